What follows belongs to an exercise in optimizing a design on an open flow for small area, a short achievable clock period and few clock cycles per item; a production flow would make more cautious choices.
Where RTL was checked, it was by simulation tests only, not by an equivalence proof against the original.
Runs are listed by start time; runs that overlapped did not see each other's results, and the first one shown may already differ from the original design.
Some runs may be left out. An edit can pass the tests and still lose a function that they never use.
Only the layout flow was run in runs 3 to 9, 13 to 18, 21, 28 and 29; the RTL was not checked for function there.
Power and IR drop assume default switching activity.

==> flow/config.mk <==
export PLATFORM = sky130hd
export DESIGN_NAME = record_batch_validator
export DESIGN_NICKNAME = record_batch_validator
export VERILOG_FILES = /design/flow/design.v
export SDC_FILE = /design/flow/constraint.sdc
export NUM_CORES = 4
export LEC_CHECK = 0
export CAP_MARGIN = 20
export CORE_MARGIN = 2
export CORE_UTILIZATION = 40
export PLACE_DENSITY = 0.6
export SLEW_MARGIN = 20
==> flow/constraint.sdc <==
create_clock -name core_clock -period 7.0 [get_ports {clk}]
set_input_delay 1.4000 -clock core_clock [delete_from_list [all_inputs] [get_ports {clk}]]
set_output_delay 1.4000 -clock core_clock [all_outputs]
set_load 0.01 [all_outputs]
==> flow/run.sh <==
#!/bin/bash
# synth_recipe.tcl (not shown) runs the flow's synth.tcl, then flattens the netlist and writes it again
# the make line also repeats each setting of config.mk as NAME=value (left out here)
make -C /OpenROAD-flow-scripts/flow DESIGN_CONFIG=/design/flow/config.mk WORK_HOME=/design/flow/orfs CLKGATE_MAP_FILE= SYNTH_SCRIPT=/design/flow/synth_recipe.tcl finish
==> flow/design.v <==
`timescale 1ns / 1ps
`default_nettype none
package rbv_pkg;
  localparam logic [31:0] POS_LEN   = 32'd8;
  localparam logic [31:0] POS_CRC   = 32'd12;
  localparam logic [31:0] POS_ATTR  = 32'd16;
  localparam logic [31:0] POS_PID   = 32'd18;
  localparam logic [31:0] POS_EPOCH = 32'd26;
  localparam logic [31:0] POS_SEQ   = 32'd28;
  localparam logic [31:0] POS_RC    = 32'd32;
  localparam logic [31:0] HDR_BYTES = 32'd36;
  localparam logic [31:0] HDR_LAST  = HDR_BYTES - 32'd1;
  localparam logic [31:0] LEN_END   = POS_CRC;
  localparam logic [31:0] CRC_POLY  = 32'h82F6_3B78;
  localparam logic [31:0] CRC_INIT  = 32'hFFFF_FFFF;
  localparam logic KIND_PAYLOAD = 1'b0;
  localparam logic KIND_VERDICT = 1'b1;
  localparam int QDEPTH = 2;
  localparam int QPTR_W = $clog2(QDEPTH);
  localparam int QCNT_W = $clog2(QDEPTH + 1);
  typedef enum logic [2:0] {
    ST_OK      = 3'd0,
    ST_TRUNC   = 3'd1,
    ST_NEG_LEN = 3'd2,
    ST_BAD_LEN = 3'd3,
    ST_CRC     = 3'd4
  } status_t;
  typedef struct packed {
    logic        has_payload;
    logic [7:0]  payload_byte;
    logic        has_verdict;
    status_t     status;
    logic        hdr_valid;
    logic [63:0] batch_base;
    logic [15:0] attributes;
    logic [63:0] writer_id;
    logic [15:0] writer_epoch;
    logic [31:0] first_seq;
    logic [31:0] rec_count;
    logic [31:0] batch_size;
  } rbv_entry_t;
  localparam int ENTRY_W = 270;
  typedef struct packed {
    logic valid;
    logic full;
  } rbv_qstat_t;
  function automatic logic [31:0] crc32c_byte(input logic [31:0] crc, input logic [7:0] b);
    logic [31:0] c;
    c = crc ^ {24'h0, b};
    for (int k = 0; k < 8; k++) begin
      c = c[0] ? ((c >> 1) ^ CRC_POLY) : (c >> 1);
    end
    crc32c_byte = c;
  endfunction
endpackage
`default_nettype wire
`timescale 1ns / 1ps
`default_nettype none
import rbv_pkg::*;
module rbv_front
(
  input  logic       clk,
  input  logic       rst,
  input  logic       in_valid,
  output logic       in_ready,
  input  logic [7:0] data_byte,
  input  logic       end_of_span,
  input  logic       cfg_write,
  input  logic       cfg_data,
  input  rbv_pkg::rbv_qstat_t q_stat,
  output logic       q_push,
  output rbv_pkg::rbv_entry_t q_entry
);
  logic [31:0] byte_position;
  logic        verdict_done;
  logic [31:0] running_crc;
  logic        peek_mode;
  logic [63:0] batch_base_reg;
  logic [31:0] length_reg;
  logic [31:0] header_crc_reg;
  logic [15:0] attributes_reg;
  logic [63:0] writer_id_reg;
  logic [15:0] writer_epoch_reg;
  logic [31:0] first_seq_reg;
  logic [31:0] rec_count_reg;
  logic [63:0] batch_base_next;
  logic [31:0] length_next;
  logic [31:0] header_crc_next;
  logic [15:0] attributes_next;
  logic [63:0] writer_id_next;
  logic [15:0] writer_epoch_next;
  logic [31:0] first_seq_next;
  logic [31:0] rec_count_next;
  logic [31:0] running_crc_next;
  logic [31:0] total;
  logic        crc_match;
  logic [2:0]  pid_lane;
  logic        accept;
  assign in_ready = !q_stat.full;
  assign accept   = in_valid && in_ready;
  assign pid_lane = byte_position[2:0] - POS_PID[2:0];
  always_comb begin
    batch_base_next   = batch_base_reg;
    length_next       = length_reg;
    header_crc_next   = header_crc_reg;
    attributes_next   = attributes_reg;
    writer_id_next    = writer_id_reg;
    writer_epoch_next = writer_epoch_reg;
    first_seq_next    = first_seq_reg;
    rec_count_next    = rec_count_reg;
    if (byte_position < POS_LEN) begin
      batch_base_next[{byte_position[2:0], 3'b000} +: 8] = data_byte;
    end else if (byte_position < POS_CRC) begin
      length_next[{byte_position[1:0], 3'b000} +: 8] = data_byte;
    end else if (byte_position < POS_ATTR) begin
      header_crc_next[{byte_position[1:0], 3'b000} +: 8] = data_byte;
    end else if (byte_position < POS_PID) begin
      attributes_next[{byte_position[0], 3'b000} +: 8] = data_byte;
    end else if (byte_position < POS_EPOCH) begin
      writer_id_next[{pid_lane, 3'b000} +: 8] = data_byte;
    end else if (byte_position < POS_SEQ) begin
      writer_epoch_next[{byte_position[0], 3'b000} +: 8] = data_byte;
    end else if (byte_position < POS_RC) begin
      first_seq_next[{byte_position[1:0], 3'b000} +: 8] = data_byte;
    end else if (byte_position < HDR_BYTES) begin
      rec_count_next[{byte_position[1:0], 3'b000} +: 8] = data_byte;
    end
  end
  always_comb begin
    running_crc_next = running_crc;
    if (byte_position >= POS_ATTR) begin
      running_crc_next = rbv_pkg::crc32c_byte(running_crc, data_byte);
    end
  end
  assign total     = LEN_END + {1'b0, length_next[30:0]};
  assign crc_match = ((running_crc_next ^ CRC_INIT) == header_crc_next);
  always_comb begin
    q_entry = '0;
    if (byte_position >= HDR_LAST) begin
      q_entry.hdr_valid    = 1'b1;
      q_entry.batch_base   = batch_base_next;
      q_entry.attributes   = attributes_next;
      q_entry.writer_id    = writer_id_next;
      q_entry.writer_epoch = writer_epoch_next;
      q_entry.first_seq    = first_seq_next;
      q_entry.rec_count    = rec_count_next;
      q_entry.batch_size   = total;
    end
    if (byte_position < HDR_LAST) begin
      q_entry.has_verdict = end_of_span;
      q_entry.status      = ST_TRUNC;
    end else if (byte_position == HDR_LAST) begin
      q_entry.has_verdict = 1'b1;
      if (length_next[31]) begin
        q_entry.status     = ST_NEG_LEN;
        q_entry.batch_size = '0;
      end else if (total < HDR_BYTES) begin
        q_entry.status = ST_BAD_LEN;
      end else if (peek_mode) begin
        q_entry.status = ST_OK;
      end else if (total == HDR_BYTES) begin
        q_entry.status = crc_match ? ST_OK : ST_CRC;
      end else begin
        q_entry.has_verdict = end_of_span;
        q_entry.status      = ST_BAD_LEN;
      end
    end else begin
      q_entry.has_payload  = 1'b1;
      q_entry.payload_byte = data_byte;
      if (byte_position == total - 32'd1) begin
        q_entry.has_verdict = 1'b1;
        q_entry.status      = crc_match ? ST_OK : ST_CRC;
      end else if (end_of_span) begin
        q_entry.has_verdict = 1'b1;
        q_entry.status      = ST_BAD_LEN;
      end
    end
  end
  assign q_push = accept && !verdict_done && (q_entry.has_payload || q_entry.has_verdict);
  always_ff @(posedge clk) begin
    if (rst) begin
      byte_position <= '0;
      verdict_done  <= 1'b0;
      running_crc   <= CRC_INIT;
    end else if (accept) begin
      if (end_of_span) begin
        byte_position <= '0;
        verdict_done  <= 1'b0;
        running_crc   <= CRC_INIT;
      end else if (!verdict_done) begin
        byte_position <= byte_position + 32'd1;
        verdict_done  <= q_entry.has_verdict;
        running_crc   <= running_crc_next;
      end
    end
  end
  always_ff @(posedge clk) begin
    if (accept && !verdict_done) begin
      batch_base_reg   <= batch_base_next;
      length_reg       <= length_next;
      header_crc_reg   <= header_crc_next;
      attributes_reg   <= attributes_next;
      writer_id_reg    <= writer_id_next;
      writer_epoch_reg <= writer_epoch_next;
      first_seq_reg    <= first_seq_next;
      rec_count_reg    <= rec_count_next;
    end
  end
  always_ff @(posedge clk) begin
    if (rst) begin
      peek_mode <= 1'b0;
    end else if (cfg_write) begin
      peek_mode <= cfg_data;
    end
  end
endmodule
`default_nettype wire
`timescale 1ns / 1ps
`default_nettype none
import rbv_pkg::*;
module rbv_queue
(
  input  logic       clk,
  input  logic       rst,
  input  logic       push,
  input  rbv_pkg::rbv_entry_t push_entry,
  input  logic       pop,
  output rbv_pkg::rbv_qstat_t stat,
  output rbv_pkg::rbv_entry_t head
);
  logic [ENTRY_W-1:0] slots [QDEPTH];
  logic [QPTR_W-1:0] wr_ptr;
  logic [QPTR_W-1:0] rd_ptr;
  logic [QCNT_W-1:0] count;
  assign stat.valid = (count != '0);
  assign stat.full  = (count == QCNT_W'(QDEPTH));
  assign head       = slots[rd_ptr];
  always_ff @(posedge clk) begin
    if (rst) begin
      wr_ptr <= '0;
      rd_ptr <= '0;
      count  <= '0;
    end else begin
      if (push) begin
        wr_ptr <= wr_ptr + 1'b1;
      end
      if (pop) begin
        rd_ptr <= rd_ptr + 1'b1;
      end
      if (push && !pop) begin
        count <= count + 1'b1;
      end else if (pop && !push) begin
        count <= count - 1'b1;
      end
    end
  end
  always_ff @(posedge clk) begin
    if (push) begin
      slots[wr_ptr] <= push_entry;
    end
  end
endmodule
`default_nettype wire
`timescale 1ns / 1ps
`default_nettype none
import rbv_pkg::*;
module rbv_back
(
  input  logic               clk,
  input  logic               rst,
  input  rbv_pkg::rbv_qstat_t         q_stat,
  input  rbv_pkg::rbv_entry_t         q_head,
  output logic               q_pop,
  output logic               out_valid,
  input  logic               out_ready,
  output logic               kind,
  output logic [7:0]         payload_byte,
  output logic [2:0]         status,
  output logic signed [63:0] batch_base,
  output logic [15:0]        attributes,
  output logic signed [63:0] writer_id,
  output logic signed [15:0] writer_epoch,
  output logic signed [31:0] first_seq,
  output logic signed [31:0] rec_count,
  output logic [31:0]        batch_size,
  output logic signed [63:0] final_offset,
  output logic               is_last
);
  logic        payload_sent;
  logic        load;
  logic        sel_payload;
  logic [63:0] final_offset_calc;
  assign load        = q_stat.valid && (!out_valid || out_ready);
  assign sel_payload = q_head.has_payload && !payload_sent;
  assign q_pop       = load && (!sel_payload || !q_head.has_verdict);
  assign final_offset_calc = q_head.hdr_valid
    ? (q_head.batch_base + {{32{q_head.rec_count[31]}}, q_head.rec_count} - 64'd1)
    : 64'd0;
  always_ff @(posedge clk) begin
    if (rst) begin
      out_valid    <= 1'b0;
      payload_sent <= 1'b0;
    end else begin
      if (load) begin
        out_valid    <= 1'b1;
        payload_sent <= sel_payload && q_head.has_verdict;
      end else if (out_ready) begin
        out_valid <= 1'b0;
      end
    end
  end
  always_ff @(posedge clk) begin
    if (load) begin
      if (sel_payload) begin
        kind         <= KIND_PAYLOAD;
        payload_byte <= q_head.payload_byte;
        status       <= ST_OK;
        batch_base   <= '0;
        attributes   <= '0;
        writer_id    <= '0;
        writer_epoch <= '0;
        first_seq    <= '0;
        rec_count    <= '0;
        batch_size   <= '0;
        final_offset <= '0;
        is_last      <= 1'b0;
      end else begin
        kind         <= KIND_VERDICT;
        payload_byte <= '0;
        status       <= q_head.status;
        batch_base   <= q_head.batch_base;
        attributes   <= q_head.attributes;
        writer_id    <= q_head.writer_id;
        writer_epoch <= q_head.writer_epoch;
        first_seq    <= q_head.first_seq;
        rec_count    <= q_head.rec_count;
        batch_size   <= q_head.batch_size;
        final_offset <= final_offset_calc;
        is_last      <= 1'b1;
      end
    end
  end
endmodule
`default_nettype wire
`timescale 1ns / 1ps
`default_nettype none
import rbv_pkg::*;
module record_batch_validator
(
  input  logic               clk,
  input  logic               rst,
  input  logic               in_valid,
  output logic               in_ready,
  input  logic [7:0]         data_byte,
  input  logic               end_of_span,
  input  logic               cfg_write,
  input  logic               cfg_data,
  output logic               out_valid,
  input  logic               out_ready,
  output logic               kind,
  output logic [7:0]         payload_byte,
  output logic [2:0]         status,
  output logic signed [63:0] batch_base,
  output logic [15:0]        attributes,
  output logic signed [63:0] writer_id,
  output logic signed [15:0] writer_epoch,
  output logic signed [31:0] first_seq,
  output logic signed [31:0] rec_count,
  output logic [31:0]        batch_size,
  output logic signed [63:0] final_offset,
  output logic               is_last
);
  rbv_pkg::rbv_qstat_t q_stat;
  rbv_pkg::rbv_entry_t q_entry;
  rbv_pkg::rbv_entry_t q_head;
  logic       q_push;
  logic       q_pop;
  rbv_front u_front (
    .clk         (clk),
    .rst         (rst),
    .in_valid    (in_valid),
    .in_ready    (in_ready),
    .data_byte   (data_byte),
    .end_of_span (end_of_span),
    .cfg_write   (cfg_write),
    .cfg_data    (cfg_data),
    .q_stat      (q_stat),
    .q_push      (q_push),
    .q_entry     (q_entry)
  );
  rbv_queue u_queue (
    .clk        (clk),
    .rst        (rst),
    .push       (q_push),
    .push_entry (q_entry),
    .pop        (q_pop),
    .stat       (q_stat),
    .head       (q_head)
  );
  rbv_back u_back (
    .clk          (clk),
    .rst          (rst),
    .q_stat       (q_stat),
    .q_head       (q_head),
    .q_pop        (q_pop),
    .out_valid    (out_valid),
    .out_ready    (out_ready),
    .kind         (kind),
    .payload_byte (payload_byte),
    .status       (status),
    .batch_base   (batch_base),
    .attributes   (attributes),
    .writer_id    (writer_id),
    .batch_size   (batch_size),
    .writer_epoch (writer_epoch),
    .first_seq    (first_seq),
    .rec_count    (rec_count),
    .final_offset (final_offset),
    .is_last      (is_last)
  );
endmodule
`default_nettype wire
==> qor_table.md, run 1 <==
| Step | Result | Value |
| --- | --- | --- |
| synth | Fraction of registers with async set/reset | 0% |
| drt | Wire per inst | 23.12 um |
| grt | Vias in the first global route | 35296 |
| setup path | Number of cell instances on the worst register-to-register path | 16 |
| synth | Net Count, Synth | 4484 |
| setup path | Chain of cells forming the critical path | inv_1, ha_1, nand2_1, or2_2, a2111oi_2, o22ai_1, or4_4, or4_4, o221ai_4, and4_1, nand4_1, xnor2_1, nor4b_1, nand4_1, nand2_1, o22ai_1 |
| grt | Largest net degree at the start of global routing | 151 |
| setup path | Critical path capture point | u_queue.slots[0][258]$_DFFE_PP_ |
| drt | Number of optimization iterations in the first detailed-route pass | 5 |
| placement | Count of buffers from port buffering | 349 |
| setup path | Biggest fanout along the worst timing path | 14 |
| grt | Wire length of the first global-routing pass | 230.1 mm |
| synth | Netlist Area Pre-Place | 0.05665 mm^2 |
| setup path | Critical path start-end classification | reg -> reg |
| drt | Antenna viol nets, final | 0 |
| synth | Cell variety after synth | 94 |
| sta | Highest achievable clock rate | 0.1581 GHz |
| clock network | Quantity of hold-fixing buffers added after cts | 0 |
| sta | Slew at the pin closest to its max-slew limit | 1.085 ns |
| setup path | Slowest stage cell, crit path | sky130_fd_sc_hd__ha_1 |
| worst hold path | Type of the tightest min-delay check | reg -> reg |
| clock network | Number of clock buffers inserted by TritonCTS | 134 |
| setup path | Max incr delay on CP | 0.85 ns |
| clock network | Post-CTS Resized | 0 |
| finish | Number of fill cells in the layout | 12385 |
| clock network | Clock tree buffer depth | 3 |
| sta | Worst relative slew slack | 26.90% |
| placement | Global placer's final weighted congestion | 0.9313 |
| grt | Total track usage | 21.11% |
| synth | Post-synth EDFFs | 1160 |
| setup path | Capturing element type of the critical path | register |
| grt | Number of antenna violations at the first check in global routing | 6 |
| finish | Relative area change from synthesis to final layout | 19.10% |
| synth | Yosys synthesis warning count | 3 |
| die | Starting Density | 40.16% |
| flow run | # Max-Cap Violations | 0 |
| synth | Sequential cell area fraction in the yosys report | 64.07% |
| synth | Post-synthesis sequential element count | 1233 |
| grt | Remaining global-route overflow | 0 |
| die | Die span in x | 380.3 um |
| synth | Count of mapped cells out of synthesis | 4321 |
| die | Standard-cell rows | 138 |
| finish | Register with the most flip-flops | u_queue.slots |
| synth | Top flip-flop cell by instance count after synthesis | sky130_fd_sc_hd__edfxtp_1 |
| clock network | Post-CTS Setup Bufs | 0 |
| finish | Flip-flop count of the largest register after layout | 540 |
| pwr | Power density over cell area | 387.7 mW/mm^2 |
| setup path | Critical R2R Capture | u_queue.slots[0][258]$_DFFE_PP_ |
| finish | Layout net count | 4906 |
| finish | Post-route insts no fill | 6737 |
| pwr | Maximum vdd ir drop | 0.2743 mV |
| pwr | Leak pwr | 24.10 nW |
| clock network | Buffer type at the clock tree root | sky130_fd_sc_hd__clkbuf_16 |
| finish | Share of layout cells above drive strength 1 | 9.494% |
| synth | Synthesized area per cell | 13.11 um^2 |
| setup path | Crit-path leading delay family | simple AND/OR/NAND/NOR gates |
| die | Floorplan Core Area | 0.1411 mm^2 |
| die | Die Y | 380.3 um |
| sta | Part of the cycle the worst path needs | 90.36% |
| sta | Final Critical Period | 6.325 ns |
| drt | Final routed wirelength across all metal layers | 155.7 mm |
| clock network | Total number of H-tree levels | 4 |
| clock network | Clock input transition at the sequential cells of the worst setup and hold paths | 0.06 ns |
| finish | Cell area after layout | 0.06747 mm^2 |
| clock network | TritonCTS clock tree | done |
| setup path | Buf/Inv on CP | 1 |
| setup path | Worst EP arrival | 6.82 ns |
| setup path | Worst setup path startpoint | u_front.byte_position[0]$_SDFFE_PP0P_ |
| setup path | Kind of start point of the critical path | register |
| clock network | Count of clock tree sinks | 1233 |
| clock network | Clock latency at the later pin of the worst-skew pair | 0.78 ns |
| setup path | Startpoint of the worst-slack reg-to-reg timing path | u_front.byte_position[0]$_SDFFE_PP0P_ |
| drt | Final routed DRC violation total | 0 |
| die | Boundary pin count | 350 |
| die | Die area | 0.1447 mm^2 |
| placement | Pre-CTS setup slack | 0.3999 ns |
| run status | Status | no timing/DRC/antenna violations |
| drt | Detailed router's first-iteration violation count | 3062 |
| placement | Placed cell count | 6496 |
| pwr | Overall power of the completed layout | 26.16 mW |
| drt | Total via count in the routed design | 36014 |
| sta | Final WS setup | 0.6746 ns |
| drt | DR vias/cell | 5.346 |
| synth | Leading post-synthesis cells by cell area | sky130_fd_sc_hd__edfxtp_1, sky130_fd_sc_hd__mux2i_1, sky130_fd_sc_hd__ha_1 |
| setup path | Slack of the worst reg-to-reg path | 0.67 ns |
| sta | Worst setup skew after layout | 0.04290 ns |
| setup path | Crit path depth | 16 |
| sta | Max Transition Viols Final | 0 |
| placement | Placement-stage cell area | 0.06324 mm^2 |
| synth | Cell type with the highest aggregate area in the netlist | sky130_fd_sc_hd__edfxtp_1 |
| sta | RSZ-0062 raised after global routing | false |
| setup path | Required time of the critical path | 7.49 ns |
| synth | Share of the synthesized area in the top cell type | 61.49% |
| sta | Final Hold Vio Count | 0 |
| placement | Dpl hpwl | 109.4 mm |
| sta | Final setup vio count | 0 |
worst min-delay path by stage:
stage | end | slack (ns) | start | cells past startpoint
global placement | u_front.verdict_done$_SDFFE_PP0P_ | 0.45 | u_front.verdict_done$_SDFFE_PP0P_ | 1
detailed placement | u_front.verdict_done$_SDFFE_PP0P_ | 0.46 | u_front.verdict_done$_SDFFE_PP0P_ | 1
CTS | u_front.verdict_done$_SDFFE_PP0P_ | 0.47 | u_front.verdict_done$_SDFFE_PP0P_ | 1
floorplan | u_front.verdict_done$_SDFFE_PP0P_ | 0.44 | u_front.verdict_done$_SDFFE_PP0P_ | 1
global route | register | 0.50 | u_queue.rd_ptr$_SDFFE_PP0P_ | 2
finish | u_front.verdict_done$_SDFFE_PP0P_ | 0.48 | u_front.verdict_done$_SDFFE_PP0P_ | 1
kinds of logic (layout without fill, tap and decap cells):
group,count (synthesis),in the layout,share of synthesized area (%)
mux,311,311,5.568
compound gates,651,651,8.444
simple gates,1320,1320,11.78
other cells,0,2,0
xor+xnor,269,269,4.234
fa+ha+maj,148,148,3.282
flops,1233,1233,64.07
buf+inv,389,913,2.624
layout by cell type (no fill, tap or decap), types with 136 or more instances in the layout:
| cell | synthesis | final |
|---|---|---|
| sky130_fd_sc_hd__ha_1 | 147 | 146 |
| sky130_fd_sc_hd__clkbuf_16 | 0 | 136 |
| sky130_fd_sc_hd__inv_1 | 183 | 183 |
| sky130_fd_sc_hd__nand2_1 | 204 | 200 |
| sky130_fd_sc_hd__mux2i_1 | 278 | 277 |
| sky130_fd_sc_hd__xnor2_1 | 172 | 172 |
| sky130_fd_sc_hd__edfxtp_1 | 1160 | 1160 |
| sky130_fd_sc_hd__a22o_1 | 156 | 156 |
| sky130_fd_sc_hd__nor2_1 | 483 | 479 |
| sky130_fd_sc_hd__and2_1 | 265 | 264 |
| sky130_fd_sc_hd__clkdlybuf4s50_1 | 0 | 343 |
worst reg2reg max path, stage by stage (launching register included):
cell and delay, ns:
sky130_fd_sc_hd__dfxtp_1 0.33, sky130_fd_sc_hd__inv_1 0.06, sky130_fd_sc_hd__ha_1 0.85, sky130_fd_sc_hd__nand2_1 0.47
sky130_fd_sc_hd__or2_2 0.50, sky130_fd_sc_hd__a2111oi_2 0.37, sky130_fd_sc_hd__o22ai_1 0.31, sky130_fd_sc_hd__or4_4 0.50
sky130_fd_sc_hd__or4_4 0.54, sky130_fd_sc_hd__o221ai_4 0.24, sky130_fd_sc_hd__and4_1 0.38, sky130_fd_sc_hd__nand4_1 0.15
sky130_fd_sc_hd__xnor2_1 0.17, sky130_fd_sc_hd__nor4b_1 0.41, sky130_fd_sc_hd__nand4_1 0.43, sky130_fd_sc_hd__nand2_1 0.22
sky130_fd_sc_hd__o22ai_1 0.12
routing by layer:
| layer | vias up | GRT usage [%] | part of all wire [%] |
|---|---|---|---|
| met5 | - | 0 | 0.0083 |
| met4 | 2 | 8.385 | 3.9 |
| met3 | 287 | 3.602 | 5.6 |
| met2 | 1198 | 33.89 | 47 |
| met1 | 17728 | 28.49 | 44 |
| li1 | 16799 | - | - |
cell type report:
class                           count  area, um^2  area share (%)
Clock buffer                      162        3521           5.218
Clock inverter                     76       684.4           1.014
Inverter                          184       698.2           1.035
Multi-Input combinational cell   2699       19090           28.29
Timing Repair Buffer              491        4810           7.128
Tap cell                         1890        2365           3.505
Sequential cell                  1233       36300           53.80
Antenna cell                        2       5.005        0.007418
report_power, final:
group	internal (mW)	switching, mW	total, mW
registers	10.1	0.541	10.6
logic	3.73	4.95	8.68
clock network	3.93	2.93	6.87
total	17.7	8.42	26.2
per-stage QoR:
step           hold WS [ns]  util, %  setup TNS (ns)
6_report             0.4813    47.83               0
5_1_grt              0.4977    47.83               0
4_1_cts              0.4698    47.81               0
3_5_place_dp         0.4557    44.83               0
3_3_place_gp         0.4497    44.83               0
2_1_floorplan        0.4360        -         -940.64
synthesized netlist by cell type, types with 104 or more instances:
library cell	count
sky130_fd_sc_hd__mux2i_1	278
sky130_fd_sc_hd__and2_1	265
sky130_fd_sc_hd__inv_1	183
sky130_fd_sc_hd__ha_1	147
sky130_fd_sc_hd__clkbuf_1	164
sky130_fd_sc_hd__a22o_1	156
sky130_fd_sc_hd__nand2_1	204
sky130_fd_sc_hd__nor2_1	483
sky130_fd_sc_hd__o21ai_0	113
sky130_fd_sc_hd__edfxtp_1	1160
sky130_fd_sc_hd__a21oi_1	104
sky130_fd_sc_hd__xnor2_1	172
Testbench counts, summed over its fixed seeds: cycles 30,207, bytes 30,182.
==> run 2: changes to the inputs <==
==> flow/design.v (replaced) <==
`timescale 1ns / 1ps
`default_nettype none
package rbv_pkg;
  localparam logic [31:0] CRC_POLY  = 32'h82F6_3B78;
  localparam logic [31:0] CRC_INIT  = 32'hFFFF_FFFF;
  localparam logic [2:0] ST_OK      = 3'd0;
  localparam logic [2:0] ST_TRUNC   = 3'd1;
  localparam logic [2:0] ST_NEG_LEN = 3'd2;
  localparam logic [2:0] ST_BAD_LEN = 3'd3;
  localparam logic [2:0] ST_CRC     = 3'd4;
  function automatic logic [31:0] crc32c_byte(input logic [31:0] crc, input logic [7:0] b);
    logic [31:0] c;
    c = crc ^ {24'h0, b};
    for (int k = 0; k < 8; k++) begin
      c = c[0] ? ((c >> 1) ^ CRC_POLY) : (c >> 1);
    end
    crc32c_byte = c;
  endfunction
endpackage
`default_nettype wire
`timescale 1ns / 1ps
`default_nettype none
module record_batch_validator
(
  input  logic               clk,
  input  logic               rst,
  input  logic               in_valid,
  output logic               in_ready,
  input  logic [7:0]         data_byte,
  input  logic               end_of_span,
  input  logic               cfg_write,
  input  logic               cfg_data,
  output logic               out_valid,
  input  logic               out_ready,
  output logic               kind,
  output logic [7:0]         payload_byte,
  output logic [2:0]         status,
  output logic signed [63:0] batch_base,
  output logic [15:0]        attributes,
  output logic signed [63:0] writer_id,
  output logic signed [15:0] writer_epoch,
  output logic signed [31:0] first_seq,
  output logic signed [31:0] rec_count,
  output logic [31:0]        batch_size,
  output logic signed [63:0] final_offset,
  output logic               is_last
);
  logic       sv;
  logic [7:0] sb;
  logic       se;
  logic       xv;
  logic [7:0] xb;
  logic       xe;
  assign in_ready = !sv;
  assign xv = sv || in_valid;
  assign xb = sv ? sb : data_byte;
  assign xe = sv ? se : end_of_span;
  logic [31:0] cnt;        
  logic        pay;        
  logic        vdone;      
  logic        peek_mode;
  logic [63:0] bb;
  logic [31:0] tot;        
  logic        tcarry;
  logic        neg;        
  logic [31:0] hcrc;
  logic [15:0] attr;
  logic [63:0] wid;
  logic [15:0] ep;
  logic [31:0] seq;
  logic [31:0] rc;
  logic [31:0] crc;
  logic [63:0] fo;
  logic        ov;
  logic        okind;
  logic [2:0]  ost;
  logic        ofen;       
  logic        obsen;      
  logic [7:0]  pr;         
  logic        vpend;      
  logic        vchk;       
  logic [2:0]  vst;        
  logic [5:0]  hp;         
  logic        outfree;    
  logic        payfree;    
  logic        p0;
  logic        proceed;
  logic        act;
  logic        crcok;
  logic        is_last_pl;
  assign hp       = cnt[5:0] - 6'd1;
  assign outfree  = !vpend && (!ov || out_ready);
  assign payfree  = !(ov && !okind && !out_ready);
  assign p0       = !pay && (cnt[5:0] == 6'd1);
  assign proceed  = xv && (vdone || ((p0 && !xe) ? payfree : outfree));
  assign act      = proceed && !vdone;
  assign crcok    = ((crc ^ rbv_pkg::CRC_INIT) == hcrc);
  assign is_last_pl = (cnt == tot);
  logic [7:0] tsum;
  logic       tco;
  assign {tco, tsum} = {1'b0, (hp == 6'd11) ? {1'b0, xb[6:0]} : xb}
                     + ((hp == 6'd8) ? 9'd12 : {8'd0, tcarry});
  always_ff @(posedge clk) begin
    if (rst) begin
      cnt   <= 32'd1;
      pay   <= 1'b0;
      vdone <= 1'b0;
    end else if (proceed) begin
      if (xe) begin
        cnt   <= 32'd1;
        pay   <= 1'b0;
        vdone <= 1'b0;
      end else if (!vdone) begin
        cnt <= cnt + 32'd1;
        if (!pay && hp == 6'd35) begin
          pay   <= 1'b1;
          vdone <= neg || (tot < 32'd36) || peek_mode || (tot == 32'd36);
        end else if (pay) begin
          vdone <= is_last_pl;
        end
      end
    end
  end
  always_ff @(posedge clk) begin
    if (rst) begin
      sv <= 1'b0;
    end else if (sv) begin
      if (proceed) sv <= 1'b0;
    end else if (in_valid && !proceed) begin
      sv <= 1'b1;
    end
  end
  always_ff @(posedge clk) begin
    if (!sv) begin
      sb <= data_byte;
      se <= end_of_span;
    end
  end
  always_ff @(posedge clk) begin
    if (act && !pay) begin
      case (hp)
        6'd1:  bb[15:0]  <= {xb, pr};
        6'd2:  bb[23:16] <= xb;
        6'd3:  bb[31:24] <= xb;
        6'd4:  bb[39:32] <= xb;
        6'd5:  bb[47:40] <= xb;
        6'd6:  bb[55:48] <= xb;
        6'd7:  bb[63:56] <= xb;
        6'd8:  begin tot[7:0]   <= tsum; tcarry <= tco; end
        6'd9:  begin tot[15:8]  <= tsum; tcarry <= tco; end
        6'd10: begin tot[23:16] <= tsum; tcarry <= tco; end
        6'd11: begin tot[31:24] <= tsum; neg <= xb[7]; end
        6'd12: hcrc[7:0]   <= xb;
        6'd13: hcrc[15:8]  <= xb;
        6'd14: hcrc[23:16] <= xb;
        6'd15: hcrc[31:24] <= xb;
        6'd16: attr[7:0]   <= xb;
        6'd17: attr[15:8]  <= xb;
        6'd18: wid[7:0]    <= xb;
        6'd19: wid[15:8]   <= xb;
        6'd20: wid[23:16]  <= xb;
        6'd21: wid[31:24]  <= xb;
        6'd22: wid[39:32]  <= xb;
        6'd23: wid[47:40]  <= xb;
        6'd24: wid[55:48]  <= xb;
        6'd25: wid[63:56]  <= xb;
        6'd26: ep[7:0]     <= xb;
        6'd27: ep[15:8]    <= xb;
        6'd28: seq[7:0]    <= xb;
        6'd29: seq[15:8]   <= xb;
        6'd30: seq[23:16]  <= xb;
        6'd31: seq[31:24]  <= xb;
        6'd32: rc[7:0]     <= xb;
        6'd33: rc[15:8]    <= xb;
        6'd34: rc[23:16]   <= xb;
        6'd35: rc[31:24]   <= xb;
        default: ;
      endcase
    end
  end
  always_ff @(posedge clk) begin
    if (act) begin
      if (!pay && hp < 6'd16) crc <= rbv_pkg::CRC_INIT;
      else                    crc <= rbv_pkg::crc32c_byte(crc, xb);
    end
  end
  always_ff @(posedge clk) begin
    fo <= bb + {{32{rc[31]}}, rc} - 64'd1;
  end
  always_ff @(posedge clk) begin
    if (rst) begin
      peek_mode <= 1'b0;
    end else if (cfg_write) begin
      peek_mode <= cfg_data;
    end
  end
  always_ff @(posedge clk) begin
    if (act) pr <= xb;
  end
  always_ff @(posedge clk) begin
    if (rst) begin
      ov    <= 1'b0;
      vpend <= 1'b0;
    end else begin
      if (act && !pay && hp < 6'd35 && xe) begin
        ov    <= 1'b1;
        okind <= 1'b1;
        ost   <= rbv_pkg::ST_TRUNC;
        ofen  <= 1'b0;
        obsen <= 1'b0;
      end else if (act && pay) begin
        ov    <= 1'b1;
        okind <= 1'b0;
        ost   <= rbv_pkg::ST_OK;
        ofen  <= 1'b0;
        obsen <= 1'b0;
        if (is_last_pl) begin
          vpend <= 1'b1;
          vchk  <= 1'b1;
          vst   <= rbv_pkg::ST_OK;
        end else if (xe) begin
          vpend <= 1'b1;
          vchk  <= 1'b0;
          vst   <= rbv_pkg::ST_BAD_LEN;
        end
      end else if (vpend && (!ov || out_ready)) begin
        ov    <= 1'b1;
        okind <= 1'b1;
        ost   <= vchk ? (crcok ? rbv_pkg::ST_OK : rbv_pkg::ST_CRC) : vst;
        ofen  <= 1'b1;
        obsen <= vchk || (vst != rbv_pkg::ST_NEG_LEN);
        vpend <= 1'b0;
      end else if (ov && out_ready) begin
        ov <= 1'b0;
      end
      if (act && !pay && hp == 6'd35) begin
        if (neg) begin
          vpend <= 1'b1; vchk <= 1'b0; vst <= rbv_pkg::ST_NEG_LEN;
        end else if (tot < 32'd36) begin
          vpend <= 1'b1; vchk <= 1'b0; vst <= rbv_pkg::ST_BAD_LEN;
        end else if (peek_mode) begin
          vpend <= 1'b1; vchk <= 1'b0; vst <= rbv_pkg::ST_OK;
        end else if (tot == 32'd36) begin
          vpend <= 1'b1; vchk <= 1'b1; vst <= rbv_pkg::ST_OK;
        end else if (xe) begin
          vpend <= 1'b1; vchk <= 1'b0; vst <= rbv_pkg::ST_BAD_LEN;
        end
      end
    end
  end
  assign out_valid    = ov;
  assign kind         = okind;
  assign is_last      = okind;
  assign status       = ost;
  assign payload_byte = pr & {8{!okind}};
  assign batch_base   = bb & {64{ofen}};
  assign attributes   = attr & {16{ofen}};
  assign writer_id    = wid & {64{ofen}};
  assign writer_epoch = ep & {16{ofen}};
  assign first_seq    = seq & {32{ofen}};
  assign rec_count    = rc & {32{ofen}};
  assign batch_size   = tot & {32{obsen}};
  assign final_offset = fo & {64{ofen}};
endmodule
`default_nettype wire
==> run 2 against run 1 <==
Compared with the run above: clock power shrank 61%; final cell count down 50%; critical path depth shrank 8; combinational power fell by 76%; core utilization rose by 3.1 points; design area down 56%; worst hold slack worse by 0.039 ns; synthesized area shrank 58%; die area is 58% lower; worst setup slack improved by 1.9 ns; largest cell class unchanged; highest routed layer is now met4.
==> qor_table.md, run 2 <==
| Step | Result | Value | Change |
| --- | --- | --- | --- |
| run status | Status | no timing/DRC/antenna violations |  |
| drt | Final routed DRC violation total | 0 | unchanged |
| grt | Largest net degree at the start of global routing | 289 | +91% |
| finish | Number of fill cells in the layout | 5285 | -57% |
| clock network | Clock input transition at the sequential cells of the worst setup and hold paths | 0.06 ns | about the same |
| finish | Area used by multi-input combinational logic | 0.009878 mm^2 | -48% |
| die | Floorplan Core Area | 0.05792 mm^2 | -59% |
| synth | Post-synth EDFFs | 340 | -71% |
| finish | Relative area change from synthesis to final layout | 25.15% |  |
| finish | Register area | 0.01243 mm^2 | -66% |
| synth | Net Count, Synth | 2356 | -47% |
| synth | Library cell with the highest instance count after synthesis | sky130_fd_sc_hd__and2_1 |  |
| sta | Final sum of negative setup slack | 0 ns | unchanged |
| setup path | Biggest fanout along the worst timing path | 8 | -6 |
| synth | Cell variety after synth | 66 | -30% |
| synth | Leading post-synthesis cells by cell area | sky130_fd_sc_hd__edfxtp_1, sky130_fd_sc_hd__dfxtp_1, sky130_fd_sc_hd__and2_1 |  |
| die | Die area | 0.06086 mm^2 | -58% |
| sta | RSZ-0062 raised after global routing | false |  |
| finish | Diodes inserted | 0 | -2 |
| pwr | Maximum vdd ir drop | 0.2307 mV | -16% |
| placement | Dpl hpwl | 50.90 mm | -53% |
| clock network | Post-CTS Resized | 0 | unchanged |
| synth | Synthesized area per cell | 10.69 um^2 | -18% |
| sta | Final Critical Period | 4.451 ns | -1.875 ns |
| clock network | Quantity of hold-fixing buffers added after cts | 0 | unchanged |
| synth | Cell type with the highest aggregate area in the netlist | sky130_fd_sc_hd__edfxtp_1 |  |
| pwr | Leak pwr | 11.16 nW | -54% |
| grt | Remaining global-route overflow | 0 | unchanged |
| worst hold path | Type of the tightest min-delay check | reg -> reg |  |
| setup path | Worst EP arrival | 4.70 ns | -2.12 ns |
| finish | Leading cell types in the layout, fill and taps excluded | sky130_fd_sc_hd__clkdlybuf4s50_1, sky130_fd_sc_hd__and2_1, sky130_fd_sc_hd__edfxtp_1 |  |
| placement | Global placer's final weighted congestion | 0.9067 | -2.6% |
| synth | Cell types with the highest counts after synthesis | sky130_fd_sc_hd__and2_1, sky130_fd_sc_hd__edfxtp_1, sky130_fd_sc_hd__inv_1 |  |
| setup path | Critical path start-end classification | in -> reg |  |
| clock network | Total number of H-tree levels | 2 | -2 |
| clock network | Buffer type at the clock tree root | sky130_fd_sc_hd__clkbuf_16 |  |
| setup path | Slowest stage cell, crit path | sky130_fd_sc_hd__nand3_1 |  |
| drt | Final routed wirelength across all metal layers | 69.73 mm | -55% |
| clock network | Post-CTS Setup Bufs | 0 | unchanged |
| clock network | TritonCTS clock tree | done |  |
| drt | Total via count in the routed design | 16869 | -53% |
| grt | Number of antenna violations at the first check in global routing | 0 | -6 |
| synth | Count of mapped cells out of synthesis | 2205 | -49% |
| drt | Number of optimization iterations in the first detailed-route pass | 7 | +2 |
| die | Boundary pin count | 350 | unchanged |
| setup path | Chain of cells forming the critical path | clkdlybuf4s50_1, mux2i_4, and3_1, o22ai_2, nor4_1, nand3_1, nor2_1, and2_1 |  |
| drt | Detailed router's first-iteration violation count | 1189 | -61% |
| sta | Part of the cycle the worst path needs | 63.58% | -27 points |
| synth | Share of the synthesized area in the top cell type | 43.33% | -18 points |
| grt | Total track usage | 22.55% | +1.4 points |
| die | Standard-cell rows | 88 | -36% |
| synth | Fraction of registers with async set/reset | 0% | unchanged |
| pwr | Power density over cell area | 271.7 mW/mm^2 | -30% |
| grt | Vias in the first global route | 16641 | -53% |
| die | Die span in x | 246.7 um | -35% |
| die | Die Y | 246.7 um | -35% |
| setup path | Capturing element type of the critical path | register |  |
| sta | Final Hold Vio Count | 0 | unchanged |
| placement | Pre-CTS setup slack | 1.931 ns | +1.531 ns |
| placement | Count of buffers from port buffering | 349 | unchanged |
| sta | Worst relative slew slack | 27.30% | +0.40 points |
| setup path | Kind of start point of the critical path | input port |  |
| clock network | Count of clock tree sinks | 451 | -63% |
| finish | Share of layout cells above drive strength 1 | 4.620% | -4.9 points |
| synth | Post-synthesis sequential element count | 451 | -63% |
| synth | Yosys synthesis warning count | 1 | -2 |
| grt | Wire length of the first global-routing pass | 103.2 mm | -55% |
| synth | Sequential cell area fraction in the yosys report | 52.76% | -11 points |
| sta | Final setup vio count | 0 | unchanged |
| drt | Wire per inst | 20.87 um | -9.7% |
| sta | Max Transition Viols Final | 0 | unchanged |
| drt | Antenna viol nets, final | 0 | unchanged |
| sta | Highest achievable clock rate | 0.2247 GHz | +42% |
| synth | Netlist Area Pre-Place | 0.02356 mm^2 | -58% |
| clock network | Number of clock buffers inserted by TritonCTS | 50 | -63% |
| finish | Layout net count | 2685 | -45% |
| setup path | Max incr delay on CP | 0.63 ns | -0.22 ns |
| sta | Slew at the pin closest to its max-slew limit | 1.083 ns | -0.002296 ns |
| clock network | Clock tree buffer depth | 3 | unchanged |
| sta | Final WS setup | 2.549 ns | +1.875 ns |
| die | Starting Density | 40.68% | +0.53 points |
| synth | Top flip-flop cell by instance count after synthesis | sky130_fd_sc_hd__edfxtp_1 |  |
| flow run | # Max-Cap Violations | 0 | unchanged |
| setup path | Required time of the critical path | 7.25 ns | -0.24 ns |
| finish | Largest registers in the final layout | bb x64, fo x64, wid x64 |  |
| drt | DR vias/cell | 5.049 | -5.5% |
| clock network | Clock latency at the later pin of the worst-skew pair | 0.60 ns | -0.18 ns |
| finish | Most common cell after layout, fill and taps aside | sky130_fd_sc_hd__clkdlybuf4s50_1 |  |
| sta | Worst setup skew after layout | 0.02112 ns | -0.02177 ns |
-- run 2: final timing paths --
path | startpoint | to | slack [ns] | cells after the start
max | end_of_span | ep[8]$_DFFE_PP_ | 2.55 | 8
min reg2reg | pr[5]$_DFFE_PN_ | bb[5]$_DFFE_PP_ | 0.44 | 0
max reg2reg | rc[31]$_DFFE_PP_ | fo[60]$_DFF_P_ | 2.64 | 14
min | pr[5]$_DFFE_PN_ | bb[5]$_DFFE_PP_ | 0.44 | 0
-- run 2: area by class of cell --
cell class                      instances  area share [%]
Sequential cell                       451           42.16
Inverter                              257           3.271
Tap cell                              765           3.246
Multi-Input combinational cell       1419           33.50
Clock buffer                           69           4.828
Clock inverter                         25          0.9589
Timing Repair Buffer                  355           12.04
-- run 2: routing by layer --
layer | wire [um] | global-route usage, % | up-vias
met2 | 32240 | 36.32 | 554
met1 | 32090 | 31.81 | 8106
li1 | - | - | 8115
met3 | 3863 | 3.321 | 94
met5 | 0 | 0 | -
met4 | 1533 | 5.882 | 0
-- run 2: cell families (layout without fill, tap and decap cells) --
logic type,after synthesis,after routing,share of synthesized area (%)
muxes,10,10,0.5204
and+or+nand+nor,751,751,17.43
DFF,451,451,52.76
AOI/OAI and AO/OA,286,286,7.392
adders and majority gates,136,136,7.254
buffers and inverters,335,706,5.406
xor gates and xnor gates,236,236,9.234
-- run 2: through the flow --
step | cells | hold slack (ns) | utilization, % | instance area [um^2] | power [mW]
2_1_floorplan | 2205 | 0.4180 | - | 23560 | 4.837
3_3_place_gp | 3247 | 0.4348 | 47.95 | 27770 | 5.364
3_5_place_dp | 3247 | 0.4257 | 47.96 | 27780 | 5.375
4_1_cts | 3341 | 0.4404 | 50.91 | 29480 | 8.094
5_1_grt | 3341 | 0.4640 | 50.92 | 29490 | 8.371
6_report | 3341 | 0.4421 | 50.92 | 29490 | 8.013
-- run 2: worst max-delay path, delay by kind of cell --
family	cells	cell delay [ns]
AO/OA/AOI/OAI	1	0.11
buffers and inverters	1	0.50
multiplexers	1	0.32
AND/OR/NAND/NOR	5	2.35
-- run 2: where the power goes --
group	switching (mW)	internal (mW)	total, mW
Sequential	0.125	3.09	3.21
Combinational	1.12	0.977	2.10
Clock	1.09	1.62	2.70
Total	2.33	5.68	8.01
Testbench counts for the RTL of run 2, summed over its fixed seeds: cycles 30,199, bytes 30,182.
==> run 3: changes to the inputs <==
--- a/flow/design.v
+++ b/flow/design.v
@@ -185,6 +185,36 @@
     end
   end
-  always_ff @(posedge clk) begin
-    fo <= bb + {{32{rc[31]}}, rc} - 64'd1;
+  logic [2:0] fsq;         
+  logic [1:0] fcar;
+  logic       f_shift;
+  logic       f_add;
+  logic [7:0] f_addend;
+  logic [9:0] f_sum;
+  logic       fbusy;
+  assign f_shift  = act && !pay && (hp >= 6'd1) && (hp <= 6'd8);
+  assign f_add    = (act && !pay && (hp >= 6'd33) && (hp <= 6'd35)) || (fsq != 3'd0);
+  assign f_addend = (fsq >= 3'd2) ? {8{rc[31]}} : pr;
+  assign f_sum    = {2'b00, fo[7:0]} + {2'b00, f_addend} + {8'd0, fcar} + 10'd255;
+  assign fbusy    = (fsq != 3'd0) && (fsq != 3'd5);
+  always_ff @(posedge clk) begin
+    if (f_shift || f_add) begin
+      fo <= {f_shift ? pr : f_sum[7:0], fo[63:8]};
+    end
+    if (act && !pay && hp == 6'd32) begin
+      fcar <= 2'd0;
+    end else if (f_add) begin
+      fcar <= f_sum[9:8];
+    end
+  end
+  always_ff @(posedge clk) begin
+    if (rst) begin
+      fsq <= 3'd0;
+    end else if (act && !pay && hp == 6'd35) begin
+      fsq <= 3'd1;
+    end else if (fsq == 3'd5) begin
+      fsq <= 3'd0;
+    end else if (fsq != 3'd0) begin
+      fsq <= fsq + 3'd1;
+    end
   end
   always_ff @(posedge clk) begin
@@ -224,5 +254,5 @@
           vst   <= rbv_pkg::ST_BAD_LEN;
         end
-      end else if (vpend && (!ov || out_ready)) begin
+      end else if (vpend && (!ov || out_ready) && !fbusy) begin
         ov    <= 1'b1;
         okind <= 1'b1;
@@ -233,4 +263,8 @@
       end else if (ov && out_ready) begin
         ov <= 1'b0;
+      end
+      if (vpend && vchk) begin
+        vchk <= 1'b0;
+        vst  <= crcok ? rbv_pkg::ST_OK : rbv_pkg::ST_CRC;
       end
       if (act && !pay && hp == 6'd35) begin
--- a/flow/config.mk
+++ b/flow/config.mk
@@ -10,3 +10,4 @@
 export CORE_UTILIZATION = 40
 export PLACE_DENSITY = 0.6
+export SETUP_SLACK_MARGIN = 4.0
 export SLEW_MARGIN = 20
==> run 3 against run 2 <==
Compared with the run above: sequential power grew 17%; clock power is essentially flat; synthesized cell count shrank 31%; final cell count shrank 17%; power grew 30%; flip-flop and latch count grew 5; via count shrank 15%; design area shrank 0.88%; wire length shrank 2.7%; worst setup slack gained 0.86 ns; largest cell class unchanged; highest routed layer unchanged.
==> qor_table.md, run 3 <==
| Step | Result | Value | Change |
| --- | --- | --- | --- |
| synth | Netlist Area Pre-Place | 0.02014 mm^2 | -15% |
| finish | Most common cell after layout, fill and taps aside | sky130_fd_sc_hd__edfxtp_1 |  |
| sta | Part of the cycle the worst path needs | 51.34% | -12 points |
| grt | Largest net degree at the start of global routing | 73 | -75% |
| synth | Fraction of registers with async set/reset | 0% | unchanged |
| synth | Cell variety after synth | 77 | +17% |
| drt | Number of optimization iterations in the first detailed-route pass | 5 | -2 |
| sta | Worst relative slew slack | 47.02% | +20 points |
| synth | Library cell with the highest instance count after synthesis | sky130_fd_sc_hd__edfxtp_1 |  |
| sta | Final WS setup | 3.406 ns | +0.8570 ns |
| drt | Wire per inst | 24.36 um | +17% |
| clock network | Buffer type at the clock tree root | sky130_fd_sc_hd__clkbuf_16 |  |
| grt | Total track usage | 23.87% | +1.3 points |
| sta | RSZ-0062 raised after global routing | true |  |
| clock network | Count of clock tree sinks | 456 | +1.1% |
| sta | Worst setup skew after layout | 0.01269 ns | -0.008432 ns |
| synth | Leading post-synthesis cells by cell area | sky130_fd_sc_hd__edfxtp_1, sky130_fd_sc_hd__and2_1, sky130_fd_sc_hd__dfxtp_1 |  |
| synth | Sequential cell area fraction in the yosys report | 65.40% | +13 points |
| sta | Final Critical Period | 3.594 ns | -0.8570 ns |
| synth | Count of mapped cells out of synthesis | 1518 | -31% |
| grt | Vias in the first global route | 13689 | -18% |
| finish | Largest registers in the final layout | bb x64, fo x64, wid x64 |  |
| sta | Final setup vio count | 0 | unchanged |
| finish | Layout net count | 2130 | -21% |
| synth | Synthesized area per cell | 13.27 um^2 | +24% |
| setup path | Required time of the critical path | 5.60 ns | -1.65 ns |
| setup path | Biggest fanout along the worst timing path | 9 | +1 |
| placement | Count of buffers from port buffering | 349 | unchanged |
| sta | Hold Slack | 0.4404 ns | -0.001707 ns |
| setup path | Critical path start-end classification | reg -> out |  |
| synth | Post-synth EDFFs | 404 | +19% |
| placement | Dpl hpwl | 39.07 mm | -23% |
| sta | Slew at the pin closest to its max-slew limit | 0.7916 ns | -0.2912 ns |
| clock network | Quantity of hold-fixing buffers added after cts | 0 | unchanged |
| flow run | # Max-Cap Violations | 0 | unchanged |
| finish | Relative area change from synthesis to final layout | 45.13% |  |
| run status | Status | no timing/DRC/antenna violations |  |
| clock network | Clock latency at the later pin of the worst-skew pair | 0.59 ns | about the same |
| clock network | Number of clock buffers inserted by TritonCTS | 49 | -2.0% |
| synth | Net Count, Synth | 1572 | -33% |
| grt | Number of antenna violations at the first check in global routing | 0 | unchanged |
| synth | Cell type with the highest aggregate area in the netlist | sky130_fd_sc_hd__edfxtp_1 |  |
| finish | Leading cell types in the layout, fill and taps excluded | sky130_fd_sc_hd__edfxtp_1, sky130_fd_sc_hd__and2_1, sky130_fd_sc_hd__and2_4 |  |
| pwr | Leak pwr | 11.61 nW | +4.0% |
| placement | Placed cell count | 2490 | -23% |
| placement | Global placer's final weighted congestion | 0.8803 | -2.9% |
| worst hold path | Type of the tightest min-delay check | reg -> reg |  |
| placement | Pre-CTS setup slack | 2.213 ns | +0.2816 ns |
| setup path | Worst EP arrival | 2.19 ns | -2.51 ns |
| drt | Detailed router's first-iteration violation count | 1298 | +9.2% |
| finish | Number of fill cells in the layout | 3979 | -25% |
| die | Die area | 0.05216 mm^2 | -14% |
| setup path | Capturing element type of the critical path | output port |  |
| drt | Total via count in the routed design | 14332 | -15% |
| clock network | Clock input transition at the sequential cells of the worst setup and hold paths | 0.06 ns | about the same |
| drt | Final routed wirelength across all metal layers | 67.84 mm | -2.7% |
| synth | Share of the synthesized area in the top cell type | 60.23% | +17 points |
| clock network | Total number of H-tree levels | 2 | unchanged |
| pwr | Overall power of the completed layout | 10.40 mW | +30% |
| die | Die span in x | 228.4 um | -7.4% |
| clock network | Clock tree buffer depth | 3 | unchanged |
| sta | Max Transition Viols Final | 0 | unchanged |
| setup path | Kind of start point of the critical path | register |  |
| placement | Placement-stage cell area | 0.02477 mm^2 | -11% |
| finish | Post-route insts no fill | 2785 | -17% |
| sta | Highest achievable clock rate | 0.2783 GHz | +24% |
| drt | DR vias/cell | 5.146 | +1.9% |
| pwr | Power density over cell area | 356.0 mW/mm^2 | +31% |
| clock network | TritonCTS clock tree | done |  |
| grt | Wire length of the first global-routing pass | 92.05 mm | -11% |
| die | Boundary pin count | 350 | unchanged |
| synth | Top flip-flop cell by instance count after synthesis | sky130_fd_sc_hd__edfxtp_1 |  |
| die | Standard-cell rows | 82 | -6.8% |
| sta | Final Hold Vio Count | 0 | unchanged |
| sta | Final sum of negative setup slack | 0 ns | unchanged |
| drt | Final routed DRC violation total | 0 | unchanged |
| finish | Diodes inserted | 0 | unchanged |
| die | Starting Density | 40.31% | -0.38 points |
| synth | Cell types with the highest counts after synthesis | sky130_fd_sc_hd__edfxtp_1, sky130_fd_sc_hd__and2_1, sky130_fd_sc_hd__xor2_1 |  |
| die | Floorplan Core Area | 0.04997 mm^2 | -14% |
| die | Die Y | 228.4 um | -7.4% |
| finish | Share of layout cells above drive strength 1 | 37.91% | +33 points |
| pwr | Maximum vdd ir drop | 0.2987 mV | +29% |
| finish | Cell area after layout | 0.02923 mm^2 | -0.88% |
| drt | Antenna viol nets, final | 0 | unchanged |
| grt | Remaining global-route overflow | 0 | unchanged |
| finish | Final design utilization | 58.50% | +7.6 points |
| synth | Post-synthesis sequential element count | 456 | +1.1% |
| synth | Yosys synthesis warning count | 1 | unchanged |
-- run 3: power by group --
group	leakage [nW]	internal, mW	switching [mW]
Combinational	6.72	2.05	1.94
Sequential	4.09	3.49	0.250
Clock	0.787	1.58	1.09
Total	11.6	7.13	3.28
-- run 3: worst paths after layout --
check,startpoint,endpoint,slack (ns),cells after the start
setup / recovery,ofen$_SDFFCE_PP0P_,writer_id[28],3.41,5
setup reg to reg,fo[1]$_DFFE_PP_,fo[63]$_DFFE_PP_,3.83,14
hold reg to reg,fo[26]$_DFFE_PP_,fo[18]$_DFFE_PP_,0.44,0
hold / removal,fo[26]$_DFFE_PP_,fo[18]$_DFFE_PP_,0.44,0
-- run 3: area by class of cell --
| class | count | area (um^2) | area share (%) |
|---|---|---|---|
| clock buffer | 57 | 1256 | 4.298 |
| sequential | 456 | 13200 | 45.15 |
| inverter | 64 | 289.0 | 0.9888 |
| multi-input combinational | 950 | 7948 | 27.19 |
| clock inverter | 31 | 377.9 | 1.293 |
| timing repair buffer | 555 | 5321 | 18.21 |
| tap | 672 | 840.8 | 2.877 |
-- run 3: kinds of logic after synthesis --
family                     after synthesis  synth area share, %
adders and majority gates               39                2.497
AOI/OAI and AO/OA                       92                2.994
muxes                                   19                1.038
DFF                                    456                65.40
and+or+nand+nor                        612                17.46
buffers and inverters                  121                2.460
xor gates and xnor gates               179                8.151
-- run 3: worst max-delay path: stages (launching register included) --
cell,delay [ns]
sky130_fd_sc_hd__edfxtp_1,0.37
sky130_fd_sc_hd__buf_6,0.13
sky130_fd_sc_hd__buf_12,0.18
sky130_fd_sc_hd__buf_6,0.21
sky130_fd_sc_hd__and2_1,0.14
sky130_fd_sc_hd__clkdlybuf4s50_1,0.54
-- run 3: timing repair --
action	in CTS	in global routing
pin swaps	31	40
cloned	21	16
resized for setup	533	596
setup endpoints to repair	845	588
setup buffers	97	73
-- run 3: routing by layer --
layer | routed length [um] | GRT usage [%]
met1 | 29280 | 32.93
met2 | 32610 | 38.66
met3 | 4239 | 4.778
met4 | 1715 | 6.270
met5 | 0 | 0
==> run 4: changes to the inputs <==
--- a/flow/config.mk
+++ b/flow/config.mk
@@ -6,8 +6,9 @@
 export NUM_CORES = 4
 export LEC_CHECK = 0
+export ABC_CLOCK_PERIOD_IN_PS = 2800
 export CAP_MARGIN = 20
 export CORE_MARGIN = 2
-export CORE_UTILIZATION = 40
-export PLACE_DENSITY = 0.6
+export CORE_UTILIZATION = 60
+export PLACE_DENSITY = 0.75
 export SETUP_SLACK_MARGIN = 4.0
 export SLEW_MARGIN = 20
==> run 4 against run 3 <==
Compared with the run above: core utilization is 28 points higher; final cell count decreased by 9.5%; worst hold slack improved by 0.0042 ns; global-route usage is 11 points higher; synthesized cell count unchanged; sequential power about the same; combinational power grew 4%; maximum frequency rose by 9.2%; clock skew up 0.0062 ns; largest cell class unchanged; highest routed layer is now met5.
==> qor_table.md, run 4 <==
| Step | Result | Value | Change |
| --- | --- | --- | --- |
| drt | DR vias/cell | 6.118 | +19% |
| setup path | Worst EP arrival | 1.89 ns | -0.30 ns |
| synth | Netlist Area Pre-Place | 0.02014 mm^2 | unchanged |
| synth | Top flip-flop cell by instance count after synthesis | sky130_fd_sc_hd__edfxtp_1 |  |
| clock network | Number of clock buffers inserted by TritonCTS | 45 | -8.2% |
| drt | Final routed wirelength across all metal layers | 71.55 mm | +5.5% |
| setup path | Buf/Inv on CP | 4 | unchanged |
| finish | Leading cell types in the layout, fill and taps excluded | sky130_fd_sc_hd__edfxtp_1, sky130_fd_sc_hd__and2_4, sky130_fd_sc_hd__and2_1 |  |
| grt | Largest net degree at the start of global routing | 39 | -47% |
| synth | Net Count, Synth | 1572 | unchanged |
| setup path | Capturing element type of the critical path | output port |  |
| clock network | TritonCTS clock tree | done |  |
| synth | Cell type with the highest aggregate area in the netlist | sky130_fd_sc_hd__edfxtp_1 |  |
| pwr | Maximum vdd ir drop | 0.5917 mV | +98% |
| synth | Post-synthesis sequential element count | 456 | unchanged |
| setup path | Required time of the critical path | 5.60 ns | about the same |
| finish | Relative area change from synthesis to final layout | 43.11% |  |
| die | Boundary pin count | 350 | unchanged |
| grt | Total track usage | 34.42% | +11 points |
| setup path | Critical path start-end classification | reg -> out |  |
| synth | Post-synth EDFFs | 404 | unchanged |
| run status | Status | no timing/DRC/antenna violations |  |
| die | Die area | 0.03505 mm^2 | -33% |
| placement | Global placer's final weighted congestion | 0.8917 | +1.3% |
| synth | Cell types with the highest counts after synthesis | sky130_fd_sc_hd__edfxtp_1, sky130_fd_sc_hd__and2_1, sky130_fd_sc_hd__xor2_1 |  |
| finish | Layout net count | 2088 | -2.0% |
| sta | Worst relative slew slack | 35.91% | -11 points |
| pwr | Power density over cell area | 353.6 mW/mm^2 | -0.65% |
| grt | Wire length of the first global-routing pass | 89.91 mm | -2.3% |
| flow run | # Max-Cap Violations | 0 | unchanged |
| placement | Dpl hpwl | 36.99 mm | -5.3% |
| sta | Part of the cycle the worst path needs | 47.02% | -4.3 points |
| pwr | Leak pwr | 11.87 nW | +2.3% |
| sta | Worst setup skew after layout | 0.01886 ns | +0.006170 ns |
| setup path | Kind of start point of the critical path | register |  |
| setup path | Chain of cells forming the critical path | buf_4, clkbuf_16, bufbuf_16, and2_1, clkbuf_2 |  |
| sta | Slew at the pin closest to its max-slew limit | 0.9614 ns | +0.1698 ns |
| die | Standard-cell rows | 67 | -18% |
| setup path | Max incr delay on CP | 0.40 ns | -0.14 ns |
| clock network | Total number of H-tree levels | 2 | unchanged |
| clock network | Clock latency at the later pin of the worst-skew pair | 0.55 ns | -0.04 ns |
| finish | Largest registers in the final layout | bb x64, fo x64, wid x64 |  |
| synth | Cell variety after synth | 77 | unchanged |
| setup path | Slowest stage cell, crit path | sky130_fd_sc_hd__edfxtp_1 |  |
| die | Die Y | 187.2 um | -18% |
| sta | Max Transition Viols Final | 0 | unchanged |
| sta | Final setup vio count | 0 | unchanged |
| drt | Total via count in the routed design | 15424 | +7.6% |
| grt | Remaining global-route overflow | 0 | unchanged |
| die | Floorplan Core Area | 0.03328 mm^2 | -33% |
| drt | Wire per inst | 28.38 um | +17% |
| drt | Number of optimization iterations in the first detailed-route pass | 6 | +1 |
| sta | RSZ-0062 raised after global routing | true |  |
| synth | Library cell with the highest instance count after synthesis | sky130_fd_sc_hd__edfxtp_1 |  |
| drt | Final routed DRC violation total | 0 | unchanged |
| sta | Final sum of negative setup slack | 0 ns | unchanged |
| placement | Count of buffers from port buffering | 349 | unchanged |
| synth | Share of the synthesized area in the top cell type | 60.23% | unchanged |
| setup path | Crit-path leading delay family | buffers and inverters |  |
| grt | Vias in the first global route | 14224 | +3.9% |
| synth | Synthesized area per cell | 13.27 um^2 | unchanged |
| setup path | Biggest fanout along the worst timing path | 19 | +10 |
| die | Die span in x | 187.2 um | -18% |
| grt | Number of antenna violations at the first check in global routing | 6 | +6 |
| clock network | Quantity of hold-fixing buffers added after cts | 0 | unchanged |
| finish | Most common cell after layout, fill and taps aside | sky130_fd_sc_hd__edfxtp_1 |  |
| drt | Detailed router's first-iteration violation count | 1963 | +51% |
| die | Starting Density | 60.52% | +20 points |
| finish | Number of fill cells in the layout | 1497 | -62% |
| sta | Final Hold Vio Count | 0 | unchanged |
| clock network | Clock tree buffer depth | 3 | unchanged |
| finish | Share of layout cells above drive strength 1 | 40.86% | +3.0 points |
| synth | Yosys synthesis warning count | 1 | unchanged |
| synth | Leading post-synthesis cells by cell area | sky130_fd_sc_hd__edfxtp_1, sky130_fd_sc_hd__and2_1, sky130_fd_sc_hd__dfxtp_1 |  |
| synth | Count of mapped cells out of synthesis | 1518 | unchanged |
| clock network | Clock input transition at the sequential cells of the worst setup and hold paths | 0.07 ns | about the same |
| sta | Highest achievable clock rate | 0.3038 GHz | +9.2% |
| worst hold path | Type of the tightest min-delay check | reg -> reg |  |
| clock network | Count of clock tree sinks | 456 | unchanged |
| synth | Sequential cell area fraction in the yosys report | 65.40% | unchanged |
| synth | Fraction of registers with async set/reset | 0% | unchanged |
| drt | Antenna viol nets, final | 0 | unchanged |
| clock network | Buffer type at the clock tree root | sky130_fd_sc_hd__clkbuf_16 |  |
| sta | Hold Slack | 0.4447 ns | +0.004240 ns |
| sta | Final Critical Period | 3.291 ns | -0.3024 ns |
-- run 4: cell types whose count changed in the layout (fill, tap and decap cells not counted), sizes merged, moves of 2 or more --
cell	delta
buf	-6
bufbuf	+2
bufinv	-6
clkbuf	+21
clkdlybuf4s50	-78
clkinv	+4
clkinvlp	-2
diode	+5
dlymetal6s2s	+24
nand2	-4
-- run 4: repair_timing --
item | 4_1_cts | 5_1_grt
endpoints found under the setup margin | 846 | 586
setup buffers | 73 | 49
gates resized for setup | 432 | 1021
gates cloned | 18 | 31
pin swaps | 42 | 34
-- run 4: worst paths after layout --
kind | startpoint | end | slack, ns | cells past startpoint
hold reg to reg | fo[52]$_DFFE_PP_ | fo[44]$_DFFE_PP_ | 0.44 | 0
setup reg to reg | rc[31]$_DFFE_PP_ | fo[63]$_DFFE_PP_ | 3.78 | 15
setup / recovery | ofen$_SDFFCE_PP0P_ | final_offset[50] | 3.71 | 5
hold / removal | fo[52]$_DFFE_PP_ | fo[44]$_DFFE_PP_ | 0.44 | 0
-- run 4: kinds of logic after synthesis --
kind of cell | after synthesis | share of synthesized area (%)
simple gates | 612 | 17.46
flops | 456 | 65.40
buf+inv | 121 | 2.460
xor+xnor | 179 | 8.151
fa+ha+maj | 39 | 2.497
compound gates | 92 | 2.994
mux | 19 | 1.038
-- run 4: routing by layer --
metal | up-vias | routed length (um) | share of wire, % | GRT usage (%)
met5 | - | 13 | 0.018 | 0
met4 | 2 | 3898 | 5.4 | 11.39
met3 | 266 | 7991 | 11 | 6.811
met2 | 1309 | 34600 | 48 | 58.09
met1 | 7531 | 25040 | 35 | 45.15
li1 | 6316 | - | - | -
-- run 4: power breakdown --
| group | switching [mW] | internal, mW |
|---|---|---|
| logic | 2.09 | 2.04 |
| registers | 0.275 | 3.49 |
| clock network | 1.03 | 1.26 |
| total | 3.40 | 6.80 |
-- run 4: through the flow --
| step | instances | utilization, % | cell area [um^2] | setup slack (ns) | power (mW) |
|---|---|---|---|---|---|
| CTS | 2436 | 81.96 | 27280 | 3.519 | 9.537 |
| global placement | 2264 | 73.50 | 24460 | 1.954 | 6.663 |
| finish | 2521 | 86.61 | 28820 | 3.709 | 10.19 |
| floorplan | 1518 | - | 20610 | 3.041 | 5.886 |
| detailed placement | 2264 | 73.50 | 24460 | 1.921 | 6.765 |
| global route | 2517 | 86.58 | 28810 | 3.661 | 10.53 |
-- run 4: final cells by class --
class                   instances  area [um^2]  area share (%)
well taps                     448        560.5           1.945
clock buffers                  55         1164           4.037
clock inverters                26        186.4          0.6468
flip-flops and latches        456        13200           45.80
repair inverters                1        7.507         0.02605
inverters                      64        276.5          0.9593
multi-input cells             948         8087           28.05
repair buffers                518         5330           18.49
diodes                          5        12.51         0.04341
-- run 4: worst register-to-register path: cells and delay by family (launching register included) --
kind / cells / cell delay (ns)
simple gates: 3 / 0.47
fa+ha+maj: 3 / 0.98
compound gates: 5 / 0.62
flops: 1 / 0.38
buf+inv: 3 / 0.26
mux: 1 / 0.25
==> run 5: changes to the inputs <==
==> flow/flow/run.sh (new file) <==
#!/bin/bash
# Standard layout, except that the port buffers are the small sky130 buffer
# instead of the delay buffer buffer_ports picks by default.
set -uo pipefail
bash standard.sh synth > synth.log 2>&1 || exit 1
export BUFFER_PORTS_ARGS="-buffer_cell sky130_fd_sc_hd__buf_1"
bash standard.sh > layout.log 2>&1
==> flow/standard.sh (new file) <==
#!/bin/bash
# synth_recipe.tcl (not shown) runs the flow's synth.tcl, then flattens the netlist and writes it again
# the make line also repeats each setting of config.mk as NAME=value (left out here)
make -C /OpenROAD-flow-scripts/flow DESIGN_CONFIG=/design/flow/config.mk WORK_HOME=/design/flow/orfs CLKGATE_MAP_FILE= SYNTH_SCRIPT=/design/flow/synth_recipe.tcl "${@:-finish}"
--- a/flow/config.mk
+++ b/flow/config.mk
@@ -6,9 +6,8 @@
 export NUM_CORES = 4
 export LEC_CHECK = 0
-export ABC_CLOCK_PERIOD_IN_PS = 2800
 export CAP_MARGIN = 20
 export CORE_MARGIN = 2
-export CORE_UTILIZATION = 60
-export PLACE_DENSITY = 0.75
+export CORE_UTILIZATION = 40
+export PLACE_DENSITY = 0.6
 export SETUP_SLACK_MARGIN = 4.0
 export SLEW_MARGIN = 20
removed: flow/run.sh
==> run 5 against run 4 <==
Compared with the run above: maximum frequency rose by 1.8%; core utilization fell by 34 points; final cell count increased by 5.5%; sequential share of layout area rose by 4.7 points; worst setup slack better by 0.059 ns; global-route usage is 12 points lower; design area fell by 9.4%; critical endpoint is now final_offset[38].
==> qor_table.md, run 5 <==
| Step | Result | Value | Change |
| --- | --- | --- | --- |
| clock network | Clock input transition at the sequential cells of the worst setup and hold paths | 0.06 ns | about the same |
| drt | DR vias/cell | 5.067 | -17% |
| synth | Fraction of registers with async set/reset | 0% | unchanged |
| die | Floorplan Core Area | 0.04997 mm^2 | +50% |
| sta | Slew at the pin closest to its max-slew limit | 0.8338 ns | -0.1276 ns |
| synth | Netlist Area Pre-Place | 0.02014 mm^2 | unchanged |
| setup path | Max incr delay on CP | 0.42 ns | +0.02 ns |
| clock network | Clock tree buffer depth | 3 | unchanged |
| placement | Count of buffers from port buffering | 349 | unchanged |
| grt | Largest net degree at the start of global routing | 73 | +87% |
| synth | Net Count, Synth | 1572 | unchanged |
| clock network | Quantity of hold-fixing buffers added after cts | 0 | unchanged |
| grt | Number of antenna violations at the first check in global routing | 2 | -4 |
| setup path | Startpoint of the worst-slack reg-to-reg timing path | fo[1]$_DFFE_PP_ |  |
| clock network | TritonCTS clock tree | done |  |
| setup path | Biggest fanout along the worst timing path | 18 | -1 |
| setup path | Number of cell instances on the worst register-to-register path | 14 | -1 |
| worst hold path | Hold wc startpoint | fo[40]$_DFFE_PP_ |  |
| finish | Most common cell after layout, fill and taps aside | sky130_fd_sc_hd__edfxtp_1 |  |
| sta | Final Hold Vio Count | 0 | unchanged |
| synth | Synthesized area per cell | 13.27 um^2 | unchanged |
| drt | Wire per inst | 22.46 um | -21% |
| placement | Dpl hpwl | 37.46 mm | +1.3% |
| sta | Final sum of negative setup slack | 0 ns | unchanged |
| setup path | Kind of start point of the critical path | register |  |
| grt | Wire length of the first global-routing pass | 85.35 mm | -5.1% |
| placement | Placement-stage cell area | 0.02260 mm^2 | -7.6% |
| synth | Post-synth EDFFs | 404 | unchanged |
| sta | Highest achievable clock rate | 0.3094 GHz | +1.8% |
| flow run | # Max-Cap Violations | 0 | unchanged |
| clock network | Count of clock tree sinks | 456 | unchanged |
| synth | Count of mapped cells out of synthesis | 1518 | unchanged |
| setup path | Crit-path leading delay family | buffers and inverters |  |
| setup path | Slack of the worst reg-to-reg path | 3.81 ns | +0.03 ns |
| synth | Post-synthesis sequential element count | 456 | unchanged |
| synth | Cell type with the highest aggregate area in the netlist | sky130_fd_sc_hd__edfxtp_1 |  |
| worst hold path | Type of the tightest min-delay check | reg -> reg |  |
| drt | Antenna viol nets, final | 0 | unchanged |
| die | Boundary pin count | 350 | unchanged |
| sta | Max Transition Viols Final | 0 | unchanged |
| clock network | Total number of H-tree levels | 2 | unchanged |
| die | Standard-cell rows | 82 | +22% |
| synth | Sequential cell area fraction in the yosys report | 65.40% | unchanged |
| sta | Worst setup skew after layout | 0.01918 ns | +0.0003131 ns |
| setup path | Buf/Inv on CP | 4 | unchanged |
| setup path | Required time of the critical path | 5.60 ns | about the same |
| finish | Layout net count | 2002 | -4.1% |
| die | Die span in x | 228.4 um | +22% |
| grt | Remaining global-route overflow | 0 | unchanged |
| setup path | Chain of cells forming the critical path | buf_12, buf_12, buf_16, and2_1, buf_1 |  |
| sta | RSZ-0062 raised after global routing | true |  |
| die | Die Y | 228.4 um | +22% |
| setup path | Capturing element type of the critical path | output port |  |
| finish | Leading cell types in the layout, fill and taps excluded | sky130_fd_sc_hd__edfxtp_1, sky130_fd_sc_hd__buf_1, sky130_fd_sc_hd__and2_1 |  |
| clock network | Number of clock buffers inserted by TritonCTS | 48 | +6.7% |
| finish | Final design utilization | 52.29% | -34 points |
| run status | Status | no timing/DRC/antenna violations |  |
| setup path | Most frequent cell on the critical path | sky130_fd_sc_hd__buf_12 |  |
| finish | Largest registers in the final layout | bb x64, fo x64, wid x64 |  |
| drt | Detailed router's first-iteration violation count | 1122 | -43% |
| setup path | Slowest stage cell, crit path | sky130_fd_sc_hd__edfxtp_1 |  |
| pwr | Leak pwr | 9.291 nW | -22% |
| synth | Share of the synthesized area in the top cell type | 60.23% | unchanged |
| worst hold path | Sink of the worst hold path | fo[32]$_DFFE_PP_ |  |
| finish | Cell area after layout | 0.02613 mm^2 | -9.4% |
| placement | Global placer's final weighted congestion | 0.8993 | +0.85% |
| finish | Number of fill cells in the layout | 4281 | +190% |
| drt | Total via count in the routed design | 13477 | -13% |
| clock network | Clock latency at the later pin of the worst-skew pair | 0.58 ns | +0.03 ns |
| sta | Final Critical Period | 3.232 ns | -0.05917 ns |
| drt | Final routed wirelength across all metal layers | 59.76 mm | -16% |
| finish | Relative area change from synthesis to final layout | 29.73% |  |
| die | Starting Density | 40.31% | -20 points |
| setup path | Worst EP arrival | 1.83 ns | -0.06 ns |
| synth | Cell types with the highest counts after synthesis | sky130_fd_sc_hd__edfxtp_1, sky130_fd_sc_hd__and2_1, sky130_fd_sc_hd__xor2_1 |  |
| synth | Cell variety after synth | 77 | unchanged |
| grt | Total track usage | 21.92% | -12 points |
| pwr | Maximum vdd ir drop | 0.2332 mV | -61% |
| synth | Leading post-synthesis cells by cell area | sky130_fd_sc_hd__edfxtp_1, sky130_fd_sc_hd__and2_1, sky130_fd_sc_hd__dfxtp_1 |  |
| drt | Final routed DRC violation total | 0 | unchanged |
| sta | Part of the cycle the worst path needs | 46.17% | -0.85 points |
| sta | Final setup vio count | 0 | unchanged |
| drt | Number of optimization iterations in the first detailed-route pass | 5 | -1 |
| sta | Worst relative slew slack | 44.20% | +8.3 points |
| setup path | Critical path start-end classification | reg -> out |  |
| synth | Top flip-flop cell by instance count after synthesis | sky130_fd_sc_hd__edfxtp_1 |  |
| synth | Library cell with the highest instance count after synthesis | sky130_fd_sc_hd__edfxtp_1 |  |
| finish | Share of layout cells above drive strength 1 | 21.44% | -19 points |
| die | Die area | 0.05216 mm^2 | +49% |
| synth | Yosys synthesis warning count | 1 | unchanged |
| clock network | Buffer type at the clock tree root | sky130_fd_sc_hd__clkbuf_16 |  |
| pwr | Overall power of the completed layout | 9.750 mW | -4.3% |
| pwr | Power density over cell area | 373.2 mW/mm^2 | +5.5% |
| setup path | Critical R2R Capture | fo[63]$_DFFE_PP_ |  |
| worst hold path | Hold path depth | 0 | unchanged |
| grt | Vias in the first global route | 13121 | -7.8% |
-- run 5: cell counts after synthesis --
Identical to the previous run, type by type.
-- run 5: final cells by class --
class                      count  area [um^2]  share of cell area (%)
clock buffer                  57         1277                   4.889
multi-input combinational    951         7665                   29.34
inverter                      64        276.5                   1.058
clock inverter                32        320.3                   1.226
antenna                        1        2.502                0.009578
timing repair buffer         427         2546                   9.745
sequential                   456        13200                   50.52
tap                          672        840.8                   3.218
-- run 5: power by group --
| part | switching, mW | internal (mW) |
|---|---|---|
| Clock | 1.06 | 1.52 |
| Combinational | 1.77 | 1.66 |
| Sequential | 0.239 | 3.49 |
| Total | 3.07 | 6.68 |
-- run 5: what timing repair did --
| action | in CTS | in global routing |
|---|---|---|
| resized for setup | 205 | 52 |
| pin swaps | 15 | 37 |
| cloned | 14 | 9 |
| setup endpoints to repair | 770 | 599 |
| setup buffers | 27 | 28 |
| hold endpoints to repair | 0 | 0 |
-- run 5: cells by family after synthesis --
group                      Yosys count  synth area share (%)
AOI/OAI and AO/OA                   92                 2.994
xor gates and xnor gates           179                 8.151
adders and majority gates           39                 2.497
buffers and inverters              121                 2.460
DFF                                456                 65.40
muxes                               19                 1.038
and+or+nand+nor                    612                 17.46
-- run 5: through the flow --
step           hold slack [ns]  std cells  setup WS (ns)
6_report                0.4386       2660          3.768
5_1_grt                 0.4494       2659          3.701
3_3_place_gp            0.4243       2492          2.799
2_1_floorplan           0.4181       1518          3.041
3_5_place_dp            0.4277       2492          2.730
4_1_cts                 0.4416       2622          3.770
-- run 5: layer usage --
metal  GRT usage (%)  part of all wire [%]  wire length (um)
met4           5.596                   2.1              1242
met3           4.304                   6.2              3705
met2           35.71                    48             28670
met1           30.19                    44             26140
met5               0                     0                 0
-- run 5: worst max path at each step --
stage	startpoint	endpoint	slack, ns	cells after the start
after floorplan	out_ready	vchk$_DFFE_PN_	3.04	7
after global placement	end_of_span	seq[17]$_DFFE_PP_	2.80	9
after detailed placement	end_of_span	seq[30]$_DFFE_PP_	2.73	9
after CTS	ofen$_SDFFCE_PP0P_	rec_count[27]	3.77	4
after global routing	ofen$_SDFFCE_PP0P_	writer_id[9]	3.70	4
final	ofen$_SDFFCE_PP0P_	final_offset[38]	3.77	5
==> run 6: changes to the inputs <==
--- a/flow/design.v
+++ b/flow/design.v
@@ -46,14 +46,35 @@
   output logic               is_last
 );
-  logic       sv;
+  logic       rv;          
+  logic [7:0] rb;
+  logic       re;
+  logic       sv;          
   logic [7:0] sb;
   logic       se;
-  logic       xv;
-  logic [7:0] xb;
-  logic       xe;
+  logic       consume;     
   assign in_ready = !sv;
-  assign xv = sv || in_valid;
-  assign xb = sv ? sb : data_byte;
-  assign xe = sv ? se : end_of_span;
+  always_ff @(posedge clk) begin
+    if (rst) begin
+      rv <= 1'b0;
+      sv <= 1'b0;
+    end else if (rv && !consume) begin
+      if (in_valid && !sv) sv <= 1'b1;
+    end else if (sv) begin
+      rv <= 1'b1;
+      sv <= 1'b0;
+    end else begin
+      rv <= in_valid;
+    end
+  end
+  always_ff @(posedge clk) begin
+    if (!sv) begin
+      sb <= data_byte;
+      se <= end_of_span;
+    end
+    if (!rv || consume) begin
+      rb <= sv ? sb : data_byte;
+      re <= sv ? se : end_of_span;
+    end
+  end
   logic [31:0] cnt;        
   logic        pay;        
@@ -81,24 +102,28 @@
   logic        vchk;       
   logic [2:0]  vst;        
-  logic [5:0]  hp;         
+  logic        fbusy;      
+  logic [5:0]  cl;         
+  logic        hdr;        
   logic        outfree;    
   logic        payfree;    
   logic        p0;
-  logic        proceed;
   logic        act;
   logic        crcok;
   logic        is_last_pl;
-  assign hp       = cnt[5:0] - 6'd1;
+  logic        at35;
+  assign cl       = cnt[5:0];
   assign outfree  = !vpend && (!ov || out_ready);
-  assign payfree  = !(ov && !okind && !out_ready);
-  assign p0       = !pay && (cnt[5:0] == 6'd1);
-  assign proceed  = xv && (vdone || ((p0 && !xe) ? payfree : outfree));
-  assign act      = proceed && !vdone;
+  assign payfree  = !ov || okind || out_ready;
+  assign p0       = !pay && (cl == 6'd1);
+  assign consume  = rv && (vdone || outfree || (p0 && !re && payfree));
+  assign act      = consume && !vdone;
+  assign hdr      = !pay && !vdone;
+  assign at35     = !pay && (cl == 6'd36);
   assign crcok    = ((crc ^ rbv_pkg::CRC_INIT) == hcrc);
   assign is_last_pl = (cnt == tot);
   logic [7:0] tsum;
   logic       tco;
-  assign {tco, tsum} = {1'b0, (hp == 6'd11) ? {1'b0, xb[6:0]} : xb}
-                     + ((hp == 6'd8) ? 9'd12 : {8'd0, tcarry});
+  assign {tco, tsum} = {1'b0, (cl == 6'd12) ? {1'b0, rb[6:0]} : rb}
+                     + ((cl == 6'd9) ? 9'd12 : {8'd0, tcarry});
   always_ff @(posedge clk) begin
     if (rst) begin
@@ -106,6 +131,6 @@
       pay   <= 1'b0;
       vdone <= 1'b0;
-    end else if (proceed) begin
-      if (xe) begin
+    end else if (consume) begin
+      if (re) begin
         cnt   <= 32'd1;
         pay   <= 1'b0;
@@ -113,5 +138,5 @@
       end else if (!vdone) begin
         cnt <= cnt + 32'd1;
-        if (!pay && hp == 6'd35) begin
+        if (at35) begin
           pay   <= 1'b1;
           vdone <= neg || (tot < 32'd36) || peek_mode || (tot == 32'd36);
@@ -123,56 +148,41 @@
   end
   always_ff @(posedge clk) begin
-    if (rst) begin
-      sv <= 1'b0;
-    end else if (sv) begin
-      if (proceed) sv <= 1'b0;
-    end else if (in_valid && !proceed) begin
-      sv <= 1'b1;
-    end
-  end
-  always_ff @(posedge clk) begin
-    if (!sv) begin
-      sb <= data_byte;
-      se <= end_of_span;
-    end
-  end
-  always_ff @(posedge clk) begin
     if (act && !pay) begin
-      case (hp)
-        6'd1:  bb[15:0]  <= {xb, pr};
-        6'd2:  bb[23:16] <= xb;
-        6'd3:  bb[31:24] <= xb;
-        6'd4:  bb[39:32] <= xb;
-        6'd5:  bb[47:40] <= xb;
-        6'd6:  bb[55:48] <= xb;
-        6'd7:  bb[63:56] <= xb;
-        6'd8:  begin tot[7:0]   <= tsum; tcarry <= tco; end
-        6'd9:  begin tot[15:8]  <= tsum; tcarry <= tco; end
-        6'd10: begin tot[23:16] <= tsum; tcarry <= tco; end
-        6'd11: begin tot[31:24] <= tsum; neg <= xb[7]; end
-        6'd12: hcrc[7:0]   <= xb;
-        6'd13: hcrc[15:8]  <= xb;
-        6'd14: hcrc[23:16] <= xb;
-        6'd15: hcrc[31:24] <= xb;
-        6'd16: attr[7:0]   <= xb;
-        6'd17: attr[15:8]  <= xb;
-        6'd18: wid[7:0]    <= xb;
-        6'd19: wid[15:8]   <= xb;
-        6'd20: wid[23:16]  <= xb;
-        6'd21: wid[31:24]  <= xb;
-        6'd22: wid[39:32]  <= xb;
-        6'd23: wid[47:40]  <= xb;
-        6'd24: wid[55:48]  <= xb;
-        6'd25: wid[63:56]  <= xb;
-        6'd26: ep[7:0]     <= xb;
-        6'd27: ep[15:8]    <= xb;
-        6'd28: seq[7:0]    <= xb;
-        6'd29: seq[15:8]   <= xb;
-        6'd30: seq[23:16]  <= xb;
-        6'd31: seq[31:24]  <= xb;
-        6'd32: rc[7:0]     <= xb;
-        6'd33: rc[15:8]    <= xb;
-        6'd34: rc[23:16]   <= xb;
-        6'd35: rc[31:24]   <= xb;
+      case (cl)
+        6'd2:  bb[15:0]  <= {rb, pr};
+        6'd3:  bb[23:16] <= rb;
+        6'd4:  bb[31:24] <= rb;
+        6'd5:  bb[39:32] <= rb;
+        6'd6:  bb[47:40] <= rb;
+        6'd7:  bb[55:48] <= rb;
+        6'd8:  bb[63:56] <= rb;
+        6'd9:  begin tot[7:0]   <= tsum; tcarry <= tco; end
+        6'd10: begin tot[15:8]  <= tsum; tcarry <= tco; end
+        6'd11: begin tot[23:16] <= tsum; tcarry <= tco; end
+        6'd12: begin tot[31:24] <= tsum; neg <= rb[7]; end
+        6'd13: hcrc[7:0]   <= rb;
+        6'd14: hcrc[15:8]  <= rb;
+        6'd15: hcrc[23:16] <= rb;
+        6'd16: hcrc[31:24] <= rb;
+        6'd17: attr[7:0]   <= rb;
+        6'd18: attr[15:8]  <= rb;
+        6'd19: wid[7:0]    <= rb;
+        6'd20: wid[15:8]   <= rb;
+        6'd21: wid[23:16]  <= rb;
+        6'd22: wid[31:24]  <= rb;
+        6'd23: wid[39:32]  <= rb;
+        6'd24: wid[47:40]  <= rb;
+        6'd25: wid[55:48]  <= rb;
+        6'd26: wid[63:56]  <= rb;
+        6'd27: ep[7:0]     <= rb;
+        6'd28: ep[15:8]    <= rb;
+        6'd29: seq[7:0]    <= rb;
+        6'd30: seq[15:8]   <= rb;
+        6'd31: seq[23:16]  <= rb;
+        6'd32: seq[31:24]  <= rb;
+        6'd33: rc[7:0]     <= rb;
+        6'd34: rc[15:8]    <= rb;
+        6'd35: rc[23:16]   <= rb;
+        6'd36: rc[31:24]   <= rb;
         default: ;
       endcase
@@ -181,6 +191,6 @@
   always_ff @(posedge clk) begin
     if (act) begin
-      if (!pay && hp < 6'd16) crc <= rbv_pkg::CRC_INIT;
-      else                    crc <= rbv_pkg::crc32c_byte(crc, xb);
+      if (!pay && cl <= 6'd16) crc <= rbv_pkg::CRC_INIT;
+      else                     crc <= rbv_pkg::crc32c_byte(crc, rb);
     end
   end
@@ -191,7 +201,6 @@
   logic [7:0] f_addend;
   logic [9:0] f_sum;
-  logic       fbusy;
-  assign f_shift  = act && !pay && (hp >= 6'd1) && (hp <= 6'd8);
-  assign f_add    = (act && !pay && (hp >= 6'd33) && (hp <= 6'd35)) || (fsq != 3'd0);
+  assign f_shift  = act && !pay && (cl >= 6'd2) && (cl <= 6'd9);
+  assign f_add    = (act && !pay && (cl >= 6'd34) && (cl <= 6'd36)) || (fsq != 3'd0);
   assign f_addend = (fsq >= 3'd2) ? {8{rc[31]}} : pr;
   assign f_sum    = {2'b00, fo[7:0]} + {2'b00, f_addend} + {8'd0, fcar} + 10'd255;
@@ -201,5 +210,5 @@
       fo <= {f_shift ? pr : f_sum[7:0], fo[63:8]};
     end
-    if (act && !pay && hp == 6'd32) begin
+    if (act && !pay && cl == 6'd33) begin
       fcar <= 2'd0;
     end else if (f_add) begin
@@ -210,5 +219,5 @@
     if (rst) begin
       fsq <= 3'd0;
-    end else if (act && !pay && hp == 6'd35) begin
+    end else if (act && at35) begin
       fsq <= 3'd1;
     end else if (fsq == 3'd5) begin
@@ -226,5 +235,5 @@
   end
   always_ff @(posedge clk) begin
-    if (act) pr <= xb;
+    if (act) pr <= rb;
   end
   always_ff @(posedge clk) begin
@@ -233,5 +242,5 @@
       vpend <= 1'b0;
     end else begin
-      if (act && !pay && hp < 6'd35 && xe) begin
+      if (act && !pay && cl < 6'd36 && re) begin
         ov    <= 1'b1;
         okind <= 1'b1;
@@ -249,5 +258,5 @@
           vchk  <= 1'b1;
           vst   <= rbv_pkg::ST_OK;
-        end else if (xe) begin
+        end else if (re) begin
           vpend <= 1'b1;
           vchk  <= 1'b0;
@@ -268,5 +277,5 @@
         vst  <= crcok ? rbv_pkg::ST_OK : rbv_pkg::ST_CRC;
       end
-      if (act && !pay && hp == 6'd35) begin
+      if (act && at35) begin
         if (neg) begin
           vpend <= 1'b1; vchk <= 1'b0; vst <= rbv_pkg::ST_NEG_LEN;
@@ -277,5 +286,5 @@
         end else if (tot == 32'd36) begin
           vpend <= 1'b1; vchk <= 1'b1; vst <= rbv_pkg::ST_OK;
-        end else if (xe) begin
+        end else if (re) begin
           vpend <= 1'b1; vchk <= 1'b0; vst <= rbv_pkg::ST_BAD_LEN;
         end
--- a/flow/config.mk
+++ b/flow/config.mk
@@ -6,8 +6,9 @@
 export NUM_CORES = 4
 export LEC_CHECK = 0
+export ABC_CLOCK_PERIOD_IN_PS = 2800
 export CAP_MARGIN = 20
 export CORE_MARGIN = 2
-export CORE_UTILIZATION = 40
-export PLACE_DENSITY = 0.6
+export CORE_UTILIZATION = 60
+export PLACE_DENSITY = 0.75
 export SETUP_SLACK_MARGIN = 4.0
 export SLEW_MARGIN = 20
==> run 6 against run 5 <==
Compared with the run above: still clean; sequential power is 9.4% lower; first-iteration DRC count is 130% higher; clock power is 3% lower; critical path depth is 11 higher; critical path type is now reg -> reg; largest power group unchanged.
==> qor_table.md, run 6 <==
| Step | Result | Value | Change |
| --- | --- | --- | --- |
| synth | Net Count, Synth | 1578 | +0.38% |
| grt | Vias in the first global route | 13215 | +0.72% |
| sta | Final sum of negative setup slack | 0 ns | unchanged |
| grt | Remaining global-route overflow | 0 | unchanged |
| sta | Worst relative slew slack | 39.29% | -4.9 points |
| sta | Max Transition Viols Final | 0 | unchanged |
| pwr | Power density over cell area | 260.4 mW/mm^2 | -30% |
| sta | Part of the cycle the worst path needs | 51.34% | +5.2 points |
| synth | Cell types with the highest counts after synthesis | sky130_fd_sc_hd__edfxtp_1, sky130_fd_sc_hd__and2_1, sky130_fd_sc_hd__xnor2_1 |  |
| clock network | Quantity of hold-fixing buffers added after cts | 0 | unchanged |
| grt | Largest net degree at the start of global routing | 52 | -29% |
| grt | Total track usage | 30.63% | +8.7 points |
| finish | Final design utilization | 85.51% | +33 points |
| finish | Number of fill cells in the layout | 1269 | -70% |
| worst hold path | Type of the tightest min-delay check | reg -> reg |  |
| sta | Hold Slack | 0.4641 ns | +0.02552 ns |
| setup path | Biggest fanout along the worst timing path | 6 | -12 |
| finish | Leading cell types in the layout, fill and taps excluded | sky130_fd_sc_hd__edfxtp_1, sky130_fd_sc_hd__buf_6, sky130_fd_sc_hd__and2_4 |  |
| setup path | Capturing element type of the critical path | register |  |
| die | Standard-cell rows | 67 | -18% |
| sta | Worst setup skew after layout | 0.02833 ns | +0.009150 ns |
| synth | Top flip-flop cell by instance count after synthesis | sky130_fd_sc_hd__edfxtp_1 |  |
| synth | Leading post-synthesis cells by cell area | sky130_fd_sc_hd__edfxtp_1, sky130_fd_sc_hd__and2_1, sky130_fd_sc_hd__dfxtp_1 |  |
| sta | Slew at the pin closest to its max-slew limit | 0.9041 ns | +0.07038 ns |
| clock network | TritonCTS clock tree | done |  |
| drt | Number of optimization iterations in the first detailed-route pass | 6 | +1 |
| die | Die Y | 188.7 um | -17% |
| finish | Diodes inserted | 0 | -1 |
| synth | Share of the synthesized area in the top cell type | 60.58% | +0.34 points |
| clock network | Clock latency at the later pin of the worst-skew pair | 0.56 ns | -0.02 ns |
| clock network | Number of clock buffers inserted by TritonCTS | 46 | -4.2% |
| synth | Post-synth EDFFs | 413 | +2.2% |
| flow run | # Max-Cap Violations | 0 | unchanged |
| setup path | Critical path start-end classification | reg -> reg |  |
| clock network | Clock tree buffer depth | 3 | unchanged |
| finish | Largest registers in the final layout | bb x64, fo x64, wid x64 |  |
| drt | Final routed wirelength across all metal layers | 76.93 mm | +29% |
| synth | Library cell with the highest instance count after synthesis | sky130_fd_sc_hd__edfxtp_1 |  |
| setup path | Kind of start point of the critical path | register |  |
| sta | Final Critical Period | 3.594 ns | +0.3619 ns |
| pwr | Maximum vdd ir drop | 0.2186 mV | -6.3% |
| drt | Antenna viol nets, final | 0 | unchanged |
| die | Boundary pin count | 350 | unchanged |
| grt | Number of antenna violations at the first check in global routing | 2 | unchanged |
| placement | Global placer's final weighted congestion | 0.8992 | about the same |
| die | Die span in x | 188.7 um | -17% |
| synth | Netlist Area Pre-Place | 0.02047 mm^2 | +1.7% |
| grt | Wire length of the first global-routing pass | 81.21 mm | -4.9% |
| die | Floorplan Core Area | 0.03353 mm^2 | -33% |
| synth | Fraction of registers with async set/reset | 0% | unchanged |
| finish | Most common cell after layout, fill and taps aside | sky130_fd_sc_hd__edfxtp_1 |  |
| synth | Cell variety after synth | 63 | -18% |
| placement | Placement-stage cell area | 0.02234 mm^2 | -1.1% |
| clock network | Clock input transition at the sequential cells of the worst setup and hold paths | 0.07 ns | about the same |
| placement | Dpl hpwl | 34.22 mm | -8.7% |
| drt | Wire per inst | 31.41 um | +40% |
| drt | DR vias/cell | 6.512 | +29% |
| drt | Total via count in the routed design | 15948 | +18% |
| run status | Status | no timing/DRC/antenna violations |  |
| synth | Sequential cell area fraction in the yosys report | 65.76% | +0.35 points |
| synth | Count of mapped cells out of synthesis | 1525 | +0.46% |
| synth | Cell type with the highest aggregate area in the netlist | sky130_fd_sc_hd__edfxtp_1 |  |
| pwr | Overall power of the completed layout | 7.467 mW | -23% |
| pwr | Leak pwr | 10.76 nW | +16% |
| setup path | Number of cell instances on the worst register-to-register path | 16 | +2 |
| finish | Relative area change from synthesis to final layout | 40.05% |  |
| placement | Count of buffers from port buffering | 349 | unchanged |
| die | Starting Density | 61.06% | +21 points |
| worst hold path | Hold path depth | 0 | unchanged |
| setup path | Worst EP arrival | 3.91 ns | +2.08 ns |
| clock network | Count of clock tree sinks | 466 | +2.2% |
| finish | Cell area after layout | 0.02867 mm^2 | +9.7% |
| sta | Final setup vio count | 0 | unchanged |
| setup path | Required time of the critical path | 7.32 ns | +1.72 ns |
| drt | Detailed router's first-iteration violation count | 2552 | +130% |
| synth | Synthesized area per cell | 13.43 um^2 | +1.2% |
| finish | Share of layout cells above drive strength 1 | 41.33% | +20 points |
| drt | Final routed DRC violation total | 0 | unchanged |
| sta | Final Hold Vio Count | 0 | unchanged |
| sta | Highest achievable clock rate | 0.2782 GHz | -10% |
| die | Die area | 0.03562 mm^2 | -32% |
| clock network | Total number of H-tree levels | 2 | unchanged |
| finish | Layout net count | 2019 | +0.85% |
| synth | Post-synthesis sequential element count | 466 | +2.2% |
| synth | Yosys synthesis warning count | 1 | unchanged |
| sta | RSZ-0062 raised after global routing | true |  |
| clock network | Buffer type at the clock tree root | sky130_fd_sc_hd__clkbuf_16 |  |
## run 6: cell types whose count changed in the layout (fill, tap and decap cells not counted), moves of 27 or more
cell,delta
sky130_fd_sc_hd__and2_4,+218
sky130_fd_sc_hd__clkbuf_16,+27
sky130_fd_sc_hd__xnor2_1,+54
sky130_fd_sc_hd__xor2_1,-40
sky130_fd_sc_hd__and2_1,-226
sky130_fd_sc_hd__buf_2,-36
sky130_fd_sc_hd__buf_1,-214
sky130_fd_sc_hd__buf_6,+251
## run 6: final timing paths
path / start / endpoint / slack [ns]
max: fsq[0]$_SDFFE_PP0P_ / fo[63]$_DFFE_PP_ / 3.41
min: fo[14]$_DFFE_PP_ / fo[6]$_DFFE_PP_ / 0.46
max reg2reg: fsq[0]$_SDFFE_PP0P_ / fo[63]$_DFFE_PP_ / 3.41
min reg2reg: fo[14]$_DFFE_PP_ / fo[6]$_DFFE_PP_ / 0.46
## run 6: layout make-up
cell class | count | area (um^2) | area share, %
clock buffer | 59 | 1221 | 4.259
tap | 448 | 560.5 | 1.955
clock inverter | 24 | 229.0 | 0.7986
sequential | 466 | 13470 | 46.99
timing repair buffer | 462 | 5418 | 18.90
multi-input combinational | 934 | 7541 | 26.30
inverter | 56 | 230.2 | 0.8029
## run 6: kinds of logic after synthesis
group	Yosys count	synth area share, %
DFF	466	65.76
muxes	14	0.7578
and+or+nand+nor	593	16.44
xor gates and xnor gates	181	8.580
buffers and inverters	126	2.377
AOI/OAI and AO/OA	107	3.691
adders and majority gates	38	2.396
## run 6: routing by layer
metal / global-route usage [%] / share of wire (%)
met5: 0 / 0.013
met4: 9.645 / 7.6
met3: 4.843 / 13
met2: 50.34 / 45
met1: 42.36 / 34
## run 6: worst max-delay path, stage by stage (launching register included)
cell and delay (ns):
sky130_fd_sc_hd__dfxtp_2 0.34, sky130_fd_sc_hd__inv_2 0.06, sky130_fd_sc_hd__ha_4 0.17, sky130_fd_sc_hd__nor3_4 0.13, sky130_fd_sc_hd__buf_6 0.15, sky130_fd_sc_hd__nor2b_4 0.06
sky130_fd_sc_hd__a21o_1 0.19, sky130_fd_sc_hd__fa_1 0.54, sky130_fd_sc_hd__ha_2 0.22, sky130_fd_sc_hd__inv_2 0.05, sky130_fd_sc_hd__fa_2 0.39, sky130_fd_sc_hd__nor2b_1 0.17
sky130_fd_sc_hd__o21a_1 0.21, sky130_fd_sc_hd__o21ai_2 0.10, sky130_fd_sc_hd__a21boi_2 0.18, sky130_fd_sc_hd__o21ai_1 0.12, sky130_fd_sc_hd__a31o_2 0.27
## run 6: stage by stage
| step | worst slack [ns] | std cells |
|---|---|---|
| after global routing | 3.357 | 2449 |
| after CTS | 3.785 | 2392 |
| after detailed placement | 3.242 | 2265 |
| after floorplan | 3.700 | 1525 |
| final | 3.406 | 2449 |
| after global placement | 3.274 | 2265 |
## run 6: report_power, final
group	internal [mW]	switching (mW)	leakage, nW
clock	1.39	1.11	0.701
combinational	0.721	0.867	5.98
sequential	3.26	0.123	4.08
## run 6: what timing repair did
action,CTS,global route
endpoints found under the setup margin,685,467
resized for setup,120,1055
pin swaps,18,14
setup buffers,25,8
gates cloned,19,49
hold endpoints to repair,0,0
==> run 7: changes to the inputs <==
--- a/flow/design.v
+++ b/flow/design.v
@@ -81,21 +81,21 @@
   logic        vdone;      
   logic        peek_mode;
-  logic [63:0] bb;
-  logic [31:0] tot;        
+  logic [63:0] bb_n;
+  logic [31:0] tot_n;      
   logic        tcarry;
   logic        neg;        
-  logic [31:0] hcrc;
-  logic [15:0] attr;
-  logic [63:0] wid;
-  logic [15:0] ep;
-  logic [31:0] seq;
-  logic [31:0] rc;
+  logic [31:0] hcrc_n;
+  logic [15:0] attr_n;
+  logic [63:0] wid_n;
+  logic [15:0] ep_n;
+  logic [31:0] seq_n;
+  logic [31:0] rc_n;
   logic [31:0] crc;
-  logic [63:0] fo;
+  logic [63:0] fo_n;
   logic        ov;
   logic        okind;
   logic [2:0]  ost;
-  logic        ofen;       
-  logic        obsen;      
+  logic        ohide;      
+  logic        obhide;     
   logic [7:0]  pr;         
   logic        vpend;      
@@ -120,6 +120,6 @@
   assign hdr      = !pay && !vdone;
   assign at35     = !pay && (cl == 6'd36);
-  assign crcok    = ((crc ^ rbv_pkg::CRC_INIT) == hcrc);
-  assign is_last_pl = (cnt == tot);
+  assign crcok    = (crc == hcrc_n);
+  assign is_last_pl = (cnt == ~tot_n);
   logic [7:0] tsum;
   logic       tco;
@@ -140,5 +140,5 @@
         if (at35) begin
           pay   <= 1'b1;
-          vdone <= neg || (tot < 32'd36) || peek_mode || (tot == 32'd36);
+          vdone <= neg || (~tot_n < 32'd36) || peek_mode || (~tot_n == 32'd36);
         end else if (pay) begin
           vdone <= is_last_pl;
@@ -150,39 +150,39 @@
     if (act && !pay) begin
       case (cl)
-        6'd2:  bb[15:0]  <= {rb, pr};
-        6'd3:  bb[23:16] <= rb;
-        6'd4:  bb[31:24] <= rb;
-        6'd5:  bb[39:32] <= rb;
-        6'd6:  bb[47:40] <= rb;
-        6'd7:  bb[55:48] <= rb;
-        6'd8:  bb[63:56] <= rb;
-        6'd9:  begin tot[7:0]   <= tsum; tcarry <= tco; end
-        6'd10: begin tot[15:8]  <= tsum; tcarry <= tco; end
-        6'd11: begin tot[23:16] <= tsum; tcarry <= tco; end
-        6'd12: begin tot[31:24] <= tsum; neg <= rb[7]; end
-        6'd13: hcrc[7:0]   <= rb;
-        6'd14: hcrc[15:8]  <= rb;
-        6'd15: hcrc[23:16] <= rb;
-        6'd16: hcrc[31:24] <= rb;
-        6'd17: attr[7:0]   <= rb;
-        6'd18: attr[15:8]  <= rb;
-        6'd19: wid[7:0]    <= rb;
-        6'd20: wid[15:8]   <= rb;
-        6'd21: wid[23:16]  <= rb;
-        6'd22: wid[31:24]  <= rb;
-        6'd23: wid[39:32]  <= rb;
-        6'd24: wid[47:40]  <= rb;
-        6'd25: wid[55:48]  <= rb;
-        6'd26: wid[63:56]  <= rb;
-        6'd27: ep[7:0]     <= rb;
-        6'd28: ep[15:8]    <= rb;
-        6'd29: seq[7:0]    <= rb;
-        6'd30: seq[15:8]   <= rb;
-        6'd31: seq[23:16]  <= rb;
-        6'd32: seq[31:24]  <= rb;
-        6'd33: rc[7:0]     <= rb;
-        6'd34: rc[15:8]    <= rb;
-        6'd35: rc[23:16]   <= rb;
-        6'd36: rc[31:24]   <= rb;
+        6'd2:  bb_n[15:0] <= ~{rb, pr};
+        6'd3:  bb_n[23:16] <= ~rb;
+        6'd4:  bb_n[31:24] <= ~rb;
+        6'd5:  bb_n[39:32] <= ~rb;
+        6'd6:  bb_n[47:40] <= ~rb;
+        6'd7:  bb_n[55:48] <= ~rb;
+        6'd8:  bb_n[63:56] <= ~rb;
+        6'd9:  begin tot_n[7:0] <= ~tsum; tcarry <= tco; end
+        6'd10: begin tot_n[15:8] <= ~tsum; tcarry <= tco; end
+        6'd11: begin tot_n[23:16] <= ~tsum; tcarry <= tco; end
+        6'd12: begin tot_n[31:24] <= ~tsum; neg <= rb[7]; end
+        6'd13: hcrc_n[7:0] <= ~rb;
+        6'd14: hcrc_n[15:8] <= ~rb;
+        6'd15: hcrc_n[23:16] <= ~rb;
+        6'd16: hcrc_n[31:24] <= ~rb;
+        6'd17: attr_n[7:0] <= ~rb;
+        6'd18: attr_n[15:8] <= ~rb;
+        6'd19: wid_n[7:0] <= ~rb;
+        6'd20: wid_n[15:8] <= ~rb;
+        6'd21: wid_n[23:16] <= ~rb;
+        6'd22: wid_n[31:24] <= ~rb;
+        6'd23: wid_n[39:32] <= ~rb;
+        6'd24: wid_n[47:40] <= ~rb;
+        6'd25: wid_n[55:48] <= ~rb;
+        6'd26: wid_n[63:56] <= ~rb;
+        6'd27: ep_n[7:0] <= ~rb;
+        6'd28: ep_n[15:8] <= ~rb;
+        6'd29: seq_n[7:0] <= ~rb;
+        6'd30: seq_n[15:8] <= ~rb;
+        6'd31: seq_n[23:16] <= ~rb;
+        6'd32: seq_n[31:24] <= ~rb;
+        6'd33: rc_n[7:0] <= ~rb;
+        6'd34: rc_n[15:8] <= ~rb;
+        6'd35: rc_n[23:16] <= ~rb;
+        6'd36: rc_n[31:24] <= ~rb;
         default: ;
       endcase
@@ -196,22 +196,32 @@
   end
   logic [2:0] fsq;         
-  logic [1:0] fcar;
+  logic       fcar;        
+  logic       fbw;         
   logic       f_shift;
   logic       f_add;
   logic [7:0] f_addend;
-  logic [9:0] f_sum;
+  logic [7:0] f_lane0;
+  logic [8:0] f_sum;
+  logic [7:0] f_dec;
   assign f_shift  = act && !pay && (cl >= 6'd2) && (cl <= 6'd9);
   assign f_add    = (act && !pay && (cl >= 6'd34) && (cl <= 6'd36)) || (fsq != 3'd0);
-  assign f_addend = (fsq >= 3'd2) ? {8{rc[31]}} : pr;
-  assign f_sum    = {2'b00, fo[7:0]} + {2'b00, f_addend} + {8'd0, fcar} + 10'd255;
+  assign f_addend = (fsq >= 3'd2) ? {8{!rc_n[31]}} : pr;
+  assign f_lane0  = ~fo_n[7:0];
+  assign f_sum    = {1'b0, f_lane0} + {1'b0, f_addend} + {8'd0, fcar};
+  assign f_dec    = pr - {7'd0, fbw};
   assign fbusy    = (fsq != 3'd0) && (fsq != 3'd5);
   always_ff @(posedge clk) begin
     if (f_shift || f_add) begin
-      fo <= {f_shift ? pr : f_sum[7:0], fo[63:8]};
+      fo_n <= {f_shift ? ~f_dec : ~f_sum[7:0], fo_n[63:8]};
+    end
+    if (act && p0) begin
+      fbw <= 1'b1;
+    end else if (f_shift) begin
+      fbw <= fbw && (pr == 8'd0);
     end
     if (act && !pay && cl == 6'd33) begin
-      fcar <= 2'd0;
+      fcar <= 1'b0;
     end else if (f_add) begin
-      fcar <= f_sum[9:8];
+      fcar <= f_sum[8];
     end
   end
@@ -246,12 +256,12 @@
         okind <= 1'b1;
         ost   <= rbv_pkg::ST_TRUNC;
-        ofen  <= 1'b0;
-        obsen <= 1'b0;
+        ohide <= 1'b1;
+        obhide <= 1'b1;
       end else if (act && pay) begin
         ov    <= 1'b1;
         okind <= 1'b0;
         ost   <= rbv_pkg::ST_OK;
-        ofen  <= 1'b0;
-        obsen <= 1'b0;
+        ohide <= 1'b1;
+        obhide <= 1'b1;
         if (is_last_pl) begin
           vpend <= 1'b1;
@@ -267,6 +277,6 @@
         okind <= 1'b1;
         ost   <= vchk ? (crcok ? rbv_pkg::ST_OK : rbv_pkg::ST_CRC) : vst;
-        ofen  <= 1'b1;
-        obsen <= vchk || (vst != rbv_pkg::ST_NEG_LEN);
+        ohide <= 1'b0;
+        obhide <= !vchk && (vst == rbv_pkg::ST_NEG_LEN);
         vpend <= 1'b0;
       end else if (ov && out_ready) begin
@@ -280,9 +290,9 @@
         if (neg) begin
           vpend <= 1'b1; vchk <= 1'b0; vst <= rbv_pkg::ST_NEG_LEN;
-        end else if (tot < 32'd36) begin
+        end else if (~tot_n < 32'd36) begin
           vpend <= 1'b1; vchk <= 1'b0; vst <= rbv_pkg::ST_BAD_LEN;
         end else if (peek_mode) begin
           vpend <= 1'b1; vchk <= 1'b0; vst <= rbv_pkg::ST_OK;
-        end else if (tot == 32'd36) begin
+        end else if (~tot_n == 32'd36) begin
           vpend <= 1'b1; vchk <= 1'b1; vst <= rbv_pkg::ST_OK;
         end else if (re) begin
@@ -297,12 +307,12 @@
   assign status       = ost;
   assign payload_byte = pr & {8{!okind}};
-  assign batch_base   = bb & {64{ofen}};
-  assign attributes   = attr & {16{ofen}};
-  assign writer_id    = wid & {64{ofen}};
-  assign writer_epoch = ep & {16{ofen}};
-  assign first_seq    = seq & {32{ofen}};
-  assign rec_count    = rc & {32{ofen}};
-  assign batch_size   = tot & {32{obsen}};
-  assign final_offset = fo & {64{ofen}};
+  assign batch_base   = ~(bb_n | {64{ohide}});
+  assign attributes   = ~(attr_n | {16{ohide}});
+  assign writer_id    = ~(wid_n | {64{ohide}});
+  assign writer_epoch = ~(ep_n | {16{ohide}});
+  assign first_seq    = ~(seq_n | {32{ohide}});
+  assign rec_count    = ~(rc_n | {32{ohide}});
+  assign batch_size   = ~(tot_n | {32{obhide}});
+  assign final_offset = ~(fo_n | {64{ohide}});
 endmodule
 `default_nettype wire
==> run 7 against run 6 <==
Compared with the run above: clock power is 7% lower; synthesized area down 5.3%; synthesized cell count is 2.0% lower; core utilization is 8.6 points lower; global-route usage grew 1.5 points; clock skew is 0.013 ns lower; worst hold slack got worse by 0.014 ns; design area decreased by 15%; power down 15%; via count shrank 14%; non-clock buffer count fell by 61; critical path type is now reg -> out; critical endpoint is now final_offset[53]; largest cell class unchanged; highest routed layer is now met4.
==> qor_table.md, run 7 <==
| Step | Result | Value | Change |
| --- | --- | --- | --- |
| synth | Share of the synthesized area in the top cell type | 63.96% | +3.4 points |
| drt | Wire per inst | 23.85 um | -24% |
| sta | Final setup vio count | 0 | unchanged |
| synth | Leading post-synthesis cells by cell area | sky130_fd_sc_hd__edfxtp_1, sky130_fd_sc_hd__nor2_1, sky130_fd_sc_hd__xnor2_1 |  |
| synth | Cell type with the highest aggregate area in the netlist | sky130_fd_sc_hd__edfxtp_1 |  |
| drt | Number of optimization iterations in the first detailed-route pass | 5 | -1 |
| finish | Largest registers in the final layout | bb_n x64, fo_n x64, wid_n x64 |  |
| synth | Cell types with the highest counts after synthesis | sky130_fd_sc_hd__edfxtp_1, sky130_fd_sc_hd__nor2_1, sky130_fd_sc_hd__xnor2_1 |  |
| pwr | Power density over cell area | 261.2 mW/mm^2 | +0.30% |
| synth | Synthesized area per cell | 12.98 um^2 | -3.3% |
| drt | Antenna viol nets, final | 0 | unchanged |
| sta | Final Hold Vio Count | 0 | unchanged |
| grt | Wire length of the first global-routing pass | 80.50 mm | -0.88% |
| setup path | Slowest stage cell, crit path | sky130_fd_sc_hd__edfxtp_1 |  |
| placement | Placement-stage cell area | 0.02123 mm^2 | -5.0% |
| drt | Final routed DRC violation total | 0 | unchanged |
| finish | Relative area change from synthesis to final layout | 25.87% |  |
| grt | Largest net degree at the start of global routing | 63 | +21% |
| setup path | Required time of the critical path | 5.60 ns | -1.72 ns |
| grt | Number of antenna violations at the first check in global routing | 0 | -2 |
| drt | Detailed router's first-iteration violation count | 1440 | -44% |
| die | Boundary pin count | 350 | unchanged |
| clock network | Count of clock tree sinks | 466 | unchanged |
| synth | Netlist Area Pre-Place | 0.01939 mm^2 | -5.3% |
| setup path | Number of cell instances on the worst register-to-register path | 9 | -7 |
| drt | Final routed wirelength across all metal layers | 55.40 mm | -28% |
| sta | Max Transition Viols Final | 0 | unchanged |
| die | Die area | 0.03377 mm^2 | -5.2% |
| setup path | Kind of start point of the critical path | register |  |
| setup path | Chain of cells forming the critical path | buf_4, buf_4, bufbuf_16, nor2_2, buf_2 |  |
| die | Standard-cell rows | 65 | -3.0% |
| synth | Post-synth EDFFs | 413 | unchanged |
| sta | Highest achievable clock rate | 0.3077 GHz | +11% |
| clock network | Buffer type at the clock tree root | sky130_fd_sc_hd__clkbuf_16 |  |
| placement | Global placer's final weighted congestion | 0.8840 | -1.7% |
| synth | Fraction of registers with async set/reset | 0% | unchanged |
| clock network | Clock tree buffer depth | 3 | unchanged |
| clock network | Clock input transition at the sequential cells of the worst setup and hold paths | 0.06 ns | about the same |
| grt | Total track usage | 32.12% | +1.5 points |
| sta | Final Critical Period | 3.250 ns | -0.3437 ns |
| finish | Diodes inserted | 0 | unchanged |
| pwr | Maximum vdd ir drop | 0.2291 mV | +4.8% |
| synth | Net Count, Synth | 1532 | -2.9% |
| clock network | Total number of H-tree levels | 2 | unchanged |
| synth | Count of mapped cells out of synthesis | 1494 | -2.0% |
| die | Floorplan Core Area | 0.03172 mm^2 | -5.4% |
| grt | Vias in the first global route | 13122 | -0.70% |
| finish | Post-route insts no fill | 2323 | -5.1% |
| synth | Cell variety after synth | 57 | -9.5% |
| finish | Final design utilization | 76.94% | -8.6 points |
| setup path | Crit path depth | 5 | -11 |
| sta | Part of the cycle the worst path needs | 46.43% | -4.9 points |
| setup path | Buf/Inv on CP | 4 | +1 |
| placement | Placed cell count | 2198 | -3.0% |
| synth | Top flip-flop cell by instance count after synthesis | sky130_fd_sc_hd__edfxtp_1 |  |
| flow run | # Max-Cap Violations | 0 | unchanged |
| sta | Slew at the pin closest to its max-slew limit | 1.073 ns | +0.1688 ns |
| worst hold path | Type of the tightest min-delay check | reg -> reg |  |
| drt | Total via count in the routed design | 13751 | -14% |
| clock network | Quantity of hold-fixing buffers added after cts | 0 | unchanged |
| setup path | Capturing element type of the critical path | output port |  |
| finish | Number of fill cells in the layout | 1853 | +46% |
| placement | Count of buffers from port buffering | 349 | unchanged |
| clock network | Clock latency at the later pin of the worst-skew pair | 0.55 ns | about the same |
| placement | Dpl hpwl | 34.08 mm | -0.39% |
| finish | Layout net count | 1924 | -4.7% |
| run status | Status | no timing/DRC/antenna violations |  |
| synth | Sequential cell area fraction in the yosys report | 69.44% | +3.7 points |
| setup path | Crit-path leading delay family | buffers and inverters |  |
| finish | Area used by multi-input combinational logic | 0.006311 mm^2 | -16% |
| die | Die span in x | 183.8 um | -2.6% |
| sta | Worst setup skew after layout | 0.01525 ns | -0.01308 ns |
| finish | Cell area after layout | 0.02440 mm^2 | -15% |
| clock network | TritonCTS clock tree | done |  |
| setup path | Biggest fanout along the worst timing path | 22 | +16 |
| worst hold path | Hold path depth | 0 | unchanged |
| finish | Register area | 0.01347 mm^2 | about the same |
| finish | Share of layout cells above drive strength 1 | 31.08% | -10 points |
| die | Starting Density | 61.13% | +0.072 points |
| finish | Leading cell types in the layout, fill and taps excluded | sky130_fd_sc_hd__edfxtp_1, sky130_fd_sc_hd__nor2_1, sky130_fd_sc_hd__buf_2 |  |
| die | Die Y | 183.8 um | -2.6% |
| setup path | Max incr delay on CP | 0.44 ns | -0.10 ns |
| sta | Worst relative slew slack | 28.30% | -11 points |
| drt | DR vias/cell | 5.920 | -9.1% |
| synth | Yosys synthesis warning count | 1 | unchanged |
| grt | Remaining global-route overflow | 0 | unchanged |
| synth | Post-synthesis sequential element count | 466 | unchanged |
| clock network | Number of clock buffers inserted by TritonCTS | 46 | unchanged |
| sta | Final sum of negative setup slack | 0 ns | unchanged |
| setup path | Most frequent cell on the critical path | sky130_fd_sc_hd__buf_4 |  |
| finish | Most common cell after layout, fill and taps aside | sky130_fd_sc_hd__edfxtp_1 |  |
| synth | Library cell with the highest instance count after synthesis | sky130_fd_sc_hd__edfxtp_1 |  |
| pwr | Leak pwr | 9.090 nW | -16% |
| sta | RSZ-0062 raised after global routing | true |  |
| setup path | Worst EP arrival | 1.85 ns | -2.06 ns |
| setup path | Critical path start-end classification | reg -> out |  |
[run 7: cell types whose count changed after synthesis, moves of 9 or more]
cell,delta
sky130_fd_sc_hd__and2_1,-318
sky130_fd_sc_hd__nor2_1,+318
sky130_fd_sc_hd__xnor2_1,+23
sky130_fd_sc_hd__nand2_1,+22
sky130_fd_sc_hd__a2111oi_0,-17
sky130_fd_sc_hd__a21oi_1,-17
sky130_fd_sc_hd__ha_1,-15
sky130_fd_sc_hd__xor2_1,-13
sky130_fd_sc_hd__inv_1,-9
[run 7: timing repair]
item	4_1_cts	5_1_grt
setup buffers	17	9
gates cloned	14	2
pin swaps	15	4
setup endpoints to repair	692	484
resized for setup	400	146
[run 7: cell families (layout without fill, tap and decap cells)]
logic type	after synthesis	in the layout	share of synthesized area, %
multiplexers	11	11	0.6324
adder cells (fa/ha/maj)	23	23	1.562
flip-flops	466	466	69.44
AND/OR/NAND/NOR	614	617	13.65
XOR/XNOR	193	193	9.725
AO/OA/AOI/OAI	79	79	2.865
buffers and inverters	108	532	2.130
[run 7: per-stage QoR]
stage          hold slack [ns]  power [mW]  worst slack, ns
2_1_floorplan           0.4275       3.769            3.670
3_3_place_gp            0.4306       3.962            2.470
4_1_cts                 0.4483       6.314            3.773
3_5_place_dp            0.4349       3.985            2.346
6_report                0.4499       6.375            3.750
5_1_grt                 0.4542       6.564            3.694
[run 7: final timing paths]
path                  startpoint              endpoint  slack, ns
max          ohide$_SDFFCE_PP1P_      final_offset[53]       3.75
min           fo_n[44]$_DFFE_PP_    fo_n[36]$_DFFE_PP_       0.45
max reg2reg  cnt[1]$_SDFFE_PP0P_  attr_n[12]$_DFFE_PP_       4.13
min reg2reg   fo_n[44]$_DFFE_PP_    fo_n[36]$_DFFE_PP_       0.45
[run 7: area by class of cell]
| type | count | share of cell area (%) |
|---|---|---|
| Sequential cell | 466 | 55.19 |
| Multi-Input combinational cell | 923 | 25.86 |
| Timing Repair Buffer | 401 | 10.34 |
| Clock buffer | 60 | 5.019 |
| Tap cell | 402 | 2.061 |
| Inverter | 47 | 0.8306 |
| Clock inverter | 23 | 0.6614 |
| Timing Repair inverter | 1 | 0.03589 |
[run 7: per-layer routing]
layer	up-vias	wire, um	GRT usage (%)
met5	-	0	0
met4	0	2079	11.17
met3	155	5277	6.280
met2	893	27080	53.55
met1	6729	20960	42.57
li1	5974	-	-
[run 7: report_power, final]
group / internal [mW] / switching, mW
clock network: 1.31 / 1.01
logic: 0.275 / 0.457
registers: 3.23 / 0.102
total: 4.80 / 1.57
==> run 8: changes to the inputs <==
--- a/flow/config.mk
+++ b/flow/config.mk
@@ -6,9 +6,9 @@
 export NUM_CORES = 4
 export LEC_CHECK = 0
-export ABC_CLOCK_PERIOD_IN_PS = 2800
 export CAP_MARGIN = 20
 export CORE_MARGIN = 2
-export CORE_UTILIZATION = 60
-export PLACE_DENSITY = 0.75
+export CORE_UTILIZATION = 40
+export CTS_BUF_LIST = sky130_fd_sc_hd__clkbuf_4 sky130_fd_sc_hd__clkbuf_8
+export PLACE_DENSITY = 0.6
 export SETUP_SLACK_MARGIN = 4.0
 export SLEW_MARGIN = 20
==> run 8 against run 7 <==
Compared with the run above: maximum frequency is 1.5% lower; register-to-register slack worse by 0.05 ns; first-iteration DRC count is 22% lower; critical path type unchanged; core utilization is 24 points lower; flip-flop and latch count stayed put; combinational power is 3.0% lower; worst hold slack worse by 0.0056 ns; sequential power hardly changed; sequential share of layout area is 1.7 points lower.
==> qor_table.md, run 8 <==
| Step | Result | Value | Change |
| --- | --- | --- | --- |
| run status | Status | no timing/DRC/antenna violations |  |
| placement | Dpl hpwl | 36.94 mm | +8.4% |
| setup path | Number of cell instances on the worst register-to-register path | 6 | -3 |
| drt | Final routed DRC violation total | 0 | unchanged |
| placement | Global placer's final weighted congestion | 0.8820 | -0.23% |
| finish | Diodes inserted | 0 | unchanged |
| sta | Part of the cycle the worst path needs | 47.15% | +0.72 points |
| synth | Synthesized area per cell | 12.98 um^2 | unchanged |
| finish | Largest registers in the final layout | bb_n x64, fo_n x64, wid_n x64 |  |
| grt | Remaining global-route overflow | 0 | unchanged |
| setup path | Startpoint of the worst-slack reg-to-reg timing path | cnt[4]$_SDFFE_PP0P_ |  |
| drt | DR vias/cell | 5.255 | -11% |
| synth | Cell type with the highest aggregate area in the netlist | sky130_fd_sc_hd__edfxtp_1 |  |
| setup path | Worst EP arrival | 1.90 ns | +0.05 ns |
| drt | Detailed router's first-iteration violation count | 1130 | -22% |
| setup path | Capturing element type of the critical path | output port |  |
| pwr | Overall power of the completed layout | 6.537 mW | +2.6% |
| sta | Final WS setup | 3.699 ns | -0.05044 ns |
| setup path | Biggest fanout along the worst timing path | 10 | -55% |
| drt | Final routed wirelength across all metal layers | 59.60 mm | +7.6% |
| synth | Leading post-synthesis cells by cell area | sky130_fd_sc_hd__edfxtp_1, sky130_fd_sc_hd__nor2_1, sky130_fd_sc_hd__xnor2_1 |  |
| sta | Worst relative slew slack | 39.04% | +11 points |
| setup path | Critical R2R Capture | ep_n[4]$_DFFE_PP_ |  |
| drt | Wire per inst | 23.02 um | -3.5% |
| synth | Cell variety after synth | 57 | unchanged |
| placement | Placement-stage cell area | 0.02147 mm^2 | +1.1% |
| grt | Largest net degree at the start of global routing | 73 | +16% |
| synth | Netlist Area Pre-Place | 0.01939 mm^2 | unchanged |
| sta | Slew at the pin closest to its max-slew limit | 0.9132 ns | -0.1597 ns |
| clock network | TritonCTS clock tree | done |  |
| clock network | Quantity of hold-fixing buffers added after cts | 0 | unchanged |
| synth | Sequential cell area fraction in the yosys report | 69.44% | unchanged |
| setup path | Worst setup path startpoint | ohide$_SDFFCE_PP1P_ |  |
| finish | Layout net count | 1948 | +1.2% |
| clock network | Total number of H-tree levels | 3 | +1 |
| pwr | Leak pwr | 9.140 nW | +0.55% |
| synth | Net Count, Synth | 1532 | unchanged |
| sta | Final Critical Period | 3.301 ns | +0.05044 ns |
| die | Die area | 0.05025 mm^2 | +49% |
| die | Starting Density | 40.61% | -21 points |
| synth | Fraction of registers with async set/reset | 0% | unchanged |
| finish | Share of layout cells above drive strength 1 | 35.06% | +4.0 points |
| placement | Count of buffers from port buffering | 349 | unchanged |
| die | Standard-cell rows | 80 | +23% |
| drt | Number of optimization iterations in the first detailed-route pass | 5 | unchanged |
| die | Die span in x | 224.2 um | +22% |
| die | Boundary pin count | 350 | unchanged |
| placement | Pre-CTS setup slack | 2.203 ns | -0.1436 ns |
| synth | Count of mapped cells out of synthesis | 1494 | unchanged |
| clock network | Clock tree buffer depth | 3 | unchanged |
| finish | Relative area change from synthesis to final layout | 29.76% |  |
| synth | Top flip-flop cell by instance count after synthesis | sky130_fd_sc_hd__edfxtp_1 |  |
| die | Die Y | 224.2 um | +22% |
| synth | Cell types with the highest counts after synthesis | sky130_fd_sc_hd__edfxtp_1, sky130_fd_sc_hd__nor2_1, sky130_fd_sc_hd__xnor2_1 |  |
| synth | Library cell with the highest instance count after synthesis | sky130_fd_sc_hd__edfxtp_1 |  |
| synth | Yosys synthesis warning count | 1 | unchanged |
| sta | Max Transition Viols Final | 0 | unchanged |
| drt | Total via count in the routed design | 13606 | -1.1% |
| pwr | Power density over cell area | 259.9 mW/mm^2 | -0.52% |
| finish | Most common cell after layout, fill and taps aside | sky130_fd_sc_hd__edfxtp_1 |  |
| synth | Post-synth EDFFs | 413 | unchanged |
| sta | Highest achievable clock rate | 0.3030 GHz | -1.5% |
| drt | Antenna viol nets, final | 0 | unchanged |
| setup path | Critical path start-end classification | reg -> out |  |
| grt | Number of antenna violations at the first check in global routing | 1 | +1 |
| clock network | Clock latency at the later pin of the worst-skew pair | 0.66 ns | +0.11 ns |
| finish | Number of fill cells in the layout | 4030 | +120% |
| sta | Worst setup skew after layout | 0.03600 ns | +0.02075 ns |
| clock network | Count of clock tree sinks | 466 | unchanged |
| clock network | Buffer type at the clock tree root | sky130_fd_sc_hd__clkbuf_8 |  |
| setup path | Kind of start point of the critical path | register |  |
| synth | Share of the synthesized area in the top cell type | 63.96% | unchanged |
| finish | Leading cell types in the layout, fill and taps excluded | sky130_fd_sc_hd__edfxtp_1, sky130_fd_sc_hd__nor2_1, sky130_fd_sc_hd__buf_2 |  |
| clock network | Clock input transition at the sequential cells of the worst setup and hold paths | 0.06 ns | about the same |
| setup path | Slack of the worst reg-to-reg path | 4.08 ns | -0.05 ns |
| grt | Vias in the first global route | 12995 | -0.97% |
| sta | RSZ-0062 raised after global routing | true |  |
| synth | Post-synthesis sequential element count | 466 | unchanged |
| flow run | # Max-Cap Violations | 0 | unchanged |
| die | Floorplan Core Area | 0.04775 mm^2 | +51% |
| pwr | Maximum vdd ir drop | 0.1634 mV | -29% |
| finish | Cell area after layout | 0.02516 mm^2 | +3.1% |
| finish | Post-route insts no fill | 2589 | +11% |
| worst hold path | Type of the tightest min-delay check | reg -> reg |  |
| grt | Wire length of the first global-routing pass | 82.31 mm | +2.3% |
| placement | Placed cell count | 2407 | +9.5% |
| grt | Total track usage | 22.55% | -9.6 points |
| setup path | Required time of the critical path | 5.60 ns | about the same |
| sta | Final setup vio count | 0 | unchanged |
| setup path | Critical path capture point | first_seq[15] |  |
| sta | Final sum of negative setup slack | 0 ns | unchanged |
| clock network | Number of clock buffers inserted by TritonCTS | 79 | +72% |
| sta | Final Hold Vio Count | 0 | unchanged |
## run 8: cell counts after synthesis
No cell type changed its count.
## run 8: stage by stage
| step | hold slack (ns) | util, % |
|---|---|---|
| finish | 0.4442 | 52.69 |
| global route | 0.4603 | 52.69 |
| CTS | 0.4461 | 51.09 |
| detailed placement | 0.4353 | 44.97 |
| global placement | 0.4328 | 44.95 |
| floorplan | 0.4275 | - |
## run 8: how the worst min path moves through the flow
| stage | startpoint | endpoint | slack, ns | depth (start not counted) |
|---|---|---|---|---|
| final | fo_n[15]$_DFFE_PP_ | fo_n[7]$_DFFE_PP_ | 0.44 | 0 |
| after global routing | fo_n[38]$_DFFE_PP_ | fo_n[30]$_DFFE_PP_ | 0.46 | 0 |
| after CTS | fo_n[15]$_DFFE_PP_ | fo_n[7]$_DFFE_PP_ | 0.45 | 0 |
| after detailed placement | fo_n[42]$_DFFE_PP_ | fo_n[34]$_DFFE_PP_ | 0.44 | 0 |
| after global placement | fo_n[28]$_DFFE_PP_ | fo_n[20]$_DFFE_PP_ | 0.43 | 0 |
| after floorplan | fo_n[8]$_DFFE_PP_ | fo_n[0]$_DFFE_PP_ | 0.43 | 0 |
## run 8: per-layer routing
metal / track usage, % / vias to the layer above / wire (um)
met3: 5.470 / 126 / 4714
met2: 35.77 / 658 / 28120
met5: 0 / - / 0
met4: 7.634 / 0 / 1753
met1: 30.46 / 6768 / 25010
li1: - / 6054 / -
## run 8: cells by family after synthesis
logic type / synth area share (%)
compound gates: 2.865
xor+xnor: 9.725
fa+ha+maj: 1.562
buf+inv: 2.130
flops: 69.44
mux: 0.6324
simple gates: 13.65
## run 8: worst max-delay path, stage by stage (launching register included)
cell and delay (ns):
sky130_fd_sc_hd__edfxtp_1 0.42, sky130_fd_sc_hd__buf_12 0.20, sky130_fd_sc_hd__bufbuf_16 0.31, sky130_fd_sc_hd__nor2_2 0.15, sky130_fd_sc_hd__buf_2 0.15
## run 8: cell type report
class | count | area (um^2) | area share [%]
Tap cell | 615 | 769.5 | 3.059
Timing Repair Buffer | 393 | 2572 | 10.23
Inverter | 47 | 202.7 | 0.8057
Multi-Input combinational cell | 922 | 6500 | 25.84
Sequential cell | 466 | 13470 | 53.53
Clock inverter | 28 | 221.5 | 0.8803
Timing Repair inverter | 1 | 8.758 | 0.03481
Clock buffer | 117 | 1416 | 5.630
## run 8: timing repair
| action | CTS | global route |
|---|---|---|
| endpoints found under the setup margin | 770 | 509 |
| gates cloned | 11 | 4 |
| pin swaps | 18 | 2 |
| setup buffers | 16 | 6 |
| gates resized for setup | 346 | 257 |
## run 8: power breakdown
part | switching (mW) | total (mW) | internal [mW]
registers | 0.100 | 3.33 | 3.23
clock network | 1.11 | 2.50 | 1.39
logic | 0.449 | 0.710 | 0.262
==> run 9: changes to the inputs <==
--- a/flow/design.v
+++ b/flow/design.v
@@ -147,6 +147,8 @@
     end
   end
+  logic hw;
+  assign hw = rv && !vdone && !pay && outfree;
   always_ff @(posedge clk) begin
-    if (act && !pay) begin
+    if (hw) begin
       case (cl)
         6'd2:  bb_n[15:0] <= ~{rb, pr};
@@ -247,4 +249,33 @@
     if (act) pr <= rb;
   end
+  logic       ov_d;
+  logic       okind_d;
+  logic [2:0] ost_d;
+  always_comb begin
+    ov_d    = ov;
+    okind_d = okind;
+    ost_d   = ost;
+    if (act && !pay && cl < 6'd36 && re) begin
+      ov_d    = 1'b1;
+      okind_d = 1'b1;
+      ost_d   = rbv_pkg::ST_TRUNC;
+    end else if (act && pay) begin
+      ov_d    = 1'b1;
+      okind_d = 1'b0;
+      ost_d   = rbv_pkg::ST_OK;
+    end else if (vpend && (!ov || out_ready) && !fbusy) begin
+      ov_d    = 1'b1;
+      okind_d = 1'b1;
+      ost_d   = vchk ? (crcok ? rbv_pkg::ST_OK : rbv_pkg::ST_CRC) : vst;
+    end else if (ov && out_ready) begin
+      ov_d    = 1'b0;
+    end
+  end
+  always_ff @(posedge clk) begin
+    okind  <= okind_d;
+    ost    <= ost_d;
+    ohide  <= !okind_d || (ost_d == rbv_pkg::ST_TRUNC);
+    obhide <= !okind_d || (ost_d == rbv_pkg::ST_TRUNC) || (ost_d == rbv_pkg::ST_NEG_LEN);
+  end
   always_ff @(posedge clk) begin
     if (rst) begin
@@ -252,16 +283,6 @@
       vpend <= 1'b0;
     end else begin
-      if (act && !pay && cl < 6'd36 && re) begin
-        ov    <= 1'b1;
-        okind <= 1'b1;
-        ost   <= rbv_pkg::ST_TRUNC;
-        ohide <= 1'b1;
-        obhide <= 1'b1;
-      end else if (act && pay) begin
-        ov    <= 1'b1;
-        okind <= 1'b0;
-        ost   <= rbv_pkg::ST_OK;
-        ohide <= 1'b1;
-        obhide <= 1'b1;
+      ov <= ov_d;
+      if (act && pay) begin
         if (is_last_pl) begin
           vpend <= 1'b1;
@@ -273,13 +294,6 @@
           vst   <= rbv_pkg::ST_BAD_LEN;
         end
-      end else if (vpend && (!ov || out_ready) && !fbusy) begin
-        ov    <= 1'b1;
-        okind <= 1'b1;
-        ost   <= vchk ? (crcok ? rbv_pkg::ST_OK : rbv_pkg::ST_CRC) : vst;
-        ohide <= 1'b0;
-        obhide <= !vchk && (vst == rbv_pkg::ST_NEG_LEN);
+      end else if (!(act && !pay && cl < 6'd36 && re) && vpend && (!ov || out_ready) && !fbusy) begin
         vpend <= 1'b0;
-      end else if (ov && out_ready) begin
-        ov <= 1'b0;
       end
       if (vpend && vchk) begin
--- a/flow/config.mk
+++ b/flow/config.mk
@@ -6,9 +6,9 @@
 export NUM_CORES = 4
 export LEC_CHECK = 0
+export ABC_CLOCK_PERIOD_IN_PS = 2800
 export CAP_MARGIN = 20
 export CORE_MARGIN = 2
-export CORE_UTILIZATION = 40
-export CTS_BUF_LIST = sky130_fd_sc_hd__clkbuf_4 sky130_fd_sc_hd__clkbuf_8
-export PLACE_DENSITY = 0.6
+export CORE_UTILIZATION = 60
+export PLACE_DENSITY = 0.75
 export SETUP_SLACK_MARGIN = 4.0
 export SLEW_MARGIN = 20
==> run 9 against run 8 <==
Compared with the run above: sequential power hardly changed; first-iteration DRC count is 55% higher; clock-buffer cell count is 62 lower; clock skew is 0.023 ns lower; synthesized cell count is 2.3% higher.
==> qor_table.md, run 9 <==
| Step | Result | Value | Change |
| --- | --- | --- | --- |
| die | Die area | 0.03408 mm^2 | -32% |
| pwr | Clk pwr share | 39.4% | +1.2 points |
| synth | Net Count, Synth | 1567 | +2.3% |
| drt | Antenna viol nets, final | 0 | unchanged |
| setup path | Biggest fanout along the worst timing path | 29 | +19 |
| grt | Largest net degree at the start of global routing | 51 | -30% |
| placement | Dpl hpwl | 35.45 mm | -4.0% |
| run status | Status | no timing/DRC/antenna violations |  |
| die | Starting Density | 60.61% | +20 points |
| setup path | Max incr delay on CP | 0.40 ns | -0.02 ns |
| sta | Final sum of negative setup slack | 0 ns | unchanged |
| sta | Final setup vio count | 0 | unchanged |
| finish | Relative area change from synthesis to final layout | 24.55% |  |
| setup path | Chain of cells forming the critical path | buf_6, buf_16, nor2_1, clkbuf_2 |  |
| finish | Layout net count | 1947 | -0.051% |
| drt | Detailed router's first-iteration violation count | 1749 | +55% |
| sta | Highest achievable clock rate | 0.3256 GHz | +7.5% |
| synth | Cell type with the highest aggregate area in the netlist | sky130_fd_sc_hd__edfxtp_1 |  |
| finish | Diodes inserted | 0 | unchanged |
| flow run | # Max-Cap Violations | 0 | unchanged |
| synth | Library cell with the highest instance count after synthesis | sky130_fd_sc_hd__nor2_1 |  |
| finish | Most common cell after layout, fill and taps aside | sky130_fd_sc_hd__edfxtp_1 |  |
| finish | Leading cell types in the layout, fill and taps excluded | sky130_fd_sc_hd__edfxtp_1, sky130_fd_sc_hd__nor2_1, sky130_fd_sc_hd__buf_1 |  |
| placement | Global placer's final weighted congestion | 0.9196 | +4.3% |
| finish | Area used by multi-input combinational logic | 0.006456 mm^2 | -0.67% |
| clock network | Count of clock tree sinks | 466 | unchanged |
| die | Boundary pin count | 350 | unchanged |
| drt | Total via count in the routed design | 14010 | +3.0% |
| clock network | TritonCTS clock tree | done |  |
| die | Standard-cell rows | 66 | -18% |
| setup path | Buf/Inv on CP | 3 | unchanged |
| synth | Post-synth EDFFs | 407 | -1.5% |
| finish | Largest registers in the final layout | bb_n x64, fo_n x64, wid_n x64 |  |
| synth | Count of mapped cells out of synthesis | 1529 | +2.3% |
| synth | Yosys synthesis warning count | 1 | unchanged |
| synth | Sequential cell area fraction in the yosys report | 68.49% | -0.95 points |
| sta | Worst relative slew slack | 30.90% | -8.1 points |
| die | Floorplan Core Area | 0.03229 mm^2 | -32% |
| synth | Fraction of registers with async set/reset | 0% | unchanged |
| clock network | Total number of H-tree levels | 2 | -1 |
| pwr | Leak pwr | 8.685 nW | -5.0% |
| synth | Synthesized area per cell | 12.80 um^2 | -1.4% |
| setup path | Crit-path leading delay family | buffers and inverters |  |
| synth | Post-synthesis sequential element count | 466 | unchanged |
| sta | Final Hold Vio Count | 0 | unchanged |
| sta | Final Critical Period | 3.072 ns | -0.2291 ns |
| pwr | Psw | 1.542 mW | -7.2% |
| die | Die span in x | 184.6 um | -18% |
| sta | Slew at the pin closest to its max-slew limit | 1.036 ns | +0.1233 ns |
| clock network | Clock input transition at the sequential cells of the worst setup and hold paths | 0.06 ns | about the same |
| clock network | Buffer type at the clock tree root | sky130_fd_sc_hd__clkbuf_16 |  |
| setup path | Kind of start point of the critical path | register |  |
| pwr | Power density over cell area | 268.2 mW/mm^2 | +3.2% |
| worst hold path | Type of the tightest min-delay check | reg -> reg |  |
| setup path | Required time of the critical path | 5.60 ns | about the same |
| synth | Cell variety after synth | 62 | +8.8% |
| grt | Total track usage | 30.60% | +8.0 points |
| clock network | Clock latency at the later pin of the worst-skew pair | 0.56 ns | -0.10 ns |
| setup path | Slowest stage cell, crit path | sky130_fd_sc_hd__dfxtp_4 |  |
| finish | Number of fill cells in the layout | 1960 | -51% |
| sta | Part of the cycle the worst path needs | 43.88% | -3.3 points |
| grt | Number of antenna violations at the first check in global routing | 0 | -1 |
| synth | Leading post-synthesis cells by cell area | sky130_fd_sc_hd__edfxtp_1, sky130_fd_sc_hd__nor2_1, sky130_fd_sc_hd__dfxtp_1 |  |
| setup path | Capturing element type of the critical path | output port |  |
| sta | Worst setup skew after layout | 0.01300 ns | -0.02300 ns |
| pwr | Seq pwr share | 51.2% | +0.3 points |
| drt | DR vias/cell | 5.867 | +12% |
| sta | RSZ-0062 raised after global routing | true |  |
| grt | Wire length of the first global-routing pass | 77.12 mm | -6.3% |
| sta | Max Transition Viols Final | 0 | unchanged |
| drt | Wire per inst | 23.28 um | +1.2% |
| setup path | Critical path start-end classification | reg -> out |  |
| finish | Share of layout cells above drive strength 1 | 24.51% | -11 points |
| synth | Netlist Area Pre-Place | 0.01957 mm^2 | +0.93% |
| placement | Count of buffers from port buffering | 349 | unchanged |
| pwr | Maximum vdd ir drop | 0.2138 mV | +31% |
| synth | Cell types with the highest counts after synthesis | sky130_fd_sc_hd__nor2_1, sky130_fd_sc_hd__edfxtp_1, sky130_fd_sc_hd__xnor2_1 |  |
| pwr | Net Sw Frac | 23.58% | -1.8 points |
| drt | Final routed wirelength across all metal layers | 55.60 mm | -6.7% |
| synth | Top flip-flop cell by instance count after synthesis | sky130_fd_sc_hd__edfxtp_1 |  |
| synth | Share of the synthesized area in the top cell type | 62.46% | -1.5 points |
| pwr | Int Pwr | 4.996 mW | +2.5% |
| setup path | Worst EP arrival | 1.67 ns | -0.23 ns |
| drt | Final routed DRC violation total | 0 | unchanged |
| die | Die Y | 184.6 um | -18% |
| clock network | Quantity of hold-fixing buffers added after cts | 0 | unchanged |
| grt | Vias in the first global route | 12790 | -1.6% |
| finish | Register area | 0.01342 mm^2 | -0.38% |
| drt | Number of optimization iterations in the first detailed-route pass | 6 | +1 |
| clock network | Number of clock buffers inserted by TritonCTS | 46 | -42% |
| clock network | Clock tree buffer depth | 3 | unchanged |
| grt | Remaining global-route overflow | 0 | unchanged |
| pwr | Combinational power share | 9.4% | -1.5 points |
| sta | Hold Slack | 0.4444 ns | +0.0001630 ns |
## run 9: changes by cell type after synthesis, sizes merged, moves of 7 or more
cell | previous run | this run
nand2 | 82 | 74
nor2 | 391 | 414
and2 | 7 | 15
a21oi | 11 | 33
xnor2 | 145 | 116
nor3b | 0 | 7
xor2 | 48 | 71
and3 | 29 | 6
## run 9: power by group through the flow
stage                     clock network (mW)  registers (mW)  logic (mW)
after floorplan                            0            3.35       0.403
after global placement                     0            3.39       0.511
after detailed placement                   0            3.40       0.524
after CTS                               2.58            3.34       0.573
after global routing                    2.69            3.36       0.657
final                                   2.58            3.35       0.612
## run 9: layout make-up
class                   instances  area share, %
flip-flops and latches        466          55.04
multi-input cells             964          26.49
repair buffers                388          8.994
clock inverters                30          1.617
well taps                     442          2.269
inverters                      43         0.7290
clock buffers                  55          4.861
## run 9: path summary, 6_finish.rpt
| path | from | to | slack, ns | cells after the start |
|---|---|---|---|---|
| max | ohide$_DFF_P_ | writer_id[9] | 3.93 | 4 |
| min reg2reg | fo_n[57]$_DFFE_PP_ | fo_n[49]$_DFFE_PP_ | 0.44 | 0 |
| min | fo_n[57]$_DFFE_PP_ | fo_n[49]$_DFFE_PP_ | 0.44 | 0 |
| max reg2reg | cnt[1]$_SDFFE_PP0P_ | cnt[12]$_SDFFE_PP0P_ | 4.08 | 6 |
## run 9: layer usage
layer	vias to the layer above	wire [um]	track usage, %
met3	137	5193	4.070
met2	880	27170	49.68
met1	6888	21120	42.26
li1	6105	-	-
met5	-	0	0
met4	0	2125	12.26
## run 9: cell families after synthesis
family | synth area share (%)
flops | 68.49
buf+inv | 2.212
compound gates | 3.638
mux | 0.6266
simple gates | 14.04
xor+xnor | 9.444
fa+ha+maj | 1.547
## run 9: stage by stage
| step | area (um^2) | setup slack [ns] | utilization (%) | instances | power (mW) |
|---|---|---|---|---|---|
| global placement | 21590 | 3.152 | 66.88 | 2269 | 3.905 |
| finish | 24370 | 3.928 | 75.49 | 2388 | 6.538 |
| CTS | 23790 | 3.878 | 73.68 | 2374 | 6.498 |
| detailed placement | 21590 | 3.069 | 66.88 | 2269 | 3.928 |
| global route | 24370 | 3.919 | 75.49 | 2388 | 6.703 |
| floorplan | 19920 | 3.779 | - | 1529 | 3.757 |
## run 9: repair_timing
item | CTS | global route
gates resized for setup | 134 | 210
gates cloned | 9 | 9
pin swaps | 2 | 4
setup endpoints to repair | 563 | 351
setup buffers | 11 | 5
==> run 10: changes to the inputs <==
--- a/flow/design.v
+++ b/flow/design.v
@@ -206,11 +206,11 @@
   logic [8:0] f_sum;
   logic [7:0] f_dec;
-  assign f_shift  = act && !pay && (cl >= 6'd2) && (cl <= 6'd9);
-  assign f_add    = (act && !pay && (cl >= 6'd34) && (cl <= 6'd36)) || (fsq != 3'd0);
-  assign f_addend = (fsq >= 3'd2) ? {8{!rc_n[31]}} : pr;
+  assign f_shift  = hw && (cl >= 6'd2) && (cl <= 6'd9);
+  assign f_add    = (hw && (cl >= 6'd33) && (cl <= 6'd36)) || (fsq != 3'd0);
+  assign f_addend = (fsq != 3'd0) ? {8{!rc_n[31]}} : rb;
   assign f_lane0  = ~fo_n[7:0];
   assign f_sum    = {1'b0, f_lane0} + {1'b0, f_addend} + {8'd0, fcar};
   assign f_dec    = pr - {7'd0, fbw};
-  assign fbusy    = (fsq != 3'd0) && (fsq != 3'd5);
+  assign fbusy    = (fsq != 3'd0) && (fsq != 3'd4);
   always_ff @(posedge clk) begin
     if (f_shift || f_add) begin
@@ -222,5 +222,5 @@
       fbw <= fbw && (pr == 8'd0);
     end
-    if (act && !pay && cl == 6'd33) begin
+    if (hw && cl == 6'd2) begin
       fcar <= 1'b0;
     end else if (f_add) begin
@@ -233,5 +233,5 @@
     end else if (act && at35) begin
       fsq <= 3'd1;
-    end else if (fsq == 3'd5) begin
+    end else if (fsq == 3'd4) begin
       fsq <= 3'd0;
     end else if (fsq != 3'd0) begin
==> run 10 against run 9 <==
Compared with the run above: flip-flop and latch count unchanged; synthesized cell count grew 1.4%; synthesized area shrank 0.24%; die area decreased by 0.23%; wire length increased by 32%; maximum frequency is 11% lower; non-clock buffer count up 22; critical path depth up 10; first-iteration DRC count grew 57%; critical endpoint is now fo_n[62]$_DFFE_PP_.
==> qor_table.md, run 10 <==
| Step | Result | Value | Change |
| --- | --- | --- | --- |
| pwr | Net Sw Frac | 26.50% | +2.9 points |
| pwr | Seq pwr share | 51.7% | +0.5 points |
| setup path | Kind of start point of the critical path | register |  |
| clock network | Buffer type at the clock tree root | sky130_fd_sc_hd__clkbuf_16 |  |
| sta | Final Hold Vio Count | 0 | unchanged |
| clock network | Number of clock buffers inserted by TritonCTS | 45 | -2.2% |
| synth | Share of the synthesized area in the top cell type | 62.60% | +0.15 points |
| run status | Status | no timing/DRC/antenna violations |  |
| finish | Final design utilization | 82.09% | +6.6 points |
| setup path | Number of cell instances on the worst register-to-register path | 14 | +8 |
| pwr | Psw | 1.719 mW | +11% |
| finish | Area used by multi-input combinational logic | 0.007303 mm^2 | +13% |
| setup path | Critical path capture point | fo_n[62]$_DFFE_PP_ |  |
| setup path | Critical R2R Capture | fo_n[62]$_DFFE_PP_ |  |
| setup path | Biggest fanout along the worst timing path | 8 | -72% |
| clock network | TritonCTS clock tree | done |  |
| finish | Most common cell after layout, fill and taps aside | sky130_fd_sc_hd__edfxtp_1 |  |
| synth | Cell type with the highest aggregate area in the netlist | sky130_fd_sc_hd__edfxtp_1 |  |
| finish | Layout net count | 1984 | +1.9% |
| grt | Largest net degree at the start of global routing | 53 | +3.9% |
| flow run | # Max-Cap Violations | 0 | unchanged |
| synth | Cell variety after synth | 68 | +9.7% |
| die | Standard-cell rows | 66 | unchanged |
| pwr | Clk pwr share | 38.1% | -1.3 points |
| setup path | Slack of the worst reg-to-reg path | 3.54 ns | -0.54 ns |
| synth | Post-synth EDFFs | 407 | unchanged |
| pwr | Leak pwr | 9.169 nW | +5.6% |
| synth | Yosys synthesis warning count | 1 | unchanged |
| grt | Vias in the first global route | 13068 | +2.2% |
| drt | Antenna viol nets, final | 0 | unchanged |
| pwr | Combinational power share | 10.2% | +0.8 points |
| synth | Cell types with the highest counts after synthesis | sky130_fd_sc_hd__edfxtp_1, sky130_fd_sc_hd__nor2_1, sky130_fd_sc_hd__xnor2_1 |  |
| sta | Slew at the pin closest to its max-slew limit | 1.007 ns | -0.02917 ns |
| synth | Fraction of registers with async set/reset | 0% | unchanged |
| synth | Library cell with the highest instance count after synthesis | sky130_fd_sc_hd__edfxtp_1 |  |
| clock network | Count of clock tree sinks | 466 | unchanged |
| pwr | Int Pwr | 4.767 mW | -4.6% |
| finish | Relative area change from synthesis to final layout | 35.77% |  |
| synth | Top flip-flop cell by instance count after synthesis | sky130_fd_sc_hd__edfxtp_1 |  |
| sta | Final Critical Period | 3.461 ns | +0.3897 ns |
| die | Boundary pin count | 350 | unchanged |
| die | Floorplan Core Area | 0.03229 mm^2 | unchanged |
| die | Die Y | 184.4 um | -0.12% |
| synth | Sequential cell area fraction in the yosys report | 68.65% | +0.16 points |
| placement | Dpl hpwl | 35.73 mm | +0.78% |
| finish | Largest registers in the final layout | bb_n x64, fo_n x64, wid_n x64 |  |
| die | Die area | 0.03400 mm^2 | -0.23% |
| drt | Total via count in the routed design | 15859 | +13% |
| finish | Register area | 0.01341 mm^2 | about the same |
| worst hold path | Type of the tightest min-delay check | reg -> reg |  |
| clock network | Clock tree buffer depth | 3 | unchanged |
| worst hold path | Hold path depth | 0 | unchanged |
| grt | Remaining global-route overflow | 0 | unchanged |
| drt | Wire per inst | 30.19 um | +30% |
| grt | Wire length of the first global-routing pass | 79.01 mm | +2.5% |
| finish | Leading cell types in the layout, fill and taps excluded | sky130_fd_sc_hd__edfxtp_1, sky130_fd_sc_hd__nor2_1, sky130_fd_sc_hd__nor2_4 |  |
| clock network | Clock input transition at the sequential cells of the worst setup and hold paths | 0.07 ns | about the same |
| pwr | Power density over cell area | 244.7 mW/mm^2 | -8.8% |
| placement | Count of buffers from port buffering | 349 | unchanged |
| sta | RSZ-0062 raised after global routing | true |  |
| finish | Number of fill cells in the layout | 1432 | -27% |
| clock network | Total number of H-tree levels | 2 | unchanged |
| setup path | Startpoint of the worst-slack reg-to-reg timing path | fsq[0]$_SDFFE_PP0P_ |  |
| synth | Leading post-synthesis cells by cell area | sky130_fd_sc_hd__edfxtp_1, sky130_fd_sc_hd__nor2_1, sky130_fd_sc_hd__dfxtp_1 |  |
| setup path | Capturing element type of the critical path | register |  |
| synth | Netlist Area Pre-Place | 0.01952 mm^2 | -0.24% |
| synth | Post-synthesis sequential element count | 466 | unchanged |
| grt | Total track usage | 31.14% | +0.54 points |
| clock network | Quantity of hold-fixing buffers added after cts | 0 | unchanged |
| setup path | Worst EP arrival | 3.84 ns | +2.17 ns |
| finish | Diodes inserted | 0 | unchanged |
| sta | Worst relative slew slack | 32.85% | +1.9 points |
| pwr | Maximum vdd ir drop | 0.2249 mV | +5.2% |
| finish | Share of layout cells above drive strength 1 | 34.07% | +9.6 points |
| die | Starting Density | 60.46% | -0.14 points |
| sta | Part of the cycle the worst path needs | 49.45% | +5.6 points |
| setup path | Critical path start-end classification | reg -> reg |  |
| sta | Max Transition Viols Final | 0 | unchanged |
| grt | Number of antenna violations at the first check in global routing | 0 | unchanged |
| setup path | Required time of the critical path | 7.38 ns | +1.78 ns |
| synth | Net Count, Synth | 1587 | +1.3% |
| synth | Synthesized area per cell | 12.60 um^2 | -1.6% |
| synth | Count of mapped cells out of synthesis | 1550 | +1.4% |
| drt | Final routed DRC violation total | 0 | unchanged |
| placement | Global placer's final weighted congestion | 0.9012 | -2.0% |
| sta | Final setup vio count | 0 | unchanged |
| drt | Number of optimization iterations in the first detailed-route pass | 6 | unchanged |
| drt | Final routed wirelength across all metal layers | 73.24 mm | +32% |
| sta | Final sum of negative setup slack | 0 ns | unchanged |
| drt | Detailed router's first-iteration violation count | 2749 | +57% |
| die | Die span in x | 184.4 um | -0.12% |
| sta | Highest achievable clock rate | 0.2889 GHz | -11% |
| drt | DR vias/cell | 6.537 | +11% |
| setup path | Worst setup path startpoint | fsq[0]$_SDFFE_PP0P_ |  |
| clock network | Clock latency at the later pin of the worst-skew pair | 0.57 ns | about the same |
| sta | Worst setup skew after layout | 0.02858 ns | +0.01558 ns |
## run 10: cell types whose count changed in the layout (fill, tap and decap cells not counted), sizes merged, moves of 5 or more
cell    previous run  this run
buf              306       338
xor2              71        57
and2              15         5
o31a              10         0
nand3             15        23
nor2             414       406
inv               45        52
nor3              18        25
xnor2            116       123
and3               6        12
bufinv             8         2
o21a               5        11
or4                1         7
clkbuf           136       131
## run 10: power groups by stage
stage	clock (mW)	combinational (mW)	sequential, mW
floorplan	0	0.408	3.31
global placement	0	0.514	3.34
detailed placement	0	0.526	3.35
CTS	2.36	0.560	3.29
global route	2.55	0.689	3.35
finish	2.47	0.665	3.35
## run 10: metal layers
metal / up-vias / wire [um] / global-route usage, % / share of wire (%)
met4: 0 / 5739 / 11.87 / 7.8
met3: 414 / 10310 / 4.209 / 14
li1: 6230 / - / - / -
met1: 7504 / 23050 / 41.58 / 31
met2: 1711 / 34150 / 52.39 / 47
met5: - / 0 / 0 / 0
## run 10: kinds of logic (layout without fill, tap and decap cells)
logic type,count (synthesis),in the layout,synth area share [%]
xor+xnor,181,181,8.421
compound gates,120,120,4.237
fa+ha+maj,22,22,1.487
mux,13,13,0.7306
buf+inv,113,544,2.282
flops,466,466,68.65
simple gates,635,638,14.19
## run 10: worst min path at each step
stage | slack, ns | endpoint | start
CTS | 0.45 | fo_n[39]$_DFFE_PP_ | fo_n[47]$_DFFE_PP_
global placement | 0.43 | fo_n[13]$_DFFE_PP_ | fo_n[21]$_DFFE_PP_
global route | 0.48 | fo_n[52]$_DFFE_PP_ | fo_n[60]$_DFFE_PP_
floorplan | 0.43 | fo_n[0]$_DFFE_PP_ | fo_n[8]$_DFFE_PP_
finish | 0.45 | fo_n[52]$_DFFE_PP_ | fo_n[60]$_DFFE_PP_
detailed placement | 0.43 | fo_n[8]$_DFFE_PP_ | fo_n[16]$_DFFE_PP_
## run 10: final cells by class
type	count	share of cell area (%)
Inverter	50	0.7553
Clock buffer	59	4.645
Clock inverter	25	0.7931
Tap cell	442	2.086
Sequential cell	466	50.59
Multi-Input combinational cell	974	27.55
Timing Repair Buffer	410	13.57
## run 10: critical path, stage by stage, from the launching register on
cell and delay, ns:
sky130_fd_sc_hd__dfxtp_1 0.33, sky130_fd_sc_hd__inv_1 0.08, sky130_fd_sc_hd__ha_2 0.28, sky130_fd_sc_hd__nand2b_4 0.10, sky130_fd_sc_hd__nand2_2 0.19, sky130_fd_sc_hd__o21a_1 0.17, sky130_fd_sc_hd__fa_1 0.22, sky130_fd_sc_hd__inv_1 0.08
sky130_fd_sc_hd__fa_1 0.42, sky130_fd_sc_hd__nor2b_1 0.26, sky130_fd_sc_hd__o21a_1 0.20, sky130_fd_sc_hd__o21ai_2 0.09, sky130_fd_sc_hd__a21boi_0 0.39, sky130_fd_sc_hd__o21ai_0 0.23, sky130_fd_sc_hd__a31oi_1 0.24
## run 10: repair_timing
item / CTS / global route
pin swaps: 3 / 120
resized for setup: 213 / 734
gates cloned: 6 / 24
endpoints found under the setup margin: 488 / 612
setup buffers: 12 / 7
## run 10: metrics by stage
step	cell area, um^2	setup slack, ns	cells	power, mW	hold slack (ns)
4_1_cts	23580	3.891	2395	6.215	0.4473
3_3_place_gp	21370	2.896	2293	3.857	0.4298
5_1_grt	26510	3.547	2426	6.590	0.4783
6_report	26510	3.539	2426	6.486	0.4535
2_1_floorplan	19660	3.995	1550	3.714	0.4275
3_5_place_dp	21370	2.788	2293	3.874	0.4332
Testbench counts for the RTL of run 10, summed over its fixed seeds: cycles 30,292, bytes 30,182.
==> run 11: changes to the inputs <==
--- a/flow/config.mk
+++ b/flow/config.mk
@@ -9,6 +9,8 @@
 export CAP_MARGIN = 20
 export CORE_MARGIN = 2
-export CORE_UTILIZATION = 60
-export PLACE_DENSITY = 0.75
+export CORE_UTILIZATION = 50
+export CTS_CLUSTER_DIAMETER = 80
+export CTS_CLUSTER_SIZE = 22
+export PLACE_DENSITY = 0.7
 export SETUP_SLACK_MARGIN = 4.0
 export SLEW_MARGIN = 20
==> run 11 against run 10 <==
Compared with the run above: still clean on timing, DRC and antenna; worst hold slack improved by 0.0049 ns; clock power decreased by 32%; worst setup slack improved by 0.18 ns; clock-buffer cell count decreased by 28; power decreased by 13%; first-iteration DRC count decreased by 35%; register-to-register slack improved by 0.52 ns; combinational power decreased by 5.9%; critical path depth decreased by 10; synthesized area unchanged; critical endpoint is now final_offset[10].
==> qor_table.md, run 11 <==
| Step | Result | Value | Change |
| --- | --- | --- | --- |
| sta | Worst setup skew after layout | 0.03388 ns | +0.005301 ns |
| placement | Count of buffers from port buffering | 349 | unchanged |
| clock network | TritonCTS clock tree | done |  |
| die | Starting Density | 50.63% | -9.8 points |
| setup path | Biggest fanout along the worst timing path | 23 | +15 |
| sta | Final sum of negative setup slack | 0 ns | unchanged |
| synth | Count of mapped cells out of synthesis | 1550 | unchanged |
| pwr | Psw | 1.465 mW | -15% |
| clock network | Clock input transition at the sequential cells of the worst setup and hold paths | 0.09 ns | +0.02 ns |
| drt | Detailed router's first-iteration violation count | 1800 | -35% |
| grt | Largest net degree at the start of global routing | 52 | -1.9% |
| pwr | Leak pwr | 9.399 nW | +2.5% |
| die | Die area | 0.04064 mm^2 | +20% |
| drt | Wire per inst | 27.77 um | -8.0% |
| clock network | Count of clock tree sinks | 466 | unchanged |
| sta | Highest achievable clock rate | 0.3045 GHz | +5.4% |
| synth | Share of the synthesized area in the top cell type | 62.60% | unchanged |
| die | Die Y | 201.6 um | +9.3% |
| setup path | Startpoint of the worst-slack reg-to-reg timing path | rb[2]$_DFFE_PN_ |  |
| setup path | Critical path start-end classification | reg -> out |  |
| pwr | Power density over cell area | 208.2 mW/mm^2 | -15% |
| placement | Pre-CTS setup slack | 2.729 ns | -0.05900 ns |
| synth | Cell types with the highest counts after synthesis | sky130_fd_sc_hd__edfxtp_1, sky130_fd_sc_hd__nor2_1, sky130_fd_sc_hd__xnor2_1 |  |
| synth | Fraction of registers with async set/reset | 0% | unchanged |
| placement | Dpl hpwl | 35.88 mm | +0.41% |
| clock network | Number of clock buffers inserted by TritonCTS | 27 | -40% |
| sta | Final setup vio count | 0 | unchanged |
| sta | RSZ-0062 raised after global routing | true |  |
| finish | Leading cell types in the layout, fill and taps excluded | sky130_fd_sc_hd__edfxtp_1, sky130_fd_sc_hd__nor2_4, sky130_fd_sc_hd__buf_6 |  |
| die | Boundary pin count | 350 | unchanged |
| setup path | Number of cell instances on the worst register-to-register path | 6 | -8 |
| pwr | Net Sw Frac | 25.98% | -0.52 points |
| finish | Number of fill cells in the layout | 2276 | +59% |
| setup path | Worst EP arrival | 1.88 ns | -1.96 ns |
| sta | Worst relative slew slack | 27.85% | -5.0 points |
| pwr | Maximum vdd ir drop | 0.2293 mV | +2.0% |
| sta | Final Critical Period | 3.284 ns | -0.1770 ns |
| synth | Post-synth EDFFs | 407 | unchanged |
| drt | Number of optimization iterations in the first detailed-route pass | 7 | +1 |
| sta | Part of the cycle the worst path needs | 46.92% | -2.5 points |
| clock network | Clock tree buffer depth | 3 | unchanged |
| drt | Total via count in the routed design | 14955 | -5.7% |
| die | Floorplan Core Area | 0.03856 mm^2 | +19% |
| synth | Share of the synthesized netlist area taken by xor and xnor gates | 8.421% | unchanged |
| die | Die span in x | 201.6 um | +9.3% |
| synth | Library cell with the highest instance count after synthesis | sky130_fd_sc_hd__edfxtp_1 |  |
| placement | Global placer's final weighted congestion | 0.9134 | +1.4% |
| finish | Layout net count | 1993 | +0.45% |
| setup path | Required time of the critical path | 5.60 ns | -1.78 ns |
| worst hold path | Type of the tightest min-delay check | reg -> reg |  |
| setup path | Critical path capture point | final_offset[10] |  |
| grt | Number of antenna violations at the first check in global routing | 2 | +2 |
| synth | Leading post-synthesis cells by cell area | sky130_fd_sc_hd__edfxtp_1, sky130_fd_sc_hd__nor2_1, sky130_fd_sc_hd__dfxtp_1 |  |
| synth | Cell variety after synth | 68 | unchanged |
| setup path | Critical R2R Capture | crc[6]$_SDFFCE_PP1N_ |  |
| synth | Dominant combinational cell family by area after synthesis | simple AND/OR/NAND/NOR gates |  |
| synth | Netlist Area Pre-Place | 0.01952 mm^2 | unchanged |
| synth | Mux share of post-synthesis cell area | 0.7306% | unchanged |
| synth | Net Count, Synth | 1587 | unchanged |
| pwr | Clk pwr share | 29.9% | -8.2 points |
| clock network | Total number of H-tree levels | 1 | -1 |
| flow run | # Max-Cap Violations | 0 | unchanged |
| drt | DR vias/cell | 6.018 | -7.9% |
| synth | Top flip-flop cell by instance count after synthesis | sky130_fd_sc_hd__edfxtp_1 |  |
| sta | Final Hold Vio Count | 0 | unchanged |
| run status | Status | no timing/DRC/antenna violations |  |
| sta | Max Transition Viols Final | 0 | unchanged |
| drt | Final routed wirelength across all metal layers | 69.01 mm | -5.8% |
| finish | Relative area change from synthesis to final layout | 38.67% |  |
| die | Standard-cell rows | 72 | +9.1% |
| grt | Vias in the first global route | 13891 | +6.3% |
| clock network | Clock latency at the later pin of the worst-skew pair | 0.60 ns | +0.03 ns |
| sta | Slew at the pin closest to its max-slew limit | 1.082 ns | +0.07495 ns |
| finish | Most common cell after layout, fill and taps aside | sky130_fd_sc_hd__edfxtp_1 |  |
| clock network | Buffer type at the clock tree root | sky130_fd_sc_hd__clkbuf_16 |  |
| synth | Sequential cell area fraction in the yosys report | 68.65% | unchanged |
| synth | Post-synthesis share of cell area spent on and, or, nand and nor gates | 14.19% | unchanged |
| synth | Cell type with the highest aggregate area in the netlist | sky130_fd_sc_hd__edfxtp_1 |  |
| grt | Total track usage | 29.09% | -2.1 points |
| finish | Register area | 0.01341 mm^2 | about the same |
| synth | Compound-Gate Fraction of Synth Area | 4.236% | unchanged |
| pwr | Seq pwr share | 59.0% | +7.3 points |
| finish | Area used by multi-input combinational logic | 0.007555 mm^2 | +3.4% |
| pwr | Combinational power share | 11.1% | +0.9 points |
| drt | Final routed DRC violation total | 0 | unchanged |
| finish | Largest registers in the final layout | bb_n x64, fo_n x64, wid_n x64 |  |
| drt | Antenna viol nets, final | 0 | unchanged |
| grt | Remaining global-route overflow | 0 | unchanged |
| setup path | Kind of start point of the critical path | register |  |
| finish | Share of layout cells above drive strength 1 | 36.52% | +2.4 points |
| setup path | Slack of the worst reg-to-reg path | 4.06 ns | +0.52 ns |
| grt | Wire length of the first global-routing pass | 89.36 mm | +13% |
| worst hold path | Hold path depth | 0 | unchanged |
| setup path | Worst setup path startpoint | ohide$_DFF_P_ |  |
| synth | Post-synthesis sequential element count | 466 | unchanged |
| synth | Synthesized area per cell | 12.60 um^2 | unchanged |
| sta | Final WS setup | 3.716 ns | +0.1770 ns |
| setup path | Capturing element type of the critical path | output port |  |
| synth | Yosys synthesis warning count | 1 | unchanged |
| synth | Adder-cell share of the synthesized area | 1.487% | unchanged |
| pwr | Int Pwr | 4.173 mW | -12% |
run 11: cell count changes in the layout (fill, tap and decap cells not counted), moves of 4 or more:
cell and change:
sky130_fd_sc_hd__buf_6 +36, sky130_fd_sc_hd__clkinv_2 -13, sky130_fd_sc_hd__clkbuf_1 -7, sky130_fd_sc_hd__clkbuf_2 -22, sky130_fd_sc_hd__clkbuf_16 -32, sky130_fd_sc_hd__buf_8 +4
sky130_fd_sc_hd__buf_1 -24, sky130_fd_sc_hd__nor2_1 -22, sky130_fd_sc_hd__nor2_4 +34, sky130_fd_sc_hd__buf_2 +12, sky130_fd_sc_hd__buf_16 +21, sky130_fd_sc_hd__nor2_2 -12
sky130_fd_sc_hd__buf_12 +9
run 11: logic make-up (layout without fill, tap and decap cells):
group           count (synthesis)  after routing
buf+inv                       113            528
simple gates                  635            636
xor+xnor                      181            181
other cells                     0              1
flops                         466            466
compound gates                120            120
mux                            13             13
fa+ha+maj                      22             22
run 11: how the worst min path moves through the flow:
stage,startpoint,to,slack (ns)
floorplan,fo_n[8]$_DFFE_PP_,fo_n[0]$_DFFE_PP_,0.43
global placement,fo_n[41]$_DFFE_PP_,fo_n[33]$_DFFE_PP_,0.43
detailed placement,fo_n[36]$_DFFE_PP_,fo_n[28]$_DFFE_PP_,0.43
CTS,fo_n[27]$_DFFE_PP_,fo_n[19]$_DFFE_PP_,0.46
global route,fo_n[50]$_DFFE_PP_,fo_n[42]$_DFFE_PP_,0.48
finish,fo_n[41]$_DFFE_PP_,fo_n[33]$_DFFE_PP_,0.46
run 11: metrics by stage:
| stage | hold slack [ns] | total power, mW | cells | utilization, % | area (um^2) |
|---|---|---|---|---|---|
| finish | 0.4584 | 5.637 | 2485 | 70.21 | 27070 |
| global route | 0.4765 | 5.773 | 2485 | 70.21 | 27070 |
| CTS | 0.4551 | 5.544 | 2471 | 65.41 | 25220 |
| detailed placement | 0.4341 | 3.883 | 2367 | 55.66 | 21460 |
| global placement | 0.4293 | 3.869 | 2367 | 55.66 | 21460 |
| floorplan | 0.4275 | 3.714 | 1550 | - | 19660 |
run 11: what timing repair did:
item	CTS	global route
resized for setup	545	505
setup endpoints to repair	489	505
cloned	32	5
setup buffers	33	8
pin swaps	119	66
hold buffers	0	0
run 11: cell type report:
cell class,instances,area share [%]
Tap cell,518,2.394
Clock buffer,31,2.551
Inverter,50,0.7395
Multi-Input combinational cell,972,27.91
Sequential cell,466,49.55
Clock inverter,8,0.3466
Timing Repair Buffer,439,16.50
Antenna cell,1,0.009244
run 11: metal layers:
layer | part of all wire [%] | up-vias | GRT usage, %
li1 | - | 6224 | -
met1 | 36 | 7328 | 39.00
met2 | 49 | 1165 | 50.15
met3 | 9.9 | 236 | 3.855
met4 | 5.1 | 2 | 7.799
met5 | 0.020 | - | 0
run 11: worst max-delay path, stage by stage (launching register included):
cell and delay [ns]:
sky130_fd_sc_hd__dfxtp_4 0.42, sky130_fd_sc_hd__buf_12 0.17, sky130_fd_sc_hd__bufbuf_16 0.30, sky130_fd_sc_hd__nor2_1 0.18
sky130_fd_sc_hd__buf_1 0.22
run 11: power groups by stage:
stage / logic [mW] / registers, mW / clock network, mW
2_1_floorplan: 0.408 / 3.31 / 0
3_3_place_gp: 0.524 / 3.34 / 0
4_1_cts: 0.582 / 3.30 / 1.66
3_5_place_dp: 0.536 / 3.35 / 0
6_report: 0.626 / 3.32 / 1.69
5_1_grt: 0.674 / 3.33 / 1.77
==> run 12: changes to the inputs <==
--- a/flow/design.v
+++ b/flow/design.v
@@ -96,6 +96,5 @@
   logic        okind;
   logic [2:0]  ost;
-  logic        ohide;      
-  logic        obhide;     
+  logic        h_bb, h_attr, h_wid, h_ep, h_seq, h_rc, h_fol, h_foh, h_tot;
   logic [7:0]  pr;         
   logic        vpend;      
@@ -252,4 +251,6 @@
   logic       okind_d;
   logic [2:0] ost_d;
+  logic       ohide_d;
+  assign ohide_d = !okind_d || (ost_d == rbv_pkg::ST_TRUNC);
   always_comb begin
     ov_d    = ov;
@@ -275,6 +276,13 @@
     okind  <= okind_d;
     ost    <= ost_d;
-    ohide  <= !okind_d || (ost_d == rbv_pkg::ST_TRUNC);
-    obhide <= !okind_d || (ost_d == rbv_pkg::ST_TRUNC) || (ost_d == rbv_pkg::ST_NEG_LEN);
+    h_bb   <= ohide_d || (hw && cl >= 6'd2  && cl <= 6'd8);
+    h_tot  <= ohide_d || (hw && cl >= 6'd9  && cl <= 6'd12) || (ost_d == rbv_pkg::ST_NEG_LEN);
+    h_attr <= ohide_d || (hw && cl >= 6'd17 && cl <= 6'd18);
+    h_wid  <= ohide_d || (hw && cl >= 6'd19 && cl <= 6'd26);
+    h_ep   <= ohide_d || (hw && cl >= 6'd27 && cl <= 6'd28);
+    h_seq  <= ohide_d || (hw && cl >= 6'd29 && cl <= 6'd32);
+    h_rc   <= ohide_d || (hw && cl >= 6'd33 && cl <= 6'd36);
+    h_fol  <= ohide_d || (hw && cl >= 6'd2  && cl <= 6'd5);
+    h_foh  <= ohide_d || (hw && cl >= 6'd6  && cl <= 6'd9);
   end
   always_ff @(posedge clk) begin
@@ -321,12 +329,12 @@
   assign status       = ost;
   assign payload_byte = pr & {8{!okind}};
-  assign batch_base   = ~(bb_n | {64{ohide}});
-  assign attributes   = ~(attr_n | {16{ohide}});
-  assign writer_id    = ~(wid_n | {64{ohide}});
-  assign writer_epoch = ~(ep_n | {16{ohide}});
-  assign first_seq    = ~(seq_n | {32{ohide}});
-  assign rec_count    = ~(rc_n | {32{ohide}});
-  assign batch_size   = ~(tot_n | {32{obhide}});
-  assign final_offset = ~(fo_n | {64{ohide}});
+  assign batch_base   = ~(bb_n | {64{h_bb}});
+  assign attributes   = ~(attr_n | {16{h_attr}});
+  assign writer_id    = ~(wid_n | {64{h_wid}});
+  assign writer_epoch = ~(ep_n | {16{h_ep}});
+  assign first_seq    = ~(seq_n | {32{h_seq}});
+  assign rec_count    = ~(rc_n | {32{h_rc}});
+  assign batch_size   = ~(tot_n | {32{h_tot}});
+  assign final_offset = ~(fo_n | {{32{h_foh}}, {32{h_fol}}});
 endmodule
 `default_nettype wire
--- a/flow/config.mk
+++ b/flow/config.mk
@@ -9,8 +9,6 @@
 export CAP_MARGIN = 20
 export CORE_MARGIN = 2
-export CORE_UTILIZATION = 50
-export CTS_CLUSTER_DIAMETER = 80
-export CTS_CLUSTER_SIZE = 22
-export PLACE_DENSITY = 0.7
+export CORE_UTILIZATION = 60
+export PLACE_DENSITY = 0.75
 export SETUP_SLACK_MARGIN = 4.0
 export SLEW_MARGIN = 20
==> run 12 against run 11 <==
Compared with the run above: still clean; worst setup slack improved by 0.23 ns; power rose by 14%; wire length fell by 22%; register-to-register slack got worse by 0.08 ns; sequential share of layout area rose by 7.9 points; critical endpoint is now cnt[1]$_SDFFE_PP0P_; largest power group unchanged.
==> qor_table.md, run 12 <==
| Step | Result | Value | Change |
| --- | --- | --- | --- |
| placement | Count of buffers from port buffering | 349 | unchanged |
| clock network | Clock input transition at the sequential cells of the worst setup and hold paths | 0.06 ns | -0.03 ns |
| sta | Final sum of negative setup slack | 0 ns | unchanged |
| synth | Leading post-synthesis cells by cell area | sky130_fd_sc_hd__edfxtp_1, sky130_fd_sc_hd__nor2_1, sky130_fd_sc_hd__xnor2_1 |  |
| clock network | Buffer type at the clock tree root | sky130_fd_sc_hd__clkbuf_16 |  |
| worst hold path | Type of the tightest min-delay check | reg -> reg |  |
| finish | Largest registers in the final layout | bb_n x64, fo_n x64, wid_n x64 |  |
| synth | Fraction of registers with async set/reset | 0% | unchanged |
| synth | Synthesized area per cell | 12.42 um^2 | -1.4% |
| sta | Final setup vio count | 0 | unchanged |
| pwr | Maximum vdd ir drop | 0.2158 mV | -5.9% |
| synth | Cell type with the highest aggregate area in the netlist | sky130_fd_sc_hd__edfxtp_1 |  |
| sta | Worst relative slew slack | 30.71% | +2.9 points |
| drt | DR vias/cell | 5.734 | -4.7% |
| sta | Max Transition Viols Final | 0 | unchanged |
| drt | Final routed DRC violation total | 0 | unchanged |
| drt | Wire per inst | 22.06 um | -21% |
| synth | Yosys synthesis warning count | 1 | unchanged |
| synth | Library cell with the highest instance count after synthesis | sky130_fd_sc_hd__edfxtp_1 |  |
| pwr | Leak pwr | 7.824 nW | -17% |
| sta | RSZ-0062 raised after global routing | true |  |
| setup path | Worst EP arrival | 3.48 ns | +1.60 ns |
| die | Standard-cell rows | 66 | -8.3% |
| synth | Cell types with the highest counts after synthesis | sky130_fd_sc_hd__edfxtp_1, sky130_fd_sc_hd__nor2_1, sky130_fd_sc_hd__xnor2_1 |  |
| sta | Part of the cycle the worst path needs | 43.63% | -3.3 points |
| synth | Post-synth EDFFs | 407 | unchanged |
| drt | Detailed router's first-iteration violation count | 1569 | -13% |
| setup path | Capturing element type of the critical path | register |  |
| clock network | Clock latency at the later pin of the worst-skew pair | 0.54 ns | -0.06 ns |
| clock network | Total number of H-tree levels | 2 | +1 |
| synth | Sequential cell area fraction in the yosys report | 68.60% | about the same |
| clock network | Number of clock buffers inserted by TritonCTS | 46 | +70% |
| die | Die Y | 185.4 um | -8.0% |
| placement | Dpl hpwl | 35.93 mm | +0.13% |
| grt | Wire length of the first global-routing pass | 76.56 mm | -14% |
| die | Die span in x | 185.4 um | -8.0% |
| drt | Final routed wirelength across all metal layers | 53.66 mm | -22% |
| die | Floorplan Core Area | 0.03245 mm^2 | -16% |
| grt | Remaining global-route overflow | 0 | unchanged |
| drt | Total via count in the routed design | 13946 | -6.7% |
| finish | Share of layout cells above drive strength 1 | 10.46% | -26 points |
| synth | Netlist Area Pre-Place | 0.01974 mm^2 | +1.1% |
| synth | Count of mapped cells out of synthesis | 1589 | +2.5% |
| clock network | Clock tree buffer depth | 3 | unchanged |
| placement | Global placer's final weighted congestion | 0.8921 | -2.3% |
| clock network | TritonCTS clock tree | done |  |
| setup path | Critical path start-end classification | in -> reg |  |
| grt | Largest net degree at the start of global routing | 65 | +25% |
| drt | Number of optimization iterations in the first detailed-route pass | 6 | -1 |
| setup path | Required time of the critical path | 7.43 ns | +1.83 ns |
| synth | Cell variety after synth | 59 | -13% |
| synth | Net Count, Synth | 1626 | +2.5% |
| drt | Antenna viol nets, final | 0 | unchanged |
| clock network | Count of clock tree sinks | 473 | +1.5% |
| setup path | Kind of start point of the critical path | input port |  |
| die | Boundary pin count | 350 | unchanged |
| finish | Leading cell types in the layout, fill and taps excluded | sky130_fd_sc_hd__edfxtp_1, sky130_fd_sc_hd__nor2_1, sky130_fd_sc_hd__buf_1 |  |
| flow run | # Max-Cap Violations | 0 | unchanged |
| sta | Final Critical Period | 3.054 ns | -0.2304 ns |
| finish | Layout net count | 1990 | -0.15% |
| grt | Vias in the first global route | 13141 | -5.4% |
| sta | Worst setup skew after layout | 0.01146 ns | -0.02242 ns |
| die | Starting Density | 60.83% | +10 points |
| sta | Slew at the pin closest to its max-slew limit | 1.039 ns | -0.04291 ns |
| clock network | Quantity of hold-fixing buffers added after cts | 0 | unchanged |
| setup path | Biggest fanout along the worst timing path | 11 | -52% |
| finish | Most common cell after layout, fill and taps aside | sky130_fd_sc_hd__edfxtp_1 |  |
| synth | Share of the synthesized area in the top cell type | 61.91% | -0.70 points |
| grt | Number of antenna violations at the first check in global routing | 1 | -1 |
| synth | Post-synthesis sequential element count | 473 | +1.5% |
| die | Die area | 0.03437 mm^2 | -15% |
| synth | Top flip-flop cell by instance count after synthesis | sky130_fd_sc_hd__edfxtp_1 |  |
| grt | Total track usage | 30.07% | +0.99 points |
| pwr | Power density over cell area | 272.1 mW/mm^2 | +31% |
| run status | Status | no timing/DRC/antenna violations |  |
| sta | Final Hold Vio Count | 0 | unchanged |
| sta | Highest achievable clock rate | 0.3274 GHz | +7.5% |
| sta | Final WS setup | 3.946 ns | +0.2304 ns |
| placement | Pre-CTS setup slack | 2.686 ns | -0.04359 ns |
| finish | Relative area change from synthesis to final layout | 19.86% |  |
==> run 12: critical path: stages <==
cell,delay [ns]
sky130_fd_sc_hd__buf_1,0.09
sky130_fd_sc_hd__nor2b_2,0.41
sky130_fd_sc_hd__a2111oi_4,0.16
sky130_fd_sc_hd__buf_4,0.18
sky130_fd_sc_hd__o21ai_4,0.41
sky130_fd_sc_hd__clkinvlp_4,0.46
sky130_fd_sc_hd__a32oi_1,0.31
sky130_fd_sc_hd__nor2_1,0.05
==> run 12: cells by family (layout without fill, tap and decap cells) <==
kind of cell	count (synthesis)	count (layout)	share of synthesized area (%)
simple gates	656	656	14.65
flops	473	473	68.60
xor+xnor	180	180	8.023
buf+inv	125	525	2.415
compound gates	115	115	3.866
fa+ha+maj	22	22	1.470
mux	18	18	0.9823
other cells	0	1	0
==> run 12: final timing paths <==
kind	from	end	slack, ns	cells after the start
setup / recovery	out_ready	cnt[1]$_SDFFE_PP0P_	3.95	8
hold / removal	fo_n[41]$_DFFE_PP_	fo_n[33]$_DFFE_PP_	0.45	0
setup reg to reg	fsq[0]$_SDFFE_PP0P_	fo_n[62]$_DFFE_PP_	3.98	14
hold reg to reg	fo_n[41]$_DFFE_PP_	fo_n[33]$_DFFE_PP_	0.45	0
==> run 12: metrics by stage <==
| stage | hold WS, ns | instance area [um^2] | instances | utilization, % | power (mW) |
|---|---|---|---|---|---|
| 6_report | 0.4501 | 23660 | 2432 | 72.91 | 6.438 |
| 5_1_grt | 0.4588 | 23660 | 2431 | 72.90 | 6.640 |
| 4_1_cts | 0.4514 | 23480 | 2422 | 72.33 | 6.421 |
| 3_5_place_dp | 0.4328 | 21610 | 2322 | 66.60 | 3.946 |
| 3_3_place_gp | 0.4308 | 21610 | 2322 | 66.60 | 3.918 |
| 2_1_floorplan | 0.4274 | 19930 | 1589 | - | 3.767 |
==> run 12: area by class of cell <==
type,count,area (um^2)
diodes,1,2.502
clock buffers,65,1399
clock inverters,19,148.9
fillers,2162,8791
inverters,54,209.0
multi-input cells,991,6117
flip-flops and latches,473,13580
well taps,442,553.0
repair buffers,384,1627
repair inverters,3,22.52
==> run 12: where the power goes <==
part           switching (mW)  leakage, nW  internal, mW
clock                    1.02        0.776          1.47
combinational           0.383         2.92         0.236
sequential             0.0832         4.13          3.25
total                    1.49         7.82          4.95
==> run 12: layer usage <==
metal | part of all wire, % | GRT usage (%) | vias up
met5 | 0 | 0 | -
met4 | 4.3 | 12.60 | 0
met3 | 8.5 | 5.092 | 140
met2 | 49 | 50.34 | 717
met1 | 38 | 39.10 | 6810
li1 | - | - | 6279
==> run 12: timing repair <==
action | in CTS | in global routing
pin swaps | 3 | 5
setup buffers | 13 | 8
cloned | 3 | 1
resized for setup | 47 | 27
setup endpoints to repair | 622 | 179
Testbench counts for the RTL of run 12, summed over its fixed seeds: cycles 30,292, bytes 30,182.
==> run 13: changes to the inputs <==
--- a/flow/design.v
+++ b/flow/design.v
@@ -17,4 +17,27 @@
     crc32c_byte = c;
   endfunction
+  function automatic logic [8:0] add8_ks(input logic [7:0] a, input logic [7:0] b, input logic ci);
+    logic [8:0] g;
+    logic [8:0] p;
+    g = {a & b, ci};
+    p = {a ^ b, 1'b0};
+    for (int d = 1; d < 9; d = d * 2) begin
+      for (int i = 8; i >= d; i--) begin
+        g[i] = g[i] | (p[i] & g[i - d]);
+        p[i] = p[i] & p[i - d];
+      end
+    end
+    add8_ks = {g[8], (a ^ b) ^ g[7:0]};
+  endfunction
+  function automatic logic [31:0] inc32_pp(input logic [31:0] x);
+    logic [31:0] c;
+    c = {x[30:0], 1'b1};
+    for (int d = 1; d < 32; d = d * 2) begin
+      for (int i = 31; i >= d + 1; i--) begin
+        c[i] = c[i] & c[i - d];
+      end
+    end
+    inc32_pp = x ^ c;
+  endfunction
 endpackage
 `default_nettype wire
@@ -136,5 +159,5 @@
         vdone <= 1'b0;
       end else if (!vdone) begin
-        cnt <= cnt + 32'd1;
+        cnt <= rbv_pkg::inc32_pp(cnt);
         if (at35) begin
           pay   <= 1'b1;
@@ -209,5 +232,5 @@
   assign f_addend = (fsq != 3'd0) ? {8{!rc_n[31]}} : rb;
   assign f_lane0  = ~fo_n[7:0];
-  assign f_sum    = {1'b0, f_lane0} + {1'b0, f_addend} + {8'd0, fcar};
+  assign f_sum    = rbv_pkg::add8_ks(f_lane0, f_addend, fcar);
   assign f_dec    = pr - {7'd0, fbw};
   assign fbusy    = (fsq != 3'd0) && (fsq != 3'd4);
==> run 13 against run 12 <==
Compared with the run above: still clean; global-route usage is 2.4 points lower; synthesized area is 1.3% higher; sequential power about the same; flip-flop and latch count unchanged; clock-buffer cell count down 3; worst setup slack worse by 0.018 ns; non-clock buffer count decreased by 19; design area shrank 0.59%; final cell count decreased by 0.90%; critical endpoint is now bb_n[41]$_DFFE_PP_.
==> qor_table.md, run 13 <==
| Step | Result | Value | Change |
| --- | --- | --- | --- |
| sta | RSZ-0062 raised after global routing | true |  |
| sta | Final Hold Vio Count | 0 | unchanged |
| clock network | Buffer type at the clock tree root | sky130_fd_sc_hd__clkbuf_16 |  |
| finish | Relative area change from synthesis to final layout | 17.56% |  |
| die | Standard-cell rows | 66 | unchanged |
| sta | Final Critical Period | 3.072 ns | +0.01780 ns |
| finish | Area used by multi-input combinational logic | 0.006165 mm^2 | +0.78% |
| setup path | Critical path start-end classification | in -> reg |  |
| finish | Share of layout cells above drive strength 1 | 8.638% | -1.8 points |
| drt | Detailed router's first-iteration violation count | 1135 | -28% |
| die | Starting Density | 61.19% | +0.35 points |
| grt | Wire length of the first global-routing pass | 74.12 mm | -3.2% |
| drt | Final routed DRC violation total | 0 | unchanged |
| drt | Total via count in the routed design | 13448 | -3.6% |
| sta | Worst relative slew slack | 29.29% | -1.4 points |
| synth | Netlist Area Pre-Place | 0.02001 mm^2 | +1.3% |
| synth | Count of mapped cells out of synthesis | 1579 | -0.63% |
| synth | Share of the synthesized area in the top cell type | 61.08% | -0.82 points |
| clock network | Clock latency at the later pin of the worst-skew pair | 0.56 ns | +0.02 ns |
| setup path | Biggest fanout along the worst timing path | 12 | +1 |
| finish | Final design utilization | 71.93% | -0.98 points |
| synth | Sequential cell area fraction in the yosys report | 67.68% | -0.91 points |
| clock network | Clock input transition at the sequential cells of the worst setup and hold paths | 0.07 ns | about the same |
| sta | Worst setup skew after layout | 0.02190 ns | +0.01044 ns |
| worst hold path | Type of the tightest min-delay check | reg -> reg |  |
| setup path | Capturing element type of the critical path | register |  |
| die | Floorplan Core Area | 0.03270 mm^2 | +0.76% |
| setup path | Max incr delay on CP | 0.80 ns | +0.34 ns |
| grt | Vias in the first global route | 12413 | -5.5% |
| synth | Library cell with the highest instance count after synthesis | sky130_fd_sc_hd__nor2_1 |  |
| synth | Cell type with the highest aggregate area in the netlist | sky130_fd_sc_hd__edfxtp_1 |  |
| worst hold path | Hold path depth | 0 | unchanged |
| sta | Max Transition Viols Final | 0 | unchanged |
| setup path | Most frequent cell on the critical path | sky130_fd_sc_hd__nor3_2 |  |
| placement | Dpl hpwl | 33.78 mm | -6.0% |
| placement | Count of buffers from port buffering | 349 | unchanged |
| pwr | Leak pwr | 7.812 nW | -0.14% |
| setup path | Required time of the critical path | 7.17 ns | -0.26 ns |
| clock network | TritonCTS clock tree | done |  |
| flow run | # Max-Cap Violations | 0 | unchanged |
| finish | Layout net count | 1969 | -1.1% |
| grt | Number of antenna violations at the first check in global routing | 0 | -1 |
| synth | Cell variety after synth | 76 | +29% |
| drt | Met3 routed WL | 4.311 mm | -5.6% |
| drt | Highest metal layer used by the detailed router | met4 |  |
| die | Die span in x | 186.6 um | +0.66% |
| drt | Number of optimization iterations in the first detailed-route pass | 5 | -1 |
| setup path | Kind of start point of the critical path | input port |  |
| drt | DR vias/cell | 5.580 | -2.7% |
| synth | Synthesized area per cell | 12.67 um^2 | +2.0% |
| run status | Status | no timing/DRC/antenna violations |  |
| setup path | Worst EP arrival | 3.24 ns | -0.24 ns |
| drt | Wire per inst | 20.46 um | -7.3% |
| finish | Diodes inserted | 0 | -1 |
| synth | Post-synthesis sequential element count | 473 | unchanged |
| synth | Top flip-flop cell by instance count after synthesis | sky130_fd_sc_hd__edfxtp_1 |  |
| setup path | Number of cell instances on the worst register-to-register path | 8 | -6 |
| drt | Antenna viol nets, final | 0 | unchanged |
| pwr | Maximum vdd ir drop | 0.2446 mV | +13% |
| drt | Detailed-routing wirelength on met1 | 20.80 mm | +1.3% |
| finish | Register area | 0.01357 mm^2 | about the same |
| synth | Yosys synthesis warning count | 1 | unchanged |
| setup path | Buf/Inv on CP | 1 | -2 |
| sta | Final setup vio count | 0 | unchanged |
| synth | Fraction of registers with async set/reset | 0% | unchanged |
| grt | Largest net degree at the start of global routing | 65 | unchanged |
| clock network | Clock tree buffer depth | 3 | unchanged |
| setup path | Chain of cells forming the critical path | buf_1, nor2b_4, nor3_2, nand2_1, nor3_2 |  |
| sta | Final sum of negative setup slack | 0 ns | unchanged |
| setup path | Crit-path leading delay family | simple AND/OR/NAND/NOR gates |  |
| finish | Most common cell after layout, fill and taps aside | sky130_fd_sc_hd__edfxtp_1 |  |
| pwr | Power density over cell area | 273.4 mW/mm^2 | +0.47% |
| finish | Leading cell types in the layout, fill and taps excluded | sky130_fd_sc_hd__edfxtp_1, sky130_fd_sc_hd__nor2_1, sky130_fd_sc_hd__buf_1 |  |
| setup path | Slowest stage cell, crit path | sky130_fd_sc_hd__nor3_2 |  |
| die | Die area | 0.03483 mm^2 | +1.3% |
| grt | Total track usage | 27.68% | -2.4 points |
| die | Die Y | 186.6 um | +0.66% |
| clock network | Count of clock tree sinks | 473 | unchanged |
| placement | Placed cell count | 2317 | -0.22% |
| clock network | Quantity of hold-fixing buffers added after cts | 0 | unchanged |
| finish | Post-route insts no fill | 2410 | -0.90% |
| clock network | Number of clock buffers inserted by TritonCTS | 46 | unchanged |
| sta | Highest achievable clock rate | 0.3255 GHz | -0.58% |
| synth | Leading post-synthesis cells by cell area | sky130_fd_sc_hd__edfxtp_1, sky130_fd_sc_hd__nor2_1, sky130_fd_sc_hd__dfxtp_1 |  |
| drt | Final routed wirelength across all metal layers | 49.31 mm | -8.1% |
| synth | Net Count, Synth | 1616 | -0.62% |
| die | Boundary pin count | 350 | unchanged |
| clock network | Total number of H-tree levels | 2 | unchanged |
| sta | Part of the cycle the worst path needs | 43.88% | +0.25 points |
| sta | Slew at the pin closest to its max-slew limit | 1.061 ns | +0.02136 ns |
| drt | Met2 wire length | 23.07 mm | -12% |
| setup path | Crit path depth | 5 | -3 |
| finish | Number of fill cells in the layout | 2228 | +3.1% |
| finish | Largest registers in the final layout | bb_n x64, fo_n x64, wid_n x64 |  |
| grt | Remaining global-route overflow | 0 | unchanged |
| synth | Post-synth EDFFs | 407 | unchanged |
| synth | Cell types with the highest counts after synthesis | sky130_fd_sc_hd__nor2_1, sky130_fd_sc_hd__edfxtp_1, sky130_fd_sc_hd__xnor2_1 |  |
| placement | Global placer's final weighted congestion | 0.9383 | +5.2% |
## run 13: changes by cell type in the layout (fill, tap and decap cells not counted), moves of 7 or more
cell / change
sky130_fd_sc_hd__a21oi_1: -14
sky130_fd_sc_hd__nor4_1: -12
sky130_fd_sc_hd__buf_4: -16
sky130_fd_sc_hd__xor2_1: +34
sky130_fd_sc_hd__nor2_1: +22
sky130_fd_sc_hd__nor3_4: -9
sky130_fd_sc_hd__xnor2_2: +7
sky130_fd_sc_hd__and2_1: -8
sky130_fd_sc_hd__clkinv_2: -8
sky130_fd_sc_hd__xnor2_1: -33
sky130_fd_sc_hd__nand2_1: -7
## run 13: cells by family (layout without fill, tap and decap cells)
family | Yosys count | count (layout) | synth area share [%]
AO/OA/AOI/OAI | 115 | 115 | 3.952
adder cells (fa/ha/maj) | 22 | 22 | 1.413
buffers and inverters | 123 | 511 | 2.489
multiplexers | 14 | 14 | 0.7629
flip-flops | 473 | 473 | 67.68
AND/OR/NAND/NOR | 639 | 640 | 14.28
XOR/XNOR | 193 | 193 | 9.424
## run 13: cell type report
cell class                 count  area share [%]
clock buffer                  62           5.410
multi-input combinational    984           26.21
timing repair inverter         2         0.05319
clock inverter                22           1.043
tap                          442           2.351
inverter                      60          0.9734
timing repair buffer         365           6.266
sequential                   473           57.70
## run 13: through the flow
step | setup WS, ns | hold slack (ns) | instance area [um^2] | total power [mW]
global placement | 2.625 | 0.4293 | 21760 | 3.955
CTS | 4.004 | 0.4478 | 23430 | 6.422
finish | 3.928 | 0.4453 | 23520 | 6.430
detailed placement | 2.515 | 0.4349 | 21760 | 3.977
global route | 3.861 | 0.4530 | 23520 | 6.634
floorplan | 3.764 | 0.4272 | 20090 | 3.792
## run 13: final timing paths
| path | from | slack [ns] | end |
|---|---|---|---|
| max | out_ready | 3.93 | bb_n[41]$_DFFE_PP_ |
| min | fo_n[14]$_DFFE_PP_ | 0.45 | fo_n[6]$_DFFE_PP_ |
| max reg2reg | cnt[0]$_SDFFE_PP1P_ | 4.15 | vchk$_DFFE_PN_ |
| min reg2reg | fo_n[14]$_DFFE_PP_ | 0.45 | fo_n[6]$_DFFE_PP_ |
## run 13: metal layers
| metal | vias up | track usage (%) |
|---|---|---|
| li1 | 6212 | - |
| met1 | 6453 | 40.04 |
| met2 | 693 | 44.02 |
| met3 | 90 | 4.589 |
| met4 | 0 | 7.479 |
| met5 | - | 0 |
## run 13: worst register-to-register path: stages (launching register included)
cell and delay, ns:
sky130_fd_sc_hd__dfxtp_1 0.44, sky130_fd_sc_hd__inv_1 0.25, sky130_fd_sc_hd__ha_1 0.31, sky130_fd_sc_hd__inv_1 0.15, sky130_fd_sc_hd__nor4_2 0.61, sky130_fd_sc_hd__o21ai_1 0.35
sky130_fd_sc_hd__o21ai_0 0.24, sky130_fd_sc_hd__a21oi_1 0.06, sky130_fd_sc_hd__a31o_2 0.22
## run 13: what timing repair did
| action | CTS | global route |
|---|---|---|
| setup buffers | 4 | 2 |
| gates resized for setup | 22 | 21 |
| pin swaps | 1 | 4 |
| endpoints found under the setup margin | 553 | 375 |
| cloned | 2 | 1 |
## run 13: power breakdown
| group | switching (mW) | leakage, nW | internal, mW |
|---|---|---|---|
| clock network | 1.03 | 0.733 | 1.43 |
| logic | 0.410 | 2.94 | 0.240 |
| registers | 0.0816 | 4.14 | 3.23 |
| total | 1.53 | 7.81 | 4.90 |
==> run 14: changes to the inputs <==
--- a/flow/config.mk
+++ b/flow/config.mk
@@ -10,4 +10,6 @@
 export CORE_MARGIN = 2
 export CORE_UTILIZATION = 60
+export CTS_CLUSTER_DIAMETER = 60
+export CTS_CLUSTER_SIZE = 24
 export PLACE_DENSITY = 0.75
 export SETUP_SLACK_MARGIN = 4.0
==> run 14 against run 13 <==
Compared with the run above: design area fell by 1.7%; critical path type unchanged; maximum frequency rose by 0.41%; largest cell class unchanged; clock power fell by 21%; power fell by 8.3%; register-to-register slack barely moved; sequential share of layout area rose by 1.0 points; flip-flop and latch count did not move; synthesized cell count did not move; worst hold slack improved by 0.0063 ns; combinational power fell by 0.9%; critical endpoint is now seq_n[11]$_DFFE_PP_.
==> qor_table.md, run 14 <==
| Step | Result | Value | Change |
| --- | --- | --- | --- |
| die | Floorplan Core Area | 0.03270 mm^2 | unchanged |
| setup path | Capturing element type of the critical path | register |  |
| finish | Relative area change from synthesis to final layout | 15.53% |  |
| synth | Yosys synthesis warning count | 1 | unchanged |
| drt | DR vias/cell | 5.568 | -0.22% |
| synth | Count of mapped cells out of synthesis | 1579 | unchanged |
| worst hold path | Type of the tightest min-delay check | reg -> reg |  |
| clock network | Buffer type at the clock tree root | sky130_fd_sc_hd__clkbuf_16 |  |
| setup path | Biggest fanout along the worst timing path | 12 | unchanged |
| sta | Worst setup skew after layout | 0.02040 ns | -0.001493 ns |
| setup path | Most frequent cell on the critical path | sky130_fd_sc_hd__nor2_1 |  |
| die | Starting Density | 61.19% | unchanged |
| synth | Share of the synthesized area in the top cell type | 61.08% | unchanged |
| die | Die span in x | 186.6 um | unchanged |
| grt | Wire length of the first global-routing pass | 72.91 mm | -1.6% |
| synth | Library cell with the highest instance count after synthesis | sky130_fd_sc_hd__nor2_1 |  |
| clock network | Clock latency at the later pin of the worst-skew pair | 0.58 ns | +0.02 ns |
| synth | Leading post-synthesis cells by cell area | sky130_fd_sc_hd__edfxtp_1, sky130_fd_sc_hd__nor2_1, sky130_fd_sc_hd__dfxtp_1 |  |
| grt | Total track usage | 27.16% | -0.52 points |
| setup path | Critical path start-end classification | in -> reg |  |
| placement | Count of buffers from port buffering | 349 | unchanged |
| placement | Global placer's final weighted congestion | 0.9383 | unchanged |
| synth | Net Count, Synth | 1616 | unchanged |
| clock network | Clock tree buffer depth | 3 | unchanged |
| pwr | Maximum vdd ir drop | 0.2716 mV | +11% |
| setup path | Max incr delay on CP | 0.56 ns | -0.24 ns |
| drt | Final routed wirelength across all metal layers | 48.72 mm | -1.2% |
| setup path | Slack of the worst reg-to-reg path | 4.16 ns | about the same |
| flow run | # Max-Cap Violations | 0 | unchanged |
| setup path | Required time of the critical path | 7.21 ns | +0.04 ns |
| synth | Top flip-flop cell by instance count after synthesis | sky130_fd_sc_hd__edfxtp_1 |  |
| synth | Cell variety after synth | 76 | unchanged |
| finish | Cell area after layout | 0.02312 mm^2 | -1.7% |
| sta | Final sum of negative setup slack | 0 ns | unchanged |
| grt | Largest net degree at the start of global routing | 65 | unchanged |
| die | Die area | 0.03483 mm^2 | unchanged |
| synth | Post-synthesis sequential element count | 473 | unchanged |
| placement | Placement-stage cell area | 0.02176 mm^2 | unchanged |
| sta | Final Hold Vio Count | 0 | unchanged |
| pwr | Combinational power share | 10.9% | +0.8 points |
| worst hold path | Hold path depth | 0 | unchanged |
| finish | Final design utilization | 70.69% | -1.2 points |
| clock network | Count of clock tree sinks | 473 | unchanged |
| clock network | Number of clock buffers inserted by TritonCTS | 31 | -33% |
| finish | Most common cell after layout, fill and taps aside | sky130_fd_sc_hd__edfxtp_1 |  |
| pwr | Seq pwr share | 56.1% | +4.5 points |
| drt | Wire per inst | 20.44 um | about the same |
| setup path | Number of cell instances on the worst register-to-register path | 12 | +4 |
| finish | Leading cell types in the layout, fill and taps excluded | sky130_fd_sc_hd__edfxtp_1, sky130_fd_sc_hd__nor2_1, sky130_fd_sc_hd__buf_1 |  |
| sta | Part of the cycle the worst path needs | 43.70% | -0.18 points |
| die | Standard-cell rows | 66 | unchanged |
| drt | Number of optimization iterations in the first detailed-route pass | 5 | unchanged |
| grt | Vias in the first global route | 12283 | -1.0% |
| setup path | Startpoint of the worst-slack reg-to-reg timing path | fsq[0]$_SDFFE_PP0P_ |  |
| pwr | Psw | 1.486 mW | -2.7% |
| grt | Number of antenna violations at the first check in global routing | 0 | unchanged |
| finish | Largest registers in the final layout | bb_n x64, fo_n x64, wid_n x64 |  |
| clock network | Total number of H-tree levels | 1 | -1 |
| sta | Final Critical Period | 3.059 ns | -0.01264 ns |
| drt | Final routed DRC violation total | 0 | unchanged |
| finish | Layout net count | 1958 | -0.56% |
| setup path | Slowest stage cell, crit path | sky130_fd_sc_hd__nor2_1 |  |
| finish | Share of layout cells above drive strength 1 | 8.144% | -0.49 points |
| sta | RSZ-0062 raised after global routing | true |  |
| sta | Worst relative slew slack | 28.65% | -0.64 points |
| placement | Placed cell count | 2317 | unchanged |
| setup path | Chain of cells forming the critical path | buf_1, nor2b_4, nor2_1, nand2_1, or2_2, nor2_1 |  |
| pwr | Net Sw Frac | 25.20% | +1.5 points |
| synth | Synthesized area per cell | 12.67 um^2 | unchanged |
| grt | Remaining global-route overflow | 0 | unchanged |
| synth | Cell type with the highest aggregate area in the netlist | sky130_fd_sc_hd__edfxtp_1 |  |
| die | Boundary pin count | 350 | unchanged |
| worst hold path | Hold wc startpoint | fo_n[21]$_DFFE_PP_ |  |
| drt | Total via count in the routed design | 13268 | -1.3% |
| synth | Sequential cell area fraction in the yosys report | 67.68% | unchanged |
| synth | Netlist Area Pre-Place | 0.02001 mm^2 | unchanged |
| drt | Antenna viol nets, final | 0 | unchanged |
| die | Die Y | 186.6 um | unchanged |
| synth | Fraction of registers with async set/reset | 0% | unchanged |
| setup path | Kind of start point of the critical path | input port |  |
| drt | Detailed router's first-iteration violation count | 1194 | +5.2% |
| worst hold path | Sink of the worst hold path | fo_n[13]$_DFFE_PP_ |  |
| pwr | Clk pwr share | 33.0% | -5.3 points |
| synth | Cell types with the highest counts after synthesis | sky130_fd_sc_hd__nor2_1, sky130_fd_sc_hd__edfxtp_1, sky130_fd_sc_hd__xnor2_1 |  |
| placement | Dpl hpwl | 33.78 mm | unchanged |
| setup path | Critical R2R Capture | fo_n[62]$_DFFE_PP_ |  |
| setup path | Worst EP arrival | 3.27 ns | +0.03 ns |
| pwr | Leak pwr | 7.625 nW | -2.4% |
| finish | Post-route insts no fill | 2383 | -1.1% |
| pwr | Overall power of the completed layout | 5.897 mW | -8.3% |
| synth | Post-synth EDFFs | 407 | unchanged |
| pwr | Int Pwr | 4.411 mW | -10% |
| pwr | Power density over cell area | 255.1 mW/mm^2 | -6.7% |
| clock network | TritonCTS clock tree | done |  |
| clock network | Clock input transition at the sequential cells of the worst setup and hold paths | 0.09 ns | +0.02 ns |
| sta | Final setup vio count | 0 | unchanged |
| sta | Slew at the pin closest to its max-slew limit | 1.070 ns | +0.009601 ns |
| sta | Highest achievable clock rate | 0.3269 GHz | +0.41% |
| run status | Status | no timing/DRC/antenna violations |  |
| sta | Max Transition Viols Final | 0 | unchanged |
[run 14: cell counts after synthesis]
No cell type changed its count.
[run 14: metrics by stage]
step	hold WS (ns)	worst slack, ns
finish	0.4517	3.941
floorplan	0.4272	3.764
global placement	0.4293	2.625
global route	0.4590	3.813
detailed placement	0.4349	2.515
CTS	0.4547	3.878
[run 14: critical path: cells and delay by family]
kind	cells	cell delay, ns
and+or+nand+nor	5	1.63
buffers and inverters	1	0.24
[run 14: cell families (layout without fill, tap and decap cells)]
group,count (synthesis),in the layout,synth area share [%]
and+or+nand+nor,639,640,14.28
DFF,473,473,67.68
xor gates and xnor gates,193,193,9.424
buffers and inverters,123,483,2.489
AOI/OAI and AO/OA,115,115,3.952
adders and majority gates,22,22,1.413
muxes,14,14,0.7629
other,0,1,0
[run 14: area by class of cell]
type,count,area [um^2]
clock buffer,32,779.5
antenna,1,2.502
tap,442,553.0
inverter,60,229.0
multi-input combinational,984,6176
clock inverter,20,282.8
timing repair inverter,3,22.52
sequential,473,13570
fill,2292,9585
timing repair buffer,368,1501
[run 14: how the worst max path moves through the flow]
stage	from	end	slack (ns)
finish	out_ready	seq_n[11]$_DFFE_PP_	3.94
global route	out_ready	seq_n[11]$_DFFE_PP_	3.81
CTS	out_ready	vchk$_DFFE_PN_	3.88
detailed placement	out_ready	vchk$_DFFE_PN_	2.52
global placement	out_ready	vchk$_DFFE_PN_	2.62
floorplan	out_ready	vchk$_DFFE_PN_	3.76
[run 14: metal layers]
layer / GRT usage (%) / vias to the layer above / part of all wire, %
li1: - / 6176 / -
met1: 39.36 / 6342 / 42
met2: 43.84 / 670 / 47
met3: 4.251 / 80 / 8.6
met4: 6.197 / 0 / 2.2
met5: 0 / - / 0
[run 14: repair_timing]
action                                  4_1_cts  5_1_grt
setup buffers                                 3        6
endpoints found under the setup margin      501      341
cloned                                        3        1
hold endpoints to repair                      0        0
gates resized for setup                      23       22
hold buffers                                  0        0
pin swaps                                     1        3
[run 14: power groups by stage]
| stage | sequential (mW) | clock [mW] | combinational, mW |
|---|---|---|---|
| after detailed placement | 3.37 | 0 | 0.602 |
| after CTS | 3.31 | 1.96 | 0.616 |
| after floorplan | 3.34 | 0 | 0.456 |
| final | 3.31 | 1.94 | 0.644 |
| after global routing | 3.32 | 2.07 | 0.709 |
| after global placement | 3.37 | 0 | 0.586 |
==> run 15: changes to the inputs <==
--- a/flow/config.mk
+++ b/flow/config.mk
@@ -10,6 +10,6 @@
 export CORE_MARGIN = 2
 export CORE_UTILIZATION = 60
-export CTS_CLUSTER_DIAMETER = 60
-export CTS_CLUSTER_SIZE = 24
+export CTS_CLUSTER_DIAMETER = 50
+export CTS_CLUSTER_SIZE = 30
 export PLACE_DENSITY = 0.75
 export SETUP_SLACK_MARGIN = 4.0
==> run 15 against run 14 <==
Compared with the run above: clock-buffer cell count up 7; worst setup slack better by 0.036 ns; core utilization up 0.86 points; flip-flop and latch count unchanged; design area up 1.2%; sequential share of layout area down 0.72 points; register-to-register slack worse by 0.12 ns; first-iteration DRC count up 5.1%; clock skew up 0.0010 ns; die area unchanged; worst hold slack about the same; via count up 0.81%; critical path type unchanged.
==> qor_table.md, run 15 <==
| Step | Result | Value | Change |
| --- | --- | --- | --- |
| setup path | Most frequent cell on the critical path | sky130_fd_sc_hd__nor2_1 |  |
| finish | Share of layout cells above drive strength 1 | 8.705% | +0.56 points |
| clock network | Count of clock tree sinks | 473 | unchanged |
| drt | Antenna viol nets, final | 0 | unchanged |
| run status | Status | no timing/DRC/antenna violations |  |
| clock network | Buffer type at the clock tree root | sky130_fd_sc_hd__clkbuf_16 |  |
| setup path | Chain of cells forming the critical path | buf_1, nor2b_4, nor2_1, nand2_1, or2_2, nor2_1 |  |
| sta | Final Critical Period | 3.023 ns | -0.03618 ns |
| clock network | Clock latency at the later pin of the worst-skew pair | 0.56 ns | -0.02 ns |
| synth | Top flip-flop cell by instance count after synthesis | sky130_fd_sc_hd__edfxtp_1 |  |
| finish | Leading cell types in the layout, fill and taps excluded | sky130_fd_sc_hd__edfxtp_1, sky130_fd_sc_hd__nor2_1, sky130_fd_sc_hd__buf_1 |  |
| die | Die span in x | 186.6 um | unchanged |
| setup path | Critical path start-end classification | in -> reg |  |
| drt | DR vias/cell | 5.585 | +0.30% |
| sta | Highest achievable clock rate | 0.3308 GHz | +1.2% |
| sta | Hold Slack | 0.4520 ns | +0.0003580 ns |
| worst hold path | Type of the tightest min-delay check | reg -> reg |  |
| synth | Cell types with the highest counts after synthesis | sky130_fd_sc_hd__nor2_1, sky130_fd_sc_hd__edfxtp_1, sky130_fd_sc_hd__xnor2_1 |  |
| placement | Dpl hpwl | 33.78 mm | unchanged |
| synth | Yosys synthesis warning count | 1 | unchanged |
| pwr | Combinational power share | 10.2% | -0.7 points |
| synth | Library cell with the highest instance count after synthesis | sky130_fd_sc_hd__nor2_1 |  |
| setup path | Max incr delay on CP | 0.55 ns | about the same |
| finish | Layout net count | 1961 | +0.15% |
| finish | Relative area change from synthesis to final layout | 16.94% |  |
| synth | Fraction of registers with async set/reset | 0% | unchanged |
| grt | Vias in the first global route | 12341 | +0.47% |
| setup path | Capturing element type of the critical path | register |  |
| die | Starting Density | 61.19% | unchanged |
| drt | Final routed wirelength across all metal layers | 49.00 mm | +0.57% |
| synth | Net Count, Synth | 1616 | unchanged |
| grt | Largest net degree at the start of global routing | 65 | unchanged |
| sta | RSZ-0062 raised after global routing | true |  |
| sta | Worst relative slew slack | 29.87% | +1.2 points |
| die | Floorplan Core Area | 0.03270 mm^2 | unchanged |
| synth | Share of the synthesized area in the top cell type | 61.08% | unchanged |
| sta | Slew at the pin closest to its max-slew limit | 1.052 ns | -0.01831 ns |
| sta | Final sum of negative setup slack | 0 ns | unchanged |
| flow run | # Max-Cap Violations | 0 | unchanged |
| placement | Global placer's final weighted congestion | 0.9383 | unchanged |
| synth | Leading post-synthesis cells by cell area | sky130_fd_sc_hd__edfxtp_1, sky130_fd_sc_hd__nor2_1, sky130_fd_sc_hd__dfxtp_1 |  |
| synth | Synthesized area per cell | 12.67 um^2 | unchanged |
| pwr | Seq pwr share | 52.7% | -3.4 points |
| grt | Remaining global-route overflow | 0 | unchanged |
| drt | Total via count in the routed design | 13375 | +0.81% |
| sta | Max Transition Viols Final | 0 | unchanged |
| pwr | Int Pwr | 4.678 mW | +6.1% |
| drt | Detailed router's first-iteration violation count | 1255 | +5.1% |
| pwr | Maximum vdd ir drop | 0.2666 mV | -1.8% |
| setup path | Worst EP arrival | 3.22 ns | -0.05 ns |
| pwr | Leak pwr | 7.764 nW | +1.8% |
| pwr | Power density over cell area | 268.2 mW/mm^2 | +5.1% |
| clock network | TritonCTS clock tree | done |  |
| finish | Post-route insts no fill | 2395 | +0.50% |
| synth | Netlist Area Pre-Place | 0.02001 mm^2 | unchanged |
| placement | Placed cell count | 2317 | unchanged |
| synth | Sequential cell area fraction in the yosys report | 67.68% | unchanged |
| drt | Number of optimization iterations in the first detailed-route pass | 5 | unchanged |
| synth | Post-synth EDFFs | 407 | unchanged |
| die | Standard-cell rows | 66 | unchanged |
| die | Boundary pin count | 350 | unchanged |
| sta | Final Hold Vio Count | 0 | unchanged |
| setup path | Biggest fanout along the worst timing path | 12 | unchanged |
| finish | Most common cell after layout, fill and taps aside | sky130_fd_sc_hd__edfxtp_1 |  |
| clock network | Number of clock buffers inserted by TritonCTS | 38 | +23% |
| setup path | Slowest stage cell, crit path | sky130_fd_sc_hd__nor2_1 |  |
| die | Die area | 0.03483 mm^2 | unchanged |
| sta | Part of the cycle the worst path needs | 43.18% | -0.52 points |
| synth | Cell variety after synth | 76 | unchanged |
| setup path | Required time of the critical path | 7.19 ns | -0.02 ns |
| finish | Diodes inserted | 0 | -1 |
| grt | Number of antenna violations at the first check in global routing | 0 | unchanged |
| pwr | Clk pwr share | 37.1% | +4.1 points |
| placement | Count of buffers from port buffering | 349 | unchanged |
| die | Die Y | 186.6 um | unchanged |
| clock network | Total number of H-tree levels | 2 | +1 |
| grt | Wire length of the first global-routing pass | 73.57 mm | +0.90% |
| pwr | Net Sw Frac | 25.46% | +0.26 points |
| sta | Worst setup skew after layout | 0.02141 ns | +0.001007 ns |
| pwr | Psw | 1.598 mW | +7.5% |
| clock network | Clock tree buffer depth | 3 | unchanged |
| synth | Count of mapped cells out of synthesis | 1579 | unchanged |
| finish | Largest registers in the final layout | bb_n x64, fo_n x64, wid_n x64 |  |
| grt | Total track usage | 27.57% | +0.41 points |
| drt | Final routed DRC violation total | 0 | unchanged |
| synth | Post-synthesis sequential element count | 473 | unchanged |
| clock network | Clock input transition at the sequential cells of the worst setup and hold paths | 0.08 ns | about the same |
| finish | Number of fill cells in the layout | 2274 | -0.79% |
| synth | Cell type with the highest aggregate area in the netlist | sky130_fd_sc_hd__edfxtp_1 |  |
| sta | Final setup vio count | 0 | unchanged |
| drt | Wire per inst | 20.46 um | about the same |
| setup path | Kind of start point of the critical path | input port |  |
run 15: stage by stage:
stage	total power [mW]	utilization (%)	cell area [um^2]	setup slack, ns
after floorplan	3.792	-	20090	3.764
after global placement	3.955	66.54	21760	2.625
after detailed placement	3.977	66.54	21760	2.515
after CTS	6.286	71.21	23290	4.005
after global routing	6.485	71.55	23400	3.853
final	6.276	71.55	23400	3.977
run 15: path summary, 6_finish.rpt:
kind	startpoint	endpoint	slack [ns]	cells past startpoint
max	out_ready	hcrc_n[29]$_DFFE_PP_	3.98	6
min	fo_n[10]$_DFFE_PP_	fo_n[2]$_DFFE_PP_	0.45	0
max reg2reg	cnt[1]$_SDFFE_PP0P_	vchk$_DFFE_PN_	4.04	7
min reg2reg	fo_n[10]$_DFFE_PP_	fo_n[2]$_DFFE_PP_	0.45	0
run 15: cell type report:
| type | count | area [um^2] | area share (%) |
|---|---|---|---|
| Timing Repair inverter | 1 | 7.507 | 0.03208 |
| Tap cell | 442 | 553.0 | 2.364 |
| Clock buffer | 39 | 975.9 | 4.171 |
| Sequential cell | 473 | 13570 | 57.99 |
| Timing Repair Buffer | 366 | 1481 | 6.331 |
| Clock inverter | 30 | 411.6 | 1.759 |
| Multi-Input combinational cell | 984 | 6172 | 26.38 |
| Inverter | 60 | 229.0 | 0.9786 |
run 15: repair_timing:
| item | CTS | global route |
|---|---|---|
| setup buffers | 3 | 4 |
| cloned | 2 | 0 |
| endpoints found under the setup margin | 558 | 360 |
| pin swaps | 1 | 4 |
| resized for setup | 22 | 19 |
| hold buffers | 0 | 0 |
| hold endpoints to repair | 0 | 0 |
run 15: critical path: cells and delay by family:
| kind | cells | cell delay (ns) |
|---|---|---|
| buffers and inverters | 1 | 0.23 |
| and+or+nand+nor | 5 | 1.58 |
run 15: metal layers:
metal	track usage, %	vias to the layer above	routed length, um
met5	0	-	0
met4	7.265	0	1147
met3	4.363	85	4026
met2	44.14	685	23070
met1	39.84	6408	20750
li1	-	6197	-
run 15: kinds of logic after synthesis:
kind of cell	share of synthesized area, %
compound gates	3.952
xor+xnor	9.424
fa+ha+maj	1.413
buf+inv	2.489
flops	67.68
mux	0.7629
simple gates	14.28
run 15: power by group through the flow:
stage | clock network, mW | registers (mW) | logic [mW]
6_report | 2.33 | 3.31 | 0.640
5_1_grt | 2.46 | 3.33 | 0.702
4_1_cts | 2.35 | 3.31 | 0.625
3_5_place_dp | 0 | 3.37 | 0.602
3_3_place_gp | 0 | 3.37 | 0.586
2_1_floorplan | 0 | 3.34 | 0.456
==> run 16: changes to the inputs <==
--- a/flow/design.v
+++ b/flow/design.v
@@ -130,4 +130,5 @@
   logic        payfree;    
   logic        p0;
+  logic        hdr2;
   logic        act;
   logic        crcok;
@@ -136,7 +137,8 @@
   assign cl       = cnt[5:0];
   assign outfree  = !vpend && (!ov || out_ready);
+  assign hdr2     = !pay && (cl >= 6'd3);
   assign payfree  = !ov || okind || out_ready;
   assign p0       = !pay && (cl == 6'd1);
-  assign consume  = rv && (vdone || outfree || (p0 && !re && payfree));
+  assign consume  = rv && (vdone || hdr2 || outfree || (p0 && !re && payfree));
   assign act      = consume && !vdone;
   assign hdr      = !pay && !vdone;
@@ -170,5 +172,5 @@
   end
   logic hw;
-  assign hw = rv && !vdone && !pay && outfree;
+  assign hw = rv && !vdone && !pay && (hdr2 || outfree);
   always_ff @(posedge clk) begin
     if (hw) begin
--- a/flow/config.mk
+++ b/flow/config.mk
@@ -10,6 +10,6 @@
 export CORE_MARGIN = 2
 export CORE_UTILIZATION = 60
-export CTS_CLUSTER_DIAMETER = 50
-export CTS_CLUSTER_SIZE = 30
+export CTS_CLUSTER_DIAMETER = 60
+export CTS_CLUSTER_SIZE = 24
 export PLACE_DENSITY = 0.75
 export SETUP_SLACK_MARGIN = 4.0
==> run 16 against run 15 <==
Compared with the run above: synthesized area decreased by 0.84%; sequential share of layout area increased by 0.97 points; non-clock buffer count grew 12; design area is 1.6% lower.
==> qor_table.md, run 16 <==
| Step | Result | Value | Change |
| --- | --- | --- | --- |
| run status | Status | no timing/DRC/antenna violations |  |
| drt | Number of optimization iterations in the first detailed-route pass | 8 | +3 |
| sta | Final WS setup | 4.057 ns | +0.07946 ns |
| setup path | Worst EP arrival | 3.24 ns | +0.02 ns |
| grt | Largest net degree at the start of global routing | 65 | unchanged |
| pwr | Power density over cell area | 252.5 mW/mm^2 | -5.9% |
| finish | Share of layout cells above drive strength 1 | 8.526% | -0.18 points |
| synth | Sequential cell area fraction in the yosys report | 68.26% | +0.57 points |
| die | Starting Density | 60.98% | -0.20 points |
| pwr | Seq pwr share | 56.9% | +4.2 points |
| synth | Cell type with the highest aggregate area in the netlist | sky130_fd_sc_hd__edfxtp_1 |  |
| synth | Netlist Area Pre-Place | 0.01984 mm^2 | -0.84% |
| synth | Net Count, Synth | 1614 | -0.12% |
| sta | Final sum of negative setup slack | 0 ns | unchanged |
| synth | Leading post-synthesis cells by cell area | sky130_fd_sc_hd__edfxtp_1, sky130_fd_sc_hd__nor2_1, sky130_fd_sc_hd__xnor2_1 |  |
| clock network | Clock input transition at the sequential cells of the worst setup and hold paths | 0.09 ns | about the same |
| synth | Post-synthesis sequential element count | 473 | unchanged |
| synth | Top flip-flop cell by instance count after synthesis | sky130_fd_sc_hd__edfxtp_1 |  |
| finish | Layout net count | 1961 | unchanged |
| setup path | Required time of the critical path | 7.30 ns | +0.11 ns |
| synth | Cell variety after synth | 67 | -12% |
| placement | Global placer's final weighted congestion | 0.9175 | -2.2% |
| clock network | Buffer type at the clock tree root | sky130_fd_sc_hd__clkbuf_16 |  |
| pwr | Combinational power share | 10.1% | about the same |
| worst hold path | Type of the tightest min-delay check | reg -> reg |  |
| die | Die Y | 185.9 um | -0.41% |
| clock network | Clock latency at the later pin of the worst-skew pair | 0.58 ns | +0.02 ns |
| die | Boundary pin count | 350 | unchanged |
| grt | Number of antenna violations at the first check in global routing | 1 | +1 |
| synth | Count of mapped cells out of synthesis | 1576 | -0.19% |
| drt | DR vias/cell | 5.633 | +0.87% |
| grt | Total track usage | 27.90% | +0.33 points |
| setup path | Critical path start-end classification | reg -> reg |  |
| sta | Part of the cycle the worst path needs | 42.05% | -1.1 points |
| pwr | Psw | 1.442 mW | -9.8% |
| setup path | Kind of start point of the critical path | register |  |
| sta | Final setup vio count | 0 | unchanged |
| finish | Leading cell types in the layout, fill and taps excluded | sky130_fd_sc_hd__edfxtp_1, sky130_fd_sc_hd__nor2_1, sky130_fd_sc_hd__buf_1 |  |
| pwr | Clk pwr share | 33.1% | -4.0 points |
| pwr | Maximum vdd ir drop | 0.2124 mV | -20% |
| clock network | Count of clock tree sinks | 473 | unchanged |
| grt | Remaining global-route overflow | 0 | unchanged |
| pwr | Int Pwr | 4.372 mW | -6.5% |
| pwr | Net Sw Frac | 24.80% | -0.66 points |
| finish | Most common cell after layout, fill and taps aside | sky130_fd_sc_hd__edfxtp_1 |  |
| placement | Placed cell count | 2309 | -0.35% |
| synth | Library cell with the highest instance count after synthesis | sky130_fd_sc_hd__edfxtp_1 |  |
| sta | Hold Slack | 0.4486 ns | -0.003431 ns |
| drt | Antenna viol nets, final | 0 | unchanged |
| clock network | Total number of H-tree levels | 1 | -1 |
| setup path | Biggest fanout along the worst timing path | 17 | +5 |
| drt | Detailed router's first-iteration violation count | 1357 | +8.1% |
| setup path | Capturing element type of the critical path | register |  |
| clock network | TritonCTS clock tree | done |  |
| die | Die area | 0.03454 mm^2 | -0.82% |
| finish | Cell area after layout | 0.02303 mm^2 | -1.6% |
| synth | Synthesized area per cell | 12.59 um^2 | -0.65% |
| flow run | # Max-Cap Violations | 0 | unchanged |
| grt | Wire length of the first global-routing pass | 71.93 mm | -2.2% |
| finish | Largest registers in the final layout | bb_n x64, fo_n x64, wid_n x64 |  |
| finish | Relative area change from synthesis to final layout | 16.07% |  |
| synth | Cell types with the highest counts after synthesis | sky130_fd_sc_hd__edfxtp_1, sky130_fd_sc_hd__nor2_1, sky130_fd_sc_hd__xnor2_1 |  |
| clock network | Quantity of hold-fixing buffers added after cts | 0 | unchanged |
| sta | Worst setup skew after layout | 0.02196 ns | +0.0005519 ns |
| drt | Final routed DRC violation total | 0 | unchanged |
| placement | Count of buffers from port buffering | 349 | unchanged |
| clock network | Number of clock buffers inserted by TritonCTS | 30 | -21% |
| die | Floorplan Core Area | 0.03254 mm^2 | -0.51% |
| sta | Slew at the pin closest to its max-slew limit | 1.051 ns | -0.0006310 ns |
| sta | RSZ-0062 raised after global routing | false |  |
| pwr | Leak pwr | 7.448 nW | -4.1% |
| synth | Fraction of registers with async set/reset | 0% | unchanged |
| drt | Wire per inst | 20.71 um | +1.2% |
| synth | Share of the synthesized area in the top cell type | 61.60% | +0.52 points |
| grt | Vias in the first global route | 12260 | -0.66% |
| placement | Dpl hpwl | 33.26 mm | -1.5% |
| drt | Total via count in the routed design | 13458 | +0.62% |
| synth | Post-synth EDFFs | 407 | unchanged |
| die | Standard-cell rows | 66 | unchanged |
| die | Die span in x | 185.9 um | -0.41% |
| clock network | Clock tree buffer depth | 3 | unchanged |
| placement | Placement-stage cell area | 0.02159 mm^2 | -0.78% |
| placement | Pre-CTS setup slack | 2.637 ns | +0.1216 ns |
| pwr | Overall power of the completed layout | 5.814 mW | -7.4% |
| sta | Worst relative slew slack | 29.74% | -0.13 points |
| finish | Final design utilization | 70.79% | -0.77 points |
| sta | Max Transition Viols Final | 0 | unchanged |
| sta | Highest achievable clock rate | 0.3397 GHz | +2.7% |
| finish | Post-route insts no fill | 2389 | -0.25% |
| synth | Yosys synthesis warning count | 1 | unchanged |
| drt | Final routed wirelength across all metal layers | 49.47 mm | +0.96% |
| sta | Final Critical Period | 2.943 ns | -0.07946 ns |
| sta | Final Hold Vio Count | 0 | unchanged |
| finish | Diodes inserted | 0 | unchanged |
==> run 16: final timing paths <==
check | depth (start not counted) | endpoint | from | slack, ns
worst max-delay path | 9 | tot_n[6]$_DFFE_PP_ | cnt[3]$_SDFFE_PP0P_ | 4.06
worst min-delay path | 0 | fo_n[37]$_DFFE_PP_ | fo_n[45]$_DFFE_PP_ | 0.45
worst max register to register | 9 | tot_n[6]$_DFFE_PP_ | cnt[3]$_SDFFE_PP0P_ | 4.06
worst min register to register | 0 | fo_n[37]$_DFFE_PP_ | fo_n[45]$_DFFE_PP_ | 0.45
==> run 16: cells by family (layout without fill, tap and decap cells) <==
family                     Yosys count  in the layout  share of synthesized area [%]
and+or+nand+nor                    648            649                          14.76
DFF                                473            473                          68.26
xor gates and xnor gates           195            195                          8.835
buffers and inverters              117            486                          2.264
AOI/OAI and AO/OA                  106            107                          3.626
adders and majority gates           23             23                          1.488
muxes                               14             14                         0.7693
==> run 16: worst max-delay path, stage by stage, from the launching register on <==
cell                      delay (ns)
sky130_fd_sc_hd__dfxtp_2        0.55
sky130_fd_sc_hd__nor2b_2        0.40
sky130_fd_sc_hd__nand3_1        0.24
sky130_fd_sc_hd__and2_1         0.24
sky130_fd_sc_hd__ha_1           0.19
sky130_fd_sc_hd__ha_1           0.21
sky130_fd_sc_hd__a21o_1         0.18
sky130_fd_sc_hd__a21oi_1        0.30
sky130_fd_sc_hd__nor3_1         0.13
sky130_fd_sc_hd__xnor2_2        0.23
==> run 16: what timing repair did <==
action | in CTS | in global routing
setup buffers | 18 | 1
endpoints found under the hold margin | 0 | 0
pin swaps | 6 | 6
endpoints found under the setup margin | 487 | 172
resized for setup | 38 | 12
cloned | 4 | 1
==> run 16: cell type report <==
type,instances,area (um^2)
fillers,2288,9505
flip-flops and latches,473,13580
well taps,442,553.0
inverters,49,187.7
repair inverters,3,22.52
repair buffers,378,1590
clock inverters,18,234.0
clock buffers,38,823.3
multi-input cells,988,6042
==> run 16: metal layers <==
metal	up-vias	global-route usage (%)	wire length, um
met4	2	7.559	1308
met1	6490	39.80	20700
met2	710	45.07	23000
met3	82	4.441	4441
met5	-	0	13
li1	6174	-	-
==> run 16: power groups by stage <==
stage	logic, mW	registers [mW]	clock network, mW
global placement	0.525	3.37	0
CTS	0.565	3.31	1.95
detailed placement	0.531	3.37	0
global route	0.637	3.32	2.05
finish	0.587	3.31	1.92
floorplan	0.406	3.33	0
==> run 17: changes to the inputs <==
--- a/flow/design.v
+++ b/flow/design.v
@@ -121,4 +121,5 @@
   logic        h_bb, h_attr, h_wid, h_ep, h_seq, h_rc, h_fol, h_foh, h_tot;
   logic [7:0]  pr;         
+  logic [7:0]  pr2;        
   logic        vpend;      
   logic        vchk;       
@@ -172,10 +173,9 @@
   end
   logic hw;
-  assign hw = rv && !vdone && !pay && (hdr2 || outfree);
+  assign hw = rv && !vdone && hdr2;
   always_ff @(posedge clk) begin
     if (hw) begin
       case (cl)
-        6'd2:  bb_n[15:0] <= ~{rb, pr};
-        6'd3:  bb_n[23:16] <= ~rb;
+        6'd3:  bb_n[23:0] <= ~{rb, pr, pr2};
         6'd4:  bb_n[31:24] <= ~rb;
         6'd5:  bb_n[39:32] <= ~rb;
@@ -230,10 +230,10 @@
   logic [8:0] f_sum;
   logic [7:0] f_dec;
-  assign f_shift  = hw && (cl >= 6'd2) && (cl <= 6'd9);
+  assign f_shift  = hw && (cl >= 6'd3) && (cl <= 6'd10);
   assign f_add    = (hw && (cl >= 6'd33) && (cl <= 6'd36)) || (fsq != 3'd0);
   assign f_addend = (fsq != 3'd0) ? {8{!rc_n[31]}} : rb;
   assign f_lane0  = ~fo_n[7:0];
   assign f_sum    = rbv_pkg::add8_ks(f_lane0, f_addend, fcar);
-  assign f_dec    = pr - {7'd0, fbw};
+  assign f_dec    = pr2 - {7'd0, fbw};
   assign fbusy    = (fsq != 3'd0) && (fsq != 3'd4);
   always_ff @(posedge clk) begin
@@ -244,7 +244,7 @@
       fbw <= 1'b1;
     end else if (f_shift) begin
-      fbw <= fbw && (pr == 8'd0);
+      fbw <= fbw && (pr2 == 8'd0);
     end
-    if (hw && cl == 6'd2) begin
+    if (hw && cl == 6'd3) begin
       fcar <= 1'b0;
     end else if (f_add) begin
@@ -271,5 +271,8 @@
   end
   always_ff @(posedge clk) begin
-    if (act) pr <= rb;
+    if (act) begin
+      pr  <= rb;
+      pr2 <= pr;
+    end
   end
   logic       ov_d;
@@ -301,5 +304,5 @@
     okind  <= okind_d;
     ost    <= ost_d;
-    h_bb   <= ohide_d || (hw && cl >= 6'd2  && cl <= 6'd8);
+    h_bb   <= ohide_d || (hw && cl >= 6'd3  && cl <= 6'd8);
     h_tot  <= ohide_d || (hw && cl >= 6'd9  && cl <= 6'd12) || (ost_d == rbv_pkg::ST_NEG_LEN);
     h_attr <= ohide_d || (hw && cl >= 6'd17 && cl <= 6'd18);
@@ -308,6 +311,6 @@
     h_seq  <= ohide_d || (hw && cl >= 6'd29 && cl <= 6'd32);
     h_rc   <= ohide_d || (hw && cl >= 6'd33 && cl <= 6'd36);
-    h_fol  <= ohide_d || (hw && cl >= 6'd2  && cl <= 6'd5);
-    h_foh  <= ohide_d || (hw && cl >= 6'd6  && cl <= 6'd9);
+    h_fol  <= ohide_d || (hw && cl >= 6'd3  && cl <= 6'd6);
+    h_foh  <= ohide_d || (hw && cl >= 6'd7  && cl <= 6'd10);
   end
   always_ff @(posedge clk) begin
==> run 17 against run 16 <==
Compared with the run above: still clean; via count is 2.3% higher; sequential share of layout area is 0.40 points higher; clock power is 7% higher; power is 4.0% higher; die area is 1.1% higher; synthesized area is 1.2% higher; core utilization is 0.42 points higher; first-iteration DRC count is 18% higher; final cell count is 1.3% higher; critical path type is now reg -> out; highest routed layer is now met4.
==> qor_table.md, run 17 <==
| Step | Result | Value | Change |
| --- | --- | --- | --- |
| synth | Mux share of post-synthesis cell area | 0.6545% | -0.11 points |
| drt | Number of optimization iterations in the first detailed-route pass | 5 | -3 |
| setup path | Kind of start point of the critical path | register |  |
| clock network | TritonCTS clock tree | done |  |
| synth | Sequential cell area fraction in the yosys report | 68.67% | +0.41 points |
| finish | Largest registers in the final layout | bb_n x64, fo_n x64, wid_n x64 |  |
| die | Die span in x | 186.9 um | +0.56% |
| grt | Met2 track utilization from global routing | 48.18% | +3.1 points |
| clock network | Total number of H-tree levels | 2 | +1 |
| synth | Post-synth EDFFs | 415 | +2.0% |
| die | Starting Density | 61.38% | +0.40 points |
| setup path | Critical path start-end classification | reg -> out |  |
| die | Die area | 0.03493 mm^2 | +1.1% |
| grt | Total track usage | 28.97% | +1.1 points |
| clock network | Clock latency at the later pin of the worst-skew pair | 0.54 ns | -0.04 ns |
| sta | Slew at the pin closest to its max-slew limit | 1.177 ns | +0.1256 ns |
| placement | Count of buffers from port buffering | 349 | unchanged |
| finish | Post-route insts no fill | 2419 | +1.3% |
| grt | Grt met1 use | 38.08% | -1.7 points |
| die | Boundary pin count | 350 | unchanged |
| synth | Share of the synthesized area in the top cell type | 62.09% | +0.49 points |
| sta | Worst setup skew after layout | 0.02844 ns | +0.006481 ns |
| synth | Post-synthesis sequential element count | 481 | +1.7% |
| synth | Yosys synthesis warning count | 1 | unchanged |
| grt | Remaining global-route overflow | 0 | unchanged |
| synth | Cell variety after synth | 66 | -1.5% |
| drt | Detailed router's first-iteration violation count | 1606 | +18% |
| synth | Top flip-flop cell by instance count after synthesis | sky130_fd_sc_hd__edfxtp_1 |  |
| finish | Leading cell types in the layout, fill and taps excluded | sky130_fd_sc_hd__edfxtp_1, sky130_fd_sc_hd__nor2_1, sky130_fd_sc_hd__buf_1 |  |
| synth | Cell type with the highest aggregate area in the netlist | sky130_fd_sc_hd__edfxtp_1 |  |
| sta | Final setup vio count | 0 | unchanged |
| sta | Highest achievable clock rate | 0.3413 GHz | +0.47% |
| die | Die Y | 186.9 um | +0.56% |
| drt | Final routed DRC violation total | 0 | unchanged |
| grt | Wire length of the first global-routing pass | 77.64 mm | +7.9% |
| sta | Worst relative slew slack | 21.24% | -8.5 points |
| finish | Diodes inserted | 0 | unchanged |
| flow run | # Max-Cap Violations | 0 | unchanged |
| clock network | Number of clock buffers inserted by TritonCTS | 34 | +13% |
| drt | Antenna viol nets, final | 0 | unchanged |
| drt | Total via count in the routed design | 13773 | +2.3% |
| synth | Fraction of registers with async set/reset | 0% | unchanged |
| grt | Largest net degree at the start of global routing | 65 | unchanged |
| synth | Dominant combinational cell family by area after synthesis | simple AND/OR/NAND/NOR gates |  |
| synth | Post-synthesis share of cell area spent on and, or, nand and nor gates | 14.14% | -0.62 points |
| drt | Wire per inst | 21.32 um | +3.0% |
| sta | RSZ-0062 raised after global routing | false |  |
| drt | Final routed wirelength across all metal layers | 51.58 mm | +4.3% |
| synth | Library cell with the highest instance count after synthesis | sky130_fd_sc_hd__edfxtp_1 |  |
| pwr | Leak pwr | 7.533 nW | +1.1% |
| setup path | Worst EP arrival | 1.53 ns | -1.71 ns |
| grt | Number of antenna violations at the first check in global routing | 0 | -1 |
| synth | Share of the synthesized netlist area taken by xor and xnor gates | 8.715% | -0.12 points |
| synth | Synthesized area per cell | 12.50 um^2 | -0.73% |
| synth | Compound-Gate Fraction of Synth Area | 3.983% | +0.36 points |
| clock network | Count of clock tree sinks | 481 | +1.7% |
| sta | Final sum of negative setup slack | 0 ns | unchanged |
| clock network | Clock input transition at the sequential cells of the worst setup and hold paths | 0.09 ns | about the same |
| worst hold path | Type of the tightest min-delay check | reg -> reg |  |
| setup path | Biggest fanout along the worst timing path | 18 | +1 |
| pwr | Power density over cell area | 259.7 mW/mm^2 | +2.9% |
| drt | DR vias/cell | 5.694 | +1.1% |
| sta | Hold Slack | 0.4462 ns | -0.002418 ns |
| sta | Final WS setup | 4.070 ns | +0.01384 ns |
| synth | Adder-cell share of the synthesized area | 1.471% | -0.017 points |
| placement | Pre-CTS setup slack | 2.588 ns | -0.04902 ns |
| grt | Vias in the first global route | 13295 | +8.4% |
| sta | Max Transition Viols Final | 0 | unchanged |
| setup path | Required time of the critical path | 5.60 ns | -1.70 ns |
| grt | Most Used Layer, Global Route | met2 |  |
| synth | Count of mapped cells out of synthesis | 1606 | +1.9% |
| die | Floorplan Core Area | 0.03270 mm^2 | +0.51% |
| synth | Net Count, Synth | 1644 | +1.9% |
| synth | Netlist Area Pre-Place | 0.02007 mm^2 | +1.2% |
| die | Standard-cell rows | 66 | unchanged |
| clock network | Buffer type at the clock tree root | sky130_fd_sc_hd__clkbuf_16 |  |
| grt | Global routing usage on met3 | 5.591% | +1.1 points |
| sta | Final Hold Vio Count | 0 | unchanged |
| finish | Share of layout cells above drive strength 1 | 7.486% | -1.0 points |
| finish | Relative area change from synthesis to final layout | 16.01% | about the same |
| pwr | Maximum vdd ir drop | 0.2234 mV | +5.2% |
| clock network | Clock tree buffer depth | 3 | unchanged |
| placement | Global placer's final weighted congestion | 0.9199 | +0.26% |
| synth | Leading post-synthesis cells by cell area | sky130_fd_sc_hd__edfxtp_1, sky130_fd_sc_hd__nor2_1, sky130_fd_sc_hd__dfxtp_1 |  |
| run status | Status | no timing/DRC/antenna violations |  |
| setup path | Capturing element type of the critical path | output port |  |
| finish | Layout net count | 1991 | +1.5% |
| finish | Most common cell after layout, fill and taps aside | sky130_fd_sc_hd__edfxtp_1 |  |
| sta | Final Critical Period | 2.930 ns | -0.01384 ns |
| synth | Cell types with the highest counts after synthesis | sky130_fd_sc_hd__edfxtp_1, sky130_fd_sc_hd__nor2_1, sky130_fd_sc_hd__xnor2_1 |  |
| placement | Dpl hpwl | 35.74 mm | +7.4% |
| placement | Placed cell count | 2346 | +1.6% |
| sta | Part of the cycle the worst path needs | 41.85% | -0.20 points |
==> run 17: cell types whose count changed after synthesis, sizes merged, moves of 5 or more <==
cell    delta
edfxtp     +8
nand2     +15
inv        +7
xor2      +38
a21oi     +12
o31ai      +5
xnor2     -46
o211ai     +5
and3      -14
nand4      -7
a31oi      -5
==> run 17: worst paths after layout <==
| kind | startpoint | slack, ns | depth (start not counted) | end |
|---|---|---|---|---|
| hold / removal | fo_n[55]$_DFFE_PP_ | 0.45 | 0 | fo_n[47]$_DFFE_PP_ |
| setup / recovery | h_wid$_DFF_P_ | 4.07 | 3 | writer_id[31] |
| setup reg to reg | fsq[0]$_SDFFE_PP0P_ | 4.17 | 12 | fo_n[63]$_DFFE_PP_ |
| hold reg to reg | fo_n[55]$_DFFE_PP_ | 0.45 | 0 | fo_n[47]$_DFFE_PP_ |
==> run 17: final cells by class <==
class	instances	area, um^2
Multi-Input combinational cell	1002	5967
Tap cell	442	553.0
Inverter	57	217.7
Clock inverter	20	231.5
Fill cell	2311	9417
Timing Repair inverter	3	22.52
Clock buffer	40	915.9
Timing Repair Buffer	374	1556
Sequential cell	481	13820
==> run 17: kinds of logic after synthesis <==
family | Yosys count
AO/OA/AOI/OAI | 122
XOR/XNOR | 189
adder cells (fa/ha/maj) | 23
buffers and inverters | 123
flip-flops | 481
multiplexers | 12
AND/OR/NAND/NOR | 656
==> run 17: repair_timing <==
action                                  in CTS  in global routing
resized for setup                           23                 27
endpoints found under the setup margin     454                274
hold buffers                                 0                  0
pin swaps                                    2                  2
cloned                                       3                  0
setup buffers                                9                  1
==> run 17: critical path, stage by stage (launching register included) <==
cell                      delay [ns]
sky130_fd_sc_hd__dfxtp_4        0.50
sky130_fd_sc_hd__buf_6          0.24
sky130_fd_sc_hd__nor2_1         0.07
sky130_fd_sc_hd__buf_1          0.17
==> run 17: metal layers <==
metal	vias to the layer above	wire length (um)
li1	6273	-
met1	6690	20220
met2	692	25060
met3	118	4307
met4	0	1990
met5	-	0
==> run 17: stage by stage <==
step / cell area [um^2] / utilization [%] / power [mW]
after floorplan: 20110 / - / 3.857
after global placement: 21810 / 66.69 / 4.006
after detailed placement: 21840 / 66.78 / 4.025
after CTS: 23180 / 70.88 / 6.049
after global routing: 23280 / 71.20 / 6.239
final: 23280 / 71.20 / 6.048
==> run 17: where the power goes <==
group	switching [mW]	total, mW	internal (mW)
clock network	1.03	2.05	1.03
registers	0.0821	3.38	3.30
logic	0.380	0.612	0.233
==> run 18: changes to the inputs <==
--- a/flow/config.mk
+++ b/flow/config.mk
@@ -9,8 +9,8 @@
 export CAP_MARGIN = 20
 export CORE_MARGIN = 2
-export CORE_UTILIZATION = 60
+export CORE_UTILIZATION = 55
 export CTS_CLUSTER_DIAMETER = 60
 export CTS_CLUSTER_SIZE = 24
-export PLACE_DENSITY = 0.75
-export SETUP_SLACK_MARGIN = 4.0
+export PLACE_DENSITY = 0.72
+export SETUP_SLACK_MARGIN = 4.25
 export SLEW_MARGIN = 20
==> run 18 against run 17 <==
Compared with the run above: sequential share of layout area is 9.6 points lower; die area grew 8.9%; core utilization up 6.5 points; synthesized area stayed put; critical path depth unchanged; wire length is 28% higher; first-iteration DRC count increased by 18%; clock skew is 0.015 ns higher; combinational power increased by 22%; worst hold slack better by 0.0098 ns; largest cell class unchanged.
==> qor_table.md, run 18 <==
| Step | Result | Value | Change |
| --- | --- | --- | --- |
| synth | Leading post-synthesis cells by cell area | sky130_fd_sc_hd__edfxtp_1, sky130_fd_sc_hd__nor2_1, sky130_fd_sc_hd__dfxtp_1 |  |
| die | Die Y | 195.0 um | +4.4% |
| synth | Sequential cell area fraction in the yosys report | 68.67% | unchanged |
| sta | Slew at the pin closest to its max-slew limit | 1.125 ns | -0.05171 ns |
| finish | Share of layout cells above drive strength 1 | 38.66% | +31 points |
| finish | Final design utilization | 77.75% | +6.5 points |
| finish | Largest registers in the final layout | bb_n x64, fo_n x64, wid_n x64 |  |
| synth | Cell variety after synth | 66 | unchanged |
| sta | RSZ-0062 raised after global routing | true |  |
| sta | Worst relative slew slack | 24.70% | +3.5 points |
| synth | Count of mapped cells out of synthesis | 1606 | unchanged |
| grt | Number of antenna violations at the first check in global routing | 1 | +1 |
| synth | Share of the synthesized area in the top cell type | 62.09% | unchanged |
| setup path | Required time of the critical path | 5.60 ns | about the same |
| grt | Total track usage | 28.83% | -0.15 points |
| grt | Remaining global-route overflow | 0 | unchanged |
| sta | Final sum of negative setup slack | 0 ns | unchanged |
| finish | Area used by multi-input combinational logic | 0.007794 mm^2 | +31% |
| synth | Library cell with the highest instance count after synthesis | sky130_fd_sc_hd__edfxtp_1 |  |
| synth | Post-synthesis sequential element count | 481 | unchanged |
| flow run | # Max-Cap Violations | 0 | unchanged |
| die | Standard-cell rows | 69 | +4.5% |
| setup path | Critical path start-end classification | reg -> out |  |
| drt | Final routed wirelength across all metal layers | 65.97 mm | +28% |
| placement | Global placer's final weighted congestion | 0.9378 | +1.9% |
| sta | Final Critical Period | 2.973 ns | +0.04375 ns |
| drt | DR vias/cell | 6.055 | +6.4% |
| synth | Yosys synthesis warning count | 1 | unchanged |
| finish | Relative area change from synthesis to final layout | 38.46% |  |
| setup path | Slack of the worst reg-to-reg path | 4.23 ns | +0.06 ns |
| clock network | Quantity of hold-fixing buffers added after cts | 0 | unchanged |
| grt | Largest net degree at the start of global routing | 33 | -49% |
| setup path | Slowest stage cell, crit path | sky130_fd_sc_hd__dfxtp_4 |  |
| synth | Net Count, Synth | 1644 | unchanged |
| synth | Cell types with the highest counts after synthesis | sky130_fd_sc_hd__edfxtp_1, sky130_fd_sc_hd__nor2_1, sky130_fd_sc_hd__xnor2_1 |  |
| drt | Antenna viol nets, final | 0 | unchanged |
| finish | Number of fill cells in the layout | 1870 | -19% |
| finish | Diodes inserted | 0 | unchanged |
| clock network | Clock latency at the later pin of the worst-skew pair | 0.56 ns | +0.02 ns |
| drt | Number of optimization iterations in the first detailed-route pass | 6 | +1 |
| finish | Layout net count | 2064 | +3.7% |
| clock network | Clock tree buffer depth | 3 | unchanged |
| setup path | Biggest fanout along the worst timing path | 8 | -10 |
| finish | Leading cell types in the layout, fill and taps excluded | sky130_fd_sc_hd__edfxtp_1, sky130_fd_sc_hd__nor2_4, sky130_fd_sc_hd__buf_6 |  |
| sta | Highest achievable clock rate | 0.3363 GHz | -1.5% |
| drt | Final routed DRC violation total | 0 | unchanged |
| clock network | Buffer type at the clock tree root | sky130_fd_sc_hd__clkbuf_16 |  |
| die | Starting Density | 56.16% | -5.2 points |
| worst hold path | Hold wc startpoint | pr[4]$_DFFE_PN_ |  |
| die | Die area | 0.03804 mm^2 | +8.9% |
| synth | Fraction of registers with async set/reset | 0% | unchanged |
| grt | Wire length of the first global-routing pass | 82.32 mm | +6.0% |
| setup path | Worst setup path startpoint | h_wid$_DFF_P_ |  |
| run status | Status | no timing/DRC/antenna violations |  |
| pwr | Power density over cell area | 225.7 mW/mm^2 | -13% |
| synth | Post-synth EDFFs | 415 | unchanged |
| clock network | Number of clock buffers inserted by TritonCTS | 34 | unchanged |
| placement | Dpl hpwl | 35.61 mm | -0.36% |
| clock network | Count of clock tree sinks | 481 | unchanged |
| synth | Cell type with the highest aggregate area in the netlist | sky130_fd_sc_hd__edfxtp_1 |  |
| finish | Post-route insts no fill | 2512 | +3.8% |
| worst hold path | Type of the tightest min-delay check | reg -> reg |  |
| placement | Count of buffers from port buffering | 349 | unchanged |
| finish | Register area | 0.01383 mm^2 | about the same |
| worst hold path | Hold path depth | 0 | unchanged |
| finish | Most common cell after layout, fill and taps aside | sky130_fd_sc_hd__edfxtp_1 |  |
| synth | Synthesized area per cell | 12.50 um^2 | unchanged |
| drt | Detailed router's first-iteration violation count | 1896 | +18% |
| setup path | Critical R2R Capture | fo_n[63]$_DFFE_PP_ |  |
| clock network | Total number of H-tree levels | 2 | unchanged |
| clock network | TritonCTS clock tree | done |  |
| synth | Netlist Area Pre-Place | 0.02007 mm^2 | unchanged |
| setup path | Startpoint of the worst-slack reg-to-reg timing path | fsq[1]$_SDFFE_PP0N_ |  |
| setup path | Worst EP arrival | 1.57 ns | +0.04 ns |
| drt | Wire per inst | 26.26 um | +23% |
| die | Die span in x | 195.0 um | +4.4% |
| setup path | Chain of cells forming the critical path | bufbuf_16, nor2_2, buf_2 |  |
| synth | Top flip-flop cell by instance count after synthesis | sky130_fd_sc_hd__edfxtp_1 |  |
| worst hold path | Sink of the worst hold path | pr2[4]$_DFFE_PN_ |  |
| die | Boundary pin count | 350 | unchanged |
| drt | Total via count in the routed design | 15211 | +10% |
| sta | Final Hold Vio Count | 0 | unchanged |
| sta | Max Transition Viols Final | 0 | unchanged |
| die | Floorplan Core Area | 0.03574 mm^2 | +9.3% |
| grt | Vias in the first global route | 13630 | +2.5% |
| setup path | Number of cell instances on the worst register-to-register path | 12 | unchanged |
| sta | Worst setup skew after layout | 0.04315 ns | +0.01470 ns |
| setup path | Kind of start point of the critical path | register |  |
| placement | Placed cell count | 2366 | +0.85% |
| pwr | Leak pwr | 9.683 nW | +29% |
| setup path | Capturing element type of the critical path | output port |  |
| sta | Part of the cycle the worst path needs | 42.48% | +0.63 points |
| pwr | Maximum vdd ir drop | 0.1854 mV | -17% |
| clock network | Clock input transition at the sequential cells of the worst setup and hold paths | 0.09 ns | about the same |
| setup path | Max incr delay on CP | 0.41 ns | -0.09 ns |
| sta | Final setup vio count | 0 | unchanged |
run 18: worst max-delay path by stage:
stage	to	slack, ns
after floorplan	crc[0]$_SDFFCE_PP1N_	3.52
after detailed placement	crc[23]$_SDFFCE_PP1N_	2.56
final	writer_id[43]	4.03
after CTS	batch_base[51]	4.07
after global routing	writer_id[9]	4.00
after global placement	crc[31]$_SDFFCE_PP1N_	2.65
run 18: where the power goes:
group | internal [mW] | leakage (nW) | switching [mW] | total (mW)
clock network | 1.03 | 0.558 | 1.06 | 2.09
registers | 3.30 | 4.21 | 0.133 | 3.44
logic | 0.288 | 4.92 | 0.457 | 0.745
run 18: final cells by class:
type | instances | area share [%]
well taps | 461 | 2.076
repair buffers | 446 | 15.14
flip-flops and latches | 481 | 49.78
multi-input cells | 1003 | 28.04
inverters | 57 | 0.7834
repair inverters | 3 | 0.08104
clock inverters | 19 | 0.7699
clock buffers | 42 | 3.323
run 18: critical path, delay by kind of cell, from the launching register on:
family	cells	cell delay, ns
buffers and inverters	2	0.46
flip-flops	1	0.41
AND/OR/NAND/NOR	1	0.15
run 18: per-stage QoR:
stage	power, mW	hold WS [ns]	area, um^2	setup slack (ns)
2_1_floorplan	3.867	0.4264	20160	3.519
3_3_place_gp	4.018	0.4324	21900	2.650
3_5_place_dp	4.038	0.4338	21900	2.563
4_1_cts	6.089	0.4462	24560	4.072
5_1_grt	6.447	0.4545	27790	4.000
6_report	6.273	0.4560	27790	4.027
run 18: cells by family (layout without fill, tap and decap cells):
family | count (synthesis) | in the layout | synth area share, %
XOR/XNOR | 189 | 189 | 8.715
AND/OR/NAND/NOR | 656 | 657 | 14.14
buffers and inverters | 123 | 567 | 2.369
adder cells (fa/ha/maj) | 23 | 23 | 1.471
AO/OA/AOI/OAI | 122 | 122 | 3.983
multiplexers | 12 | 12 | 0.6546
flip-flops | 481 | 481 | 68.67
run 18: layer usage:
layer / vias to the layer above / track usage [%] / share of wire (%)
met5: - / 0 / 0.020
met4: 2 / 9.500 / 4.6
met1: 7475 / 37.73 / 35
met3: 216 / 4.162 / 9.3
li1: 6440 / - / -
met2: 1078 / 49.84 / 51
run 18: what timing repair did:
item | in CTS | in global routing
pin swaps | 49 | 149
cloned | 13 | 10
setup buffers | 39 | 22
resized for setup | 323 | 870
endpoints found under the setup margin | 538 | 519
==> run 19: changes to the inputs <==
--- a/flow/design.v
+++ b/flow/design.v
@@ -149,6 +149,7 @@
   logic [7:0] tsum;
   logic       tco;
-  assign {tco, tsum} = {1'b0, (cl == 6'd12) ? {1'b0, rb[6:0]} : rb}
-                     + ((cl == 6'd9) ? 9'd12 : {8'd0, tcarry});
+  assign {tco, tsum} = rbv_pkg::add8_ks((cl == 6'd12) ? {1'b0, rb[6:0]} : rb,
+                                        (cl == 6'd9) ? 8'd12 : 8'd0,
+                                        (cl != 6'd9) && tcarry);
   always_ff @(posedge clk) begin
     if (rst) begin
--- a/flow/config.mk
+++ b/flow/config.mk
@@ -9,8 +9,8 @@
 export CAP_MARGIN = 20
 export CORE_MARGIN = 2
-export CORE_UTILIZATION = 55
+export CORE_UTILIZATION = 60
 export CTS_CLUSTER_DIAMETER = 60
 export CTS_CLUSTER_SIZE = 24
-export PLACE_DENSITY = 0.72
-export SETUP_SLACK_MARGIN = 4.25
+export PLACE_DENSITY = 0.75
+export SETUP_SLACK_MARGIN = 4.0
 export SLEW_MARGIN = 20
==> run 19 against run 18 <==
Compared with the run above: final cell count decreased by 4.3%; design area fell by 16%; synthesized cell count shrank 1.1%; first-iteration DRC count fell by 36%; highest routed layer is now met4; clock power is 3% lower; via count down 9.1%; wire length shrank 19%; worst setup slack gained 0.031 ns; critical endpoint is now rec_count[12]; flip-flop and latch count unchanged; synthesized area about the same; register-to-register slack worse by 0.17 ns; non-clock buffer count down 73.
==> qor_table.md, run 19 <==
| Step | Result | Value | Change |
| --- | --- | --- | --- |
| setup path | Kind of start point of the critical path | register |  |
| grt | Vias in the first global route | 13216 | -3.0% |
| placement | Global placer's final weighted congestion | 0.9450 | +0.77% |
| pwr | Power density over cell area | 257.9 mW/mm^2 | +14% |
| flow run | # Max-Cap Violations | 0 | unchanged |
| placement | Dpl hpwl | 36.42 mm | +2.3% |
| sta | Worst relative slew slack | 21.23% | -3.5 points |
| finish | Diodes inserted | 0 | unchanged |
| drt | Wire per inst | 22.15 um | -16% |
| pwr | Leak pwr | 7.610 nW | -21% |
| clock network | TritonCTS clock tree | done |  |
| synth | Fraction of registers with async set/reset | 0% | unchanged |
| grt | Wire length of the first global-routing pass | 79.41 mm | -3.5% |
| synth | Post-synthesis sequential element count | 481 | unchanged |
| synth | Synthesized area per cell | 12.64 um^2 | +1.1% |
| die | Standard-cell rows | 66 | -4.3% |
| synth | Count of mapped cells out of synthesis | 1588 | -1.1% |
| placement | Placed cell count | 2330 | -1.5% |
| synth | Yosys synthesis warning count | 1 | unchanged |
| finish | Layout net count | 1973 | -4.4% |
| finish | Cell area after layout | 0.02333 mm^2 | -16% |
| die | Starting Density | 61.38% | +5.2 points |
| drt | Antenna viol nets, final | 0 | unchanged |
| setup path | Chain of cells forming the critical path | buf_4, nor2_1, buf_1 |  |
| drt | Final routed wirelength across all metal layers | 53.25 mm | -19% |
| synth | Net Count, Synth | 1625 | -1.2% |
| pwr | Maximum vdd ir drop | 0.1962 mV | +5.8% |
| finish | Relative area change from synthesis to final layout | 16.23% |  |
| worst hold path | Type of the tightest min-delay check | reg -> reg |  |
| finish | Final design utilization | 71.33% | -6.4 points |
| setup path | Buf/Inv on CP | 2 | unchanged |
| finish | Leading cell types in the layout, fill and taps excluded | sky130_fd_sc_hd__edfxtp_1, sky130_fd_sc_hd__nor2_1, sky130_fd_sc_hd__buf_1 |  |
| clock network | Clock latency at the later pin of the worst-skew pair | 0.53 ns | -0.03 ns |
| drt | Total via count in the routed design | 13820 | -9.1% |
| sta | Highest achievable clock rate | 0.3399 GHz | +1.1% |
| setup path | Max incr delay on CP | 0.37 ns | -0.04 ns |
| synth | Top flip-flop cell by instance count after synthesis | sky130_fd_sc_hd__edfxtp_1 |  |
| sta | Final setup vio count | 0 | unchanged |
| finish | Share of layout cells above drive strength 1 | 8.257% | -30 points |
| synth | Netlist Area Pre-Place | 0.02007 mm^2 | about the same |
| clock network | Clock input transition at the sequential cells of the worst setup and hold paths | 0.08 ns | about the same |
| finish | Largest registers in the final layout | bb_n x64, fo_n x64, wid_n x64 |  |
| sta | Worst setup skew after layout | 0.02246 ns | -0.02069 ns |
| drt | Number of optimization iterations in the first detailed-route pass | 7 | +1 |
| run status | Status | no timing/DRC/antenna violations |  |
| die | Floorplan Core Area | 0.03270 mm^2 | -8.5% |
| drt | DR vias/cell | 5.749 | -5.1% |
| finish | Post-route insts no fill | 2404 | -4.3% |
| synth | Sequential cell area fraction in the yosys report | 68.67% | about the same |
| sta | Final Critical Period | 2.942 ns | -0.03143 ns |
| clock network | Quantity of hold-fixing buffers added after cts | 0 | unchanged |
| setup path | Worst EP arrival | 1.54 ns | -0.03 ns |
| finish | Most common cell after layout, fill and taps aside | sky130_fd_sc_hd__edfxtp_1 |  |
| synth | Share of the synthesized area in the top cell type | 62.09% | about the same |
| synth | Cell variety after synth | 75 | +14% |
| setup path | Capturing element type of the critical path | output port |  |
| setup path | Critical path start-end classification | reg -> out |  |
| synth | Library cell with the highest instance count after synthesis | sky130_fd_sc_hd__edfxtp_1 |  |
| die | Die span in x | 186.9 um | -4.2% |
| die | Boundary pin count | 350 | unchanged |
| sta | Slew at the pin closest to its max-slew limit | 1.177 ns | +0.05198 ns |
| clock network | Number of clock buffers inserted by TritonCTS | 36 | +5.9% |
| clock network | Count of clock tree sinks | 481 | unchanged |
| synth | Cell type with the highest aggregate area in the netlist | sky130_fd_sc_hd__edfxtp_1 |  |
| setup path | Biggest fanout along the worst timing path | 32 | +24 |
| drt | Final routed DRC violation total | 0 | unchanged |
| sta | Max Transition Viols Final | 0 | unchanged |
| sta | RSZ-0062 raised after global routing | true |  |
| setup path | Crit-path leading delay family | buffers and inverters |  |
| grt | Largest net degree at the start of global routing | 65 | +97% |
| pwr | Overall power of the completed layout | 6.016 mW | -4.1% |
| grt | Total track usage | 29.78% | +0.95 points |
| placement | Count of buffers from port buffering | 349 | unchanged |
| synth | Leading post-synthesis cells by cell area | sky130_fd_sc_hd__edfxtp_1, sky130_fd_sc_hd__nor2_1, sky130_fd_sc_hd__dfxtp_1 |  |
| grt | Remaining global-route overflow | 0 | unchanged |
| sta | Final WS setup | 4.058 ns | +0.03143 ns |
| die | Die Y | 186.9 um | -4.2% |
| sta | Hold Slack | 0.4510 ns | -0.004935 ns |
| synth | Post-synth EDFFs | 415 | unchanged |
| synth | Cell types with the highest counts after synthesis | sky130_fd_sc_hd__edfxtp_1, sky130_fd_sc_hd__nor2_1, sky130_fd_sc_hd__xnor2_1 |  |
| clock network | Total number of H-tree levels | 2 | unchanged |
| grt | Number of antenna violations at the first check in global routing | 0 | -1 |
| die | Die area | 0.03493 mm^2 | -8.2% |
| placement | Placement-stage cell area | 0.02188 mm^2 | about the same |
| sta | Part of the cycle the worst path needs | 42.03% | -0.45 points |
| setup path | Required time of the critical path | 5.60 ns | about the same |
| drt | Detailed router's first-iteration violation count | 1213 | -36% |
| placement | Pre-CTS setup slack | 3.144 ns | +0.5811 ns |
| sta | Final Hold Vio Count | 0 | unchanged |
| setup path | Slowest stage cell, crit path | sky130_fd_sc_hd__buf_4 |  |
| clock network | Buffer type at the clock tree root | sky130_fd_sc_hd__clkbuf_16 |  |
| clock network | Clock tree buffer depth | 3 | unchanged |
| sta | Final sum of negative setup slack | 0 ns | unchanged |
-- run 19: worst reg2reg max path, cell delays in order, from the launching register on --
cell                        delay, ns
sky130_fd_sc_hd__dfxtp_1         0.38
sky130_fd_sc_hd__inv_1           0.07
sky130_fd_sc_hd__ha_2            0.22
sky130_fd_sc_hd__nor2b_4         0.14
sky130_fd_sc_hd__buf_4           0.20
sky130_fd_sc_hd__a21o_1          0.22
sky130_fd_sc_hd__fa_1            0.41
sky130_fd_sc_hd__a21o_1          0.19
sky130_fd_sc_hd__a21oi_2         0.17
sky130_fd_sc_hd__o21bai_1        0.11
sky130_fd_sc_hd__a2111oi_2       0.35
sky130_fd_sc_hd__or3_1           0.16
sky130_fd_sc_hd__a31oi_1         0.07
-- run 19: worst paths after layout --
| path | startpoint | endpoint | slack (ns) | depth (start not counted) |
|---|---|---|---|---|
| hold / removal | pr[6]$_DFFE_PN_ | pr2[6]$_DFFE_PN_ | 0.45 | 0 |
| setup / recovery | h_rc$_DFF_P_ | rec_count[12] | 4.06 | 3 |
| setup reg to reg | fsq[0]$_SDFFE_PP0P_ | fo_n[63]$_DFFE_PP_ | 4.06 | 12 |
| hold reg to reg | pr[6]$_DFFE_PN_ | pr2[6]$_DFFE_PN_ | 0.45 | 0 |
-- run 19: area by class of cell --
class | instances | area, um^2
Multi-Input combinational cell | 985 | 6016
Tap cell | 442 | 553.0
Fill cell | 2234 | 9374
Timing Repair Buffer | 373 | 1521
Clock inverter | 23 | 224.0
Sequential cell | 481 | 13810
Inverter | 58 | 251.5
Clock buffer | 41 | 940.9
Timing Repair inverter | 1 | 8.758
-- run 19: kinds of logic (layout without fill, tap and decap cells) --
| kind of cell | count (synthesis) | in the layout | share of synthesized area (%) |
|---|---|---|---|
| xor+xnor | 185 | 185 | 8.665 |
| simple gates | 656 | 657 | 14.43 |
| flops | 481 | 481 | 68.67 |
| mux | 13 | 13 | 0.7045 |
| fa+ha+maj | 22 | 22 | 1.409 |
| compound gates | 107 | 108 | 3.691 |
| buf+inv | 124 | 496 | 2.431 |
-- run 19: repair_timing --
action	in CTS	in global routing
gates resized for setup	28	21
setup buffers	3	3
pin swaps	0	5
cloned	1	2
setup endpoints to repair	444	219
-- run 19: routing by layer --
layer / GRT usage [%] / part of all wire [%] / up-vias / wire [um]
met4: 12.36 / 4.5 / 0 / 2380
met3: 4.991 / 8.4 / 146 / 4458
li1: - / - / 6257 / -
met2: 49.36 / 48 / 751 / 25430
met1: 39.45 / 39 / 6666 / 20980
met5: 0 / 0 / - / 0
-- run 19: power breakdown --
group          switching (mW)  internal, mW  leakage (nW)
clock                    1.02          1.02         0.557
combinational           0.370         0.223          2.85
sequential             0.0854          3.30          4.20
Testbench counts for the RTL of run 19, summed over its fixed seeds: cycles 30,292, bytes 30,182.
==> run 20: changes to the inputs <==
--- a/flow/config.mk
+++ b/flow/config.mk
@@ -13,4 +13,4 @@
 export CTS_CLUSTER_SIZE = 24
 export PLACE_DENSITY = 0.75
-export SETUP_SLACK_MARGIN = 4.0
+export SETUP_SLACK_MARGIN = 4.1
 export SLEW_MARGIN = 20
==> run 20 against run 19 <==
Compared with the run above: core utilization increased by 0.19 points; via count increased by 0.82%; final cell count decreased by 0.17%.
==> qor_table.md, run 20 <==
| Step | Result | Value | Change |
| --- | --- | --- | --- |
| pwr | Power density over cell area | 260.3 mW/mm^2 | +0.93% |
| synth | Top flip-flop cell by instance count after synthesis | sky130_fd_sc_hd__edfxtp_1 |  |
| pwr | Combinational power share | 10.1% | +0.2 points |
| synth | Post-synthesis sequential element count | 481 | unchanged |
| grt | Total track usage | 29.82% | +0.040 points |
| drt | Wire per inst | 22.12 um | -0.15% |
| finish | Diodes inserted | 0 | unchanged |
| finish | Relative area change from synthesis to final layout | 16.53% |  |
| run status | Status | no timing/DRC/antenna violations |  |
| synth | Cell types with the highest counts after synthesis | sky130_fd_sc_hd__edfxtp_1, sky130_fd_sc_hd__nor2_1, sky130_fd_sc_hd__xnor2_1 |  |
| pwr | Overall power of the completed layout | 6.087 mW | +1.2% |
| drt | Final routed wirelength across all metal layers | 53.08 mm | -0.31% |
| synth | Net Count, Synth | 1625 | unchanged |
| pwr | Psw | 1.500 mW | +1.7% |
| sta | Highest achievable clock rate | 0.3486 GHz | +2.6% |
| synth | Count of mapped cells out of synthesis | 1588 | unchanged |
| sta | Max Transition Viols Final | 0 | unchanged |
| sta | RSZ-0062 raised after global routing | true |  |
| drt | DR vias/cell | 5.805 | +0.99% |
| clock network | Total number of H-tree levels | 2 | unchanged |
| sta | Part of the cycle the worst path needs | 40.98% | -1.1 points |
| synth | Cell variety after synth | 75 | unchanged |
| synth | Leading post-synthesis cells by cell area | sky130_fd_sc_hd__edfxtp_1, sky130_fd_sc_hd__nor2_1, sky130_fd_sc_hd__dfxtp_1 |  |
| clock network | Number of clock buffers inserted by TritonCTS | 35 | -2.8% |
| setup path | Critical path start-end classification | reg -> out |  |
| placement | Pre-CTS setup slack | 3.151 ns | +0.007280 ns |
| die | Starting Density | 61.38% | unchanged |
| clock network | Count of clock tree sinks | 481 | unchanged |
| finish | Layout net count | 1970 | -0.15% |
| clock network | Clock latency at the later pin of the worst-skew pair | 0.54 ns | about the same |
| clock network | Clock tree buffer depth | 3 | unchanged |
| synth | Post-synth EDFFs | 415 | unchanged |
| setup path | Capturing element type of the critical path | output port |  |
| synth | Cell type with the highest aggregate area in the netlist | sky130_fd_sc_hd__edfxtp_1 |  |
| worst hold path | Type of the tightest min-delay check | reg -> reg |  |
| sta | Worst relative slew slack | 32.54% | +11 points |
| sta | Final sum of negative setup slack | 0 ns | unchanged |
| pwr | Maximum vdd ir drop | 0.1521 mV | -22% |
| finish | Most common cell after layout, fill and taps aside | sky130_fd_sc_hd__edfxtp_1 |  |
| finish | Largest registers in the final layout | bb_n x64, fo_n x64, wid_n x64 |  |
| die | Die span in x | 186.9 um | unchanged |
| grt | Remaining global-route overflow | 0 | unchanged |
| finish | Final design utilization | 71.52% | +0.19 points |
| setup path | Slack of the worst reg-to-reg path | 4.16 ns | +0.10 ns |
| grt | Number of antenna violations at the first check in global routing | 0 | unchanged |
| finish | Share of layout cells above drive strength 1 | 9.346% | +1.1 points |
| clock network | Quantity of hold-fixing buffers added after cts | 0 | unchanged |
| pwr | Seq pwr share | 55.7% | -0.6 points |
| drt | Total via count in the routed design | 13933 | +0.82% |
| synth | Sequential cell area fraction in the yosys report | 68.67% | unchanged |
| synth | Yosys synthesis warning count | 1 | unchanged |
| die | Die area | 0.03493 mm^2 | unchanged |
| synth | Netlist Area Pre-Place | 0.02007 mm^2 | unchanged |
| sta | Hold Slack | 0.4522 ns | +0.001139 ns |
| placement | Placement-stage cell area | 0.02189 mm^2 | about the same |
| synth | Fraction of registers with async set/reset | 0% | unchanged |
| clock network | Clock input transition at the sequential cells of the worst setup and hold paths | 0.07 ns | about the same |
| setup path | Required time of the critical path | 5.60 ns | about the same |
| sta | Final Hold Vio Count | 0 | unchanged |
| die | Boundary pin count | 350 | unchanged |
| sta | Worst setup skew after layout | 0.01574 ns | -0.006721 ns |
| clock network | Buffer type at the clock tree root | sky130_fd_sc_hd__clkbuf_16 |  |
| synth | Share of the synthesized area in the top cell type | 62.09% | unchanged |
| sta | Final Critical Period | 2.868 ns | -0.07357 ns |
| finish | Cell area after layout | 0.02339 mm^2 | +0.26% |
| flow run | # Max-Cap Violations | 0 | unchanged |
| placement | Dpl hpwl | 36.57 mm | +0.39% |
| clock network | TritonCTS clock tree | done |  |
| setup path | Biggest fanout along the worst timing path | 64 | +100% |
| pwr | Clk pwr share | 34.2% | +0.4 points |
| placement | Placed cell count | 2330 | unchanged |
| grt | Vias in the first global route | 13060 | -1.2% |
| synth | Synthesized area per cell | 12.64 um^2 | unchanged |
| finish | Post-route insts no fill | 2400 | -0.17% |
| synth | Library cell with the highest instance count after synthesis | sky130_fd_sc_hd__edfxtp_1 |  |
| setup path | Kind of start point of the critical path | register |  |
| die | Floorplan Core Area | 0.03270 mm^2 | unchanged |
| placement | Count of buffers from port buffering | 349 | unchanged |
| grt | Wire length of the first global-routing pass | 79.18 mm | -0.28% |
| sta | Final WS setup | 4.132 ns | +0.07357 ns |
| sta | Slew at the pin closest to its max-slew limit | 1.005 ns | -0.1726 ns |
| drt | Detailed router's first-iteration violation count | 1637 | +35% |
| drt | Final routed DRC violation total | 0 | unchanged |
| grt | Largest net degree at the start of global routing | 65 | unchanged |
| die | Standard-cell rows | 66 | unchanged |
| finish | Leading cell types in the layout, fill and taps excluded | sky130_fd_sc_hd__edfxtp_1, sky130_fd_sc_hd__nor2_1, sky130_fd_sc_hd__buf_1 |  |
| drt | Number of optimization iterations in the first detailed-route pass | 7 | unchanged |
| placement | Global placer's final weighted congestion | 0.9133 | -3.4% |
| pwr | Leak pwr | 7.670 nW | +0.80% |
| setup path | Worst EP arrival | 1.47 ns | -0.07 ns |
| drt | Antenna viol nets, final | 0 | unchanged |
| sta | Final setup vio count | 0 | unchanged |
| pwr | Int Pwr | 4.587 mW | +1.0% |
| die | Die Y | 186.9 um | unchanged |
| pwr | Net Sw Frac | 24.64% | +0.13 points |
-- run 20: path summary, 6_finish.rpt --
check | startpoint | end | depth (start not counted)
hold / removal | pr[5]$_DFFE_PN_ | pr2[5]$_DFFE_PN_ | 0
setup reg to reg | rb[2]$_DFFE_PN_ | crc[3]$_SDFFCE_PP1N_ | 6
hold reg to reg | pr[5]$_DFFE_PN_ | pr2[5]$_DFFE_PN_ | 0
setup / recovery | h_bb$_DFF_P_ | batch_base[41] | 3
-- run 20: cell type report --
cell class	instances	area, um^2
sequential	481	13810
clock buffer	37	883.3
timing repair inverter	1	8.758
fill	2260	9313
tap	442	553.0
clock inverter	25	290.3
inverter	58	251.5
timing repair buffer	372	1562
multi-input combinational	984	6026
-- run 20: what timing repair did --
item                                   in CTS  in global routing
pin swaps                                   0                  6
gates resized for setup                    40                 37
cloned                                      1                  1
setup buffers                               4                  2
endpoints found under the hold margin       0                  0
setup endpoints to repair                 521                243
-- run 20: metal layers --
metal | global-route usage, % | routed length, um | up-vias
li1 | - | - | 6228
met1 | 41.06 | 21050 | 6746
met2 | 48.00 | 24880 | 810
met3 | 4.653 | 4846 | 149
met4 | 12.33 | 2309 | 0
met5 | 0 | 0 | -
-- run 20: cells by family (layout without fill, tap and decap cells) --
logic type / count (synthesis) / after routing / share of synthesized area [%]
AO/OA/AOI/OAI: 107 / 107 / 3.691
buffers and inverters: 124 / 493 / 2.431
adder cells (fa/ha/maj): 22 / 22 / 1.409
XOR/XNOR: 185 / 185 / 8.665
flip-flops: 481 / 481 / 68.67
multiplexers: 13 / 13 / 0.7045
AND/OR/NAND/NOR: 656 / 657 / 14.43
-- run 20: critical path, cell delays in order (launching register included) --
cell and delay, ns:
sky130_fd_sc_hd__dfxtp_2 0.33, sky130_fd_sc_hd__buf_12 0.18, sky130_fd_sc_hd__nor2_1 0.22, sky130_fd_sc_hd__buf_1 0.18
-- run 20: power by group through the flow --
stage	combinational [mW]	clock, mW	sequential (mW)
4_1_cts	0.584	2.10	3.39
6_report	0.618	2.08	3.39
2_1_floorplan	0.431	0	3.41
3_5_place_dp	0.558	0	3.46
5_1_grt	0.675	2.21	3.40
3_3_place_gp	0.543	0	3.45
==> run 21: changes to the inputs <==
--- a/flow/design.v
+++ b/flow/design.v
@@ -119,5 +119,6 @@
   logic        okind;
   logic [2:0]  ost;
-  logic        h_bb, h_attr, h_wid, h_ep, h_seq, h_rc, h_fol, h_foh, h_tot;
+  logic        h_bbl, h_bbh, h_attr, h_widl, h_widh, h_ep, h_seq, h_rc, h_fol, h_foh, h_tot;
+  logic        ps;         
   logic [7:0]  pr;         
   logic [7:0]  pr2;        
@@ -305,8 +306,11 @@
     okind  <= okind_d;
     ost    <= ost_d;
-    h_bb   <= ohide_d || (hw && cl >= 6'd3  && cl <= 6'd8);
+    h_bbl  <= ohide_d || (hw && cl >= 6'd3  && cl <= 6'd4);
+    h_bbh  <= ohide_d || (hw && cl >= 6'd5  && cl <= 6'd8);
     h_tot  <= ohide_d || (hw && cl >= 6'd9  && cl <= 6'd12) || (ost_d == rbv_pkg::ST_NEG_LEN);
     h_attr <= ohide_d || (hw && cl >= 6'd17 && cl <= 6'd18);
-    h_wid  <= ohide_d || (hw && cl >= 6'd19 && cl <= 6'd26);
+    h_widl <= ohide_d || (hw && cl >= 6'd19 && cl <= 6'd22);
+    h_widh <= ohide_d || (hw && cl >= 6'd23 && cl <= 6'd26);
+    ps     <= ov_d && !okind_d;
     h_ep   <= ohide_d || (hw && cl >= 6'd27 && cl <= 6'd28);
     h_seq  <= ohide_d || (hw && cl >= 6'd29 && cl <= 6'd32);
@@ -357,8 +361,8 @@
   assign is_last      = okind;
   assign status       = ost;
-  assign payload_byte = pr & {8{!okind}};
-  assign batch_base   = ~(bb_n | {64{h_bb}});
+  assign payload_byte = pr & {8{ps}};
+  assign batch_base   = ~(bb_n | {{32{h_bbh}}, {32{h_bbl}}});
   assign attributes   = ~(attr_n | {16{h_attr}});
-  assign writer_id    = ~(wid_n | {64{h_wid}});
+  assign writer_id    = ~(wid_n | {{32{h_widh}}, {32{h_widl}}});
   assign writer_epoch = ~(ep_n | {16{h_ep}});
   assign first_seq    = ~(seq_n | {32{h_seq}});
==> run 21 against run 20 <==
Compared with the run above: die area is 0.98% higher; maximum frequency is 1.5% higher; clock skew is 0.0042 ns higher; register-to-register slack hardly changed; design area is 0.65% higher; worst hold slack hardly changed; combinational power is 2% higher; sequential share of layout area is 0.061 points lower; worst setup slack better by 0.042 ns; critical path type is now reg -> reg; largest power group unchanged; highest routed layer unchanged.
==> qor_table.md, run 21 <==
| Step | Result | Value | Change |
| --- | --- | --- | --- |
| run status | Status | no timing/DRC/antenna violations |  |
| finish | Largest registers in the final layout | bb_n x64, fo_n x64, wid_n x64 |  |
| sta | RSZ-0062 raised after global routing | true |  |
| clock network | Buffer type at the clock tree root | sky130_fd_sc_hd__clkbuf_16 |  |
| finish | Most common cell after layout, fill and taps aside | sky130_fd_sc_hd__edfxtp_1 |  |
| placement | Count of buffers from port buffering | 349 | unchanged |
| worst hold path | Type of the tightest min-delay check | reg -> reg |  |
| sta | Highest achievable clock rate | 0.3539 GHz | +1.5% |
| finish | Diodes inserted | 0 | unchanged |
| drt | Total via count in the routed design | 13976 | +0.31% |
| pwr | Power density over cell area | 262.4 mW/mm^2 | +0.84% |
| grt | Wire length of the first global-routing pass | 77.62 mm | -2.0% |
| setup path | Kind of start point of the critical path | register |  |
| sta | Slew at the pin closest to its max-slew limit | 1.052 ns | +0.04707 ns |
| setup path | Required time of the critical path | 7.15 ns | +1.55 ns |
| finish | Leading cell types in the layout, fill and taps excluded | sky130_fd_sc_hd__edfxtp_1, sky130_fd_sc_hd__nor2_1, sky130_fd_sc_hd__buf_1 |  |
| drt | Antenna viol nets, final | 0 | unchanged |
| grt | Vias in the first global route | 13228 | +1.3% |
| grt | Remaining global-route overflow | 0 | unchanged |
| placement | Dpl hpwl | 35.53 mm | -2.8% |
| placement | Global placer's final weighted congestion | 0.9186 | +0.58% |
| finish | Area used by multi-input combinational logic | 0.006110 mm^2 | +1.4% |
| placement | Placement-stage cell area | 0.02203 mm^2 | +0.66% |
| grt | Total track usage | 29.06% | -0.76 points |
| finish | Layout net count | 1998 | +1.4% |
| synth | Leading post-synthesis cells by cell area | sky130_fd_sc_hd__edfxtp_1, sky130_fd_sc_hd__nor2_1, sky130_fd_sc_hd__dfxtp_1 |  |
| setup path | Biggest fanout along the worst timing path | 9 | -86% |
| drt | Final routed wirelength across all metal layers | 52.21 mm | -1.6% |
| drt | Detailed router's first-iteration violation count | 1612 | -1.5% |
| sta | Max Transition Viols Final | 0 | unchanged |
| clock network | TritonCTS clock tree | done |  |
| synth | Netlist Area Pre-Place | 0.02027 mm^2 | +1.0% |
| drt | DR vias/cell | 5.737 | -1.2% |
| synth | Cell types with the highest counts after synthesis | sky130_fd_sc_hd__edfxtp_1, sky130_fd_sc_hd__nor2_1, sky130_fd_sc_hd__xnor2_1 |  |
| finish | Final design utilization | 70.55% | -0.97 points |
| drt | Wire per inst | 21.43 um | -3.1% |
| synth | Sequential cell area fraction in the yosys report | 68.29% | -0.39 points |
| pwr | Leak pwr | 7.617 nW | -0.69% |
| finish | Share of layout cells above drive strength 1 | 8.149% | -1.2 points |
| finish | Relative area change from synthesis to final layout | 16.12% |  |
| finish | Number of fill cells in the layout | 2351 | +4.0% |
| synth | Count of mapped cells out of synthesis | 1616 | +1.8% |
| die | Standard-cell rows | 67 | +1.5% |
| synth | Cell variety after synth | 69 | -8.0% |
| sta | Worst relative slew slack | 29.71% | -2.8 points |
| die | Die area | 0.03527 mm^2 | +0.98% |
| setup path | Max incr delay on CP | 0.86 ns | +0.53 ns |
| synth | Post-synthesis sequential element count | 484 | +0.62% |
| clock network | Total number of H-tree levels | 2 | unchanged |
| synth | Post-synth EDFFs | 415 | unchanged |
| sta | Final sum of negative setup slack | 0 ns | unchanged |
| setup path | Chain of cells forming the critical path | nor2b_1, nand3_1, nor2_1 |  |
| die | Die span in x | 187.8 um | +0.49% |
| setup path | Critical path start-end classification | reg -> reg |  |
| setup path | Worst EP arrival | 2.97 ns | +1.50 ns |
| grt | Number of antenna violations at the first check in global routing | 0 | unchanged |
| finish | Register area | 0.01389 mm^2 | +0.54% |
| clock network | Number of clock buffers inserted by TritonCTS | 35 | unchanged |
| synth | Library cell with the highest instance count after synthesis | sky130_fd_sc_hd__edfxtp_1 |  |
| grt | Largest net degree at the start of global routing | 65 | unchanged |
| setup path | Capturing element type of the critical path | register |  |
| die | Boundary pin count | 350 | unchanged |
| synth | Synthesized area per cell | 12.54 um^2 | -0.75% |
| drt | Number of optimization iterations in the first detailed-route pass | 5 | -2 |
| synth | Top flip-flop cell by instance count after synthesis | sky130_fd_sc_hd__edfxtp_1 |  |
| die | Starting Density | 60.76% | -0.62 points |
| pwr | Maximum vdd ir drop | 0.1879 mV | +23% |
| die | Floorplan Core Area | 0.03336 mm^2 | +2.0% |
| sta | Final Hold Vio Count | 0 | unchanged |
| sta | Final Critical Period | 2.826 ns | -0.04235 ns |
| sta | Worst setup skew after layout | 0.01992 ns | +0.004179 ns |
| sta | Final setup vio count | 0 | unchanged |
| die | Die Y | 187.8 um | +0.49% |
| clock network | Clock tree buffer depth | 3 | unchanged |
| drt | Final routed DRC violation total | 0 | unchanged |
| finish | Cell area after layout | 0.02354 mm^2 | +0.65% |
| synth | Net Count, Synth | 1652 | +1.7% |
| synth | Cell type with the highest aggregate area in the netlist | sky130_fd_sc_hd__edfxtp_1 |  |
| setup path | Slowest stage cell, crit path | sky130_fd_sc_hd__nor2_1 |  |
| clock network | Count of clock tree sinks | 484 | +0.62% |
| flow run | # Max-Cap Violations | 0 | unchanged |
| clock network | Clock latency at the later pin of the worst-skew pair | 0.54 ns | about the same |
| synth | Fraction of registers with async set/reset | 0% | unchanged |
| sta | Part of the cycle the worst path needs | 40.37% | -0.61 points |
| synth | Yosys synthesis warning count | 1 | unchanged |
| clock network | Clock input transition at the sequential cells of the worst setup and hold paths | 0.08 ns | about the same |
| synth | Share of the synthesized area in the top cell type | 61.47% | -0.62 points |
==> run 21: cell count changes after synthesis, moves of 9 or more <==
cell,delta
sky130_fd_sc_hd__nand2_1,-9
sky130_fd_sc_hd__nor3_1,+14
sky130_fd_sc_hd__xor2_1,-9
sky130_fd_sc_hd__nor2_1,-10
sky130_fd_sc_hd__o21ai_0,+16
sky130_fd_sc_hd__a21oi_1,+10
==> run 21: logic make-up after synthesis <==
| kind of cell | after synthesis | synth area share (%) |
|---|---|---|
| fa+ha+maj | 21 | 1.333 |
| mux | 15 | 0.8024 |
| simple gates | 652 | 14.10 |
| buf+inv | 126 | 2.395 |
| xor+xnor | 181 | 8.709 |
| flops | 484 | 68.29 |
| compound gates | 137 | 4.376 |
==> run 21: through the flow <==
stage,hold WS [ns],power [mW],instances,setup WS (ns)
after CTS,0.4539,6.173,2434,4.094
after floorplan,0.4206,3.870,1616,3.626
final,0.4526,6.178,2436,4.174
after global routing,0.4580,6.360,2436,4.027
after detailed placement,0.4349,4.049,2363,3.048
after global placement,0.4320,4.029,2363,3.113
==> run 21: cell type report <==
class	count	area share (%)
multi-input cells	1006	25.95
repair inverters	3	0.09567
flip-flops and latches	484	59.00
repair buffers	371	6.320
inverters	61	1.021
clock buffers	41	3.997
clock inverters	22	1.228
well taps	448	2.381
==> run 21: layer usage <==
layer / global-route usage [%] / vias to the layer above / routed length [um]
met2: 48.55 / 759 / 25400
met3: 4.454 / 132 / 4489
met4: 10.12 / 0 / 1847
met5: 0 / - / 0
met1: 39.27 / 6749 / 20480
li1: - / 6336 / -
==> run 21: timing repair <==
| item | 4_1_cts | 5_1_grt |
|---|---|---|
| cloned | 3 | 0 |
| gates resized for setup | 46 | 14 |
| setup buffers | 5 | 2 |
| endpoints found under the setup margin | 519 | 157 |
| pin swaps | 2 | 4 |
| hold buffers | 0 | 0 |
==> run 21: power breakdown <==
| group | switching (mW) | internal [mW] | total [mW] | leakage, nW |
|---|---|---|---|---|
| registers | 0.0833 | 3.31 | 3.39 | 4.23 |
| clock network | 1.08 | 1.07 | 2.15 | 0.592 |
| logic | 0.386 | 0.245 | 0.631 | 2.79 |
==> run 21: critical path, delay by kind of cell (launching register included) <==
| family | cells | cell delay (ns) |
|---|---|---|
| and+or+nand+nor | 3 | 2.00 |
| DFF | 1 | 0.44 |
==> run 21: path summary, 6_finish.rpt <==
check,startpoint,endpoint,slack (ns),cells after the start
max,rv$_SDFFE_PP0N_,hcrc_n[26]$_DFFE_PP_,4.17,3
min,fo_n[18]$_DFFE_PP_,fo_n[10]$_DFFE_PP_,0.45,0
max reg2reg,rv$_SDFFE_PP0N_,hcrc_n[26]$_DFFE_PP_,4.17,3
min reg2reg,fo_n[18]$_DFFE_PP_,fo_n[10]$_DFFE_PP_,0.45,0
==> run 22: changes to the inputs <==
--- a/flow/design.v
+++ b/flow/design.v
@@ -119,6 +119,5 @@
   logic        okind;
   logic [2:0]  ost;
-  logic        h_bbl, h_bbh, h_attr, h_widl, h_widh, h_ep, h_seq, h_rc, h_fol, h_foh, h_tot;
-  logic        ps;         
+  logic        h_bb, h_attr, h_wid, h_ep, h_seq, h_rc, h_fol, h_foh, h_tot;
   logic [7:0]  pr;         
   logic [7:0]  pr2;        
@@ -306,11 +305,8 @@
     okind  <= okind_d;
     ost    <= ost_d;
-    h_bbl  <= ohide_d || (hw && cl >= 6'd3  && cl <= 6'd4);
-    h_bbh  <= ohide_d || (hw && cl >= 6'd5  && cl <= 6'd8);
+    h_bb   <= ohide_d || (hw && cl >= 6'd3  && cl <= 6'd8);
     h_tot  <= ohide_d || (hw && cl >= 6'd9  && cl <= 6'd12) || (ost_d == rbv_pkg::ST_NEG_LEN);
     h_attr <= ohide_d || (hw && cl >= 6'd17 && cl <= 6'd18);
-    h_widl <= ohide_d || (hw && cl >= 6'd19 && cl <= 6'd22);
-    h_widh <= ohide_d || (hw && cl >= 6'd23 && cl <= 6'd26);
-    ps     <= ov_d && !okind_d;
+    h_wid  <= ohide_d || (hw && cl >= 6'd19 && cl <= 6'd26);
     h_ep   <= ohide_d || (hw && cl >= 6'd27 && cl <= 6'd28);
     h_seq  <= ohide_d || (hw && cl >= 6'd29 && cl <= 6'd32);
@@ -361,8 +357,8 @@
   assign is_last      = okind;
   assign status       = ost;
-  assign payload_byte = pr & {8{ps}};
-  assign batch_base   = ~(bb_n | {{32{h_bbh}}, {32{h_bbl}}});
+  assign payload_byte = pr & {8{!okind}};
+  assign batch_base   = ~(bb_n | {64{h_bb}});
   assign attributes   = ~(attr_n | {16{h_attr}});
-  assign writer_id    = ~(wid_n | {{32{h_widh}}, {32{h_widl}}});
+  assign writer_id    = ~(wid_n | {64{h_wid}});
   assign writer_epoch = ~(ep_n | {16{h_ep}});
   assign first_seq    = ~(seq_n | {32{h_seq}});
--- a/flow/config.mk
+++ b/flow/config.mk
@@ -9,8 +9,8 @@
 export CAP_MARGIN = 20
 export CORE_MARGIN = 2
-export CORE_UTILIZATION = 60
+export CORE_UTILIZATION = 65
 export CTS_CLUSTER_DIAMETER = 60
 export CTS_CLUSTER_SIZE = 24
-export PLACE_DENSITY = 0.75
+export PLACE_DENSITY = 0.8
 export SETUP_SLACK_MARGIN = 4.1
 export SLEW_MARGIN = 20
==> run 22 against run 21 <==
Compared with the run above: still clean; clock power down 11%; clock-buffer cell count down 7; sequential share of layout area increased by 0.13 points; critical path depth stayed put; wire length grew 5.5%; synthesized area down 0.99%; core utilization rose by 6.0 points; synthesized cell count is 1.7% lower; worst hold slack got worse by 0.014 ns.
==> qor_table.md, run 22 <==
| Step | Result | Value | Change |
| --- | --- | --- | --- |
| synth | Post-synthesis share of cell area spent on and, or, nand and nor gates | 14.43% | +0.33 points |
| sta | Slew at the pin closest to its max-slew limit | 1.056 ns | +0.003908 ns |
| grt | Met2 track utilization from global routing | 55.07% | +6.5 points |
| grt | Remaining global-route overflow | 0 | unchanged |
| grt | Global routing usage on met3 | 5.429% | +0.98 points |
| clock network | Total number of H-tree levels | 1 | -1 |
| placement | Dpl hpwl | 37.10 mm | +4.4% |
| placement | Placement-stage cell area | 0.02184 mm^2 | -0.87% |
| finish | Diodes inserted | 0 | unchanged |
| drt | Final routed wirelength across all metal layers | 55.07 mm | +5.5% |
| drt | Detailed router's first-iteration violation count | 1656 | +2.7% |
| finish | Share of layout cells above drive strength 1 | 12.03% | +3.9 points |
| sta | Hold Slack | 0.4388 ns | -0.01384 ns |
| finish | Layout net count | 1976 | -1.1% |
| synth | Fraction of registers with async set/reset | 0% | unchanged |
| synth | Sequential cell area fraction in the yosys report | 68.67% | +0.39 points |
| die | Boundary pin count | 350 | unchanged |
| sta | Worst relative slew slack | 29.12% | -0.60 points |
| synth | Adder-cell share of the synthesized area | 1.409% | +0.076 points |
| sta | Final WS setup | 4.084 ns | -0.08980 ns |
| clock network | Number of clock buffers inserted by TritonCTS | 30 | -14% |
| sta | Part of the cycle the worst path needs | 41.65% | +1.3 points |
| die | Die area | 0.03230 mm^2 | -8.4% |
| setup path | Critical path start-end classification | reg -> out |  |
| clock network | Clock latency at the later pin of the worst-skew pair | 0.59 ns | +0.05 ns |
| die | Die Y | 179.7 um | -4.3% |
| sta | Highest achievable clock rate | 0.3430 GHz | -3.1% |
| grt | Largest net degree at the start of global routing | 58 | -11% |
| synth | Library cell with the highest instance count after synthesis | sky130_fd_sc_hd__edfxtp_1 |  |
| grt | Number of antenna violations at the first check in global routing | 0 | unchanged |
| clock network | TritonCTS clock tree | done |  |
| sta | RSZ-0062 raised after global routing | true |  |
| die | Floorplan Core Area | 0.03051 mm^2 | -8.6% |
| drt | Antenna viol nets, final | 0 | unchanged |
| drt | DR vias/cell | 6.034 | +5.2% |
| drt | Total via count in the routed design | 14221 | +1.8% |
| synth | Netlist Area Pre-Place | 0.02007 mm^2 | -0.99% |
| finish | Leading cell types in the layout, fill and taps excluded | sky130_fd_sc_hd__edfxtp_1, sky130_fd_sc_hd__nor2_1, sky130_fd_sc_hd__buf_1 |  |
| drt | Wire per inst | 23.37 um | +9.0% |
| setup path | Worst EP arrival | 1.52 ns | -1.45 ns |
| finish | Largest registers in the final layout | bb_n x64, fo_n x64, wid_n x64 |  |
| grt | Vias in the first global route | 13589 | +2.7% |
| synth | Mux share of post-synthesis cell area | 0.7044% | -0.098 points |
| clock network | Clock input transition at the sequential cells of the worst setup and hold paths | 0.09 ns | about the same |
| synth | Leading post-synthesis cells by cell area | sky130_fd_sc_hd__edfxtp_1, sky130_fd_sc_hd__nor2_1, sky130_fd_sc_hd__dfxtp_1 |  |
| pwr | Overall power of the completed layout | 5.935 mW | -3.9% |
| setup path | Kind of start point of the critical path | register |  |
| grt | Most Used Layer, Global Route | met2 |  |
| sta | Final setup vio count | 0 | unchanged |
| synth | Synthesized area per cell | 12.64 um^2 | +0.75% |
| grt | Total track usage | 33.45% | +4.4 points |
| synth | Top flip-flop cell by instance count after synthesis | sky130_fd_sc_hd__edfxtp_1 |  |
| placement | Count of buffers from port buffering | 349 | unchanged |
| synth | Net Count, Synth | 1625 | -1.6% |
| worst hold path | Type of the tightest min-delay check | reg -> reg |  |
| finish | Post-route insts no fill | 2357 | -3.2% |
| placement | Global placer's final weighted congestion | 0.9552 | +4.0% |
| clock network | Clock tree buffer depth | 3 | unchanged |
| synth | Yosys synthesis warning count | 1 | unchanged |
| grt | Grt met1 use | 44.46% | +5.2 points |
| pwr | Maximum vdd ir drop | 0.2213 mV | +18% |
| grt | Wire length of the first global-routing pass | 82.36 mm | +6.1% |
| synth | Count of mapped cells out of synthesis | 1588 | -1.7% |
| sta | Final Hold Vio Count | 0 | unchanged |
| sta | Final sum of negative setup slack | 0 ns | unchanged |
| synth | Cell variety after synth | 75 | +8.7% |
| setup path | Capturing element type of the critical path | output port |  |
| synth | Post-synth EDFFs | 415 | unchanged |
| drt | Number of optimization iterations in the first detailed-route pass | 5 | unchanged |
| run status | Status | no timing/DRC/antenna violations |  |
| synth | Share of the synthesized area in the top cell type | 62.09% | +0.62 points |
| die | Die span in x | 179.7 um | -4.3% |
| setup path | Biggest fanout along the worst timing path | 32 | +23 |
| die | Starting Density | 65.78% | +5.0 points |
| pwr | Leak pwr | 7.893 nW | +3.6% |
| finish | Final design utilization | 76.60% | +6.0 points |
| drt | Final routed DRC violation total | 0 | unchanged |
| clock network | Buffer type at the clock tree root | sky130_fd_sc_hd__clkbuf_16 |  |
| placement | Placed cell count | 2285 | -3.3% |
| synth | Post-synthesis sequential element count | 481 | -0.62% |
| clock network | Quantity of hold-fixing buffers added after cts | 0 | unchanged |
| sta | Final Critical Period | 2.916 ns | +0.08980 ns |
| synth | Cell type with the highest aggregate area in the netlist | sky130_fd_sc_hd__edfxtp_1 |  |
| synth | Dominant combinational cell family by area after synthesis | simple AND/OR/NAND/NOR gates |  |
| clock network | Count of clock tree sinks | 481 | -0.62% |
| sta | Max Transition Viols Final | 0 | unchanged |
| setup path | Required time of the critical path | 5.60 ns | -1.55 ns |
| pwr | Power density over cell area | 254.0 mW/mm^2 | -3.2% |
| synth | Compound-Gate Fraction of Synth Area | 3.691% | -0.69 points |
| placement | Pre-CTS setup slack | 3.212 ns | +0.1639 ns |
| synth | Cell types with the highest counts after synthesis | sky130_fd_sc_hd__edfxtp_1, sky130_fd_sc_hd__nor2_1, sky130_fd_sc_hd__xnor2_1 |  |
| finish | Cell area after layout | 0.02337 mm^2 | -0.73% |
| finish | Most common cell after layout, fill and taps aside | sky130_fd_sc_hd__edfxtp_1 |  |
| synth | Share of the synthesized netlist area taken by xor and xnor gates | 8.665% | -0.044 points |
| die | Standard-cell rows | 64 | -4.5% |
| finish | Relative area change from synthesis to final layout | 16.43% |  |
| sta | Worst setup skew after layout | 0.01810 ns | -0.001817 ns |
| flow run | # Max-Cap Violations | 0 | unchanged |
-- run 22: worst max-delay path, cell delays in order, from the launching register on --
cell	delay [ns]
sky130_fd_sc_hd__dfxtp_4	0.42
sky130_fd_sc_hd__buf_12	0.18
sky130_fd_sc_hd__nor2_1	0.15
sky130_fd_sc_hd__clkbuf_2	0.15
-- run 22: cell type report --
type / instances / area [um^2]
sequential: 481 / 13820
fill: 1890 / 7141
multi-input combinational: 985 / 6015
timing repair buffer: 383 / 1745
clock buffer: 34 / 787.0
tap: 396 / 495.5
clock inverter: 20 / 255.2
inverter: 58 / 251.5
-- run 22: cells by family after synthesis --
family | after synthesis
buf+inv | 124
simple gates | 656
mux | 13
flops | 481
compound gates | 107
fa+ha+maj | 22
xor+xnor | 185
-- run 22: repair_timing --
item,in CTS,in global routing
resized for setup,53,73
endpoints found under the setup margin,512,223
gates cloned,2,0
setup buffers,8,6
pin swaps,1,2
-- run 22: per-layer routing --
metal / vias up / wire (um)
li1: 6235 / -
met1: 6822 / 20490
met2: 986 / 26540
met3: 178 / 5288
met4: 0 / 2754
met5: - / 0
-- run 22: worst paths after layout --
path	start	endpoint	slack [ns]	depth (start not counted)
setup / recovery	h_wid$_DFF_P_	writer_id[44]	4.08	3
hold / removal	fo_n[54]$_DFFE_PP_	fo_n[46]$_DFFE_PP_	0.44	0
setup reg to reg	cnt[1]$_SDFFE_PP0P_	vst[1]$_DFFE_PN_	4.17	8
hold reg to reg	fo_n[54]$_DFFE_PP_	fo_n[46]$_DFFE_PP_	0.44	0
-- run 22: report_power, final --
part	internal (mW)	total [mW]	switching, mW	leakage [nW]
registers	3.30	3.39	0.0848	4.20
clock network	0.927	1.92	0.989	0.503
logic	0.242	0.633	0.390	3.19
total	4.47	5.93	1.46	7.89
Testbench counts for the RTL of run 22, summed over its fixed seeds: cycles 30,292, bytes 30,182.
==> run 23: changes to the inputs <==
--- a/flow/config.mk
+++ b/flow/config.mk
@@ -9,8 +9,8 @@
 export CAP_MARGIN = 20
 export CORE_MARGIN = 2
-export CORE_UTILIZATION = 65
+export CORE_UTILIZATION = 60
 export CTS_CLUSTER_DIAMETER = 60
 export CTS_CLUSTER_SIZE = 24
-export PLACE_DENSITY = 0.8
-export SETUP_SLACK_MARGIN = 4.1
+export PLACE_DENSITY = 0.75
+export SETUP_SLACK_MARGIN = 4.15
 export SLEW_MARGIN = 20
==> run 23 against run 22 <==
Compared with the run above: power up 3.9%; design area up 3.2%; clock skew down 0.0051 ns; via count down 1.2%; still clean; flip-flop and latch count unchanged; critical endpoint is now batch_base[32]; clock power up 11%; worst setup slack worse by 0.013 ns; global-route usage down 2.6 points; synthesized cell count unchanged; register-to-register slack worse by 0.03 ns; maximum frequency down 0.44%; first-iteration DRC count down 0.72%.
==> qor_table.md, run 23 <==
| Step | Result | Value | Change |
| --- | --- | --- | --- |
| finish | Layout net count | 1994 | +0.91% |
| synth | Post-synthesis sequential element count | 481 | unchanged |
| synth | Share of the synthesized area in the top cell type | 62.09% | unchanged |
| sta | Final Hold Vio Count | 0 | unchanged |
| synth | Library cell with the highest instance count after synthesis | sky130_fd_sc_hd__edfxtp_1 |  |
| drt | Detailed-routing wirelength on met1 | 21.80 mm | +6.4% |
| synth | Sequential cell area fraction in the yosys report | 68.67% | unchanged |
| sta | Worst relative slew slack | 37.08% | +8.0 points |
| placement | Placement-stage cell area | 0.02189 mm^2 | +0.25% |
| pwr | Combinational power share | 10.4% | -0.3 points |
| drt | Final routed wirelength across all metal layers | 55.93 mm | +1.6% |
| sta | Final sum of negative setup slack | 0 ns | unchanged |
| placement | Global placer's final weighted congestion | 0.9285 | -2.8% |
| pwr | Psw | 1.558 mW | +6.4% |
| pwr | Power density over cell area | 255.5 mW/mm^2 | +0.62% |
| flow run | # Max-Cap Violations | 0 | unchanged |
| drt | Highest metal layer used by the detailed router | met4 |  |
| sta | Slew at the pin closest to its max-slew limit | 0.9339 ns | -0.1218 ns |
| setup path | Biggest fanout along the worst timing path | 13 | -59% |
| die | Starting Density | 61.38% | -4.4 points |
| finish | Diodes inserted | 0 | unchanged |
| synth | Top flip-flop cell by instance count after synthesis | sky130_fd_sc_hd__edfxtp_1 |  |
| synth | Fraction of registers with async set/reset | 0% | unchanged |
| finish | Cell area after layout | 0.02412 mm^2 | +3.2% |
| sta | Highest achievable clock rate | 0.3415 GHz | -0.44% |
| drt | Wire per inst | 23.06 um | -1.3% |
| pwr | Maximum vdd ir drop | 0.1625 mV | -27% |
| synth | Cell types with the highest counts after synthesis | sky130_fd_sc_hd__edfxtp_1, sky130_fd_sc_hd__nor2_1, sky130_fd_sc_hd__xnor2_1 |  |
| synth | Post-synth EDFFs | 415 | unchanged |
| die | Die Y | 186.9 um | +4.0% |
| clock network | Number of clock buffers inserted by TritonCTS | 36 | +20% |
| die | Die area | 0.03493 mm^2 | +8.1% |
| drt | Final routed DRC violation total | 0 | unchanged |
| finish | Share of layout cells above drive strength 1 | 17.65% | +5.6 points |
| grt | Total track usage | 30.81% | -2.6 points |
| clock network | Count of clock tree sinks | 481 | unchanged |
| setup path | Critical path start-end classification | reg -> out |  |
| drt | Detailed router's first-iteration violation count | 1644 | -0.72% |
| setup path | Required time of the critical path | 5.60 ns | about the same |
| drt | Met3 routed WL | 4.654 mm | -12% |
| synth | Net Count, Synth | 1625 | unchanged |
| clock network | Clock latency at the later pin of the worst-skew pair | 0.54 ns | -0.05 ns |
| grt | Vias in the first global route | 13455 | -0.99% |
| pwr | Leak pwr | 8.223 nW | +4.2% |
| finish | Largest registers in the final layout | bb_n x64, fo_n x64, wid_n x64 |  |
| synth | Synthesized area per cell | 12.64 um^2 | unchanged |
| drt | Antenna viol nets, final | 0 | unchanged |
| sta | Part of the cycle the worst path needs | 41.84% | +0.18 points |
| sta | Worst setup skew after layout | 0.01301 ns | -0.005085 ns |
| grt | Wire length of the first global-routing pass | 81.30 mm | -1.3% |
| run status | Status | no timing/DRC/antenna violations |  |
| die | Standard-cell rows | 66 | +3.1% |
| pwr | Int Pwr | 4.607 mW | +3.0% |
| clock network | Clock tree buffer depth | 3 | unchanged |
| clock network | Clock input transition at the sequential cells of the worst setup and hold paths | 0.08 ns | about the same |
| grt | Number of antenna violations at the first check in global routing | 0 | unchanged |
| sta | Final setup vio count | 0 | unchanged |
| pwr | Clk pwr share | 34.6% | +2.3 points |
| die | Die span in x | 186.9 um | +4.0% |
| setup path | Worst EP arrival | 1.53 ns | about the same |
| clock network | TritonCTS clock tree | done |  |
| finish | Most common cell after layout, fill and taps aside | sky130_fd_sc_hd__edfxtp_1 |  |
| sta | Max Transition Viols Final | 0 | unchanged |
| synth | Netlist Area Pre-Place | 0.02007 mm^2 | unchanged |
| grt | Largest net degree at the start of global routing | 58 | unchanged |
| finish | Relative area change from synthesis to final layout | 20.20% |  |
| synth | Count of mapped cells out of synthesis | 1588 | unchanged |
| sta | Final Critical Period | 2.929 ns | +0.01282 ns |
| setup path | Capturing element type of the critical path | output port |  |
| drt | Met2 wire length | 26.84 mm | +1.1% |
| clock network | Total number of H-tree levels | 2 | +1 |
| worst hold path | Type of the tightest min-delay check | reg -> reg |  |
| placement | Dpl hpwl | 36.35 mm | -2.0% |
| synth | Cell type with the highest aggregate area in the netlist | sky130_fd_sc_hd__edfxtp_1 |  |
| synth | Leading post-synthesis cells by cell area | sky130_fd_sc_hd__edfxtp_1, sky130_fd_sc_hd__nor2_1, sky130_fd_sc_hd__dfxtp_1 |  |
| drt | Number of optimization iterations in the first detailed-route pass | 5 | unchanged |
| synth | Cell variety after synth | 75 | unchanged |
| finish | Leading cell types in the layout, fill and taps excluded | sky130_fd_sc_hd__edfxtp_1, sky130_fd_sc_hd__nor2_1, sky130_fd_sc_hd__buf_1 |  |
| die | Boundary pin count | 350 | unchanged |
| grt | Remaining global-route overflow | 0 | unchanged |
| drt | DR vias/cell | 5.794 | -4.0% |
| drt | Total via count in the routed design | 14050 | -1.2% |
| pwr | Seq pwr share | 55.0% | -2.1 points |
| clock network | Buffer type at the clock tree root | sky130_fd_sc_hd__clkbuf_16 |  |
| setup path | Kind of start point of the critical path | register |  |
| synth | Yosys synthesis warning count | 1 | unchanged |
| sta | RSZ-0062 raised after global routing | true |  |
| pwr | Net Sw Frac | 25.27% | +0.60 points |
| placement | Count of buffers from port buffering | 349 | unchanged |
| die | Floorplan Core Area | 0.03270 mm^2 | +7.2% |
[run 23: cell counts after synthesis]
Identical to the previous run, type by type.
[run 23: area by class of cell]
class	count	area (um^2)
clock buffers	40	937.1
clock inverters	24	267.8
fillers	2119	8577
inverters	58	251.5
multi-input cells	985	6274
flip-flops and latches	481	13820
well taps	442	553.0
repair buffers	395	2018
[run 23: stage by stage]
stage,setup slack (ns),util [%],power (mW),std cells,hold slack (ns)
2_1_floorplan,3.964,-,3.846,1588,0.4206
3_3_place_gp,3.450,66.95,3.999,2330,0.4304
3_5_place_dp,3.325,66.95,4.022,2330,0.4337
4_1_cts,4.055,71.72,6.125,2408,0.4460
5_1_grt,4.036,73.77,6.354,2425,0.4561
6_report,4.071,73.77,6.164,2425,0.4448
[run 23: final timing paths]
| path | startpoint | to | slack [ns] | cells after the start |
|---|---|---|---|---|
| setup reg to reg | cnt[0]$_SDFFE_PP1P_ | bb_n[60]$_DFFE_PP_ | 4.14 | 6 |
| hold / removal | fo_n[42]$_DFFE_PP_ | fo_n[34]$_DFFE_PP_ | 0.44 | 0 |
| hold reg to reg | fo_n[42]$_DFFE_PP_ | fo_n[34]$_DFFE_PP_ | 0.44 | 0 |
| setup / recovery | h_bb$_DFF_P_ | batch_base[32] | 4.07 | 4 |
[run 23: kinds of logic (layout without fill, tap and decap cells)]
logic type | count (synthesis) | count (layout) | share of synthesized area, %
and+or+nand+nor | 656 | 657 | 14.43
DFF | 481 | 481 | 68.67
xor gates and xnor gates | 185 | 185 | 8.665
buffers and inverters | 124 | 517 | 2.431
AOI/OAI and AO/OA | 107 | 108 | 3.691
adders and majority gates | 22 | 22 | 1.409
muxes | 13 | 13 | 0.7045
[run 23: critical path, stage by stage (launching register included)]
cell	delay [ns]
sky130_fd_sc_hd__dfxtp_4	0.37
sky130_fd_sc_hd__buf_12	0.14
sky130_fd_sc_hd__buf_12	0.14
sky130_fd_sc_hd__nor2_1	0.16
sky130_fd_sc_hd__buf_1	0.17
[run 23: what timing repair did]
action | 4_1_cts | 5_1_grt
gates cloned | 2 | 6
hold buffers | 0 | 0
endpoints found under the setup margin | 656 | 176
pin swaps | 3 | 6
resized for setup | 64 | 190
setup buffers | 12 | 10
[run 23: layer usage]
| metal | vias to the layer above | global-route usage [%] |
|---|---|---|
| met4 | 0 | 13.68 |
| met1 | 6814 | 41.46 |
| met3 | 154 | 5.103 |
| li1 | 6285 | - |
| met2 | 797 | 50.01 |
| met5 | - | 0 |
[run 23: power groups by stage]
stage	Clock (mW)	Sequential [mW]	Combinational (mW)
6_report	2.13	3.39	0.642
5_1_grt	2.25	3.40	0.697
4_1_cts	2.14	3.39	0.598
3_5_place_dp	0	3.46	0.566
3_3_place_gp	0	3.45	0.548
2_1_floorplan	0	3.41	0.434
==> run 24: changes to the inputs <==
--- a/flow/config.mk
+++ b/flow/config.mk
@@ -6,5 +6,5 @@
 export NUM_CORES = 4
 export LEC_CHECK = 0
-export ABC_CLOCK_PERIOD_IN_PS = 2800
+export ABC_CLOCK_PERIOD_IN_PS = 3400
 export CAP_MARGIN = 20
 export CORE_MARGIN = 2
@@ -13,4 +13,4 @@
 export CTS_CLUSTER_SIZE = 24
 export PLACE_DENSITY = 0.75
-export SETUP_SLACK_MARGIN = 4.15
+export SETUP_SLACK_MARGIN = 4.1
 export SLEW_MARGIN = 20
==> run 24 against run 23 <==
Compared with the run above: still clean; global-route usage is 0.99 points lower; maximum frequency is 2.1% higher; synthesized area stayed put; synthesized cell count stayed put; wire length is 5.1% lower; register-to-register slack better by 0.02 ns; flip-flop and latch count stayed put; worst setup slack better by 0.060 ns; worst hold slack better by 0.0074 ns; critical endpoint is now batch_base[41].
==> qor_table.md, run 24 <==
| Step | Result | Value | Change |
| --- | --- | --- | --- |
| run status | Status | no timing/DRC/antenna violations |  |
| finish | Diodes inserted | 0 | unchanged |
| sta | RSZ-0062 raised after global routing | true |  |
| synth | Sequential cell area fraction in the yosys report | 68.67% | unchanged |
| sta | Max Transition Viols Final | 0 | unchanged |
| finish | Largest registers in the final layout | bb_n x64, fo_n x64, wid_n x64 |  |
| finish | Post-route insts no fill | 2400 | -1.0% |
| grt | Largest net degree at the start of global routing | 65 | +12% |
| synth | Fraction of registers with async set/reset | 0% | unchanged |
| setup path | Required time of the critical path | 5.60 ns | about the same |
| setup path | Slowest stage cell, crit path | sky130_fd_sc_hd__dfxtp_2 |  |
| drt | Detailed router's first-iteration violation count | 1637 | -0.43% |
| finish | Share of layout cells above drive strength 1 | 9.346% | -8.3 points |
| setup path | Critical R2R Capture | crc[3]$_SDFFCE_PP1N_ |  |
| worst hold path | Hold wc startpoint | pr[5]$_DFFE_PN_ |  |
| sta | Final Critical Period | 2.868 ns | -0.06027 ns |
| synth | Yosys synthesis warning count | 1 | unchanged |
| synth | Net Count, Synth | 1625 | unchanged |
| clock network | Quantity of hold-fixing buffers added after cts | 0 | unchanged |
| synth | Synthesized area per cell | 12.64 um^2 | unchanged |
| worst hold path | Type of the tightest min-delay check | reg -> reg |  |
| grt | Total track usage | 29.82% | -0.99 points |
| setup path | Number of cell instances on the worst register-to-register path | 6 | unchanged |
| placement | Global placer's final weighted congestion | 0.9133 | -1.6% |
| synth | Post-synth EDFFs | 415 | unchanged |
| clock network | Buffer type at the clock tree root | sky130_fd_sc_hd__clkbuf_16 |  |
| clock network | Clock input transition at the sequential cells of the worst setup and hold paths | 0.07 ns | about the same |
| setup path | Biggest fanout along the worst timing path | 64 | +51 |
| finish | Relative area change from synthesis to final layout | 16.53% |  |
| setup path | Slack of the worst reg-to-reg path | 4.16 ns | +0.02 ns |
| grt | Wire length of the first global-routing pass | 79.18 mm | -2.6% |
| drt | Antenna viol nets, final | 0 | unchanged |
| synth | Leading post-synthesis cells by cell area | sky130_fd_sc_hd__edfxtp_1, sky130_fd_sc_hd__nor2_1, sky130_fd_sc_hd__dfxtp_1 |  |
| setup path | Max incr delay on CP | 0.33 ns | -0.04 ns |
| finish | Leading cell types in the layout, fill and taps excluded | sky130_fd_sc_hd__edfxtp_1, sky130_fd_sc_hd__nor2_1, sky130_fd_sc_hd__buf_1 |  |
| placement | Count of buffers from port buffering | 349 | unchanged |
| sta | Slew at the pin closest to its max-slew limit | 1.005 ns | +0.07080 ns |
| clock network | TritonCTS clock tree | done |  |
| pwr | Power density over cell area | 260.3 mW/mm^2 | +1.9% |
| sta | Final Hold Vio Count | 0 | unchanged |
| pwr | Leak pwr | 7.670 nW | -6.7% |
| die | Boundary pin count | 350 | unchanged |
| finish | Layout net count | 1970 | -1.2% |
| drt | Wire per inst | 22.12 um | -4.1% |
| clock network | Clock tree buffer depth | 3 | unchanged |
| drt | Final routed DRC violation total | 0 | unchanged |
| synth | Cell variety after synth | 75 | unchanged |
| placement | Dpl hpwl | 36.57 mm | +0.60% |
| worst hold path | Sink of the worst hold path | pr2[5]$_DFFE_PN_ |  |
| setup path | Startpoint of the worst-slack reg-to-reg timing path | rb[2]$_DFFE_PN_ |  |
| finish | Most common cell after layout, fill and taps aside | sky130_fd_sc_hd__edfxtp_1 |  |
| placement | Placed cell count | 2330 | unchanged |
| setup path | Critical path start-end classification | reg -> out |  |
| die | Die Y | 186.9 um | unchanged |
| drt | DR vias/cell | 5.805 | +0.20% |
| synth | Share of the synthesized area in the top cell type | 62.09% | unchanged |
| clock network | Clock latency at the later pin of the worst-skew pair | 0.54 ns | about the same |
| die | Die span in x | 186.9 um | unchanged |
| synth | Post-synthesis sequential element count | 481 | unchanged |
| clock network | Number of clock buffers inserted by TritonCTS | 35 | -2.8% |
| sta | Highest achievable clock rate | 0.3486 GHz | +2.1% |
| drt | Final routed wirelength across all metal layers | 53.08 mm | -5.1% |
| synth | Library cell with the highest instance count after synthesis | sky130_fd_sc_hd__edfxtp_1 |  |
| grt | Remaining global-route overflow | 0 | unchanged |
| drt | Total via count in the routed design | 13933 | -0.83% |
| pwr | Overall power of the completed layout | 6.087 mW | -1.3% |
| synth | Top flip-flop cell by instance count after synthesis | sky130_fd_sc_hd__edfxtp_1 |  |
| sta | Worst relative slew slack | 32.54% | -4.5 points |
| die | Floorplan Core Area | 0.03270 mm^2 | unchanged |
| sta | Worst setup skew after layout | 0.01574 ns | +0.002723 ns |
| grt | Vias in the first global route | 13060 | -2.9% |
| synth | Netlist Area Pre-Place | 0.02007 mm^2 | unchanged |
| setup path | Capturing element type of the critical path | output port |  |
| sta | Hold Slack | 0.4522 ns | +0.007357 ns |
| clock network | Count of clock tree sinks | 481 | unchanged |
| sta | Final setup vio count | 0 | unchanged |
| die | Standard-cell rows | 66 | unchanged |
| setup path | Worst EP arrival | 1.47 ns | -0.06 ns |
| finish | Number of fill cells in the layout | 2260 | +6.7% |
| synth | Cell types with the highest counts after synthesis | sky130_fd_sc_hd__edfxtp_1, sky130_fd_sc_hd__nor2_1, sky130_fd_sc_hd__xnor2_1 |  |
| sta | Part of the cycle the worst path needs | 40.98% | -0.86 points |
| setup path | Kind of start point of the critical path | register |  |
| synth | Cell type with the highest aggregate area in the netlist | sky130_fd_sc_hd__edfxtp_1 |  |
| grt | Number of antenna violations at the first check in global routing | 0 | unchanged |
| die | Die area | 0.03493 mm^2 | unchanged |
| synth | Count of mapped cells out of synthesis | 1588 | unchanged |
| drt | Number of optimization iterations in the first detailed-route pass | 7 | +2 |
| flow run | # Max-Cap Violations | 0 | unchanged |
| clock network | Total number of H-tree levels | 2 | unchanged |
| sta | Final sum of negative setup slack | 0 ns | unchanged |
| worst hold path | Hold path depth | 0 | unchanged |
| setup path | Chain of cells forming the critical path | buf_12, nor2_1, buf_1 |  |
| pwr | Maximum vdd ir drop | 0.1521 mV | -6.4% |
| die | Starting Density | 61.38% | unchanged |
[run 24: logic make-up after synthesis]
kind of cell / share of synthesized area (%)
and+or+nand+nor: 14.43
muxes: 0.7045
adders and majority gates: 1.409
AOI/OAI and AO/OA: 3.691
buffers and inverters: 2.431
DFF: 68.67
xor gates and xnor gates: 8.665
[run 24: metrics by stage]
step                      area [um^2]  worst slack, ns  utilization, %
after floorplan                 20150            3.964               -
after global placement          21880            3.294           66.92
after detailed placement        21890            3.151           66.93
after CTS                       23240            3.995           71.06
after global routing            23390            3.985           71.52
final                           23390            4.132           71.52
[run 24: cell type report]
| type | count | area, um^2 | area share [%] |
|---|---|---|---|
| timing repair buffer | 372 | 1562 | 6.676 |
| clock buffer | 37 | 883.3 | 3.777 |
| inverter | 58 | 251.5 | 1.075 |
| timing repair inverter | 1 | 8.758 | 0.03745 |
| sequential | 481 | 13810 | 59.06 |
| multi-input combinational | 984 | 6026 | 25.76 |
| clock inverter | 25 | 290.3 | 1.241 |
| tap | 442 | 553.0 | 2.365 |
[run 24: what timing repair did]
item | in CTS | in global routing
pin swaps | 0 | 6
gates resized for setup | 40 | 37
cloned | 1 | 1
setup buffers | 4 | 2
setup endpoints to repair | 521 | 243
[run 24: worst max path at each step]
stage,slack (ns),endpoint,cells past startpoint,start
after global placement,3.29,fo_n[63]$_DFFE_PP_,12,fsq[0]$_SDFFE_PP0P_
after detailed placement,3.15,fo_n[63]$_DFFE_PP_,12,fsq[1]$_SDFFE_PP0N_
after CTS,3.99,fo_n[63]$_DFFE_PP_,12,fsq[0]$_SDFFE_PP0P_
final,4.13,batch_base[41],3,h_bb$_DFF_P_
after global routing,3.99,cnt[24]$_SDFFE_PP0P_,6,cnt[5]$_SDFFE_PP0P_
after floorplan,3.96,h_foh$_DFF_P_,7,out_ready
[run 24: report_power, final]
group / leakage (nW) / internal [mW] / switching (mW)
clock network: 0.558 / 1.04 / 1.03
registers: 4.20 / 3.30 / 0.0878
logic: 2.91 / 0.240 / 0.378
total: 7.67 / 4.59 / 1.50
[run 24: critical path, delay by kind of cell, from the launching register on]
kind                   cells  cell delay, ns
buffers and inverters      2            0.36
DFF                        1            0.33
and+or+nand+nor            1            0.22
[run 24: per-layer routing]
layer | vias to the layer above | global-route usage [%] | wire, um | share of wire, %
li1 | 6228 | - | - | -
met1 | 6746 | 41.06 | 21050 | 40
met2 | 810 | 48.00 | 24880 | 47
met3 | 149 | 4.653 | 4846 | 9.1
met4 | 0 | 12.33 | 2309 | 4.4
met5 | - | 0 | 0 | 0
==> run 25: changes to the inputs <==
--- a/flow/config.mk
+++ b/flow/config.mk
@@ -6,10 +6,10 @@
 export NUM_CORES = 4
 export LEC_CHECK = 0
-export ABC_CLOCK_PERIOD_IN_PS = 3400
+export ABC_CLOCK_PERIOD_IN_PS = 2800
 export CAP_MARGIN = 20
 export CORE_MARGIN = 2
 export CORE_UTILIZATION = 60
-export CTS_CLUSTER_DIAMETER = 60
-export CTS_CLUSTER_SIZE = 24
+export CTS_CLUSTER_DIAMETER = 50
+export CTS_CLUSTER_SIZE = 20
 export PLACE_DENSITY = 0.75
 export SETUP_SLACK_MARGIN = 4.1
==> run 25 against run 24 <==
Compared with the run above: global-route usage up 0.25 points; design area is 1.1% higher; critical path type unchanged; clock power is 11% higher.
==> qor_table.md, run 25 <==
| Step | Result | Value | Change |
| --- | --- | --- | --- |
| sta | Final WS setup | 4.097 ns | -0.03495 ns |
| pwr | Power density over cell area | 267.3 mW/mm^2 | +2.7% |
| grt | Largest net degree at the start of global routing | 65 | unchanged |
| finish | Share of layout cells above drive strength 1 | 10.71% | +1.4 points |
| sta | Max Transition Viols Final | 0 | unchanged |
| clock network | Clock latency at the later pin of the worst-skew pair | 0.55 ns | about the same |
| synth | Share of the synthesized area in the top cell type | 62.09% | unchanged |
| placement | Count of buffers from port buffering | 349 | unchanged |
| grt | Total track usage | 30.07% | +0.25 points |
| sta | Highest achievable clock rate | 0.3444 GHz | -1.2% |
| placement | Dpl hpwl | 36.57 mm | unchanged |
| drt | Wire per inst | 22.18 um | +0.27% |
| sta | Final Critical Period | 2.903 ns | +0.03495 ns |
| synth | Leading post-synthesis cells by cell area | sky130_fd_sc_hd__edfxtp_1, sky130_fd_sc_hd__nor2_1, sky130_fd_sc_hd__dfxtp_1 |  |
| finish | Layout net count | 1977 | +0.36% |
| drt | Antenna viol nets, final | 0 | unchanged |
| die | Standard-cell rows | 66 | unchanged |
| finish | Number of fill cells in the layout | 2213 | -2.1% |
| synth | Synthesized area per cell | 12.64 um^2 | unchanged |
| drt | Detailed router's first-iteration violation count | 1667 | +1.8% |
| finish | Area used by multi-input combinational logic | 0.006062 mm^2 | +0.60% |
| sta | Slew at the pin closest to its max-slew limit | 0.9968 ns | -0.007843 ns |
| setup path | Critical path start-end classification | reg -> out |  |
| sta | Worst relative slew slack | 33.07% | +0.53 points |
| placement | Global placer's final weighted congestion | 0.9133 | unchanged |
| finish | Diodes inserted | 0 | unchanged |
| worst hold path | Type of the tightest min-delay check | reg -> reg |  |
| grt | Remaining global-route overflow | 0 | unchanged |
| finish | Final design utilization | 72.28% | +0.76 points |
| finish | Relative area change from synthesis to final layout | 17.77% |  |
| setup path | Worst EP arrival | 1.50 ns | +0.03 ns |
| finish | Leading cell types in the layout, fill and taps excluded | sky130_fd_sc_hd__edfxtp_1, sky130_fd_sc_hd__nor2_1, sky130_fd_sc_hd__buf_1 |  |
| die | Die Y | 186.9 um | unchanged |
| synth | Yosys synthesis warning count | 1 | unchanged |
| drt | Final routed DRC violation total | 0 | unchanged |
| setup path | Kind of start point of the critical path | register |  |
| die | Boundary pin count | 350 | unchanged |
| synth | Netlist Area Pre-Place | 0.02007 mm^2 | unchanged |
| die | Die area | 0.03493 mm^2 | unchanged |
| pwr | Leak pwr | 7.797 nW | +1.7% |
| clock network | Number of clock buffers inserted by TritonCTS | 41 | +17% |
| drt | DR vias/cell | 5.749 | -0.97% |
| synth | Net Count, Synth | 1625 | unchanged |
| synth | Fraction of registers with async set/reset | 0% | unchanged |
| synth | Cell types with the highest counts after synthesis | sky130_fd_sc_hd__edfxtp_1, sky130_fd_sc_hd__nor2_1, sky130_fd_sc_hd__xnor2_1 |  |
| synth | Cell type with the highest aggregate area in the netlist | sky130_fd_sc_hd__edfxtp_1 |  |
| clock network | TritonCTS clock tree | done |  |
| synth | Post-synthesis sequential element count | 481 | unchanged |
| die | Floorplan Core Area | 0.03270 mm^2 | unchanged |
| synth | Library cell with the highest instance count after synthesis | sky130_fd_sc_hd__edfxtp_1 |  |
| pwr | Overall power of the completed layout | 6.319 mW | +3.8% |
| drt | Number of optimization iterations in the first detailed-route pass | 5 | -2 |
| setup path | Required time of the critical path | 5.60 ns | about the same |
| synth | Top flip-flop cell by instance count after synthesis | sky130_fd_sc_hd__edfxtp_1 |  |
| grt | Number of antenna violations at the first check in global routing | 0 | unchanged |
| setup path | Capturing element type of the critical path | output port |  |
| die | Starting Density | 61.38% | unchanged |
| clock network | Buffer type at the clock tree root | sky130_fd_sc_hd__clkbuf_16 |  |
| die | Die span in x | 186.9 um | unchanged |
| clock network | Total number of H-tree levels | 2 | unchanged |
| sta | Worst setup skew after layout | 0.01505 ns | -0.0006880 ns |
| synth | Post-synth EDFFs | 415 | unchanged |
| sta | Part of the cycle the worst path needs | 41.48% | +0.50 points |
| sta | RSZ-0062 raised after global routing | true |  |
| synth | Sequential cell area fraction in the yosys report | 68.67% | unchanged |
| clock network | Clock tree buffer depth | 3 | unchanged |
| pwr | Maximum vdd ir drop | 0.2269 mV | +49% |
| sta | Final Hold Vio Count | 0 | unchanged |
| setup path | Biggest fanout along the worst timing path | 6 | -91% |
| sta | Final sum of negative setup slack | 0 ns | unchanged |
| clock network | Count of clock tree sinks | 481 | unchanged |
| run status | Status | no timing/DRC/antenna violations |  |
| placement | Pre-CTS setup slack | 3.151 ns | unchanged |
| drt | Total via count in the routed design | 13872 | -0.44% |
| finish | Most common cell after layout, fill and taps aside | sky130_fd_sc_hd__edfxtp_1 |  |
| drt | Final routed wirelength across all metal layers | 53.51 mm | +0.82% |
| synth | Cell variety after synth | 75 | unchanged |
| flow run | # Max-Cap Violations | 0 | unchanged |
| sta | Final setup vio count | 0 | unchanged |
| grt | Wire length of the first global-routing pass | 79.79 mm | +0.77% |
| finish | Register area | 0.01382 mm^2 | about the same |
| clock network | Clock input transition at the sequential cells of the worst setup and hold paths | 0.08 ns | about the same |
| grt | Vias in the first global route | 13078 | +0.14% |
| synth | Count of mapped cells out of synthesis | 1588 | unchanged |
| finish | Largest registers in the final layout | bb_n x64, fo_n x64, wid_n x64 |  |
[run 25: routing by layer]
metal / vias up / part of all wire (%) / track usage [%]
met5: - / 0 / 0
met4: 0 / 4.0 / 12.30
met3: 132 / 9.1 / 4.803
met2: 835 / 47 / 48.13
met1: 6651 / 40 / 41.63
li1: 6254 / - / -
[run 25: metrics by stage]
stage                     instances  area (um^2)  hold WS [ns]
after floorplan                1588        20150        0.4206
after global placement         2330        21880        0.4301
after detailed placement       2330        21890        0.4325
after CTS                      2410        23460        0.4442
after global routing           2413        23640        0.4431
final                          2413        23640        0.4416
[run 25: cell families (layout without fill, tap and decap cells)]
group           Yosys count  after routing  share of synthesized area, %
simple gates            656            657                         14.43
fa+ha+maj                22             22                         1.409
buf+inv                 124            506                         2.431
flops                   481            481                         68.67
xor+xnor                185            185                         8.665
compound gates          107            107                         3.691
mux                      13             13                        0.7045
[run 25: final timing paths]
path	from	cells past startpoint	slack, ns	end
min	fo_n[49]$_DFFE_PP_	0	0.44	fo_n[41]$_DFFE_PP_
max	h_wid$_DFF_P_	3	4.10	writer_id[37]
min reg2reg	fo_n[49]$_DFFE_PP_	0	0.44	fo_n[41]$_DFFE_PP_
max reg2reg	rb[4]$_DFFE_PN_	6	4.13	crc[2]$_SDFFCE_PP1N_
[run 25: what timing repair did]
action | in CTS | in global routing
setup buffers | 5 | 2
resized for setup | 45 | 48
gates cloned | 1 | 1
pin swaps | 0 | 6
setup endpoints to repair | 517 | 164
hold buffers | 0 | 0
[run 25: layout make-up]
class                   instances  share of cell area, %
repair buffers                373                  6.669
inverters                      58                  1.064
clock buffers                  46                  4.600
clock inverters                28                  1.196
well taps                     442                  2.340
repair inverters                1                0.03705
multi-input cells             984                  25.65
flip-flops and latches        481                  58.45
[run 25: critical path: stages (launching register included)]
cell and delay [ns]:
sky130_fd_sc_hd__dfxtp_4 0.38, sky130_fd_sc_hd__buf_12 0.14, sky130_fd_sc_hd__nor2_1 0.23, sky130_fd_sc_hd__buf_1 0.20
[run 25: power by group]
group / internal (mW) / switching, mW / leakage (nW) / total (mW)
clock network: 1.18 / 1.11 / 0.660 / 2.30
registers: 3.30 / 0.0868 / 4.20 / 3.39
logic: 0.242 / 0.391 / 2.93 / 0.633
==> run 26: changes to the inputs <==
--- a/flow/config.mk
+++ b/flow/config.mk
@@ -10,7 +10,7 @@
 export CORE_MARGIN = 2
 export CORE_UTILIZATION = 60
-export CTS_CLUSTER_DIAMETER = 50
-export CTS_CLUSTER_SIZE = 20
-export PLACE_DENSITY = 0.75
+export CTS_CLUSTER_DIAMETER = 60
+export CTS_CLUSTER_SIZE = 24
+export PLACE_DENSITY = 0.65
 export SETUP_SLACK_MARGIN = 4.1
 export SLEW_MARGIN = 20
==> run 26 against run 25 <==
Compared with the run above: register-to-register slack improved by 0.02 ns; final cell count decreased by 0.50%; sequential power about the same; clock-buffer cell count decreased by 9; synthesized area unchanged; worst setup slack improved by 0.015 ns; first-iteration DRC count decreased by 22%; flip-flop and latch count unchanged; critical path type unchanged; highest routed layer unchanged.
==> qor_table.md, run 26 <==
| Step | Result | Value | Change |
| --- | --- | --- | --- |
| run status | Status | no timing/DRC/antenna violations |  |
| synth | Yosys synthesis warning count | 1 | unchanged |
| synth | Count of mapped cells out of synthesis | 1588 | unchanged |
| drt | DR vias/cell | 5.744 | about the same |
| drt | Number of optimization iterations in the first detailed-route pass | 5 | unchanged |
| synth | Net Count, Synth | 1625 | unchanged |
| synth | Sequential cell area fraction in the yosys report | 68.67% | unchanged |
| setup path | Slowest stage cell, crit path | sky130_fd_sc_hd__dfxtp_2 |  |
| grt | Remaining global-route overflow | 0 | unchanged |
| setup path | Critical path start-end classification | reg -> out |  |
| placement | Dpl hpwl | 38.51 mm | +5.3% |
| synth | Netlist Area Pre-Place | 0.02007 mm^2 | unchanged |
| finish | Register area | 0.01382 mm^2 | about the same |
| sta | Final sum of negative setup slack | 0 ns | unchanged |
| grt | Number of antenna violations at the first check in global routing | 0 | unchanged |
| grt | Total track usage | 31.35% | +1.3 points |
| flow run | # Max-Cap Violations | 0 | unchanged |
| finish | Largest registers in the final layout | bb_n x64, fo_n x64, wid_n x64 |  |
| die | Boundary pin count | 350 | unchanged |
| drt | Total via count in the routed design | 13791 | -0.58% |
| die | Die Y | 186.9 um | unchanged |
| drt | Final routed DRC violation total | 0 | unchanged |
| placement | Count of buffers from port buffering | 349 | unchanged |
| pwr | Net Sw Frac | 24.13% | -1.1 points |
| setup path | Required time of the critical path | 5.60 ns | about the same |
| setup path | Capturing element type of the critical path | output port |  |
| clock network | Count of clock tree sinks | 481 | unchanged |
| drt | Wire per inst | 23.09 um | +4.1% |
| sta | Worst setup skew after layout | 0.02461 ns | +0.009565 ns |
| die | Die span in x | 186.9 um | unchanged |
| drt | Final routed wirelength across all metal layers | 55.45 mm | +3.6% |
| sta | Max Transition Viols Final | 0 | unchanged |
| synth | Post-synthesis sequential element count | 481 | unchanged |
| drt | Detailed router's first-iteration violation count | 1295 | -22% |
| finish | Number of fill cells in the layout | 2336 | +5.6% |
| setup path | Biggest fanout along the worst timing path | 64 | +58 |
| finish | Relative area change from synthesis to final layout | 16.74% |  |
| sta | Final Hold Vio Count | 0 | unchanged |
| die | Standard-cell rows | 66 | unchanged |
| sta | RSZ-0062 raised after global routing | true |  |
| die | Floorplan Core Area | 0.03270 mm^2 | unchanged |
| finish | Area used by multi-input combinational logic | 0.006085 mm^2 | +0.37% |
| setup path | Worst EP arrival | 1.49 ns | about the same |
| worst hold path | Type of the tightest min-delay check | reg -> reg |  |
| finish | Share of layout cells above drive strength 1 | 9.495% | -1.2 points |
| synth | Fraction of registers with async set/reset | 0% | unchanged |
| synth | Top flip-flop cell by instance count after synthesis | sky130_fd_sc_hd__edfxtp_1 |  |
| pwr | Psw | 1.467 mW | -7.8% |
| synth | Share of the synthesized area in the top cell type | 62.09% | unchanged |
| die | Starting Density | 61.38% | unchanged |
| clock network | TritonCTS clock tree | done |  |
| synth | Library cell with the highest instance count after synthesis | sky130_fd_sc_hd__edfxtp_1 |  |
| placement | Global placer's final weighted congestion | 0.9135 | about the same |
| setup path | Max incr delay on CP | 0.33 ns | -0.05 ns |
| pwr | Clk pwr share | 34.1% | -2.2 points |
| sta | Highest achievable clock rate | 0.3463 GHz | +0.54% |
| synth | Cell variety after synth | 75 | unchanged |
| pwr | Leak pwr | 7.683 nW | -1.5% |
| finish | Final design utilization | 71.65% | -0.63 points |
| clock network | Clock tree buffer depth | 3 | unchanged |
| grt | Largest net degree at the start of global routing | 65 | unchanged |
| finish | Leading cell types in the layout, fill and taps excluded | sky130_fd_sc_hd__edfxtp_1, sky130_fd_sc_hd__nor2_1, sky130_fd_sc_hd__buf_1 |  |
| synth | Cell type with the highest aggregate area in the netlist | sky130_fd_sc_hd__edfxtp_1 |  |
| pwr | Power density over cell area | 259.4 mW/mm^2 | -2.9% |
| drt | Antenna viol nets, final | 0 | unchanged |
| synth | Synthesized area per cell | 12.64 um^2 | unchanged |
| grt | Vias in the first global route | 13155 | +0.59% |
| sta | Part of the cycle the worst path needs | 41.26% | -0.22 points |
| clock network | Total number of H-tree levels | 2 | unchanged |
| grt | Wire length of the first global-routing pass | 82.59 mm | +3.5% |
| finish | Diodes inserted | 0 | unchanged |
| clock network | Clock input transition at the sequential cells of the worst setup and hold paths | 0.08 ns | about the same |
| synth | Post-synth EDFFs | 415 | unchanged |
| pwr | Seq pwr share | 55.7% | +2.0 points |
| sta | Slew at the pin closest to its max-slew limit | 1.075 ns | +0.07777 ns |
| sta | Final setup vio count | 0 | unchanged |
| clock network | Number of clock buffers inserted by TritonCTS | 34 | -17% |
| pwr | Maximum vdd ir drop | 0.2263 mV | -0.26% |
| pwr | Combinational power share | 10.2% | +0.2 points |
| synth | Cell types with the highest counts after synthesis | sky130_fd_sc_hd__edfxtp_1, sky130_fd_sc_hd__nor2_1, sky130_fd_sc_hd__xnor2_1 |  |
| clock network | Quantity of hold-fixing buffers added after cts | 0 | unchanged |
| pwr | Int Pwr | 4.612 mW | -2.4% |
| die | Die area | 0.03493 mm^2 | unchanged |
| finish | Most common cell after layout, fill and taps aside | sky130_fd_sc_hd__edfxtp_1 |  |
| sta | Final Critical Period | 2.888 ns | -0.01548 ns |
| setup path | Kind of start point of the critical path | register |  |
| sta | Worst relative slew slack | 28.10% | -5.0 points |
| finish | Layout net count | 1974 | -0.15% |
| clock network | Buffer type at the clock tree root | sky130_fd_sc_hd__clkbuf_16 |  |
| setup path | Chain of cells forming the critical path | buf_12, nor2_1, buf_1 |  |
| synth | Leading post-synthesis cells by cell area | sky130_fd_sc_hd__edfxtp_1, sky130_fd_sc_hd__nor2_1, sky130_fd_sc_hd__dfxtp_1 |  |
| clock network | Clock latency at the later pin of the worst-skew pair | 0.54 ns | about the same |
[run 26: stage by stage]
step | hold WS (ns) | instances | cell area (um^2) | setup slack, ns | power (mW)
2_1_floorplan | 0.4206 | 1588 | 20150 | 3.964 | 3.843
3_3_place_gp | 0.4301 | 2330 | 21900 | 3.359 | 4.001
3_5_place_dp | 0.4330 | 2330 | 21900 | 3.168 | 4.019
4_1_cts | 0.4470 | 2390 | 23210 | 3.998 | 6.070
5_1_grt | 0.4527 | 2401 | 23430 | 4.057 | 6.289
6_report | 0.4488 | 2401 | 23430 | 4.112 | 6.079
[run 26: area by class of cell]
| cell class | count | share of cell area, % |
|---|---|---|
| Timing Repair Buffer | 375 | 6.712 |
| Sequential cell | 481 | 58.97 |
| Tap cell | 442 | 2.360 |
| Inverter | 58 | 1.073 |
| Multi-Input combinational cell | 986 | 25.97 |
| Timing Repair inverter | 1 | 0.03738 |
| Clock inverter | 21 | 1.068 |
| Clock buffer | 37 | 3.813 |
[run 26: logic make-up (layout without fill, tap and decap cells)]
logic type               count (synthesis)  count (layout)  share of synthesized area, %
AND/OR/NAND/NOR                        656             658                         14.43
flip-flops                             481             481                         68.67
multiplexers                            13              13                        0.7045
buffers and inverters                  124             492                         2.431
XOR/XNOR                               185             185                         8.665
AO/OA/AOI/OAI                          107             108                         3.691
adder cells (fa/ha/maj)                 22              22                         1.409
[run 26: layer usage]
layer  vias to the layer above  global-route usage, %  wire length, um
met2                       695                  51.62            26270
li1                       6240                      -                -
met4                         0                  11.02             2137
met3                       110                  3.921             4331
met5                         -                      0                0
met1                      6746                  43.61            22710
[run 26: path summary, 6_finish.rpt]
path | endpoint | start | depth (start not counted) | slack, ns
hold / removal | fo_n[39]$_DFFE_PP_ | fo_n[47]$_DFFE_PP_ | 0 | 0.45
setup / recovery | batch_base[63] | h_bb$_DFF_P_ | 3 | 4.11
hold reg to reg | fo_n[39]$_DFFE_PP_ | fo_n[47]$_DFFE_PP_ | 0 | 0.45
setup reg to reg | vst[1]$_DFFE_PN_ | cnt[1]$_SDFFE_PP0P_ | 9 | 4.15
[run 26: worst max-delay path: cells and delay by family, from the launching register on]
| family | cells | cell delay (ns) |
|---|---|---|
| buf+inv | 2 | 0.36 |
| flops | 1 | 0.33 |
| simple gates | 1 | 0.22 |
[run 26: timing repair]
item                                    4_1_cts  5_1_grt
resized for setup                            55       27
setup buffers                                 1        8
pin swaps                                     1        8
endpoints found under the setup margin      580      156
gates cloned                                  1        3
[run 26: power groups by stage]
stage	clock network [mW]	logic (mW)	registers (mW)
after CTS	2.10	0.588	3.39
after detailed placement	0	0.564	3.46
after global routing	2.20	0.691	3.40
after global placement	0	0.553	3.45
final	2.07	0.623	3.39
after floorplan	0	0.431	3.41
==> run 27: changes to the inputs <==
--- a/flow/config.mk
+++ b/flow/config.mk
@@ -10,7 +10,8 @@
 export CORE_MARGIN = 2
 export CORE_UTILIZATION = 60
-export CTS_CLUSTER_DIAMETER = 60
-export CTS_CLUSTER_SIZE = 24
-export PLACE_DENSITY = 0.65
+export CTS_BUF_LIST = sky130_fd_sc_hd__clkbuf_8
+export CTS_CLUSTER_DIAMETER = 50
+export CTS_CLUSTER_SIZE = 16
+export PLACE_DENSITY = 0.75
 export SETUP_SLACK_MARGIN = 4.1
 export SLEW_MARGIN = 20
==> run 27 against run 26 <==
Compared with the run above: synthesized area did not move; maximum frequency fell by 0.57%; final cell count increased by 0.37%; first-iteration DRC count increased by 16%; global-route usage is 1.6 points lower; wire length down 3.3%; worst setup slack worse by 0.017 ns; sequential share of layout area up 0.076 points; flip-flop and latch count did not move; worst hold slack gained 0.0024 ns; critical path type unchanged; largest cell class unchanged; largest power group unchanged.
==> qor_table.md, run 27 <==
| Step | Result | Value | Change |
| --- | --- | --- | --- |
| setup path | Slack of the worst reg-to-reg path | 4.17 ns | +0.02 ns |
| die | Die area | 0.03493 mm^2 | unchanged |
| setup path | Worst EP arrival | 1.50 ns | about the same |
| setup path | Worst setup path startpoint | h_wid$_DFF_P_ |  |
| setup path | Required time of the critical path | 5.60 ns | about the same |
| setup path | Biggest fanout along the worst timing path | 16 | -75% |
| clock network | Number of clock buffers inserted by TritonCTS | 43 | +26% |
| finish | Layout net count | 1980 | +0.30% |
| setup path | Number of cell instances on the worst register-to-register path | 6 | -3 |
| clock network | Buffer type at the clock tree root | sky130_fd_sc_hd__clkbuf_8 |  |
| synth | Post-synthesis sequential element count | 481 | unchanged |
| finish | Diodes inserted | 0 | unchanged |
| pwr | Clk pwr share | 30.4% | -3.7 points |
| die | Die Y | 186.9 um | unchanged |
| placement | Count of buffers from port buffering | 349 | unchanged |
| finish | Leading cell types in the layout, fill and taps excluded | sky130_fd_sc_hd__edfxtp_1, sky130_fd_sc_hd__nor2_1, sky130_fd_sc_hd__buf_1 |  |
| finish | Relative area change from synthesis to final layout | 16.63% |  |
| setup path | Kind of start point of the critical path | register |  |
| clock network | Clock latency at the later pin of the worst-skew pair | 0.58 ns | +0.04 ns |
| sta | Final Critical Period | 2.905 ns | +0.01669 ns |
| grt | Remaining global-route overflow | 0 | unchanged |
| drt | Detailed router's first-iteration violation count | 1502 | +16% |
| finish | Largest registers in the final layout | bb_n x64, fo_n x64, wid_n x64 |  |
| worst hold path | Type of the tightest min-delay check | reg -> reg |  |
| pwr | Int Pwr | 4.345 mW | -5.8% |
| finish | Cell area after layout | 0.02341 mm^2 | -0.10% |
| finish | Post-route insts no fill | 2410 | +0.37% |
| synth | Cell variety after synth | 75 | unchanged |
| synth | Fraction of registers with async set/reset | 0% | unchanged |
| finish | Final design utilization | 71.58% | -0.073 points |
| pwr | Seq pwr share | 58.6% | +2.9 points |
| drt | Number of optimization iterations in the first detailed-route pass | 5 | unchanged |
| drt | Antenna viol nets, final | 0 | unchanged |
| pwr | Power density over cell area | 246.8 mW/mm^2 | -4.9% |
| clock network | TritonCTS clock tree | done |  |
| synth | Netlist Area Pre-Place | 0.02007 mm^2 | unchanged |
| finish | Area used by multi-input combinational logic | 0.006166 mm^2 | +1.3% |
| drt | Wire per inst | 22.26 um | -3.6% |
| sta | Max Transition Viols Final | 0 | unchanged |
| die | Boundary pin count | 350 | unchanged |
| drt | DR vias/cell | 5.810 | +1.1% |
| flow run | # Max-Cap Violations | 0 | unchanged |
| finish | Register area | 0.01382 mm^2 | about the same |
| sta | Part of the cycle the worst path needs | 41.49% | +0.24 points |
| setup path | Critical path start-end classification | reg -> out |  |
| grt | Largest net degree at the start of global routing | 65 | unchanged |
| sta | Final Hold Vio Count | 0 | unchanged |
| clock network | Clock input transition at the sequential cells of the worst setup and hold paths | 0.09 ns | about the same |
| pwr | Net Sw Frac | 24.80% | +0.67 points |
| clock network | Total number of H-tree levels | 2 | unchanged |
| synth | Sequential cell area fraction in the yosys report | 68.67% | unchanged |
| sta | Final setup vio count | 0 | unchanged |
| drt | Total via count in the routed design | 14001 | +1.5% |
| synth | Post-synth EDFFs | 415 | unchanged |
| synth | Top flip-flop cell by instance count after synthesis | sky130_fd_sc_hd__edfxtp_1 |  |
| sta | RSZ-0062 raised after global routing | true |  |
| drt | Final routed wirelength across all metal layers | 53.64 mm | -3.3% |
| synth | Cell types with the highest counts after synthesis | sky130_fd_sc_hd__edfxtp_1, sky130_fd_sc_hd__nor2_1, sky130_fd_sc_hd__xnor2_1 |  |
| pwr | Leak pwr | 7.842 nW | +2.1% |
| sta | Slew at the pin closest to its max-slew limit | 1.016 ns | -0.05893 ns |
| sta | Final sum of negative setup slack | 0 ns | unchanged |
| synth | Yosys synthesis warning count | 1 | unchanged |
| pwr | Maximum vdd ir drop | 0.1145 mV | -49% |
| synth | Leading post-synthesis cells by cell area | sky130_fd_sc_hd__edfxtp_1, sky130_fd_sc_hd__nor2_1, sky130_fd_sc_hd__dfxtp_1 |  |
| synth | Cell type with the highest aggregate area in the netlist | sky130_fd_sc_hd__edfxtp_1 |  |
| clock network | Count of clock tree sinks | 481 | unchanged |
| grt | Wire length of the first global-routing pass | 79.08 mm | -4.2% |
| finish | Share of layout cells above drive strength 1 | 14.89% | +5.4 points |
| sta | Worst relative slew slack | 31.73% | +3.6 points |
| setup path | Startpoint of the worst-slack reg-to-reg timing path | rb[4]$_DFFE_PN_ |  |
| synth | Share of the synthesized area in the top cell type | 62.09% | unchanged |
| setup path | Capturing element type of the critical path | output port |  |
| finish | Number of fill cells in the layout | 2276 | -2.6% |
| placement | Placed cell count | 2330 | unchanged |
| die | Standard-cell rows | 66 | unchanged |
| sta | Worst setup skew after layout | 0.02102 ns | -0.003590 ns |
| sta | Highest achievable clock rate | 0.3443 GHz | -0.57% |
| grt | Vias in the first global route | 13118 | -0.28% |
| grt | Total track usage | 29.78% | -1.6 points |
| grt | Number of antenna violations at the first check in global routing | 0 | unchanged |
| synth | Net Count, Synth | 1625 | unchanged |
| synth | Library cell with the highest instance count after synthesis | sky130_fd_sc_hd__edfxtp_1 |  |
| run status | Status | no timing/DRC/antenna violations |  |
| finish | Most common cell after layout, fill and taps aside | sky130_fd_sc_hd__edfxtp_1 |  |
| synth | Count of mapped cells out of synthesis | 1588 | unchanged |
| placement | Placement-stage cell area | 0.02189 mm^2 | about the same |
| drt | Final routed DRC violation total | 0 | unchanged |
| pwr | Psw | 1.433 mW | -2.3% |
| placement | Global placer's final weighted congestion | 0.9133 | about the same |
| setup path | Critical R2R Capture | crc[2]$_SDFFCE_PP1N_ |  |
| pwr | Combinational power share | 10.9% | +0.7 points |
| die | Floorplan Core Area | 0.03270 mm^2 | unchanged |
| synth | Synthesized area per cell | 12.64 um^2 | unchanged |
| die | Die span in x | 186.9 um | unchanged |
| placement | Dpl hpwl | 36.57 mm | -5.0% |
| die | Starting Density | 61.38% | unchanged |
| clock network | Clock tree buffer depth | 3 | unchanged |
| setup path | Critical path capture point | writer_id[29] |  |
==> run 27: cell counts after synthesis <==
Identical to the previous run, type by type.
==> run 27: worst max-delay path, cell delays in order (launching register included) <==
cell and delay (ns):
sky130_fd_sc_hd__dfxtp_4 0.40, sky130_fd_sc_hd__buf_8 0.18, sky130_fd_sc_hd__nor2_1 0.18, sky130_fd_sc_hd__clkbuf_2 0.16
==> run 27: power by group through the flow <==
stage	Clock (mW)	Sequential (mW)	Combinational, mW
after floorplan	0	3.41	0.431
after global placement	0	3.45	0.543
after detailed placement	0	3.46	0.558
after CTS	1.77	3.39	0.587
after global routing	1.87	3.40	0.688
final	1.76	3.39	0.632
==> run 27: repair_timing <==
item | CTS | global route
pin swaps | 0 | 4
setup endpoints to repair | 556 | 165
gates resized for setup | 51 | 142
setup buffers | 5 | 2
hold buffers | 0 | 0
cloned | 1 | 2
==> run 27: layout make-up <==
cell class | instances | area share (%)
Tap cell | 442 | 2.363
Clock buffer | 44 | 2.587
Inverter | 58 | 1.074
Timing Repair Buffer | 375 | 7.248
Sequential cell | 481 | 59.04
Multi-Input combinational cell | 984 | 26.34
Clock inverter | 26 | 1.342
==> run 27: cell families after synthesis <==
family	synth area share, %
adders and majority gates	1.409
xor gates and xnor gates	8.665
and+or+nand+nor	14.43
buffers and inverters	2.431
muxes	0.7045
DFF	68.67
AOI/OAI and AO/OA	3.691
==> run 27: how the worst min path moves through the flow <==
| stage | start | end | slack [ns] | cells past startpoint |
|---|---|---|---|---|
| global placement | fo_n[34]$_DFFE_PP_ | fo_n[26]$_DFFE_PP_ | 0.43 | 0 |
| CTS | fo_n[53]$_DFFE_PP_ | fo_n[45]$_DFFE_PP_ | 0.45 | 0 |
| floorplan | rb[1]$_DFFE_PN_ | pr[1]$_DFFE_PN_ | 0.42 | 0 |
| finish | fo_n[53]$_DFFE_PP_ | fo_n[45]$_DFFE_PP_ | 0.45 | 0 |
| detailed placement | fo_n[52]$_DFFE_PP_ | fo_n[44]$_DFFE_PP_ | 0.43 | 0 |
| global route | fo_n[49]$_DFFE_PP_ | fo_n[41]$_DFFE_PP_ | 0.47 | 0 |
==> run 27: per-layer routing <==
layer | global-route usage, % | share of wire (%) | wire length, um
met5 | 0 | 0 | 0
met4 | 12.73 | 4.1 | 2210
met2 | 47.43 | 47 | 25310
met1 | 41.23 | 40 | 21220
met3 | 4.747 | 9.1 | 4902
==> run 27: stage by stage <==
step | power [mW] | hold WS [ns] | worst slack (ns)
finish | 5.778 | 0.4513 | 4.095
global route | 5.963 | 0.4658 | 4.045
CTS | 5.743 | 0.4494 | 3.954
detailed placement | 4.014 | 0.4325 | 3.151
global placement | 3.992 | 0.4301 | 3.294
floorplan | 3.843 | 0.4206 | 3.964
==> run 28: changes to the inputs <==
--- a/flow/design.v
+++ b/flow/design.v
@@ -77,15 +77,14 @@
   logic       consume;     
   assign in_ready = !sv;
+  assign rv = sv || in_valid;
+  assign rb = sv ? sb : data_byte;
+  assign re = sv ? se : end_of_span;
   always_ff @(posedge clk) begin
     if (rst) begin
-      rv <= 1'b0;
       sv <= 1'b0;
-    end else if (rv && !consume) begin
-      if (in_valid && !sv) sv <= 1'b1;
     end else if (sv) begin
-      rv <= 1'b1;
-      sv <= 1'b0;
-    end else begin
-      rv <= in_valid;
+      if (consume) sv <= 1'b0;
+    end else if (in_valid && !consume) begin
+      sv <= 1'b1;
     end
   end
@@ -95,8 +94,4 @@
       se <= end_of_span;
     end
-    if (!rv || consume) begin
-      rb <= sv ? sb : data_byte;
-      re <= sv ? se : end_of_span;
-    end
   end
   logic [31:0] cnt;        
--- a/flow/config.mk
+++ b/flow/config.mk
@@ -10,7 +10,6 @@
 export CORE_MARGIN = 2
 export CORE_UTILIZATION = 60
-export CTS_BUF_LIST = sky130_fd_sc_hd__clkbuf_8
-export CTS_CLUSTER_DIAMETER = 50
-export CTS_CLUSTER_SIZE = 16
+export CTS_CLUSTER_DIAMETER = 60
+export CTS_CLUSTER_SIZE = 24
 export PLACE_DENSITY = 0.75
 export SETUP_SLACK_MARGIN = 4.1
==> run 28 against run 27 <==
Compared with the run above: worst setup slack worse by 0.086 ns; still clean on timing, DRC and antenna; critical path type is now in -> reg; clock power up 15%; register-to-register slack worse by 0.05 ns; highest routed layer unchanged; sequential power down 1%; critical path depth up 9; synthesized area down 2.5%.
==> qor_table.md, run 28 <==
| Step | Result | Value | Change |
| --- | --- | --- | --- |
| run status | Status | no timing/DRC/antenna violations |  |
| pwr | Clk pwr share | 32.7% | +2.3 points |
| flow run | # Max-Cap Violations | 0 | unchanged |
| setup path | Capturing element type of the critical path | register |  |
| grt | Remaining global-route overflow | 0 | unchanged |
| synth | Cell types with the highest counts after synthesis | sky130_fd_sc_hd__nor2_1, sky130_fd_sc_hd__edfxtp_1, sky130_fd_sc_hd__xor2_1 |  |
| worst hold path | Type of the tightest min-delay check | reg -> reg |  |
| pwr | Psw | 1.623 mW | +13% |
| setup path | Startpoint of the worst-slack reg-to-reg timing path | cnt[1]$_SDFFE_PP0P_ |  |
| finish | Layout net count | 1995 | +0.76% |
| die | Boundary pin count | 350 | unchanged |
| clock network | Number of clock buffers inserted by TritonCTS | 31 | -28% |
| placement | Placement-stage cell area | 0.02165 mm^2 | -1.1% |
| pwr | Seq pwr share | 53.8% | -4.8 points |
| sta | Worst setup skew after layout | 0.02300 ns | +0.001973 ns |
| placement | Global placer's final weighted congestion | 0.9407 | +3.0% |
| grt | Number of antenna violations at the first check in global routing | 1 | +1 |
| grt | Largest net degree at the start of global routing | 37 | -43% |
| synth | Fraction of registers with async set/reset | 0% | unchanged |
| synth | Yosys synthesis warning count | 1 | unchanged |
| setup path | Required time of the critical path | 7.32 ns | +1.72 ns |
| pwr | Overall power of the completed layout | 6.221 mW | +7.7% |
| sta | Worst relative slew slack | 49.34% | +18 points |
| finish | Cell area after layout | 0.02456 mm^2 | +4.9% |
| synth | Library cell with the highest instance count after synthesis | sky130_fd_sc_hd__nor2_1 |  |
| grt | Vias in the first global route | 12634 | -3.7% |
| sta | Max Transition Viols Final | 0 | unchanged |
| drt | Antenna viol nets, final | 0 | unchanged |
| setup path | Kind of start point of the critical path | input port |  |
| clock network | TritonCTS clock tree | done |  |
| synth | Sequential cell area fraction in the yosys report | 68.92% | +0.25 points |
| die | Die span in x | 184.6 um | -1.2% |
| synth | Cell type with the highest aggregate area in the netlist | sky130_fd_sc_hd__edfxtp_1 |  |
| drt | Number of optimization iterations in the first detailed-route pass | 6 | +1 |
| synth | Share of the synthesized area in the top cell type | 62.27% | +0.18 points |
| setup path | Worst EP arrival | 3.31 ns | +1.81 ns |
| finish | Relative area change from synthesis to final layout | 25.45% |  |
| synth | Net Count, Synth | 1578 | -2.9% |
| sta | Final Critical Period | 2.991 ns | +0.08646 ns |
| die | Standard-cell rows | 66 | unchanged |
| sta | Final setup vio count | 0 | unchanged |
| finish | Leading cell types in the layout, fill and taps excluded | sky130_fd_sc_hd__edfxtp_1, sky130_fd_sc_hd__nor2_1, sky130_fd_sc_hd__buf_1 |  |
| drt | Wire per inst | 23.06 um | +3.6% |
| sta | Final sum of negative setup slack | 0 ns | unchanged |
| pwr | Int Pwr | 4.598 mW | +5.8% |
| sta | RSZ-0062 raised after global routing | true |  |
| sta | Slew at the pin closest to its max-slew limit | 0.7543 ns | -0.2614 ns |
| grt | Wire length of the first global-routing pass | 78.36 mm | -0.91% |
| die | Starting Density | 60.48% | -0.90 points |
| sta | Highest achievable clock rate | 0.3343 GHz | -2.9% |
| finish | Most common cell after layout, fill and taps aside | sky130_fd_sc_hd__edfxtp_1 |  |
| clock network | Buffer type at the clock tree root | sky130_fd_sc_hd__clkbuf_16 |  |
| grt | Total track usage | 31.09% | +1.3 points |
| die | Die Y | 184.6 um | -1.2% |
| drt | Detailed router's first-iteration violation count | 1472 | -2.0% |
| clock network | Total number of H-tree levels | 1 | -1 |
| finish | Share of layout cells above drive strength 1 | 20.84% | +5.9 points |
| pwr | Combinational power share | 13.6% | +2.7 points |
| setup path | Biggest fanout along the worst timing path | 5 | -11 |
| clock network | Clock tree buffer depth | 3 | unchanged |
| pwr | Leak pwr | 8.421 nW | +7.4% |
| synth | Top flip-flop cell by instance count after synthesis | sky130_fd_sc_hd__edfxtp_1 |  |
| sta | Part of the cycle the worst path needs | 42.73% | +1.2 points |
| synth | Netlist Area Pre-Place | 0.01958 mm^2 | -2.5% |
| setup path | Critical path start-end classification | in -> reg |  |
| finish | Largest registers in the final layout | bb_n x64, fo_n x64, wid_n x64 |  |
| die | Die area | 0.03409 mm^2 | -2.4% |
| clock network | Clock input transition at the sequential cells of the worst setup and hold paths | 0.08 ns | about the same |
| clock network | Count of clock tree sinks | 471 | -2.1% |
| clock network | Clock latency at the later pin of the worst-skew pair | 0.61 ns | +0.03 ns |
| sta | Final Hold Vio Count | 0 | unchanged |
| pwr | Net Sw Frac | 26.09% | +1.3 points |
| die | Floorplan Core Area | 0.03237 mm^2 | -1.0% |
| pwr | Maximum vdd ir drop | 0.2271 mV | +98% |
| drt | Final routed wirelength across all metal layers | 55.93 mm | +4.3% |
| synth | Leading post-synthesis cells by cell area | sky130_fd_sc_hd__edfxtp_1, sky130_fd_sc_hd__nor2_1, sky130_fd_sc_hd__dfxtp_1 |  |
| clock network | Quantity of hold-fixing buffers added after cts | 0 | unchanged |
| pwr | Power density over cell area | 253.3 mW/mm^2 | +2.6% |
| synth | Synthesized area per cell | 12.70 um^2 | +0.52% |
| synth | Post-synthesis sequential element count | 471 | -2.1% |
| placement | Dpl hpwl | 35.44 mm | -3.1% |
| drt | Final routed DRC violation total | 0 | unchanged |
| synth | Post-synth EDFFs | 406 | -2.2% |
| worst hold path | Hold wc startpoint | fo_n[63]$_DFFE_PP_ |  |
| synth | Count of mapped cells out of synthesis | 1541 | -3.0% |
| synth | Cell variety after synth | 56 | -25% |
| placement | Count of buffers from port buffering | 349 | unchanged |
| drt | DR vias/cell | 5.708 | -1.7% |
| setup path | Worst setup path startpoint | data_byte[1] |  |
| drt | Total via count in the routed design | 13843 | -1.1% |
## run 28: changes by cell type in the layout (fill, tap and decap cells not counted), moves of 11 or more
cell,before,now
sky130_fd_sc_hd__xnor2_4,1,14
sky130_fd_sc_hd__clkbuf_16,1,32
sky130_fd_sc_hd__clkbuf_8,44,0
sky130_fd_sc_hd__xor2_1,67,87
sky130_fd_sc_hd__clkbuf_2,68,57
sky130_fd_sc_hd__buf_12,5,19
sky130_fd_sc_hd__xnor2_1,103,72
sky130_fd_sc_hd__nor4_1,32,17
sky130_fd_sc_hd__nor3_1,25,10
sky130_fd_sc_hd__buf_4,19,64
## run 28: final cells by class
class	count	area, um^2
clock inverters	24	342.8
repair inverters	1	8.758
well taps	442	553.0
diodes	1	2.502
multi-input cells	954	6559
flip-flops and latches	471	13540
inverters	56	226.5
clock buffers	33	783.3
fillers	2027	7811
repair buffers	443	2545
## run 28: path summary, 6_finish.rpt
check                              end  slack, ns  cells past startpoint
setup / recovery  crc[3]$_SDFFCE_PP1N_       4.01                     12
hold / removal      fo_n[55]$_DFFE_PP_       0.45                      0
setup reg to reg    bb_n[51]$_DFFE_PP_       4.12                      6
hold reg to reg     fo_n[55]$_DFFE_PP_       0.45                      0
## run 28: repair_timing
action | 4_1_cts | 5_1_grt
setup buffers | 47 | 30
setup endpoints to repair | 730 | 425
gates resized for setup | 108 | 182
pin swaps | 20 | 30
cloned | 6 | 1
## run 28: cells by family after synthesis
kind of cell,share of synthesized area (%)
simple gates,13.64
flops,68.92
xor+xnor,9.682
buf+inv,2.333
compound gates,2.997
fa+ha+maj,1.444
mux,0.9779
## run 28: power groups by stage
stage	Clock (mW)	Sequential [mW]	Combinational, mW
2_1_floorplan	0	3.37	0.488
3_3_place_gp	0	3.40	0.614
3_5_place_dp	0	3.41	0.632
4_1_cts	2.04	3.34	0.747
5_1_grt	2.14	3.36	0.908
6_report	2.03	3.34	0.844
## run 28: stage by stage
| stage | hold WS [ns] | utilization [%] | cells | setup WS (ns) |
|---|---|---|---|---|
| 2_1_floorplan | 0.4264 | - | 1541 | 3.389 |
| 3_3_place_gp | 0.4293 | 66.88 | 2283 | 2.784 |
| 3_5_place_dp | 0.4333 | 66.88 | 2283 | 2.642 |
| 4_1_cts | 0.4508 | 73.41 | 2393 | 3.991 |
| 5_1_grt | 0.4541 | 75.87 | 2425 | 3.963 |
| 6_report | 0.4515 | 75.87 | 2425 | 4.009 |
## run 28: critical path: stages
cell and delay [ns]:
sky130_fd_sc_hd__buf_8 0.10, sky130_fd_sc_hd__mux2i_4 0.24, sky130_fd_sc_hd__buf_8 0.18, sky130_fd_sc_hd__xnor2_4 0.07, sky130_fd_sc_hd__buf_12 0.15, sky130_fd_sc_hd__xnor2_4 0.15
sky130_fd_sc_hd__xnor2_4 0.25, sky130_fd_sc_hd__xor2_4 0.25, sky130_fd_sc_hd__buf_6 0.16, sky130_fd_sc_hd__xnor2_4 0.13, sky130_fd_sc_hd__xnor2_1 0.14, sky130_fd_sc_hd__nand2_1 0.08
## run 28: routing by layer
metal / up-vias / wire [um] / track usage (%)
met5: - / 0 / 0
met4: 0 / 1838 / 8.698
met3: 103 / 5065 / 4.880
met2: 764 / 27560 / 52.17
met1: 6840 / 21470 / 42.58
li1: 6136 / - / -
==> run 29: changes to the inputs <==
--- a/flow/config.mk
+++ b/flow/config.mk
@@ -13,4 +13,4 @@
 export CTS_CLUSTER_SIZE = 24
 export PLACE_DENSITY = 0.75
-export SETUP_SLACK_MARGIN = 4.1
+export SETUP_SLACK_MARGIN = 4.0
 export SLEW_MARGIN = 20
==> run 29 against run 28 <==
Compared with the run above: global-route usage down 1.0 points; final cell count is 0.16% higher; clock-buffer cell count up 3; critical endpoint is now crc[22]$_SDFFCE_PP1N_; clock skew fell by 0.0020 ns.
==> qor_table.md, run 29 <==
| Step | Result | Value | Change |
| --- | --- | --- | --- |
| placement | Placed cell count | 2285 | +0.088% |
| clock network | Quantity of hold-fixing buffers added after cts | 0 | unchanged |
| setup path | Capturing element type of the critical path | register |  |
| setup path | Slack of the worst reg-to-reg path | 3.98 ns | -0.14 ns |
| finish | Post-route insts no fill | 2429 | +0.16% |
| drt | Final routed wirelength across all metal layers | 54.65 mm | -2.3% |
| die | Standard-cell rows | 66 | unchanged |
| sta | Final Hold Vio Count | 0 | unchanged |
| finish | Area used by multi-input combinational logic | 0.006311 mm^2 | -3.8% |
| sta | Part of the cycle the worst path needs | 43.69% | +0.97 points |
| die | Floorplan Core Area | 0.03237 mm^2 | unchanged |
| clock network | Number of clock buffers inserted by TritonCTS | 34 | +9.7% |
| grt | Vias in the first global route | 12531 | -0.82% |
| flow run | # Max-Cap Violations | 0 | unchanged |
| die | Die span in x | 184.6 um | unchanged |
| worst hold path | Hold wc startpoint | pr[1]$_DFFE_PN_ |  |
| sta | Hold Slack | 0.4518 ns | +0.0003570 ns |
| clock network | Clock latency at the later pin of the worst-skew pair | 0.54 ns | -0.07 ns |
| clock network | Total number of H-tree levels | 2 | +1 |
| run status | Status | no timing/DRC/antenna violations |  |
| finish | Share of layout cells above drive strength 1 | 14.25% | -6.6 points |
| sta | Final setup vio count | 0 | unchanged |
| drt | Antenna viol nets, final | 0 | unchanged |
| synth | Count of mapped cells out of synthesis | 1541 | unchanged |
| grt | Number of antenna violations at the first check in global routing | 1 | unchanged |
| pwr | Overall power of the completed layout | 6.321 mW | +1.6% |
| synth | Share of the synthesized area in the top cell type | 62.27% | unchanged |
| sta | Worst setup skew after layout | 0.02097 ns | -0.002031 ns |
| drt | Final routed DRC violation total | 0 | unchanged |
| synth | Sequential cell area fraction in the yosys report | 68.92% | unchanged |
| finish | Cell area after layout | 0.02423 mm^2 | -1.4% |
| worst hold path | Sink of the worst hold path | pr2[1]$_DFFE_PN_ |  |
| die | Die area | 0.03409 mm^2 | unchanged |
| sta | RSZ-0062 raised after global routing | true |  |
| finish | Register area | 0.01353 mm^2 | about the same |
| clock network | Clock input transition at the sequential cells of the worst setup and hold paths | 0.09 ns | about the same |
| setup path | Startpoint of the worst-slack reg-to-reg timing path | sv$_SDFF_PP0_ |  |
| finish | Largest registers in the final layout | bb_n x64, fo_n x64, wid_n x64 |  |
| synth | Cell variety after synth | 56 | unchanged |
| drt | Total via count in the routed design | 13705 | -1.0% |
| synth | Yosys synthesis warning count | 1 | unchanged |
| synth | Top flip-flop cell by instance count after synthesis | sky130_fd_sc_hd__edfxtp_1 |  |
| finish | Number of fill cells in the layout | 2086 | +2.9% |
| grt | Largest net degree at the start of global routing | 65 | +76% |
| setup path | Biggest fanout along the worst timing path | 3 | -2 |
| placement | Dpl hpwl | 35.36 mm | -0.22% |
| synth | Net Count, Synth | 1578 | unchanged |
| drt | Wire per inst | 22.50 um | -2.5% |
| synth | Fraction of registers with async set/reset | 0% | unchanged |
| drt | DR vias/cell | 5.642 | -1.2% |
| placement | Count of buffers from port buffering | 349 | unchanged |
| setup path | Chain of cells forming the critical path | buf_6, mux2i_4, buf_6, xnor2_4, buf_12, xnor2_4, xnor2_4, xor2_4, buf_12, xor2_4, xnor2_2, nand2_1 |  |
| die | Starting Density | 60.48% | unchanged |
| die | Boundary pin count | 350 | unchanged |
| synth | Post-synthesis sequential element count | 471 | unchanged |
| sta | Worst relative slew slack | 20.56% | -29 points |
| finish | Most common cell after layout, fill and taps aside | sky130_fd_sc_hd__edfxtp_1 |  |
| setup path | Max incr delay on CP | 0.23 ns | -0.02 ns |
| finish | Relative area change from synthesis to final layout | 23.76% |  |
| grt | Wire length of the first global-routing pass | 75.47 mm | -3.7% |
| worst hold path | Hold path depth | 0 | unchanged |
| worst hold path | Type of the tightest min-delay check | reg -> reg |  |
| placement | Placement-stage cell area | 0.02166 mm^2 | about the same |
| setup path | Required time of the critical path | 7.24 ns | -0.08 ns |
| sta | Highest achievable clock rate | 0.3269 GHz | -2.2% |
| setup path | Number of cell instances on the worst register-to-register path | 12 | +6 |
| setup path | Most frequent cell on the critical path | sky130_fd_sc_hd__xnor2_4 |  |
| grt | Total track usage | 30.06% | -1.0 points |
| sta | Slew at the pin closest to its max-slew limit | 1.192 ns | +0.4373 ns |
| synth | Cell type with the highest aggregate area in the netlist | sky130_fd_sc_hd__edfxtp_1 |  |
| synth | Library cell with the highest instance count after synthesis | sky130_fd_sc_hd__nor2_1 |  |
| synth | Post-synth EDFFs | 406 | unchanged |
| clock network | Buffer type at the clock tree root | sky130_fd_sc_hd__clkbuf_16 |  |
| sta | Final Critical Period | 3.059 ns | +0.06757 ns |
| grt | Remaining global-route overflow | 0 | unchanged |
| synth | Leading post-synthesis cells by cell area | sky130_fd_sc_hd__edfxtp_1, sky130_fd_sc_hd__nor2_1, sky130_fd_sc_hd__dfxtp_1 |  |
| sta | Max Transition Viols Final | 0 | unchanged |
| clock network | TritonCTS clock tree | done |  |
| pwr | Maximum vdd ir drop | 0.2531 mV | +11% |
| setup path | Kind of start point of the critical path | input port |  |
| synth | Netlist Area Pre-Place | 0.01958 mm^2 | unchanged |
| finish | Leading cell types in the layout, fill and taps excluded | sky130_fd_sc_hd__edfxtp_1, sky130_fd_sc_hd__nor2_1, sky130_fd_sc_hd__buf_1 |  |
| synth | Cell types with the highest counts after synthesis | sky130_fd_sc_hd__nor2_1, sky130_fd_sc_hd__edfxtp_1, sky130_fd_sc_hd__xor2_1 |  |
| pwr | Leak pwr | 8.175 nW | -2.9% |
| placement | Global placer's final weighted congestion | 0.9433 | +0.28% |
| setup path | Critical R2R Capture | crc[22]$_SDFFCE_PP1N_ |  |
| clock network | Count of clock tree sinks | 471 | unchanged |
| clock network | Clock tree buffer depth | 3 | unchanged |
| die | Die Y | 184.6 um | unchanged |
| setup path | Slowest stage cell, crit path | sky130_fd_sc_hd__xor2_4 |  |
| setup path | Critical path start-end classification | in -> reg |  |
| finish | Layout net count | 1998 | +0.15% |
| setup path | Worst EP arrival | 3.30 ns | about the same |
| sta | Final sum of negative setup slack | 0 ns | unchanged |
| drt | Detailed router's first-iteration violation count | 1668 | +13% |
| pwr | Power density over cell area | 260.9 mW/mm^2 | +3.0% |
| synth | Synthesized area per cell | 12.70 um^2 | unchanged |
| drt | Number of optimization iterations in the first detailed-route pass | 5 | -1 |
run 29: cell count changes in the layout (fill, tap and decap cells not counted), moves of 5 or more:
cell,change
sky130_fd_sc_hd__buf_1,+77
sky130_fd_sc_hd__clkbuf_2,-55
sky130_fd_sc_hd__nor2_1,+36
sky130_fd_sc_hd__nor2_2,-23
sky130_fd_sc_hd__buf_2,-17
sky130_fd_sc_hd__nor2_4,-13
sky130_fd_sc_hd__clkbuf_16,+5
run 29: what timing repair did:
item / CTS / global route
cloned: 5 / 4
pin swaps: 15 / 36
setup buffers: 35 / 38
endpoints found under the hold margin: 0 / 0
setup endpoints to repair: 658 / 283
resized for setup: 71 / 49
run 29: worst max path at each step:
stage / start / endpoint / depth (start not counted)
5_1_grt: data_byte[1] / crc[5]$_SDFFCE_PP1N_ / 12
6_report: data_byte[1] / crc[22]$_SDFFCE_PP1N_ / 12
4_1_cts: data_byte[0] / fo_n[63]$_DFFE_PP_ / 12
2_1_floorplan: data_byte[2] / crc[11]$_SDFFCE_PP1N_ / 8
3_3_place_gp: data_byte[0] / crc[11]$_SDFFCE_PP1N_ / 9
3_5_place_dp: data_byte[0] / crc[5]$_SDFFCE_PP1N_ / 9
run 29: worst max-delay path: cells and delay by family:
kind,cells,cell delay (ns)
and+or+nand+nor,1,0.08
muxes,1,0.21
buffers and inverters,4,0.54
xor gates and xnor gates,6,1.05
run 29: routing by layer:
metal | part of all wire [%] | vias to the layer above | global-route usage (%)
met3 | 8.8 | 113 | 5.335
li1 | - | 6138 | -
met4 | 3.7 | 0 | 9.968
met2 | 49 | 768 | 50.69
met5 | 0 | - | 0
met1 | 39 | 6686 | 39.85
run 29: area by class of cell:
class	instances	share of cell area, %
Antenna cell	1	0.01033
Clock buffer	36	3.630
Clock inverter	25	1.317
Inverter	56	0.9760
Multi-Input combinational cell	953	26.05
Sequential cell	471	55.83
Tap cell	442	2.283
Timing Repair Buffer	443	9.833
Timing Repair inverter	2	0.07230
run 29: cells by family (layout without fill, tap and decap cells):
logic type	after synthesis	in the layout	share of synthesized area, %
and+or+nand+nor	631	632	13.64
muxes	13	13	0.9779
DFF	471	471	68.92
other	0	1	0
xor gates and xnor gates	192	192	9.682
AOI/OAI and AO/OA	94	94	2.997
buffers and inverters	118	562	2.333
adders and majority gates	22	22	1.444
run 29: through the flow:
step	setup WS [ns]	util [%]
detailed placement	2.913	66.93
global route	3.837	74.85
CTS	3.984	72.91
global placement	3.016	66.93
finish	3.941	74.85
floorplan	3.389	-
run 29: where the power goes:
group	switching, mW	internal [mW]
clock network	1.05	1.08
registers	0.0904	3.26
logic	0.478	0.368

-- what the ideal ports hide --
In the flow no input, the clock included, has a driving cell. The finished layouts below were timed again as built, in two steps.
Step 1, drivers: a clkbuf_16 drives clk and a buf_2 each remaining input, both assumed.
Step 2 adds t to the input delays and takes it off the output delays; t is the mean of the earliest and latest rising clock arrival at the registers after step 1. Input paths then give back, and output paths get back, about the clock's delay inside the block.
Slacks: ideal ports / drivers / drivers and shift; pairs: ideal ports / drivers.
run | t, ns | setup slack, ns | clock arrival spread, ns | slew at the worst register clock pin (ns) | worst slew at a driven data input, ns
run 1 | 0.837 | 0.675 / 0.675 / 0.209 | 0.047 / 0.047 | 0.07 / 0.07 | 0.11
run 2 | 0.655 | 2.549 / 2.591 / 1.937 | 0.022 / 0.021 | 0.06 / 0.06 | 0.04
run 3 | 0.637 | 3.406 / 3.348 / 3.338 | 0.013 / 0.012 | 0.07 / 0.07 | 0.04
run 4 | 0.593 | 3.709 / 3.658 / 3.397 | 0.019 / 0.019 | 0.07 / 0.07 | 0.10
run 5 | 0.632 | 3.768 / 3.710 / 3.418 | 0.023 / 0.022 | 0.06 / 0.06 | 0.04
run 6 | 0.602 | 3.406 / 3.406 / 3.312 | 0.034 / 0.034 | 0.08 / 0.08 | 0.07
run 7 | 0.592 | 3.750 / 3.697 / 3.531 | 0.016 / 0.016 | 0.06 / 0.06 | 0.03
run 8 | 0.699 | 3.699 / 3.647 / 3.355 | 0.038 / 0.038 | 0.07 / 0.07 | 0.03
run 9 | 0.611 | 3.928 / 3.874 / 3.457 | 0.013 / 0.013 | 0.07 / 0.07 | 0.03
run 10 | 0.607 | 3.539 / 3.539 / 3.154 | 0.036 / 0.035 | 0.08 / 0.08 | 0.07
run 11 | 0.637 | 3.716 / 3.660 / 3.179 | 0.046 / 0.045 | 0.10 / 0.10 | 0.09
run 12 | 0.593 | 3.946 / 3.932 / 3.338 | 0.014 / 0.013 | 0.07 / 0.07 | 0.09
run 13 | 0.602 | 3.928 / 3.910 / 3.308 | 0.026 / 0.026 | 0.07 / 0.07 | 0.07
run 14 | 0.624 | 3.941 / 3.930 / 3.306 | 0.020 / 0.020 | 0.09 / 0.09 | 0.06
run 15 | 0.601 | 3.977 / 3.972 / 3.371 | 0.022 / 0.022 | 0.10 / 0.10 | 0.06
run 16 | 0.621 | 4.057 / 4.006 / 3.507 | 0.028 / 0.028 | 0.09 / 0.09 | 0.07
run 17 | 0.576 | 4.070 / 4.019 / 3.658 | 0.033 / 0.032 | 0.10 / 0.10 | 0.06
run 18 | 0.591 | 4.027 / 3.969 / 3.651 | 0.043 / 0.043 | 0.10 / 0.10 | 0.10
run 19 | 0.578 | 4.058 / 4.002 / 3.582 | 0.022 / 0.022 | 0.09 / 0.09 | 0.04
run 20 | 0.585 | 4.132 / 4.074 / 3.647 | 0.017 / 0.017 | 0.09 / 0.09 | 0.04
run 21 | 0.583 | 4.174 / 4.132 / 3.618 | 0.024 / 0.024 | 0.09 / 0.09 | 0.06
run 22 | 0.631 | 4.084 / 4.032 / 3.563 | 0.020 / 0.020 | 0.09 / 0.09 | 0.04
run 23 | 0.583 | 4.071 / 4.018 / 3.619 | 0.015 / 0.015 | 0.09 / 0.09 | 0.04
run 24 | 0.585 | 4.132 / 4.074 / 3.647 | 0.017 / 0.017 | 0.09 / 0.09 | 0.04
run 25 | 0.595 | 4.097 / 4.042 / 3.660 | 0.015 / 0.016 | 0.08 / 0.08 | 0.04
run 26 | 0.583 | 4.112 / 4.056 / 3.589 | 0.025 / 0.025 | 0.09 / 0.09 | 0.05
run 27 | 0.621 | 4.095 / 4.046 / 3.589 | 0.025 / 0.025 | 0.11 / 0.11 | 0.04
run 28 | 0.645 | 4.009 / 3.995 / 3.370 | 0.023 / 0.023 | 0.09 / 0.09 | 0.08
run 29 | 0.583 | 3.941 / 3.923 / 3.339 | 0.021 / 0.021 | 0.09 / 0.09 | 0.10
After both steps setup and hold are still met in every run listed. For run 28, which loses most, drivers alone change the setup slack by -0.014 ns; drivers and shift together by -0.639 ns.
